Context: an optimization exercise on an open-source flow, tuned for small area, a short achievable clock period and few clock cycles per item. The choices shown serve that exercise and are no tape-out recipe.
Where RTL was checked, it was by simulation tests only, not by an equivalence proof against the original.
Order is by start time. A run may have started before the one above it ended, and the first run may already hold edits.
Not every run is shown, and edits may drop behaviour that the tests do not exercise.
Function not checked in runs 4, 5, 16, 17, 23 and 24: the RTL went through the layout flow alone.
In runs 14 to 27 the design's own scripts or RTL, not TritonCTS, make the clock network.
The clock input has no modelled driver; a real chip could not lean on it and would need a root buffer or a full tree.
Power and IR drop assume default switching activity.

==> flow/design.v <==
package abp_pkg;
  localparam int unsigned PixW   = 32;
  localparam int unsigned ChanW  = 8;
  localparam int unsigned NumCol = 3;
  localparam int unsigned ProdW  = 2 * ChanW;
  localparam int unsigned CfgIdxW = 2;
  localparam logic [ChanW-1:0] ChanMax = {ChanW{1'b1}};
  typedef enum logic [2:0] {
    MODE_COPY    = 3'd0,
    MODE_INV_SRC = 3'd1,
    MODE_INV_DST = 3'd2,
    MODE_SRC_A   = 3'd3,
    MODE_DST_A   = 3'd4,
    MODE_ADD     = 3'd5,
    MODE_SUB     = 3'd6,
    MODE_CONST_A = 3'd7
  } blend_mode_e;
  localparam logic [CfgIdxW-1:0] REG_BLEND_MODE    = 2'd0;
  localparam logic [CfgIdxW-1:0] REG_CONST_ALPHA   = 2'd1;
  localparam logic [CfgIdxW-1:0] REG_SOURCE_SELECT = 2'd2;
  localparam logic [CfgIdxW-1:0] REG_FILL_COLOR    = 2'd3;
  localparam logic [ChanW-1:0] ConstAlphaRst = 8'hFF;
  typedef struct packed {
    blend_mode_e      mode;
    logic [ChanW-1:0] const_alpha;
    logic             source_select;
    logic [PixW-1:0]  fill_color;
  } cfg_t;
  typedef struct packed {
    blend_mode_e      mode;
    logic [PixW-1:0]  src;
    logic [PixW-1:0]  dst;
    logic [ChanW-1:0] alpha;
  } op_t;
  typedef struct packed {
    logic                          is_blend;
    logic [NumCol-1:0][ProdW-1:0]  prod_s;
    logic [NumCol-1:0][ProdW-1:0]  prod_d;
    logic [PixW-1:0]               direct;
  } mix_t;
  function automatic logic [ChanW-1:0] add_sat(input logic [ChanW-1:0] s,
                                               input logic [ChanW-1:0] d);
    logic [ChanW:0] sum;
    sum = {1'b0, s} + {1'b0, d};
    add_sat = sum[ChanW] ? ChanMax : sum[ChanW-1:0];
  endfunction
  function automatic logic [ChanW-1:0] sub_sat(input logic [ChanW-1:0] s,
                                               input logic [ChanW-1:0] d);
    sub_sat = (d > s) ? (d - s) : '0;
  endfunction
endpackage
module abp_cfg_regs (
  input  logic                          clk_i,
  input  logic                          rst_ni,
  input  logic                          cfg_valid_i,
  output logic                          cfg_ready_o,
  input  logic [abp_pkg::CfgIdxW-1:0]   cfg_index_i,
  input  logic [abp_pkg::PixW-1:0]      cfg_data_i,
  output abp_pkg::cfg_t                 cfg_o
);
  abp_pkg::cfg_t cfg_q;
  assign cfg_ready_o = 1'b1;
  always_ff @(posedge clk_i or negedge rst_ni) begin
    if (!rst_ni) begin
      cfg_q.mode          <= abp_pkg::MODE_COPY;
      cfg_q.const_alpha   <= abp_pkg::ConstAlphaRst;
      cfg_q.source_select <= 1'b0;
      cfg_q.fill_color    <= '0;
    end else if (cfg_valid_i) begin
      case (cfg_index_i)
        abp_pkg::REG_BLEND_MODE:    cfg_q.mode          <= abp_pkg::blend_mode_e'(cfg_data_i[2:0]);
        abp_pkg::REG_CONST_ALPHA:   cfg_q.const_alpha   <= cfg_data_i[abp_pkg::ChanW-1:0];
        abp_pkg::REG_SOURCE_SELECT: cfg_q.source_select <= cfg_data_i[0];
        abp_pkg::REG_FILL_COLOR:    cfg_q.fill_color    <= cfg_data_i;
        default: ;
      endcase
    end
  end
  assign cfg_o = cfg_q;
endmodule
module abp_operand_stage (
  input  logic                      clk_i,
  input  logic                      rst_ni,
  input  logic                      valid_i,
  input  logic [abp_pkg::PixW-1:0]  src_i,
  input  logic [abp_pkg::PixW-1:0]  dst_i,
  input  abp_pkg::cfg_t             cfg_i,
  output logic                      valid_o,
  output abp_pkg::op_t              op_o
);
  logic valid_q;
  abp_pkg::op_t  op_d, op_q;
  always_comb begin
    op_d.mode = cfg_i.mode;
    op_d.src  = cfg_i.source_select ? cfg_i.fill_color : src_i;
    op_d.dst  = dst_i;
    case (cfg_i.mode)
      abp_pkg::MODE_SRC_A: op_d.alpha = op_d.src[abp_pkg::PixW-1 -: abp_pkg::ChanW];
      abp_pkg::MODE_DST_A: op_d.alpha = dst_i[abp_pkg::PixW-1 -: abp_pkg::ChanW];
      default:    op_d.alpha = cfg_i.const_alpha;
    endcase
  end
  always_ff @(posedge clk_i or negedge rst_ni) begin
    if (!rst_ni) begin
      valid_q <= 1'b0;
    end else begin
      valid_q <= valid_i;
    end
  end
  always_ff @(posedge clk_i) begin
    if (valid_i) begin
      op_q <= op_d;
    end
  end
  assign valid_o = valid_q;
  assign op_o    = op_q;
endmodule
module abp_mix_stage (
  input  logic          clk_i,
  input  logic          rst_ni,
  input  logic          valid_i,
  input  abp_pkg::op_t  op_i,
  output logic          valid_o,
  output abp_pkg::mix_t mix_o
);
  logic             valid_q;
  abp_pkg::mix_t             mix_d, mix_q;
  logic [abp_pkg::ChanW-1:0] inv_alpha;
  logic [abp_pkg::ChanW-1:0] s_ch, d_ch;
  assign inv_alpha = abp_pkg::ChanMax - op_i.alpha;
  always_comb begin
    mix_d.is_blend = (op_i.mode == abp_pkg::MODE_SRC_A) || (op_i.mode == abp_pkg::MODE_DST_A) ||
                     (op_i.mode == abp_pkg::MODE_CONST_A);
    mix_d.direct   = '0;
    for (int c = 0; c < abp_pkg::NumCol; c++) begin
      s_ch = op_i.src[c*abp_pkg::ChanW +: abp_pkg::ChanW];
      d_ch = op_i.dst[c*abp_pkg::ChanW +: abp_pkg::ChanW];
      mix_d.prod_s[c] = {{abp_pkg::ChanW{1'b0}}, s_ch} * {{abp_pkg::ChanW{1'b0}}, op_i.alpha};
      mix_d.prod_d[c] = {{abp_pkg::ChanW{1'b0}}, d_ch} * {{abp_pkg::ChanW{1'b0}}, inv_alpha};
      case (op_i.mode)
        abp_pkg::MODE_ADD: mix_d.direct[c*abp_pkg::ChanW +: abp_pkg::ChanW] = abp_pkg::add_sat(s_ch, d_ch);
        abp_pkg::MODE_SUB: mix_d.direct[c*abp_pkg::ChanW +: abp_pkg::ChanW] = abp_pkg::sub_sat(s_ch, d_ch);
        default:  ;
      endcase
    end
    case (op_i.mode)
      abp_pkg::MODE_COPY:    mix_d.direct = op_i.src;
      abp_pkg::MODE_INV_SRC: mix_d.direct = ~op_i.src;
      abp_pkg::MODE_INV_DST: mix_d.direct = ~op_i.dst;
      default:      ;
    endcase
  end
  always_ff @(posedge clk_i or negedge rst_ni) begin
    if (!rst_ni) begin
      valid_q <= 1'b0;
    end else begin
      valid_q <= valid_i;
    end
  end
  always_ff @(posedge clk_i) begin
    if (valid_i) begin
      mix_q <= mix_d;
    end
  end
  assign valid_o = valid_q;
  assign mix_o   = mix_q;
endmodule
module abp_out_stage (
  input  logic                      clk_i,
  input  logic                      rst_ni,
  input  logic                      valid_i,
  input  abp_pkg::mix_t             mix_i,
  output logic                      valid_o,
  output logic [abp_pkg::PixW-1:0]  pixel_o
);
  logic            valid_q;
  logic [abp_pkg::PixW-1:0] pixel_d, pixel_q;
  logic [abp_pkg::ProdW:0]  sum;
  always_comb begin
    pixel_d = '0;
    for (int c = 0; c < abp_pkg::NumCol; c++) begin
      sum = {1'b0, mix_i.prod_s[c]} + {1'b0, mix_i.prod_d[c]};
      pixel_d[c*abp_pkg::ChanW +: abp_pkg::ChanW] = sum[abp_pkg::ProdW-1:abp_pkg::ChanW];
    end
    if (!mix_i.is_blend) begin
      pixel_d = mix_i.direct;
    end
  end
  always_ff @(posedge clk_i or negedge rst_ni) begin
    if (!rst_ni) begin
      valid_q <= 1'b0;
    end else begin
      valid_q <= valid_i;
    end
  end
  always_ff @(posedge clk_i) begin
    if (valid_i) begin
      pixel_q <= pixel_d;
    end
  end
  assign valid_o = valid_q;
  assign pixel_o = pixel_q;
endmodule
module argb_pixel_blend_unit (
  input  logic                         clk_i,
  input  logic                         rst_ni,
  input  logic                         start_i,
  output logic                         busy_o,
  input  logic [abp_pkg::PixW-1:0]     src_pixel_i,
  input  logic [abp_pkg::PixW-1:0]     dst_pixel_i,
  output logic                         done_o,
  output logic [abp_pkg::PixW-1:0]     out_pixel_o,
  input  logic                         cfg_valid_i,
  output logic                         cfg_ready_o,
  input  logic [abp_pkg::CfgIdxW-1:0]  cfg_index_i,
  input  logic [abp_pkg::PixW-1:0]     cfg_data_i
);
  abp_pkg::cfg_t cfg;
  abp_pkg::op_t  op;
  abp_pkg::mix_t mix;
  logic req_acc;
  logic op_valid, mix_valid;
  assign busy_o  = 1'b0;
  assign req_acc = start_i && !busy_o;
  abp_cfg_regs u_cfg (
    .clk_i       (clk_i),
    .rst_ni      (rst_ni),
    .cfg_valid_i (cfg_valid_i),
    .cfg_ready_o (cfg_ready_o),
    .cfg_index_i (cfg_index_i),
    .cfg_data_i  (cfg_data_i),
    .cfg_o       (cfg)
  );
  abp_operand_stage u_operand (
    .clk_i   (clk_i),
    .rst_ni  (rst_ni),
    .valid_i (req_acc),
    .src_i   (src_pixel_i),
    .dst_i   (dst_pixel_i),
    .cfg_i   (cfg),
    .valid_o (op_valid),
    .op_o    (op)
  );
  abp_mix_stage u_mix (
    .clk_i   (clk_i),
    .rst_ni  (rst_ni),
    .valid_i (op_valid),
    .op_i    (op),
    .valid_o (mix_valid),
    .mix_o   (mix)
  );
  abp_out_stage u_out (
    .clk_i   (clk_i),
    .rst_ni  (rst_ni),
    .valid_i (mix_valid),
    .mix_i   (mix),
    .valid_o (done_o),
    .pixel_o (out_pixel_o)
  );
endmodule
==> flow/run.sh <==
#!/bin/bash
# synth_recipe.tcl (not shown) runs the flow's synth.tcl, then flattens the netlist and writes it again
# the make line also repeats each setting of config.mk as NAME=value (left out here)
make -C /OpenROAD-flow-scripts/flow DESIGN_CONFIG=/design/flow/config.mk WORK_HOME=/design/flow/orfs CLKGATE_MAP_FILE= SYNTH_SCRIPT=/design/flow/synth_recipe.tcl finish
==> flow/config.mk <==
export PLATFORM = sky130hd
export DESIGN_NAME = argb_pixel_blend_unit
export DESIGN_NICKNAME = argb_pixel_blend_unit
export VERILOG_FILES = /design/flow/design.v
export SDC_FILE = /design/flow/constraint.sdc
export NUM_CORES = 4
export LEC_CHECK = 0
export CAP_MARGIN = 20
export CORE_MARGIN = 2
export CORE_UTILIZATION = 40
export SLEW_MARGIN = 20
==> flow/constraint.sdc <==
create_clock -name core_clock -period 5.5 [get_ports {clk_i}]
set_input_delay 1.1000 -clock core_clock [delete_from_list [all_inputs] [get_ports {clk_i}]]
set_output_delay 1.1000 -clock core_clock [all_outputs]
set_load 0.01 [all_outputs]
==> impl_metrics.py, run 1 <==
metrics = {
    "run_status": {
        "status": "timing/DRC/antenna clean",
    },
    "cts": {
        "cts_tree": "built",
        "htreeDepth": 2,
        "numCtsBuffers": 35,
        "cts-root-buf": "clkbuf_16",
        "cts_setup_buffers": 0,
        "cts_hold_buf": 0,
        "clock_latency_ps": 550,
        "ctsResizeCount": 0,
        "clk_pin_slew_ps": 60,
        "clockBufferDepth": 3,
        "cts_sinks": 283,
    },
    "detailed_routing": {
        "vias": 18935,
        "first_pass_iters": 5,
        "drc": 0,
        "wirelength_um": 67700,
        "wl_per_cell_um": 18.86,
        "drt-vias-per-instance": 5.274,
        "drt_iter0_drc": 1161,
        "antenna_left": 0,
    },
    "synthesis": {
        "syn_area_per_cell_um2": 10.36,
        "yosysTopAreaCellShare_pct": 26.45,
        "yosysTopAreaCell": "edfxtp_1",
        "synth_fa_ha_area_share_pct": 30.87,
        "synthMuxAreaShare_pct": 5.099,
        "synth-simple-area-share_pct": 14.24,
        "ys_ff_latch": 283,
        "seq_area_frac_synth_pct": 30.87,
        "synth_ff_type": "edfxtp_1",
        "synth_area_um2": 26800,
        "synth_edf_count": 236,
        "synthArstFlopShare_pct": 16.61,
        "ys_types": 70,
        "synth_compound_area_share_pct": 9.161,
        "ys.warnings.count": 4,
        "synthTopCellsByArea": "edfxtp_1, fa_1, ha_1, inv_1, mux2_2",
        "syn-num-nets": 3216,
        "synth_comb_area_leader": "adder cells",
        "synthXorXnorAreaFrac_pct": 3.040,
        "syn_inst": 2586,
    },
    "timing": {
        "hold_viol_final": 0,
        "slew_headroom_pct": 26.73,
        "tightest_slew_ps": 1092,
        "slew_viol_final": 0,
        "post-route-period-util_pct": 92.25,
        "fmax_ghz": 0.1971,
        "period_minus_slack_ps": 5074,
        "skew_ps": 25.51,
        "rsz0062_at_grt": "no",
        "setup_violations": 0,
        "fin_setup_tns_ps": 0,
    },
    "critical_path": {
        "crit_slowest_cell": "edfxtp_1",
        "rr_worst_depth": 14,
        "worstPathBufferInverterCount": 2,
        "end_kind": "flip-flop",
        "cp_cell_sequence": "buf_4, nand2b_1, fa_1, fa_1, fa_1, fa_1, inv_1, ha_1, or3_1, o21ai_0, a21oi_1, a211oi_1, a21oi_1, xnor2_1",
        "slowest_delay_ps": 940,
        "reg2reg_to": "u_mix.mix_q[47]",
        "cp_top_family": "adder cells",
        "setup.worst_path.class": "reg -> reg",
        "cp_common_cell": "fa_1",
        "r2r_start": "u_operand.op_q[7]",
        "cp.arrival_ps": 5350,
        "crit_fanout": 20,
        "cp.required_ps": 5780,
        "start_kind": "flip-flop",
        "r2r_slack_ps": 430,
    },
    "grt": {
        "busiest_layer": "met2",
        "met3_usage_pct": 3.364,
        "grt_pass1_vias": 19590,
        "antenna_found_initial": 8,
        "grt_max_degree": 67,
        "met2_usage_pct": 31.06,
        "grt_remaining_overflow": 0,
        "grt_first_pass_wirelength_um": 107300,
        "track_usage_pct": 19.67,
        "grt_use_met1_pct": 27.39,
    },
    "final_layout": {
        "fin_area_um2": 30350,
        "final_common_cell": "inv_1",
        "drive_gt1_share_pct": 8.587,
        "layout_common_cells": "inv_1, ha_1, edfxtp_1",
        "final_nets": 3332,
        "area_delta_synth_final_pct": 13.28,
    },
    "floorplanning": {
        "die_y_um": 262.8,
        "io_pins": 137,
        "die_w_um": 262.8,
        "dieArea_um2": 69070,
        "start_util_pct": 40.54,
        "placementRows": 94,
        "coreArea_um2": 66100,
    },
    "placement": {
        "place_area_um2": 29190,
        "finalWeightedCongestion": 0.8638,
        "io_buffers": 134,
        "dpl.hpwl_um": 51490,
    },
    "power": {
        "leakage_nw": 13.57,
        "ir_worst_vdd_mv": 0.3751,
        "powerDensity_nw_per_um2": 632.8,
    },
    "hold_path": {
        "worstHoldEndpoint": "u_cfg.cfg_q[13]",
        "hold_path_class": "reg -> reg",
        "whs_path_depth": 1,
        "holdCritStartpoint": "u_cfg.cfg_q[13]",
    },
    "run": {
        "maxCapViolCount": 0,
    },
}
## flip-flops by register name (all words and copies together) (netlist names)
signal and flops:
u_out.pixel_q 32, u_mix.valid_q 1, u_mix.mix_q 129, u_out.valid_q 1, u_cfg.cfg_q 44, u_operand.op_q 75, u_operand.valid_q 1
## area by class of cell
cell class | count | area [um^2]
Multi-Input combinational cell | 1831 | 16730
Antenna cell | 1 | 2.502
Tap cell | 864 | 1081
Inverter | 372 | 1396
Clock buffer | 42 | 902.1
Sequential cell | 283 | 8278
Fill cell | 6194 | 35750
Timing Repair Buffer | 179 | 1722
Clock inverter | 18 | 239.0
## cells in the mapped netlist, drive strengths merged, types with 5 or more instances
cell type	n
clkinv	5
or3	12
o22ai	12
nor3b	11
nor2	149
nor3	27
nor2b	140
a21o	28
a211o	5
xor2	16
buf	19
a22oi	11
nand2b	66
inv	367
clkbuf	81
edfxtp	236
o22a	6
mux2i	33
or2	10
nand4	12
a2bb2oi	14
o21ai	63
o221a	9
nand2	89
nand3	23
a21oi	118
xnor2	77
dfstp	8
o31ai	16
fa	222
a31oi	16
o21bai	8
ha	306
and3	14
a211oi	7
mux2	92
and2	153
dfrtp	39
o21a	19
o211ai	9
## layer usage
layer | up-vias | wire, um
met4 | 4 | 1960
met3 | 106 | 4010
met1 | 9433 | 31470
li1 | 8889 | -
met5 | - | 27
met2 | 503 | 30240
## worst reg2reg max path: cells and delay by family, from the launching register on
kind,cells,cell delay (ps)
buffers and inverters,2,350
adder cells (fa/ha/maj),5,2200
XOR/XNOR,1,140
AND/OR/NAND/NOR,2,500
AO/OA/AOI/OAI,4,700
flip-flops,1,940
## logic make-up (layout without fill, tap and decap cells)
group                    Yosys count  count (layout)
XOR/XNOR                          93              93
flip-flops                       283             283
buffers and inverters            472             611
AND/OR/NAND/NOR                  711             711
multiplexers                     125             125
other                              2               3
AO/OA/AOI/OAI                    372             372
adder cells (fa/ha/maj)          528             528
## through the flow
stage | instances | utilization (%) | worst slack (ps) | total power [mW] | hold WS [ps]
floorplan | 2586 | - | 836.1 | 13.57 | 444.6
global placement | 3528 | 44.16 | 599.7 | 16.61 | 482.6
detailed placement | 3528 | 44.16 | 506.5 | 16.87 | 486.6
CTS | 3588 | 45.89 | 478.2 | 19.35 | 502.2
global route | 3589 | 45.92 | 253.9 | 21.19 | 516.5
finish | 3590 | 45.92 | 426.1 | 19.21 | 498.5
## report_power, final
| part | switching, mW | total [mW] | internal, mW |
|---|---|---|---|
| registers | 0.461 | 4.10 | 3.64 |
| clock network | 0.935 | 2.35 | 1.41 |
| logic | 6.99 | 12.8 | 5.77 |
| total | 8.39 | 19.2 | 10.8 |
## worst max-delay path by stage
stage | from | to | slack [ps] | depth (start not counted)
2_1_floorplan | u_operand.op_q[2] | u_mix.mix_q[127] | 840 | 17
3_3_place_gp | u_operand.op_q[17] | u_mix.mix_q[63] | 600 | 15
3_5_place_dp | u_operand.op_q[7] | u_mix.mix_q[47] | 510 | 14
4_1_cts | u_operand.op_q[7] | u_mix.mix_q[47] | 480 | 14
5_1_grt | u_operand.op_q[7] | u_mix.mix_q[47] | 250 | 14
6_report | u_operand.op_q[7] | u_mix.mix_q[47] | 430 | 14
Testbench counts, summed over its fixed seeds: cycles 16,959, items 16,026.
==> run 2, diff against run 1 <==
==> flow/design.v (replaced) <==
module argb_pixel_blend_unit (
  input  logic        clk_i,
  input  logic        rst_ni,
  input  logic        start_i,
  output logic        busy_o,
  input  logic [31:0] src_pixel_i,
  input  logic [31:0] dst_pixel_i,
  output logic        done_o,
  output logic [31:0] out_pixel_o,
  input  logic        cfg_valid_i,
  output logic        cfg_ready_o,
  input  logic [1:0]  cfg_index_i,
  input  logic [31:0] cfg_data_i
);
  logic [2:0]  mode_q;
  logic [7:0]  ca_q;
  logic        sel_q;
  logic [31:0] fill_q;
  assign cfg_ready_o = 1'b1;
  assign busy_o      = 1'b0;
  logic fill_set_q;
  always_ff @(posedge clk_i or negedge rst_ni) begin
    if (!rst_ni) begin
      mode_q     <= 3'd0;
      ca_q       <= 8'hFF;
      sel_q      <= 1'b0;
      fill_set_q <= 1'b0;
    end else if (cfg_valid_i) begin
      case (cfg_index_i)
        2'd0: mode_q     <= cfg_data_i[2:0];
        2'd1: ca_q       <= cfg_data_i[7:0];
        2'd2: sel_q      <= cfg_data_i[0];
        2'd3: fill_set_q <= 1'b1;
        default: ;
      endcase
    end
  end
  always_ff @(posedge clk_i) begin
    if (cfg_valid_i && cfg_index_i == 2'd3) fill_q <= cfg_data_i;
  end
  logic [31:0] s_pix;
  assign s_pix = ({32{sel_q && fill_set_q}} & fill_q) | ({32{!sel_q}} & src_pixel_i);
  logic        m_inv_src, m_inv_dst, m_blend, m_add, m_sub;
  logic [7:0]  alpha;
  logic [23:0] p_d, q_d;
  logic [7:0]  top_d;
  assign m_inv_src = (mode_q == 3'd1);
  assign m_inv_dst = (mode_q == 3'd2);
  assign m_blend   = (mode_q == 3'd3) || (mode_q == 3'd4) || (mode_q == 3'd7);
  assign m_add     = (mode_q == 3'd5);
  assign m_sub     = (mode_q == 3'd6);
  always_comb begin
    case (mode_q)
      3'd3:    alpha = s_pix[31:24];
      3'd4:    alpha = dst_pixel_i[31:24];
      default: alpha = ca_q;
    endcase
  end
  assign p_d   = m_inv_dst ? ~dst_pixel_i[23:0] : (m_inv_src ? ~s_pix[23:0] : s_pix[23:0]);
  assign q_d   = m_sub ? ~dst_pixel_i[23:0] : dst_pixel_i[23:0];
  assign top_d = m_inv_dst ? ~dst_pixel_i[31:24] :
                 m_inv_src ? ~s_pix[31:24] :
                 (mode_q == 3'd0) ? s_pix[31:24] : 8'd0;
  logic        v1_q;
  logic [23:0] p_q, q_q;
  logic [7:0]  top1_q, ra_q;
  logic        dir1_q, dirb1_q, add1_q, sub1_q;
  always_ff @(posedge clk_i or negedge rst_ni) begin
    if (!rst_ni) v1_q <= 1'b0;
    else         v1_q <= start_i;
  end
  logic [7:0] rb;
  always_ff @(posedge clk_i) begin
    p_q     <= p_d;
    q_q     <= q_d;
    top1_q  <= top_d;
    ra_q    <= m_blend ? alpha : 8'd0;
    dir1_q  <= !m_blend;
    dirb1_q <= m_add || m_sub;
    add1_q  <= m_add;
    sub1_q  <= m_sub;
  end
  assign rb = ~ra_q & {8{!dir1_q}};
  logic [7:0] pp0 [8];
  logic [7:0] da0, db0;
  always_comb begin
    for (int i = 0; i < 8; i++)
      pp0[i] = ({8{ra_q[i]}} & p_q[7:0]) | ({8{rb[i]}} & q_q[7:0]);
  end
  assign da0 = p_q[7:0] & {8{dir1_q}};
  assign db0 = q_q[7:0] & {8{dirb1_q}};
  logic [7:0] pp1 [8];
  logic [7:0] da1, db1;
  always_comb begin
    for (int i = 0; i < 8; i++)
      pp1[i] = ({8{ra_q[i]}} & p_q[15:8]) | ({8{rb[i]}} & q_q[15:8]);
  end
  assign da1 = p_q[15:8] & {8{dir1_q}};
  assign db1 = q_q[15:8] & {8{dirb1_q}};
  logic [7:0] pp2 [8];
  logic [7:0] da2, db2;
  always_comb begin
    for (int i = 0; i < 8; i++)
      pp2[i] = ({8{ra_q[i]}} & p_q[23:16]) | ({8{rb[i]}} & q_q[23:16]);
  end
  assign da2 = p_q[23:16] & {8{dir1_q}};
  assign db2 = q_q[23:16] & {8{dirb1_q}};
  logic t0_1;
  logic t0_2;
  assign t0_1 = pp0[0][2] ^ pp0[1][1] ^ pp0[2][0];
  assign t0_2 = (pp0[0][2] & pp0[1][1]) | (pp0[0][2] & pp0[2][0]) | (pp0[1][1] & pp0[2][0]);
  logic t0_3;
  logic t0_4;
  assign t0_3 = pp0[0][3] ^ pp0[1][2] ^ pp0[2][1];
  assign t0_4 = (pp0[0][3] & pp0[1][2]) | (pp0[0][3] & pp0[2][1]) | (pp0[1][2] & pp0[2][1]);
  logic t0_5;
  logic t0_6;
  assign t0_5 = pp0[0][4] ^ pp0[1][3] ^ pp0[2][2];
  assign t0_6 = (pp0[0][4] & pp0[1][3]) | (pp0[0][4] & pp0[2][2]) | (pp0[1][3] & pp0[2][2]);
  logic t0_7;
  logic t0_8;
  assign t0_7 = pp0[0][5] ^ pp0[1][4] ^ pp0[2][3];
  assign t0_8 = (pp0[0][5] & pp0[1][4]) | (pp0[0][5] & pp0[2][3]) | (pp0[1][4] & pp0[2][3]);
  logic t0_9;
  logic t0_10;
  assign t0_9 = pp0[3][2] ^ pp0[4][1] ^ pp0[5][0];
  assign t0_10 = (pp0[3][2] & pp0[4][1]) | (pp0[3][2] & pp0[5][0]) | (pp0[4][1] & pp0[5][0]);
  logic t0_11;
  logic t0_12;
  assign t0_11 = pp0[0][6] ^ pp0[1][5] ^ pp0[2][4];
  assign t0_12 = (pp0[0][6] & pp0[1][5]) | (pp0[0][6] & pp0[2][4]) | (pp0[1][5] & pp0[2][4]);
  logic t0_13;
  logic t0_14;
  assign t0_13 = pp0[3][3] ^ pp0[4][2] ^ pp0[5][1];
  assign t0_14 = (pp0[3][3] & pp0[4][2]) | (pp0[3][3] & pp0[5][1]) | (pp0[4][2] & pp0[5][1]);
  logic t0_15;
  logic t0_16;
  assign t0_15 = pp0[0][7] ^ pp0[1][6] ^ pp0[2][5];
  assign t0_16 = (pp0[0][7] & pp0[1][6]) | (pp0[0][7] & pp0[2][5]) | (pp0[1][6] & pp0[2][5]);
  logic t0_17;
  logic t0_18;
  assign t0_17 = pp0[3][4] ^ pp0[4][3] ^ pp0[5][2];
  assign t0_18 = (pp0[3][4] & pp0[4][3]) | (pp0[3][4] & pp0[5][2]) | (pp0[4][3] & pp0[5][2]);
  logic t0_19;
  logic t0_20;
  assign t0_19 = pp0[1][7] ^ pp0[2][6] ^ pp0[3][5];
  assign t0_20 = (pp0[1][7] & pp0[2][6]) | (pp0[1][7] & pp0[3][5]) | (pp0[2][6] & pp0[3][5]);
  logic t0_21;
  logic t0_22;
  assign t0_21 = pp0[4][4] ^ pp0[5][3] ^ pp0[6][2];
  assign t0_22 = (pp0[4][4] & pp0[5][3]) | (pp0[4][4] & pp0[6][2]) | (pp0[5][3] & pp0[6][2]);
  logic t0_23;
  logic t0_24;
  assign t0_23 = pp0[7][1] ^ da0[0] ^ db0[0];
  assign t0_24 = (pp0[7][1] & da0[0]) | (pp0[7][1] & db0[0]) | (da0[0] & db0[0]);
  logic t0_25;
  logic t0_26;
  assign t0_25 = pp0[2][7] ^ pp0[3][6] ^ pp0[4][5];
  assign t0_26 = (pp0[2][7] & pp0[3][6]) | (pp0[2][7] & pp0[4][5]) | (pp0[3][6] & pp0[4][5]);
  logic t0_27;
  logic t0_28;
  assign t0_27 = pp0[5][4] ^ pp0[6][3] ^ pp0[7][2];
  assign t0_28 = (pp0[5][4] & pp0[6][3]) | (pp0[5][4] & pp0[7][2]) | (pp0[6][3] & pp0[7][2]);
  logic t0_29;
  logic t0_30;
  assign t0_29 = da0[1] ^ db0[1];
  assign t0_30 = da0[1] & db0[1];
  logic t0_31;
  logic t0_32;
  assign t0_31 = pp0[3][7] ^ pp0[4][6] ^ pp0[5][5];
  assign t0_32 = (pp0[3][7] & pp0[4][6]) | (pp0[3][7] & pp0[5][5]) | (pp0[4][6] & pp0[5][5]);
  logic t0_33;
  logic t0_34;
  assign t0_33 = pp0[6][4] ^ pp0[7][3] ^ da0[2];
  assign t0_34 = (pp0[6][4] & pp0[7][3]) | (pp0[6][4] & da0[2]) | (pp0[7][3] & da0[2]);
  logic t0_35;
  logic t0_36;
  assign t0_35 = pp0[4][7] ^ pp0[5][6] ^ pp0[6][5];
  assign t0_36 = (pp0[4][7] & pp0[5][6]) | (pp0[4][7] & pp0[6][5]) | (pp0[5][6] & pp0[6][5]);
  logic t0_37;
  logic t0_38;
  assign t0_37 = pp0[7][4] ^ da0[3] ^ db0[3];
  assign t0_38 = (pp0[7][4] & da0[3]) | (pp0[7][4] & db0[3]) | (da0[3] & db0[3]);
  logic t0_39;
  logic t0_40;
  assign t0_39 = pp0[5][7] ^ pp0[6][6] ^ pp0[7][5];
  assign t0_40 = (pp0[5][7] & pp0[6][6]) | (pp0[5][7] & pp0[7][5]) | (pp0[6][6] & pp0[7][5]);
  logic t0_41;
  logic t0_42;
  assign t0_41 = pp0[6][7] ^ pp0[7][6] ^ da0[5];
  assign t0_42 = (pp0[6][7] & pp0[7][6]) | (pp0[6][7] & da0[5]) | (pp0[7][6] & da0[5]);
  logic t0_43;
  logic t0_44;
  assign t0_43 = pp0[7][7] ^ da0[6] ^ db0[6];
  assign t0_44 = (pp0[7][7] & da0[6]) | (pp0[7][7] & db0[6]) | (da0[6] & db0[6]);
  logic t1_1;
  logic t1_2;
  assign t1_1 = pp1[0][2] ^ pp1[1][1] ^ pp1[2][0];
  assign t1_2 = (pp1[0][2] & pp1[1][1]) | (pp1[0][2] & pp1[2][0]) | (pp1[1][1] & pp1[2][0]);
  logic t1_3;
  logic t1_4;
  assign t1_3 = pp1[0][3] ^ pp1[1][2] ^ pp1[2][1];
  assign t1_4 = (pp1[0][3] & pp1[1][2]) | (pp1[0][3] & pp1[2][1]) | (pp1[1][2] & pp1[2][1]);
  logic t1_5;
  logic t1_6;
  assign t1_5 = pp1[0][4] ^ pp1[1][3] ^ pp1[2][2];
  assign t1_6 = (pp1[0][4] & pp1[1][3]) | (pp1[0][4] & pp1[2][2]) | (pp1[1][3] & pp1[2][2]);
  logic t1_7;
  logic t1_8;
  assign t1_7 = pp1[0][5] ^ pp1[1][4] ^ pp1[2][3];
  assign t1_8 = (pp1[0][5] & pp1[1][4]) | (pp1[0][5] & pp1[2][3]) | (pp1[1][4] & pp1[2][3]);
  logic t1_9;
  logic t1_10;
  assign t1_9 = pp1[3][2] ^ pp1[4][1] ^ pp1[5][0];
  assign t1_10 = (pp1[3][2] & pp1[4][1]) | (pp1[3][2] & pp1[5][0]) | (pp1[4][1] & pp1[5][0]);
  logic t1_11;
  logic t1_12;
  assign t1_11 = pp1[0][6] ^ pp1[1][5] ^ pp1[2][4];
  assign t1_12 = (pp1[0][6] & pp1[1][5]) | (pp1[0][6] & pp1[2][4]) | (pp1[1][5] & pp1[2][4]);
  logic t1_13;
  logic t1_14;
  assign t1_13 = pp1[3][3] ^ pp1[4][2] ^ pp1[5][1];
  assign t1_14 = (pp1[3][3] & pp1[4][2]) | (pp1[3][3] & pp1[5][1]) | (pp1[4][2] & pp1[5][1]);
  logic t1_15;
  logic t1_16;
  assign t1_15 = pp1[0][7] ^ pp1[1][6] ^ pp1[2][5];
  assign t1_16 = (pp1[0][7] & pp1[1][6]) | (pp1[0][7] & pp1[2][5]) | (pp1[1][6] & pp1[2][5]);
  logic t1_17;
  logic t1_18;
  assign t1_17 = pp1[3][4] ^ pp1[4][3] ^ pp1[5][2];
  assign t1_18 = (pp1[3][4] & pp1[4][3]) | (pp1[3][4] & pp1[5][2]) | (pp1[4][3] & pp1[5][2]);
  logic t1_19;
  logic t1_20;
  assign t1_19 = pp1[1][7] ^ pp1[2][6] ^ pp1[3][5];
  assign t1_20 = (pp1[1][7] & pp1[2][6]) | (pp1[1][7] & pp1[3][5]) | (pp1[2][6] & pp1[3][5]);
  logic t1_21;
  logic t1_22;
  assign t1_21 = pp1[4][4] ^ pp1[5][3] ^ pp1[6][2];
  assign t1_22 = (pp1[4][4] & pp1[5][3]) | (pp1[4][4] & pp1[6][2]) | (pp1[5][3] & pp1[6][2]);
  logic t1_23;
  logic t1_24;
  assign t1_23 = pp1[7][1] ^ da1[0] ^ db1[0];
  assign t1_24 = (pp1[7][1] & da1[0]) | (pp1[7][1] & db1[0]) | (da1[0] & db1[0]);
  logic t1_25;
  logic t1_26;
  assign t1_25 = pp1[2][7] ^ pp1[3][6] ^ pp1[4][5];
  assign t1_26 = (pp1[2][7] & pp1[3][6]) | (pp1[2][7] & pp1[4][5]) | (pp1[3][6] & pp1[4][5]);
  logic t1_27;
  logic t1_28;
  assign t1_27 = pp1[5][4] ^ pp1[6][3] ^ pp1[7][2];
  assign t1_28 = (pp1[5][4] & pp1[6][3]) | (pp1[5][4] & pp1[7][2]) | (pp1[6][3] & pp1[7][2]);
  logic t1_29;
  logic t1_30;
  assign t1_29 = da1[1] ^ db1[1];
  assign t1_30 = da1[1] & db1[1];
  logic t1_31;
  logic t1_32;
  assign t1_31 = pp1[3][7] ^ pp1[4][6] ^ pp1[5][5];
  assign t1_32 = (pp1[3][7] & pp1[4][6]) | (pp1[3][7] & pp1[5][5]) | (pp1[4][6] & pp1[5][5]);
  logic t1_33;
  logic t1_34;
  assign t1_33 = pp1[6][4] ^ pp1[7][3] ^ da1[2];
  assign t1_34 = (pp1[6][4] & pp1[7][3]) | (pp1[6][4] & da1[2]) | (pp1[7][3] & da1[2]);
  logic t1_35;
  logic t1_36;
  assign t1_35 = pp1[4][7] ^ pp1[5][6] ^ pp1[6][5];
  assign t1_36 = (pp1[4][7] & pp1[5][6]) | (pp1[4][7] & pp1[6][5]) | (pp1[5][6] & pp1[6][5]);
  logic t1_37;
  logic t1_38;
  assign t1_37 = pp1[7][4] ^ da1[3] ^ db1[3];
  assign t1_38 = (pp1[7][4] & da1[3]) | (pp1[7][4] & db1[3]) | (da1[3] & db1[3]);
  logic t1_39;
  logic t1_40;
  assign t1_39 = pp1[5][7] ^ pp1[6][6] ^ pp1[7][5];
  assign t1_40 = (pp1[5][7] & pp1[6][6]) | (pp1[5][7] & pp1[7][5]) | (pp1[6][6] & pp1[7][5]);
  logic t1_41;
  logic t1_42;
  assign t1_41 = pp1[6][7] ^ pp1[7][6] ^ da1[5];
  assign t1_42 = (pp1[6][7] & pp1[7][6]) | (pp1[6][7] & da1[5]) | (pp1[7][6] & da1[5]);
  logic t1_43;
  logic t1_44;
  assign t1_43 = pp1[7][7] ^ da1[6] ^ db1[6];
  assign t1_44 = (pp1[7][7] & da1[6]) | (pp1[7][7] & db1[6]) | (da1[6] & db1[6]);
  logic t2_1;
  logic t2_2;
  assign t2_1 = pp2[0][2] ^ pp2[1][1] ^ pp2[2][0];
  assign t2_2 = (pp2[0][2] & pp2[1][1]) | (pp2[0][2] & pp2[2][0]) | (pp2[1][1] & pp2[2][0]);
  logic t2_3;
  logic t2_4;
  assign t2_3 = pp2[0][3] ^ pp2[1][2] ^ pp2[2][1];
  assign t2_4 = (pp2[0][3] & pp2[1][2]) | (pp2[0][3] & pp2[2][1]) | (pp2[1][2] & pp2[2][1]);
  logic t2_5;
  logic t2_6;
  assign t2_5 = pp2[0][4] ^ pp2[1][3] ^ pp2[2][2];
  assign t2_6 = (pp2[0][4] & pp2[1][3]) | (pp2[0][4] & pp2[2][2]) | (pp2[1][3] & pp2[2][2]);
  logic t2_7;
  logic t2_8;
  assign t2_7 = pp2[0][5] ^ pp2[1][4] ^ pp2[2][3];
  assign t2_8 = (pp2[0][5] & pp2[1][4]) | (pp2[0][5] & pp2[2][3]) | (pp2[1][4] & pp2[2][3]);
  logic t2_9;
  logic t2_10;
  assign t2_9 = pp2[3][2] ^ pp2[4][1] ^ pp2[5][0];
  assign t2_10 = (pp2[3][2] & pp2[4][1]) | (pp2[3][2] & pp2[5][0]) | (pp2[4][1] & pp2[5][0]);
  logic t2_11;
  logic t2_12;
  assign t2_11 = pp2[0][6] ^ pp2[1][5] ^ pp2[2][4];
  assign t2_12 = (pp2[0][6] & pp2[1][5]) | (pp2[0][6] & pp2[2][4]) | (pp2[1][5] & pp2[2][4]);
  logic t2_13;
  logic t2_14;
  assign t2_13 = pp2[3][3] ^ pp2[4][2] ^ pp2[5][1];
  assign t2_14 = (pp2[3][3] & pp2[4][2]) | (pp2[3][3] & pp2[5][1]) | (pp2[4][2] & pp2[5][1]);
  logic t2_15;
  logic t2_16;
  assign t2_15 = pp2[0][7] ^ pp2[1][6] ^ pp2[2][5];
  assign t2_16 = (pp2[0][7] & pp2[1][6]) | (pp2[0][7] & pp2[2][5]) | (pp2[1][6] & pp2[2][5]);
  logic t2_17;
  logic t2_18;
  assign t2_17 = pp2[3][4] ^ pp2[4][3] ^ pp2[5][2];
  assign t2_18 = (pp2[3][4] & pp2[4][3]) | (pp2[3][4] & pp2[5][2]) | (pp2[4][3] & pp2[5][2]);
  logic t2_19;
  logic t2_20;
  assign t2_19 = pp2[1][7] ^ pp2[2][6] ^ pp2[3][5];
  assign t2_20 = (pp2[1][7] & pp2[2][6]) | (pp2[1][7] & pp2[3][5]) | (pp2[2][6] & pp2[3][5]);
  logic t2_21;
  logic t2_22;
  assign t2_21 = pp2[4][4] ^ pp2[5][3] ^ pp2[6][2];
  assign t2_22 = (pp2[4][4] & pp2[5][3]) | (pp2[4][4] & pp2[6][2]) | (pp2[5][3] & pp2[6][2]);
  logic t2_23;
  logic t2_24;
  assign t2_23 = pp2[7][1] ^ da2[0] ^ db2[0];
  assign t2_24 = (pp2[7][1] & da2[0]) | (pp2[7][1] & db2[0]) | (da2[0] & db2[0]);
  logic t2_25;
  logic t2_26;
  assign t2_25 = pp2[2][7] ^ pp2[3][6] ^ pp2[4][5];
  assign t2_26 = (pp2[2][7] & pp2[3][6]) | (pp2[2][7] & pp2[4][5]) | (pp2[3][6] & pp2[4][5]);
  logic t2_27;
  logic t2_28;
  assign t2_27 = pp2[5][4] ^ pp2[6][3] ^ pp2[7][2];
  assign t2_28 = (pp2[5][4] & pp2[6][3]) | (pp2[5][4] & pp2[7][2]) | (pp2[6][3] & pp2[7][2]);
  logic t2_29;
  logic t2_30;
  assign t2_29 = da2[1] ^ db2[1];
  assign t2_30 = da2[1] & db2[1];
  logic t2_31;
  logic t2_32;
  assign t2_31 = pp2[3][7] ^ pp2[4][6] ^ pp2[5][5];
  assign t2_32 = (pp2[3][7] & pp2[4][6]) | (pp2[3][7] & pp2[5][5]) | (pp2[4][6] & pp2[5][5]);
  logic t2_33;
  logic t2_34;
  assign t2_33 = pp2[6][4] ^ pp2[7][3] ^ da2[2];
  assign t2_34 = (pp2[6][4] & pp2[7][3]) | (pp2[6][4] & da2[2]) | (pp2[7][3] & da2[2]);
  logic t2_35;
  logic t2_36;
  assign t2_35 = pp2[4][7] ^ pp2[5][6] ^ pp2[6][5];
  assign t2_36 = (pp2[4][7] & pp2[5][6]) | (pp2[4][7] & pp2[6][5]) | (pp2[5][6] & pp2[6][5]);
  logic t2_37;
  logic t2_38;
  assign t2_37 = pp2[7][4] ^ da2[3] ^ db2[3];
  assign t2_38 = (pp2[7][4] & da2[3]) | (pp2[7][4] & db2[3]) | (da2[3] & db2[3]);
  logic t2_39;
  logic t2_40;
  assign t2_39 = pp2[5][7] ^ pp2[6][6] ^ pp2[7][5];
  assign t2_40 = (pp2[5][7] & pp2[6][6]) | (pp2[5][7] & pp2[7][5]) | (pp2[6][6] & pp2[7][5]);
  logic t2_41;
  logic t2_42;
  assign t2_41 = pp2[6][7] ^ pp2[7][6] ^ da2[5];
  assign t2_42 = (pp2[6][7] & pp2[7][6]) | (pp2[6][7] & da2[5]) | (pp2[7][6] & da2[5]);
  logic t2_43;
  logic t2_44;
  assign t2_43 = pp2[7][7] ^ da2[6] ^ db2[6];
  assign t2_44 = (pp2[7][7] & da2[6]) | (pp2[7][7] & db2[6]) | (da2[6] & db2[6]);
  logic t0_45;
  logic t0_46;
  assign t0_45 = t0_2 ^ t0_3 ^ pp0[3][0];
  assign t0_46 = (t0_2 & t0_3) | (t0_2 & pp0[3][0]) | (t0_3 & pp0[3][0]);
  logic t0_47;
  logic t0_48;
  assign t0_47 = t0_4 ^ t0_5 ^ pp0[3][1];
  assign t0_48 = (t0_4 & t0_5) | (t0_4 & pp0[3][1]) | (t0_5 & pp0[3][1]);
  logic t0_49;
  logic t0_50;
  assign t0_49 = t0_6 ^ t0_7 ^ t0_9;
  assign t0_50 = (t0_6 & t0_7) | (t0_6 & t0_9) | (t0_7 & t0_9);
  logic t0_51;
  logic t0_52;
  assign t0_51 = t0_8 ^ t0_10 ^ t0_11;
  assign t0_52 = (t0_8 & t0_10) | (t0_8 & t0_11) | (t0_10 & t0_11);
  logic t0_53;
  logic t0_54;
  assign t0_53 = t0_12 ^ t0_14 ^ t0_15;
  assign t0_54 = (t0_12 & t0_14) | (t0_12 & t0_15) | (t0_14 & t0_15);
  logic t0_55;
  logic t0_56;
  assign t0_55 = t0_17 ^ pp0[6][1] ^ pp0[7][0];
  assign t0_56 = (t0_17 & pp0[6][1]) | (t0_17 & pp0[7][0]) | (pp0[6][1] & pp0[7][0]);
  logic t0_57;
  logic t0_58;
  assign t0_57 = t0_16 ^ t0_18 ^ t0_19;
  assign t0_58 = (t0_16 & t0_18) | (t0_16 & t0_19) | (t0_18 & t0_19);
  logic t0_59;
  logic t0_60;
  assign t0_59 = t0_21 ^ t0_23;
  assign t0_60 = t0_21 & t0_23;
  logic t0_61;
  logic t0_62;
  assign t0_61 = t0_20 ^ t0_22 ^ t0_24;
  assign t0_62 = (t0_20 & t0_22) | (t0_20 & t0_24) | (t0_22 & t0_24);
  logic t0_63;
  logic t0_64;
  assign t0_63 = t0_25 ^ t0_27 ^ t0_29;
  assign t0_64 = (t0_25 & t0_27) | (t0_25 & t0_29) | (t0_27 & t0_29);
  logic t0_65;
  logic t0_66;
  assign t0_65 = t0_26 ^ t0_28 ^ t0_30;
  assign t0_66 = (t0_26 & t0_28) | (t0_26 & t0_30) | (t0_28 & t0_30);
  logic t0_67;
  logic t0_68;
  assign t0_67 = t0_31 ^ t0_33 ^ db0[2];
  assign t0_68 = (t0_31 & t0_33) | (t0_31 & db0[2]) | (t0_33 & db0[2]);
  logic t0_69;
  logic t0_70;
  assign t0_69 = t0_32 ^ t0_34 ^ t0_35;
  assign t0_70 = (t0_32 & t0_34) | (t0_32 & t0_35) | (t0_34 & t0_35);
  logic t0_71;
  logic t0_72;
  assign t0_71 = t0_36 ^ t0_38 ^ t0_39;
  assign t0_72 = (t0_36 & t0_38) | (t0_36 & t0_39) | (t0_38 & t0_39);
  logic t0_73;
  logic t0_74;
  assign t0_73 = t0_40 ^ t0_41 ^ db0[5];
  assign t0_74 = (t0_40 & t0_41) | (t0_40 & db0[5]) | (t0_41 & db0[5]);
  logic t0_75;
  logic t0_76;
  assign t0_75 = t0_44 ^ da0[7] ^ db0[7];
  assign t0_76 = (t0_44 & da0[7]) | (t0_44 & db0[7]) | (da0[7] & db0[7]);
  logic t1_45;
  logic t1_46;
  assign t1_45 = t1_2 ^ t1_3 ^ pp1[3][0];
  assign t1_46 = (t1_2 & t1_3) | (t1_2 & pp1[3][0]) | (t1_3 & pp1[3][0]);
  logic t1_47;
  logic t1_48;
  assign t1_47 = t1_4 ^ t1_5 ^ pp1[3][1];
  assign t1_48 = (t1_4 & t1_5) | (t1_4 & pp1[3][1]) | (t1_5 & pp1[3][1]);
  logic t1_49;
  logic t1_50;
  assign t1_49 = t1_6 ^ t1_7 ^ t1_9;
  assign t1_50 = (t1_6 & t1_7) | (t1_6 & t1_9) | (t1_7 & t1_9);
  logic t1_51;
  logic t1_52;
  assign t1_51 = t1_8 ^ t1_10 ^ t1_11;
  assign t1_52 = (t1_8 & t1_10) | (t1_8 & t1_11) | (t1_10 & t1_11);
  logic t1_53;
  logic t1_54;
  assign t1_53 = t1_12 ^ t1_14 ^ t1_15;
  assign t1_54 = (t1_12 & t1_14) | (t1_12 & t1_15) | (t1_14 & t1_15);
  logic t1_55;
  logic t1_56;
  assign t1_55 = t1_17 ^ pp1[6][1] ^ pp1[7][0];
  assign t1_56 = (t1_17 & pp1[6][1]) | (t1_17 & pp1[7][0]) | (pp1[6][1] & pp1[7][0]);
  logic t1_57;
  logic t1_58;
  assign t1_57 = t1_16 ^ t1_18 ^ t1_19;
  assign t1_58 = (t1_16 & t1_18) | (t1_16 & t1_19) | (t1_18 & t1_19);
  logic t1_59;
  logic t1_60;
  assign t1_59 = t1_21 ^ t1_23;
  assign t1_60 = t1_21 & t1_23;
  logic t1_61;
  logic t1_62;
  assign t1_61 = t1_20 ^ t1_22 ^ t1_24;
  assign t1_62 = (t1_20 & t1_22) | (t1_20 & t1_24) | (t1_22 & t1_24);
  logic t1_63;
  logic t1_64;
  assign t1_63 = t1_25 ^ t1_27 ^ t1_29;
  assign t1_64 = (t1_25 & t1_27) | (t1_25 & t1_29) | (t1_27 & t1_29);
  logic t1_65;
  logic t1_66;
  assign t1_65 = t1_26 ^ t1_28 ^ t1_30;
  assign t1_66 = (t1_26 & t1_28) | (t1_26 & t1_30) | (t1_28 & t1_30);
  logic t1_67;
  logic t1_68;
  assign t1_67 = t1_31 ^ t1_33 ^ db1[2];
  assign t1_68 = (t1_31 & t1_33) | (t1_31 & db1[2]) | (t1_33 & db1[2]);
  logic t1_69;
  logic t1_70;
  assign t1_69 = t1_32 ^ t1_34 ^ t1_35;
  assign t1_70 = (t1_32 & t1_34) | (t1_32 & t1_35) | (t1_34 & t1_35);
  logic t1_71;
  logic t1_72;
  assign t1_71 = t1_36 ^ t1_38 ^ t1_39;
  assign t1_72 = (t1_36 & t1_38) | (t1_36 & t1_39) | (t1_38 & t1_39);
  logic t1_73;
  logic t1_74;
  assign t1_73 = t1_40 ^ t1_41 ^ db1[5];
  assign t1_74 = (t1_40 & t1_41) | (t1_40 & db1[5]) | (t1_41 & db1[5]);
  logic t1_75;
  logic t1_76;
  assign t1_75 = t1_44 ^ da1[7] ^ db1[7];
  assign t1_76 = (t1_44 & da1[7]) | (t1_44 & db1[7]) | (da1[7] & db1[7]);
  logic t2_45;
  logic t2_46;
  assign t2_45 = t2_2 ^ t2_3 ^ pp2[3][0];
  assign t2_46 = (t2_2 & t2_3) | (t2_2 & pp2[3][0]) | (t2_3 & pp2[3][0]);
  logic t2_47;
  logic t2_48;
  assign t2_47 = t2_4 ^ t2_5 ^ pp2[3][1];
  assign t2_48 = (t2_4 & t2_5) | (t2_4 & pp2[3][1]) | (t2_5 & pp2[3][1]);
  logic t2_49;
  logic t2_50;
  assign t2_49 = t2_6 ^ t2_7 ^ t2_9;
  assign t2_50 = (t2_6 & t2_7) | (t2_6 & t2_9) | (t2_7 & t2_9);
  logic t2_51;
  logic t2_52;
  assign t2_51 = t2_8 ^ t2_10 ^ t2_11;
  assign t2_52 = (t2_8 & t2_10) | (t2_8 & t2_11) | (t2_10 & t2_11);
  logic t2_53;
  logic t2_54;
  assign t2_53 = t2_12 ^ t2_14 ^ t2_15;
  assign t2_54 = (t2_12 & t2_14) | (t2_12 & t2_15) | (t2_14 & t2_15);
  logic t2_55;
  logic t2_56;
  assign t2_55 = t2_17 ^ pp2[6][1] ^ pp2[7][0];
  assign t2_56 = (t2_17 & pp2[6][1]) | (t2_17 & pp2[7][0]) | (pp2[6][1] & pp2[7][0]);
  logic t2_57;
  logic t2_58;
  assign t2_57 = t2_16 ^ t2_18 ^ t2_19;
  assign t2_58 = (t2_16 & t2_18) | (t2_16 & t2_19) | (t2_18 & t2_19);
  logic t2_59;
  logic t2_60;
  assign t2_59 = t2_21 ^ t2_23;
  assign t2_60 = t2_21 & t2_23;
  logic t2_61;
  logic t2_62;
  assign t2_61 = t2_20 ^ t2_22 ^ t2_24;
  assign t2_62 = (t2_20 & t2_22) | (t2_20 & t2_24) | (t2_22 & t2_24);
  logic t2_63;
  logic t2_64;
  assign t2_63 = t2_25 ^ t2_27 ^ t2_29;
  assign t2_64 = (t2_25 & t2_27) | (t2_25 & t2_29) | (t2_27 & t2_29);
  logic t2_65;
  logic t2_66;
  assign t2_65 = t2_26 ^ t2_28 ^ t2_30;
  assign t2_66 = (t2_26 & t2_28) | (t2_26 & t2_30) | (t2_28 & t2_30);
  logic t2_67;
  logic t2_68;
  assign t2_67 = t2_31 ^ t2_33 ^ db2[2];
  assign t2_68 = (t2_31 & t2_33) | (t2_31 & db2[2]) | (t2_33 & db2[2]);
  logic t2_69;
  logic t2_70;
  assign t2_69 = t2_32 ^ t2_34 ^ t2_35;
  assign t2_70 = (t2_32 & t2_34) | (t2_32 & t2_35) | (t2_34 & t2_35);
  logic t2_71;
  logic t2_72;
  assign t2_71 = t2_36 ^ t2_38 ^ t2_39;
  assign t2_72 = (t2_36 & t2_38) | (t2_36 & t2_39) | (t2_38 & t2_39);
  logic t2_73;
  logic t2_74;
  assign t2_73 = t2_40 ^ t2_41 ^ db2[5];
  assign t2_74 = (t2_40 & t2_41) | (t2_40 & db2[5]) | (t2_41 & db2[5]);
  logic t2_75;
  logic t2_76;
  assign t2_75 = t2_44 ^ da2[7] ^ db2[7];
  assign t2_76 = (t2_44 & da2[7]) | (t2_44 & db2[7]) | (da2[7] & db2[7]);
  logic v2_q, add2_q, sub2_q;
  logic [7:0] top2_q;
  always_ff @(posedge clk_i or negedge rst_ni) begin
    if (!rst_ni) v2_q <= 1'b0;
    else         v2_q <= v1_q;
  end
  logic [43:0] r2_0_q;
  logic [43:0] r2_1_q;
  logic [43:0] r2_2_q;
  always_ff @(posedge clk_i) begin
    add2_q <= add1_q;
    sub2_q <= sub1_q;
    top2_q <= top1_q;
    r2_0_q <= {t0_76, t0_75, t0_43, t0_42, t0_74, t0_73, t0_72, db0[4], da0[4], t0_71, t0_70, t0_37, t0_69, t0_68, t0_66, t0_67, t0_65, t0_64, t0_62, t0_63, t0_61, t0_60, t0_58, t0_59, t0_57, t0_56, t0_54, t0_55, t0_53, t0_52, pp0[6][0], t0_13, t0_51, t0_50, t0_49, t0_48, pp0[4][0], t0_47, t0_46, t0_45, t0_1, pp0[1][0], pp0[0][1], pp0[0][0]};
    r2_1_q <= {t1_76, t1_75, t1_43, t1_42, t1_74, t1_73, t1_72, db1[4], da1[4], t1_71, t1_70, t1_37, t1_69, t1_68, t1_66, t1_67, t1_65, t1_64, t1_62, t1_63, t1_61, t1_60, t1_58, t1_59, t1_57, t1_56, t1_54, t1_55, t1_53, t1_52, pp1[6][0], t1_13, t1_51, t1_50, t1_49, t1_48, pp1[4][0], t1_47, t1_46, t1_45, t1_1, pp1[1][0], pp1[0][1], pp1[0][0]};
    r2_2_q <= {t2_76, t2_75, t2_43, t2_42, t2_74, t2_73, t2_72, db2[4], da2[4], t2_71, t2_70, t2_37, t2_69, t2_68, t2_66, t2_67, t2_65, t2_64, t2_62, t2_63, t2_61, t2_60, t2_58, t2_59, t2_57, t2_56, t2_54, t2_55, t2_53, t2_52, pp2[6][0], t2_13, t2_51, t2_50, t2_49, t2_48, pp2[4][0], t2_47, t2_46, t2_45, t2_1, pp2[1][0], pp2[0][1], pp2[0][0]};
  end
  logic t2_0_1;
  logic t2_0_2;
  assign t2_0_1 = r2_0_q[10] ^ r2_0_q[11];
  assign t2_0_2 = r2_0_q[10] & r2_0_q[11];
  logic t2_0_3;
  logic t2_0_4;
  assign t2_0_3 = r2_0_q[14] ^ r2_0_q[15];
  assign t2_0_4 = r2_0_q[14] & r2_0_q[15];
  logic t2_0_5;
  logic t2_0_6;
  assign t2_0_5 = r2_0_q[17] ^ r2_0_q[18] ^ r2_0_q[19];
  assign t2_0_6 = (r2_0_q[17] & r2_0_q[18]) | (r2_0_q[17] & r2_0_q[19]) | (r2_0_q[18] & r2_0_q[19]);
  logic t2_0_7;
  logic t2_0_8;
  assign t2_0_7 = r2_0_q[21] ^ r2_0_q[22] ^ r2_0_q[23];
  assign t2_0_8 = (r2_0_q[21] & r2_0_q[22]) | (r2_0_q[21] & r2_0_q[23]) | (r2_0_q[22] & r2_0_q[23]);
  logic t2_0_9;
  logic t2_0_10;
  assign t2_0_9 = r2_0_q[25] ^ r2_0_q[26] ^ r2_0_q[27];
  assign t2_0_10 = (r2_0_q[25] & r2_0_q[26]) | (r2_0_q[25] & r2_0_q[27]) | (r2_0_q[26] & r2_0_q[27]);
  logic t2_0_11;
  logic t2_0_12;
  assign t2_0_11 = r2_0_q[29] ^ r2_0_q[30] ^ r2_0_q[31];
  assign t2_0_12 = (r2_0_q[29] & r2_0_q[30]) | (r2_0_q[29] & r2_0_q[31]) | (r2_0_q[30] & r2_0_q[31]);
  logic t2_0_13;
  logic t2_0_14;
  assign t2_0_13 = r2_0_q[33] ^ r2_0_q[34] ^ r2_0_q[35];
  assign t2_0_14 = (r2_0_q[33] & r2_0_q[34]) | (r2_0_q[33] & r2_0_q[35]) | (r2_0_q[34] & r2_0_q[35]);
  logic t2_1_1;
  logic t2_1_2;
  assign t2_1_1 = r2_1_q[10] ^ r2_1_q[11];
  assign t2_1_2 = r2_1_q[10] & r2_1_q[11];
  logic t2_1_3;
  logic t2_1_4;
  assign t2_1_3 = r2_1_q[14] ^ r2_1_q[15];
  assign t2_1_4 = r2_1_q[14] & r2_1_q[15];
  logic t2_1_5;
  logic t2_1_6;
  assign t2_1_5 = r2_1_q[17] ^ r2_1_q[18] ^ r2_1_q[19];
  assign t2_1_6 = (r2_1_q[17] & r2_1_q[18]) | (r2_1_q[17] & r2_1_q[19]) | (r2_1_q[18] & r2_1_q[19]);
  logic t2_1_7;
  logic t2_1_8;
  assign t2_1_7 = r2_1_q[21] ^ r2_1_q[22] ^ r2_1_q[23];
  assign t2_1_8 = (r2_1_q[21] & r2_1_q[22]) | (r2_1_q[21] & r2_1_q[23]) | (r2_1_q[22] & r2_1_q[23]);
  logic t2_1_9;
  logic t2_1_10;
  assign t2_1_9 = r2_1_q[25] ^ r2_1_q[26] ^ r2_1_q[27];
  assign t2_1_10 = (r2_1_q[25] & r2_1_q[26]) | (r2_1_q[25] & r2_1_q[27]) | (r2_1_q[26] & r2_1_q[27]);
  logic t2_1_11;
  logic t2_1_12;
  assign t2_1_11 = r2_1_q[29] ^ r2_1_q[30] ^ r2_1_q[31];
  assign t2_1_12 = (r2_1_q[29] & r2_1_q[30]) | (r2_1_q[29] & r2_1_q[31]) | (r2_1_q[30] & r2_1_q[31]);
  logic t2_1_13;
  logic t2_1_14;
  assign t2_1_13 = r2_1_q[33] ^ r2_1_q[34] ^ r2_1_q[35];
  assign t2_1_14 = (r2_1_q[33] & r2_1_q[34]) | (r2_1_q[33] & r2_1_q[35]) | (r2_1_q[34] & r2_1_q[35]);
  logic t2_2_1;
  logic t2_2_2;
  assign t2_2_1 = r2_2_q[10] ^ r2_2_q[11];
  assign t2_2_2 = r2_2_q[10] & r2_2_q[11];
  logic t2_2_3;
  logic t2_2_4;
  assign t2_2_3 = r2_2_q[14] ^ r2_2_q[15];
  assign t2_2_4 = r2_2_q[14] & r2_2_q[15];
  logic t2_2_5;
  logic t2_2_6;
  assign t2_2_5 = r2_2_q[17] ^ r2_2_q[18] ^ r2_2_q[19];
  assign t2_2_6 = (r2_2_q[17] & r2_2_q[18]) | (r2_2_q[17] & r2_2_q[19]) | (r2_2_q[18] & r2_2_q[19]);
  logic t2_2_7;
  logic t2_2_8;
  assign t2_2_7 = r2_2_q[21] ^ r2_2_q[22] ^ r2_2_q[23];
  assign t2_2_8 = (r2_2_q[21] & r2_2_q[22]) | (r2_2_q[21] & r2_2_q[23]) | (r2_2_q[22] & r2_2_q[23]);
  logic t2_2_9;
  logic t2_2_10;
  assign t2_2_9 = r2_2_q[25] ^ r2_2_q[26] ^ r2_2_q[27];
  assign t2_2_10 = (r2_2_q[25] & r2_2_q[26]) | (r2_2_q[25] & r2_2_q[27]) | (r2_2_q[26] & r2_2_q[27]);
  logic t2_2_11;
  logic t2_2_12;
  assign t2_2_11 = r2_2_q[29] ^ r2_2_q[30] ^ r2_2_q[31];
  assign t2_2_12 = (r2_2_q[29] & r2_2_q[30]) | (r2_2_q[29] & r2_2_q[31]) | (r2_2_q[30] & r2_2_q[31]);
  logic t2_2_13;
  logic t2_2_14;
  assign t2_2_13 = r2_2_q[33] ^ r2_2_q[34] ^ r2_2_q[35];
  assign t2_2_14 = (r2_2_q[33] & r2_2_q[34]) | (r2_2_q[33] & r2_2_q[35]) | (r2_2_q[34] & r2_2_q[35]);
  logic t2_0_15;
  logic t2_0_16;
  assign t2_0_15 = r2_0_q[5] ^ r2_0_q[6];
  assign t2_0_16 = r2_0_q[5] & r2_0_q[6];
  logic t2_0_17;
  logic t2_0_18;
  assign t2_0_17 = r2_0_q[8] ^ r2_0_q[9];
  assign t2_0_18 = r2_0_q[8] & r2_0_q[9];
  logic t2_0_19;
  logic t2_0_20;
  assign t2_0_19 = t2_0_1 ^ r2_0_q[12] ^ r2_0_q[13];
  assign t2_0_20 = (t2_0_1 & r2_0_q[12]) | (t2_0_1 & r2_0_q[13]) | (r2_0_q[12] & r2_0_q[13]);
  logic t2_0_21;
  logic t2_0_22;
  assign t2_0_21 = t2_0_2 ^ t2_0_3 ^ r2_0_q[16];
  assign t2_0_22 = (t2_0_2 & t2_0_3) | (t2_0_2 & r2_0_q[16]) | (t2_0_3 & r2_0_q[16]);
  logic t2_0_23;
  logic t2_0_24;
  assign t2_0_23 = t2_0_4 ^ t2_0_5 ^ r2_0_q[20];
  assign t2_0_24 = (t2_0_4 & t2_0_5) | (t2_0_4 & r2_0_q[20]) | (t2_0_5 & r2_0_q[20]);
  logic t2_0_25;
  logic t2_0_26;
  assign t2_0_25 = t2_0_6 ^ t2_0_7 ^ r2_0_q[24];
  assign t2_0_26 = (t2_0_6 & t2_0_7) | (t2_0_6 & r2_0_q[24]) | (t2_0_7 & r2_0_q[24]);
  logic t2_0_27;
  logic t2_0_28;
  assign t2_0_27 = t2_0_8 ^ t2_0_9 ^ r2_0_q[28];
  assign t2_0_28 = (t2_0_8 & t2_0_9) | (t2_0_8 & r2_0_q[28]) | (t2_0_9 & r2_0_q[28]);
  logic t2_0_29;
  logic t2_0_30;
  assign t2_0_29 = t2_0_10 ^ t2_0_11 ^ r2_0_q[32];
  assign t2_0_30 = (t2_0_10 & t2_0_11) | (t2_0_10 & r2_0_q[32]) | (t2_0_11 & r2_0_q[32]);
  logic t2_0_31;
  logic t2_0_32;
  assign t2_0_31 = t2_0_12 ^ t2_0_13 ^ r2_0_q[36];
  assign t2_0_32 = (t2_0_12 & t2_0_13) | (t2_0_12 & r2_0_q[36]) | (t2_0_13 & r2_0_q[36]);
  logic t2_0_33;
  logic t2_0_34;
  assign t2_0_33 = t2_0_14 ^ r2_0_q[37] ^ r2_0_q[38];
  assign t2_0_34 = (t2_0_14 & r2_0_q[37]) | (t2_0_14 & r2_0_q[38]) | (r2_0_q[37] & r2_0_q[38]);
  logic t2_0_35;
  logic t2_0_36;
  assign t2_0_35 = r2_0_q[39] ^ r2_0_q[40] ^ r2_0_q[41];
  assign t2_0_36 = (r2_0_q[39] & r2_0_q[40]) | (r2_0_q[39] & r2_0_q[41]) | (r2_0_q[40] & r2_0_q[41]);
  logic t2_1_15;
  logic t2_1_16;
  assign t2_1_15 = r2_1_q[5] ^ r2_1_q[6];
  assign t2_1_16 = r2_1_q[5] & r2_1_q[6];
  logic t2_1_17;
  logic t2_1_18;
  assign t2_1_17 = r2_1_q[8] ^ r2_1_q[9];
  assign t2_1_18 = r2_1_q[8] & r2_1_q[9];
  logic t2_1_19;
  logic t2_1_20;
  assign t2_1_19 = t2_1_1 ^ r2_1_q[12] ^ r2_1_q[13];
  assign t2_1_20 = (t2_1_1 & r2_1_q[12]) | (t2_1_1 & r2_1_q[13]) | (r2_1_q[12] & r2_1_q[13]);
  logic t2_1_21;
  logic t2_1_22;
  assign t2_1_21 = t2_1_2 ^ t2_1_3 ^ r2_1_q[16];
  assign t2_1_22 = (t2_1_2 & t2_1_3) | (t2_1_2 & r2_1_q[16]) | (t2_1_3 & r2_1_q[16]);
  logic t2_1_23;
  logic t2_1_24;
  assign t2_1_23 = t2_1_4 ^ t2_1_5 ^ r2_1_q[20];
  assign t2_1_24 = (t2_1_4 & t2_1_5) | (t2_1_4 & r2_1_q[20]) | (t2_1_5 & r2_1_q[20]);
  logic t2_1_25;
  logic t2_1_26;
  assign t2_1_25 = t2_1_6 ^ t2_1_7 ^ r2_1_q[24];
  assign t2_1_26 = (t2_1_6 & t2_1_7) | (t2_1_6 & r2_1_q[24]) | (t2_1_7 & r2_1_q[24]);
  logic t2_1_27;
  logic t2_1_28;
  assign t2_1_27 = t2_1_8 ^ t2_1_9 ^ r2_1_q[28];
  assign t2_1_28 = (t2_1_8 & t2_1_9) | (t2_1_8 & r2_1_q[28]) | (t2_1_9 & r2_1_q[28]);
  logic t2_1_29;
  logic t2_1_30;
  assign t2_1_29 = t2_1_10 ^ t2_1_11 ^ r2_1_q[32];
  assign t2_1_30 = (t2_1_10 & t2_1_11) | (t2_1_10 & r2_1_q[32]) | (t2_1_11 & r2_1_q[32]);
  logic t2_1_31;
  logic t2_1_32;
  assign t2_1_31 = t2_1_12 ^ t2_1_13 ^ r2_1_q[36];
  assign t2_1_32 = (t2_1_12 & t2_1_13) | (t2_1_12 & r2_1_q[36]) | (t2_1_13 & r2_1_q[36]);
  logic t2_1_33;
  logic t2_1_34;
  assign t2_1_33 = t2_1_14 ^ r2_1_q[37] ^ r2_1_q[38];
  assign t2_1_34 = (t2_1_14 & r2_1_q[37]) | (t2_1_14 & r2_1_q[38]) | (r2_1_q[37] & r2_1_q[38]);
  logic t2_1_35;
  logic t2_1_36;
  assign t2_1_35 = r2_1_q[39] ^ r2_1_q[40] ^ r2_1_q[41];
  assign t2_1_36 = (r2_1_q[39] & r2_1_q[40]) | (r2_1_q[39] & r2_1_q[41]) | (r2_1_q[40] & r2_1_q[41]);
  logic t2_2_15;
  logic t2_2_16;
  assign t2_2_15 = r2_2_q[5] ^ r2_2_q[6];
  assign t2_2_16 = r2_2_q[5] & r2_2_q[6];
  logic t2_2_17;
  logic t2_2_18;
  assign t2_2_17 = r2_2_q[8] ^ r2_2_q[9];
  assign t2_2_18 = r2_2_q[8] & r2_2_q[9];
  logic t2_2_19;
  logic t2_2_20;
  assign t2_2_19 = t2_2_1 ^ r2_2_q[12] ^ r2_2_q[13];
  assign t2_2_20 = (t2_2_1 & r2_2_q[12]) | (t2_2_1 & r2_2_q[13]) | (r2_2_q[12] & r2_2_q[13]);
  logic t2_2_21;
  logic t2_2_22;
  assign t2_2_21 = t2_2_2 ^ t2_2_3 ^ r2_2_q[16];
  assign t2_2_22 = (t2_2_2 & t2_2_3) | (t2_2_2 & r2_2_q[16]) | (t2_2_3 & r2_2_q[16]);
  logic t2_2_23;
  logic t2_2_24;
  assign t2_2_23 = t2_2_4 ^ t2_2_5 ^ r2_2_q[20];
  assign t2_2_24 = (t2_2_4 & t2_2_5) | (t2_2_4 & r2_2_q[20]) | (t2_2_5 & r2_2_q[20]);
  logic t2_2_25;
  logic t2_2_26;
  assign t2_2_25 = t2_2_6 ^ t2_2_7 ^ r2_2_q[24];
  assign t2_2_26 = (t2_2_6 & t2_2_7) | (t2_2_6 & r2_2_q[24]) | (t2_2_7 & r2_2_q[24]);
  logic t2_2_27;
  logic t2_2_28;
  assign t2_2_27 = t2_2_8 ^ t2_2_9 ^ r2_2_q[28];
  assign t2_2_28 = (t2_2_8 & t2_2_9) | (t2_2_8 & r2_2_q[28]) | (t2_2_9 & r2_2_q[28]);
  logic t2_2_29;
  logic t2_2_30;
  assign t2_2_29 = t2_2_10 ^ t2_2_11 ^ r2_2_q[32];
  assign t2_2_30 = (t2_2_10 & t2_2_11) | (t2_2_10 & r2_2_q[32]) | (t2_2_11 & r2_2_q[32]);
  logic t2_2_31;
  logic t2_2_32;
  assign t2_2_31 = t2_2_12 ^ t2_2_13 ^ r2_2_q[36];
  assign t2_2_32 = (t2_2_12 & t2_2_13) | (t2_2_12 & r2_2_q[36]) | (t2_2_13 & r2_2_q[36]);
  logic t2_2_33;
  logic t2_2_34;
  assign t2_2_33 = t2_2_14 ^ r2_2_q[37] ^ r2_2_q[38];
  assign t2_2_34 = (t2_2_14 & r2_2_q[37]) | (t2_2_14 & r2_2_q[38]) | (r2_2_q[37] & r2_2_q[38]);
  logic t2_2_35;
  logic t2_2_36;
  assign t2_2_35 = r2_2_q[39] ^ r2_2_q[40] ^ r2_2_q[41];
  assign t2_2_36 = (r2_2_q[39] & r2_2_q[40]) | (r2_2_q[39] & r2_2_q[41]) | (r2_2_q[40] & r2_2_q[41]);
  logic [8:0] lo3_0;
  assign lo3_0 = {1'b0, t2_0_20, t2_0_18, t2_0_16, t2_0_15, r2_0_q[4], r2_0_q[3], r2_0_q[1], r2_0_q[0]} + {1'b0, t2_0_21, t2_0_19, t2_0_17, r2_0_q[7], 1'b0, 1'b0, r2_0_q[2], 1'b0};
  logic [8:0] lo3_1;
  assign lo3_1 = {1'b0, t2_1_20, t2_1_18, t2_1_16, t2_1_15, r2_1_q[4], r2_1_q[3], r2_1_q[1], r2_1_q[0]} + {1'b0, t2_1_21, t2_1_19, t2_1_17, r2_1_q[7], 1'b0, 1'b0, r2_1_q[2], 1'b0};
  logic [8:0] lo3_2;
  assign lo3_2 = {1'b0, t2_2_20, t2_2_18, t2_2_16, t2_2_15, r2_2_q[4], r2_2_q[3], r2_2_q[1], r2_2_q[0]} + {1'b0, t2_2_21, t2_2_19, t2_2_17, r2_2_q[7], 1'b0, 1'b0, r2_2_q[2], 1'b0};
  logic v3_q, add3_q, sub3_q;
  logic [7:0] top3_q;
  always_ff @(posedge clk_i or negedge rst_ni) begin
    if (!rst_ni) v3_q <= 1'b0;
    else         v3_q <= v2_q;
  end
  logic [17:0] r3_0_q;
  logic [17:0] r3_1_q;
  logic [17:0] r3_2_q;
  always_ff @(posedge clk_i) begin
    add3_q <= add2_q;
    sub3_q <= sub2_q;
    top3_q <= top2_q;
    r3_0_q <= {r2_0_q[43], r2_0_q[42], t2_0_36, t2_0_35, t2_0_34, t2_0_33, t2_0_32, t2_0_31, t2_0_30, t2_0_29, t2_0_28, t2_0_27, t2_0_26, t2_0_25, t2_0_24, lo3_0[8], t2_0_23, t2_0_22};
    r3_1_q <= {r2_1_q[43], r2_1_q[42], t2_1_36, t2_1_35, t2_1_34, t2_1_33, t2_1_32, t2_1_31, t2_1_30, t2_1_29, t2_1_28, t2_1_27, t2_1_26, t2_1_25, t2_1_24, lo3_1[8], t2_1_23, t2_1_22};
    r3_2_q <= {r2_2_q[43], r2_2_q[42], t2_2_36, t2_2_35, t2_2_34, t2_2_33, t2_2_32, t2_2_31, t2_2_30, t2_2_29, t2_2_28, t2_2_27, t2_2_26, t2_2_25, t2_2_24, lo3_2[8], t2_2_23, t2_2_22};
  end
  logic [7:0] res_d [3];
  logic [16:0] fa0, fb0, fs0;
  assign fa0 = {r3_0_q[17], r3_0_q[15], r3_0_q[13], r3_0_q[11], r3_0_q[9], r3_0_q[7], r3_0_q[5], r3_0_q[3], r3_0_q[0], 1'b0, 1'b0, 1'b0, 1'b0, 1'b0, 1'b0, 1'b0, 1'b0};
  assign fb0 = {1'b0, r3_0_q[16], r3_0_q[14], r3_0_q[12], r3_0_q[10], r3_0_q[8], r3_0_q[6], r3_0_q[4], r3_0_q[1], 1'b0, 1'b0, 1'b0, 1'b0, 1'b0, 1'b0, 1'b0, 1'b0};
  assign fs0[7:0] = 8'd0;
  logic [9:0] fh0;
  assign fh0 = {fa0[16:8], r3_0_q[2]} + {fb0[16:8], r3_0_q[2]};
  assign fs0[16:8] = fh0[9:1];
  assign res_d[0] = (add3_q && fs0[16]) ? 8'hFF :
                    sub3_q ? (fs0[16] ? 8'h00 : ~fs0[15:8]) : fs0[15:8];
  logic [16:0] fa1, fb1, fs1;
  assign fa1 = {r3_1_q[17], r3_1_q[15], r3_1_q[13], r3_1_q[11], r3_1_q[9], r3_1_q[7], r3_1_q[5], r3_1_q[3], r3_1_q[0], 1'b0, 1'b0, 1'b0, 1'b0, 1'b0, 1'b0, 1'b0, 1'b0};
  assign fb1 = {1'b0, r3_1_q[16], r3_1_q[14], r3_1_q[12], r3_1_q[10], r3_1_q[8], r3_1_q[6], r3_1_q[4], r3_1_q[1], 1'b0, 1'b0, 1'b0, 1'b0, 1'b0, 1'b0, 1'b0, 1'b0};
  assign fs1[7:0] = 8'd0;
  logic [9:0] fh1;
  assign fh1 = {fa1[16:8], r3_1_q[2]} + {fb1[16:8], r3_1_q[2]};
  assign fs1[16:8] = fh1[9:1];
  assign res_d[1] = (add3_q && fs1[16]) ? 8'hFF :
                    sub3_q ? (fs1[16] ? 8'h00 : ~fs1[15:8]) : fs1[15:8];
  logic [16:0] fa2, fb2, fs2;
  assign fa2 = {r3_2_q[17], r3_2_q[15], r3_2_q[13], r3_2_q[11], r3_2_q[9], r3_2_q[7], r3_2_q[5], r3_2_q[3], r3_2_q[0], 1'b0, 1'b0, 1'b0, 1'b0, 1'b0, 1'b0, 1'b0, 1'b0};
  assign fb2 = {1'b0, r3_2_q[16], r3_2_q[14], r3_2_q[12], r3_2_q[10], r3_2_q[8], r3_2_q[6], r3_2_q[4], r3_2_q[1], 1'b0, 1'b0, 1'b0, 1'b0, 1'b0, 1'b0, 1'b0, 1'b0};
  assign fs2[7:0] = 8'd0;
  logic [9:0] fh2;
  assign fh2 = {fa2[16:8], r3_2_q[2]} + {fb2[16:8], r3_2_q[2]};
  assign fs2[16:8] = fh2[9:1];
  assign res_d[2] = (add3_q && fs2[16]) ? 8'hFF :
                    sub3_q ? (fs2[16] ? 8'h00 : ~fs2[15:8]) : fs2[15:8];
  logic        vo_q;
  logic [31:0] out_q;
  always_ff @(posedge clk_i or negedge rst_ni) begin
    if (!rst_ni) vo_q <= 1'b0;
    else         vo_q <= v3_q;
  end
  always_ff @(posedge clk_i) begin
    out_q <= {top3_q, res_d[2], res_d[1], res_d[0]};
  end
  assign done_o      = vo_q;
  assign out_pixel_o = out_q;
endmodule
--- a/flow/config.mk
+++ b/flow/config.mk
@@ -7,5 +7,7 @@
 export LEC_CHECK = 0
 export CAP_MARGIN = 20
 export CORE_MARGIN = 2
-export CORE_UTILIZATION = 40
+export CORE_UTILIZATION = 60
+export CTS_BUF_LIST = sky130_fd_sc_hd__clkbuf_4 sky130_fd_sc_hd__clkbuf_8
+export SETUP_SLACK_MARGIN = 3.3
 export SLEW_MARGIN = 20
==> run 2 against run 1 <==
Clock power increased by 9.8%. Via count down 40%. Sequential power grew 4%. Synthesized cell count decreased by 37%. Combinational power fell by 64%. Cell count decreased by 40%. Global-route usage rose by 4.9 points. Wire length decreased by 46%. Still clean on timing, DRC and antenna. Sequential cell count is 69 higher.
==> impl_metrics.py, run 2 <==
metrics = {
    "synthesis": {
        "yosysTopAreaCell": "dfxtp_1",
        "ys_ff_latch": 352,
        "synth_compound_area_share_pct": 12.29,
        "yosysTopAreaCellShare_pct": 35.79,
        "ys_types": 52,
        "synth_area_um2": 16950,
        "synth_fa_ha_area_share_pct": 22.06,
        "syn_area_per_cell_um2": 10.40,
        "syn-num-nets": 1939,
        "syn_inst": 1630,
        "synth-simple-area-share_pct": 11.48,
        "ys.warnings.count": 5,
        "yosysMostFrequentCell": "dfxtp_1",
        "synth_edf_count": 32,
        "synth_ff_type": "dfxtp_1",
        "synthTopCellsByArea": "dfxtp_1, fa_1, edfxtp_1, o21ai_0, nand2_1",
        "synthMuxAreaShare_pct": 1.115,
        "netlist_top_cells_count": "dfxtp_1, nand2_1, o21ai_0",
        "synthXorXnorAreaFrac_pct": 4.134,
        "synth_comb_area_leader": "adder cells",
        "synthArstFlopShare_pct": 4.830,
        "seq_area_frac_synth_pct": 44.02,
    },
    "placement": {
        "io_buffers": 134,
        "finalWeightedCongestion": 0.8250,
        "dpl.hpwl_um": 25580,
    },
    "final_layout": {
        "top_regs": "r2_0_q x43, r2_1_q x43, r2_2_q x43",
        "drive_gt1_share_pct": 13.93,
        "final_nets": 2028,
        "layout_common_cells": "dfxtp_1, nand2_1, fa_1",
        "final_common_cell": "dfxtp_1",
        "diodes": 0,
        "area_delta_synth_final_pct": 17.50,
    },
    "detailed_routing": {
        "drt-vias-per-instance": 5.267,
        "wl_per_cell_um": 17.02,
        "antenna_left": 0,
        "drc": 0,
        "first_pass_iters": 5,
        "drt_iter0_drc": 914,
        "wirelength_um": 36500,
        "vias": 11292,
    },
    "critical_path": {
        "worstPathBufferInverterCount": 1,
        "slowest_delay_ps": 360,
        "cp_cell_sequence": "buf_2",
        "cp.required_ps": 4400,
        "start_kind": "flip-flop",
        "cp_top_family": "flip-flops",
        "end_kind": "output pin",
        "cp.arrival_ps": 1080,
        "crit_fanout": 1,
        "crit_slowest_cell": "dfrtp_1",
        "setup.worst_path.class": "reg -> out",
    },
    "timing": {
        "slew_viol_final": 0,
        "tightest_slew_ps": 973.8,
        "hold_ws_ps": 324.8,
        "fin_setup_tns_ps": 0,
        "rsz0062_at_grt": "yes",
        "post-route-period-util_pct": 39.69,
        "skew_ps": 18.34,
        "fmax_ghz": 0.4581,
        "slew_headroom_pct": 35.08,
        "hold_viol_final": 0,
        "setup_violations": 0,
        "period_minus_slack_ps": 2183,
    },
    "cts": {
        "cts_hold_buf": 0,
        "numCtsBuffers": 56,
        "clockBufferDepth": 3,
        "clk_pin_slew_ps": 60,
        "htreeDepth": 2,
        "cts-root-buf": "clkbuf_8",
        "cts_tree": "built",
        "cts_sinks": 352,
        "clock_latency_ps": 590,
    },
    "power": {
        "powerDensity_nw_per_um2": 575.0,
        "ir_worst_vdd_mv": 0.2526,
        "leakage_nw": 8.551,
    },
    "hold_path": {
        "hold_path_class": "reg -> reg",
    },
    "floorplanning": {
        "coreArea_um2": 27780,
        "die_w_um": 172.1,
        "io_pins": 137,
        "die_y_um": 172.1,
        "start_util_pct": 61.01,
        "placementRows": 61,
        "dieArea_um2": 29610,
    },
    "grt": {
        "grt_remaining_overflow": 0,
        "busiest_layer": "met2",
        "track_usage_pct": 24.59,
        "met2_usage_pct": 36.72,
        "grt_max_degree": 66,
        "antenna_found_initial": 0,
        "met3_usage_pct": 7.507,
        "grt_first_pass_wirelength_um": 57060,
        "grt_pass1_vias": 11093,
        "grt_use_met1_pct": 35.15,
    },
    "run": {
        "maxCapViolCount": 0,
    },
    "run_status": {
        "status": "timing/DRC/antenna clean",
    },
}
run 2: changes by cell type after synthesis, moves of 80 or more:
cell	before	now
and2_1	153	52
dfxtp_1	0	303
mux2_2	92	12
o21ai_0	59	174
edfxtp_1	236	32
inv_1	366	92
ha_1	306	54
nor2b_1	140	42
nand2_1	89	195
run 2: through the flow:
step,instances,power (mW),setup WS [ps],utilization (%),area (um^2)
6_report,2144,11.45,3317,71.69,19920
4_1_cts,2139,11.36,3275,70.62,19620
3_5_place_dp,2034,8.832,2820,66.06,18350
2_1_floorplan,1630,7.296,3326,-,16950
3_3_place_gp,2034,8.679,2847,66.06,18350
5_1_grt,2144,12.40,3230,71.69,19920
run 2: final cells by class:
cell class / instances / area, um^2
Clock inverter: 21 / 262.8
Multi-Input combinational cell: 1071 / 8890
Sequential cell: 352 / 7487
Fill cell: 2114 / 7865
Tap cell: 378 / 473.0
Inverter: 92 / 345.3
Clock buffer: 84 / 1094
Timing Repair Buffer: 146 / 1365
run 2: layer usage:
layer	vias to the layer above	share of wire, %
li1	5496	-
met2	505	43
met3	62	11
met4	0	1.9
met5	-	0
met1	5229	44
run 2: cell families after synthesis:
group                      Yosys count
xor gates and xnor gates            80
adders and majority gates          207
AOI/OAI and AO/OA                  349
other                                2
muxes                               17
DFF                                352
and+or+nand+nor                    416
buffers and inverters              207
run 2: path summary, 6_finish.rpt:
| check | startpoint | depth (start not counted) | slack, ps | end |
|---|---|---|---|---|
| min in group asynchronous | rst_ni | 1 | 990 | vo_q |
| worst max-delay path | vo_q | 1 | 3320 | done_o |
| worst max register to register | dir1_q | 7 | 3320 | r2_2_q[9] |
| max in group asynchronous | rst_ni | 1 | 3930 | sel_q |
| worst min-delay path | top3_q[2] | 0 | 320 | out_q[26] |
| worst min register to register | top3_q[2] | 0 | 320 | out_q[26] |
run 2: power by group:
part	total, mW	switching (mW)	internal (mW)
Combinational	4.61	2.55	2.06
Clock	2.58	1.02	1.56
Sequential	4.26	0.681	3.58
run 2: what timing repair did:
item / in CTS / in global routing
resized for setup: 165 / 78
endpoints found under the setup margin: 127 / 78
pin swaps: 0 / 1
gates cloned: 0 / 1
setup buffers: 0 / 4
Testbench counts for the RTL of run 2, summed over its fixed seeds: cycles 16,967, items 16,026.
==> run 3, diff against run 2 <==
--- a/flow/config.mk
+++ b/flow/config.mk
@@ -7,7 +7,6 @@
 export LEC_CHECK = 0
 export CAP_MARGIN = 20
 export CORE_MARGIN = 2
-export CORE_UTILIZATION = 60
-export CTS_BUF_LIST = sky130_fd_sc_hd__clkbuf_4 sky130_fd_sc_hd__clkbuf_8
+export CORE_UTILIZATION = 40
 export SETUP_SLACK_MARGIN = 3.3
 export SLEW_MARGIN = 20
==> run 3 against run 2 <==
Sequential cell count is the same. Core utilization shrank 24 points. Non-clock buffer count grew 2. Largest power group unchanged. Cell count grew 5.9%. Die area grew 49%. Synthesized cell count is the same. First-iteration DRC count shrank 24%.
==> impl_metrics.py, run 3 <==
metrics = {
    "floorplanning": {
        "die_y_um": 209.9,
        "placementRows": 75,
        "io_pins": 137,
        "die_w_um": 209.9,
        "dieArea_um2": 44040,
        "start_util_pct": 40.50,
        "coreArea_um2": 41850,
    },
    "synthesis": {
        "seq_area_frac_synth_pct": 44.02,
        "syn_area_per_cell_um2": 10.40,
        "netlist_top_cells_count": "dfxtp_1, nand2_1, o21ai_0",
        "ys.warnings.count": 5,
        "yosysTopAreaCellShare_pct": 35.79,
        "synth_edf_count": 32,
        "synthArstFlopShare_pct": 4.830,
        "syn_inst": 1630,
        "synth_ff_type": "dfxtp_1",
        "ys_ff_latch": 352,
        "yosysMostFrequentCell": "dfxtp_1",
        "ys_types": 52,
        "synthTopCellsByArea": "dfxtp_1, fa_1, edfxtp_1, o21ai_0, nand2_1",
        "yosysTopAreaCell": "dfxtp_1",
        "syn-num-nets": 1939,
        "synth_area_um2": 16950,
    },
    "final_layout": {
        "drive_gt1_share_pct": 11.27,
        "ff_latch_area_um2": 7475,
        "fill_cells": 3855,
        "final_common_cell": "dfxtp_1",
        "top_regs": "r2_0_q x43, r2_1_q x43, r2_2_q x43",
        "instances_no_fill": 2270,
        "final_nets": 2013,
        "area_delta_synth_final_pct": 18.20,
        "diodes": 0,
        "layout_common_cells": "dfxtp_1, nand2_1, fa_1",
        "multi_input_area_um2": 8860,
    },
    "timing": {
        "fin_setup_tns_ps": 0,
        "rsz0062_at_grt": "yes",
        "skew_ps": 22.39,
        "setup_violations": 0,
        "period_minus_slack_ps": 2173,
        "slew_viol_final": 0,
        "fmax_ghz": 0.4602,
        "hold_ws_ps": 321.7,
        "post-route-period-util_pct": 39.51,
        "fin_ws_ps": 3327,
        "slew_headroom_pct": 44.86,
        "hold_viol_final": 0,
        "tightest_slew_ps": 824.5,
    },
    "cts": {
        "clockBufferDepth": 3,
        "htreeDepth": 2,
        "cts_sinks": 352,
        "clk_pin_slew_ps": 60,
        "numCtsBuffers": 39,
        "cts_hold_buf": 0,
        "clock_latency_ps": 540,
        "cts-root-buf": "clkbuf_16",
        "cts_tree": "built",
    },
    "run": {
        "maxCapViolCount": 0,
    },
    "critical_path": {
        "slowest_delay_ps": 490,
        "end_kind": "flip-flop",
        "cp.required_ps": 5890,
        "cp_common_cell": "fa_1",
        "cp_cell_sequence": "buf_12, nand2b_2, o21ai_1, fa_1, fa_1",
        "cp.arrival_ps": 2560,
        "setup.worst_path.class": "reg -> reg",
        "crit_fanout": 28,
        "start_kind": "flip-flop",
        "crit_slowest_cell": "fa_1",
    },
    "grt": {
        "grt_max_degree": 66,
        "grt_remaining_overflow": 0,
        "track_usage_pct": 17.13,
        "antenna_found_initial": 2,
        "grt_pass1_vias": 11270,
        "grt_first_pass_wirelength_um": 60400,
    },
    "placement": {
        "post-place-ws_ps": 2632,
        "io_buffers": 134,
        "dp.cells": 2199,
        "dpl.hpwl_um": 27330,
        "finalWeightedCongestion": 0.8774,
    },
    "hold_path": {
        "hold_path_class": "reg -> reg",
    },
    "run_status": {
        "status": "timing/DRC/antenna clean",
    },
    "detailed_routing": {
        "wl_per_cell_um": 16.15,
        "antenna_left": 0,
        "first_pass_iters": 5,
        "wirelength_um": 36650,
        "drc": 0,
        "drt_iter0_drc": 694,
        "vias": 10926,
        "drt-vias-per-instance": 4.813,
    },
    "power": {
        "finalPower_mw": 11.32,
        "ir_worst_vdd_mv": 0.2697,
        "leakage_nw": 8.440,
        "powerDensity_nw_per_um2": 564.9,
    },
}
run 3: cell count changes in the layout (fill, tap and decap cells not counted), moves of 7 or more:
cell and change:
clkdlybuf4s15_2 +11, clkbuf_8 -71, clkbuf_16 +42, buf_2 -17, clkinv_2 -7, clkbuf_4 -10
clkbuf_1 +9
run 3: cell families after synthesis:
family	synth area share [%]
buffers and inverters	4.857
AOI/OAI and AO/OA	12.29
muxes	1.115
and+or+nand+nor	11.48
adders and majority gates	22.06
other	0.04431
xor gates and xnor gates	4.134
DFF	44.02
run 3: what timing repair did:
item,in CTS,in global routing
gates resized for setup,134,85
setup buffers,1,2
endpoints found under the setup margin,143,104
run 3: per-stage QoR:
stage	area (um^2)	util, %
final	20030	47.87
after floorplan	16950	-
after global placement	18580	44.39
after CTS	19960	47.70
after detailed placement	18580	44.39
after global routing	20030	47.87
run 3: final cells by class:
cell class / count / area share (%)
clock inverters: 13 / 0.6807
clock buffers: 55 / 5.746
flip-flops and latches: 352 / 37.31
multi-input cells: 1071 / 44.22
inverters: 92 / 1.724
repair buffers: 148 / 6.951
well taps: 539 / 3.366
run 3: per-layer routing:
metal	GRT usage (%)	routed length [um]	part of all wire (%)
met5	0	19	0.052
met4	4.744	721	2.0
met3	3.920	2560	7.0
met2	25.38	15410	42
met1	25.12	17940	49
run 3: worst max-delay path, delay by kind of cell (launching register included):
family                     cells  cell delay [ps]
buffers and inverters          1              170
adders and majority gates      2              960
and+or+nand+nor                1              280
DFF                            1              390
AOI/OAI and AO/OA              1              220
run 3: final timing paths:
kind                         endpoint  slack, ps  startpoint  depth (start not counted)
max                        r2_2_q[19]       3330      dir1_q                          5
min                            sub3_q        320      sub2_q                          0
max reg2reg                r2_2_q[19]       3330      dir1_q                          5
min reg2reg                    sub3_q        320      sub2_q                          0
max in group asynchronous       sel_q       3860      rst_ni                          1
min in group asynchronous   mode_q[2]       1040      rst_ni                          1
run 3: power by group:
part / internal [mW] / total, mW / leakage (nW) / switching, mW
Sequential: 3.58 / 4.19 / 3.01 / 0.606
Combinational: 2.04 / 4.55 / 4.81 / 2.51
Clock: 1.56 / 2.58 / 0.625 / 1.02
Total: 7.18 / 11.3 / 8.44 / 4.14
==> run 4, diff against run 3 <==
--- a/flow/design.v
+++ b/flow/design.v
@@ -56,8 +56,9 @@
       default: alpha = ca_q;
     endcase
   end
-  assign p_d   = m_inv_dst ? ~dst_pixel_i[23:0] : (m_inv_src ? ~s_pix[23:0] : s_pix[23:0]);
-  assign q_d   = m_sub ? ~dst_pixel_i[23:0] : dst_pixel_i[23:0];
+  assign p_d   = m_inv_dst ? ~dst_pixel_i[23:0] :
+                 (m_inv_src || m_sub) ? ~s_pix[23:0] : s_pix[23:0];
+  assign q_d   = dst_pixel_i[23:0];
   assign top_d = m_inv_dst ? ~dst_pixel_i[31:24] :
                  m_inv_src ? ~s_pix[31:24] :
                  (mode_q == 3'd0) ? s_pix[31:24] : 8'd0;
@@ -813,9 +814,9 @@
     add3_q <= add2_q;
     sub3_q <= sub2_q;
     top3_q <= top2_q;
-    r3_0_q <= {r2_0_q[43], r2_0_q[42], t2_0_36, t2_0_35, t2_0_34, t2_0_33, t2_0_32, t2_0_31, t2_0_30, t2_0_29, t2_0_28, t2_0_27, t2_0_26, t2_0_25, t2_0_24, lo3_0[8], t2_0_23, t2_0_22};
-    r3_1_q <= {r2_1_q[43], r2_1_q[42], t2_1_36, t2_1_35, t2_1_34, t2_1_33, t2_1_32, t2_1_31, t2_1_30, t2_1_29, t2_1_28, t2_1_27, t2_1_26, t2_1_25, t2_1_24, lo3_1[8], t2_1_23, t2_1_22};
-    r3_2_q <= {r2_2_q[43], r2_2_q[42], t2_2_36, t2_2_35, t2_2_34, t2_2_33, t2_2_32, t2_2_31, t2_2_30, t2_2_29, t2_2_28, t2_2_27, t2_2_26, t2_2_25, t2_2_24, lo3_2[8], t2_2_23, t2_2_22};
+    r3_0_q <= {r2_0_q[43], r2_0_q[42], t2_0_36, t2_0_35, t2_0_34, t2_0_33, t2_0_32, t2_0_31, t2_0_30, t2_0_29, t2_0_28, t2_0_27, t2_0_26, t2_0_25, t2_0_24, (lo3_0[8] | sub2_q), t2_0_23, t2_0_22};
+    r3_1_q <= {r2_1_q[43], r2_1_q[42], t2_1_36, t2_1_35, t2_1_34, t2_1_33, t2_1_32, t2_1_31, t2_1_30, t2_1_29, t2_1_28, t2_1_27, t2_1_26, t2_1_25, t2_1_24, (lo3_1[8] | sub2_q), t2_1_23, t2_1_22};
+    r3_2_q <= {r2_2_q[43], r2_2_q[42], t2_2_36, t2_2_35, t2_2_34, t2_2_33, t2_2_32, t2_2_31, t2_2_30, t2_2_29, t2_2_28, t2_2_27, t2_2_26, t2_2_25, t2_2_24, (lo3_2[8] | sub2_q), t2_2_23, t2_2_22};
   end
   logic [7:0] res_d [3];
   logic [16:0] fa0, fb0, fs0;
@@ -826,7 +827,7 @@
   assign fh0 = {fa0[16:8], r3_0_q[2]} + {fb0[16:8], r3_0_q[2]};
   assign fs0[16:8] = fh0[9:1];
   assign res_d[0] = (add3_q && fs0[16]) ? 8'hFF :
-                    sub3_q ? (fs0[16] ? 8'h00 : ~fs0[15:8]) : fs0[15:8];
+                    (sub3_q && !fs0[16]) ? 8'h00 : fs0[15:8];
   logic [16:0] fa1, fb1, fs1;
   assign fa1 = {r3_1_q[17], r3_1_q[15], r3_1_q[13], r3_1_q[11], r3_1_q[9], r3_1_q[7], r3_1_q[5], r3_1_q[3], r3_1_q[0], 1'b0, 1'b0, 1'b0, 1'b0, 1'b0, 1'b0, 1'b0, 1'b0};
   assign fb1 = {1'b0, r3_1_q[16], r3_1_q[14], r3_1_q[12], r3_1_q[10], r3_1_q[8], r3_1_q[6], r3_1_q[4], r3_1_q[1], 1'b0, 1'b0, 1'b0, 1'b0, 1'b0, 1'b0, 1'b0, 1'b0};
@@ -835,7 +836,7 @@
   assign fh1 = {fa1[16:8], r3_1_q[2]} + {fb1[16:8], r3_1_q[2]};
   assign fs1[16:8] = fh1[9:1];
   assign res_d[1] = (add3_q && fs1[16]) ? 8'hFF :
-                    sub3_q ? (fs1[16] ? 8'h00 : ~fs1[15:8]) : fs1[15:8];
+                    (sub3_q && !fs1[16]) ? 8'h00 : fs1[15:8];
   logic [16:0] fa2, fb2, fs2;
   assign fa2 = {r3_2_q[17], r3_2_q[15], r3_2_q[13], r3_2_q[11], r3_2_q[9], r3_2_q[7], r3_2_q[5], r3_2_q[3], r3_2_q[0], 1'b0, 1'b0, 1'b0, 1'b0, 1'b0, 1'b0, 1'b0, 1'b0};
   assign fb2 = {1'b0, r3_2_q[16], r3_2_q[14], r3_2_q[12], r3_2_q[10], r3_2_q[8], r3_2_q[6], r3_2_q[4], r3_2_q[1], 1'b0, 1'b0, 1'b0, 1'b0, 1'b0, 1'b0, 1'b0, 1'b0};
@@ -844,7 +845,7 @@
   assign fh2 = {fa2[16:8], r3_2_q[2]} + {fb2[16:8], r3_2_q[2]};
   assign fs2[16:8] = fh2[9:1];
   assign res_d[2] = (add3_q && fs2[16]) ? 8'hFF :
-                    sub3_q ? (fs2[16] ? 8'h00 : ~fs2[15:8]) : fs2[15:8];
+                    (sub3_q && !fs2[16]) ? 8'h00 : fs2[15:8];
   logic        vo_q;
   logic [31:0] out_q;
   always_ff @(posedge clk_i or negedge rst_ni) begin
==> run 4 against run 3 <==
Worst hold slack improved by 1.6 ps. Die area decreased by 2.3%. Core utilization increased by 0.50 points. Non-clock buffer count unchanged. Clock power increased by 5%. Critical path depth decreased by 4. Sequential share of layout area increased by 0.53 points. Wire length increased by 1.3%. Highest routed layer unchanged.
==> impl_metrics.py, run 4 <==
metrics = {
    "run_status": {
        "status": "timing/DRC/antenna clean",
    },
    "final_layout": {
        "fill_cells": 3703,
        "layout_common_cells": "dfxtp_1, nand2_1, fa_1",
        "drive_gt1_share_pct": 11.63,
        "top_regs": "r2_0_q x43, r2_1_q x43, r2_2_q x43",
        "diodes": 0,
        "area_delta_synth_final_pct": 19.26,
        "final_nets": 1997,
        "final_common_cell": "dfxtp_1",
        "instances_no_fill": 2252,
    },
    "hold_path": {
        "hold_path_class": "reg -> reg",
        "whs_path_depth": 0,
    },
    "timing": {
        "hold_viol_final": 0,
        "fin_setup_tns_ps": 0,
        "fmax_ghz": 0.4481,
        "slew_headroom_pct": 45.02,
        "post-route-period-util_pct": 40.57,
        "tightest_slew_ps": 822.2,
        "fin_ws_ps": 3268,
        "rsz0062_at_grt": "yes",
        "slew_viol_final": 0,
        "skew_ps": 36.81,
        "setup_violations": 0,
        "period_minus_slack_ps": 2232,
    },
    "grt": {
        "track_usage_pct": 17.05,
        "grt_max_degree": 66,
        "grt_first_pass_wirelength_um": 58910,
        "grt_pass1_vias": 10897,
        "grt_remaining_overflow": 0,
        "antenna_found_initial": 7,
    },
    "cts": {
        "clockBufferDepth": 3,
        "htreeDepth": 2,
        "cts_tree": "built",
        "numCtsBuffers": 41,
        "cts_sinks": 352,
        "cts_setup_buffers": 0,
        "cts_hold_buf": 0,
        "clk_pin_slew_ps": 60,
        "cts-root-buf": "clkbuf_16",
        "clock_latency_ps": 550,
    },
    "synthesis": {
        "ys_ff_latch": 352,
        "syn_inst": 1601,
        "yosysTopAreaCellShare_pct": 36.63,
        "synth_ff_type": "dfxtp_1",
        "ys.warnings.count": 5,
        "synthTopCellsByArea": "dfxtp_1, fa_1, edfxtp_1, o21ai_0, ha_1",
        "syn_area_per_cell_um2": 10.34,
        "seq_area_frac_synth_pct": 45.07,
        "yosysTopAreaCell": "dfxtp_1",
        "synth_edf_count": 32,
        "ys_types": 54,
        "synth_area_um2": 16560,
        "yosysMostFrequentCell": "dfxtp_1",
        "syn-num-nets": 1910,
        "netlist_top_cells_count": "dfxtp_1, nand2_1, o21ai_0",
        "synthArstFlopShare_pct": 4.830,
    },
    "critical_path": {
        "slowest_delay_ps": 420,
        "cp_top_family": "flip-flops",
        "r2r_start": "dir1_q",
        "crit_fanout": 1,
        "cp_cell_sequence": "buf_2",
        "start_kind": "flip-flop",
        "worstSetupStartpoint": "vo_q",
        "rr_worst_depth": 5,
        "cp.arrival_ps": 1130,
        "setup.worst_path.class": "reg -> out",
        "worstPathBufferInverterCount": 1,
        "cp.depth": 1,
        "reg2reg_to": "r2_2_q[31]",
        "cp-endpoint": "done_o",
        "crit_slowest_cell": "dfrtp_1",
        "cp.required_ps": 4400,
        "end_kind": "output pin",
        "r2r_slack_ps": 3280,
    },
    "power": {
        "p_int_mw": 7.172,
        "ir_worst_vdd_mv": 0.2422,
        "seqPwrFrac_pct": 37.0,
        "leakage_nw": 8.422,
        "power_switching_mw": 4.146,
        "pwr-share-clk_pct": 24.0,
        "pwr-share-comb_pct": 38.9,
        "p_sw_share_pct": 36.63,
        "powerDensity_nw_per_um2": 573.1,
    },
    "detailed_routing": {
        "drc": 0,
        "drt_iter0_drc": 630,
        "vias": 11033,
        "antenna_left": 0,
        "wirelength_um": 37120,
        "wl_per_cell_um": 16.48,
        "first_pass_iters": 5,
        "drt-vias-per-instance": 4.899,
    },
    "floorplanning": {
        "coreArea_um2": 40830,
        "placementRows": 74,
        "die_w_um": 207.5,
        "die_y_um": 207.5,
        "start_util_pct": 40.55,
        "io_pins": 137,
        "dieArea_um2": 43040,
    },
    "placement": {
        "finalWeightedCongestion": 0.8501,
        "io_buffers": 134,
        "dp.cells": 2175,
        "post-place-ws_ps": 2759,
        "dpl.hpwl_um": 26810,
    },
    "run": {
        "maxCapViolCount": 0,
    },
}
run 4: cell types whose count changed after synthesis, sizes merged, moves of 8 or more:
cell    change
a21oi      +53
a22o        -8
a22oi       +8
clkbuf     -12
nand2      -35
nand2b      -8
nor2       +50
o211ai     -26
o21ai      -19
o22a        -8
xnor2      -41
run 4: stage by stage:
stage,power [mW],area (um^2),utilization [%],hold WS (ps)
floorplan,7.228,16560,-,309.6
global placement,8.589,18240,44.66,311.4
detailed placement,8.706,18240,44.66,312.1
CTS,11.47,19700,48.25,325.6
global route,12.31,19750,48.36,330.4
finish,11.32,19750,48.36,323.3
run 4: worst min path at each step:
| stage | start | end | slack [ps] |
|---|---|---|---|
| 3_3_place_gp | add1_q | add2_q | 310 |
| 6_report | top2_q[2] | top3_q[2] | 320 |
| 3_5_place_dp | sub1_q | sub2_q | 310 |
| 5_1_grt | top2_q[1] | top3_q[1] | 330 |
| 2_1_floorplan | add1_q | add2_q | 310 |
| 4_1_cts | top2_q[1] | top3_q[1] | 330 |
run 4: cell families after synthesis:
family / after synthesis / share of synthesized area (%)
flip-flops: 352 / 45.07
other: 2 / 0.04535
XOR/XNOR: 46 / 2.433
AND/OR/NAND/NOR: 429 / 12.14
adder cells (fa/ha/maj): 207 / 22.58
multiplexers: 14 / 0.9974
buffers and inverters: 195 / 4.662
AO/OA/AOI/OAI: 356 / 12.08
run 4: final cells by class:
cell class                      count  area (um^2)  share of cell area (%)
Clock inverter                     21        214.0                   1.083
Timing Repair Buffer              148         1375                   6.963
Sequential cell                   352         7472                   37.84
Multi-Input combinational cell   1055         8507                   43.08
Clock buffer                       54         1176                   5.956
Tap cell                          532        665.6                   3.371
Inverter                           90        337.8                   1.711
run 4: power by group through the flow:
stage / clock network, mW / registers, mW / logic [mW]
finish: 2.72 / 4.19 / 4.41
CTS: 2.80 / 4.19 / 4.48
global placement: 0 / 4.21 / 4.38
floorplan: 0 / 3.93 / 3.30
global route: 2.91 / 4.29 / 5.11
detailed placement: 0 / 4.24 / 4.47
run 4: per-layer routing:
layer	vias to the layer above	wire length, um	GRT usage [%]
li1	5408	-	-
met1	5206	16920	23.33
met2	346	16490	25.94
met3	63	2754	4.735
met4	10	898	6.059
met5	-	56	0
run 4: what timing repair did:
action	in CTS	in global routing
resized for setup	146	76
pin swaps	1	0
cloned	1	1
setup endpoints to repair	146	96
==> run 5, diff against run 4 <==
==> flow/flow/run.sh (new file) <==
#!/bin/bash
# The standard layout (standard.sh, standard synthesis unchanged) with
# smaller port buffers and a clock tree without dummy loads.
set -euo pipefail
export BUFFER_PORTS_ARGS="-buffer_cell sky130_fd_sc_hd__buf_2"
export CTS_ARGS="-sink_clustering_enable -repair_clock_nets -dont_use_dummy_load"
bash standard.sh > standard.log 2>&1
==> flow/standard.sh (new file) <==
#!/bin/bash
# synth_recipe.tcl (not shown) runs the flow's synth.tcl, then flattens the netlist and writes it again
# the make line also repeats each setting of config.mk as NAME=value (left out here)
make -C /OpenROAD-flow-scripts/flow DESIGN_CONFIG=/design/flow/config.mk WORK_HOME=/design/flow/orfs CLKGATE_MAP_FILE= SYNTH_SCRIPT=/design/flow/synth_recipe.tcl "${@:-finish}"
removed: flow/run.sh
==> run 5 against run 4 <==
Largest power group unchanged. Power down 4.9%. Via count fell by 0.49%. Non-clock buffer count down 1. Clock skew increased by 19 ps. Worst setup slack improved by 12 ps.
==> impl_metrics.py, run 5 <==
metrics = {
    "detailed_routing": {
        "vias": 10979,
        "drt-vias-per-instance": 4.957,
        "drt_iter0_drc": 630,
        "first_pass_iters": 6,
        "wl_per_cell_um": 16.49,
        "drc": 0,
        "antenna_left": 0,
        "wirelength_um": 36540,
    },
    "synthesis": {
        "ys_ff_latch": 352,
        "syn-num-nets": 1910,
        "synth_ff_type": "dfxtp_1",
        "synth_area_um2": 16560,
        "yosysTopAreaCell": "dfxtp_1",
        "yosysTopAreaCellShare_pct": 36.63,
        "ys.warnings.count": 5,
        "synthTopCellsByArea": "dfxtp_1, fa_1, edfxtp_1, o21ai_0, ha_1",
        "syn_area_per_cell_um2": 10.34,
        "seq_area_frac_synth_pct": 45.07,
        "ys_types": 54,
        "netlist_top_cells_count": "dfxtp_1, nand2_1, o21ai_0",
        "synth_edf_count": 32,
        "syn_inst": 1601,
        "yosysMostFrequentCell": "dfxtp_1",
        "synthArstFlopShare_pct": 4.830,
    },
    "grt": {
        "met3_usage_pct": 3.737,
        "busiest_layer": "met2",
        "grt_pass1_vias": 11151,
        "grt_use_met1_pct": 24.08,
        "track_usage_pct": 17.01,
        "antenna_found_initial": 6,
        "grt_remaining_overflow": 0,
        "grt_first_pass_wirelength_um": 59240,
        "met2_usage_pct": 26.15,
        "grt_max_degree": 66,
    },
    "floorplanning": {
        "die_y_um": 207.5,
        "coreArea_um2": 40830,
        "dieArea_um2": 43040,
        "placementRows": 74,
        "die_w_um": 207.5,
        "io_pins": 137,
        "start_util_pct": 40.55,
    },
    "cts": {
        "htreeDepth": 2,
        "cts-root-buf": "clkbuf_16",
        "cts_sinks": 352,
        "numCtsBuffers": 39,
        "cts_tree": "built",
        "clk_pin_slew_ps": 50,
        "clockBufferDepth": 3,
        "clock_latency_ps": 540,
    },
    "timing": {
        "hold_viol_final": 0,
        "skew_ps": 55.71,
        "period_minus_slack_ps": 2220,
        "rsz0062_at_grt": "yes",
        "fin_setup_tns_ps": 0,
        "fin_ws_ps": 3280,
        "slew_headroom_pct": 49.52,
        "post-route-period-util_pct": 40.36,
        "slew_viol_final": 0,
        "fmax_ghz": 0.4505,
        "setup_violations": 0,
        "tightest_slew_ps": 757.1,
    },
    "power": {
        "ir_worst_vdd_mv": 0.2491,
        "seqPwrFrac_pct": 39.0,
        "leakage_nw": 8.205,
        "p_sw_share_pct": 37.44,
        "powerDensity_nw_per_um2": 572.6,
        "pwr-share-comb_pct": 41.2,
        "pwr-share-clk_pct": 19.9,
        "p_int_mw": 6.734,
        "power_switching_mw": 4.030,
    },
    "final_layout": {
        "layout_common_cells": "dfxtp_1, nand2_1, fa_1",
        "final_nets": 1994,
        "diodes": 0,
        "area_delta_synth_final_pct": 13.53,
        "drive_gt1_share_pct": 16.40,
        "top_regs": "r2_0_q x43, r2_1_q x43, r2_2_q x43",
        "final_common_cell": "dfxtp_1",
    },
    "critical_path": {
        "end_kind": "flip-flop",
        "crit_fanout": 24,
        "start_kind": "flip-flop",
        "cp.required_ps": 5900,
        "cp.arrival_ps": 2620,
        "setup.worst_path.class": "reg -> reg",
    },
    "hold_path": {
        "hold_path_class": "reg -> reg",
    },
    "placement": {
        "post-place-ws_ps": 3030,
        "dpl.hpwl_um": 26740,
        "io_buffers": 134,
        "finalWeightedCongestion": 0.8361,
    },
    "run": {
        "maxCapViolCount": 0,
    },
    "run_status": {
        "status": "timing/DRC/antenna clean",
    },
}
run 5: cell types whose count changed in the layout (fill, tap and decap cells not counted), moves of 8 or more:
cell | previous run | this run
buf_2 | 22 | 133
clkdlybuf4s50_1 | 101 | 0
o21ai_0 | 116 | 90
o21ai_1 | 40 | 56
clkinv_2 | 12 | 0
o21ai_2 | 1 | 11
clkbuf_8 | 8 | 0
run 5: cell families (layout without fill, tap and decap cells):
family / Yosys count / after routing / synth area share (%)
xor+xnor: 46 / 46 / 2.433
flops: 352 / 352 / 45.07
buf+inv: 195 / 276 / 4.662
fa+ha+maj: 207 / 207 / 22.58
mux: 14 / 14 / 0.9974
other cells: 2 / 2 / 0.04535
simple gates: 429 / 429 / 12.14
compound gates: 356 / 357 / 12.08
run 5: layer usage:
| layer | up-vias | share of wire [%] |
|---|---|---|
| met4 | 10 | 2.7 |
| met2 | 367 | 44 |
| met3 | 77 | 6.8 |
| met5 | - | 0.14 |
| met1 | 5164 | 46 |
| li1 | 5361 | - |
run 5: power by group through the flow:
stage          Clock, mW  Combinational (mW)  Sequential [mW]
4_1_cts             2.22                4.44             4.19
6_report            2.14                4.43             4.19
2_1_floorplan          0                3.30             3.93
3_5_place_dp           0                4.41             4.23
3_3_place_gp           0                4.26             4.21
5_1_grt             2.32                5.17             4.30
run 5: worst max-delay path, stage by stage, from the launching register on:
cell and delay, ps:
dfxtp_4 400, buf_12 180, nand2b_2 230, nor2_1 60
a21oi_1 200, fa_1 500, inv_1 100, fa_1 410
run 5: worst paths after layout:
check,from,to,slack [ps],cells after the start
worst max-delay path,dir1_q,r2_0_q[16],3280,7
worst min register to register,top3_q[0],out_q[24],320,0
worst min-delay path,top3_q[0],out_q[24],320,0
min in group asynchronous,rst_ni,v2_q,480,1
worst max register to register,dir1_q,r2_0_q[16],3280,7
max in group asynchronous,rst_ni,ca_q[1],4700,1
run 5: cell type report:
class | count | area (um^2)
clock buffers | 39 | 975.9
inverters | 90 | 337.8
repair buffers | 147 | 830.8
multi-input cells | 1055 | 8514
flip-flops and latches | 352 | 7473
fillers | 3811 | 22030
well taps | 532 | 665.6
run 5: repair_timing:
item                       in CTS  in global routing
gates resized for setup        29                103
hold buffers                    0                  0
pin swaps                       0                  1
gates cloned                    1                  1
setup endpoints to repair     115                102
setup buffers                   0                  0
run 5: per-stage QoR:
step                      utilization (%)  total power, mW  cell area [um^2]  std cells  hold slack, ps
after floorplan                         -            7.228             16560       1601           309.6
after global placement              43.00            8.475             17560       2174           310.6
final                               46.04            10.76             18800       2215           320.8
after global routing                46.04            11.79             18800       2215           327.8
after CTS                           45.60            10.85             18620       2214           323.3
after detailed placement            43.00            8.641             17560       2174           312.1
==> run 6, diff against run 5 <==
--- a/flow/design.v
+++ b/flow/design.v
@@ -70,18 +70,19 @@
     if (!rst_ni) v1_q <= 1'b0;
     else         v1_q <= start_i;
   end
-  logic [7:0] rb;
+  logic [7:0] rb_q, rb;
   always_ff @(posedge clk_i) begin
     p_q     <= p_d;
     q_q     <= q_d;
     top1_q  <= top_d;
     ra_q    <= m_blend ? alpha : 8'd0;
+    rb_q    <= m_blend ? ~alpha : 8'd0;
     dir1_q  <= !m_blend;
     dirb1_q <= m_add || m_sub;
     add1_q  <= m_add;
     sub1_q  <= m_sub;
   end
-  assign rb = ~ra_q & {8{!dir1_q}};
+  assign rb = rb_q;
   logic [7:0] pp0 [8];
   logic [7:0] da0, db0;
   always_comb begin
==> run 6 against run 5 <==
Via count down 1.7%. Largest power group is now registers. Power down 1.1%. Synthesized area up 0.75%. Sequential power up 6.7%. Critical path type unchanged. Clock skew down 22 ps. Combinational power down about 10%. Critical path depth up 1. Still clean. Die area up 0.73%. Non-clock buffer count down 1. Worst setup slack better by 27 ps. Highest routed layer is now met4.
==> impl_metrics.py, run 6 <==
metrics = {
    "run_status": {
        "status": "timing/DRC/antenna clean",
    },
    "timing": {
        "slew_headroom_pct": 30.03,
        "rsz0062_at_grt": "yes",
        "fmax_ghz": 0.4561,
        "post-route-period-util_pct": 39.86,
        "skew_ps": 33.85,
        "setup_violations": 0,
        "slew_viol_final": 0,
        "hold_ws_ps": 321.1,
        "fin_setup_tns_ps": 0,
        "hold_viol_final": 0,
        "period_minus_slack_ps": 2193,
        "tightest_slew_ps": 1050,
    },
    "hold_path": {
        "whs_path_depth": 0,
        "holdCritStartpoint": "top1_q[3]",
        "worstHoldEndpoint": "top2_q[3]",
        "hold_path_class": "reg -> reg",
    },
    "synthesis": {
        "synthTopCellsByArea": "dfxtp_1, fa_1, a22o_1, edfxtp_1, ha_1",
        "ys_ff_latch": 360,
        "yosysTopAreaCellShare_pct": 37.32,
        "syn_area_per_cell_um2": 11.76,
        "synth_area_um2": 16680,
        "syn_inst": 1419,
        "yosysMostFrequentCell": "dfxtp_1",
        "ys_types": 62,
        "synth_edf_count": 32,
        "syn-num-nets": 1728,
        "seq_area_frac_synth_pct": 45.69,
        "yosysTopAreaCell": "dfxtp_1",
        "netlist_top_cells_count": "dfxtp_1, fa_1, a22o_1",
        "synth_ff_type": "dfxtp_1",
        "synthArstFlopShare_pct": 4.722,
        "ys.warnings.count": 5,
    },
    "placement": {
        "dpl.hpwl_um": 28240,
        "io_buffers": 134,
        "finalWeightedCongestion": 0.9049,
        "place_area_um2": 17630,
        "dp.cells": 1977,
    },
    "grt": {
        "grt_first_pass_wirelength_um": 62680,
        "antenna_found_initial": 4,
        "grt_max_degree": 66,
        "track_usage_pct": 18.06,
        "grt_pass1_vias": 11373,
        "grt_remaining_overflow": 0,
    },
    "floorplanning": {
        "die_w_um": 208.2,
        "die_y_um": 208.2,
        "coreArea_um2": 41020,
        "dieArea_um2": 43360,
        "start_util_pct": 40.67,
        "io_pins": 137,
        "placementRows": 74,
    },
    "power": {
        "ir_worst_vdd_mv": 0.2272,
        "powerDensity_nw_per_um2": 563.2,
        "leakage_nw": 8.244,
    },
    "cts": {
        "htreeDepth": 2,
        "cts_tree": "built",
        "clock_latency_ps": 540,
        "cts-root-buf": "clkbuf_16",
        "clockBufferDepth": 3,
        "cts_sinks": 360,
        "clk_pin_slew_ps": 60,
        "numCtsBuffers": 40,
    },
    "final_layout": {
        "area_delta_synth_final_pct": 13.29,
        "utilization_pct": 46.08,
        "final_nets": 1802,
        "ff_latch_area_um2": 7656,
        "top_regs": "r2_0_q x43, r2_1_q x43, r2_2_q x43",
        "fill_cells": 3759,
        "layout_common_cells": "dfxtp_1, fa_1, a22o_1",
        "fin_area_um2": 18900,
        "drive_gt1_share_pct": 17.91,
        "final_common_cell": "dfxtp_1",
        "instances_no_fill": 2028,
        "multi_input_area_um2": 8466,
    },
    "critical_path": {
        "slowest_delay_ps": 350,
        "end_kind": "flip-flop",
        "r2r_slack_ps": 3310,
        "worstPathBufferInverterCount": 1,
        "crit_fanout": 8,
        "cp.required_ps": 5880,
        "cp_top_family": "compound AO/OA/AOI/OAI gates",
        "r2r_start": "r3_1_q[1]",
        "reg2reg_to": "out_q[13]",
        "setup.worst_path.class": "reg -> reg",
        "start_kind": "flip-flop",
        "cp_cell_sequence": "ha_4, a211o_1, a21oi_2, nand2_2, a221oi_4, buf_6, xor2_4, o22ai_1",
        "rr_worst_depth": 8,
        "crit_slowest_cell": "a221oi_4",
        "cp.arrival_ps": 2580,
    },
    "detailed_routing": {
        "wirelength_um": 38750,
        "drt-vias-per-instance": 5.322,
        "drc": 0,
        "antenna_left": 0,
        "vias": 10794,
        "drt_iter0_drc": 754,
        "wl_per_cell_um": 19.11,
        "first_pass_iters": 5,
    },
    "run": {
        "maxCapViolCount": 0,
    },
}
## run 6: layer usage
layer  up-vias  routed length (um)  global-route usage [%]
li1       5010                   -                       -
met1      5291               17410                   24.54
met2       415               17430                   28.30
met3        78                2914                   4.604
met4         0                 991                   5.706
met5         -                   0                       0
## run 6: kinds of logic (layout without fill, tap and decap cells)
group / Yosys count / after routing / synth area share, %
multiplexers: 14 / 14 / 0.9300
AO/OA/AOI/OAI: 368 / 368 / 16.56
AND/OR/NAND/NOR: 212 / 212 / 6.803
buffers and inverters: 203 / 275 / 4.665
flip-flops: 360 / 360 / 45.69
other: 2 / 7 / 0.04502
adder cells (fa/ha/maj): 207 / 207 / 22.41
XOR/XNOR: 53 / 53 / 2.895
## run 6: worst register-to-register path, delay by kind of cell (launching register included)
kind / cells / cell delay (ps)
flops: 1 / 330
compound gates: 4 / 940
buf+inv: 1 / 180
fa+ha+maj: 1 / 230
xor+xnor: 1 / 290
simple gates: 1 / 100
## run 6: final cells by class
class / instances / area share [%]
antenna: 5 / 0.06620
clock buffer: 40 / 5.296
inverter: 89 / 1.768
multi-input combinational: 856 / 44.79
sequential: 360 / 40.51
tap: 532 / 3.522
timing repair buffer: 146 / 4.045
## run 6: worst max path at each step
stage               startpoint   endpoint  cells after the start
floorplan            r3_1_q[0]  out_q[10]                      7
global placement       rb_q[5]  r2_2_q[9]                      4
detailed placement     rb_q[5]  r2_2_q[9]                      4
CTS                  r3_1_q[1]  out_q[11]                      8
global route         r3_1_q[1]  out_q[13]                      8
finish               r3_1_q[1]  out_q[13]                      8
## run 6: power by group
| part | internal [mW] | switching, mW | leakage [nW] |
|---|---|---|---|
| sequential | 3.60 | 0.870 | 3.07 |
| clock | 1.27 | 0.938 | 0.493 |
| combinational | 1.91 | 2.06 | 4.68 |
| total | 6.78 | 3.87 | 8.24 |
## run 6: what timing repair did
action,CTS,global route
setup buffers,2,4
hold buffers,0,0
pin swaps,5,15
resized for setup,23,32
endpoints found under the setup margin,87,63
## run 6: stage by stage
| step | setup WS, ps | power (mW) |
|---|---|---|
| global route | 3223 | 11.57 |
| CTS | 3289 | 10.61 |
| global placement | 3033 | 8.145 |
| finish | 3307 | 10.64 |
| floorplan | 3396 | 7.076 |
| detailed placement | 2999 | 8.328 |
Testbench counts for the RTL of run 6, summed over its fixed seeds: cycles 16,967, items 16,026.
==> run 7, diff against run 6 <==
--- a/flow/config.mk
+++ b/flow/config.mk
@@ -8,5 +8,5 @@
 export CAP_MARGIN = 20
 export CORE_MARGIN = 2
 export CORE_UTILIZATION = 40
-export SETUP_SLACK_MARGIN = 3.3
+export SETUP_SLACK_MARGIN = 3.45
 export SLEW_MARGIN = 20
==> run 7 against run 6 <==
Critical path depth fell by 7. Worst setup slack improved by 46 ps. Count of clock-buffer cells in the layout up 1. Core utilization grew 0.64 points. Critical path type is now reg -> out. Critical endpoint is now done_o. Largest cell class unchanged.
==> impl_metrics.py, run 7 <==
metrics = {
    "run_status": {
        "status": "timing/DRC/antenna clean",
    },
    "floorplanning": {
        "placementRows": 74,
        "dieArea_um2": 43360,
        "start_util_pct": 40.67,
        "coreArea_um2": 41020,
        "io_pins": 137,
        "die_w_um": 208.2,
        "die_y_um": 208.2,
    },
    "final_layout": {
        "layout_common_cells": "dfxtp_1, fa_1, a22o_1",
        "utilization_pct": 46.71,
        "final_nets": 1806,
        "top_regs": "r2_0_q x43, r2_1_q x43, r2_2_q x43",
        "instances_no_fill": 2032,
        "area_delta_synth_final_pct": 14.86,
        "final_common_cell": "dfxtp_1",
        "fin_area_um2": 19160,
        "drive_gt1_share_pct": 20.40,
    },
    "synthesis": {
        "yosysTopAreaCell": "dfxtp_1",
        "ys_types": 62,
        "ys.warnings.count": 5,
        "synth_area_um2": 16680,
        "seq_area_frac_synth_pct": 45.69,
        "synth_ff_type": "dfxtp_1",
        "netlist_top_cells_count": "dfxtp_1, fa_1, a22o_1",
        "yosysTopAreaCellShare_pct": 37.32,
        "syn_area_per_cell_um2": 11.76,
        "synthArstFlopShare_pct": 4.722,
        "synthTopCellsByArea": "dfxtp_1, fa_1, a22o_1, edfxtp_1, ha_1",
        "synth_edf_count": 32,
        "syn-num-nets": 1728,
        "syn_inst": 1419,
        "yosysMostFrequentCell": "dfxtp_1",
        "ys_ff_latch": 360,
    },
    "timing": {
        "slew_viol_final": 0,
        "slew_headroom_pct": 51.28,
        "tightest_slew_ps": 730.9,
        "hold_viol_final": 0,
        "fin_setup_tns_ps": 0,
        "period_minus_slack_ps": 2147,
        "rsz0062_at_grt": "yes",
        "post-route-period-util_pct": 39.03,
        "fin_ws_ps": 3353,
        "setup_violations": 0,
        "fmax_ghz": 0.4658,
        "hold_ws_ps": 312.8,
        "skew_ps": 40.74,
    },
    "grt": {
        "grt_max_degree": 66,
        "grt_pass1_vias": 11139,
        "grt_first_pass_wirelength_um": 61780,
        "track_usage_pct": 17.88,
        "grt_remaining_overflow": 0,
        "antenna_found_initial": 6,
    },
    "cts": {
        "clock_latency_ps": 550,
        "htreeDepth": 2,
        "cts-root-buf": "clkbuf_16",
        "numCtsBuffers": 41,
        "cts_hold_buf": 0,
        "cts_sinks": 360,
        "clk_pin_slew_ps": 60,
        "cts_tree": "built",
        "clockBufferDepth": 3,
    },
    "hold_path": {
        "whs_path_depth": 0,
        "hold_path_class": "reg -> reg",
        "holdCritStartpoint": "r2_0_q[42]",
        "worstHoldEndpoint": "r3_0_q[16]",
    },
    "power": {
        "ir_worst_vdd_mv": 0.2330,
        "finalPower_mw": 10.81,
        "powerDensity_nw_per_um2": 564.2,
        "leakage_nw": 8.324,
    },
    "detailed_routing": {
        "first_pass_iters": 6,
        "wl_per_cell_um": 18.78,
        "drt_iter0_drc": 767,
        "drc": 0,
        "wirelength_um": 38150,
        "vias": 10727,
        "antenna_left": 0,
        "drt-vias-per-instance": 5.279,
    },
    "critical_path": {
        "crit_fanout": 1,
        "cp.arrival_ps": 1050,
        "crit_slowest_cell": "dfrtp_1",
        "reg2reg_to": "out_q[14]",
        "r2r_start": "r3_1_q[1]",
        "end_kind": "output pin",
        "cp_cell_sequence": "buf_2",
        "r2r_slack_ps": 3370,
        "rr_worst_depth": 8,
        "setup.worst_path.class": "reg -> out",
        "slowest_delay_ps": 360,
        "worstPathBufferInverterCount": 1,
        "start_kind": "flip-flop",
        "cp_top_family": "flip-flops",
        "cp.required_ps": 4400,
    },
    "placement": {
        "dpl.hpwl_um": 27580,
        "post-place-ws_ps": 2997,
        "place_area_um2": 17650,
        "dp.cells": 1977,
        "finalWeightedCongestion": 0.8990,
        "io_buffers": 134,
    },
    "run": {
        "maxCapViolCount": 0,
    },
}
## run 7: cell type report
cell class | count | area, um^2
fillers | 3725 | 21860
flip-flops and latches | 360 | 7717
well taps | 532 | 665.6
repair buffers | 149 | 897.1
multi-input cells | 856 | 8508
diodes | 5 | 12.51
inverters | 89 | 334.1
clock buffers | 41 | 1026
## run 7: what timing repair did
item / in CTS / in global routing
pin swaps: 13 / 26
setup endpoints to repair: 178 / 131
gates resized for setup: 69 / 54
hold endpoints to repair: 0 / 0
setup buffers: 4 / 5
## run 7: worst max path at each step
stage | start | end | slack (ps) | cells after the start
global route | r3_1_q[1] | out_q[14] | 3260 | 7
global placement | ra_q[5] | r2_0_q[9] | 3050 | 4
CTS | vo_q | done_o | 3320 | 1
floorplan | r3_1_q[1] | out_q[14] | 3470 | 7
finish | vo_q | done_o | 3350 | 1
detailed placement | rb_q[5] | r2_2_q[9] | 3000 | 4
## run 7: cell families after synthesis
group	after synthesis	synth area share [%]
AND/OR/NAND/NOR	212	6.803
flip-flops	360	45.69
buffers and inverters	203	4.665
multiplexers	14	0.9300
AO/OA/AOI/OAI	368	16.56
XOR/XNOR	53	2.895
adder cells (fa/ha/maj)	207	22.41
other	2	0.04502
## run 7: layer usage
metal	track usage [%]	part of all wire, %	up-vias
li1	-	-	5022
met1	24.71	45	5203
met2	27.18	45	441
met3	4.468	8.0	57
met4	6.574	2.6	4
met5	0	0.071	-
## run 7: power breakdown
part           total (mW)  internal [mW]  switching, mW
logic                4.08           2.00           2.08
registers            4.49           3.62          0.862
clock network        2.25           1.30          0.947
==> run 8, diff against run 7 <==
==> flow/flow/run.sh (replaced) <==
#!/bin/bash
# The standard layout (standard.sh, standard synthesis unchanged) with
# smaller port buffers and a clock tree without dummy loads.
set -euo pipefail
export BUFFER_PORTS_ARGS="-buffer_cell sky130_fd_sc_hd__buf_2"
export CTS_ARGS="-sink_clustering_enable -repair_clock_nets -dont_use_dummy_load -sink_clustering_size 30 -sink_clustering_max_diameter 100 -buf_list {sky130_fd_sc_hd__clkbuf_8 sky130_fd_sc_hd__clkbuf_16}"
bash standard.sh > standard.log 2>&1
==> run 8 against run 7 <==
Via count decreased by 1.3%. Sequential share of layout area is 1.4 points higher. Non-clock buffer count is 1 higher. Critical endpoint is now out_q[11]. Highest routed layer unchanged.
==> impl_metrics.py, run 8 <==
metrics = {
    "run_status": {
        "status": "timing/DRC/antenna clean",
    },
    "floorplanning": {
        "io_pins": 137,
        "dieArea_um2": 43360,
        "die_w_um": 208.2,
        "placementRows": 74,
        "coreArea_um2": 41020,
        "die_y_um": 208.2,
        "start_util_pct": 40.67,
    },
    "hold_path": {
        "holdCritStartpoint": "top3_q[0]",
        "worstHoldEndpoint": "out_q[24]",
        "whs_path_depth": 0,
        "hold_path_class": "reg -> reg",
    },
    "timing": {
        "post-route-period-util_pct": 38.96,
        "skew_ps": 34.46,
        "fmax_ghz": 0.4667,
        "setup_violations": 0,
        "slew_headroom_pct": 52.47,
        "period_minus_slack_ps": 2143,
        "slew_viol_final": 0,
        "tightest_slew_ps": 713.0,
        "fin_setup_tns_ps": 0,
        "rsz0062_at_grt": "yes",
        "hold_viol_final": 0,
        "hold_ws_ps": 316.6,
    },
    "synthesis": {
        "syn_inst": 1419,
        "synth_ff_type": "dfxtp_1",
        "syn_area_per_cell_um2": 11.76,
        "seq_area_frac_synth_pct": 45.69,
        "ys_types": 62,
        "synthArstFlopShare_pct": 4.722,
        "netlist_top_cells_count": "dfxtp_1, fa_1, a22o_1",
        "synth_edf_count": 32,
        "synth_area_um2": 16680,
        "yosysTopAreaCell": "dfxtp_1",
        "ys_ff_latch": 360,
        "yosysMostFrequentCell": "dfxtp_1",
        "ys.warnings.count": 5,
        "yosysTopAreaCellShare_pct": 37.32,
        "synthTopCellsByArea": "dfxtp_1, fa_1, a22o_1, edfxtp_1, ha_1",
        "syn-num-nets": 1728,
    },
    "placement": {
        "io_buffers": 134,
        "dpl.hpwl_um": 27580,
        "finalWeightedCongestion": 0.8990,
    },
    "power": {
        "leakage_nw": 8.013,
        "ir_worst_vdd_mv": 0.2709,
        "powerDensity_nw_per_um2": 530.5,
    },
    "detailed_routing": {
        "vias": 10583,
        "wirelength_um": 37290,
        "wl_per_cell_um": 18.57,
        "drt-vias-per-instance": 5.270,
        "drc": 0,
        "first_pass_iters": 5,
        "drt_iter0_drc": 809,
        "antenna_left": 0,
    },
    "critical_path": {
        "reg2reg_to": "out_q[11]",
        "start_kind": "flip-flop",
        "end_kind": "flip-flop",
        "crit_fanout": 8,
        "rr_worst_depth": 8,
        "cp.arrival_ps": 2550,
        "setup.worst_path.class": "reg -> reg",
        "cp.required_ps": 5910,
        "r2r_slack_ps": 3360,
        "r2r_start": "r3_1_q[1]",
    },
    "final_layout": {
        "multi_input_area_um2": 8508,
        "area_delta_synth_final_pct": 11.18,
        "layout_common_cells": "dfxtp_1, fa_1, a22o_1",
        "final_nets": 1782,
        "fill_cells": 3789,
        "drive_gt1_share_pct": 19.17,
        "ff_latch_area_um2": 7721,
        "top_regs": "r2_0_q x43, r2_1_q x43, r2_2_q x43",
        "final_common_cell": "dfxtp_1",
    },
    "cts": {
        "clockBufferDepth": 3,
        "cts_tree": "built",
        "clk_pin_slew_ps": 110,
        "numCtsBuffers": 16,
        "cts-root-buf": "clkbuf_16",
        "htreeDepth": 1,
        "cts_sinks": 360,
        "clock_latency_ps": 530,
        "cts_hold_buf": 0,
    },
    "grt": {
        "track_usage_pct": 17.33,
        "grt_max_degree": 66,
        "grt_first_pass_wirelength_um": 60660,
        "antenna_found_initial": 5,
        "grt_pass1_vias": 10896,
        "grt_remaining_overflow": 0,
    },
    "run": {
        "maxCapViolCount": 0,
    },
}
==> run 8: cell counts after synthesis <==
No cell type changed its count.
==> run 8: worst max-delay path by stage <==
stage | startpoint | to | slack (ps) | cells past startpoint
after detailed placement | rb_q[5] | r2_2_q[9] | 3000 | 4
after CTS | vo_q | done_o | 3350 | 1
after global placement | ra_q[5] | r2_0_q[9] | 3050 | 4
final | r3_1_q[1] | out_q[11] | 3360 | 8
after floorplan | r3_1_q[1] | out_q[14] | 3470 | 7
after global routing | r3_1_q[1] | out_q[8] | 3270 | 7
==> run 8: layout make-up <==
class	count	area share (%)
Sequential cell	360	41.63
Antenna cell	5	0.06746
Clock buffer	16	2.159
Inverter	89	1.801
Tap cell	532	3.589
Multi-Input combinational cell	856	45.87
Timing Repair Buffer	150	4.878
==> run 8: worst max-delay path: stages (launching register included) <==
cell and delay [ps]:
dfxtp_4 370, ha_4 230, a211o_1 290, a21oi_2 190, nand2_2 100, a221oi_4 320, buf_6 160, xor2_4 260
o22ai_1 110
==> run 8: cells by family (layout without fill, tap and decap cells) <==
family,count (synthesis),count (layout),synth area share (%)
xor+xnor,53,53,2.895
flops,360,360,45.69
other cells,2,7,0.04502
buf+inv,203,255,4.665
simple gates,212,212,6.803
fa+ha+maj,207,207,22.41
mux,14,14,0.9300
compound gates,368,368,16.56
==> run 8: where the power goes <==
part           total (mW)  internal [mW]  switching (mW)
Combinational        4.05           1.99            2.07
Sequential           4.47           3.61           0.860
Clock                1.31          0.528           0.786
Total                9.84           6.13            3.71
==> run 8: per-stage QoR <==
| step | setup WS [ps] | util (%) | total power, mW | std cells | area [um^2] |
|---|---|---|---|---|---|
| floorplan | 3474 | - | 7.085 | 1419 | 16700 |
| global placement | 3055 | 43.02 | 8.167 | 1977 | 17650 |
| detailed placement | 2997 | 43.02 | 8.299 | 1977 | 17650 |
| CTS | 3354 | 44.66 | 9.808 | 1998 | 18320 |
| global route | 3267 | 45.19 | 10.76 | 2003 | 18530 |
| finish | 3357 | 45.22 | 9.839 | 2008 | 18550 |
==> run 8: what timing repair did <==
item | CTS | global route
resized for setup | 70 | 52
setup buffers | 5 | 5
pin swaps | 13 | 22
setup endpoints to repair | 175 | 137
==> run 8: per-layer routing <==
metal | track usage [%] | up-vias | wire, um
met2 | 26.71 | 399 | 16600
li1 | - | 4961 | -
met3 | 3.426 | 42 | 2647
met1 | 24.78 | 5179 | 17240
met4 | 4.962 | 2 | 790
met5 | 0 | - | 13
==> run 9, diff against run 8 <==
==> flow/flow/run.sh (replaced) <==
#!/bin/bash
# The standard layout (standard.sh, standard synthesis unchanged) with
# smaller port buffers and a clock tree without dummy loads.
set -euo pipefail
export BUFFER_PORTS_ARGS="-buffer_cell sky130_fd_sc_hd__buf_2"
export CTS_ARGS="-sink_clustering_enable -repair_clock_nets -dont_use_dummy_load"
bash standard.sh > standard.log 2>&1
--- a/flow/config.mk
+++ b/flow/config.mk
@@ -5,6 +5,7 @@
 export SDC_FILE = /design/flow/constraint.sdc
 export NUM_CORES = 4
 export LEC_CHECK = 0
+export ABC_AREA = 1
 export CAP_MARGIN = 20
 export CORE_MARGIN = 2
 export CORE_UTILIZATION = 40
==> run 9 against run 8 <==
Synthesized area is 0.56% lower. Critical path depth is 1 lower. Register-to-register slack worse by 70 ps. Largest cell class unchanged. Critical path type unchanged.
==> impl_metrics.py, run 9 <==
metrics = {
    "synthesis": {
        "synth_edf_count": 32,
        "yosysTopAreaCellShare_pct": 37.53,
        "synthArstFlopShare_pct": 4.722,
        "ys.warnings.count": 5,
        "synthTopCellsByArea": "dfxtp_1, fa_1, inv_1, o22ai_1, edfxtp_1",
        "synth_ff_type": "dfxtp_1",
        "ys_types": 38,
        "syn-num-nets": 1984,
        "ys_ff_latch": 360,
        "syn_area_per_cell_um2": 9.904,
        "syn_inst": 1675,
        "yosysTopAreaCell": "dfxtp_1",
        "yosysMostFrequentCell": "inv_1",
        "seq_area_frac_synth_pct": 45.95,
        "synth_area_um2": 16590,
        "netlist_top_cells_count": "inv_1, dfxtp_1, nand2_1",
    },
    "grt": {
        "grt_first_pass_wirelength_um": 69120,
        "grt_pass1_vias": 12528,
        "antenna_found_initial": 2,
        "grt_max_degree": 66,
        "grt_remaining_overflow": 0,
        "track_usage_pct": 20.27,
    },
    "timing": {
        "hold_viol_final": 0,
        "hold_ws_ps": 321.7,
        "rsz0062_at_grt": "yes",
        "fmax_ghz": 0.4511,
        "post-route-period-util_pct": 40.30,
        "period_minus_slack_ps": 2217,
        "slew_viol_final": 0,
        "tightest_slew_ps": 672.5,
        "fin_setup_tns_ps": 0,
        "slew_headroom_pct": 55.07,
        "setup_violations": 0,
        "skew_ps": 92.91,
    },
    "power": {
        "pwr-share-comb_pct": 41.2,
        "ir_worst_vdd_mv": 0.2960,
        "seqPwrFrac_pct": 37.2,
        "power_switching_mw": 3.892,
        "p_sw_share_pct": 37.33,
        "powerDensity_nw_per_um2": 509.0,
        "pwr-share-clk_pct": 21.6,
        "leakage_nw": 9.896,
        "finalPower_mw": 10.43,
        "p_int_mw": 6.534,
    },
    "critical_path": {
        "cp_cell_sequence": "clkinvlp_4, buf_4, o22ai_4, inv_2, fa_1, inv_2, fa_2",
        "cp.arrival_ps": 2650,
        "worstPathBufferInverterCount": 4,
        "cp.required_ps": 5940,
        "crit_fanout": 4,
        "cp_top_family": "adder cells",
        "start_kind": "flip-flop",
        "slowest_delay_ps": 560,
        "end_kind": "flip-flop",
        "setup.worst_path.class": "reg -> reg",
        "crit_slowest_cell": "fa_1",
        "cp_common_cell": "inv_2",
    },
    "run": {
        "maxCapViolCount": 0,
    },
    "floorplanning": {
        "die_y_um": 207.7,
        "io_pins": 137,
        "die_w_um": 207.7,
        "start_util_pct": 40.54,
        "dieArea_um2": 43120,
        "coreArea_um2": 40920,
        "placementRows": 74,
    },
    "cts": {
        "clk_pin_slew_ps": 60,
        "clock_latency_ps": 570,
        "htreeDepth": 2,
        "cts_hold_buf": 0,
        "cts-root-buf": "clkbuf_16",
        "cts_tree": "built",
        "cts_sinks": 360,
        "numCtsBuffers": 41,
        "clockBufferDepth": 3,
    },
    "run_status": {
        "status": "timing/DRC/antenna clean",
    },
    "final_layout": {
        "layout_common_cells": "inv_1, dfxtp_1, nand2_1",
        "drive_gt1_share_pct": 22.59,
        "top_regs": "r2_0_q x43, r2_1_q x43, r2_2_q x43",
        "final_nets": 2210,
        "area_delta_synth_final_pct": 23.47,
        "final_common_cell": "inv_1",
        "fill_cells": 3724,
    },
    "placement": {
        "io_buffers": 134,
        "dpl.hpwl_um": 29030,
        "finalWeightedCongestion": 0.8778,
    },
    "detailed_routing": {
        "antenna_left": 0,
        "vias": 12527,
        "wirelength_um": 45140,
        "drc": 0,
        "first_pass_iters": 9,
        "wl_per_cell_um": 18.55,
        "drt-vias-per-instance": 5.149,
        "drt_iter0_drc": 1085,
    },
    "hold_path": {
        "hold_path_class": "reg -> reg",
    },
}
## run 9: logic make-up after synthesis
logic type	after synthesis	share of synthesized area, %
compound gates	317	11.30
mux	2	0.1357
fa+ha+maj	207	22.54
xor+xnor	41	2.165
buf+inv	403	9.367
flops	360	45.95
simple gates	343	8.507
other cells	2	0.04527
## run 9: final cells by class
| class | instances | area (um^2) | share of cell area (%) |
|---|---|---|---|
| Antenna cell | 2 | 5.005 | 0.02443 |
| Clock buffer | 41 | 1026 | 5.009 |
| Inverter | 344 | 1363 | 6.652 |
| Multi-Input combinational cell | 912 | 7965 | 38.89 |
| Sequential cell | 360 | 7692 | 37.55 |
| Tap cell | 532 | 665.6 | 3.250 |
| Timing Repair Buffer | 226 | 1647 | 8.039 |
| Timing Repair inverter | 16 | 120.1 | 0.5864 |
## run 9: path summary, 6_finish.rpt
| check | start | to | slack [ps] | cells past startpoint |
|---|---|---|---|---|
| max | rb_q[0] | r2_2_q[6] | 3280 | 7 |
| min | r2_1_q[42] | r3_1_q[16] | 320 | 0 |
| max reg2reg | rb_q[0] | r2_2_q[6] | 3280 | 7 |
| min reg2reg | r2_1_q[42] | r3_1_q[16] | 320 | 0 |
| max in group asynchronous | rst_ni | fill_set_q | 4690 | 1 |
| min in group asynchronous | rst_ni | sel_q | 460 | 1 |
## run 9: power groups by stage
stage	sequential, mW	clock [mW]	combinational (mW)
floorplan	3.84	0	2.56
global placement	3.87	0	3.58
detailed placement	3.89	0	3.69
CTS	3.87	2.31	4.02
global route	3.97	2.42	4.82
finish	3.88	2.25	4.29
## run 9: worst reg2reg max path, delay by kind of cell (launching register included)
kind	cells	cell delay, ps
buf+inv	4	450
compound gates	1	140
fa+ha+maj	2	1090
flops	1	410
## run 9: through the flow
| step | cell area (um^2) | util, % | instances | worst slack (ps) |
|---|---|---|---|---|
| 6_report | 20480 | 50.05 | 2433 | 3283 |
| 5_1_grt | 20480 | 50.04 | 2431 | 3255 |
| 4_1_cts | 19870 | 48.54 | 2419 | 3302 |
| 3_5_place_dp | 17710 | 43.28 | 2286 | 3004 |
| 3_3_place_gp | 17710 | 43.28 | 2286 | 3027 |
| 2_1_floorplan | 16610 | - | 1675 | 3390 |
## run 9: metal layers
| metal | track usage [%] | part of all wire (%) | up-vias |
|---|---|---|---|
| li1 | - | - | 5819 |
| met1 | 27.20 | 40 | 5837 |
| met2 | 31.56 | 45 | 707 |
| met3 | 4.992 | 11 | 162 |
| met4 | 8.095 | 4.5 | 2 |
| met5 | 0 | 0.031 | - |
## run 9: timing repair
item | CTS | global route
setup buffers | 75 | 12
pin swaps | 26 | 32
setup endpoints to repair | 127 | 99
resized for setup | 105 | 98
cloned | 17 | 0
==> run 10, diff against run 9 <==
==> flow/flow/run.sh (replaced) <==
#!/bin/bash
# The standard layout (standard.sh, standard synthesis unchanged) with
# smaller port buffers and a clock tree without dummy loads.
set -euo pipefail
export BUFFER_PORTS_ARGS="-buffer_cell sky130_fd_sc_hd__buf_2"
export CTS_ARGS="-sink_clustering_enable -repair_clock_nets -dont_use_dummy_load -sink_clustering_size 30 -sink_clustering_max_diameter 60 -buf_list {sky130_fd_sc_hd__clkbuf_8 sky130_fd_sc_hd__clkbuf_16}"
bash standard.sh > standard.log 2>&1
--- a/flow/config.mk
+++ b/flow/config.mk
@@ -5,7 +5,6 @@
 export SDC_FILE = /design/flow/constraint.sdc
 export NUM_CORES = 4
 export LEC_CHECK = 0
-export ABC_AREA = 1
 export CAP_MARGIN = 20
 export CORE_MARGIN = 2
 export CORE_UTILIZATION = 40
==> run 10 against run 9 <==
Cell count decreased by 17%. Die area increased by 0.55%. Critical endpoint is now out_q[14]. Largest power group is now registers. Non-clock buffer count decreased by 76. Power increased by 1.4%. First-iteration DRC count decreased by 32%. Cell area decreased by 7.3%. Global-route usage decreased by 2.5 points. Clock skew decreased by 23 ps.
==> impl_metrics.py, run 10 <==
metrics = {
    "critical_path": {
        "start_kind": "flip-flop",
        "cp-endpoint": "out_q[14]",
        "cp.arrival_ps": 2530,
        "reg2reg_to": "out_q[14]",
        "r2r_start": "r3_1_q[1]",
        "end_kind": "flip-flop",
        "cp.required_ps": 5860,
        "r2r_slack_ps": 3330,
        "crit_fanout": 8,
        "rr_worst_depth": 8,
        "setup.worst_path.class": "reg -> reg",
        "worstSetupStartpoint": "r3_1_q[1]",
    },
    "synthesis": {
        "seq_area_frac_synth_pct": 45.69,
        "ys_ff_latch": 360,
        "synth_compound_area_share_pct": 16.56,
        "synth_fa_ha_area_share_pct": 22.41,
        "syn-num-nets": 1728,
        "synthArstFlopShare_pct": 4.722,
        "ys.warnings.count": 5,
        "ys_types": 62,
        "synth_ff_type": "dfxtp_1",
        "synth_edf_count": 32,
        "synth-simple-area-share_pct": 6.803,
        "yosysTopAreaCellShare_pct": 37.32,
        "syn_inst": 1419,
        "netlist_top_cells_count": "dfxtp_1, fa_1, a22o_1",
        "synthMuxAreaShare_pct": 0.9300,
        "yosysTopAreaCell": "dfxtp_1",
        "synth_comb_area_leader": "adder cells",
        "synthTopCellsByArea": "dfxtp_1, fa_1, a22o_1, edfxtp_1, ha_1",
        "synth_area_um2": 16680,
        "syn_area_per_cell_um2": 11.76,
        "synthXorXnorAreaFrac_pct": 2.895,
        "yosysMostFrequentCell": "dfxtp_1",
    },
    "final_layout": {
        "top_regs": "r2_0_q x43, r2_1_q x43, r2_2_q x43",
        "drive_gt1_share_pct": 20.20,
        "area_delta_synth_final_pct": 13.79,
        "instances_no_fill": 2026,
        "final_nets": 1801,
        "final_common_cell": "dfxtp_1",
        "layout_common_cells": "dfxtp_1, fa_1, a22o_1",
        "utilization_pct": 46.28,
        "fin_area_um2": 18980,
    },
    "detailed_routing": {
        "drc": 0,
        "antenna_left": 0,
        "wirelength_um": 37960,
        "drt_iter0_drc": 738,
        "vias": 10717,
        "first_pass_iters": 5,
        "drt-vias-per-instance": 5.290,
        "wl_per_cell_um": 18.74,
    },
    "timing": {
        "skew_ps": 69.95,
        "tightest_slew_ps": 725.0,
        "setup_violations": 0,
        "fmax_ghz": 0.4609,
        "rsz0062_at_grt": "yes",
        "hold_ws_ps": 293.6,
        "slew_headroom_pct": 51.67,
        "hold_viol_final": 0,
        "slew_viol_final": 0,
        "period_minus_slack_ps": 2170,
        "fin_ws_ps": 3330,
        "fin_setup_tns_ps": 0,
        "post-route-period-util_pct": 39.45,
    },
    "floorplanning": {
        "io_pins": 137,
        "start_util_pct": 40.67,
        "placementRows": 74,
        "coreArea_um2": 41020,
        "die_w_um": 208.2,
        "die_y_um": 208.2,
        "dieArea_um2": 43360,
    },
    "placement": {
        "place_area_um2": 17650,
        "dp.cells": 1977,
        "finalWeightedCongestion": 0.8990,
        "io_buffers": 134,
        "post-place-ws_ps": 2997,
        "dpl.hpwl_um": 27580,
    },
    "cts": {
        "clk_pin_slew_ps": 100,
        "numCtsBuffers": 35,
        "htreeDepth": 2,
        "cts-root-buf": "clkbuf_16",
        "clockBufferDepth": 3,
        "clock_latency_ps": 570,
        "cts_sinks": 360,
        "cts_hold_buf": 0,
        "cts_tree": "built",
    },
    "grt": {
        "grt_pass1_vias": 11072,
        "track_usage_pct": 17.81,
        "antenna_found_initial": 5,
        "grt_first_pass_wirelength_um": 61620,
        "grt_remaining_overflow": 0,
        "grt_max_degree": 66,
    },
    "power": {
        "ir_worst_vdd_mv": 0.2686,
        "finalPower_mw": 10.57,
        "leakage_nw": 8.242,
        "powerDensity_nw_per_um2": 557.0,
    },
    "hold_path": {
        "hold_path_class": "reg -> reg",
    },
    "run": {
        "maxCapViolCount": 0,
    },
    "run_status": {
        "status": "timing/DRC/antenna clean",
    },
}
## run 10: worst max-delay path, cell delays in order, from the launching register on
cell	delay [ps]
dfxtp_2	350
ha_4	240
a211o_1	290
a21oi_2	180
nand2_2	100
a221oi_4	300
buf_6	170
xor2_4	260
a2bb2oi_1	100
## run 10: layer usage
layer,share of wire (%),vias to the layer above,GRT usage [%]
met5,0.034,-,0
met4,2.8,2,6.202
met3,7.4,70,4.694
met2,44,382,26.66
met1,46,5251,24.93
li1,-,5012,-
## run 10: what timing repair did
item / 4_1_cts / 5_1_grt
setup buffers: 6 / 4
endpoints found under the setup margin: 176 / 133
pin swaps: 20 / 23
resized for setup: 69 / 52
## run 10: cell families after synthesis
logic type               Yosys count
AO/OA/AOI/OAI                    368
XOR/XNOR                          53
adder cells (fa/ha/maj)          207
buffers and inverters            203
flip-flops                       360
multiplexers                      14
other                              2
AND/OR/NAND/NOR                  212
## run 10: final cells by class
| cell class | instances | area (um^2) |
|---|---|---|
| Multi-Input combinational cell | 856 | 8476 |
| Inverter | 89 | 334.1 |
| Sequential cell | 360 | 7716 |
| Timing Repair Buffer | 150 | 904.6 |
| Tap cell | 532 | 665.6 |
| Clock buffer | 35 | 875.8 |
| Antenna cell | 4 | 10.01 |
| Fill cell | 3741 | 22030 |
## run 10: power breakdown
group / total [mW] / internal, mW / leakage (nW) / switching, mW
sequential: 4.48 / 3.62 / 3.08 / 0.861
clock: 2.04 / 1.12 / 0.431 / 0.922
combinational: 4.05 / 1.99 / 4.73 / 2.06
## run 10: worst min path at each step
stage | startpoint | cells past startpoint | to | slack, ps
2_1_floorplan | add1_q | 0 | add2_q | 310
3_3_place_gp | top3_q[3] | 0 | out_q[27] | 310
3_5_place_dp | r2_0_q[42] | 0 | r3_0_q[16] | 310
4_1_cts | top3_q[0] | 0 | out_q[24] | 290
5_1_grt | top3_q[0] | 0 | out_q[24] | 290
6_report | top3_q[0] | 0 | out_q[24] | 290
==> run 11, diff against run 10 <==
==> flow/flow/run.sh (replaced) <==
#!/bin/bash
# The standard layout (standard.sh, standard synthesis unchanged) with
# smaller port buffers and a clock tree without dummy loads.
set -euo pipefail
export BUFFER_PORTS_ARGS="-buffer_cell sky130_fd_sc_hd__buf_2"
export CTS_ARGS="-sink_clustering_enable -repair_clock_nets -dont_use_dummy_load -sink_clustering_size 24 -sink_clustering_max_diameter 80 -buf_list {sky130_fd_sc_hd__clkbuf_8 sky130_fd_sc_hd__clkbuf_16}"
bash standard.sh > standard.log 2>&1
==> run 11 against run 10 <==
Critical path type unchanged. Sequential power about the same. Register-to-register slack hardly changed. Power decreased by 5.2%. Critical endpoint unchanged. Synthesized cell count stayed put. Cell count fell by 0.64%. Cell area shrank 1.8%. Via count decreased by 1.3%. Worst hold slack better by 18 ps. Still clean. Sequential share of layout area is 0.74 points higher. Clock skew shrank 6.1 ps. Critical path depth is the same.
==> impl_metrics.py, run 11 <==
metrics = {
    "timing": {
        "post-route-period-util_pct": 39.20,
        "period_minus_slack_ps": 2156,
        "rsz0062_at_grt": "yes",
        "slew_viol_final": 0,
        "hold_viol_final": 0,
        "fmax_ghz": 0.4638,
        "tightest_slew_ps": 734.0,
        "skew_ps": 63.82,
        "fin_setup_tns_ps": 0,
        "setup_violations": 0,
        "slew_headroom_pct": 51.06,
    },
    "synthesis": {
        "yosysTopAreaCellShare_pct": 37.32,
        "synth_edf_count": 32,
        "seq_area_frac_synth_pct": 45.69,
        "yosysTopAreaCell": "dfxtp_1",
        "synthTopCellsByArea": "dfxtp_1, fa_1, a22o_1, edfxtp_1, ha_1",
        "yosysMostFrequentCell": "dfxtp_1",
        "netlist_top_cells_count": "dfxtp_1, fa_1, a22o_1",
        "syn_area_per_cell_um2": 11.76,
        "ys_types": 62,
        "syn-num-nets": 1728,
        "ys.warnings.count": 5,
        "syn_inst": 1419,
        "ys_ff_latch": 360,
        "synth_area_um2": 16680,
        "synth_ff_type": "dfxtp_1",
        "synthArstFlopShare_pct": 4.722,
    },
    "placement": {
        "io_buffers": 134,
        "dpl.hpwl_um": 27580,
        "dp.cells": 1977,
        "finalWeightedCongestion": 0.8990,
    },
    "critical_path": {
        "cp.required_ps": 5860,
        "r2r_start": "r3_1_q[0]",
        "cp.arrival_ps": 2520,
        "setup.worst_path.class": "reg -> reg",
        "crit_fanout": 8,
        "worstSetupStartpoint": "r3_1_q[0]",
        "end_kind": "flip-flop",
        "start_kind": "flip-flop",
    },
    "final_layout": {
        "final_nets": 1786,
        "drive_gt1_share_pct": 18.98,
        "instances_no_fill": 2013,
        "layout_common_cells": "dfxtp_1, fa_1, a22o_1",
        "top_regs": "r2_0_q x43, r2_1_q x43, r2_2_q x43",
        "area_delta_synth_final_pct": 11.69,
        "final_common_cell": "dfxtp_1",
        "fill_cells": 3770,
    },
    "cts": {
        "clk_pin_slew_ps": 90,
        "htreeDepth": 1,
        "cts-root-buf": "clkbuf_16",
        "cts_sinks": 360,
        "clockBufferDepth": 3,
        "clock_latency_ps": 550,
        "cts_tree": "built",
        "numCtsBuffers": 22,
    },
    "hold_path": {
        "hold_path_class": "reg -> reg",
        "holdCritStartpoint": "top3_q[0]",
    },
    "detailed_routing": {
        "first_pass_iters": 5,
        "drt-vias-per-instance": 5.254,
        "vias": 10577,
        "drt_iter0_drc": 816,
        "antenna_left": 0,
        "wirelength_um": 37490,
        "wl_per_cell_um": 18.62,
        "drc": 0,
    },
    "power": {
        "seqPwrFrac_pct": 44.6,
        "pwr-share-clk_pct": 15.3,
        "power_switching_mw": 3.739,
        "ir_worst_vdd_mv": 0.2045,
        "p_int_mw": 6.286,
        "powerDensity_nw_per_um2": 538.1,
        "pwr-share-comb_pct": 40.0,
        "p_sw_share_pct": 37.29,
        "leakage_nw": 8.077,
    },
    "grt": {
        "grt_first_pass_wirelength_um": 61020,
        "track_usage_pct": 17.47,
        "grt_max_degree": 66,
        "antenna_found_initial": 5,
        "grt_remaining_overflow": 0,
        "grt_pass1_vias": 10950,
    },
    "floorplanning": {
        "die_y_um": 208.2,
        "start_util_pct": 40.67,
        "die_w_um": 208.2,
        "coreArea_um2": 41020,
        "placementRows": 74,
        "io_pins": 137,
        "dieArea_um2": 43360,
    },
    "run_status": {
        "status": "timing/DRC/antenna clean",
    },
    "run": {
        "maxCapViolCount": 0,
    },
}
[run 11: worst paths after layout]
check / end / slack [ps] / cells past startpoint
worst max-delay path: out_q[14] / 3340 / 8
worst min-delay path: out_q[24] / 310 / 0
worst max register to register: out_q[14] / 3340 / 8
worst min register to register: out_q[24] / 310 / 0
max in group asynchronous: ca_q[1] / 4680 / 1
min in group asynchronous: mode_q[2] / 480 / 1
[run 11: per-layer routing]
metal,vias up,part of all wire [%],GRT usage (%)
li1,4978,-,-
met1,5167,46,24.86
met2,385,44,27.07
met3,45,7.3,3.804
met4,2,2.0,4.416
met5,-,0.035,0
[run 11: worst max-delay path, cell delays in order (launching register included)]
cell	delay, ps
dfxtp_4	370
ha_4	210
a211o_1	290
a21oi_2	180
nand2_2	100
a221oi_4	300
buf_6	170
xor2_4	240
a2bb2oi_1	100
[run 11: area by class of cell]
class / count / area (um^2) / area share [%]
sequential: 360 / 7712 / 41.39
tap: 532 / 665.6 / 3.573
multi-input combinational: 856 / 8464 / 45.43
timing repair buffer: 148 / 889.6 / 4.775
antenna: 6 / 15.01 / 0.08059
clock buffer: 22 / 550.5 / 2.955
inverter: 89 / 334.1 / 1.793
[run 11: kinds of logic after synthesis]
| kind of cell | count (synthesis) | synth area share (%) |
|---|---|---|
| adders and majority gates | 207 | 22.41 |
| and+or+nand+nor | 212 | 6.803 |
| buffers and inverters | 203 | 4.665 |
| other | 2 | 0.04502 |
| xor gates and xnor gates | 53 | 2.895 |
| muxes | 14 | 0.9300 |
| AOI/OAI and AO/OA | 368 | 16.56 |
| DFF | 360 | 45.69 |
[run 11: repair_timing]
action	CTS	global route
pin swaps	12	16
gates resized for setup	62	51
hold endpoints to repair	0	0
setup endpoints to repair	175	125
hold buffers	0	0
setup buffers	5	3
[run 11: power by group through the flow]
| stage | logic (mW) | registers, mW | clock network (mW) |
|---|---|---|---|
| after detailed placement | 3.83 | 4.47 | 0 |
| final | 4.01 | 4.47 | 1.54 |
| after global placement | 3.71 | 4.46 | 0 |
| after CTS | 3.97 | 4.45 | 1.60 |
| after global routing | 4.69 | 4.59 | 1.69 |
| after floorplan | 3.12 | 3.96 | 0 |
[run 11: through the flow]
| step | instance area, um^2 | power (mW) | hold WS [ps] | utilization (%) | worst slack, ps |
|---|---|---|---|---|---|
| detailed placement | 17650 | 8.299 | 312.1 | 43.02 | 2997 |
| CTS | 18430 | 10.02 | 308.3 | 44.94 | 3333 |
| global placement | 17650 | 8.167 | 310.8 | 43.02 | 3055 |
| finish | 18630 | 10.02 | 311.3 | 45.42 | 3344 |
| floorplan | 16700 | 7.085 | 309.6 | - | 3474 |
| global route | 18620 | 10.97 | 320.2 | 45.39 | 3235 |
==> run 12, diff against run 11 <==
--- a/flow/config.mk
+++ b/flow/config.mk
@@ -5,6 +5,7 @@
 export SDC_FILE = /design/flow/constraint.sdc
 export NUM_CORES = 4
 export LEC_CHECK = 0
+export ABC_CLOCK_PERIOD_IN_PS = 2100
 export CAP_MARGIN = 20
 export CORE_MARGIN = 2
 export CORE_UTILIZATION = 40
==> run 12 against run 11 <==
Critical endpoint unchanged. Highest routed layer unchanged. Worst setup slack unchanged. Synthesized cell count stayed put. Via count did not move. Clock skew did not move. Cell count stayed put.
==> impl_metrics.py, run 12 <==
metrics = {
    "run_status": {
        "status": "timing/DRC/antenna clean",
    },
    "cts": {
        "clockBufferDepth": 3,
        "cts_sinks": 360,
        "cts_tree": "built",
        "clk_pin_slew_ps": 90,
        "numCtsBuffers": 22,
        "cts-root-buf": "clkbuf_16",
        "clock_latency_ps": 550,
        "cts_hold_buf": 0,
        "htreeDepth": 1,
    },
    "synthesis": {
        "synth_ff_type": "dfxtp_1",
        "seq_area_frac_synth_pct": 45.69,
        "syn-num-nets": 1728,
        "synthTopCellsByArea": "dfxtp_1, fa_1, a22o_1, edfxtp_1, ha_1",
        "ys.warnings.count": 5,
        "yosysTopAreaCell": "dfxtp_1",
        "syn_area_per_cell_um2": 11.76,
        "synth_edf_count": 32,
        "synthArstFlopShare_pct": 4.722,
        "yosysMostFrequentCell": "dfxtp_1",
        "syn_inst": 1419,
        "netlist_top_cells_count": "dfxtp_1, fa_1, a22o_1",
        "ys_types": 62,
        "yosysTopAreaCellShare_pct": 37.32,
        "ys_ff_latch": 360,
        "synth_area_um2": 16680,
    },
    "final_layout": {
        "layout_common_cells": "dfxtp_1, fa_1, a22o_1",
        "top_regs": "r2_0_q x43, r2_1_q x43, r2_2_q x43",
        "drive_gt1_share_pct": 18.98,
        "final_nets": 1786,
        "area_delta_synth_final_pct": 11.69,
        "final_common_cell": "dfxtp_1",
    },
    "floorplanning": {
        "start_util_pct": 40.67,
        "die_w_um": 208.2,
        "coreArea_um2": 41020,
        "dieArea_um2": 43360,
        "io_pins": 137,
        "die_y_um": 208.2,
        "placementRows": 74,
    },
    "timing": {
        "hold_viol_final": 0,
        "slew_viol_final": 0,
        "hold_ws_ps": 311.3,
        "skew_ps": 63.82,
        "post-route-period-util_pct": 39.20,
        "fin_setup_tns_ps": 0,
        "fmax_ghz": 0.4638,
        "setup_violations": 0,
        "rsz0062_at_grt": "yes",
        "slew_headroom_pct": 51.06,
        "tightest_slew_ps": 734.0,
        "fin_ws_ps": 3344,
        "period_minus_slack_ps": 2156,
    },
    "grt": {
        "antenna_found_initial": 5,
        "grt_max_degree": 66,
        "met2_usage_pct": 27.07,
        "grt_first_pass_wirelength_um": 61020,
        "track_usage_pct": 17.47,
        "grt_pass1_vias": 10950,
        "busiest_layer": "met2",
        "met3_usage_pct": 3.804,
        "grt_use_met1_pct": 24.86,
        "grt_remaining_overflow": 0,
    },
    "run": {
        "maxCapViolCount": 0,
    },
    "critical_path": {
        "cp.required_ps": 5860,
        "cp.arrival_ps": 2520,
        "crit_slowest_cell": "dfxtp_4",
        "setup.worst_path.class": "reg -> reg",
        "worstPathBufferInverterCount": 1,
        "end_kind": "flip-flop",
        "crit_fanout": 8,
        "slowest_delay_ps": 370,
        "start_kind": "flip-flop",
        "cp_cell_sequence": "ha_4, a211o_1, a21oi_2, nand2_2, a221oi_4, buf_6, xor2_4, a2bb2oi_1",
        "cp_top_family": "compound AO/OA/AOI/OAI gates",
    },
    "power": {
        "leakage_nw": 8.077,
        "ir_worst_vdd_mv": 0.2045,
        "powerDensity_nw_per_um2": 538.1,
    },
    "detailed_routing": {
        "antenna_left": 0,
        "wl_per_cell_um": 18.62,
        "drt_iter0_drc": 816,
        "drt-vias-per-instance": 5.254,
        "drc": 0,
        "first_pass_iters": 5,
        "vias": 10577,
        "wirelength_um": 37490,
    },
    "hold_path": {
        "hold_path_class": "reg -> reg",
    },
    "placement": {
        "dpl.hpwl_um": 27580,
        "finalWeightedCongestion": 0.8990,
        "post-place-ws_ps": 2997,
        "io_buffers": 134,
    },
}
[run 12: cell counts after synthesis]
No cell type changed its count.
[run 12: kinds of logic (layout without fill, tap and decap cells)]
logic type / count (synthesis) / after routing / synth area share (%)
buf+inv: 203 / 259 / 4.665
flops: 360 / 360 / 45.69
fa+ha+maj: 207 / 207 / 22.41
simple gates: 212 / 212 / 6.803
other cells: 2 / 8 / 0.04502
xor+xnor: 53 / 53 / 2.895
mux: 14 / 14 / 0.9300
compound gates: 368 / 368 / 16.56
[run 12: final cells by class]
| class | instances | area [um^2] |
|---|---|---|
| well taps | 532 | 665.6 |
| repair buffers | 148 | 889.6 |
| flip-flops and latches | 360 | 7712 |
| fillers | 3770 | 22390 |
| inverters | 89 | 334.1 |
| clock buffers | 22 | 550.5 |
| multi-input cells | 856 | 8464 |
| diodes | 6 | 15.01 |
[run 12: where the power goes]
part           switching [mW]  total (mW)  internal (mW)  leakage (nW)
Sequential              0.860        4.47           3.61          3.08
Clock                   0.828        1.54          0.710         0.271
Combinational            2.05        4.01           1.96          4.73
[run 12: worst paths after layout]
path	from	endpoint	slack, ps	depth (start not counted)
min reg2reg	top3_q[0]	out_q[24]	310	0
max reg2reg	r3_1_q[0]	out_q[14]	3340	8
max	r3_1_q[0]	out_q[14]	3340	8
min	top3_q[0]	out_q[24]	310	0
max in group asynchronous	rst_ni	ca_q[1]	4680	1
min in group asynchronous	rst_ni	mode_q[2]	480	1
[run 12: stage by stage]
| step | utilization, % | instance area [um^2] | power (mW) | instances |
|---|---|---|---|---|
| 2_1_floorplan | - | 16700 | 7.085 | 1419 |
| 3_3_place_gp | 43.02 | 17650 | 8.167 | 1977 |
| 3_5_place_dp | 43.02 | 17650 | 8.299 | 1977 |
| 4_1_cts | 44.94 | 18430 | 10.02 | 2004 |
| 5_1_grt | 45.39 | 18620 | 10.97 | 2007 |
| 6_report | 45.42 | 18630 | 10.02 | 2013 |
[run 12: per-layer routing]
layer | up-vias | wire length, um
met4 | 2 | 748
met2 | 385 | 16630
met1 | 5167 | 17340
li1 | 4978 | -
met5 | - | 13
met3 | 45 | 2755
[run 12: timing repair]
item | CTS | global route
pin swaps | 12 | 16
gates cloned | 0 | 0
setup buffers | 5 | 3
resized for setup | 62 | 51
endpoints found under the setup margin | 175 | 125
==> run 13, diff against run 12 <==
--- a/flow/config.mk
+++ b/flow/config.mk
@@ -5,9 +5,8 @@
 export SDC_FILE = /design/flow/constraint.sdc
 export NUM_CORES = 4
 export LEC_CHECK = 0
-export ABC_CLOCK_PERIOD_IN_PS = 2100
 export CAP_MARGIN = 20
 export CORE_MARGIN = 2
-export CORE_UTILIZATION = 40
+export CORE_UTILIZATION = 55
 export SETUP_SLACK_MARGIN = 3.45
 export SLEW_MARGIN = 20
==> run 13 against run 12 <==
Count of clock-buffer cells in the layout down 3. Via count up 0.69%. Register-to-register slack about the same. Worst hold slack worse by 5.3 ps. Wire length up 1.9%. Sequential cell count unchanged. Synthesized cell count unchanged. Core utilization up 17 points. Sequential share of layout area up 0.29 points. Power up 0.46%. Critical endpoint is now out_q[9]. Largest cell class unchanged. Highest routed layer unchanged.
==> impl_metrics.py, run 13 <==
metrics = {
    "power": {
        "powerDensity_nw_per_um2": 544.3,
        "seqPwrFrac_pct": 44.1,
        "ir_worst_vdd_mv": 0.2566,
        "power_switching_mw": 3.783,
        "p_int_mw": 6.288,
        "leakage_nw": 8.088,
        "p_sw_share_pct": 37.56,
        "pwr-share-comb_pct": 41.9,
        "pwr-share-clk_pct": 14.0,
    },
    "timing": {
        "tightest_slew_ps": 738.0,
        "fmax_ghz": 0.4622,
        "slew_headroom_pct": 50.80,
        "post-route-period-util_pct": 39.34,
        "setup_violations": 0,
        "hold_viol_final": 0,
        "period_minus_slack_ps": 2164,
        "rsz0062_at_grt": "yes",
        "slew_viol_final": 0,
        "fin_setup_tns_ps": 0,
        "skew_ps": 37.30,
        "fin_ws_ps": 3336,
    },
    "synthesis": {
        "seq_area_frac_synth_pct": 45.69,
        "yosysTopAreaCellShare_pct": 37.32,
        "yosysTopAreaCell": "dfxtp_1",
        "synth_ff_type": "dfxtp_1",
        "syn_inst": 1419,
        "ys.warnings.count": 5,
        "synth_area_um2": 16680,
        "ys_types": 62,
        "syn_area_per_cell_um2": 11.76,
        "ys_ff_latch": 360,
        "synthTopCellsByArea": "dfxtp_1, fa_1, a22o_1, edfxtp_1, ha_1",
        "synth_edf_count": 32,
        "netlist_top_cells_count": "dfxtp_1, fa_1, a22o_1",
        "yosysMostFrequentCell": "dfxtp_1",
        "syn-num-nets": 1728,
        "synthArstFlopShare_pct": 4.722,
    },
    "hold_path": {
        "hold_path_class": "reg -> reg",
        "worstHoldEndpoint": "top2_q[4]",
        "holdCritStartpoint": "top1_q[4]",
        "whs_path_depth": 0,
    },
    "run_status": {
        "status": "timing/DRC/antenna clean",
    },
    "cts": {
        "clock_latency_ps": 530,
        "cts_tree": "built",
        "clk_pin_slew_ps": 90,
        "numCtsBuffers": 19,
        "cts-root-buf": "clkbuf_16",
        "htreeDepth": 1,
        "cts_sinks": 360,
        "clockBufferDepth": 3,
    },
    "final_layout": {
        "utilization_pct": 62.26,
        "final_nets": 1790,
        "area_delta_synth_final_pct": 10.91,
        "drive_gt1_share_pct": 19.27,
        "layout_common_cells": "dfxtp_1, fa_1, a22o_1",
        "final_common_cell": "dfxtp_1",
        "fin_area_um2": 18500,
        "top_regs": "r2_0_q x43, r2_1_q x43, r2_2_q x43",
    },
    "detailed_routing": {
        "drt_iter0_drc": 630,
        "drt-vias-per-instance": 5.671,
        "first_pass_iters": 5,
        "wl_per_cell_um": 20.33,
        "antenna_left": 0,
        "wirelength_um": 38180,
        "drc": 0,
        "vias": 10650,
    },
    "grt": {
        "track_usage_pct": 24.32,
        "antenna_found_initial": 10,
        "grt_pass1_vias": 10755,
        "grt_remaining_overflow": 0,
        "grt_first_pass_wirelength_um": 59710,
        "grt_max_degree": 66,
    },
    "critical_path": {
        "r2r_start": "r3_1_q[0]",
        "rr_worst_depth": 8,
        "reg2reg_to": "out_q[9]",
        "crit_fanout": 8,
        "start_kind": "flip-flop",
        "cp.arrival_ps": 2540,
        "setup.worst_path.class": "reg -> reg",
        "end_kind": "flip-flop",
        "r2r_slack_ps": 3340,
        "cp.required_ps": 5880,
    },
    "floorplanning": {
        "coreArea_um2": 29720,
        "dieArea_um2": 31740,
        "die_w_um": 178.2,
        "start_util_pct": 56.14,
        "placementRows": 63,
        "io_pins": 137,
        "die_y_um": 178.2,
    },
    "run": {
        "maxCapViolCount": 0,
    },
    "placement": {
        "post-place-ws_ps": 2970,
        "io_buffers": 134,
        "place_area_um2": 17480,
        "dpl.hpwl_um": 26990,
        "finalWeightedCongestion": 0.8801,
    },
}
-- run 13: cell counts after synthesis --
No cell type changed its count.
-- run 13: power groups by stage --
stage / registers [mW] / clock network [mW] / logic (mW)
global route: 4.56 / 1.54 / 4.83
finish: 4.44 / 1.41 / 4.22
floorplan: 3.96 / 0 / 3.12
detailed placement: 4.45 / 0 / 3.88
CTS: 4.42 / 1.46 / 4.05
global placement: 4.45 / 0 / 3.77
-- run 13: how the worst max path moves through the flow --
stage	to	depth (start not counted)	start	slack [ps]
2_1_floorplan	out_q[14]	7	r3_1_q[1]	3470
3_3_place_gp	r2_2_q[9]	4	rb_q[5]	3000
3_5_place_dp	r2_2_q[9]	4	rb_q[5]	2970
4_1_cts	done_o	1	vo_q	3340
5_1_grt	out_q[10]	8	r3_1_q[0]	3250
6_report	out_q[9]	8	r3_1_q[0]	3340
-- run 13: timing repair --
| action | CTS | global route |
|---|---|---|
| endpoints found under the setup margin | 168 | 89 |
| hold buffers | 0 | 0 |
| gates resized for setup | 56 | 59 |
| setup buffers | 6 | 7 |
| pin swaps | 17 | 19 |
-- run 13: final cells by class --
| class | instances | area, um^2 |
|---|---|---|
| clock buffers | 19 | 475.5 |
| inverters | 89 | 334.1 |
| repair buffers | 155 | 928.4 |
| multi-input cells | 856 | 8541 |
| flip-flops and latches | 360 | 7712 |
| fillers | 2400 | 11220 |
| diodes | 9 | 22.52 |
| well taps | 390 | 488.0 |
-- run 13: metrics by stage --
stage,hold WS [ps],total power [mW],instances
3_5_place_dp,312.1,8.335,1837
3_3_place_gp,310.1,8.212,1837
4_1_cts,301.8,9.926,1862
6_report,306.0,10.07,1878
5_1_grt,304.3,10.92,1873
2_1_floorplan,309.6,7.085,1419
-- run 13: worst max-delay path, cell delays in order, from the launching register on --
cell and delay, ps:
dfxtp_2 370, ha_4 210, a211o_1 280, a21oi_2 180, nand2_2 100, a221oi_4 340, buf_6 170, xor2_4 280
a2bb2oi_1 110
-- run 13: kinds of logic (layout without fill, tap and decap cells) --
kind of cell	count (synthesis)	in the layout	share of synthesized area [%]
compound gates	368	368	16.56
flops	360	360	45.69
simple gates	212	212	6.803
fa+ha+maj	207	207	22.41
buf+inv	203	263	4.665
xor+xnor	53	53	2.895
mux	14	14	0.9300
other cells	2	11	0.04502
-- run 13: routing by layer --
layer	GRT usage, %	share of wire (%)
met4	6.694	2.6
met5	0	0.063
met1	34.31	45
met2	37.65	44
met3	5.861	7.7
==> run 14, diff against run 13 <==
==> flow/flow/run.sh (replaced) <==
#!/bin/bash
# The standard layout (standard.sh, standard synthesis unchanged) with
# smaller port buffers and a two-level clock tree built by flow/pre_cts.tcl
# (four root buffers on the clock port, sixteen leaf buffers) in place of
# TritonCTS. Each tool's output goes to standard.log.
set -euo pipefail
export BUFFER_PORTS_ARGS="-buffer_cell sky130_fd_sc_hd__buf_2"
export PRE_CTS_TCL="$PWD/flow/pre_cts.tcl"
bash standard.sh > standard.log 2>&1
==> flow/flow/clock_tree.tcl (new file) <==
proc build_clock_tree {nx ny leafcell rootcell} {
  set db [ord::get_db]
  set block [ord::get_db_block]
  set clk [$block findNet clk_i]
  set pts {}
  foreach it [$clk getITerms] {
    set inst [$it getInst]
    set b [$inst getBBox]
    lappend pts [list $it [expr {([$b xMin]+[$b xMax])/2}] [expr {([$b yMin]+[$b yMax])/2}]]
  }
  set n [llength $pts]
  set byx [lsort -integer -index 1 $pts]
  set leaves {}
  for {set i 0} {$i < $nx} {incr i} {
    set col [lsort -integer -index 2 [lrange $byx [expr {$i * $n / $nx}] [expr {($i + 1) * $n / $nx - 1}]]]
    set m [llength $col]
    for {set j 0} {$j < $ny} {incr j} {
      set c [lrange $col [expr {$j * $m / $ny}] [expr {($j + 1) * $m / $ny - 1}]]
      if {[llength $c] == 0} continue
      set cx 0; set cy 0
      foreach p $c { set cx [expr {$cx + [lindex $p 1]}]; set cy [expr {$cy + [lindex $p 2]}] }
      set q [expr {($i < $nx / 2 ? 0 : 1) + ($j < $ny / 2 ? 0 : 2)}]
      lappend leaves [list $c [expr {$cx / [llength $c]}] [expr {$cy / [llength $c]}] $q]
    }
  }
  set leafm [$db findMaster $leafcell]
  set rootm [$db findMaster $rootcell]
  set k 0
  for {set q 0} {$q < 4} {incr q} {
    set mine {}
    foreach l $leaves { if {[lindex $l 3] == $q} { lappend mine $l } }
    if {[llength $mine] == 0} continue
    set rx 0; set ry 0
    foreach l $mine { set rx [expr {$rx + [lindex $l 1]}]; set ry [expr {$ry + [lindex $l 2]}] }
    set root [odb::dbInst_create $block $rootm clkbuf_root_$q]
    $root setLocation [expr {$rx / [llength $mine]}] [expr {$ry / [llength $mine]}]
    $root setPlacementStatus PLACED
    set rnet [odb::dbNet_create $block clknet_root_$q]
    $rnet setSigType CLOCK
    [$root findITerm A] connect $clk
    [$root findITerm X] connect $rnet
    foreach l $mine {
      set b [odb::dbInst_create $block $leafm clkbuf_leaf_$k]
      $b setLocation [lindex $l 1] [lindex $l 2]
      $b setPlacementStatus PLACED
      set net [odb::dbNet_create $block clknet_leaf_$k]
      $net setSigType CLOCK
      [$b findITerm A] connect $rnet
      [$b findITerm X] connect $net
      foreach p [lindex $l 0] {
        set it [lindex $p 0]
        $it disconnect
        $it connect $net
      }
      incr k
    }
  }
  $clk setSigType CLOCK
  puts "build_clock_tree: $n sinks, $k leaf buffers"
}
==> flow/flow/pre_cts.tcl (new file) <==
# PRE_CTS hook: build the clock tree here (two buffer levels, see
# clock_tree.tcl) instead of TritonCTS, whose H-tree adds a third level.
source [file join [file dirname [info script]] clock_tree.tcl]
build_clock_tree 4 4 sky130_fd_sc_hd__clkbuf_16 sky130_fd_sc_hd__clkbuf_16
set_propagated_clock [all_clocks]
# cts.tcl calls clock_tree_synthesis next; the tree is already built.
rename clock_tree_synthesis orfs_unused_clock_tree_synthesis
proc clock_tree_synthesis {args} {
  puts "clock_tree_synthesis skipped: clock tree built by flow/pre_cts.tcl"
}
--- a/flow/config.mk
+++ b/flow/config.mk
@@ -7,6 +7,6 @@
 export LEC_CHECK = 0
 export CAP_MARGIN = 20
 export CORE_MARGIN = 2
-export CORE_UTILIZATION = 55
-export SETUP_SLACK_MARGIN = 3.45
+export CORE_UTILIZATION = 40
+export SETUP_SLACK_MARGIN = 3.55
 export SLEW_MARGIN = 20
==> run 14 against run 13 <==
Die area increased by 37%. Combinational power is 1% higher. Worst hold slack improved by 25 ps. Clock skew down 20 ps. Cell count increased by 8.1%. Synthesized cell count unchanged. Synthesized area did not move. Wire length grew 1.7%.
==> impl_metrics.py, run 14 <==
metrics = {
    "detailed_routing": {
        "met3_wirelength_um": 2623,
        "dr_wl_met2_um": 17900,
        "vias": 10751,
        "wirelength_um": 38850,
        "drt-vias-per-instance": 5.296,
        "top_layer": "met5",
        "drt_iter0_drc": 665,
        "antenna_left": 0,
        "first_pass_iters": 5,
        "drc": 0,
        "wl_met1_um": 17600,
        "wl_per_cell_um": 19.14,
    },
    "power": {
        "seqPwrFrac_pct": 43.7,
        "power_switching_mw": 3.791,
        "pwr-share-clk_pct": 14.0,
        "p_sw_share_pct": 37.41,
        "ir_worst_vdd_mv": 0.2116,
        "powerDensity_nw_per_um2": 536.2,
        "pwr-share-comb_pct": 42.2,
        "leakage_nw": 8.200,
        "p_int_mw": 6.342,
    },
    "timing": {
        "post-route-period-util_pct": 38.30,
        "rsz0062_at_grt": "yes",
        "fin_ws_ps": 3393,
        "slew_headroom_pct": 59.28,
        "period_minus_slack_ps": 2107,
        "fmax_ghz": 0.4747,
        "skew_ps": 16.91,
        "tightest_slew_ps": 608.5,
        "hold_viol_final": 0,
        "fin_setup_tns_ps": 0,
        "hold_ws_ps": 331.1,
        "setup_violations": 0,
        "slew_viol_final": 0,
    },
    "synthesis": {
        "synthArstFlopShare_pct": 4.722,
        "synth_comb_area_leader": "adder cells",
        "syn-num-nets": 1728,
        "yosysMostFrequentCell": "dfxtp_1",
        "synthTopCellsByArea": "dfxtp_1, fa_1, a22o_1, edfxtp_1, ha_1",
        "synth_edf_count": 32,
        "synthXorXnorAreaFrac_pct": 2.895,
        "yosysTopAreaCell": "dfxtp_1",
        "synth_fa_ha_area_share_pct": 22.41,
        "netlist_top_cells_count": "dfxtp_1, fa_1, a22o_1",
        "synth_compound_area_share_pct": 16.56,
        "synthMuxAreaShare_pct": 0.9300,
        "yosysTopAreaCellShare_pct": 37.32,
        "synth_area_um2": 16680,
        "syn_inst": 1419,
        "ys_types": 62,
        "syn_area_per_cell_um2": 11.76,
        "seq_area_frac_synth_pct": 45.69,
        "ys.warnings.count": 5,
        "synth-simple-area-share_pct": 6.803,
        "synth_ff_type": "dfxtp_1",
        "ys_ff_latch": 360,
    },
    "final_layout": {
        "final_common_cell": "dfxtp_1",
        "drive_gt1_share_pct": 22.61,
        "top_regs": "r2_0_q x43, r2_1_q x43, r2_2_q x43",
        "area_delta_synth_final_pct": 13.28,
        "final_nets": 1806,
        "layout_common_cells": "dfxtp_1, fa_1, a22o_1",
        "fill_cells": 3728,
    },
    "critical_path": {
        "cp.required_ps": 5750,
        "start_kind": "flip-flop",
        "crit_fanout": 4,
        "cp.arrival_ps": 2350,
        "end_kind": "flip-flop",
        "worstPathBufferInverterCount": 0,
        "slowest_delay_ps": 370,
        "crit_slowest_cell": "mux2i_2",
        "cp_top_family": "compound AO/OA/AOI/OAI gates",
        "r2r_slack_ps": 3390,
        "cp_cell_sequence": "ha_4, a211o_1, a21oi_2, nand2_2, a221oi_4, mux2i_2, a2bb2oi_1",
        "cp.depth": 7,
        "setup.worst_path.class": "reg -> reg",
        "rr_worst_depth": 7,
    },
    "floorplanning": {
        "die_w_um": 208.2,
        "coreArea_um2": 41020,
        "die_y_um": 208.2,
        "placementRows": 74,
        "dieArea_um2": 43360,
        "start_util_pct": 40.67,
        "io_pins": 137,
    },
    "cts": {
        "cts_hold_buf": 0,
        "clk_pin_slew_ps": 80,
        "clock_latency_ps": 330,
    },
    "run": {
        "maxCapViolCount": 0,
    },
    "placement": {
        "post-place-ws_ps": 2930,
        "finalWeightedCongestion": 0.9092,
        "dpl.hpwl_um": 27570,
        "io_buffers": 134,
    },
    "grt": {
        "antenna_found_initial": 4,
        "grt_remaining_overflow": 0,
        "track_usage_pct": 17.37,
        "grt_first_pass_wirelength_um": 61690,
        "grt_max_degree": 66,
        "grt_pass1_vias": 11072,
    },
    "hold_path": {
        "whs_path_depth": 0,
        "hold_path_class": "reg -> reg",
    },
    "run_status": {
        "status": "timing/DRC/antenna clean",
    },
}
==> run 14: metal layers <==
layer  vias up  track usage, %
li1       5005               -
met1      5296           25.13
met2       398           28.08
met3        50           2.445
met4         2           3.051
met5         -               0
==> run 14: stage by stage <==
step           instances  util [%]  cell area (um^2)  total power [mW]
6_report            2030     46.07             18900             10.13
5_1_grt             2028     46.06             18890             11.04
4_1_cts             2015     45.24             18560             10.01
3_5_place_dp        1979     43.07             17660             8.306
3_3_place_gp        1979     43.07             17660             8.178
2_1_floorplan       1419         -             16710             7.089
==> run 14: timing repair <==
action,CTS,global route
setup buffers,16,12
resized for setup,88,70
endpoints found under the setup margin,148,88
pin swaps,31,19
==> run 14: kinds of logic (layout without fill, tap and decap cells) <==
family | count (synthesis) | count (layout)
compound gates | 368 | 368
xor+xnor | 53 | 53
fa+ha+maj | 207 | 207
buf+inv | 203 | 279
flops | 360 | 360
mux | 14 | 14
other cells | 2 | 5
simple gates | 212 | 212
==> run 14: power groups by stage <==
stage	sequential, mW	combinational [mW]	clock, mW
after floorplan	3.96	3.13	0
after global placement	4.44	3.74	0
after detailed placement	4.45	3.85	0
after CTS	4.43	4.10	1.48
after global routing	4.53	4.94	1.57
final	4.43	4.28	1.42
==> run 14: final timing paths <==
| check | startpoint | to |
|---|---|---|
| worst max-delay path | r3_1_q[1] | out_q[8] |
| worst min-delay path | top3_q[2] | out_q[26] |
| worst max register to register | r3_1_q[1] | out_q[8] |
| worst min register to register | top3_q[2] | out_q[26] |
| max in group asynchronous | rst_ni | ca_q[5] |
| min in group asynchronous | rst_ni | mode_q[0] |
==> run 14: area by class of cell <==
cell class	instances	area, um^2	share of cell area [%]
diodes	3	7.507	0.03973
flip-flops and latches	360	7747	41.00
plain buffers	20	500.5	2.648
inverters	89	334.1	1.768
well taps	532	665.6	3.522
multi-input cells	856	8647	45.76
repair buffers	170	994.7	5.264
==> run 15, diff against run 14 <==
--- a/flow/design.v
+++ b/flow/design.v
@@ -107,6 +107,16 @@
   end
   assign da2 = p_q[23:16] & {8{dir1_q}};
   assign db2 = q_q[23:16] & {8{dirb1_q}};
+  logic [2:0] cy1;
+  logic [9:0] cys0;
+  assign cys0 = {1'b0, p_q[7:0], sub1_q} + {1'b0, q_q[7:0], sub1_q};
+  assign cy1[0] = cys0[9];
+  logic [9:0] cys1;
+  assign cys1 = {1'b0, p_q[15:8], sub1_q} + {1'b0, q_q[15:8], sub1_q};
+  assign cy1[1] = cys1[9];
+  logic [9:0] cys2;
+  assign cys2 = {1'b0, p_q[23:16], sub1_q} + {1'b0, q_q[23:16], sub1_q};
+  assign cy1[2] = cys2[9];
   logic t0_1;
   logic t0_2;
   assign t0_1 = pp0[0][2] ^ pp0[1][1] ^ pp0[2][0];
@@ -565,6 +575,7 @@
   assign t2_76 = (t2_44 & da2[7]) | (t2_44 & db2[7]) | (da2[7] & db2[7]);
   logic v2_q, add2_q, sub2_q;
   logic [7:0] top2_q;
+  logic [2:0] cy2_q;
   always_ff @(posedge clk_i or negedge rst_ni) begin
     if (!rst_ni) v2_q <= 1'b0;
     else         v2_q <= v1_q;
@@ -576,6 +587,7 @@
     add2_q <= add1_q;
     sub2_q <= sub1_q;
     top2_q <= top1_q;
+    cy2_q <= cy1;
     r2_0_q <= {t0_76, t0_75, t0_43, t0_42, t0_74, t0_73, t0_72, db0[4], da0[4], t0_71, t0_70, t0_37, t0_69, t0_68, t0_66, t0_67, t0_65, t0_64, t0_62, t0_63, t0_61, t0_60, t0_58, t0_59, t0_57, t0_56, t0_54, t0_55, t0_53, t0_52, pp0[6][0], t0_13, t0_51, t0_50, t0_49, t0_48, pp0[4][0], t0_47, t0_46, t0_45, t0_1, pp0[1][0], pp0[0][1], pp0[0][0]};
     r2_1_q <= {t1_76, t1_75, t1_43, t1_42, t1_74, t1_73, t1_72, db1[4], da1[4], t1_71, t1_70, t1_37, t1_69, t1_68, t1_66, t1_67, t1_65, t1_64, t1_62, t1_63, t1_61, t1_60, t1_58, t1_59, t1_57, t1_56, t1_54, t1_55, t1_53, t1_52, pp1[6][0], t1_13, t1_51, t1_50, t1_49, t1_48, pp1[4][0], t1_47, t1_46, t1_45, t1_1, pp1[1][0], pp1[0][1], pp1[0][0]};
     r2_2_q <= {t2_76, t2_75, t2_43, t2_42, t2_74, t2_73, t2_72, db2[4], da2[4], t2_71, t2_70, t2_37, t2_69, t2_68, t2_66, t2_67, t2_65, t2_64, t2_62, t2_63, t2_61, t2_60, t2_58, t2_59, t2_57, t2_56, t2_54, t2_55, t2_53, t2_52, pp2[6][0], t2_13, t2_51, t2_50, t2_49, t2_48, pp2[4][0], t2_47, t2_46, t2_45, t2_1, pp2[1][0], pp2[0][1], pp2[0][0]};
@@ -804,6 +816,7 @@
   assign lo3_2 = {1'b0, t2_2_20, t2_2_18, t2_2_16, t2_2_15, r2_2_q[4], r2_2_q[3], r2_2_q[1], r2_2_q[0]} + {1'b0, t2_2_21, t2_2_19, t2_2_17, r2_2_q[7], 1'b0, 1'b0, r2_2_q[2], 1'b0};
   logic v3_q, add3_q, sub3_q;
   logic [7:0] top3_q;
+  logic [2:0] cy3_q;
   always_ff @(posedge clk_i or negedge rst_ni) begin
     if (!rst_ni) v3_q <= 1'b0;
     else         v3_q <= v2_q;
@@ -815,6 +828,7 @@
     add3_q <= add2_q;
     sub3_q <= sub2_q;
     top3_q <= top2_q;
+    cy3_q <= cy2_q;
     r3_0_q <= {r2_0_q[43], r2_0_q[42], t2_0_36, t2_0_35, t2_0_34, t2_0_33, t2_0_32, t2_0_31, t2_0_30, t2_0_29, t2_0_28, t2_0_27, t2_0_26, t2_0_25, t2_0_24, (lo3_0[8] | sub2_q), t2_0_23, t2_0_22};
     r3_1_q <= {r2_1_q[43], r2_1_q[42], t2_1_36, t2_1_35, t2_1_34, t2_1_33, t2_1_32, t2_1_31, t2_1_30, t2_1_29, t2_1_28, t2_1_27, t2_1_26, t2_1_25, t2_1_24, (lo3_1[8] | sub2_q), t2_1_23, t2_1_22};
     r3_2_q <= {r2_2_q[43], r2_2_q[42], t2_2_36, t2_2_35, t2_2_34, t2_2_33, t2_2_32, t2_2_31, t2_2_30, t2_2_29, t2_2_28, t2_2_27, t2_2_26, t2_2_25, t2_2_24, (lo3_2[8] | sub2_q), t2_2_23, t2_2_22};
@@ -827,8 +841,8 @@
   logic [9:0] fh0;
   assign fh0 = {fa0[16:8], r3_0_q[2]} + {fb0[16:8], r3_0_q[2]};
   assign fs0[16:8] = fh0[9:1];
-  assign res_d[0] = (add3_q && fs0[16]) ? 8'hFF :
-                    (sub3_q && !fs0[16]) ? 8'h00 : fs0[15:8];
+  assign res_d[0] = (add3_q && cy3_q[0]) ? 8'hFF :
+                    (sub3_q && !cy3_q[0]) ? 8'h00 : fs0[15:8];
   logic [16:0] fa1, fb1, fs1;
   assign fa1 = {r3_1_q[17], r3_1_q[15], r3_1_q[13], r3_1_q[11], r3_1_q[9], r3_1_q[7], r3_1_q[5], r3_1_q[3], r3_1_q[0], 1'b0, 1'b0, 1'b0, 1'b0, 1'b0, 1'b0, 1'b0, 1'b0};
   assign fb1 = {1'b0, r3_1_q[16], r3_1_q[14], r3_1_q[12], r3_1_q[10], r3_1_q[8], r3_1_q[6], r3_1_q[4], r3_1_q[1], 1'b0, 1'b0, 1'b0, 1'b0, 1'b0, 1'b0, 1'b0, 1'b0};
@@ -836,8 +850,8 @@
   logic [9:0] fh1;
   assign fh1 = {fa1[16:8], r3_1_q[2]} + {fb1[16:8], r3_1_q[2]};
   assign fs1[16:8] = fh1[9:1];
-  assign res_d[1] = (add3_q && fs1[16]) ? 8'hFF :
-                    (sub3_q && !fs1[16]) ? 8'h00 : fs1[15:8];
+  assign res_d[1] = (add3_q && cy3_q[1]) ? 8'hFF :
+                    (sub3_q && !cy3_q[1]) ? 8'h00 : fs1[15:8];
   logic [16:0] fa2, fb2, fs2;
   assign fa2 = {r3_2_q[17], r3_2_q[15], r3_2_q[13], r3_2_q[11], r3_2_q[9], r3_2_q[7], r3_2_q[5], r3_2_q[3], r3_2_q[0], 1'b0, 1'b0, 1'b0, 1'b0, 1'b0, 1'b0, 1'b0, 1'b0};
   assign fb2 = {1'b0, r3_2_q[16], r3_2_q[14], r3_2_q[12], r3_2_q[10], r3_2_q[8], r3_2_q[6], r3_2_q[4], r3_2_q[1], 1'b0, 1'b0, 1'b0, 1'b0, 1'b0, 1'b0, 1'b0, 1'b0};
@@ -845,8 +859,8 @@
   logic [9:0] fh2;
   assign fh2 = {fa2[16:8], r3_2_q[2]} + {fb2[16:8], r3_2_q[2]};
   assign fs2[16:8] = fh2[9:1];
-  assign res_d[2] = (add3_q && fs2[16]) ? 8'hFF :
-                    (sub3_q && !fs2[16]) ? 8'h00 : fs2[15:8];
+  assign res_d[2] = (add3_q && cy3_q[2]) ? 8'hFF :
+                    (sub3_q && !cy3_q[2]) ? 8'h00 : fs2[15:8];
   logic        vo_q;
   logic [31:0] out_q;
   always_ff @(posedge clk_i or negedge rst_ni) begin
==> run 15 against run 14 <==
Still clean on timing, DRC and antenna. Cell count grew 9.6%. Worst setup slack gained 91 ps. Register-to-register slack gained 90 ps. Combinational power grew 3%. Critical path type unchanged. Highest routed layer unchanged.
==> impl_metrics.py, run 15 <==
metrics = {
    "power": {
        "seqPwrFrac_pct": 43.5,
        "power_switching_mw": 3.981,
        "p_int_mw": 6.316,
        "leakage_nw": 8.583,
        "ir_worst_vdd_mv": 0.2137,
        "finalPower_mw": 10.30,
        "pwr-share-comb_pct": 42.7,
        "pwr-share-clk_pct": 13.8,
        "powerDensity_nw_per_um2": 532.0,
        "p_sw_share_pct": 38.66,
    },
    "synthesis": {
        "synthXorXnorAreaFrac_pct": 2.958,
        "syn_inst": 1585,
        "netlist_top_cells_count": "dfxtp_1, inv_1, fa_1",
        "synthArstFlopShare_pct": 4.722,
        "synth_fa_ha_area_share_pct": 22.56,
        "seq_area_frac_synth_pct": 43.63,
        "synth-simple-area-share_pct": 6.210,
        "ys.warnings.count": 5,
        "ys_ff_latch": 360,
        "yosysTopAreaCellShare_pct": 35.64,
        "yosysMostFrequentCell": "dfxtp_1",
        "synth_compound_area_share_pct": 16.92,
        "synth_area_um2": 17470,
        "ys_types": 60,
        "synth_ff_type": "dfxtp_1",
        "syn-num-nets": 1912,
        "synthMuxAreaShare_pct": 0.9454,
        "yosysTopAreaCell": "dfxtp_1",
        "synthTopCellsByArea": "dfxtp_1, fa_1, a22o_1, edfxtp_1, ha_1",
        "synth_edf_count": 32,
        "syn_area_per_cell_um2": 11.02,
        "synth_comb_area_leader": "adder cells",
    },
    "grt": {
        "grt_use_met1_pct": 24.70,
        "antenna_found_initial": 8,
        "grt_first_pass_wirelength_um": 63090,
        "met3_usage_pct": 3.398,
        "busiest_layer": "met2",
        "met2_usage_pct": 27.10,
        "grt_max_degree": 66,
        "grt_remaining_overflow": 0,
        "grt_pass1_vias": 11545,
        "track_usage_pct": 17.29,
    },
    "hold_path": {
        "holdCritStartpoint": "top1_q[6]",
        "hold_path_class": "reg -> reg",
        "worstHoldEndpoint": "top2_q[6]",
        "whs_path_depth": 0,
    },
    "timing": {
        "hold_viol_final": 0,
        "fmax_ghz": 0.4960,
        "setup_violations": 0,
        "slew_viol_final": 0,
        "post-route-period-util_pct": 36.66,
        "fin_setup_tns_ps": 0,
        "hold_ws_ps": 329.2,
        "tightest_slew_ps": 954.1,
        "slew_headroom_pct": 36.31,
        "period_minus_slack_ps": 2016,
        "fin_ws_ps": 3484,
        "rsz0062_at_grt": "yes",
        "skew_ps": 15.60,
    },
    "run": {
        "maxCapViolCount": 0,
    },
    "final_layout": {
        "final_nets": 1965,
        "utilization_pct": 44.93,
        "fill_cells": 4030,
        "drive_gt1_share_pct": 17.48,
        "area_delta_synth_final_pct": 10.80,
        "top_regs": "r2_0_q x42, r2_1_q x42, r2_2_q x42",
        "layout_common_cells": "dfxtp_1, inv_1, fa_1",
        "final_common_cell": "dfxtp_1",
    },
    "critical_path": {
        "reg2reg_to": "r3_1_q[2]",
        "setup.worst_path.class": "reg -> reg",
        "cp_cell_sequence": "ha_4, inv_2, fa_1, inv_1, ha_1, a21o_1, a211o_1",
        "r2r_start": "r2_1_q[10]",
        "start_kind": "flip-flop",
        "r2r_slack_ps": 3480,
        "cp.required_ps": 5700,
        "crit_slowest_cell": "fa_1",
        "end_kind": "flip-flop",
        "slowest_delay_ps": 480,
        "crit_fanout": 1,
        "cp.arrival_ps": 2220,
        "rr_worst_depth": 7,
    },
    "floorplanning": {
        "io_pins": 137,
        "placementRows": 76,
        "die_w_um": 213.0,
        "die_y_um": 213.0,
        "coreArea_um2": 43080,
        "start_util_pct": 40.55,
        "dieArea_um2": 45360,
    },
    "detailed_routing": {
        "first_pass_iters": 8,
        "wl_per_cell_um": 18.29,
        "drc": 0,
        "wirelength_um": 40680,
        "drt_iter0_drc": 652,
        "vias": 11590,
        "drt-vias-per-instance": 5.211,
        "antenna_left": 0,
    },
    "placement": {
        "post-place-ws_ps": 2881,
        "dpl.hpwl_um": 28870,
        "finalWeightedCongestion": 0.8276,
        "io_buffers": 134,
    },
    "cts": {
        "clock_latency_ps": 330,
        "clk_pin_slew_ps": 90,
        "cts_hold_buf": 0,
    },
    "run_status": {
        "status": "timing/DRC/antenna clean",
    },
}
[run 15: changes by cell type in the layout (fill, tap and decap cells not counted), sizes merged, moves of 9 or more]
| cell | change |
|---|---|
| ha | +21 |
| inv | +87 |
| and2 | -22 |
| nand2 | +34 |
| a21o | +9 |
| a22oi | +12 |
| buf | -15 |
| a22o | -11 |
[run 15: metal layers]
metal | routed length, um | up-vias
li1 | - | 5441
met1 | 18000 | 5645
met2 | 18300 | 407
met3 | 3132 | 85
met4 | 1173 | 12
met5 | 64 | -
[run 15: final cells by class]
type	instances	area (um^2)	share of cell area (%)
Antenna cell	3	7.507	0.03878
Buffer	20	500.5	2.586
Inverter	176	660.6	3.413
Multi-Input combinational cell	924	8746	45.18
Sequential cell	360	7751	40.05
Tap cell	585	732.0	3.782
Timing Repair Buffer	156	958.4	4.952
[run 15: how the worst max path moves through the flow]
stage | start | endpoint | slack (ps) | cells after the start
floorplan | rb_q[4] | r2_1_q[9] | 3550 | 5
global placement | rb_q[4] | r2_1_q[9] | 2970 | 4
detailed placement | ra_q[4] | r2_0_q[9] | 2880 | 4
CTS | r2_1_q[10] | r3_1_q[2] | 3470 | 7
global route | r2_1_q[11] | r3_1_q[2] | 3430 | 7
finish | r2_1_q[10] | r3_1_q[2] | 3480 | 7
[run 15: power groups by stage]
| stage | Clock [mW] | Combinational [mW] | Sequential, mW |
|---|---|---|---|
| 2_1_floorplan | 0 | 3.52 | 3.96 |
| 3_3_place_gp | 0 | 4.02 | 4.55 |
| 3_5_place_dp | 0 | 4.20 | 4.56 |
| 4_1_cts | 1.48 | 4.22 | 4.53 |
| 5_1_grt | 1.58 | 5.14 | 4.58 |
| 6_report | 1.42 | 4.40 | 4.48 |
[run 15: logic make-up (layout without fill, tap and decap cells)]
family,Yosys count,after routing
compound gates,404,404
mux,15,15
buf+inv,301,352
other cells,2,5
flops,360,360
fa+ha+maj,225,225
simple gates,219,219
xor+xnor,59,59
[run 15: metrics by stage]
stage,area (um^2),instances
finish,19360,2224
floorplan,17480,1585
detailed placement,18390,2182
CTS,19000,2202
global placement,18390,2182
global route,19350,2222
[run 15: what timing repair did]
action,in CTS,in global routing
pin swaps,1,6
endpoints found under the setup margin,130,61
resized for setup,56,46
gates cloned,0,0
setup buffers,0,19
[run 15: critical path, delay by kind of cell (launching register included)]
| family | cells | cell delay [ps] |
|---|---|---|
| buf+inv | 2 | 80 |
| compound gates | 2 | 470 |
| flops | 1 | 340 |
| fa+ha+maj | 3 | 1000 |
Testbench counts for the RTL of run 15, summed over its fixed seeds: cycles 16,967, items 16,026.
==> run 16, diff against run 15 <==
--- a/flow/design.v
+++ b/flow/design.v
@@ -808,12 +808,12 @@
   logic t2_2_36;
   assign t2_2_35 = r2_2_q[39] ^ r2_2_q[40] ^ r2_2_q[41];
   assign t2_2_36 = (r2_2_q[39] & r2_2_q[40]) | (r2_2_q[39] & r2_2_q[41]) | (r2_2_q[40] & r2_2_q[41]);
-  logic [8:0] lo3_0;
-  assign lo3_0 = {1'b0, t2_0_20, t2_0_18, t2_0_16, t2_0_15, r2_0_q[4], r2_0_q[3], r2_0_q[1], r2_0_q[0]} + {1'b0, t2_0_21, t2_0_19, t2_0_17, r2_0_q[7], 1'b0, 1'b0, r2_0_q[2], 1'b0};
-  logic [8:0] lo3_1;
-  assign lo3_1 = {1'b0, t2_1_20, t2_1_18, t2_1_16, t2_1_15, r2_1_q[4], r2_1_q[3], r2_1_q[1], r2_1_q[0]} + {1'b0, t2_1_21, t2_1_19, t2_1_17, r2_1_q[7], 1'b0, 1'b0, r2_1_q[2], 1'b0};
-  logic [8:0] lo3_2;
-  assign lo3_2 = {1'b0, t2_2_20, t2_2_18, t2_2_16, t2_2_15, r2_2_q[4], r2_2_q[3], r2_2_q[1], r2_2_q[0]} + {1'b0, t2_2_21, t2_2_19, t2_2_17, r2_2_q[7], 1'b0, 1'b0, r2_2_q[2], 1'b0};
+  logic [5:0] lo3_0;
+  assign lo3_0 = {1'b0, t2_0_15, r2_0_q[4], r2_0_q[3], r2_0_q[1], r2_0_q[0]} + {1'b0, r2_0_q[7], 1'b0, 1'b0, r2_0_q[2], 1'b0};
+  logic [5:0] lo3_1;
+  assign lo3_1 = {1'b0, t2_1_15, r2_1_q[4], r2_1_q[3], r2_1_q[1], r2_1_q[0]} + {1'b0, r2_1_q[7], 1'b0, 1'b0, r2_1_q[2], 1'b0};
+  logic [5:0] lo3_2;
+  assign lo3_2 = {1'b0, t2_2_15, r2_2_q[4], r2_2_q[3], r2_2_q[1], r2_2_q[0]} + {1'b0, r2_2_q[7], 1'b0, 1'b0, r2_2_q[2], 1'b0};
   logic v3_q, add3_q, sub3_q;
   logic [7:0] top3_q;
   logic [2:0] cy3_q;
@@ -821,44 +821,44 @@
     if (!rst_ni) v3_q <= 1'b0;
     else         v3_q <= v2_q;
   end
-  logic [17:0] r3_0_q;
-  logic [17:0] r3_1_q;
-  logic [17:0] r3_2_q;
+  logic [23:0] r3_0_q;
+  logic [23:0] r3_1_q;
+  logic [23:0] r3_2_q;
   always_ff @(posedge clk_i) begin
     add3_q <= add2_q;
     sub3_q <= sub2_q;
     top3_q <= top2_q;
     cy3_q <= cy2_q;
-    r3_0_q <= {r2_0_q[43], r2_0_q[42], t2_0_36, t2_0_35, t2_0_34, t2_0_33, t2_0_32, t2_0_31, t2_0_30, t2_0_29, t2_0_28, t2_0_27, t2_0_26, t2_0_25, t2_0_24, (lo3_0[8] | sub2_q), t2_0_23, t2_0_22};
-    r3_1_q <= {r2_1_q[43], r2_1_q[42], t2_1_36, t2_1_35, t2_1_34, t2_1_33, t2_1_32, t2_1_31, t2_1_30, t2_1_29, t2_1_28, t2_1_27, t2_1_26, t2_1_25, t2_1_24, (lo3_1[8] | sub2_q), t2_1_23, t2_1_22};
-    r3_2_q <= {r2_2_q[43], r2_2_q[42], t2_2_36, t2_2_35, t2_2_34, t2_2_33, t2_2_32, t2_2_31, t2_2_30, t2_2_29, t2_2_28, t2_2_27, t2_2_26, t2_2_25, t2_2_24, (lo3_2[8] | sub2_q), t2_2_23, t2_2_22};
+    r3_0_q <= {r2_0_q[43], r2_0_q[42], t2_0_36, t2_0_35, t2_0_34, t2_0_33, t2_0_32, t2_0_31, t2_0_30, t2_0_29, t2_0_28, t2_0_27, t2_0_26, t2_0_25, t2_0_24, t2_0_23, t2_0_22, t2_0_21, (t2_0_20 | sub2_q), t2_0_19, (t2_0_18 | sub2_q), (lo3_0[5] | sub2_q), t2_0_17, (t2_0_16 | sub2_q)};
+    r3_1_q <= {r2_1_q[43], r2_1_q[42], t2_1_36, t2_1_35, t2_1_34, t2_1_33, t2_1_32, t2_1_31, t2_1_30, t2_1_29, t2_1_28, t2_1_27, t2_1_26, t2_1_25, t2_1_24, t2_1_23, t2_1_22, t2_1_21, (t2_1_20 | sub2_q), t2_1_19, (t2_1_18 | sub2_q), (lo3_1[5] | sub2_q), t2_1_17, (t2_1_16 | sub2_q)};
+    r3_2_q <= {r2_2_q[43], r2_2_q[42], t2_2_36, t2_2_35, t2_2_34, t2_2_33, t2_2_32, t2_2_31, t2_2_30, t2_2_29, t2_2_28, t2_2_27, t2_2_26, t2_2_25, t2_2_24, t2_2_23, t2_2_22, t2_2_21, (t2_2_20 | sub2_q), t2_2_19, (t2_2_18 | sub2_q), (lo3_2[5] | sub2_q), t2_2_17, (t2_2_16 | sub2_q)};
   end
   logic [7:0] res_d [3];
   logic [16:0] fa0, fb0, fs0;
-  assign fa0 = {r3_0_q[17], r3_0_q[15], r3_0_q[13], r3_0_q[11], r3_0_q[9], r3_0_q[7], r3_0_q[5], r3_0_q[3], r3_0_q[0], 1'b0, 1'b0, 1'b0, 1'b0, 1'b0, 1'b0, 1'b0, 1'b0};
-  assign fb0 = {1'b0, r3_0_q[16], r3_0_q[14], r3_0_q[12], r3_0_q[10], r3_0_q[8], r3_0_q[6], r3_0_q[4], r3_0_q[1], 1'b0, 1'b0, 1'b0, 1'b0, 1'b0, 1'b0, 1'b0, 1'b0};
-  assign fs0[7:0] = 8'd0;
-  logic [9:0] fh0;
-  assign fh0 = {fa0[16:8], r3_0_q[2]} + {fb0[16:8], r3_0_q[2]};
-  assign fs0[16:8] = fh0[9:1];
+  assign fa0 = {r3_0_q[23], r3_0_q[21], r3_0_q[19], r3_0_q[17], r3_0_q[15], r3_0_q[13], r3_0_q[11], r3_0_q[9], r3_0_q[7], r3_0_q[5], r3_0_q[3], r3_0_q[0], 1'b0, 1'b0, 1'b0, 1'b0, 1'b0};
+  assign fb0 = {1'b0, r3_0_q[22], r3_0_q[20], r3_0_q[18], r3_0_q[16], r3_0_q[14], r3_0_q[12], r3_0_q[10], r3_0_q[8], r3_0_q[6], r3_0_q[4], r3_0_q[1], 1'b0, 1'b0, 1'b0, 1'b0, 1'b0};
+  assign fs0[4:0] = 5'd0;
+  logic [12:0] fh0;
+  assign fh0 = {fa0[16:5], r3_0_q[2]} + {fb0[16:5], r3_0_q[2]};
+  assign fs0[16:5] = fh0[12:1];
   assign res_d[0] = (add3_q && cy3_q[0]) ? 8'hFF :
                     (sub3_q && !cy3_q[0]) ? 8'h00 : fs0[15:8];
   logic [16:0] fa1, fb1, fs1;
-  assign fa1 = {r3_1_q[17], r3_1_q[15], r3_1_q[13], r3_1_q[11], r3_1_q[9], r3_1_q[7], r3_1_q[5], r3_1_q[3], r3_1_q[0], 1'b0, 1'b0, 1'b0, 1'b0, 1'b0, 1'b0, 1'b0, 1'b0};
-  assign fb1 = {1'b0, r3_1_q[16], r3_1_q[14], r3_1_q[12], r3_1_q[10], r3_1_q[8], r3_1_q[6], r3_1_q[4], r3_1_q[1], 1'b0, 1'b0, 1'b0, 1'b0, 1'b0, 1'b0, 1'b0, 1'b0};
-  assign fs1[7:0] = 8'd0;
-  logic [9:0] fh1;
-  assign fh1 = {fa1[16:8], r3_1_q[2]} + {fb1[16:8], r3_1_q[2]};
-  assign fs1[16:8] = fh1[9:1];
+  assign fa1 = {r3_1_q[23], r3_1_q[21], r3_1_q[19], r3_1_q[17], r3_1_q[15], r3_1_q[13], r3_1_q[11], r3_1_q[9], r3_1_q[7], r3_1_q[5], r3_1_q[3], r3_1_q[0], 1'b0, 1'b0, 1'b0, 1'b0, 1'b0};
+  assign fb1 = {1'b0, r3_1_q[22], r3_1_q[20], r3_1_q[18], r3_1_q[16], r3_1_q[14], r3_1_q[12], r3_1_q[10], r3_1_q[8], r3_1_q[6], r3_1_q[4], r3_1_q[1], 1'b0, 1'b0, 1'b0, 1'b0, 1'b0};
+  assign fs1[4:0] = 5'd0;
+  logic [12:0] fh1;
+  assign fh1 = {fa1[16:5], r3_1_q[2]} + {fb1[16:5], r3_1_q[2]};
+  assign fs1[16:5] = fh1[12:1];
   assign res_d[1] = (add3_q && cy3_q[1]) ? 8'hFF :
                     (sub3_q && !cy3_q[1]) ? 8'h00 : fs1[15:8];
   logic [16:0] fa2, fb2, fs2;
-  assign fa2 = {r3_2_q[17], r3_2_q[15], r3_2_q[13], r3_2_q[11], r3_2_q[9], r3_2_q[7], r3_2_q[5], r3_2_q[3], r3_2_q[0], 1'b0, 1'b0, 1'b0, 1'b0, 1'b0, 1'b0, 1'b0, 1'b0};
-  assign fb2 = {1'b0, r3_2_q[16], r3_2_q[14], r3_2_q[12], r3_2_q[10], r3_2_q[8], r3_2_q[6], r3_2_q[4], r3_2_q[1], 1'b0, 1'b0, 1'b0, 1'b0, 1'b0, 1'b0, 1'b0, 1'b0};
-  assign fs2[7:0] = 8'd0;
-  logic [9:0] fh2;
-  assign fh2 = {fa2[16:8], r3_2_q[2]} + {fb2[16:8], r3_2_q[2]};
-  assign fs2[16:8] = fh2[9:1];
+  assign fa2 = {r3_2_q[23], r3_2_q[21], r3_2_q[19], r3_2_q[17], r3_2_q[15], r3_2_q[13], r3_2_q[11], r3_2_q[9], r3_2_q[7], r3_2_q[5], r3_2_q[3], r3_2_q[0], 1'b0, 1'b0, 1'b0, 1'b0, 1'b0};
+  assign fb2 = {1'b0, r3_2_q[22], r3_2_q[20], r3_2_q[18], r3_2_q[16], r3_2_q[14], r3_2_q[12], r3_2_q[10], r3_2_q[8], r3_2_q[6], r3_2_q[4], r3_2_q[1], 1'b0, 1'b0, 1'b0, 1'b0, 1'b0};
+  assign fs2[4:0] = 5'd0;
+  logic [12:0] fh2;
+  assign fh2 = {fa2[16:5], r3_2_q[2]} + {fb2[16:5], r3_2_q[2]};
+  assign fs2[16:5] = fh2[12:1];
   assign res_d[2] = (add3_q && cy3_q[2]) ? 8'hFF :
                     (sub3_q && !cy3_q[2]) ? 8'h00 : fs2[15:8];
   logic        vo_q;
==> run 16 against run 15 <==
Clock skew grew 1.9 ps. Power grew 0.14%. Sequential share of layout area grew 0.86 points. Sequential power grew 2%. Die area grew 1.7%.
==> impl_metrics.py, run 16 <==
metrics = {
    "critical_path": {
        "end_kind": "flip-flop",
        "slowest_delay_ps": 590,
        "setup.worst_path.class": "reg -> reg",
        "cp_common_cell": "fa_1",
        "worstSetupStartpoint": "rb_q[3]",
        "cp.arrival_ps": 2130,
        "cp_cell_sequence": "a22oi_1, fa_1, inv_1, fa_1",
        "start_kind": "flip-flop",
        "r2r_slack_ps": 3570,
        "worstPathBufferInverterCount": 1,
        "cp.required_ps": 5700,
        "crit_slowest_cell": "dfxtp_4",
        "r2r_start": "rb_q[3]",
        "cp_top_family": "adder cells",
        "crit_fanout": 24,
    },
    "synthesis": {
        "synth_edf_count": 32,
        "seq_area_frac_synth_pct": 44.94,
        "yosysMostFrequentCell": "dfxtp_1",
        "ys_types": 60,
        "synthArstFlopShare_pct": 4.497,
        "syn-num-nets": 1951,
        "syn_area_per_cell_um2": 10.92,
        "synth_ff_type": "dfxtp_1",
        "yosysTopAreaCellShare_pct": 37.08,
        "synth_area_um2": 17760,
        "ys.warnings.count": 5,
        "synthTopCellsByArea": "dfxtp_1, fa_1, a22o_1, edfxtp_1, ha_1",
        "yosysTopAreaCell": "dfxtp_1",
        "syn_inst": 1627,
        "ys_ff_latch": 378,
        "netlist_top_cells_count": "dfxtp_1, inv_1, fa_1",
    },
    "detailed_routing": {
        "met3_wirelength_um": 2819,
        "drt-vias-per-instance": 5.166,
        "first_pass_iters": 5,
        "wirelength_um": 41900,
        "antenna_left": 0,
        "drc": 0,
        "dr_wl_met2_um": 18430,
        "vias": 11835,
        "drt_iter0_drc": 754,
        "top_layer": "met5",
        "wl_met1_um": 19460,
        "wl_per_cell_um": 18.29,
    },
    "timing": {
        "slew_viol_final": 0,
        "post-route-period-util_pct": 35.05,
        "rsz0062_at_grt": "yes",
        "setup_violations": 0,
        "fin_ws_ps": 3572,
        "skew_ps": 17.49,
        "hold_viol_final": 0,
        "slew_headroom_pct": 43.74,
        "fmax_ghz": 0.5187,
        "tightest_slew_ps": 842.1,
        "fin_setup_tns_ps": 0,
        "period_minus_slack_ps": 1928,
    },
    "final_layout": {
        "area_delta_synth_final_pct": 11.39,
        "final_common_cell": "dfxtp_1",
        "final_nets": 2022,
        "drive_gt1_share_pct": 17.87,
        "layout_common_cells": "dfxtp_1, inv_1, fa_1",
        "instances_no_fill": 2291,
        "top_regs": "r2_0_q x42, r2_1_q x42, r2_2_q x42",
        "fill_cells": 4115,
        "utilization_pct": 44.94,
    },
    "floorplanning": {
        "die_w_um": 214.7,
        "coreArea_um2": 44030,
        "placementRows": 77,
        "io_pins": 137,
        "start_util_pct": 40.35,
        "dieArea_um2": 46110,
        "die_y_um": 214.7,
    },
    "hold_path": {
        "holdCritStartpoint": "top3_q[0]",
        "hold_path_class": "reg -> reg",
    },
    "placement": {
        "io_buffers": 134,
        "dpl.hpwl_um": 30020,
        "post-place-ws_ps": 2934,
        "finalWeightedCongestion": 0.8756,
        "dp.cells": 2244,
    },
    "cts": {
        "cts_hold_buf": 0,
        "clock_latency_ps": 320,
        "clk_pin_slew_ps": 90,
    },
    "grt": {
        "grt_max_degree": 49,
        "antenna_found_initial": 9,
        "grt_remaining_overflow": 0,
        "grt_first_pass_wirelength_um": 66120,
        "track_usage_pct": 17.47,
        "grt_pass1_vias": 11984,
    },
    "power": {
        "pwr-share-comb_pct": 41.7,
        "powerDensity_nw_per_um2": 521.1,
        "p_int_mw": 6.399,
        "leakage_nw": 8.717,
        "pwr-share-clk_pct": 14.1,
        "power_switching_mw": 3.912,
        "seqPwrFrac_pct": 44.2,
        "p_sw_share_pct": 37.94,
        "ir_worst_vdd_mv": 0.2119,
    },
    "run_status": {
        "status": "timing/DRC/antenna clean",
    },
    "run": {
        "maxCapViolCount": 0,
    },
}
[run 16: through the flow]
step	power, mW	area, um^2	hold WS [ps]
after floorplan	7.376	17770	309.6
after global placement	8.535	18790	312.0
after CTS	10.22	19430	328.0
final	10.31	19790	326.7
after detailed placement	8.702	18790	312.1
after global routing	11.21	19780	338.6
[run 16: repair_timing]
item / 4_1_cts / 5_1_grt
gates resized for setup: 64 / 52
setup endpoints to repair: 140 / 95
pin swaps: 1 / 10
setup buffers: 2 / 22
[run 16: worst register-to-register path, stage by stage (launching register included)]
cell     delay, ps
dfxtp_4        590
a22oi_1        180
fa_1           520
inv_1           60
fa_1           470
[run 16: cells by family after synthesis]
family,after synthesis,share of synthesized area (%)
mux,11,0.6973
fa+ha+maj,222,21.85
simple gates,235,6.818
buf+inv,317,6.797
compound gates,417,16.64
xor+xnor,45,2.219
flops,378,44.94
other cells,2,0.04228
[run 16: power by group through the flow]
| stage | clock (mW) | combinational, mW | sequential, mW |
|---|---|---|---|
| 2_1_floorplan | 0 | 3.24 | 4.14 |
| 3_3_place_gp | 0 | 3.93 | 4.60 |
| 3_5_place_dp | 0 | 4.08 | 4.62 |
| 4_1_cts | 1.50 | 4.15 | 4.58 |
| 5_1_grt | 1.58 | 4.98 | 4.65 |
| 6_report | 1.45 | 4.30 | 4.56 |
[run 16: metal layers]
metal | GRT usage, % | vias to the layer above
li1 | - | 5598
met1 | 25.15 | 5738
met2 | 27.80 | 421
met3 | 2.944 | 70
met4 | 3.472 | 8
met5 | 0 | -
[run 16: area by class of cell]
type                    count  area, um^2  area share (%)
flip-flops and latches    378        8094           40.90
multi-input cells         932        8686           43.90
inverters                 199       747.0           3.775
repair buffers            167        1012           5.115
diodes                      3       7.507         0.03794
plain buffers              20       500.5           2.529
well taps                 592       740.7           3.743
[run 16: worst paths after layout]
check                                 end  cells after the start
worst max-delay path            r2_1_q[9]                      4
worst min-delay path            out_q[24]                      0
worst max register to register  r2_1_q[9]                      4
worst min register to register  out_q[24]                      0
max in group asynchronous         ca_q[4]                      1
min in group asynchronous           sel_q                      1
==> run 17, diff against run 16 <==
==> flow/design.v (replaced) <==
module argb_pixel_blend_unit (
  input  logic        clk_i,
  input  logic        rst_ni,
  input  logic        start_i,
  output logic        busy_o,
  input  logic [31:0] src_pixel_i,
  input  logic [31:0] dst_pixel_i,
  output logic        done_o,
  output logic [31:0] out_pixel_o,
  input  logic        cfg_valid_i,
  output logic        cfg_ready_o,
  input  logic [1:0]  cfg_index_i,
  input  logic [31:0] cfg_data_i
);
  logic [2:0]  mode_q;
  logic [7:0]  ca_q;
  logic        sel_q;
  logic [31:0] fill_q;
  assign cfg_ready_o = 1'b1;
  assign busy_o      = 1'b0;
  logic fill_set_q;
  always_ff @(posedge clk_i or negedge rst_ni) begin
    if (!rst_ni) begin
      mode_q     <= 3'd0;
      ca_q       <= 8'hFF;
      sel_q      <= 1'b0;
      fill_set_q <= 1'b0;
    end else if (cfg_valid_i) begin
      case (cfg_index_i)
        2'd0: mode_q     <= cfg_data_i[2:0];
        2'd1: ca_q       <= cfg_data_i[7:0];
        2'd2: sel_q      <= cfg_data_i[0];
        2'd3: fill_set_q <= 1'b1;
        default: ;
      endcase
    end
  end
  always_ff @(posedge clk_i) begin
    if (cfg_valid_i && cfg_index_i == 2'd3) fill_q <= cfg_data_i;
  end
  logic [31:0] s_pix;
  assign s_pix = ({32{sel_q && fill_set_q}} & fill_q) | ({32{!sel_q}} & src_pixel_i);
  logic        m_inv_src, m_inv_dst, m_blend, m_add, m_sub;
  logic [7:0]  alpha;
  logic [23:0] p_d, q_d;
  logic [7:0]  top_d;
  assign m_inv_src = (mode_q == 3'd1);
  assign m_inv_dst = (mode_q == 3'd2);
  assign m_blend   = (mode_q == 3'd3) || (mode_q == 3'd4) || (mode_q == 3'd7);
  assign m_add     = (mode_q == 3'd5);
  assign m_sub     = (mode_q == 3'd6);
  always_comb begin
    case (mode_q)
      3'd3:    alpha = s_pix[31:24];
      3'd4:    alpha = dst_pixel_i[31:24];
      default: alpha = ca_q;
    endcase
  end
  assign p_d   = m_inv_dst ? ~dst_pixel_i[23:0] :
                 (m_inv_src || m_sub) ? ~s_pix[23:0] : s_pix[23:0];
  assign q_d   = dst_pixel_i[23:0];
  assign top_d = m_inv_dst ? ~dst_pixel_i[31:24] :
                 m_inv_src ? ~s_pix[31:24] :
                 (mode_q == 3'd0) ? s_pix[31:24] : 8'd0;
  logic        v1_q;
  logic [23:0] p_q, q_q;
  logic [7:0]  top1_q, ra_q;
  logic        dir1_q, dirb1_q, add1_q, sub1_q;
  always_ff @(posedge clk_i or negedge rst_ni) begin
    if (!rst_ni) v1_q <= 1'b0;
    else         v1_q <= start_i;
  end
  logic [7:0] rb_q, rb;
  always_ff @(posedge clk_i) begin
    p_q     <= p_d;
    q_q     <= q_d;
    top1_q  <= top_d;
    ra_q    <= m_blend ? alpha : 8'd0;
    rb_q    <= m_blend ? ~alpha : 8'd0;
    dir1_q  <= !m_blend;
    dirb1_q <= m_add || m_sub;
    add1_q  <= m_add;
    sub1_q  <= m_sub;
  end
  assign rb = rb_q;
  logic [7:0] pp0 [8];
  logic [7:0] da0, db0;
  always_comb begin
    for (int i = 0; i < 8; i++)
      pp0[i] = ({8{ra_q[i]}} & p_q[7:0]) | ({8{rb[i]}} & q_q[7:0]);
  end
  assign da0 = p_q[7:0] & {8{dir1_q}};
  assign db0 = q_q[7:0] & {8{dirb1_q}};
  logic [7:0] pp1 [8];
  logic [7:0] da1, db1;
  always_comb begin
    for (int i = 0; i < 8; i++)
      pp1[i] = ({8{ra_q[i]}} & p_q[15:8]) | ({8{rb[i]}} & q_q[15:8]);
  end
  assign da1 = p_q[15:8] & {8{dir1_q}};
  assign db1 = q_q[15:8] & {8{dirb1_q}};
  logic [7:0] pp2 [8];
  logic [7:0] da2, db2;
  always_comb begin
    for (int i = 0; i < 8; i++)
      pp2[i] = ({8{ra_q[i]}} & p_q[23:16]) | ({8{rb[i]}} & q_q[23:16]);
  end
  assign da2 = p_q[23:16] & {8{dir1_q}};
  assign db2 = q_q[23:16] & {8{dirb1_q}};
  logic [2:0] cy1;
  logic [9:0] cys0;
  assign cys0 = {1'b0, p_q[7:0], sub1_q} + {1'b0, q_q[7:0], sub1_q};
  assign cy1[0] = cys0[9];
  logic [9:0] cys1;
  assign cys1 = {1'b0, p_q[15:8], sub1_q} + {1'b0, q_q[15:8], sub1_q};
  assign cy1[1] = cys1[9];
  logic [9:0] cys2;
  assign cys2 = {1'b0, p_q[23:16], sub1_q} + {1'b0, q_q[23:16], sub1_q};
  assign cy1[2] = cys2[9];
  logic t0_1;
  logic t0_2;
  abp_fa u_t0_1 (.a(pp0[0][2]), .b(pp0[1][1]), .c(pp0[2][0]), .s(t0_1), .co(t0_2));
  logic t0_3;
  logic t0_4;
  abp_fa u_t0_3 (.a(pp0[0][3]), .b(pp0[1][2]), .c(pp0[2][1]), .s(t0_3), .co(t0_4));
  logic t0_5;
  logic t0_6;
  abp_fa u_t0_5 (.a(pp0[0][4]), .b(pp0[1][3]), .c(pp0[2][2]), .s(t0_5), .co(t0_6));
  logic t0_7;
  logic t0_8;
  abp_fa u_t0_7 (.a(pp0[0][5]), .b(pp0[1][4]), .c(pp0[2][3]), .s(t0_7), .co(t0_8));
  logic t0_9;
  logic t0_10;
  abp_fa u_t0_9 (.a(pp0[3][2]), .b(pp0[4][1]), .c(pp0[5][0]), .s(t0_9), .co(t0_10));
  logic t0_11;
  logic t0_12;
  abp_fa u_t0_11 (.a(pp0[0][6]), .b(pp0[1][5]), .c(pp0[2][4]), .s(t0_11), .co(t0_12));
  logic t0_13;
  logic t0_14;
  abp_fa u_t0_13 (.a(pp0[3][3]), .b(pp0[4][2]), .c(pp0[5][1]), .s(t0_13), .co(t0_14));
  logic t0_15;
  logic t0_16;
  abp_fa u_t0_15 (.a(pp0[0][7]), .b(pp0[1][6]), .c(pp0[2][5]), .s(t0_15), .co(t0_16));
  logic t0_17;
  logic t0_18;
  abp_fa u_t0_17 (.a(pp0[3][4]), .b(pp0[4][3]), .c(pp0[5][2]), .s(t0_17), .co(t0_18));
  logic t0_19;
  logic t0_20;
  abp_fa u_t0_19 (.a(pp0[1][7]), .b(pp0[2][6]), .c(pp0[3][5]), .s(t0_19), .co(t0_20));
  logic t0_21;
  logic t0_22;
  abp_fa u_t0_21 (.a(pp0[4][4]), .b(pp0[5][3]), .c(pp0[6][2]), .s(t0_21), .co(t0_22));
  logic t0_23;
  logic t0_24;
  abp_fa u_t0_23 (.a(pp0[7][1]), .b(da0[0]), .c(db0[0]), .s(t0_23), .co(t0_24));
  logic t0_25;
  logic t0_26;
  abp_fa u_t0_25 (.a(pp0[2][7]), .b(pp0[3][6]), .c(pp0[4][5]), .s(t0_25), .co(t0_26));
  logic t0_27;
  logic t0_28;
  abp_fa u_t0_27 (.a(pp0[5][4]), .b(pp0[6][3]), .c(pp0[7][2]), .s(t0_27), .co(t0_28));
  logic t0_29;
  logic t0_30;
  abp_ha u_t0_29 (.a(da0[1]), .b(db0[1]), .s(t0_29), .co(t0_30));
  logic t0_31;
  logic t0_32;
  abp_fa u_t0_31 (.a(pp0[3][7]), .b(pp0[4][6]), .c(pp0[5][5]), .s(t0_31), .co(t0_32));
  logic t0_33;
  logic t0_34;
  abp_fa u_t0_33 (.a(pp0[6][4]), .b(pp0[7][3]), .c(da0[2]), .s(t0_33), .co(t0_34));
  logic t0_35;
  logic t0_36;
  abp_fa u_t0_35 (.a(pp0[4][7]), .b(pp0[5][6]), .c(pp0[6][5]), .s(t0_35), .co(t0_36));
  logic t0_37;
  logic t0_38;
  abp_fa u_t0_37 (.a(pp0[7][4]), .b(da0[3]), .c(db0[3]), .s(t0_37), .co(t0_38));
  logic t0_39;
  logic t0_40;
  abp_fa u_t0_39 (.a(pp0[5][7]), .b(pp0[6][6]), .c(pp0[7][5]), .s(t0_39), .co(t0_40));
  logic t0_41;
  logic t0_42;
  abp_fa u_t0_41 (.a(pp0[6][7]), .b(pp0[7][6]), .c(da0[5]), .s(t0_41), .co(t0_42));
  logic t0_43;
  logic t0_44;
  abp_fa u_t0_43 (.a(pp0[7][7]), .b(da0[6]), .c(db0[6]), .s(t0_43), .co(t0_44));
  logic t1_1;
  logic t1_2;
  abp_fa u_t1_1 (.a(pp1[0][2]), .b(pp1[1][1]), .c(pp1[2][0]), .s(t1_1), .co(t1_2));
  logic t1_3;
  logic t1_4;
  abp_fa u_t1_3 (.a(pp1[0][3]), .b(pp1[1][2]), .c(pp1[2][1]), .s(t1_3), .co(t1_4));
  logic t1_5;
  logic t1_6;
  abp_fa u_t1_5 (.a(pp1[0][4]), .b(pp1[1][3]), .c(pp1[2][2]), .s(t1_5), .co(t1_6));
  logic t1_7;
  logic t1_8;
  abp_fa u_t1_7 (.a(pp1[0][5]), .b(pp1[1][4]), .c(pp1[2][3]), .s(t1_7), .co(t1_8));
  logic t1_9;
  logic t1_10;
  abp_fa u_t1_9 (.a(pp1[3][2]), .b(pp1[4][1]), .c(pp1[5][0]), .s(t1_9), .co(t1_10));
  logic t1_11;
  logic t1_12;
  abp_fa u_t1_11 (.a(pp1[0][6]), .b(pp1[1][5]), .c(pp1[2][4]), .s(t1_11), .co(t1_12));
  logic t1_13;
  logic t1_14;
  abp_fa u_t1_13 (.a(pp1[3][3]), .b(pp1[4][2]), .c(pp1[5][1]), .s(t1_13), .co(t1_14));
  logic t1_15;
  logic t1_16;
  abp_fa u_t1_15 (.a(pp1[0][7]), .b(pp1[1][6]), .c(pp1[2][5]), .s(t1_15), .co(t1_16));
  logic t1_17;
  logic t1_18;
  abp_fa u_t1_17 (.a(pp1[3][4]), .b(pp1[4][3]), .c(pp1[5][2]), .s(t1_17), .co(t1_18));
  logic t1_19;
  logic t1_20;
  abp_fa u_t1_19 (.a(pp1[1][7]), .b(pp1[2][6]), .c(pp1[3][5]), .s(t1_19), .co(t1_20));
  logic t1_21;
  logic t1_22;
  abp_fa u_t1_21 (.a(pp1[4][4]), .b(pp1[5][3]), .c(pp1[6][2]), .s(t1_21), .co(t1_22));
  logic t1_23;
  logic t1_24;
  abp_fa u_t1_23 (.a(pp1[7][1]), .b(da1[0]), .c(db1[0]), .s(t1_23), .co(t1_24));
  logic t1_25;
  logic t1_26;
  abp_fa u_t1_25 (.a(pp1[2][7]), .b(pp1[3][6]), .c(pp1[4][5]), .s(t1_25), .co(t1_26));
  logic t1_27;
  logic t1_28;
  abp_fa u_t1_27 (.a(pp1[5][4]), .b(pp1[6][3]), .c(pp1[7][2]), .s(t1_27), .co(t1_28));
  logic t1_29;
  logic t1_30;
  abp_ha u_t1_29 (.a(da1[1]), .b(db1[1]), .s(t1_29), .co(t1_30));
  logic t1_31;
  logic t1_32;
  abp_fa u_t1_31 (.a(pp1[3][7]), .b(pp1[4][6]), .c(pp1[5][5]), .s(t1_31), .co(t1_32));
  logic t1_33;
  logic t1_34;
  abp_fa u_t1_33 (.a(pp1[6][4]), .b(pp1[7][3]), .c(da1[2]), .s(t1_33), .co(t1_34));
  logic t1_35;
  logic t1_36;
  abp_fa u_t1_35 (.a(pp1[4][7]), .b(pp1[5][6]), .c(pp1[6][5]), .s(t1_35), .co(t1_36));
  logic t1_37;
  logic t1_38;
  abp_fa u_t1_37 (.a(pp1[7][4]), .b(da1[3]), .c(db1[3]), .s(t1_37), .co(t1_38));
  logic t1_39;
  logic t1_40;
  abp_fa u_t1_39 (.a(pp1[5][7]), .b(pp1[6][6]), .c(pp1[7][5]), .s(t1_39), .co(t1_40));
  logic t1_41;
  logic t1_42;
  abp_fa u_t1_41 (.a(pp1[6][7]), .b(pp1[7][6]), .c(da1[5]), .s(t1_41), .co(t1_42));
  logic t1_43;
  logic t1_44;
  abp_fa u_t1_43 (.a(pp1[7][7]), .b(da1[6]), .c(db1[6]), .s(t1_43), .co(t1_44));
  logic t2_1;
  logic t2_2;
  abp_fa u_t2_1 (.a(pp2[0][2]), .b(pp2[1][1]), .c(pp2[2][0]), .s(t2_1), .co(t2_2));
  logic t2_3;
  logic t2_4;
  abp_fa u_t2_3 (.a(pp2[0][3]), .b(pp2[1][2]), .c(pp2[2][1]), .s(t2_3), .co(t2_4));
  logic t2_5;
  logic t2_6;
  abp_fa u_t2_5 (.a(pp2[0][4]), .b(pp2[1][3]), .c(pp2[2][2]), .s(t2_5), .co(t2_6));
  logic t2_7;
  logic t2_8;
  abp_fa u_t2_7 (.a(pp2[0][5]), .b(pp2[1][4]), .c(pp2[2][3]), .s(t2_7), .co(t2_8));
  logic t2_9;
  logic t2_10;
  abp_fa u_t2_9 (.a(pp2[3][2]), .b(pp2[4][1]), .c(pp2[5][0]), .s(t2_9), .co(t2_10));
  logic t2_11;
  logic t2_12;
  abp_fa u_t2_11 (.a(pp2[0][6]), .b(pp2[1][5]), .c(pp2[2][4]), .s(t2_11), .co(t2_12));
  logic t2_13;
  logic t2_14;
  abp_fa u_t2_13 (.a(pp2[3][3]), .b(pp2[4][2]), .c(pp2[5][1]), .s(t2_13), .co(t2_14));
  logic t2_15;
  logic t2_16;
  abp_fa u_t2_15 (.a(pp2[0][7]), .b(pp2[1][6]), .c(pp2[2][5]), .s(t2_15), .co(t2_16));
  logic t2_17;
  logic t2_18;
  abp_fa u_t2_17 (.a(pp2[3][4]), .b(pp2[4][3]), .c(pp2[5][2]), .s(t2_17), .co(t2_18));
  logic t2_19;
  logic t2_20;
  abp_fa u_t2_19 (.a(pp2[1][7]), .b(pp2[2][6]), .c(pp2[3][5]), .s(t2_19), .co(t2_20));
  logic t2_21;
  logic t2_22;
  abp_fa u_t2_21 (.a(pp2[4][4]), .b(pp2[5][3]), .c(pp2[6][2]), .s(t2_21), .co(t2_22));
  logic t2_23;
  logic t2_24;
  abp_fa u_t2_23 (.a(pp2[7][1]), .b(da2[0]), .c(db2[0]), .s(t2_23), .co(t2_24));
  logic t2_25;
  logic t2_26;
  abp_fa u_t2_25 (.a(pp2[2][7]), .b(pp2[3][6]), .c(pp2[4][5]), .s(t2_25), .co(t2_26));
  logic t2_27;
  logic t2_28;
  abp_fa u_t2_27 (.a(pp2[5][4]), .b(pp2[6][3]), .c(pp2[7][2]), .s(t2_27), .co(t2_28));
  logic t2_29;
  logic t2_30;
  abp_ha u_t2_29 (.a(da2[1]), .b(db2[1]), .s(t2_29), .co(t2_30));
  logic t2_31;
  logic t2_32;
  abp_fa u_t2_31 (.a(pp2[3][7]), .b(pp2[4][6]), .c(pp2[5][5]), .s(t2_31), .co(t2_32));
  logic t2_33;
  logic t2_34;
  abp_fa u_t2_33 (.a(pp2[6][4]), .b(pp2[7][3]), .c(da2[2]), .s(t2_33), .co(t2_34));
  logic t2_35;
  logic t2_36;
  abp_fa u_t2_35 (.a(pp2[4][7]), .b(pp2[5][6]), .c(pp2[6][5]), .s(t2_35), .co(t2_36));
  logic t2_37;
  logic t2_38;
  abp_fa u_t2_37 (.a(pp2[7][4]), .b(da2[3]), .c(db2[3]), .s(t2_37), .co(t2_38));
  logic t2_39;
  logic t2_40;
  abp_fa u_t2_39 (.a(pp2[5][7]), .b(pp2[6][6]), .c(pp2[7][5]), .s(t2_39), .co(t2_40));
  logic t2_41;
  logic t2_42;
  abp_fa u_t2_41 (.a(pp2[6][7]), .b(pp2[7][6]), .c(da2[5]), .s(t2_41), .co(t2_42));
  logic t2_43;
  logic t2_44;
  abp_fa u_t2_43 (.a(pp2[7][7]), .b(da2[6]), .c(db2[6]), .s(t2_43), .co(t2_44));
  logic t0_45;
  logic t0_46;
  abp_fa u_t0_45 (.a(t0_2), .b(t0_3), .c(pp0[3][0]), .s(t0_45), .co(t0_46));
  logic t0_47;
  logic t0_48;
  abp_fa u_t0_47 (.a(t0_4), .b(t0_5), .c(pp0[3][1]), .s(t0_47), .co(t0_48));
  logic t0_49;
  logic t0_50;
  abp_fa u_t0_49 (.a(t0_6), .b(t0_7), .c(t0_9), .s(t0_49), .co(t0_50));
  logic t0_51;
  logic t0_52;
  abp_fa u_t0_51 (.a(t0_8), .b(t0_10), .c(t0_11), .s(t0_51), .co(t0_52));
  logic t0_53;
  logic t0_54;
  abp_fa u_t0_53 (.a(t0_12), .b(t0_14), .c(t0_15), .s(t0_53), .co(t0_54));
  logic t0_55;
  logic t0_56;
  abp_fa u_t0_55 (.a(t0_17), .b(pp0[6][1]), .c(pp0[7][0]), .s(t0_55), .co(t0_56));
  logic t0_57;
  logic t0_58;
  abp_fa u_t0_57 (.a(t0_16), .b(t0_18), .c(t0_19), .s(t0_57), .co(t0_58));
  logic t0_59;
  logic t0_60;
  abp_ha u_t0_59 (.a(t0_21), .b(t0_23), .s(t0_59), .co(t0_60));
  logic t0_61;
  logic t0_62;
  abp_fa u_t0_61 (.a(t0_20), .b(t0_22), .c(t0_24), .s(t0_61), .co(t0_62));
  logic t0_63;
  logic t0_64;
  abp_fa u_t0_63 (.a(t0_25), .b(t0_27), .c(t0_29), .s(t0_63), .co(t0_64));
  logic t0_65;
  logic t0_66;
  abp_fa u_t0_65 (.a(t0_26), .b(t0_28), .c(t0_30), .s(t0_65), .co(t0_66));
  logic t0_67;
  logic t0_68;
  abp_fa u_t0_67 (.a(t0_31), .b(t0_33), .c(db0[2]), .s(t0_67), .co(t0_68));
  logic t0_69;
  logic t0_70;
  abp_fa u_t0_69 (.a(t0_32), .b(t0_34), .c(t0_35), .s(t0_69), .co(t0_70));
  logic t0_71;
  logic t0_72;
  abp_fa u_t0_71 (.a(t0_36), .b(t0_38), .c(t0_39), .s(t0_71), .co(t0_72));
  logic t0_73;
  logic t0_74;
  abp_fa u_t0_73 (.a(t0_40), .b(t0_41), .c(db0[5]), .s(t0_73), .co(t0_74));
  logic t0_75;
  logic t0_76;
  abp_fa u_t0_75 (.a(t0_44), .b(da0[7]), .c(db0[7]), .s(t0_75), .co(t0_76));
  logic t1_45;
  logic t1_46;
  abp_fa u_t1_45 (.a(t1_2), .b(t1_3), .c(pp1[3][0]), .s(t1_45), .co(t1_46));
  logic t1_47;
  logic t1_48;
  abp_fa u_t1_47 (.a(t1_4), .b(t1_5), .c(pp1[3][1]), .s(t1_47), .co(t1_48));
  logic t1_49;
  logic t1_50;
  abp_fa u_t1_49 (.a(t1_6), .b(t1_7), .c(t1_9), .s(t1_49), .co(t1_50));
  logic t1_51;
  logic t1_52;
  abp_fa u_t1_51 (.a(t1_8), .b(t1_10), .c(t1_11), .s(t1_51), .co(t1_52));
  logic t1_53;
  logic t1_54;
  abp_fa u_t1_53 (.a(t1_12), .b(t1_14), .c(t1_15), .s(t1_53), .co(t1_54));
  logic t1_55;
  logic t1_56;
  abp_fa u_t1_55 (.a(t1_17), .b(pp1[6][1]), .c(pp1[7][0]), .s(t1_55), .co(t1_56));
  logic t1_57;
  logic t1_58;
  abp_fa u_t1_57 (.a(t1_16), .b(t1_18), .c(t1_19), .s(t1_57), .co(t1_58));
  logic t1_59;
  logic t1_60;
  abp_ha u_t1_59 (.a(t1_21), .b(t1_23), .s(t1_59), .co(t1_60));
  logic t1_61;
  logic t1_62;
  abp_fa u_t1_61 (.a(t1_20), .b(t1_22), .c(t1_24), .s(t1_61), .co(t1_62));
  logic t1_63;
  logic t1_64;
  abp_fa u_t1_63 (.a(t1_25), .b(t1_27), .c(t1_29), .s(t1_63), .co(t1_64));
  logic t1_65;
  logic t1_66;
  abp_fa u_t1_65 (.a(t1_26), .b(t1_28), .c(t1_30), .s(t1_65), .co(t1_66));
  logic t1_67;
  logic t1_68;
  abp_fa u_t1_67 (.a(t1_31), .b(t1_33), .c(db1[2]), .s(t1_67), .co(t1_68));
  logic t1_69;
  logic t1_70;
  abp_fa u_t1_69 (.a(t1_32), .b(t1_34), .c(t1_35), .s(t1_69), .co(t1_70));
  logic t1_71;
  logic t1_72;
  abp_fa u_t1_71 (.a(t1_36), .b(t1_38), .c(t1_39), .s(t1_71), .co(t1_72));
  logic t1_73;
  logic t1_74;
  abp_fa u_t1_73 (.a(t1_40), .b(t1_41), .c(db1[5]), .s(t1_73), .co(t1_74));
  logic t1_75;
  logic t1_76;
  abp_fa u_t1_75 (.a(t1_44), .b(da1[7]), .c(db1[7]), .s(t1_75), .co(t1_76));
  logic t2_45;
  logic t2_46;
  abp_fa u_t2_45 (.a(t2_2), .b(t2_3), .c(pp2[3][0]), .s(t2_45), .co(t2_46));
  logic t2_47;
  logic t2_48;
  abp_fa u_t2_47 (.a(t2_4), .b(t2_5), .c(pp2[3][1]), .s(t2_47), .co(t2_48));
  logic t2_49;
  logic t2_50;
  abp_fa u_t2_49 (.a(t2_6), .b(t2_7), .c(t2_9), .s(t2_49), .co(t2_50));
  logic t2_51;
  logic t2_52;
  abp_fa u_t2_51 (.a(t2_8), .b(t2_10), .c(t2_11), .s(t2_51), .co(t2_52));
  logic t2_53;
  logic t2_54;
  abp_fa u_t2_53 (.a(t2_12), .b(t2_14), .c(t2_15), .s(t2_53), .co(t2_54));
  logic t2_55;
  logic t2_56;
  abp_fa u_t2_55 (.a(t2_17), .b(pp2[6][1]), .c(pp2[7][0]), .s(t2_55), .co(t2_56));
  logic t2_57;
  logic t2_58;
  abp_fa u_t2_57 (.a(t2_16), .b(t2_18), .c(t2_19), .s(t2_57), .co(t2_58));
  logic t2_59;
  logic t2_60;
  abp_ha u_t2_59 (.a(t2_21), .b(t2_23), .s(t2_59), .co(t2_60));
  logic t2_61;
  logic t2_62;
  abp_fa u_t2_61 (.a(t2_20), .b(t2_22), .c(t2_24), .s(t2_61), .co(t2_62));
  logic t2_63;
  logic t2_64;
  abp_fa u_t2_63 (.a(t2_25), .b(t2_27), .c(t2_29), .s(t2_63), .co(t2_64));
  logic t2_65;
  logic t2_66;
  abp_fa u_t2_65 (.a(t2_26), .b(t2_28), .c(t2_30), .s(t2_65), .co(t2_66));
  logic t2_67;
  logic t2_68;
  abp_fa u_t2_67 (.a(t2_31), .b(t2_33), .c(db2[2]), .s(t2_67), .co(t2_68));
  logic t2_69;
  logic t2_70;
  abp_fa u_t2_69 (.a(t2_32), .b(t2_34), .c(t2_35), .s(t2_69), .co(t2_70));
  logic t2_71;
  logic t2_72;
  abp_fa u_t2_71 (.a(t2_36), .b(t2_38), .c(t2_39), .s(t2_71), .co(t2_72));
  logic t2_73;
  logic t2_74;
  abp_fa u_t2_73 (.a(t2_40), .b(t2_41), .c(db2[5]), .s(t2_73), .co(t2_74));
  logic t2_75;
  logic t2_76;
  abp_fa u_t2_75 (.a(t2_44), .b(da2[7]), .c(db2[7]), .s(t2_75), .co(t2_76));
  logic v2_q, add2_q, sub2_q;
  logic [7:0] top2_q;
  logic [2:0] cy2_q;
  always_ff @(posedge clk_i or negedge rst_ni) begin
    if (!rst_ni) v2_q <= 1'b0;
    else         v2_q <= v1_q;
  end
  logic [43:0] r2_0_q;
  logic [43:0] r2_1_q;
  logic [43:0] r2_2_q;
  always_ff @(posedge clk_i) begin
    add2_q <= add1_q;
    sub2_q <= sub1_q;
    top2_q <= top1_q;
    cy2_q <= cy1;
    r2_0_q <= {t0_76, t0_75, t0_43, t0_42, t0_74, t0_73, t0_72, db0[4], da0[4], t0_71, t0_70, t0_37, t0_69, t0_68, t0_66, t0_67, t0_65, t0_64, t0_62, t0_63, t0_61, t0_60, t0_58, t0_59, t0_57, t0_56, t0_54, t0_55, t0_53, t0_52, pp0[6][0], t0_13, t0_51, t0_50, t0_49, t0_48, pp0[4][0], t0_47, t0_46, t0_45, t0_1, pp0[1][0], pp0[0][1], pp0[0][0]};
    r2_1_q <= {t1_76, t1_75, t1_43, t1_42, t1_74, t1_73, t1_72, db1[4], da1[4], t1_71, t1_70, t1_37, t1_69, t1_68, t1_66, t1_67, t1_65, t1_64, t1_62, t1_63, t1_61, t1_60, t1_58, t1_59, t1_57, t1_56, t1_54, t1_55, t1_53, t1_52, pp1[6][0], t1_13, t1_51, t1_50, t1_49, t1_48, pp1[4][0], t1_47, t1_46, t1_45, t1_1, pp1[1][0], pp1[0][1], pp1[0][0]};
    r2_2_q <= {t2_76, t2_75, t2_43, t2_42, t2_74, t2_73, t2_72, db2[4], da2[4], t2_71, t2_70, t2_37, t2_69, t2_68, t2_66, t2_67, t2_65, t2_64, t2_62, t2_63, t2_61, t2_60, t2_58, t2_59, t2_57, t2_56, t2_54, t2_55, t2_53, t2_52, pp2[6][0], t2_13, t2_51, t2_50, t2_49, t2_48, pp2[4][0], t2_47, t2_46, t2_45, t2_1, pp2[1][0], pp2[0][1], pp2[0][0]};
  end
  logic t2_0_1;
  logic t2_0_2;
  abp_ha u_t2_0_1 (.a(r2_0_q[10]), .b(r2_0_q[11]), .s(t2_0_1), .co(t2_0_2));
  logic t2_0_3;
  logic t2_0_4;
  abp_ha u_t2_0_3 (.a(r2_0_q[14]), .b(r2_0_q[15]), .s(t2_0_3), .co(t2_0_4));
  logic t2_0_5;
  logic t2_0_6;
  abp_fa u_t2_0_5 (.a(r2_0_q[17]), .b(r2_0_q[18]), .c(r2_0_q[19]), .s(t2_0_5), .co(t2_0_6));
  logic t2_0_7;
  logic t2_0_8;
  abp_fa u_t2_0_7 (.a(r2_0_q[21]), .b(r2_0_q[22]), .c(r2_0_q[23]), .s(t2_0_7), .co(t2_0_8));
  logic t2_0_9;
  logic t2_0_10;
  abp_fa u_t2_0_9 (.a(r2_0_q[25]), .b(r2_0_q[26]), .c(r2_0_q[27]), .s(t2_0_9), .co(t2_0_10));
  logic t2_0_11;
  logic t2_0_12;
  abp_fa u_t2_0_11 (.a(r2_0_q[29]), .b(r2_0_q[30]), .c(r2_0_q[31]), .s(t2_0_11), .co(t2_0_12));
  logic t2_0_13;
  logic t2_0_14;
  abp_fa u_t2_0_13 (.a(r2_0_q[33]), .b(r2_0_q[34]), .c(r2_0_q[35]), .s(t2_0_13), .co(t2_0_14));
  logic t2_1_1;
  logic t2_1_2;
  abp_ha u_t2_1_1 (.a(r2_1_q[10]), .b(r2_1_q[11]), .s(t2_1_1), .co(t2_1_2));
  logic t2_1_3;
  logic t2_1_4;
  abp_ha u_t2_1_3 (.a(r2_1_q[14]), .b(r2_1_q[15]), .s(t2_1_3), .co(t2_1_4));
  logic t2_1_5;
  logic t2_1_6;
  abp_fa u_t2_1_5 (.a(r2_1_q[17]), .b(r2_1_q[18]), .c(r2_1_q[19]), .s(t2_1_5), .co(t2_1_6));
  logic t2_1_7;
  logic t2_1_8;
  abp_fa u_t2_1_7 (.a(r2_1_q[21]), .b(r2_1_q[22]), .c(r2_1_q[23]), .s(t2_1_7), .co(t2_1_8));
  logic t2_1_9;
  logic t2_1_10;
  abp_fa u_t2_1_9 (.a(r2_1_q[25]), .b(r2_1_q[26]), .c(r2_1_q[27]), .s(t2_1_9), .co(t2_1_10));
  logic t2_1_11;
  logic t2_1_12;
  abp_fa u_t2_1_11 (.a(r2_1_q[29]), .b(r2_1_q[30]), .c(r2_1_q[31]), .s(t2_1_11), .co(t2_1_12));
  logic t2_1_13;
  logic t2_1_14;
  abp_fa u_t2_1_13 (.a(r2_1_q[33]), .b(r2_1_q[34]), .c(r2_1_q[35]), .s(t2_1_13), .co(t2_1_14));
  logic t2_2_1;
  logic t2_2_2;
  abp_ha u_t2_2_1 (.a(r2_2_q[10]), .b(r2_2_q[11]), .s(t2_2_1), .co(t2_2_2));
  logic t2_2_3;
  logic t2_2_4;
  abp_ha u_t2_2_3 (.a(r2_2_q[14]), .b(r2_2_q[15]), .s(t2_2_3), .co(t2_2_4));
  logic t2_2_5;
  logic t2_2_6;
  abp_fa u_t2_2_5 (.a(r2_2_q[17]), .b(r2_2_q[18]), .c(r2_2_q[19]), .s(t2_2_5), .co(t2_2_6));
  logic t2_2_7;
  logic t2_2_8;
  abp_fa u_t2_2_7 (.a(r2_2_q[21]), .b(r2_2_q[22]), .c(r2_2_q[23]), .s(t2_2_7), .co(t2_2_8));
  logic t2_2_9;
  logic t2_2_10;
  abp_fa u_t2_2_9 (.a(r2_2_q[25]), .b(r2_2_q[26]), .c(r2_2_q[27]), .s(t2_2_9), .co(t2_2_10));
  logic t2_2_11;
  logic t2_2_12;
  abp_fa u_t2_2_11 (.a(r2_2_q[29]), .b(r2_2_q[30]), .c(r2_2_q[31]), .s(t2_2_11), .co(t2_2_12));
  logic t2_2_13;
  logic t2_2_14;
  abp_fa u_t2_2_13 (.a(r2_2_q[33]), .b(r2_2_q[34]), .c(r2_2_q[35]), .s(t2_2_13), .co(t2_2_14));
  logic t2_0_15;
  logic t2_0_16;
  abp_ha u_t2_0_15 (.a(r2_0_q[5]), .b(r2_0_q[6]), .s(t2_0_15), .co(t2_0_16));
  logic t2_0_17;
  logic t2_0_18;
  abp_ha u_t2_0_17 (.a(r2_0_q[8]), .b(r2_0_q[9]), .s(t2_0_17), .co(t2_0_18));
  logic t2_0_19;
  logic t2_0_20;
  abp_fa u_t2_0_19 (.a(t2_0_1), .b(r2_0_q[12]), .c(r2_0_q[13]), .s(t2_0_19), .co(t2_0_20));
  logic t2_0_21;
  logic t2_0_22;
  abp_fa u_t2_0_21 (.a(t2_0_2), .b(t2_0_3), .c(r2_0_q[16]), .s(t2_0_21), .co(t2_0_22));
  logic t2_0_23;
  logic t2_0_24;
  abp_fa u_t2_0_23 (.a(t2_0_4), .b(t2_0_5), .c(r2_0_q[20]), .s(t2_0_23), .co(t2_0_24));
  logic t2_0_25;
  logic t2_0_26;
  abp_fa u_t2_0_25 (.a(t2_0_6), .b(t2_0_7), .c(r2_0_q[24]), .s(t2_0_25), .co(t2_0_26));
  logic t2_0_27;
  logic t2_0_28;
  abp_fa u_t2_0_27 (.a(t2_0_8), .b(t2_0_9), .c(r2_0_q[28]), .s(t2_0_27), .co(t2_0_28));
  logic t2_0_29;
  logic t2_0_30;
  abp_fa u_t2_0_29 (.a(t2_0_10), .b(t2_0_11), .c(r2_0_q[32]), .s(t2_0_29), .co(t2_0_30));
  logic t2_0_31;
  logic t2_0_32;
  abp_fa u_t2_0_31 (.a(t2_0_12), .b(t2_0_13), .c(r2_0_q[36]), .s(t2_0_31), .co(t2_0_32));
  logic t2_0_33;
  logic t2_0_34;
  abp_fa u_t2_0_33 (.a(t2_0_14), .b(r2_0_q[37]), .c(r2_0_q[38]), .s(t2_0_33), .co(t2_0_34));
  logic t2_0_35;
  logic t2_0_36;
  abp_fa u_t2_0_35 (.a(r2_0_q[39]), .b(r2_0_q[40]), .c(r2_0_q[41]), .s(t2_0_35), .co(t2_0_36));
  logic t2_1_15;
  logic t2_1_16;
  abp_ha u_t2_1_15 (.a(r2_1_q[5]), .b(r2_1_q[6]), .s(t2_1_15), .co(t2_1_16));
  logic t2_1_17;
  logic t2_1_18;
  abp_ha u_t2_1_17 (.a(r2_1_q[8]), .b(r2_1_q[9]), .s(t2_1_17), .co(t2_1_18));
  logic t2_1_19;
  logic t2_1_20;
  abp_fa u_t2_1_19 (.a(t2_1_1), .b(r2_1_q[12]), .c(r2_1_q[13]), .s(t2_1_19), .co(t2_1_20));
  logic t2_1_21;
  logic t2_1_22;
  abp_fa u_t2_1_21 (.a(t2_1_2), .b(t2_1_3), .c(r2_1_q[16]), .s(t2_1_21), .co(t2_1_22));
  logic t2_1_23;
  logic t2_1_24;
  abp_fa u_t2_1_23 (.a(t2_1_4), .b(t2_1_5), .c(r2_1_q[20]), .s(t2_1_23), .co(t2_1_24));
  logic t2_1_25;
  logic t2_1_26;
  abp_fa u_t2_1_25 (.a(t2_1_6), .b(t2_1_7), .c(r2_1_q[24]), .s(t2_1_25), .co(t2_1_26));
  logic t2_1_27;
  logic t2_1_28;
  abp_fa u_t2_1_27 (.a(t2_1_8), .b(t2_1_9), .c(r2_1_q[28]), .s(t2_1_27), .co(t2_1_28));
  logic t2_1_29;
  logic t2_1_30;
  abp_fa u_t2_1_29 (.a(t2_1_10), .b(t2_1_11), .c(r2_1_q[32]), .s(t2_1_29), .co(t2_1_30));
  logic t2_1_31;
  logic t2_1_32;
  abp_fa u_t2_1_31 (.a(t2_1_12), .b(t2_1_13), .c(r2_1_q[36]), .s(t2_1_31), .co(t2_1_32));
  logic t2_1_33;
  logic t2_1_34;
  abp_fa u_t2_1_33 (.a(t2_1_14), .b(r2_1_q[37]), .c(r2_1_q[38]), .s(t2_1_33), .co(t2_1_34));
  logic t2_1_35;
  logic t2_1_36;
  abp_fa u_t2_1_35 (.a(r2_1_q[39]), .b(r2_1_q[40]), .c(r2_1_q[41]), .s(t2_1_35), .co(t2_1_36));
  logic t2_2_15;
  logic t2_2_16;
  abp_ha u_t2_2_15 (.a(r2_2_q[5]), .b(r2_2_q[6]), .s(t2_2_15), .co(t2_2_16));
  logic t2_2_17;
  logic t2_2_18;
  abp_ha u_t2_2_17 (.a(r2_2_q[8]), .b(r2_2_q[9]), .s(t2_2_17), .co(t2_2_18));
  logic t2_2_19;
  logic t2_2_20;
  abp_fa u_t2_2_19 (.a(t2_2_1), .b(r2_2_q[12]), .c(r2_2_q[13]), .s(t2_2_19), .co(t2_2_20));
  logic t2_2_21;
  logic t2_2_22;
  abp_fa u_t2_2_21 (.a(t2_2_2), .b(t2_2_3), .c(r2_2_q[16]), .s(t2_2_21), .co(t2_2_22));
  logic t2_2_23;
  logic t2_2_24;
  abp_fa u_t2_2_23 (.a(t2_2_4), .b(t2_2_5), .c(r2_2_q[20]), .s(t2_2_23), .co(t2_2_24));
  logic t2_2_25;
  logic t2_2_26;
  abp_fa u_t2_2_25 (.a(t2_2_6), .b(t2_2_7), .c(r2_2_q[24]), .s(t2_2_25), .co(t2_2_26));
  logic t2_2_27;
  logic t2_2_28;
  abp_fa u_t2_2_27 (.a(t2_2_8), .b(t2_2_9), .c(r2_2_q[28]), .s(t2_2_27), .co(t2_2_28));
  logic t2_2_29;
  logic t2_2_30;
  abp_fa u_t2_2_29 (.a(t2_2_10), .b(t2_2_11), .c(r2_2_q[32]), .s(t2_2_29), .co(t2_2_30));
  logic t2_2_31;
  logic t2_2_32;
  abp_fa u_t2_2_31 (.a(t2_2_12), .b(t2_2_13), .c(r2_2_q[36]), .s(t2_2_31), .co(t2_2_32));
  logic t2_2_33;
  logic t2_2_34;
  abp_fa u_t2_2_33 (.a(t2_2_14), .b(r2_2_q[37]), .c(r2_2_q[38]), .s(t2_2_33), .co(t2_2_34));
  logic t2_2_35;
  logic t2_2_36;
  abp_fa u_t2_2_35 (.a(r2_2_q[39]), .b(r2_2_q[40]), .c(r2_2_q[41]), .s(t2_2_35), .co(t2_2_36));
  logic [8:0] lo3_0;
  assign lo3_0 = {1'b0, t2_0_20, t2_0_18, t2_0_16, t2_0_15, r2_0_q[4], r2_0_q[3], r2_0_q[1], r2_0_q[0]} + {1'b0, t2_0_21, t2_0_19, t2_0_17, r2_0_q[7], 1'b0, 1'b0, r2_0_q[2], 1'b0};
  logic [8:0] lo3_1;
  assign lo3_1 = {1'b0, t2_1_20, t2_1_18, t2_1_16, t2_1_15, r2_1_q[4], r2_1_q[3], r2_1_q[1], r2_1_q[0]} + {1'b0, t2_1_21, t2_1_19, t2_1_17, r2_1_q[7], 1'b0, 1'b0, r2_1_q[2], 1'b0};
  logic [8:0] lo3_2;
  assign lo3_2 = {1'b0, t2_2_20, t2_2_18, t2_2_16, t2_2_15, r2_2_q[4], r2_2_q[3], r2_2_q[1], r2_2_q[0]} + {1'b0, t2_2_21, t2_2_19, t2_2_17, r2_2_q[7], 1'b0, 1'b0, r2_2_q[2], 1'b0};
  logic v3_q, add3_q, sub3_q;
  logic [7:0] top3_q;
  logic [2:0] cy3_q;
  always_ff @(posedge clk_i or negedge rst_ni) begin
    if (!rst_ni) v3_q <= 1'b0;
    else         v3_q <= v2_q;
  end
  logic [17:0] r3_0_q;
  logic [17:0] r3_1_q;
  logic [17:0] r3_2_q;
  always_ff @(posedge clk_i) begin
    add3_q <= add2_q;
    sub3_q <= sub2_q;
    top3_q <= top2_q;
    cy3_q <= cy2_q;
    r3_0_q <= {r2_0_q[43], r2_0_q[42], t2_0_36, t2_0_35, t2_0_34, t2_0_33, t2_0_32, t2_0_31, t2_0_30, t2_0_29, t2_0_28, t2_0_27, t2_0_26, t2_0_25, t2_0_24, (lo3_0[8] | sub2_q), t2_0_23, t2_0_22};
    r3_1_q <= {r2_1_q[43], r2_1_q[42], t2_1_36, t2_1_35, t2_1_34, t2_1_33, t2_1_32, t2_1_31, t2_1_30, t2_1_29, t2_1_28, t2_1_27, t2_1_26, t2_1_25, t2_1_24, (lo3_1[8] | sub2_q), t2_1_23, t2_1_22};
    r3_2_q <= {r2_2_q[43], r2_2_q[42], t2_2_36, t2_2_35, t2_2_34, t2_2_33, t2_2_32, t2_2_31, t2_2_30, t2_2_29, t2_2_28, t2_2_27, t2_2_26, t2_2_25, t2_2_24, (lo3_2[8] | sub2_q), t2_2_23, t2_2_22};
  end
  logic [7:0] res_d [3];
  logic [16:0] fa0, fb0, fs0;
  assign fa0 = {r3_0_q[17], r3_0_q[15], r3_0_q[13], r3_0_q[11], r3_0_q[9], r3_0_q[7], r3_0_q[5], r3_0_q[3], r3_0_q[0], 1'b0, 1'b0, 1'b0, 1'b0, 1'b0, 1'b0, 1'b0, 1'b0};
  assign fb0 = {1'b0, r3_0_q[16], r3_0_q[14], r3_0_q[12], r3_0_q[10], r3_0_q[8], r3_0_q[6], r3_0_q[4], r3_0_q[1], 1'b0, 1'b0, 1'b0, 1'b0, 1'b0, 1'b0, 1'b0, 1'b0};
  assign fs0[7:0] = 8'd0;
  logic [9:0] fh0;
  assign fh0 = {fa0[16:8], r3_0_q[2]} + {fb0[16:8], r3_0_q[2]};
  assign fs0[16:8] = fh0[9:1];
  assign res_d[0] = (add3_q && cy3_q[0]) ? 8'hFF :
                    (sub3_q && !cy3_q[0]) ? 8'h00 : fs0[15:8];
  logic [16:0] fa1, fb1, fs1;
  assign fa1 = {r3_1_q[17], r3_1_q[15], r3_1_q[13], r3_1_q[11], r3_1_q[9], r3_1_q[7], r3_1_q[5], r3_1_q[3], r3_1_q[0], 1'b0, 1'b0, 1'b0, 1'b0, 1'b0, 1'b0, 1'b0, 1'b0};
  assign fb1 = {1'b0, r3_1_q[16], r3_1_q[14], r3_1_q[12], r3_1_q[10], r3_1_q[8], r3_1_q[6], r3_1_q[4], r3_1_q[1], 1'b0, 1'b0, 1'b0, 1'b0, 1'b0, 1'b0, 1'b0, 1'b0};
  assign fs1[7:0] = 8'd0;
  logic [9:0] fh1;
  assign fh1 = {fa1[16:8], r3_1_q[2]} + {fb1[16:8], r3_1_q[2]};
  assign fs1[16:8] = fh1[9:1];
  assign res_d[1] = (add3_q && cy3_q[1]) ? 8'hFF :
                    (sub3_q && !cy3_q[1]) ? 8'h00 : fs1[15:8];
  logic [16:0] fa2, fb2, fs2;
  assign fa2 = {r3_2_q[17], r3_2_q[15], r3_2_q[13], r3_2_q[11], r3_2_q[9], r3_2_q[7], r3_2_q[5], r3_2_q[3], r3_2_q[0], 1'b0, 1'b0, 1'b0, 1'b0, 1'b0, 1'b0, 1'b0, 1'b0};
  assign fb2 = {1'b0, r3_2_q[16], r3_2_q[14], r3_2_q[12], r3_2_q[10], r3_2_q[8], r3_2_q[6], r3_2_q[4], r3_2_q[1], 1'b0, 1'b0, 1'b0, 1'b0, 1'b0, 1'b0, 1'b0, 1'b0};
  assign fs2[7:0] = 8'd0;
  logic [9:0] fh2;
  assign fh2 = {fa2[16:8], r3_2_q[2]} + {fb2[16:8], r3_2_q[2]};
  assign fs2[16:8] = fh2[9:1];
  assign res_d[2] = (add3_q && cy3_q[2]) ? 8'hFF :
                    (sub3_q && !cy3_q[2]) ? 8'h00 : fs2[15:8];
  logic        vo_q;
  logic [31:0] out_q;
  always_ff @(posedge clk_i or negedge rst_ni) begin
    if (!rst_ni) vo_q <= 1'b0;
    else         vo_q <= v3_q;
  end
  always_ff @(posedge clk_i) begin
    out_q <= {top3_q, res_d[2], res_d[1], res_d[0]};
  end
  assign done_o      = vo_q;
  assign out_pixel_o = out_q;
endmodule
module abp_fa (
  input  logic a,
  input  logic b,
  input  logic c,
  output logic s,
  output logic co
);
  assign s  = a ^ b ^ c;
  assign co = (a & b) | (a & c) | (b & c);
endmodule
module abp_ha (
  input  logic a,
  input  logic b,
  output logic s,
  output logic co
);
  assign s  = a ^ b;
  assign co = a & b;
endmodule
--- a/flow/config.mk
+++ b/flow/config.mk
@@ -10,3 +10,4 @@
 export CORE_UTILIZATION = 40
 export SETUP_SLACK_MARGIN = 3.55
 export SLEW_MARGIN = 20
+export SYNTH_HIERARCHICAL = 1
==> run 17 against run 16 <==
Still clean. Global-route usage grew 0.32 points. Via count shrank 10%. Power shrank 2.6%. Critical path depth grew 1. Synthesized cell count shrank 18%. Cell count shrank 16%. Register-to-register slack lost 140 ps. Combinational power shrank 4.9%. Clock power is essentially flat. First-iteration DRC count shrank 19%. Largest cell class unchanged.
==> impl_metrics.py, run 17 <==
metrics = {
    "timing": {
        "hold_viol_final": 0,
        "skew_ps": 14.76,
        "slew_viol_final": 0,
        "fmax_ghz": 0.4840,
        "post-route-period-util_pct": 37.56,
        "fin_setup_tns_ps": 0,
        "rsz0062_at_grt": "yes",
        "setup_violations": 0,
        "slew_headroom_pct": 60.56,
        "period_minus_slack_ps": 2066,
        "tightest_slew_ps": 590.7,
    },
    "synthesis": {
        "synthXorXnorAreaFrac_pct": 1.706,
        "ys_ff_latch": 360,
        "synth_comb_area_leader": "adder cells",
        "synth_fa_ha_area_share_pct": 23.62,
        "synth_ff_type": "dfxtp_1",
        "syn_inst": 1333,
        "synthTopCellsByArea": "dfxtp_1, fa_1, a22o_1, edfxtp_1, ha_1",
        "synthArstFlopShare_pct": 4.722,
        "synth-simple-area-share_pct": 6.226,
        "netlist_top_cells_count": "dfxtp_1, a22o_1, fa_1",
        "syn-num-nets": 1663,
        "synthMuxAreaShare_pct": 2.747,
        "synth_area_um2": 16940,
        "synth_compound_area_share_pct": 17.66,
        "ys_types": 59,
        "yosysTopAreaCellShare_pct": 36.75,
        "ys.warnings.count": 15,
        "syn_area_per_cell_um2": 12.71,
        "synth_edf_count": 32,
        "yosysTopAreaCell": "dfxtp_1",
        "yosysMostFrequentCell": "dfxtp_1",
        "seq_area_frac_synth_pct": 44.99,
    },
    "grt": {
        "grt_pass1_vias": 10920,
        "grt_remaining_overflow": 0,
        "grt_first_pass_wirelength_um": 62920,
        "track_usage_pct": 17.79,
        "grt_max_degree": 42,
        "antenna_found_initial": 6,
    },
    "detailed_routing": {
        "vias": 10630,
        "wl_per_cell_um": 20.60,
        "antenna_left": 0,
        "drt_iter0_drc": 609,
        "wirelength_um": 39590,
        "drt-vias-per-instance": 5.531,
        "drc": 0,
        "first_pass_iters": 4,
    },
    "final_layout": {
        "area_delta_synth_final_pct": 9.497,
        "instances_no_fill": 1922,
        "fill_cells": 3843,
        "final_common_cell": "dfxtp_1",
        "fin_area_um2": 18550,
        "drive_gt1_share_pct": 18.38,
        "utilization_pct": 44.33,
        "layout_common_cells": "dfxtp_1, a22o_1, fa_1",
        "final_nets": 1714,
        "top_regs": "r2_0_q x42, r2_1_q x42, r2_2_q x42",
    },
    "critical_path": {
        "cp.depth": 5,
        "crit_fanout": 3,
        "cp_cell_sequence": "fa_2, a211o_1, a2111oi_4, nor3_1, or3b_1",
        "cp.required_ps": 5690,
        "worstPathBufferInverterCount": 0,
        "slowest_delay_ps": 420,
        "cp.arrival_ps": 2250,
        "rr_worst_depth": 5,
        "start_kind": "flip-flop",
        "setup.worst_path.class": "reg -> reg",
        "cp_top_family": "compound AO/OA/AOI/OAI gates",
        "end_kind": "flip-flop",
        "crit_slowest_cell": "fa_2",
    },
    "floorplanning": {
        "io_pins": 137,
        "placementRows": 75,
        "start_util_pct": 40.48,
        "coreArea_um2": 41850,
        "die_y_um": 209.8,
        "dieArea_um2": 44020,
        "die_w_um": 209.8,
    },
    "placement": {
        "place_area_um2": 17830,
        "dpl.hpwl_um": 28380,
        "finalWeightedCongestion": 0.8319,
        "io_buffers": 134,
        "dp.cells": 1895,
    },
    "hold_path": {
        "whs_path_depth": 0,
        "hold_path_class": "reg -> reg",
    },
    "run_status": {
        "status": "timing/DRC/antenna clean",
    },
    "power": {
        "powerDensity_nw_per_um2": 541.1,
        "leakage_nw": 7.940,
        "ir_worst_vdd_mv": 0.2137,
        "finalPower_mw": 10.04,
    },
    "run": {
        "maxCapViolCount": 0,
    },
    "cts": {
        "clock_latency_ps": 330,
        "cts_hold_buf": 0,
        "clk_pin_slew_ps": 80,
    },
}
==> run 17: power breakdown <==
| part | switching, mW | total [mW] | leakage [nW] | internal, mW |
|---|---|---|---|---|
| logic | 2.05 | 4.09 | 4.61 | 2.04 |
| registers | 0.918 | 4.53 | 3.08 | 3.61 |
| clock network | 0.766 | 1.42 | 0.246 | 0.655 |
==> run 17: per-layer routing <==
metal	vias to the layer above	part of all wire [%]	track usage, %
met2	357	46	29.17
met1	5269	45	25.10
met3	64	5.6	2.215
met4	10	3.0	4.427
met5	-	0.17	0
li1	4930	-	-
==> run 17: worst paths after layout <==
path	start	end	slack, ps
worst max-delay path	r3_2_q[2]	out_q[23]	3430
worst min-delay path	r2_2_q[42]	r3_2_q[16]	330
worst max register to register	r3_2_q[2]	out_q[23]	3430
worst min register to register	r2_2_q[42]	r3_2_q[16]	330
max in group asynchronous	rst_ni	ca_q[0]	4490
min in group asynchronous	rst_ni	v1_q	690
==> run 17: logic make-up (layout without fill, tap and decap cells) <==
logic type	Yosys count	count (layout)
other cells	2	3
buf+inv	120	168
flops	360	360
compound gates	377	378
xor+xnor	33	33
simple gates	169	169
fa+ha+maj	228	228
mux	44	44
==> run 17: final cells by class <==
cell class	instances	area [um^2]	share of cell area [%]
Multi-Input combinational cell	854	8896	47.95
Sequential cell	360	7716	41.59
Timing Repair Buffer	141	735.7	3.966
Tap cell	539	674.4	3.635
Buffer	20	500.5	2.698
Inverter	7	26.28	0.1416
Antenna cell	1	2.502	0.01349
==> run 17: modules after synthesis (local to each module, per instance) <==
module	cells inside	cell area (um^2)	times used	flops+latches
abp_fa	1	20.02	150	0
abp_ha	1	12.51	18	0
argb_pixel_blend_unit	1165	13710	1	360
==> run 17: per-stage QoR <==
step                hold slack [ps]  setup slack [ps]
CTS                           325.2              3414
global route                  329.2              3371
floorplan                     309.6              3554
global placement              311.0              3064
finish                        329.3              3434
detailed placement            312.1              2993
==> run 17: worst register-to-register path, stage by stage (launching register included) <==
cell and delay (ps):
dfxtp_1 360, fa_2 420, a211o_1 320, a2111oi_4 320, nor3_1 100, or3b_1 410
==> run 17: repair_timing <==
| item | in CTS | in global routing |
|---|---|---|
| pin swaps | 5 | 5 |
| setup buffers | 4 | 1 |
| resized for setup | 48 | 25 |
| endpoints found under the setup margin | 123 | 40 |
| cloned | 1 | 0 |
==> run 18, diff against run 17 <==
--- a/flow/design.v
+++ b/flow/design.v
@@ -640,12 +640,12 @@
   logic t2_2_35;
   logic t2_2_36;
   abp_fa u_t2_2_35 (.a(r2_2_q[39]), .b(r2_2_q[40]), .c(r2_2_q[41]), .s(t2_2_35), .co(t2_2_36));
-  logic [8:0] lo3_0;
-  assign lo3_0 = {1'b0, t2_0_20, t2_0_18, t2_0_16, t2_0_15, r2_0_q[4], r2_0_q[3], r2_0_q[1], r2_0_q[0]} + {1'b0, t2_0_21, t2_0_19, t2_0_17, r2_0_q[7], 1'b0, 1'b0, r2_0_q[2], 1'b0};
-  logic [8:0] lo3_1;
-  assign lo3_1 = {1'b0, t2_1_20, t2_1_18, t2_1_16, t2_1_15, r2_1_q[4], r2_1_q[3], r2_1_q[1], r2_1_q[0]} + {1'b0, t2_1_21, t2_1_19, t2_1_17, r2_1_q[7], 1'b0, 1'b0, r2_1_q[2], 1'b0};
-  logic [8:0] lo3_2;
-  assign lo3_2 = {1'b0, t2_2_20, t2_2_18, t2_2_16, t2_2_15, r2_2_q[4], r2_2_q[3], r2_2_q[1], r2_2_q[0]} + {1'b0, t2_2_21, t2_2_19, t2_2_17, r2_2_q[7], 1'b0, 1'b0, r2_2_q[2], 1'b0};
+  logic [5:0] lo3_0;
+  assign lo3_0 = {1'b0, t2_0_15, r2_0_q[4], r2_0_q[3], r2_0_q[1], r2_0_q[0]} + {1'b0, r2_0_q[7], 1'b0, 1'b0, r2_0_q[2], 1'b0};
+  logic [5:0] lo3_1;
+  assign lo3_1 = {1'b0, t2_1_15, r2_1_q[4], r2_1_q[3], r2_1_q[1], r2_1_q[0]} + {1'b0, r2_1_q[7], 1'b0, 1'b0, r2_1_q[2], 1'b0};
+  logic [5:0] lo3_2;
+  assign lo3_2 = {1'b0, t2_2_15, r2_2_q[4], r2_2_q[3], r2_2_q[1], r2_2_q[0]} + {1'b0, r2_2_q[7], 1'b0, 1'b0, r2_2_q[2], 1'b0};
   logic v3_q, add3_q, sub3_q;
   logic [7:0] top3_q;
   logic [2:0] cy3_q;
@@ -653,44 +653,44 @@
     if (!rst_ni) v3_q <= 1'b0;
     else         v3_q <= v2_q;
   end
-  logic [17:0] r3_0_q;
-  logic [17:0] r3_1_q;
-  logic [17:0] r3_2_q;
+  logic [23:0] r3_0_q;
+  logic [23:0] r3_1_q;
+  logic [23:0] r3_2_q;
   always_ff @(posedge clk_i) begin
     add3_q <= add2_q;
     sub3_q <= sub2_q;
     top3_q <= top2_q;
     cy3_q <= cy2_q;
-    r3_0_q <= {r2_0_q[43], r2_0_q[42], t2_0_36, t2_0_35, t2_0_34, t2_0_33, t2_0_32, t2_0_31, t2_0_30, t2_0_29, t2_0_28, t2_0_27, t2_0_26, t2_0_25, t2_0_24, (lo3_0[8] | sub2_q), t2_0_23, t2_0_22};
-    r3_1_q <= {r2_1_q[43], r2_1_q[42], t2_1_36, t2_1_35, t2_1_34, t2_1_33, t2_1_32, t2_1_31, t2_1_30, t2_1_29, t2_1_28, t2_1_27, t2_1_26, t2_1_25, t2_1_24, (lo3_1[8] | sub2_q), t2_1_23, t2_1_22};
-    r3_2_q <= {r2_2_q[43], r2_2_q[42], t2_2_36, t2_2_35, t2_2_34, t2_2_33, t2_2_32, t2_2_31, t2_2_30, t2_2_29, t2_2_28, t2_2_27, t2_2_26, t2_2_25, t2_2_24, (lo3_2[8] | sub2_q), t2_2_23, t2_2_22};
+    r3_0_q <= {r2_0_q[43], r2_0_q[42], t2_0_36, t2_0_35, t2_0_34, t2_0_33, t2_0_32, t2_0_31, t2_0_30, t2_0_29, t2_0_28, t2_0_27, t2_0_26, t2_0_25, t2_0_24, t2_0_23, t2_0_22, t2_0_21, (t2_0_20 | sub2_q), t2_0_19, (t2_0_18 | sub2_q), (lo3_0[5] | sub2_q), t2_0_17, (t2_0_16 | sub2_q)};
+    r3_1_q <= {r2_1_q[43], r2_1_q[42], t2_1_36, t2_1_35, t2_1_34, t2_1_33, t2_1_32, t2_1_31, t2_1_30, t2_1_29, t2_1_28, t2_1_27, t2_1_26, t2_1_25, t2_1_24, t2_1_23, t2_1_22, t2_1_21, (t2_1_20 | sub2_q), t2_1_19, (t2_1_18 | sub2_q), (lo3_1[5] | sub2_q), t2_1_17, (t2_1_16 | sub2_q)};
+    r3_2_q <= {r2_2_q[43], r2_2_q[42], t2_2_36, t2_2_35, t2_2_34, t2_2_33, t2_2_32, t2_2_31, t2_2_30, t2_2_29, t2_2_28, t2_2_27, t2_2_26, t2_2_25, t2_2_24, t2_2_23, t2_2_22, t2_2_21, (t2_2_20 | sub2_q), t2_2_19, (t2_2_18 | sub2_q), (lo3_2[5] | sub2_q), t2_2_17, (t2_2_16 | sub2_q)};
   end
   logic [7:0] res_d [3];
   logic [16:0] fa0, fb0, fs0;
-  assign fa0 = {r3_0_q[17], r3_0_q[15], r3_0_q[13], r3_0_q[11], r3_0_q[9], r3_0_q[7], r3_0_q[5], r3_0_q[3], r3_0_q[0], 1'b0, 1'b0, 1'b0, 1'b0, 1'b0, 1'b0, 1'b0, 1'b0};
-  assign fb0 = {1'b0, r3_0_q[16], r3_0_q[14], r3_0_q[12], r3_0_q[10], r3_0_q[8], r3_0_q[6], r3_0_q[4], r3_0_q[1], 1'b0, 1'b0, 1'b0, 1'b0, 1'b0, 1'b0, 1'b0, 1'b0};
-  assign fs0[7:0] = 8'd0;
-  logic [9:0] fh0;
-  assign fh0 = {fa0[16:8], r3_0_q[2]} + {fb0[16:8], r3_0_q[2]};
-  assign fs0[16:8] = fh0[9:1];
+  assign fa0 = {r3_0_q[23], r3_0_q[21], r3_0_q[19], r3_0_q[17], r3_0_q[15], r3_0_q[13], r3_0_q[11], r3_0_q[9], r3_0_q[7], r3_0_q[5], r3_0_q[3], r3_0_q[0], 1'b0, 1'b0, 1'b0, 1'b0, 1'b0};
+  assign fb0 = {1'b0, r3_0_q[22], r3_0_q[20], r3_0_q[18], r3_0_q[16], r3_0_q[14], r3_0_q[12], r3_0_q[10], r3_0_q[8], r3_0_q[6], r3_0_q[4], r3_0_q[1], 1'b0, 1'b0, 1'b0, 1'b0, 1'b0};
+  assign fs0[4:0] = 5'd0;
+  logic [12:0] fh0;
+  assign fh0 = {fa0[16:5], r3_0_q[2]} + {fb0[16:5], r3_0_q[2]};
+  assign fs0[16:5] = fh0[12:1];
   assign res_d[0] = (add3_q && cy3_q[0]) ? 8'hFF :
                     (sub3_q && !cy3_q[0]) ? 8'h00 : fs0[15:8];
   logic [16:0] fa1, fb1, fs1;
-  assign fa1 = {r3_1_q[17], r3_1_q[15], r3_1_q[13], r3_1_q[11], r3_1_q[9], r3_1_q[7], r3_1_q[5], r3_1_q[3], r3_1_q[0], 1'b0, 1'b0, 1'b0, 1'b0, 1'b0, 1'b0, 1'b0, 1'b0};
-  assign fb1 = {1'b0, r3_1_q[16], r3_1_q[14], r3_1_q[12], r3_1_q[10], r3_1_q[8], r3_1_q[6], r3_1_q[4], r3_1_q[1], 1'b0, 1'b0, 1'b0, 1'b0, 1'b0, 1'b0, 1'b0, 1'b0};
-  assign fs1[7:0] = 8'd0;
-  logic [9:0] fh1;
-  assign fh1 = {fa1[16:8], r3_1_q[2]} + {fb1[16:8], r3_1_q[2]};
-  assign fs1[16:8] = fh1[9:1];
+  assign fa1 = {r3_1_q[23], r3_1_q[21], r3_1_q[19], r3_1_q[17], r3_1_q[15], r3_1_q[13], r3_1_q[11], r3_1_q[9], r3_1_q[7], r3_1_q[5], r3_1_q[3], r3_1_q[0], 1'b0, 1'b0, 1'b0, 1'b0, 1'b0};
+  assign fb1 = {1'b0, r3_1_q[22], r3_1_q[20], r3_1_q[18], r3_1_q[16], r3_1_q[14], r3_1_q[12], r3_1_q[10], r3_1_q[8], r3_1_q[6], r3_1_q[4], r3_1_q[1], 1'b0, 1'b0, 1'b0, 1'b0, 1'b0};
+  assign fs1[4:0] = 5'd0;
+  logic [12:0] fh1;
+  assign fh1 = {fa1[16:5], r3_1_q[2]} + {fb1[16:5], r3_1_q[2]};
+  assign fs1[16:5] = fh1[12:1];
   assign res_d[1] = (add3_q && cy3_q[1]) ? 8'hFF :
                     (sub3_q && !cy3_q[1]) ? 8'h00 : fs1[15:8];
   logic [16:0] fa2, fb2, fs2;
-  assign fa2 = {r3_2_q[17], r3_2_q[15], r3_2_q[13], r3_2_q[11], r3_2_q[9], r3_2_q[7], r3_2_q[5], r3_2_q[3], r3_2_q[0], 1'b0, 1'b0, 1'b0, 1'b0, 1'b0, 1'b0, 1'b0, 1'b0};
-  assign fb2 = {1'b0, r3_2_q[16], r3_2_q[14], r3_2_q[12], r3_2_q[10], r3_2_q[8], r3_2_q[6], r3_2_q[4], r3_2_q[1], 1'b0, 1'b0, 1'b0, 1'b0, 1'b0, 1'b0, 1'b0, 1'b0};
-  assign fs2[7:0] = 8'd0;
-  logic [9:0] fh2;
-  assign fh2 = {fa2[16:8], r3_2_q[2]} + {fb2[16:8], r3_2_q[2]};
-  assign fs2[16:8] = fh2[9:1];
+  assign fa2 = {r3_2_q[23], r3_2_q[21], r3_2_q[19], r3_2_q[17], r3_2_q[15], r3_2_q[13], r3_2_q[11], r3_2_q[9], r3_2_q[7], r3_2_q[5], r3_2_q[3], r3_2_q[0], 1'b0, 1'b0, 1'b0, 1'b0, 1'b0};
+  assign fb2 = {1'b0, r3_2_q[22], r3_2_q[20], r3_2_q[18], r3_2_q[16], r3_2_q[14], r3_2_q[12], r3_2_q[10], r3_2_q[8], r3_2_q[6], r3_2_q[4], r3_2_q[1], 1'b0, 1'b0, 1'b0, 1'b0, 1'b0};
+  assign fs2[4:0] = 5'd0;
+  logic [12:0] fh2;
+  assign fh2 = {fa2[16:5], r3_2_q[2]} + {fb2[16:5], r3_2_q[2]};
+  assign fs2[16:5] = fh2[12:1];
   assign res_d[2] = (add3_q && cy3_q[2]) ? 8'hFF :
                     (sub3_q && !cy3_q[2]) ? 8'h00 : fs2[15:8];
   logic        vo_q;
--- a/flow/config.mk
+++ b/flow/config.mk
@@ -8,6 +8,6 @@
 export CAP_MARGIN = 20
 export CORE_MARGIN = 2
 export CORE_UTILIZATION = 40
-export SETUP_SLACK_MARGIN = 3.55
+export SETUP_SLACK_MARGIN = 3.65
 export SLEW_MARGIN = 20
 export SYNTH_HIERARCHICAL = 1
==> run 18 against run 17 <==
Via count increased by 4.0%. Worst hold slack improved by 1.2 ps. Clock skew decreased by 0.63 ps. Still clean.
==> impl_metrics.py, run 18 <==
metrics = {
    "run_status": {
        "status": "timing/DRC/antenna clean",
    },
    "synthesis": {
        "synth_edf_count": 32,
        "synth_ff_type": "dfxtp_1",
        "ys.warnings.count": 15,
        "synthTopCellsByArea": "dfxtp_1, fa_1, a22o_1, edfxtp_1, ha_1",
        "syn-num-nets": 1655,
        "seq_area_frac_synth_pct": 46.81,
        "yosysTopAreaCell": "dfxtp_1",
        "syn_area_per_cell_um2": 12.84,
        "ys_types": 58,
        "yosysMostFrequentCell": "dfxtp_1",
        "ys_ff_latch": 378,
        "yosysTopAreaCellShare_pct": 38.62,
        "netlist_top_cells_count": "dfxtp_1, a22o_1, fa_1",
        "synthArstFlopShare_pct": 4.497,
        "synth_area_um2": 17050,
        "syn_inst": 1328,
    },
    "final_layout": {
        "ff_latch_area_um2": 8155,
        "drive_gt1_share_pct": 31.27,
        "fill_cells": 3676,
        "final_nets": 1768,
        "multi_input_area_um2": 9040,
        "final_common_cell": "dfxtp_1",
        "top_regs": "r2_0_q x42, r2_1_q x42, r2_2_q x42",
        "layout_common_cells": "dfxtp_1, a22o_1, buf_2",
        "area_delta_synth_final_pct": 18.64,
    },
    "hold_path": {
        "whs_path_depth": 0,
        "hold_path_class": "reg -> reg",
        "holdCritStartpoint": "top3_q[1]",
    },
    "detailed_routing": {
        "wl_per_cell_um": 22.57,
        "wirelength_um": 44730,
        "drt_iter0_drc": 697,
        "vias": 11060,
        "first_pass_iters": 5,
        "drt-vias-per-instance": 5.580,
        "antenna_left": 0,
        "drc": 0,
    },
    "floorplanning": {
        "coreArea_um2": 42040,
        "placementRows": 75,
        "die_w_um": 210.5,
        "io_pins": 137,
        "dieArea_um2": 44300,
        "start_util_pct": 40.56,
        "die_y_um": 210.5,
    },
    "placement": {
        "dpl.hpwl_um": 28480,
        "io_buffers": 134,
        "finalWeightedCongestion": 0.8347,
    },
    "critical_path": {
        "setup.worst_path.class": "reg -> reg",
        "crit_fanout": 5,
        "r2r_slack_ps": 3520,
        "rr_worst_depth": 5,
        "reg2reg_to": "r2_1_q[19]",
        "start_kind": "flip-flop",
        "end_kind": "flip-flop",
        "worstSetupStartpoint": "rb_q[3]",
        "cp.required_ps": 5700,
        "r2r_start": "rb_q[3]",
        "cp.arrival_ps": 2180,
        "cp-endpoint": "r2_1_q[19]",
    },
    "timing": {
        "fmax_ghz": 0.5062,
        "fin_setup_tns_ps": 0,
        "rsz0062_at_grt": "yes",
        "skew_ps": 14.13,
        "hold_ws_ps": 330.5,
        "tightest_slew_ps": 621.4,
        "period_minus_slack_ps": 1975,
        "setup_violations": 0,
        "post-route-period-util_pct": 35.92,
        "slew_headroom_pct": 58.57,
        "hold_viol_final": 0,
        "slew_viol_final": 0,
    },
    "grt": {
        "grt_remaining_overflow": 0,
        "grt_pass1_vias": 11392,
        "grt_max_degree": 35,
        "antenna_found_initial": 4,
        "track_usage_pct": 19.30,
        "grt_first_pass_wirelength_um": 66940,
    },
    "power": {
        "ir_worst_vdd_mv": 0.2376,
        "powerDensity_nw_per_um2": 536.4,
        "leakage_nw": 8.555,
    },
    "cts": {
        "clock_latency_ps": 330,
        "clk_pin_slew_ps": 90,
    },
    "run": {
        "maxCapViolCount": 0,
    },
}
## run 18: cell count changes in the layout (fill, tap and decap cells not counted), sizes merged, moves of 11 or more
cell   before  now
buf       141  194
dfxtp     311  329
nor2        6   22
nor3       15    0
or3b       15    1
o21ai      38   27
## run 18: layer usage
metal  wire, um  GRT usage (%)
met4       1525          5.245
met5         38              0
met2      20800          32.27
met3       3171          3.456
met1      19190          25.87
## run 18: layout make-up
cell class                      count  area share [%]
Antenna cell                        4         0.04947
Buffer                             20           2.474
Inverter                            7          0.1484
Multi-Input combinational cell    835           44.68
Sequential cell                   378           40.31
Tap cell                          539           3.333
Timing Repair Buffer              199           9.004
## run 18: metrics by stage
stage	setup WS [ps]	power, mW	cell area [um^2]	util, %	cells
finish	3525	10.85	20230	48.13	1982
global route	3491	11.66	20220	48.10	1978
CTS	3526	10.55	19640	46.72	1961
detailed placement	2964	8.610	18070	42.99	1898
global placement	3060	8.475	18070	42.99	1898
floorplan	3590	7.294	17160	-	1328
## run 18: kinds of logic (layout without fill, tap and decap cells)
kind of cell / after synthesis / in the layout / synth area share (%)
XOR/XNOR: 39 / 39 / 2.003
buffers and inverters: 116 / 226 / 2.818
AND/OR/NAND/NOR: 146 / 146 / 4.916
AO/OA/AOI/OAI: 370 / 371 / 17.10
adder cells (fa/ha/maj): 225 / 225 / 23.11
other: 2 / 6 / 0.04404
flip-flops: 378 / 378 / 46.81
multiplexers: 52 / 52 / 3.199
## run 18: what timing repair did
action	4_1_cts	5_1_grt
gates cloned	8	3
gates resized for setup	180	87
hold buffers	0	0
setup buffers	35	14
endpoints found under the setup margin	160	163
pin swaps	57	75
## run 18: worst min-delay path by stage
stage / slack [ps] / endpoint
4_1_cts: 330 / top3_q[1]
2_1_floorplan: 310 / add2_q
5_1_grt: 340 / top3_q[0]
3_3_place_gp: 310 / top2_q[7]
6_report: 330 / out_q[25]
3_5_place_dp: 310 / top2_q[7]
## run 18: critical path: stages, from the launching register on
cell and delay, ps:
dfxtp_4 400, buf_6 150, buf_12 140, a22o_1 220, fa_2 540, fa_2 420
## run 18: power by group
group | total (mW) | internal, mW | switching, mW
clock | 1.46 | 0.657 | 0.803
sequential | 4.71 | 3.84 | 0.867
combinational | 4.69 | 2.37 | 2.32
## run 18: Yosys stat by module, one instance, submodules excluded
| module | cells inside | times used |
|---|---|---|
| argb_pixel_blend_unit | 1160 | 1 |
| abp_fa | 1 | 150 |
| abp_ha | 1 | 18 |
Testbench counts for the RTL of run 18, summed over its fixed seeds: cycles 16,967, items 16,026.
==> run 19, diff against run 18 <==
--- a/flow/config.mk
+++ b/flow/config.mk
@@ -8,6 +8,6 @@
 export CAP_MARGIN = 20
 export CORE_MARGIN = 2
 export CORE_UTILIZATION = 40
-export SETUP_SLACK_MARGIN = 3.65
+export SETUP_SLACK_MARGIN = 3.75
 export SLEW_MARGIN = 20
 export SYNTH_HIERARCHICAL = 1
==> run 19 against run 18 <==
Highest routed layer unchanged. Fmax grew 0.99%. Synthesized cell count is the same. Combinational power grew 8.7%. Global-route usage grew 0.97 points. Clock skew is essentially flat. Cell count grew 0.91%. Clock power is essentially flat. Die area is the same.
==> impl_metrics.py, run 19 <==
metrics = {
    "detailed_routing": {
        "wirelength_um": 46260,
        "antenna_left": 0,
        "first_pass_iters": 5,
        "drt_iter0_drc": 740,
        "drc": 0,
        "vias": 11261,
        "wl_per_cell_um": 23.13,
        "drt-vias-per-instance": 5.631,
    },
    "synthesis": {
        "ys.warnings.count": 15,
        "syn_area_per_cell_um2": 12.84,
        "synth_ff_type": "dfxtp_1",
        "ys_ff_latch": 378,
        "seq_area_frac_synth_pct": 46.81,
        "yosysMostFrequentCell": "dfxtp_1",
        "synth_area_um2": 17050,
        "syn_inst": 1328,
        "synthArstFlopShare_pct": 4.497,
        "ys_types": 58,
        "yosysTopAreaCell": "dfxtp_1",
        "synth_edf_count": 32,
        "syn-num-nets": 1655,
        "yosysTopAreaCellShare_pct": 38.62,
        "netlist_top_cells_count": "dfxtp_1, a22o_1, fa_1",
        "synthTopCellsByArea": "dfxtp_1, fa_1, a22o_1, edfxtp_1, ha_1",
    },
    "critical_path": {
        "end_kind": "flip-flop",
        "crit_fanout": 5,
        "slowest_delay_ps": 550,
        "setup.worst_path.class": "reg -> reg",
        "cp.arrival_ps": 2160,
        "cp_common_cell": "fa_2",
        "cp.required_ps": 5700,
        "start_kind": "flip-flop",
        "crit_slowest_cell": "fa_2",
        "cp_cell_sequence": "buf_12, buf_6, a22o_1, fa_2, fa_2",
    },
    "floorplanning": {
        "start_util_pct": 40.56,
        "die_y_um": 210.5,
        "coreArea_um2": 42040,
        "die_w_um": 210.5,
        "io_pins": 137,
        "placementRows": 75,
        "dieArea_um2": 44300,
    },
    "timing": {
        "setup_violations": 0,
        "fmax_ghz": 0.5112,
        "hold_viol_final": 0,
        "slew_headroom_pct": 62.50,
        "skew_ps": 14.42,
        "post-route-period-util_pct": 35.56,
        "rsz0062_at_grt": "yes",
        "fin_setup_tns_ps": 0,
        "slew_viol_final": 0,
        "hold_ws_ps": 332.3,
        "period_minus_slack_ps": 1956,
        "tightest_slew_ps": 561.7,
    },
    "final_layout": {
        "final_common_cell": "dfxtp_1",
        "drive_gt1_share_pct": 38.31,
        "fin_area_um2": 20880,
        "top_regs": "r2_0_q x42, r2_1_q x42, r2_2_q x42",
        "area_delta_synth_final_pct": 22.42,
        "final_nets": 1788,
        "instances_no_fill": 2000,
        "layout_common_cells": "dfxtp_1, a22o_1, buf_2",
    },
    "cts": {
        "clk_pin_slew_ps": 90,
        "clock_latency_ps": 330,
        "cts_hold_buf": 0,
    },
    "grt": {
        "antenna_found_initial": 8,
        "grt_pass1_vias": 11521,
        "grt_remaining_overflow": 0,
        "grt_first_pass_wirelength_um": 69880,
        "grt_max_degree": 35,
        "track_usage_pct": 20.27,
    },
    "power": {
        "power_switching_mw": 4.160,
        "p_int_mw": 7.123,
        "pwr-share-comb_pct": 45.2,
        "powerDensity_nw_per_um2": 540.4,
        "p_sw_share_pct": 36.87,
        "seqPwrFrac_pct": 41.9,
        "leakage_nw": 8.688,
        "ir_worst_vdd_mv": 0.2439,
        "pwr-share-clk_pct": 12.9,
    },
    "hold_path": {
        "hold_path_class": "reg -> reg",
    },
    "run_status": {
        "status": "timing/DRC/antenna clean",
    },
    "placement": {
        "finalWeightedCongestion": 0.8264,
        "io_buffers": 134,
        "dp.cells": 1896,
        "dpl.hpwl_um": 28450,
        "place_area_um2": 18090,
    },
    "run": {
        "maxCapViolCount": 0,
    },
}
run 19: cell counts after synthesis:
No cell type changed its count.
run 19: cell families after synthesis:
logic type               share of synthesized area (%)
XOR/XNOR                                         2.003
other                                          0.04404
adder cells (fa/ha/maj)                          23.11
AO/OA/AOI/OAI                                    17.10
flip-flops                                       46.81
buffers and inverters                            2.818
multiplexers                                     3.199
AND/OR/NAND/NOR                                  4.916
run 19: critical path: cells and delay by family, from the launching register on:
family	cells	cell delay, ps
adders and majority gates	2	970
DFF	1	400
buffers and inverters	2	250
AOI/OAI and AO/OA	1	220
run 19: layout make-up:
class,instances,area [um^2]
Timing Repair Buffer,218,2107
Antenna cell,2,5.005
Buffer,20,500.5
Tap cell,539,674.4
Inverter,7,28.78
Sequential cell,378,8184
Multi-Input combinational cell,836,9376
Fill cell,3591,21160
run 19: worst paths after layout:
kind,end,cells after the start,slack [ps],startpoint
min in group asynchronous,sel_q,1,710,rst_ni
worst min-delay path,out_q[29],0,330,top3_q[5]
max in group asynchronous,mode_q[1],1,4460,rst_ni
worst max-delay path,r2_1_q[16],5,3540,rb_q[5]
worst max register to register,r2_1_q[16],5,3540,rb_q[5]
worst min register to register,out_q[29],0,330,top3_q[5]
run 19: routing by layer:
| metal | vias up | global-route usage [%] | share of wire, % |
|---|---|---|---|
| li1 | 5032 | - | - |
| met1 | 5584 | 27.01 | 42 |
| met2 | 501 | 33.32 | 46 |
| met3 | 132 | 4.023 | 7.2 |
| met4 | 12 | 6.459 | 4.5 |
| met5 | - | 0 | 0.16 |
run 19: per-stage QoR:
stage	total power, mW	utilization, %	setup slack [ps]
floorplan	7.381	-	3590
global placement	8.479	43.03	3006
detailed placement	8.624	43.03	2940
CTS	10.84	48.13	3549
global route	12.06	49.65	3530
finish	11.28	49.66	3544
run 19: timing repair:
action,CTS,global route
pin swaps,72,86
setup buffers,54,17
endpoints found under the setup margin,234,159
gates cloned,10,1
resized for setup,255,114
run 19: power by group through the flow:
stage	Clock, mW	Combinational, mW	Sequential, mW
after floorplan	0	3.18	4.20
after global placement	0	3.75	4.73
after detailed placement	0	3.89	4.73
after CTS	1.50	4.68	4.65
after global routing	1.61	5.63	4.82
final	1.46	5.10	4.73
run 19: per-module statistics from Yosys, one instance, submodules excluded:
module                 cells  flip-flops and latches  cell area (um^2)  times used
abp_fa                     1                       0             20.02         150
abp_ha                     1                       0             12.51          18
argb_pixel_blend_unit   1160                     378             13820           1
==> run 20, diff against run 19 <==
--- a/flow/config.mk
+++ b/flow/config.mk
@@ -8,6 +8,6 @@
 export CAP_MARGIN = 20
 export CORE_MARGIN = 2
 export CORE_UTILIZATION = 40
-export SETUP_SLACK_MARGIN = 3.75
+export SETUP_SLACK_MARGIN = 3.55
 export SLEW_MARGIN = 20
 export SYNTH_HIERARCHICAL = 1
==> run 20 against run 19 <==
Global-route usage is 2.4 points lower. Core utilization is 4.9 points lower. First-iteration DRC count is 1.4% higher. Die area stayed put. Wire length is 14% lower. Sequential share of layout area is 3.7 points higher. Clock skew is 0.69 ps higher. Cell count is 3.7% lower. Register-to-register slack better by 50 ps. Synthesized cell count stayed put. Worst hold slack worse by 3.9 ps. Synthesized area stayed put.
==> impl_metrics.py, run 20 <==
metrics = {
    "synthesis": {
        "synth_compound_area_share_pct": 17.10,
        "syn_area_per_cell_um2": 12.84,
        "synthTopCellsByArea": "dfxtp_1, fa_1, a22o_1, edfxtp_1, ha_1",
        "synthArstFlopShare_pct": 4.497,
        "synth_ff_type": "dfxtp_1",
        "synth_edf_count": 32,
        "yosysTopAreaCellShare_pct": 38.62,
        "synth_comb_area_leader": "adder cells",
        "ys.warnings.count": 15,
        "synthXorXnorAreaFrac_pct": 2.003,
        "ys_ff_latch": 378,
        "synth_fa_ha_area_share_pct": 23.11,
        "syn-num-nets": 1655,
        "yosysTopAreaCell": "dfxtp_1",
        "synth-simple-area-share_pct": 4.916,
        "seq_area_frac_synth_pct": 46.81,
        "ys_types": 58,
        "netlist_top_cells_count": "dfxtp_1, a22o_1, fa_1",
        "synth_area_um2": 17050,
        "synthMuxAreaShare_pct": 3.199,
        "syn_inst": 1328,
        "yosysMostFrequentCell": "dfxtp_1",
    },
    "final_layout": {
        "top_regs": "r2_0_q x42, r2_1_q x42, r2_2_q x42",
        "fill_cells": 3856,
        "layout_common_cells": "dfxtp_1, a22o_1, fa_1",
        "ff_latch_area_um2": 8073,
        "multi_input_area_um2": 8715,
        "final_common_cell": "dfxtp_1",
        "fin_area_um2": 18830,
        "area_delta_synth_final_pct": 10.45,
        "drive_gt1_share_pct": 20.33,
        "final_nets": 1716,
    },
    "placement": {
        "dpl.hpwl_um": 28290,
        "place_area_um2": 18010,
        "finalWeightedCongestion": 0.8481,
        "io_buffers": 134,
    },
    "grt": {
        "grt_pass1_vias": 11045,
        "grt_max_degree": 35,
        "antenna_found_initial": 8,
        "grt_remaining_overflow": 0,
        "grt_first_pass_wirelength_um": 62850,
        "track_usage_pct": 17.82,
    },
    "timing": {
        "hold_viol_final": 0,
        "slew_headroom_pct": 58.95,
        "rsz0062_at_grt": "yes",
        "slew_viol_final": 0,
        "setup_violations": 0,
        "fmax_ghz": 0.5135,
        "tightest_slew_ps": 615.8,
        "period_minus_slack_ps": 1947,
        "fin_setup_tns_ps": 0,
        "post-route-period-util_pct": 35.41,
        "skew_ps": 15.11,
    },
    "hold_path": {
        "hold_path_class": "reg -> reg",
    },
    "critical_path": {
        "cp_cell_sequence": "buf_6",
        "setup.worst_path.class": "reg -> out",
        "crit_fanout": 1,
        "cp.required_ps": 4400,
        "start_kind": "flip-flop",
        "end_kind": "output pin",
        "cp_top_family": "flip-flops",
        "worstPathBufferInverterCount": 1,
        "crit_slowest_cell": "dfrtp_1",
        "cp.arrival_ps": 850,
        "slowest_delay_ps": 400,
    },
    "run_status": {
        "status": "timing/DRC/antenna clean",
    },
    "power": {
        "p_sw_share_pct": 36.77,
        "p_int_mw": 6.390,
        "pwr-share-comb_pct": 39.4,
        "ir_worst_vdd_mv": 0.2047,
        "pwr-share-clk_pct": 14.3,
        "leakage_nw": 8.139,
        "power_switching_mw": 3.716,
        "seqPwrFrac_pct": 46.3,
        "powerDensity_nw_per_um2": 536.6,
    },
    "detailed_routing": {
        "antenna_left": 0,
        "drt_iter0_drc": 750,
        "wirelength_um": 39950,
        "first_pass_iters": 5,
        "drc": 0,
        "drt-vias-per-instance": 5.519,
        "vias": 10635,
        "wl_per_cell_um": 20.73,
    },
    "floorplanning": {
        "coreArea_um2": 42040,
        "start_util_pct": 40.56,
        "dieArea_um2": 44300,
        "die_w_um": 210.5,
        "die_y_um": 210.5,
        "placementRows": 75,
        "io_pins": 137,
    },
    "cts": {
        "clock_latency_ps": 330,
        "clk_pin_slew_ps": 90,
        "cts_hold_buf": 0,
    },
    "run": {
        "maxCapViolCount": 0,
    },
}
-- run 20: through the flow --
stage	hold slack [ps]	instances	power [mW]	util [%]	worst slack [ps]
2_1_floorplan	309.6	1328	7.269	-	3553
3_3_place_gp	312.0	1897	8.454	42.85	3044
3_5_place_dp	312.1	1897	8.619	42.85	2939
4_1_cts	327.3	1926	10.12	44.53	3542
5_1_grt	333.5	1926	10.95	44.79	3520
6_report	328.5	1927	10.11	44.80	3553
-- run 20: cell type report --
cell class | instances | share of cell area [%]
timing repair inverter | 1 | 0.03986
timing repair buffer | 146 | 4.418
multi-input combinational | 835 | 46.27
sequential | 378 | 42.86
inverter | 7 | 0.1594
antenna | 1 | 0.01329
tap | 539 | 3.581
buffer | 20 | 2.657
-- run 20: repair_timing --
action / in CTS / in global routing
setup buffers: 7 / 0
gates cloned: 2 / 0
setup endpoints to repair: 138 / 61
resized for setup: 39 / 39
pin swaps: 0 / 3
-- run 20: cell families after synthesis --
kind of cell | after synthesis
fa+ha+maj | 225
simple gates | 146
compound gates | 370
flops | 378
xor+xnor | 39
buf+inv | 116
mux | 52
other cells | 2
-- run 20: routing by layer --
metal	global-route usage, %	part of all wire (%)
met3	3.531	7.5
met5	0	0.20
met4	4.420	2.9
met1	25.01	45
met2	28.41	44
-- run 20: power groups by stage --
stage	Combinational (mW)	Sequential (mW)	Clock [mW]
global placement	3.76	4.69	0
finish	3.99	4.68	1.45
global route	4.58	4.78	1.59
floorplan	3.08	4.19	0
detailed placement	3.92	4.70	0
CTS	3.97	4.66	1.50
-- run 20: per-module statistics from Yosys, one instance, submodules excluded --
module                 copies in the design  area (um^2)
argb_pixel_blend_unit                     1        13820
abp_fa                                  150        20.02
abp_ha                                   18        12.51
-- run 20: worst paths after layout --
check,depth (start not counted),start,slack [ps],endpoint
min in group asynchronous,1,rst_ni,690,mode_q[2]
worst min-delay path,0,r2_0_q[42],330,r3_0_q[22]
worst max register to register,3,q_q[9],3590,r2_1_q[5]
worst max-delay path,1,vo_q,3550,done_o
max in group asynchronous,1,rst_ni,4470,ca_q[4]
worst min register to register,0,r2_0_q[42],330,r3_0_q[22]
==> run 21, diff against run 20 <==
--- a/flow/config.mk
+++ b/flow/config.mk
@@ -8,6 +8,6 @@
 export CAP_MARGIN = 20
 export CORE_MARGIN = 2
 export CORE_UTILIZATION = 40
-export SETUP_SLACK_MARGIN = 3.55
+export SETUP_SLACK_MARGIN = 3.45
 export SLEW_MARGIN = 20
 export SYNTH_HIERARCHICAL = 1
==> run 21 against run 20 <==
Sequential power about the same. Core utilization down 0.46 points. Cell count down 0.16%. Fmax down 1.7%. Power down 1.0%. First-iteration DRC count down 6.3%.
==> impl_metrics.py, run 21 <==
metrics = {
    "run_status": {
        "status": "timing/DRC/antenna clean",
    },
    "detailed_routing": {
        "wl_per_cell_um": 20.57,
        "drt-vias-per-instance": 5.469,
        "vias": 10523,
        "first_pass_iters": 4,
        "drc": 0,
        "antenna_left": 0,
        "wirelength_um": 39580,
        "drt_iter0_drc": 703,
    },
    "run": {
        "maxCapViolCount": 0,
    },
    "critical_path": {
        "slowest_delay_ps": 650,
        "crit_fanout": 10,
        "cp_common_cell": "fa_1",
        "end_kind": "flip-flop",
        "crit_slowest_cell": "dfxtp_1",
        "setup.worst_path.class": "reg -> reg",
        "cp.arrival_ps": 2180,
        "worstPathBufferInverterCount": 0,
        "cp_cell_sequence": "a22o_1, fa_1, fa_1",
        "cp_top_family": "adder cells",
        "r2r_slack_ps": 3520,
        "cp.required_ps": 5700,
        "start_kind": "flip-flop",
    },
    "placement": {
        "dpl.hpwl_um": 28010,
        "finalWeightedCongestion": 0.8315,
        "io_buffers": 134,
        "place_area_um2": 17990,
    },
    "final_layout": {
        "fin_area_um2": 18640,
        "top_regs": "r2_0_q x42, r2_1_q x42, r2_2_q x42",
        "final_nets": 1712,
        "area_delta_synth_final_pct": 9.311,
        "final_common_cell": "dfxtp_1",
        "fill_cells": 3829,
        "drive_gt1_share_pct": 18.00,
        "layout_common_cells": "dfxtp_1, a22o_1, fa_1",
    },
    "hold_path": {
        "hold_path_class": "reg -> reg",
    },
    "power": {
        "powerDensity_nw_per_um2": 536.5,
        "leakage_nw": 8.075,
        "ir_worst_vdd_mv": 0.2161,
        "finalPower_mw": 10.00,
    },
    "synthesis": {
        "synthTopCellsByArea": "dfxtp_1, fa_1, a22o_1, edfxtp_1, ha_1",
        "ys_ff_latch": 378,
        "yosysTopAreaCell": "dfxtp_1",
        "synthArstFlopShare_pct": 4.497,
        "syn_area_per_cell_um2": 12.84,
        "synth_edf_count": 32,
        "synth_area_um2": 17050,
        "netlist_top_cells_count": "dfxtp_1, a22o_1, fa_1",
        "ys.warnings.count": 15,
        "synth_ff_type": "dfxtp_1",
        "ys_types": 58,
        "yosysMostFrequentCell": "dfxtp_1",
        "seq_area_frac_synth_pct": 46.81,
        "yosysTopAreaCellShare_pct": 38.62,
        "syn_inst": 1328,
        "syn-num-nets": 1655,
    },
    "timing": {
        "slew_viol_final": 0,
        "skew_ps": 21.11,
        "setup_violations": 0,
        "period_minus_slack_ps": 1981,
        "hold_ws_ps": 324.2,
        "rsz0062_at_grt": "no",
        "hold_viol_final": 0,
        "post-route-period-util_pct": 36.01,
        "tightest_slew_ps": 610.1,
        "fmax_ghz": 0.5049,
        "slew_headroom_pct": 59.33,
        "fin_setup_tns_ps": 0,
    },
    "grt": {
        "track_usage_pct": 17.75,
        "grt_first_pass_wirelength_um": 62860,
        "grt_pass1_vias": 11002,
        "grt_max_degree": 35,
        "grt_remaining_overflow": 0,
        "antenna_found_initial": 7,
    },
    "floorplanning": {
        "coreArea_um2": 42040,
        "placementRows": 75,
        "dieArea_um2": 44300,
        "die_y_um": 210.5,
        "io_pins": 137,
        "die_w_um": 210.5,
        "start_util_pct": 40.56,
    },
    "cts": {
        "clock_latency_ps": 330,
        "cts_hold_buf": 0,
        "clk_pin_slew_ps": 90,
    },
}
## run 21: cell families (layout without fill, tap and decap cells)
group	Yosys count	count (layout)	share of synthesized area (%)
DFF	378	378	46.81
AOI/OAI and AO/OA	370	371	17.10
adders and majority gates	225	225	23.11
and+or+nand+nor	146	146	4.916
buffers and inverters	116	170	2.818
muxes	52	52	3.199
xor gates and xnor gates	39	39	2.003
other	2	4	0.04404
## run 21: Yosys stat by module (local to each module, per instance)
module,cells inside,copies in the design,flops+latches
abp_fa,1,150,0
argb_pixel_blend_unit,1160,1,378
abp_ha,1,18,0
## run 21: worst register-to-register path, cell delays in order (launching register included)
cell and delay (ps):
dfxtp_1 650, a22o_1 250, fa_1 450, fa_1 500
## run 21: stage by stage
step	cells	worst slack [ps]	utilization [%]
finish	1924	3519	44.34
global placement	1897	3030	42.80
CTS	1921	3392	44.22
detailed placement	1897	2924	42.80
floorplan	1328	3493	-
global route	1922	3463	44.33
## run 21: repair_timing
item | in CTS | in global routing
hold endpoints to repair | 0 | 0
setup endpoints to repair | 120 | 77
gates cloned | 1 | 1
pin swaps | 0 | 0
setup buffers | 3 | 0
gates resized for setup | 22 | 16
## run 21: layer usage
metal	GRT usage, %	vias up	routed length, um
met5	0	-	57
met4	2.987	10	651
met3	3.173	46	2468
met2	28.39	324	18000
met1	25.61	5267	18400
li1	-	4876	-
## run 21: layout make-up
cell class	instances	area, um^2	area share [%]
Sequential cell	378	8039	43.13
Buffer	20	500.5	2.685
Multi-Input combinational cell	835	8628	46.29
Tap cell	539	674.4	3.618
Antenna cell	2	5.005	0.02685
Timing Repair Buffer	142	755.7	4.054
Inverter	7	30.03	0.1611
Timing Repair inverter	1	7.507	0.04027
## run 21: path summary, 6_finish.rpt
path	startpoint	end	depth (start not counted)
max	q_q[4]	r2_0_q[9]	3
min	r2_0_q[42]	r3_0_q[22]	0
max reg2reg	q_q[4]	r2_0_q[9]	3
min reg2reg	r2_0_q[42]	r3_0_q[22]	0
max in group asynchronous	rst_ni	ca_q[2]	1
min in group asynchronous	rst_ni	sel_q	1
## run 21: report_power, final
| part | switching [mW] | internal [mW] |
|---|---|---|
| Sequential | 0.867 | 3.79 |
| Clock | 0.787 | 0.656 |
| Combinational | 2.01 | 1.88 |
| Total | 3.67 | 6.33 |
==> run 22, diff against run 21 <==
--- a/flow/design.v
+++ b/flow/design.v
@@ -640,12 +640,12 @@
   logic t2_2_35;
   logic t2_2_36;
   abp_fa u_t2_2_35 (.a(r2_2_q[39]), .b(r2_2_q[40]), .c(r2_2_q[41]), .s(t2_2_35), .co(t2_2_36));
-  logic [5:0] lo3_0;
-  assign lo3_0 = {1'b0, t2_0_15, r2_0_q[4], r2_0_q[3], r2_0_q[1], r2_0_q[0]} + {1'b0, r2_0_q[7], 1'b0, 1'b0, r2_0_q[2], 1'b0};
-  logic [5:0] lo3_1;
-  assign lo3_1 = {1'b0, t2_1_15, r2_1_q[4], r2_1_q[3], r2_1_q[1], r2_1_q[0]} + {1'b0, r2_1_q[7], 1'b0, 1'b0, r2_1_q[2], 1'b0};
-  logic [5:0] lo3_2;
-  assign lo3_2 = {1'b0, t2_2_15, r2_2_q[4], r2_2_q[3], r2_2_q[1], r2_2_q[0]} + {1'b0, r2_2_q[7], 1'b0, 1'b0, r2_2_q[2], 1'b0};
+  logic [6:0] lo3_0;
+  assign lo3_0 = {1'b0, t2_0_16, t2_0_15, r2_0_q[4], r2_0_q[3], r2_0_q[1], r2_0_q[0]} + {1'b0, t2_0_17, r2_0_q[7], 1'b0, 1'b0, r2_0_q[2], 1'b0};
+  logic [6:0] lo3_1;
+  assign lo3_1 = {1'b0, t2_1_16, t2_1_15, r2_1_q[4], r2_1_q[3], r2_1_q[1], r2_1_q[0]} + {1'b0, t2_1_17, r2_1_q[7], 1'b0, 1'b0, r2_1_q[2], 1'b0};
+  logic [6:0] lo3_2;
+  assign lo3_2 = {1'b0, t2_2_16, t2_2_15, r2_2_q[4], r2_2_q[3], r2_2_q[1], r2_2_q[0]} + {1'b0, t2_2_17, r2_2_q[7], 1'b0, 1'b0, r2_2_q[2], 1'b0};
   logic v3_q, add3_q, sub3_q;
   logic [7:0] top3_q;
   logic [2:0] cy3_q;
@@ -653,44 +653,44 @@
     if (!rst_ni) v3_q <= 1'b0;
     else         v3_q <= v2_q;
   end
-  logic [23:0] r3_0_q;
-  logic [23:0] r3_1_q;
-  logic [23:0] r3_2_q;
+  logic [21:0] r3_0_q;
+  logic [21:0] r3_1_q;
+  logic [21:0] r3_2_q;
   always_ff @(posedge clk_i) begin
     add3_q <= add2_q;
     sub3_q <= sub2_q;
     top3_q <= top2_q;
     cy3_q <= cy2_q;
-    r3_0_q <= {r2_0_q[43], r2_0_q[42], t2_0_36, t2_0_35, t2_0_34, t2_0_33, t2_0_32, t2_0_31, t2_0_30, t2_0_29, t2_0_28, t2_0_27, t2_0_26, t2_0_25, t2_0_24, t2_0_23, t2_0_22, t2_0_21, (t2_0_20 | sub2_q), t2_0_19, (t2_0_18 | sub2_q), (lo3_0[5] | sub2_q), t2_0_17, (t2_0_16 | sub2_q)};
-    r3_1_q <= {r2_1_q[43], r2_1_q[42], t2_1_36, t2_1_35, t2_1_34, t2_1_33, t2_1_32, t2_1_31, t2_1_30, t2_1_29, t2_1_28, t2_1_27, t2_1_26, t2_1_25, t2_1_24, t2_1_23, t2_1_22, t2_1_21, (t2_1_20 | sub2_q), t2_1_19, (t2_1_18 | sub2_q), (lo3_1[5] | sub2_q), t2_1_17, (t2_1_16 | sub2_q)};
-    r3_2_q <= {r2_2_q[43], r2_2_q[42], t2_2_36, t2_2_35, t2_2_34, t2_2_33, t2_2_32, t2_2_31, t2_2_30, t2_2_29, t2_2_28, t2_2_27, t2_2_26, t2_2_25, t2_2_24, t2_2_23, t2_2_22, t2_2_21, (t2_2_20 | sub2_q), t2_2_19, (t2_2_18 | sub2_q), (lo3_2[5] | sub2_q), t2_2_17, (t2_2_16 | sub2_q)};
+    r3_0_q <= {r2_0_q[43], r2_0_q[42], t2_0_36, t2_0_35, t2_0_34, t2_0_33, t2_0_32, t2_0_31, t2_0_30, t2_0_29, t2_0_28, t2_0_27, t2_0_26, t2_0_25, t2_0_24, t2_0_23, t2_0_22, t2_0_21, (t2_0_20 | sub2_q), (lo3_0[6] | sub2_q), t2_0_19, (t2_0_18 | sub2_q)};
+    r3_1_q <= {r2_1_q[43], r2_1_q[42], t2_1_36, t2_1_35, t2_1_34, t2_1_33, t2_1_32, t2_1_31, t2_1_30, t2_1_29, t2_1_28, t2_1_27, t2_1_26, t2_1_25, t2_1_24, t2_1_23, t2_1_22, t2_1_21, (t2_1_20 | sub2_q), (lo3_1[6] | sub2_q), t2_1_19, (t2_1_18 | sub2_q)};
+    r3_2_q <= {r2_2_q[43], r2_2_q[42], t2_2_36, t2_2_35, t2_2_34, t2_2_33, t2_2_32, t2_2_31, t2_2_30, t2_2_29, t2_2_28, t2_2_27, t2_2_26, t2_2_25, t2_2_24, t2_2_23, t2_2_22, t2_2_21, (t2_2_20 | sub2_q), (lo3_2[6] | sub2_q), t2_2_19, (t2_2_18 | sub2_q)};
   end
   logic [7:0] res_d [3];
   logic [16:0] fa0, fb0, fs0;
-  assign fa0 = {r3_0_q[23], r3_0_q[21], r3_0_q[19], r3_0_q[17], r3_0_q[15], r3_0_q[13], r3_0_q[11], r3_0_q[9], r3_0_q[7], r3_0_q[5], r3_0_q[3], r3_0_q[0], 1'b0, 1'b0, 1'b0, 1'b0, 1'b0};
-  assign fb0 = {1'b0, r3_0_q[22], r3_0_q[20], r3_0_q[18], r3_0_q[16], r3_0_q[14], r3_0_q[12], r3_0_q[10], r3_0_q[8], r3_0_q[6], r3_0_q[4], r3_0_q[1], 1'b0, 1'b0, 1'b0, 1'b0, 1'b0};
-  assign fs0[4:0] = 5'd0;
-  logic [12:0] fh0;
-  assign fh0 = {fa0[16:5], r3_0_q[2]} + {fb0[16:5], r3_0_q[2]};
-  assign fs0[16:5] = fh0[12:1];
+  assign fa0 = {r3_0_q[21], r3_0_q[19], r3_0_q[17], r3_0_q[15], r3_0_q[13], r3_0_q[11], r3_0_q[9], r3_0_q[7], r3_0_q[5], r3_0_q[3], r3_0_q[0], 1'b0, 1'b0, 1'b0, 1'b0, 1'b0, 1'b0};
+  assign fb0 = {1'b0, r3_0_q[20], r3_0_q[18], r3_0_q[16], r3_0_q[14], r3_0_q[12], r3_0_q[10], r3_0_q[8], r3_0_q[6], r3_0_q[4], r3_0_q[1], 1'b0, 1'b0, 1'b0, 1'b0, 1'b0, 1'b0};
+  assign fs0[5:0] = 6'd0;
+  logic [11:0] fh0;
+  assign fh0 = {fa0[16:6], r3_0_q[2]} + {fb0[16:6], r3_0_q[2]};
+  assign fs0[16:6] = fh0[11:1];
   assign res_d[0] = (add3_q && cy3_q[0]) ? 8'hFF :
                     (sub3_q && !cy3_q[0]) ? 8'h00 : fs0[15:8];
   logic [16:0] fa1, fb1, fs1;
-  assign fa1 = {r3_1_q[23], r3_1_q[21], r3_1_q[19], r3_1_q[17], r3_1_q[15], r3_1_q[13], r3_1_q[11], r3_1_q[9], r3_1_q[7], r3_1_q[5], r3_1_q[3], r3_1_q[0], 1'b0, 1'b0, 1'b0, 1'b0, 1'b0};
-  assign fb1 = {1'b0, r3_1_q[22], r3_1_q[20], r3_1_q[18], r3_1_q[16], r3_1_q[14], r3_1_q[12], r3_1_q[10], r3_1_q[8], r3_1_q[6], r3_1_q[4], r3_1_q[1], 1'b0, 1'b0, 1'b0, 1'b0, 1'b0};
-  assign fs1[4:0] = 5'd0;
-  logic [12:0] fh1;
-  assign fh1 = {fa1[16:5], r3_1_q[2]} + {fb1[16:5], r3_1_q[2]};
-  assign fs1[16:5] = fh1[12:1];
+  assign fa1 = {r3_1_q[21], r3_1_q[19], r3_1_q[17], r3_1_q[15], r3_1_q[13], r3_1_q[11], r3_1_q[9], r3_1_q[7], r3_1_q[5], r3_1_q[3], r3_1_q[0], 1'b0, 1'b0, 1'b0, 1'b0, 1'b0, 1'b0};
+  assign fb1 = {1'b0, r3_1_q[20], r3_1_q[18], r3_1_q[16], r3_1_q[14], r3_1_q[12], r3_1_q[10], r3_1_q[8], r3_1_q[6], r3_1_q[4], r3_1_q[1], 1'b0, 1'b0, 1'b0, 1'b0, 1'b0, 1'b0};
+  assign fs1[5:0] = 6'd0;
+  logic [11:0] fh1;
+  assign fh1 = {fa1[16:6], r3_1_q[2]} + {fb1[16:6], r3_1_q[2]};
+  assign fs1[16:6] = fh1[11:1];
   assign res_d[1] = (add3_q && cy3_q[1]) ? 8'hFF :
                     (sub3_q && !cy3_q[1]) ? 8'h00 : fs1[15:8];
   logic [16:0] fa2, fb2, fs2;
-  assign fa2 = {r3_2_q[23], r3_2_q[21], r3_2_q[19], r3_2_q[17], r3_2_q[15], r3_2_q[13], r3_2_q[11], r3_2_q[9], r3_2_q[7], r3_2_q[5], r3_2_q[3], r3_2_q[0], 1'b0, 1'b0, 1'b0, 1'b0, 1'b0};
-  assign fb2 = {1'b0, r3_2_q[22], r3_2_q[20], r3_2_q[18], r3_2_q[16], r3_2_q[14], r3_2_q[12], r3_2_q[10], r3_2_q[8], r3_2_q[6], r3_2_q[4], r3_2_q[1], 1'b0, 1'b0, 1'b0, 1'b0, 1'b0};
-  assign fs2[4:0] = 5'd0;
-  logic [12:0] fh2;
-  assign fh2 = {fa2[16:5], r3_2_q[2]} + {fb2[16:5], r3_2_q[2]};
-  assign fs2[16:5] = fh2[12:1];
+  assign fa2 = {r3_2_q[21], r3_2_q[19], r3_2_q[17], r3_2_q[15], r3_2_q[13], r3_2_q[11], r3_2_q[9], r3_2_q[7], r3_2_q[5], r3_2_q[3], r3_2_q[0], 1'b0, 1'b0, 1'b0, 1'b0, 1'b0, 1'b0};
+  assign fb2 = {1'b0, r3_2_q[20], r3_2_q[18], r3_2_q[16], r3_2_q[14], r3_2_q[12], r3_2_q[10], r3_2_q[8], r3_2_q[6], r3_2_q[4], r3_2_q[1], 1'b0, 1'b0, 1'b0, 1'b0, 1'b0, 1'b0};
+  assign fs2[5:0] = 6'd0;
+  logic [11:0] fh2;
+  assign fh2 = {fa2[16:6], r3_2_q[2]} + {fb2[16:6], r3_2_q[2]};
+  assign fs2[16:6] = fh2[11:1];
   assign res_d[2] = (add3_q && cy3_q[2]) ? 8'hFF :
                     (sub3_q && !cy3_q[2]) ? 8'h00 : fs2[15:8];
   logic        vo_q;
--- a/flow/config.mk
+++ b/flow/config.mk
@@ -8,6 +8,6 @@
 export CAP_MARGIN = 20
 export CORE_MARGIN = 2
 export CORE_UTILIZATION = 40
-export SETUP_SLACK_MARGIN = 3.45
+export SETUP_SLACK_MARGIN = 3.55
 export SLEW_MARGIN = 20
 export SYNTH_HIERARCHICAL = 1
==> run 22 against run 21 <==
Sequential cell count decreased by 6. First-iteration DRC count increased by 7.1%. Combinational power decreased by 2%. Core utilization increased by 0.095 points. Synthesized cell count decreased by 1.1%. Worst hold slack improved by 9.2 ps. Highest routed layer unchanged. Wire length decreased by 0.21%. Largest power group unchanged. Via count decreased by 0.59%. Die area decreased by 1.2%. Synthesized area decreased by 1.2%.
==> impl_metrics.py, run 22 <==
metrics = {
    "run_status": {
        "status": "timing/DRC/antenna clean",
    },
    "detailed_routing": {
        "vias": 10461,
        "drt-vias-per-instance": 5.466,
        "first_pass_iters": 5,
        "antenna_left": 0,
        "drt_iter0_drc": 753,
        "wirelength_um": 39500,
        "wl_per_cell_um": 20.64,
        "drc": 0,
    },
    "timing": {
        "setup_violations": 0,
        "slew_headroom_pct": 56.16,
        "fin_setup_tns_ps": 0,
        "post-route-period-util_pct": 35.19,
        "fin_ws_ps": 3565,
        "skew_ps": 13.25,
        "period_minus_slack_ps": 1935,
        "hold_viol_final": 0,
        "tightest_slew_ps": 657.7,
        "slew_viol_final": 0,
        "fmax_ghz": 0.5167,
        "hold_ws_ps": 333.4,
        "rsz0062_at_grt": "yes",
    },
    "final_layout": {
        "layout_common_cells": "dfxtp_1, a22o_1, fa_1",
        "top_regs": "r2_0_q x42, r2_1_q x42, r2_2_q x42",
        "fin_area_um2": 18560,
        "final_nets": 1702,
        "ff_latch_area_um2": 7944,
        "multi_input_area_um2": 8593,
        "drive_gt1_share_pct": 19.08,
        "fill_cells": 3782,
        "area_delta_synth_final_pct": 10.12,
        "final_common_cell": "dfxtp_1",
        "utilization_pct": 44.43,
    },
    "grt": {
        "grt_pass1_vias": 10783,
        "track_usage_pct": 17.65,
        "grt_max_degree": 35,
        "met3_usage_pct": 2.991,
        "busiest_layer": "met2",
        "met2_usage_pct": 27.60,
        "grt_first_pass_wirelength_um": 61690,
        "antenna_found_initial": 5,
        "grt_remaining_overflow": 0,
        "grt_use_met1_pct": 25.30,
    },
    "floorplanning": {
        "coreArea_um2": 41760,
        "start_util_pct": 40.35,
        "io_pins": 137,
        "die_y_um": 209.2,
        "die_w_um": 209.2,
        "dieArea_um2": 43780,
        "placementRows": 75,
    },
    "synthesis": {
        "yosysTopAreaCellShare_pct": 38.38,
        "ys.warnings.count": 15,
        "synthTopCellsByArea": "dfxtp_1, fa_1, a22o_1, edfxtp_1, ha_1",
        "syn-num-nets": 1641,
        "yosysTopAreaCell": "dfxtp_1",
        "synth_area_um2": 16850,
        "synthArstFlopShare_pct": 4.570,
        "synth_edf_count": 32,
        "ys_types": 58,
        "syn_inst": 1314,
        "synth_ff_type": "dfxtp_1",
        "syn_area_per_cell_um2": 12.82,
        "netlist_top_cells_count": "dfxtp_1, a22o_1, fa_1",
        "yosysMostFrequentCell": "dfxtp_1",
        "seq_area_frac_synth_pct": 46.66,
        "ys_ff_latch": 372,
    },
    "critical_path": {
        "cp.required_ps": 4400,
        "cp_cell_sequence": "buf_2",
        "rr_worst_depth": 3,
        "crit_slowest_cell": "dfrtp_1",
        "worstPathBufferInverterCount": 1,
        "cp_top_family": "flip-flops",
        "r2r_slack_ps": 3590,
        "crit_fanout": 1,
        "cp.arrival_ps": 840,
        "setup.worst_path.class": "reg -> out",
        "end_kind": "output pin",
        "slowest_delay_ps": 370,
        "reg2reg_to": "r2_0_q[15]",
        "start_kind": "flip-flop",
        "r2r_start": "p_q[6]",
    },
    "placement": {
        "finalWeightedCongestion": 0.8267,
        "place_area_um2": 17830,
        "post-place-ws_ps": 2940,
        "io_buffers": 134,
        "dpl.hpwl_um": 27470,
    },
    "power": {
        "leakage_nw": 8.037,
        "powerDensity_nw_per_um2": 529.4,
        "ir_worst_vdd_mv": 0.2175,
    },
    "cts": {
        "clock_latency_ps": 320,
        "cts_hold_buf": 0,
        "clk_pin_slew_ps": 90,
    },
    "run": {
        "maxCapViolCount": 0,
    },
    "hold_path": {
        "hold_path_class": "reg -> reg",
        "whs_path_depth": 0,
        "worstHoldEndpoint": "out_q[29]",
        "holdCritStartpoint": "top3_q[5]",
    },
}
run 22: worst max path at each step:
stage,startpoint,end,cells after the start
4_1_cts,rb_q[3],r2_1_q[24],4
6_report,vo_q,done_o,1
2_1_floorplan,src_pixel_i[24],ra_q[0],3
5_1_grt,vo_q,done_o,1
3_3_place_gp,mode_q[0],p_q[12],4
3_5_place_dp,mode_q[0],p_q[5],4
run 22: per-module statistics from Yosys (local to each module, per instance):
module / area [um^2] / cells inside / copies in the design / flip-flops and latches
abp_fa: 20.02 / 1 / 150 / 0
abp_ha: 12.51 / 1 / 18 / 0
argb_pixel_blend_unit: 13620 / 1146 / 1 / 372
run 22: final cells by class:
class	instances	area share, %
Antenna cell	2	0.02697
Buffer	20	2.697
Inverter	1	0.04046
Multi-Input combinational cell	832	46.31
Sequential cell	372	42.81
Tap cell	539	3.635
Timing Repair Buffer	148	4.477
run 22: cells by family after synthesis:
family          share of synthesized area, %
flops                                  46.66
compound gates                         16.92
fa+ha+maj                              23.39
simple gates                           4.960
buf+inv                                2.755
mux                                    3.238
xor+xnor                               2.027
other cells                          0.04457
run 22: routing by layer:
metal  share of wire [%]  wire [um]
met4                 2.8       1112
met5               0.086         34
met3                 7.1       2785
met2                  44      17550
met1                  46      18010
run 22: power by group:
group | total (mW) | switching, mW | leakage [nW] | internal [mW]
clock network | 1.43 | 0.779 | 0.246 | 0.656
logic | 3.81 | 1.97 | 4.61 | 1.85
registers | 4.57 | 0.834 | 3.18 | 3.74
run 22: timing repair:
action | 4_1_cts | 5_1_grt
setup endpoints to repair | 119 | 74
setup buffers | 2 | 3
cloned | 1 | 0
resized for setup | 34 | 34
run 22: through the flow:
step | std cells | total power [mW]
6_report | 1914 | 9.824
3_3_place_gp | 1885 | 8.230
4_1_cts | 1909 | 9.863
3_5_place_dp | 1886 | 8.379
5_1_grt | 1912 | 10.67
2_1_floorplan | 1314 | 7.119
run 22: worst register-to-register path, cell delays in order (launching register included):
cell     delay, ps
dfxtp_1        610
a22o_1         230
fa_1           440
fa_1           490
Testbench counts for the RTL of run 22, summed over its fixed seeds: cycles 16,967, items 16,026.
==> run 23, diff against run 22 <==
--- a/flow/design.v
+++ b/flow/design.v
@@ -640,12 +640,12 @@
   logic t2_2_35;
   logic t2_2_36;
   abp_fa u_t2_2_35 (.a(r2_2_q[39]), .b(r2_2_q[40]), .c(r2_2_q[41]), .s(t2_2_35), .co(t2_2_36));
-  logic [6:0] lo3_0;
-  assign lo3_0 = {1'b0, t2_0_16, t2_0_15, r2_0_q[4], r2_0_q[3], r2_0_q[1], r2_0_q[0]} + {1'b0, t2_0_17, r2_0_q[7], 1'b0, 1'b0, r2_0_q[2], 1'b0};
-  logic [6:0] lo3_1;
-  assign lo3_1 = {1'b0, t2_1_16, t2_1_15, r2_1_q[4], r2_1_q[3], r2_1_q[1], r2_1_q[0]} + {1'b0, t2_1_17, r2_1_q[7], 1'b0, 1'b0, r2_1_q[2], 1'b0};
-  logic [6:0] lo3_2;
-  assign lo3_2 = {1'b0, t2_2_16, t2_2_15, r2_2_q[4], r2_2_q[3], r2_2_q[1], r2_2_q[0]} + {1'b0, t2_2_17, r2_2_q[7], 1'b0, 1'b0, r2_2_q[2], 1'b0};
+  logic [7:0] lo3_0;
+  assign lo3_0 = {1'b0, t2_0_18, t2_0_16, t2_0_15, r2_0_q[4], r2_0_q[3], r2_0_q[1], r2_0_q[0]} + {1'b0, t2_0_19, t2_0_17, r2_0_q[7], 1'b0, 1'b0, r2_0_q[2], 1'b0};
+  logic [7:0] lo3_1;
+  assign lo3_1 = {1'b0, t2_1_18, t2_1_16, t2_1_15, r2_1_q[4], r2_1_q[3], r2_1_q[1], r2_1_q[0]} + {1'b0, t2_1_19, t2_1_17, r2_1_q[7], 1'b0, 1'b0, r2_1_q[2], 1'b0};
+  logic [7:0] lo3_2;
+  assign lo3_2 = {1'b0, t2_2_18, t2_2_16, t2_2_15, r2_2_q[4], r2_2_q[3], r2_2_q[1], r2_2_q[0]} + {1'b0, t2_2_19, t2_2_17, r2_2_q[7], 1'b0, 1'b0, r2_2_q[2], 1'b0};
   logic v3_q, add3_q, sub3_q;
   logic [7:0] top3_q;
   logic [2:0] cy3_q;
@@ -653,44 +653,44 @@
     if (!rst_ni) v3_q <= 1'b0;
     else         v3_q <= v2_q;
   end
-  logic [21:0] r3_0_q;
-  logic [21:0] r3_1_q;
-  logic [21:0] r3_2_q;
+  logic [19:0] r3_0_q;
+  logic [19:0] r3_1_q;
+  logic [19:0] r3_2_q;
   always_ff @(posedge clk_i) begin
     add3_q <= add2_q;
     sub3_q <= sub2_q;
     top3_q <= top2_q;
     cy3_q <= cy2_q;
-    r3_0_q <= {r2_0_q[43], r2_0_q[42], t2_0_36, t2_0_35, t2_0_34, t2_0_33, t2_0_32, t2_0_31, t2_0_30, t2_0_29, t2_0_28, t2_0_27, t2_0_26, t2_0_25, t2_0_24, t2_0_23, t2_0_22, t2_0_21, (t2_0_20 | sub2_q), (lo3_0[6] | sub2_q), t2_0_19, (t2_0_18 | sub2_q)};
-    r3_1_q <= {r2_1_q[43], r2_1_q[42], t2_1_36, t2_1_35, t2_1_34, t2_1_33, t2_1_32, t2_1_31, t2_1_30, t2_1_29, t2_1_28, t2_1_27, t2_1_26, t2_1_25, t2_1_24, t2_1_23, t2_1_22, t2_1_21, (t2_1_20 | sub2_q), (lo3_1[6] | sub2_q), t2_1_19, (t2_1_18 | sub2_q)};
-    r3_2_q <= {r2_2_q[43], r2_2_q[42], t2_2_36, t2_2_35, t2_2_34, t2_2_33, t2_2_32, t2_2_31, t2_2_30, t2_2_29, t2_2_28, t2_2_27, t2_2_26, t2_2_25, t2_2_24, t2_2_23, t2_2_22, t2_2_21, (t2_2_20 | sub2_q), (lo3_2[6] | sub2_q), t2_2_19, (t2_2_18 | sub2_q)};
+    r3_0_q <= {r2_0_q[43], r2_0_q[42], t2_0_36, t2_0_35, t2_0_34, t2_0_33, t2_0_32, t2_0_31, t2_0_30, t2_0_29, t2_0_28, t2_0_27, t2_0_26, t2_0_25, t2_0_24, t2_0_23, t2_0_22, (lo3_0[7] | sub2_q), t2_0_21, (t2_0_20 | sub2_q)};
+    r3_1_q <= {r2_1_q[43], r2_1_q[42], t2_1_36, t2_1_35, t2_1_34, t2_1_33, t2_1_32, t2_1_31, t2_1_30, t2_1_29, t2_1_28, t2_1_27, t2_1_26, t2_1_25, t2_1_24, t2_1_23, t2_1_22, (lo3_1[7] | sub2_q), t2_1_21, (t2_1_20 | sub2_q)};
+    r3_2_q <= {r2_2_q[43], r2_2_q[42], t2_2_36, t2_2_35, t2_2_34, t2_2_33, t2_2_32, t2_2_31, t2_2_30, t2_2_29, t2_2_28, t2_2_27, t2_2_26, t2_2_25, t2_2_24, t2_2_23, t2_2_22, (lo3_2[7] | sub2_q), t2_2_21, (t2_2_20 | sub2_q)};
   end
   logic [7:0] res_d [3];
   logic [16:0] fa0, fb0, fs0;
-  assign fa0 = {r3_0_q[21], r3_0_q[19], r3_0_q[17], r3_0_q[15], r3_0_q[13], r3_0_q[11], r3_0_q[9], r3_0_q[7], r3_0_q[5], r3_0_q[3], r3_0_q[0], 1'b0, 1'b0, 1'b0, 1'b0, 1'b0, 1'b0};
-  assign fb0 = {1'b0, r3_0_q[20], r3_0_q[18], r3_0_q[16], r3_0_q[14], r3_0_q[12], r3_0_q[10], r3_0_q[8], r3_0_q[6], r3_0_q[4], r3_0_q[1], 1'b0, 1'b0, 1'b0, 1'b0, 1'b0, 1'b0};
-  assign fs0[5:0] = 6'd0;
-  logic [11:0] fh0;
-  assign fh0 = {fa0[16:6], r3_0_q[2]} + {fb0[16:6], r3_0_q[2]};
-  assign fs0[16:6] = fh0[11:1];
+  assign fa0 = {r3_0_q[19], r3_0_q[17], r3_0_q[15], r3_0_q[13], r3_0_q[11], r3_0_q[9], r3_0_q[7], r3_0_q[5], r3_0_q[3], r3_0_q[0], 1'b0, 1'b0, 1'b0, 1'b0, 1'b0, 1'b0, 1'b0};
+  assign fb0 = {1'b0, r3_0_q[18], r3_0_q[16], r3_0_q[14], r3_0_q[12], r3_0_q[10], r3_0_q[8], r3_0_q[6], r3_0_q[4], r3_0_q[1], 1'b0, 1'b0, 1'b0, 1'b0, 1'b0, 1'b0, 1'b0};
+  assign fs0[6:0] = 7'd0;
+  logic [10:0] fh0;
+  assign fh0 = {fa0[16:7], r3_0_q[2]} + {fb0[16:7], r3_0_q[2]};
+  assign fs0[16:7] = fh0[10:1];
   assign res_d[0] = (add3_q && cy3_q[0]) ? 8'hFF :
                     (sub3_q && !cy3_q[0]) ? 8'h00 : fs0[15:8];
   logic [16:0] fa1, fb1, fs1;
-  assign fa1 = {r3_1_q[21], r3_1_q[19], r3_1_q[17], r3_1_q[15], r3_1_q[13], r3_1_q[11], r3_1_q[9], r3_1_q[7], r3_1_q[5], r3_1_q[3], r3_1_q[0], 1'b0, 1'b0, 1'b0, 1'b0, 1'b0, 1'b0};
-  assign fb1 = {1'b0, r3_1_q[20], r3_1_q[18], r3_1_q[16], r3_1_q[14], r3_1_q[12], r3_1_q[10], r3_1_q[8], r3_1_q[6], r3_1_q[4], r3_1_q[1], 1'b0, 1'b0, 1'b0, 1'b0, 1'b0, 1'b0};
-  assign fs1[5:0] = 6'd0;
-  logic [11:0] fh1;
-  assign fh1 = {fa1[16:6], r3_1_q[2]} + {fb1[16:6], r3_1_q[2]};
-  assign fs1[16:6] = fh1[11:1];
+  assign fa1 = {r3_1_q[19], r3_1_q[17], r3_1_q[15], r3_1_q[13], r3_1_q[11], r3_1_q[9], r3_1_q[7], r3_1_q[5], r3_1_q[3], r3_1_q[0], 1'b0, 1'b0, 1'b0, 1'b0, 1'b0, 1'b0, 1'b0};
+  assign fb1 = {1'b0, r3_1_q[18], r3_1_q[16], r3_1_q[14], r3_1_q[12], r3_1_q[10], r3_1_q[8], r3_1_q[6], r3_1_q[4], r3_1_q[1], 1'b0, 1'b0, 1'b0, 1'b0, 1'b0, 1'b0, 1'b0};
+  assign fs1[6:0] = 7'd0;
+  logic [10:0] fh1;
+  assign fh1 = {fa1[16:7], r3_1_q[2]} + {fb1[16:7], r3_1_q[2]};
+  assign fs1[16:7] = fh1[10:1];
   assign res_d[1] = (add3_q && cy3_q[1]) ? 8'hFF :
                     (sub3_q && !cy3_q[1]) ? 8'h00 : fs1[15:8];
   logic [16:0] fa2, fb2, fs2;
-  assign fa2 = {r3_2_q[21], r3_2_q[19], r3_2_q[17], r3_2_q[15], r3_2_q[13], r3_2_q[11], r3_2_q[9], r3_2_q[7], r3_2_q[5], r3_2_q[3], r3_2_q[0], 1'b0, 1'b0, 1'b0, 1'b0, 1'b0, 1'b0};
-  assign fb2 = {1'b0, r3_2_q[20], r3_2_q[18], r3_2_q[16], r3_2_q[14], r3_2_q[12], r3_2_q[10], r3_2_q[8], r3_2_q[6], r3_2_q[4], r3_2_q[1], 1'b0, 1'b0, 1'b0, 1'b0, 1'b0, 1'b0};
-  assign fs2[5:0] = 6'd0;
-  logic [11:0] fh2;
-  assign fh2 = {fa2[16:6], r3_2_q[2]} + {fb2[16:6], r3_2_q[2]};
-  assign fs2[16:6] = fh2[11:1];
+  assign fa2 = {r3_2_q[19], r3_2_q[17], r3_2_q[15], r3_2_q[13], r3_2_q[11], r3_2_q[9], r3_2_q[7], r3_2_q[5], r3_2_q[3], r3_2_q[0], 1'b0, 1'b0, 1'b0, 1'b0, 1'b0, 1'b0, 1'b0};
+  assign fb2 = {1'b0, r3_2_q[18], r3_2_q[16], r3_2_q[14], r3_2_q[12], r3_2_q[10], r3_2_q[8], r3_2_q[6], r3_2_q[4], r3_2_q[1], 1'b0, 1'b0, 1'b0, 1'b0, 1'b0, 1'b0, 1'b0};
+  assign fs2[6:0] = 7'd0;
+  logic [10:0] fh2;
+  assign fh2 = {fa2[16:7], r3_2_q[2]} + {fb2[16:7], r3_2_q[2]};
+  assign fs2[16:7] = fh2[10:1];
   assign res_d[2] = (add3_q && cy3_q[2]) ? 8'hFF :
                     (sub3_q && !cy3_q[2]) ? 8'h00 : fs2[15:8];
   logic        vo_q;
==> run 23 against run 22 <==
Cell area decreased by 0.37%. Synthesized area decreased by 0.37%. Fmax fell by 0.21%. Worst setup slack worse by 4.2 ps. Global-route usage is 0.12 points lower. Still clean on timing, DRC and antenna. Sequential cell count shrank 6. Combinational power hardly changed. Sequential share of layout area fell by 0.40 points. Critical endpoint unchanged. Synthesized cell count increased by 0.46%. Power shrank 0.40%. Clock skew is 6.6 ps higher. Clock power about the same.
==> impl_metrics.py, run 23 <==
metrics = {
    "critical_path": {
        "cp.depth": 1,
        "cp.arrival_ps": 840,
        "worstSetupStartpoint": "vo_q",
        "cp.required_ps": 4400,
        "crit_slowest_cell": "dfrtp_1",
        "worstPathBufferInverterCount": 1,
        "reg2reg_to": "r2_0_q[28]",
        "end_kind": "output pin",
        "setup.worst_path.class": "reg -> out",
        "rr_worst_depth": 3,
        "crit_fanout": 1,
        "cp_cell_sequence": "buf_2",
        "slowest_delay_ps": 380,
        "start_kind": "flip-flop",
        "cp_top_family": "flip-flops",
        "cp-endpoint": "done_o",
        "r2r_start": "q_q[3]",
        "r2r_slack_ps": 3590,
    },
    "synthesis": {
        "ys_ff_latch": 366,
        "synthArstFlopShare_pct": 4.645,
        "seq_area_frac_synth_pct": 46.12,
        "netlist_top_cells_count": "dfxtp_1, a22o_1, fa_1",
        "synth_edf_count": 32,
        "ys.warnings.count": 15,
        "yosysMostFrequentCell": "dfxtp_1",
        "yosysTopAreaCellShare_pct": 37.80,
        "synth_area_um2": 16790,
        "yosysTopAreaCell": "dfxtp_1",
        "synthTopCellsByArea": "dfxtp_1, fa_1, a22o_1, edfxtp_1, ha_1",
        "ys_types": 53,
        "syn_area_per_cell_um2": 12.72,
        "syn-num-nets": 1647,
        "syn_inst": 1320,
        "synth_ff_type": "dfxtp_1",
    },
    "grt": {
        "track_usage_pct": 17.52,
        "grt_remaining_overflow": 0,
        "grt_pass1_vias": 10718,
        "grt_first_pass_wirelength_um": 61910,
        "grt_max_degree": 38,
        "antenna_found_initial": 5,
    },
    "floorplanning": {
        "dieArea_um2": 43620,
        "die_w_um": 208.9,
        "die_y_um": 208.9,
        "placementRows": 75,
        "io_pins": 137,
        "coreArea_um2": 41670,
        "start_util_pct": 40.29,
    },
    "final_layout": {
        "final_common_cell": "dfxtp_1",
        "top_regs": "r2_0_q x42, r2_1_q x42, r2_2_q x42",
        "utilization_pct": 44.37,
        "final_nets": 1704,
        "instances_no_fill": 1914,
        "layout_common_cells": "dfxtp_1, a22o_1, fa_1",
        "drive_gt1_share_pct": 19.05,
        "fill_cells": 3860,
        "diodes": 0,
        "fin_area_um2": 18490,
        "area_delta_synth_final_pct": 10.12,
    },
    "timing": {
        "slew_viol_final": 0,
        "slew_headroom_pct": 60.09,
        "fin_ws_ps": 3560,
        "hold_viol_final": 0,
        "rsz0062_at_grt": "yes",
        "tightest_slew_ps": 598.6,
        "setup_violations": 0,
        "period_minus_slack_ps": 1940,
        "skew_ps": 19.86,
        "fmax_ghz": 0.5156,
        "fin_setup_tns_ps": 0,
        "post-route-period-util_pct": 35.26,
        "hold_ws_ps": 327.0,
    },
    "detailed_routing": {
        "drc": 0,
        "wirelength_um": 39090,
        "antenna_left": 0,
        "vias": 10552,
        "wl_per_cell_um": 20.42,
        "drt-vias-per-instance": 5.513,
        "drt_iter0_drc": 650,
        "first_pass_iters": 4,
    },
    "hold_path": {
        "hold_path_class": "reg -> reg",
    },
    "placement": {
        "dp.cells": 1883,
        "dpl.hpwl_um": 27340,
        "post-place-ws_ps": 3000,
        "finalWeightedCongestion": 0.8314,
        "io_buffers": 134,
        "place_area_um2": 17710,
    },
    "run_status": {
        "status": "timing/DRC/antenna clean",
    },
    "power": {
        "leakage_nw": 7.966,
        "finalPower_mw": 9.785,
        "powerDensity_nw_per_um2": 529.3,
        "ir_worst_vdd_mv": 0.2287,
    },
    "cts": {
        "clock_latency_ps": 330,
        "cts_hold_buf": 0,
        "clk_pin_slew_ps": 90,
    },
    "run": {
        "maxCapViolCount": 0,
    },
}
-- run 23: changes by cell type in the layout (fill, tap and decap cells not counted), moves of 6 or more --
cell	change
dfxtp_1	-14
a21oi_1	+15
buf_6	-6
xor2_1	-7
nor2_1	-19
a211oi_1	+9
inv_1	+7
mux2i_1	-8
-- run 23: kinds of logic after synthesis --
group           Yosys count  synth area share, %
fa+ha+maj               225                23.48
other cells               2              0.04474
buf+inv                 121                2.922
simple gates            143                4.956
xor+xnor                 33                1.722
flops                   366                46.12
compound gates          386                17.98
mux                      44                2.773
-- run 23: layout make-up --
| class | count | area (um^2) | share of cell area [%] |
|---|---|---|---|
| multi-input cells | 834 | 8605 | 46.54 |
| well taps | 539 | 674.4 | 3.648 |
| inverters | 7 | 26.28 | 0.1421 |
| plain buffers | 20 | 500.5 | 2.707 |
| repair buffers | 148 | 840.8 | 4.548 |
| flip-flops and latches | 366 | 7840 | 42.41 |
-- run 23: repair_timing --
| item | 4_1_cts | 5_1_grt |
|---|---|---|
| resized for setup | 37 | 29 |
| setup buffers | 3 | 7 |
| gates cloned | 1 | 0 |
| pin swaps | 0 | 1 |
| endpoints found under the setup margin | 122 | 35 |
-- run 23: where the power goes --
part	switching (mW)	internal, mW
clock	0.777	0.656
combinational	1.92	1.87
sequential	0.883	3.68
-- run 23: per-module statistics from Yosys, one instance, submodules excluded --
module                 flip-flops and latches  cells inside  copies in the design  cell area [um^2]
argb_pixel_blend_unit                     366          1152                     1             13560
abp_ha                                      0             1                    18             12.51
abp_fa                                      0             1                   150             20.02
-- run 23: how the worst min path moves through the flow --
stage | start | to | slack, ps | depth (start not counted)
floorplan | add1_q | add2_q | 310 | 0
global placement | top3_q[6] | out_q[30] | 310 | 0
detailed placement | top1_q[0] | top2_q[0] | 310 | 0
CTS | top1_q[5] | top2_q[5] | 330 | 0
global route | top1_q[5] | top2_q[5] | 330 | 0
finish | top1_q[5] | top2_q[5] | 330 | 0
-- run 23: per-layer routing --
layer	wire length (um)	part of all wire (%)	global-route usage [%]	vias up
li1	-	-	-	4871
met1	17880	46	25.17	5266
met2	18010	46	28.53	339
met3	2277	5.8	2.344	68
met4	866	2.2	3.424	8
met5	52	0.13	0	-
==> run 24, diff against run 23 <==
==> flow/flow/run.sh (replaced) <==
#!/bin/bash
# The standard layout (standard.sh, standard synthesis unchanged) with
# smaller port buffers and a two-level clock tree built by flow/pre_cts.tcl
# (four root buffers on the clock port, twenty-four leaf buffers) in place of
# TritonCTS. Each tool's output goes to standard.log.
set -euo pipefail
export BUFFER_PORTS_ARGS="-buffer_cell sky130_fd_sc_hd__buf_2"
export PRE_CTS_TCL="$PWD/flow/pre_cts.tcl"
bash standard.sh > standard.log 2>&1
==> flow/flow/pre_cts.tcl (replaced) <==
# PRE_CTS hook: build the clock tree here (two buffer levels, see
# clock_tree.tcl) instead of TritonCTS, whose H-tree adds a third level.
source [file join [file dirname [info script]] clock_tree.tcl]
build_clock_tree 6 4 sky130_fd_sc_hd__clkbuf_8 sky130_fd_sc_hd__clkbuf_16
set_propagated_clock [all_clocks]
# cts.tcl calls clock_tree_synthesis next; the tree is already built.
rename clock_tree_synthesis orfs_unused_clock_tree_synthesis
proc clock_tree_synthesis {args} {
  puts "clock_tree_synthesis skipped: clock tree built by flow/pre_cts.tcl"
}
==> run 24 against run 23 <==
Still clean on timing, DRC and antenna. Worst hold slack lost 6.9 ps. Clock skew rose by 6.5 ps. Synthesized cell count did not move. Wire length rose by 0.36%. Cell count rose by 0.16%. Sequential share of layout area rose by 0.33 points. Largest cell class unchanged. Largest power group unchanged.
==> impl_metrics.py, run 24 <==
metrics = {
    "critical_path": {
        "r2r_start": "rb_q[7]",
        "setup.worst_path.class": "reg -> reg",
        "worstPathBufferInverterCount": 1,
        "start_kind": "flip-flop",
        "worstSetupStartpoint": "rb_q[7]",
        "crit_slowest_cell": "dfxtp_4",
        "cp_common_cell": "fa_1",
        "slowest_delay_ps": 510,
        "cp_cell_sequence": "buf_6, a22o_1, fa_1, fa_1",
        "end_kind": "flip-flop",
        "cp_top_family": "adder cells",
        "cp.required_ps": 5690,
        "crit_fanout": 13,
        "cp.arrival_ps": 2140,
    },
    "timing": {
        "tightest_slew_ps": 591.0,
        "hold_ws_ps": 320.0,
        "slew_headroom_pct": 60.60,
        "period_minus_slack_ps": 1951,
        "post-route-period-util_pct": 35.48,
        "skew_ps": 26.31,
        "fin_setup_tns_ps": 0,
        "setup_violations": 0,
        "slew_viol_final": 0,
        "hold_viol_final": 0,
        "rsz0062_at_grt": "yes",
        "fmax_ghz": 0.5125,
    },
    "synthesis": {
        "ys.warnings.count": 15,
        "yosysMostFrequentCell": "dfxtp_1",
        "syn_inst": 1320,
        "synthArstFlopShare_pct": 4.645,
        "synth_comb_area_leader": "adder cells",
        "synthTopCellsByArea": "dfxtp_1, fa_1, a22o_1, edfxtp_1, ha_1",
        "synthXorXnorAreaFrac_pct": 1.722,
        "yosysTopAreaCellShare_pct": 37.80,
        "synth_fa_ha_area_share_pct": 23.48,
        "seq_area_frac_synth_pct": 46.12,
        "synth_ff_type": "dfxtp_1",
        "synth_edf_count": 32,
        "synthMuxAreaShare_pct": 2.773,
        "synth-simple-area-share_pct": 4.956,
        "ys_ff_latch": 366,
        "syn_area_per_cell_um2": 12.72,
        "synth_compound_area_share_pct": 17.98,
        "yosysTopAreaCell": "dfxtp_1",
        "syn-num-nets": 1647,
        "ys_types": 53,
        "netlist_top_cells_count": "dfxtp_1, a22o_1, fa_1",
        "synth_area_um2": 16790,
    },
    "final_layout": {
        "final_common_cell": "dfxtp_1",
        "area_delta_synth_final_pct": 9.212,
        "top_regs": "r2_0_q x42, r2_1_q x42, r2_2_q x42",
        "multi_input_area_um2": 8605,
        "final_nets": 1707,
        "diodes": 0,
        "utilization_pct": 44.00,
        "fill_cells": 3883,
        "layout_common_cells": "dfxtp_1, a22o_1, fa_1",
        "fin_area_um2": 18330,
        "drive_gt1_share_pct": 19.01,
        "ff_latch_area_um2": 7836,
    },
    "floorplanning": {
        "die_w_um": 208.9,
        "start_util_pct": 40.29,
        "io_pins": 137,
        "die_y_um": 208.9,
        "coreArea_um2": 41670,
        "placementRows": 75,
        "dieArea_um2": 43620,
    },
    "detailed_routing": {
        "drt-vias-per-instance": 5.525,
        "drt_iter0_drc": 631,
        "drc": 0,
        "antenna_left": 0,
        "wl_per_cell_um": 20.46,
        "first_pass_iters": 5,
        "vias": 10591,
        "wirelength_um": 39230,
    },
    "grt": {
        "grt_first_pass_wirelength_um": 62110,
        "grt_max_degree": 38,
        "grt_pass1_vias": 10804,
        "track_usage_pct": 17.58,
        "antenna_found_initial": 5,
        "grt_remaining_overflow": 0,
    },
    "power": {
        "powerDensity_nw_per_um2": 524.5,
        "finalPower_mw": 9.615,
        "ir_worst_vdd_mv": 0.2524,
        "leakage_nw": 7.902,
    },
    "run": {
        "maxCapViolCount": 0,
    },
    "placement": {
        "dpl.hpwl_um": 27340,
        "finalWeightedCongestion": 0.8314,
        "place_area_um2": 17710,
        "io_buffers": 134,
    },
    "cts": {
        "clk_pin_slew_ps": 100,
        "cts_hold_buf": 0,
        "clock_latency_ps": 330,
    },
    "hold_path": {
        "holdCritStartpoint": "r2_1_q[42]",
        "hold_path_class": "reg -> reg",
    },
    "run_status": {
        "status": "timing/DRC/antenna clean",
    },
}
-- run 24: cell counts after synthesis --
Identical to the previous run, type by type.
-- run 24: repair_timing --
item | CTS | global route
pin swaps | 0 | 1
setup buffers | 3 | 2
endpoints found under the setup margin | 122 | 34
resized for setup | 37 | 26
gates cloned | 1 | 0
-- run 24: final cells by class --
class,instances,share of cell area [%]
multi-input combinational,834,46.93
sequential,366,42.74
timing repair buffer,143,4.156
tap,539,3.678
buffer,28,2.348
inverter,7,0.1433
-- run 24: logic make-up after synthesis --
logic type,Yosys count
buffers and inverters,121
and+or+nand+nor,143
DFF,366
muxes,44
xor gates and xnor gates,33
AOI/OAI and AO/OA,386
other,2
adders and majority gates,225
-- run 24: final timing paths --
check	end	cells past startpoint	slack (ps)
max	r2_2_q[38]	4	3550
max reg2reg	r2_2_q[38]	4	3550
min in group asynchronous	fill_set_q	1	670
min	r3_1_q[18]	0	320
min reg2reg	r3_1_q[18]	0	320
max in group asynchronous	ca_q[2]	1	4490
-- run 24: where the power goes --
group | leakage [nW] | total (mW) | switching (mW) | internal, mW
Clock | 0.222 | 1.30 | 0.773 | 0.528
Combinational | 4.55 | 3.75 | 1.91 | 1.84
Sequential | 3.13 | 4.57 | 0.889 | 3.68
-- run 24: through the flow --
stage / std cells / worst slack (ps)
5_1_grt: 1917 / 3519
4_1_cts: 1915 / 3536
2_1_floorplan: 1320 / 3554
6_report: 1917 / 3549
3_5_place_dp: 1883 / 3000
3_3_place_gp: 1883 / 2999
-- run 24: per-layer routing --
metal,GRT usage [%],vias to the layer above,part of all wire (%)
met5,0,-,0.14
met4,3.842,8,2.3
met3,2.720,66,6.4
met2,28.62,358,46
met1,24.84,5290,45
li1,-,4869,-
-- run 24: modules after synthesis, one instance, submodules excluded --
module | times used | flops+latches | cell area (um^2) | cells
argb_pixel_blend_unit | 1 | 366 | 13560 | 1152
abp_fa | 150 | 0 | 20.02 | 1
abp_ha | 18 | 0 | 12.51 | 1
==> run 25, diff against run 24 <==
==> flow/design.v: back to that of run 22 <==
==> run 25 against run 24 <==
Still clean. Register-to-register slack improved by 30 ps. Cell area rose by 0.87%. Die area is 0.37% higher. Sequential cell count up 6. Power is 1.0% higher. Wire length increased by 1.5%. Combinational power is 2% higher. First-iteration DRC count grew 4.3%. Cell count rose by 0.37%. Worst hold slack gained 13 ps. Fmax is 0.74% higher. Largest cell class unchanged. Highest routed layer unchanged.
==> impl_metrics.py, run 25 <==
metrics = {
    "run_status": {
        "status": "timing/DRC/antenna clean",
    },
    "detailed_routing": {
        "wirelength_um": 39810,
        "drt_iter0_drc": 658,
        "vias": 10604,
        "drt-vias-per-instance": 5.511,
        "drc": 0,
        "first_pass_iters": 5,
        "antenna_left": 0,
        "wl_per_cell_um": 20.69,
    },
    "synthesis": {
        "synth_area_um2": 16850,
        "synth_compound_area_share_pct": 16.92,
        "synth_ff_type": "dfxtp_1",
        "synthTopCellsByArea": "dfxtp_1, fa_1, a22o_1, edfxtp_1, ha_1",
        "synth_edf_count": 32,
        "yosysTopAreaCellShare_pct": 38.38,
        "synthMuxAreaShare_pct": 3.238,
        "seq_area_frac_synth_pct": 46.66,
        "syn-num-nets": 1641,
        "synth_fa_ha_area_share_pct": 23.39,
        "syn_inst": 1314,
        "yosysMostFrequentCell": "dfxtp_1",
        "syn_area_per_cell_um2": 12.82,
        "netlist_top_cells_count": "dfxtp_1, a22o_1, fa_1",
        "synthArstFlopShare_pct": 4.570,
        "synth_comb_area_leader": "adder cells",
        "ys_types": 58,
        "synth-simple-area-share_pct": 4.960,
        "synthXorXnorAreaFrac_pct": 2.027,
        "ys.warnings.count": 15,
        "yosysTopAreaCell": "dfxtp_1",
        "ys_ff_latch": 372,
    },
    "placement": {
        "place_area_um2": 17830,
        "dpl.hpwl_um": 27470,
        "dp.cells": 1886,
        "finalWeightedCongestion": 0.8267,
        "io_buffers": 134,
        "post-place-ws_ps": 2940,
    },
    "critical_path": {
        "cp.depth": 1,
        "cp-endpoint": "done_o",
        "end_kind": "output pin",
        "reg2reg_to": "r2_0_q[42]",
        "cp_top_family": "flip-flops",
        "setup.worst_path.class": "reg -> out",
        "worstPathBufferInverterCount": 1,
        "r2r_slack_ps": 3580,
        "r2r_start": "ra_q[7]",
        "start_kind": "flip-flop",
        "slowest_delay_ps": 370,
        "worstSetupStartpoint": "vo_q",
        "crit_slowest_cell": "dfrtp_1",
        "cp_cell_sequence": "buf_2",
        "cp.required_ps": 4400,
        "rr_worst_depth": 4,
        "cp.arrival_ps": 840,
        "crit_fanout": 1,
    },
    "floorplanning": {
        "coreArea_um2": 41760,
        "die_y_um": 209.2,
        "die_w_um": 209.2,
        "placementRows": 75,
        "dieArea_um2": 43780,
        "io_pins": 137,
        "start_util_pct": 40.35,
    },
    "hold_path": {
        "whs_path_depth": 0,
        "hold_path_class": "reg -> reg",
    },
    "final_layout": {
        "fill_cells": 3777,
        "fin_area_um2": 18490,
        "area_delta_synth_final_pct": 9.757,
        "layout_common_cells": "dfxtp_1, a22o_1, fa_1",
        "final_common_cell": "dfxtp_1",
        "multi_input_area_um2": 8593,
        "ff_latch_area_um2": 7943,
        "drive_gt1_share_pct": 19.68,
        "final_nets": 1711,
        "top_regs": "r2_0_q x42, r2_1_q x42, r2_2_q x42",
        "instances_no_fill": 1924,
    },
    "power": {
        "seqPwrFrac_pct": 47.1,
        "pwr-share-clk_pct": 13.5,
        "power_switching_mw": 3.595,
        "pwr-share-comb_pct": 39.4,
        "p_int_mw": 6.121,
        "powerDensity_nw_per_um2": 525.3,
        "leakage_nw": 8.017,
        "p_sw_share_pct": 37.00,
        "ir_worst_vdd_mv": 0.2486,
    },
    "timing": {
        "slew_viol_final": 0,
        "rsz0062_at_grt": "yes",
        "skew_ps": 27.32,
        "tightest_slew_ps": 661.0,
        "fin_setup_tns_ps": 0,
        "period_minus_slack_ps": 1937,
        "hold_viol_final": 0,
        "slew_headroom_pct": 55.93,
        "setup_violations": 0,
        "fmax_ghz": 0.5163,
        "hold_ws_ps": 333.5,
        "fin_ws_ps": 3563,
        "post-route-period-util_pct": 35.22,
    },
    "cts": {
        "clock_latency_ps": 330,
        "cts_hold_buf": 0,
        "clk_pin_slew_ps": 90,
    },
    "grt": {
        "grt_pass1_vias": 10918,
        "grt_first_pass_wirelength_um": 62070,
        "antenna_found_initial": 6,
        "grt_max_degree": 35,
        "grt_remaining_overflow": 0,
        "track_usage_pct": 17.76,
    },
    "run": {
        "maxCapViolCount": 0,
    },
}
==> run 25: timing repair <==
item,CTS,global route
resized for setup,38,31
setup endpoints to repair,119,73
setup buffers,3,3
gates cloned,1,0
==> run 25: how the worst min path moves through the flow <==
| stage | from | endpoint | slack (ps) |
|---|---|---|---|
| global placement | r2_2_q[42] | r3_2_q[20] | 310 |
| CTS | r2_2_q[42] | r3_2_q[20] | 340 |
| finish | top2_q[0] | top3_q[0] | 330 |
| floorplan | add1_q | add2_q | 310 |
| detailed placement | top3_q[0] | out_q[24] | 310 |
| global route | top2_q[7] | top3_q[7] | 340 |
==> run 25: per-module statistics from Yosys, one instance, submodules excluded <==
module | cells inside | flops+latches | cell area, um^2
argb_pixel_blend_unit | 1146 | 372 | 13620
abp_fa | 1 | 0 | 20.02
abp_ha | 1 | 0 | 12.51
==> run 25: power groups by stage <==
stage / combinational [mW] / clock, mW / sequential, mW
floorplan: 3.00 / 0 / 4.12
global placement: 3.64 / 0 / 4.59
detailed placement: 3.77 / 0 / 4.60
CTS: 3.82 / 1.38 / 4.56
global route: 4.40 / 1.47 / 4.69
finish: 3.83 / 1.31 / 4.58
==> run 25: area by class of cell <==
| class | count | area share (%) |
|---|---|---|
| diodes | 3 | 0.04059 |
| inverters | 1 | 0.04059 |
| repair buffers | 149 | 4.533 |
| flip-flops and latches | 372 | 42.95 |
| well taps | 539 | 3.647 |
| plain buffers | 28 | 2.327 |
| multi-input cells | 832 | 46.47 |
==> run 25: stage by stage <==
| stage | util, % | power [mW] |
|---|---|---|
| finish | 44.29 | 9.716 |
| CTS | 44.03 | 9.752 |
| global placement | 42.65 | 8.230 |
| detailed placement | 42.69 | 8.379 |
| global route | 44.27 | 10.56 |
| floorplan | - | 7.119 |
==> run 25: logic make-up (layout without fill, tap and decap cells) <==
| family | Yosys count | after routing |
|---|---|---|
| buffers and inverters | 111 | 178 |
| adder cells (fa/ha/maj) | 225 | 225 |
| multiplexers | 52 | 52 |
| AND/OR/NAND/NOR | 154 | 154 |
| AO/OA/AOI/OAI | 359 | 360 |
| other | 2 | 5 |
| flip-flops | 372 | 372 |
| XOR/XNOR | 39 | 39 |
==> run 25: metal layers <==
layer | up-vias | GRT usage (%) | part of all wire (%)
met1 | 5259 | 25.03 | 45
met4 | 6 | 4.729 | 2.7
met5 | - | 0 | 0.063
li1 | 4842 | - | -
met3 | 64 | 3.442 | 7.7
met2 | 433 | 28.05 | 44
Testbench counts for the RTL of run 25, summed over its fixed seeds: cycles 16,967, items 16,026.
==> run 26, diff against run 25 <==
--- a/flow/config.mk
+++ b/flow/config.mk
@@ -7,7 +7,7 @@
 export LEC_CHECK = 0
 export CAP_MARGIN = 20
 export CORE_MARGIN = 2
-export CORE_UTILIZATION = 40
+export CORE_UTILIZATION = 50
 export SETUP_SLACK_MARGIN = 3.55
 export SLEW_MARGIN = 20
 export SYNTH_HIERARCHICAL = 1
==> run 26 against run 25 <==
First-iteration DRC count down 21%. Via count shrank 1.6%. Wire length is 4.0% lower. Clock skew is 2.4 ps lower. Worst hold slack worse by 5.3 ps. Core utilization rose by 11 points. Die area fell by 20%. Synthesized area is the same. Global-route usage grew 4.1 points. Combinational power down 1%. Power decreased by 0.68%. Sequential share of layout area grew 0.34 points.
==> impl_metrics.py, run 26 <==
metrics = {
    "critical_path": {
        "crit_fanout": 10,
        "r2r_start": "p_q[4]",
        "cp.required_ps": 5650,
        "cp.arrival_ps": 2080,
        "reg2reg_to": "cy2_q[0]",
        "r2r_slack_ps": 3570,
        "rr_worst_depth": 4,
        "start_kind": "flip-flop",
        "end_kind": "flip-flop",
        "setup.worst_path.class": "reg -> reg",
    },
    "cts": {
        "clock_latency_ps": 330,
        "cts_hold_buf": 0,
        "clk_pin_slew_ps": 90,
    },
    "grt": {
        "met2_usage_pct": 35.34,
        "busiest_layer": "met2",
        "grt_first_pass_wirelength_um": 61570,
        "met3_usage_pct": 4.155,
        "grt_remaining_overflow": 0,
        "antenna_found_initial": 3,
        "grt_use_met1_pct": 31.05,
        "grt_max_degree": 35,
        "track_usage_pct": 21.84,
        "grt_pass1_vias": 10937,
    },
    "synthesis": {
        "synthArstFlopShare_pct": 4.570,
        "ys_types": 58,
        "syn_area_per_cell_um2": 12.82,
        "ys.warnings.count": 15,
        "synth_edf_count": 32,
        "yosysMostFrequentCell": "dfxtp_1",
        "syn_inst": 1314,
        "netlist_top_cells_count": "dfxtp_1, a22o_1, fa_1",
        "synth_area_um2": 16850,
        "ys_ff_latch": 372,
        "synth_ff_type": "dfxtp_1",
        "yosysTopAreaCell": "dfxtp_1",
        "yosysTopAreaCellShare_pct": 38.38,
        "synthTopCellsByArea": "dfxtp_1, fa_1, a22o_1, edfxtp_1, ha_1",
        "syn-num-nets": 1641,
        "seq_area_frac_synth_pct": 46.66,
    },
    "timing": {
        "slew_viol_final": 0,
        "tightest_slew_ps": 621.1,
        "post-route-period-util_pct": 35.08,
        "setup_violations": 0,
        "hold_viol_final": 0,
        "skew_ps": 24.89,
        "rsz0062_at_grt": "yes",
        "fin_setup_tns_ps": 0,
        "fmax_ghz": 0.5184,
        "slew_headroom_pct": 58.59,
        "fin_ws_ps": 3571,
        "period_minus_slack_ps": 1929,
    },
    "final_layout": {
        "top_regs": "r2_0_q x42, r2_1_q x42, r2_2_q x42",
        "layout_common_cells": "dfxtp_1, a22o_1, fa_1",
        "final_nets": 1710,
        "area_delta_synth_final_pct": 8.955,
        "fill_cells": 2894,
        "final_common_cell": "dfxtp_1",
        "drive_gt1_share_pct": 19.84,
    },
    "detailed_routing": {
        "wl_per_cell_um": 20.87,
        "drt_iter0_drc": 518,
        "vias": 10432,
        "wirelength_um": 38210,
        "drc": 0,
        "first_pass_iters": 5,
        "antenna_left": 0,
        "drt-vias-per-instance": 5.697,
    },
    "floorplanning": {
        "coreArea_um2": 33360,
        "placementRows": 67,
        "start_util_pct": 50.50,
        "dieArea_um2": 35180,
        "die_w_um": 187.6,
        "die_y_um": 187.6,
        "io_pins": 137,
    },
    "placement": {
        "io_buffers": 134,
        "post-place-ws_ps": 2985,
        "dpl.hpwl_um": 26370,
        "finalWeightedCongestion": 0.8190,
    },
    "power": {
        "leakage_nw": 7.995,
        "powerDensity_nw_per_um2": 525.6,
        "ir_worst_vdd_mv": 0.2524,
    },
    "hold_path": {
        "holdCritStartpoint": "top2_q[5]",
        "whs_path_depth": 0,
        "hold_path_class": "reg -> reg",
        "worstHoldEndpoint": "top3_q[5]",
    },
    "run_status": {
        "status": "timing/DRC/antenna clean",
    },
    "run": {
        "maxCapViolCount": 0,
    },
}
run 26: cell count changes in the layout (fill, tap and decap cells not counted), moves of 2 or more:
| cell | previous run | this run |
|---|---|---|
| dfxtp_2 | 23 | 20 |
| a22oi_2 | 0 | 3 |
| a211oi_1 | 4 | 6 |
| dfxtp_4 | 12 | 15 |
| a211oi_2 | 2 | 0 |
| a22oi_1 | 24 | 21 |
run 26: kinds of logic (layout without fill, tap and decap cells):
family / Yosys count / after routing / share of synthesized area, %
flops: 372 / 372 / 46.66
mux: 52 / 52 / 3.238
xor+xnor: 39 / 39 / 2.027
simple gates: 154 / 154 / 4.960
buf+inv: 111 / 177 / 2.755
fa+ha+maj: 225 / 225 / 23.39
compound gates: 359 / 360 / 16.92
other cells: 2 / 4 / 0.04457
run 26: Yosys stat by module (local to each module, per instance):
| module | cells | area (um^2) | copies in the design |
|---|---|---|---|
| abp_fa | 1 | 20.02 | 150 |
| argb_pixel_blend_unit | 1146 | 13620 | 1 |
| abp_ha | 1 | 12.51 | 18 |
run 26: worst max-delay path by stage:
stage / endpoint / slack, ps / from / cells past startpoint
finish: cy2_q[0] / 3570 / p_q[4] / 4
floorplan: ra_q[0] / 3560 / src_pixel_i[24] / 3
detailed placement: p_q[20] / 2990 / mode_q[0] / 4
global placement: p_q[15] / 3060 / mode_q[0] / 4
global route: p_q[19] / 3540 / mode_q[1] / 6
CTS: p_q[10] / 3480 / sel_q / 4
run 26: through the flow:
| stage | power (mW) | area, um^2 | utilization, % | hold WS (ps) | std cells |
|---|---|---|---|---|---|
| floorplan | 7.119 | 16850 | - | 309.6 | 1314 |
| global placement | 8.220 | 17690 | 53.02 | 311.7 | 1793 |
| detailed placement | 8.355 | 17690 | 53.02 | 312.1 | 1793 |
| CTS | 9.711 | 18270 | 54.75 | 328.9 | 1826 |
| global route | 10.49 | 18350 | 55.01 | 335.5 | 1829 |
| finish | 9.649 | 18360 | 55.03 | 328.2 | 1831 |
run 26: power by group:
| part | total, mW | internal [mW] | leakage (nW) | switching, mW |
|---|---|---|---|---|
| combinational | 3.78 | 1.85 | 4.59 | 1.93 |
| clock | 1.30 | 0.528 | 0.222 | 0.768 |
| sequential | 4.58 | 3.74 | 3.18 | 0.837 |
run 26: critical path: stages (launching register included):
cell and delay [ps]:
dfxtp_1 620, ha_1 330, a21o_1 160, a2111oi_1 420
o21bai_1 220
run 26: cell type report:
cell class	instances	area [um^2]	area share, %
multi-input combinational	832	8597	46.83
sequential	372	7948	43.29
timing repair buffer	147	803.3	4.375
tap	448	560.5	3.053
buffer	28	430.4	2.344
inverter	1	7.507	0.04089
timing repair inverter	1	7.507	0.04089
antenna	2	5.005	0.02726
run 26: repair_timing:
item | in CTS | in global routing
gates resized for setup | 46 | 27
cloned | 2 | 0
setup buffers | 3 | 3
endpoints found under the setup margin | 129 | 67
run 26: routing by layer:
metal | routed length [um] | part of all wire, % | vias to the layer above
met4 | 820 | 2.1 | 2
met2 | 17100 | 45 | 399
met1 | 17500 | 46 | 5150
li1 | - | - | 4837
met5 | 8 | 0.021 | -
met3 | 2774 | 7.3 | 44
==> run 27, diff against run 26 <==
--- a/flow/config.mk
+++ b/flow/config.mk
@@ -7,7 +7,7 @@
 export LEC_CHECK = 0
 export CAP_MARGIN = 20
 export CORE_MARGIN = 2
-export CORE_UTILIZATION = 50
-export SETUP_SLACK_MARGIN = 3.55
+export CORE_UTILIZATION = 40
+export SETUP_SLACK_MARGIN = 3.6
 export SLEW_MARGIN = 20
 export SYNTH_HIERARCHICAL = 1
==> run 27 against run 26 <==
Still clean. First-iteration DRC count is 24% higher. Synthesized area did not move. Register-to-register slack hardly changed. Sequential share of layout area fell by 1.0 points. Power grew 3.0%. Fmax decreased by 0.34%. Highest routed layer unchanged.
==> impl_metrics.py, run 27 <==
metrics = {
    "run_status": {
        "status": "timing/DRC/antenna clean",
    },
    "detailed_routing": {
        "drc": 0,
        "antenna_left": 0,
        "first_pass_iters": 7,
        "drt-vias-per-instance": 5.494,
        "vias": 10625,
        "drt_iter0_drc": 642,
        "wirelength_um": 41010,
        "wl_per_cell_um": 21.21,
    },
    "final_layout": {
        "layout_common_cells": "dfxtp_1, a22o_1, fa_1",
        "utilization_pct": 45.28,
        "fill_cells": 3720,
        "top_regs": "r2_0_q x42, r2_1_q x42, r2_2_q x42",
        "final_common_cell": "dfxtp_1",
        "fin_area_um2": 18910,
        "area_delta_synth_final_pct": 12.21,
        "drive_gt1_share_pct": 23.56,
        "final_nets": 1721,
    },
    "critical_path": {
        "setup.worst_path.class": "reg -> out",
        "cp.required_ps": 4400,
        "reg2reg_to": "r2_2_q[24]",
        "worstSetupStartpoint": "vo_q",
        "end_kind": "output pin",
        "start_kind": "flip-flop",
        "cp.depth": 1,
        "r2r_slack_ps": 3580,
        "worstPathBufferInverterCount": 1,
        "cp.arrival_ps": 840,
        "crit_slowest_cell": "dfrtp_1",
        "slowest_delay_ps": 380,
        "cp_top_family": "flip-flops",
        "cp-endpoint": "done_o",
        "cp_cell_sequence": "buf_2",
        "rr_worst_depth": 4,
        "r2r_start": "ra_q[5]",
        "crit_fanout": 1,
    },
    "hold_path": {
        "hold_path_class": "reg -> reg",
        "whs_path_depth": 0,
    },
    "timing": {
        "hold_viol_final": 0,
        "period_minus_slack_ps": 1936,
        "setup_violations": 0,
        "fmax_ghz": 0.5166,
        "slew_viol_final": 0,
        "fin_ws_ps": 3564,
        "fin_setup_tns_ps": 0,
        "rsz0062_at_grt": "yes",
        "slew_headroom_pct": 59.07,
        "post-route-period-util_pct": 35.20,
        "skew_ps": 21.75,
        "tightest_slew_ps": 614.0,
    },
    "grt": {
        "grt_max_degree": 35,
        "grt_pass1_vias": 10985,
        "track_usage_pct": 17.94,
        "grt_first_pass_wirelength_um": 62560,
        "grt_remaining_overflow": 0,
        "antenna_found_initial": 5,
    },
    "synthesis": {
        "synth_edf_count": 32,
        "ys_ff_latch": 372,
        "seq_area_frac_synth_pct": 46.66,
        "ys.warnings.count": 15,
        "synthTopCellsByArea": "dfxtp_1, fa_1, a22o_1, edfxtp_1, ha_1",
        "syn_area_per_cell_um2": 12.82,
        "yosysMostFrequentCell": "dfxtp_1",
        "synth_ff_type": "dfxtp_1",
        "netlist_top_cells_count": "dfxtp_1, a22o_1, fa_1",
        "syn-num-nets": 1641,
        "synthArstFlopShare_pct": 4.570,
        "yosysTopAreaCellShare_pct": 38.38,
        "ys_types": 58,
        "synth_area_um2": 16850,
        "syn_inst": 1314,
        "yosysTopAreaCell": "dfxtp_1",
    },
    "power": {
        "leakage_nw": 8.168,
        "powerDensity_nw_per_um2": 525.7,
        "ir_worst_vdd_mv": 0.2299,
        "finalPower_mw": 9.940,
    },
    "run": {
        "maxCapViolCount": 0,
    },
    "cts": {
        "cts_hold_buf": 0,
        "clock_latency_ps": 320,
        "clk_pin_slew_ps": 90,
    },
    "placement": {
        "io_buffers": 134,
        "place_area_um2": 17840,
        "dpl.hpwl_um": 27730,
        "finalWeightedCongestion": 0.8136,
        "post-place-ws_ps": 2945,
    },
    "floorplanning": {
        "die_y_um": 209.2,
        "io_pins": 137,
        "dieArea_um2": 43780,
        "placementRows": 75,
        "coreArea_um2": 41760,
        "start_util_pct": 40.35,
        "die_w_um": 209.2,
    },
}
==> run 27: Yosys stat by module, one instance, submodules excluded <==
| module | cells | copies in the design | area, um^2 |
|---|---|---|---|
| argb_pixel_blend_unit | 1146 | 1 | 13620 |
| abp_ha | 1 | 18 | 12.51 |
| abp_fa | 1 | 150 | 20.02 |
==> run 27: logic make-up after synthesis <==
kind of cell	count (synthesis)	share of synthesized area, %
AOI/OAI and AO/OA	359	16.92
xor gates and xnor gates	39	2.027
adders and majority gates	225	23.39
buffers and inverters	111	2.755
DFF	372	46.66
muxes	52	3.238
other	2	0.04457
and+or+nand+nor	154	4.960
==> run 27: what timing repair did <==
item	4_1_cts	5_1_grt
resized for setup	72	75
pin swaps	1	12
setup buffers	6	11
cloned	2	0
endpoints found under the setup margin	152	88
==> run 27: per-layer routing <==
metal | wire [um] | vias up | global-route usage, %
li1 | - | 4865 | -
met5 | 35 | - | 0
met4 | 1654 | 6 | 5.197
met1 | 17910 | 5275 | 25.00
met3 | 2920 | 83 | 2.961
met2 | 18490 | 396 | 28.89
==> run 27: power breakdown <==
group	switching [mW]	internal [mW]
logic	2.04	1.99
registers	0.837	3.77
clock network	0.778	0.528
total	3.65	6.29
==> run 27: layout make-up <==
type | count | area (um^2) | share of cell area (%)
tap | 539 | 674.4 | 3.567
timing repair buffer | 158 | 1100 | 5.817
buffer | 28 | 430.4 | 2.276
antenna | 3 | 7.507 | 0.03970
timing repair inverter | 1 | 7.507 | 0.03970
inverter | 1 | 7.507 | 0.03970
multi-input combinational | 832 | 8685 | 45.93
sequential | 372 | 7996 | 42.29
==> run 27: per-stage QoR <==
stage,instances,hold WS [ps]
6_report,1934,326.8
5_1_grt,1931,335.9
4_1_cts,1920,328.9
3_5_place_dp,1884,312.1
3_3_place_gp,1884,309.7
2_1_floorplan,1314,309.6
==> run 27: how the worst min path moves through the flow <==
stage	from	end	slack [ps]
5_1_grt	cy2_q[2]	cy3_q[2]	340
2_1_floorplan	add1_q	add2_q	310
4_1_cts	top2_q[1]	top3_q[1]	330
3_5_place_dp	top2_q[2]	top3_q[2]	310
6_report	top2_q[1]	top3_q[1]	330
3_3_place_gp	r2_2_q[42]	r3_2_q[20]	310

[what the ideal ports hide]
Ports are ideal in the flow. The routed layouts listed here were re-timed in OpenROAD. Step 1: set_driving_cell puts a clkbuf_16 on clk_i and a buf_2 on each other input, an assumption about the parent block. Step 2 also shifts input and output timing later by t, the mid clock arrival at the registers, as if the neighbouring blocks saw the same clock. Slacks: ideal / step 1 / step 2; pairs: ideal / step 1.
run | t, ns | slack for setup (ns) | slew at the worst register clock pin (ns) | worst slew at a driven data input, ns | pins driven straight from the clock port
run 1 | 0.596 | 0.426 / 0.426 / 0.426 | 0.06 / 0.06 | 0.08 | 1
run 2 | 0.627 | 3.317 / 3.268 / 2.825 | 0.07 / 0.07 | 0.06 | 1
run 3 | 0.579 | 3.327 / 3.292 / 2.807 | 0.06 / 0.06 | 0.07 | 1
run 4 | 0.589 | 3.268 / 3.215 / 2.852 | 0.06 / 0.06 | 0.08 | 1
run 5 | 0.563 | 3.280 / 3.280 / 3.194 | 0.06 / 0.06 | 0.08 | 1
run 6 | 0.572 | 3.307 / 3.307 / 3.211 | 0.06 / 0.06 | 0.10 | 1
run 7 | 0.586 | 3.353 / 3.301 / 3.125 | 0.06 / 0.06 | 0.08 | 1
run 8 | 0.568 | 3.357 / 3.326 / 3.123 | 0.12 / 0.12 | 0.08 | 1
run 9 | 0.580 | 3.283 / 3.273 / 3.028 | 0.06 / 0.06 | 0.08 | 1
run 10 | 0.583 | 3.330 / 3.305 / 3.158 | 0.10 / 0.10 | 0.07 | 1
run 11 | 0.580 | 3.344 / 3.322 / 3.132 | 0.10 / 0.10 | 0.08 | 1
run 12 | 0.580 | 3.344 / 3.322 / 3.132 | 0.10 / 0.10 | 0.08 | 1
run 13 | 0.561 | 3.336 / 3.316 / 3.161 | 0.09 / 0.09 | 0.08 | 1
run 14 | 0.439 | 3.393 / 3.393 / 3.252 | 0.10 / 0.10 | 0.09 | 4
run 15 | 0.427 | 3.484 / 3.453 / 3.279 | 0.10 / 0.10 | 0.06 | 4
run 16 | 0.425 | 3.572 / 3.462 / 3.322 | 0.09 / 0.09 | 0.07 | 4
run 17 | 0.430 | 3.434 / 3.434 / 3.328 | 0.10 / 0.10 | 0.06 | 4
run 18 | 0.435 | 3.525 / 3.460 / 3.400 | 0.10 / 0.10 | 0.07 | 4
run 19 | 0.433 | 3.544 / 3.447 / 3.408 | 0.10 / 0.10 | 0.07 | 4
run 20 | 0.427 | 3.553 / 3.443 / 3.342 | 0.10 / 0.10 | 0.07 | 4
run 21 | 0.437 | 3.519 / 3.436 / 3.291 | 0.09 / 0.09 | 0.07 | 4
run 22 | 0.434 | 3.565 / 3.448 / 3.320 | 0.10 / 0.10 | 0.06 | 4
run 23 | 0.428 | 3.560 / 3.447 / 3.309 | 0.10 / 0.10 | 0.06 | 4
run 24 | 0.435 | 3.549 / 3.434 / 3.309 | 0.11 / 0.11 | 0.06 | 4
run 25 | 0.433 | 3.563 / 3.446 / 3.318 | 0.10 / 0.10 | 0.07 | 4
run 26 | 0.422 | 3.571 / 3.464 / 3.270 | 0.11 / 0.11 | 0.06 | 4
run 27 | 0.426 | 3.564 / 3.451 / 3.331 | 0.10 / 0.10 | 0.07 | 4
After both steps every run listed still meets setup and hold. The setup slack of run 3, which loses most, moves by -0.035 ns with the drivers and by -0.520 ns with both steps.
